This design comes from an exercise in tuning for small area and a short achievable clock period on the open sky130 flow, not from production work.
At most, simulation tests tie the RTL to the original design; equivalence was not proved.
The runs stand in the order in which they began. Some may have run side by side, so a run need not build on the results above it, and the first need not be the original design.
Some runs may be left out. An edit can pass the tests and still lose a function that they never use.
For runs 3 to 7, 9, 11, 18, 19 and 21, only the layout was checked, not whether the RTL still works.
No activity file was given, so power comes from the tool's default toggle rates.

[design/flow/config.mk]
export PLATFORM = sky130hd
export DESIGN_NAME = stack_alu
export DESIGN_NICKNAME = stack_alu
export VERILOG_FILES = /design/flow/design.v
export SDC_FILE = /design/flow/constraint.sdc
export NUM_CORES = 4
export LEC_CHECK = 0
export CAP_MARGIN = 20
export CORE_MARGIN = 2
export CORE_UTILIZATION = 40
export SLEW_MARGIN = 20
[design/flow/constraint.sdc]
create_clock -name core_clock -period 7.5 [get_ports {clk}]
set_input_delay 1.5000 -clock core_clock [delete_from_list [all_inputs] [get_ports {clk}]]
set_output_delay 1.5000 -clock core_clock [all_outputs]
set_load 0.01 [all_outputs]
[design/flow/design.v]
module stack_alu #(
  parameter int DEPTH = 256,
  parameter int WIDTH = 4
) (
  input  logic             clk,
  input  logic             rst_n,
  input  logic [2:0]       opcode,
  input  logic [WIDTH-1:0] input_data,
  output logic [WIDTH-1:0] output_data,
  output logic             empty,
  output logic             full,
  output logic             overflow
);
  localparam int CW = $clog2(DEPTH + 1);
  localparam int MD = DEPTH - 3;   
  localparam logic [2:0] OP_ADD  = 3'b100;
  localparam logic [2:0] OP_MUL  = 3'b101;
  localparam logic [2:0] OP_PUSH = 3'b110;
  localparam logic [2:0] OP_POP  = 3'b111;
  logic [WIDTH-1:0] mem [MD];
  logic [CW-1:0]    count;
  logic [WIDTH-1:0] t_q, b_q, c_q;
  logic [WIDTH-1:0] out_q;
  logic             ovf_q;
  logic             empty_q, full_q, ge2_q;
  logic [MD-1:0]    wr_sel;   
  logic [MD-1:0]    rd_sel;   
  logic [WIDTH-1:0] rd_data;
  always_comb begin
    for (int j = 0; j < MD; j++) begin
      wr_sel[j] = (count == CW'(j + 3));
      rd_sel[j] = (count == CW'(j + 4));
    end
  end
  always_comb begin
    rd_data = '0;
    for (int j = 0; j < MD; j++)
      rd_data = rd_data | ({WIDTH{rd_sel[j]}} & mem[j]);
  end
  always_ff @(posedge clk) begin
    for (int j = 0; j < MD; j++)
      if (wr_sel[j]) mem[j] <= c_q;
  end
  logic signed [WIDTH-1:0]   a, b;
  logic signed [WIDTH:0]     sum;
  logic signed [2*WIDTH-1:0] prod;
  logic                      add_ovf, mul_ovf;
  logic [WIDTH-1:0]          alu_res;
  logic                      alu_ovf;
  assign a    = t_q;
  assign b    = b_q;
  assign sum  = {b[WIDTH-1], b} + {a[WIDTH-1], a};
  assign prod = (2*WIDTH)'(b) * (2*WIDTH)'(a);
  assign add_ovf = sum[WIDTH] ^ sum[WIDTH-1];
  assign mul_ovf = (prod[2*WIDTH-1:WIDTH-1] != {(WIDTH+1){prod[WIDTH-1]}});
  assign alu_res = opcode[0] ? prod[WIDTH-1:0] : sum[WIDTH-1:0];
  assign alu_ovf = opcode[0] ? mul_ovf : add_ovf;
  logic do_push, do_pop, do_arith, inc, dec;
  assign do_push  = (opcode == OP_PUSH) && !full_q;
  assign do_pop   = (opcode == OP_POP) && !empty_q;
  assign do_arith = (opcode[2:1] == 2'b10) && ge2_q;
  assign inc = do_push;
  assign dec = do_pop || do_arith;
  logic eq1, eq255, ge3;
  assign eq1   = (count == CW'(1));
  assign eq255 = (count == CW'(DEPTH - 1));
  assign ge3   = (count >= CW'(3));
  always_ff @(posedge clk or negedge rst_n) begin
    if (!rst_n) begin
      count   <= '0;
      out_q   <= '0;
      ovf_q   <= 1'b0;
      empty_q <= 1'b1;
      full_q  <= 1'b0;
      ge2_q   <= 1'b0;
    end else begin
      if (opcode == OP_PUSH || opcode == OP_POP) ovf_q <= 1'b0;
      if (do_pop) out_q <= t_q;
      if (do_arith) begin
        out_q <= alu_res;
        ovf_q <= alu_ovf;
      end
      if (inc) begin
        count   <= count + CW'(1);
        empty_q <= 1'b0;
        full_q  <= eq255;
        ge2_q   <= !empty_q;
      end else if (dec) begin
        count   <= count - CW'(1);
        empty_q <= eq1;
        full_q  <= 1'b0;
        ge2_q   <= ge3;
      end
    end
  end
  always_ff @(posedge clk) begin
    if (rst_n) begin
      if (inc) begin
        t_q <= input_data;
        b_q <= t_q;
        c_q <= b_q;
      end else if (dec) begin
        t_q <= do_arith ? alu_res : b_q;
        b_q <= c_q;
        c_q <= rd_data;
      end
    end
  end
  assign output_data = out_q;
  assign overflow    = ovf_q;
  assign empty       = empty_q;
  assign full        = full_q;
endmodule
[design/flow/run.sh]
#!/bin/bash
# synth_recipe.tcl (not shown) runs the flow's synth.tcl, then flattens the netlist and writes it again
# the make line also repeats each setting of config.mk as NAME=value (left out here)
make -C /OpenROAD-flow-scripts/flow DESIGN_CONFIG=/design/flow/config.mk WORK_HOME=/design/flow/orfs CLKGATE_MAP_FILE= SYNTH_SCRIPT=/design/flow/synth_recipe.tcl finish
==> summary.txt, run 1 <==
Power and ir drop
  • Sw power: between 5000 and 6000 uW
  • Internal: 10900 uW
  • Power density of the placed cells: 348 nW/um^2
  • Lkg Pwr: ~0.015 uW
  • Clock group share of total power: 31.5%
  • Comb pwr share: between 20% and 30%
  • Part of the power in registers: around 44%
  • Max VDD drop: 253 uV
  • Switching share of power: around a third

Timing
  • Final worst-path cycle share: ~71%
  • Final min period: approximately 5.3 ns
  • RSZ-0062 raised after global routing: false
  • Final Max Tran Viols: 1
  • Max Clk Rate: 188 MHz
  • Final Hold Fails: 0
  • Slew margin rel.: -0.115%
  • Final Skew: around 0.037 ns
  • Worst-margin pin slew: 1.46 ns
  • Final setup fails: 0
  • Setup ws final: around 2.2 ns
  • Setup TNS: 0 ns

GRT
  • Initial antenna violation count: 19
  • All-Layer GR Usage: 41.9%
  • First-pass GRT wire length: about 280000 um
  • Vias in the first global route: 27900
  • Largest net degree at the start of global routing: roughly 230
  • GR Overflow Total: 0

Yosys
  • Main synth FF type: edfxtp_1
  • Post-synth EDFFs: between 1000 and 1500
  • Ys Warns: 2
  • Async set-reset flop share out of synthesis: about 1.6%
  • Synth Register Bits: about 1000
  • Cells after Synth: ~2600
  • Post-synthesis instance area: 41000 um^2
  • Synth unique cells: a little under 70
  • Mean Syn Cell Area: 15.6 um^2
  • Sequential area share after synthesis: ~76%

Drt
  • Routed wl met2: 87200 um
  • WL met3: 38100 um
  • Highest routed layer: met5
  • Metal-1 WL: ~75000 um
  • Vias: between 30000 and 40000
  • ANT nets after route: 0
  • Post-route DRC violation count: 0
  • DR WL/cell: roughly 51 um
  • First-pass DRT Iterations: 7
  • Vias per inst: around 7.2
  • Final wirelength: 221000 um
  • Initial DRC count: 7181

Finish
  • Nets: roughly 2900
  • Commonest non-fill, non-tap cell in the layout: edfxtp_1
  • Most frequent cells in the layout: edfxtp_1, buf_4, a22oi_1, nor2_1, nand3_1
  • Fin cells: 4295
  • Fill count: just under 9000
  • Area Overhead vs Synth: 16.3%
  • Finished Core Util: around 47%
  • Share of cells above drive strength 1: 16.3%

Worst setup path
  • Crit path launch type: flip-flop
  • Internal reg-to-reg setup slack: around 2.2 ns
  • Max stage delay on crit path: about 0.95 ns
  • Worst reg2reg path depth: 9
  • Critical path peak fanout: 22
  • CP required: 7.94 ns
  • Worst path bufs/invs: 2
  • CP delay by family, top: simple AND/OR/NAND/NOR gates
  • Critical path class: reg -> reg
  • Reg2reg end: c_q[0]$_DFFE_PP_
  • Worst EP arrival: ~5.8 ns
  • Crit path cell chain: buf_4, or4b_2, nor2_1, buf_4, a2111oi_1, nand3_1, or4_1, nor4_1, a31oi_1
  • Reg-to-Reg Start: count[4]$_DFFE_PN0N_
  • Critical path endpoint category: flip-flop
  • Slowest cell on crit path: a2111oi_1
  • CP most frequent cell: buf_4

Floorplanning
  • Die Y: 324 um
  • I/O Pins: 16
  • Initial core utilization: between 40% and 50%
  • Die Area: roughly 110000 um^2
  • Die width: 324 um
  • Core area: around 100000 um^2
  • Row cnt: 117

Clocking
  • Post_cts resized: 0
  • Clock latency on the worst-skew pair: about 0.73 ns
  • H-tree depth: 3
  • CTS tree: built
  • Clock Tree Buf Depth: 3
  • Number of buffers created by CTS: roughly 110
  • Clk slew on worst S/H paths: 0.07 ns
  • Post-CTS setup buffers: 0
  • Clk sinks: around 1000
  • Root Buffer: clkbuf_16
  • Hold-fix buffers, CTS: 0

Place
  • Dpl ws: between 2 and 2.5 ns
  • Port Buf Inserts: 15
  • Placed insts: about 4000
  • DP HPWL: 149000 um
  • Routability cong.: 1.10

Hold path
  • Hold crit path type: reg -> reg
  • Hold path depth: 2
  • Hold EP: empty_q$_DFFE_PN1N_
  • Min-Delay Startpoint: empty_q$_DFFE_PN1N_

Outcome
  • Fail Reasons: max-capacitance violations, max-slew violations
  • Status: failed layout checks

Run
  • Max_cap viols: 1
[worst register-to-register path: cells and delay by family, from the launching register on]
family / cells / cell delay [ns]
AND/OR/NAND/NOR: 5 / 2.54
AO/OA/AOI/OAI: 2 / 1.09
flip-flops: 1 / 0.76
buffers and inverters: 2 / 0.67
[Yosys cell counts, types with 16 or more instances]
| cell | count | area [um^2] |
|---|---|---|
| buf_2 | 67 | 335 |
| nand4_1 | 85 | 532 |
| nand2_1 | 89 | 334 |
| a221oi_1 | 29 | 254 |
| clkbuf_1 | 66 | 248 |
| and3_1 | 32 | 200 |
| nor4_1 | 29 | 181 |
| inv_1 | 20 | 75.1 |
| a22oi_1 | 226 | 1700 |
| o22ai_1 | 32 | 200 |
| a21oi_1 | 40 | 200 |
| nor2_1 | 280 | 1050 |
| a22o_1 | 70 | 613 |
| dfrtp_1 | 16 | 400 |
| buf_1 | 20 | 75.1 |
| nand3_1 | 224 | 1120 |
| edfxtp_1 | 1024 | 30700 |
| ha_1 | 23 | 288 |
[flip-flops by register name, summed over array words and instances (netlist names)]
signal	count
mem	1012
empty_q	1
out_q	4
count	9
c_q	4
ge2_q	1
ovf_q	1
b_q	4
t_q	4
full_q	1
[routing by layer]
metal | track usage, % | up-vias
met1 | 51.9 | 15700
met3 | 20.1 | 923
met4 | 30.6 | 18
li1 | - | 11000
met2 | 56.5 | 3465
met5 | 0 | -
[worst max path at each step]
stage | endpoint | cells past startpoint | startpoint
2_1_floorplan | mem[0][0]$_DFFE_PP_ | 0 | c_q[0]$_DFFE_PP_
3_3_place_gp | c_q[0]$_DFFE_PP_ | 9 | count[4]$_DFFE_PN0N_
3_5_place_dp | c_q[0]$_DFFE_PP_ | 9 | count[4]$_DFFE_PN0N_
4_1_cts | c_q[0]$_DFFE_PP_ | 9 | count[4]$_DFFE_PN0N_
5_1_grt | c_q[0]$_DFFE_PP_ | 9 | count[4]$_DFFE_PN0N_
6_report | c_q[0]$_DFFE_PP_ | 9 | count[4]$_DFFE_PN0N_
[power groups by stage]
stage | registers, uW | clock network [uW] | logic [uW]
4_1_cts | 7360 | 5190 | 3700
2_1_floorplan | 7830 | 0 | 1360
5_1_grt | 7380 | 5400 | 3880
6_report | 7370 | 5230 | 4010
3_5_place_dp | 7480 | 0 | 3700
3_3_place_gp | 7490 | 0 | 3630
[logic make-up after synthesis]
family	count (synthesis)	synth area share, %
flops	1041	76.1
simple gates	857	11.0
compound gates	492	9.15
buf+inv	187	2.12
fa+ha+maj	33	1.19
xor+xnor	18	0.385
mux	4	0.0977
[area by class of cell]
type / instances / area (um^2) / share of cell area [%]
Sequential cell: 1041 / 31200 / 65.4
Multi-Input combinational cell: 1404 / 9380 / 19.7
Inverter: 20 / 75.1 / 0.158
Timing Repair Buffer: 253 / 1990 / 4.17
Clock buffer: 146 / 2920 / 6.13
Tap cell: 1368 / 1710 / 3.59
Clock inverter: 54 / 382 / 0.801
Antenna cell: 9 / 22.5 / 0.0473
[stage by stage]
stage	power, uW	hold WS, ns	cell area [um^2]
finish	16600	0.490	47700
detailed placement	11200	0.480	44300
floorplan	9200	0.481	41000
CTS	16300	0.489	47600
global route	16600	0.508	47600
global placement	11100	0.487	44200
==> inputs of run 2 (changes only) <==
--- a/design/flow/config.mk
+++ b/design/flow/config.mk
@@ -7,5 +7,7 @@
 export LEC_CHECK = 0
-export CAP_MARGIN = 20
+export ABC_CLOCK_PERIOD_IN_PS = 2500
+export CAP_MARGIN = 30
 export CORE_MARGIN = 2
 export CORE_UTILIZATION = 40
-export SLEW_MARGIN = 20
+export SETUP_SLACK_MARGIN = 5
+export SLEW_MARGIN = 30
==> run 2 against run 1 <==
Effect of this change:
- now clean on timing, DRC and antenna
- combinational power increased by 44%
- power increased by 12%
- global-route usage up 2.7 points
- first-iteration DRC count decreased by 0.11%
- die area unchanged
- clock-buffer cell count is 12 lower
- critical path depth is 6 higher
- register-to-register slack improved by 1.5 ns
- cell area rose by 12%
- sequential power decreased by 0.8%
- fmax grew 38%
- routed wire length grew 8.6%
- largest power group unchanged
==> summary.txt, run 2 <==
Outcome
  • Status: timing/DRC/antenna clean (was failed layout checks)

Timing
  • RSZ-0062 raised after global routing: true (was false)
  • Max Clk Rate: 258 MHz (was 188 MHz)
  • Final Hold Fails: 0 (unchanged)
  • Final setup fails: 0 (unchanged)
  • Final min period: 3.87 ns (was 5.33 ns)
  • Final Skew: 0.0323 ns (was 0.0370 ns)
  • Worst-margin pin slew: 1.17 ns (was 1.46 ns)
  • Slew margin rel.: 22.2% (was -0.115%)
  • Final worst-path cycle share: 51.7% (was 71.1%)
  • Final Max Tran Viols: 0 (was 1)
  • Setup TNS: 0 ns (unchanged)

Drt
  • DR WL/cell: 52.4 um (was 51.4 um)
  • Vias: 33800 (was 31100)
  • ANT nets after route: 0 (unchanged)
  • First-pass DRT Iterations: 9 (was 7)
  • Initial DRC count: 7173 (was 7181)
  • Post-route DRC violation count: 0 (unchanged)
  • Final wirelength: 240000 um (was 221000 um)
  • Vias per inst: 7.40 (was 7.25)

Finish
  • Finished Core Util: 52.3% (was 46.8%)
  • Fill count: 8304 (was 8789)
  • Max FFs per register: 1012 (unchanged)
  • Area Overhead vs Synth: 29.8% (was 16.3%)
  • Commonest non-fill, non-tap cell in the layout: edfxtp_1 (unchanged)
  • Most frequent cells in the layout: edfxtp_1, buf_4, nand3_1, a22oi_1, nor2_1 (was edfxtp_1, buf_4, a22oi_1, nor2_1, nand3_1)
  • Biggest register: mem (unchanged)
  • Largest registers: mem (1012), count (9) (unchanged)
  • Nets: 3133 (was 2871)
  • Share of cells above drive strength 1: 32.0% (was 16.3%)

GRT
  • GR Overflow Total: 0 (unchanged)
  • Largest net degree at the start of global routing: 99 (was 231)
  • Vias in the first global route: 29400 (was 27900)
  • First-pass GRT wire length: 299000 um (was 282000 um)
  • All-Layer GR Usage: 44.6% (was 41.9%)
  • Initial antenna violation count: 20 (was 19)

Worst setup path
  • Critical path peak fanout: 2 (was 22)
  • Critical path class: reg -> reg (unchanged)
  • CP required: 8.09 ns (was 7.94 ns)
  • Crit path launch type: flip-flop (unchanged)
  • Critical path endpoint category: flip-flop (unchanged)
  • Worst EP arrival: 4.47 ns (was 5.77 ns)

Floorplanning
  • Initial core utilization: 40.3% (unchanged)
  • Die Area: 105000 um^2 (unchanged)
  • Core area: 102000 um^2 (unchanged)
  • Die Y: 324 um (unchanged)
  • Die width: 324 um (unchanged)
  • I/O Pins: 16 (unchanged)
  • Row cnt: 117 (unchanged)

Power and ir drop
  • Lkg Pwr: 0.0174 uW (was 0.0151 uW)
  • Max VDD drop: 262 uV (was 253 uV)
  • Power density of the placed cells: 349 nW/um^2 (was 348 nW/um^2)
  • Total Power: 18600 uW (was 16600 uW)

Clocking
  • Clock Tree Buf Depth: 3 (unchanged)
  • CTS tree: built (unchanged)
  • Root Buffer: clkbuf_16 (unchanged)
  • Clock latency on the worst-skew pair: 0.73 ns (about the same)
  • Hold-fix buffers, CTS: 0 (unchanged)
  • Clk slew on worst S/H paths: 0.06 ns (was 0.07 ns)
  • Clk sinks: 1041 (unchanged)
  • Number of buffers created by CTS: 110 (was 109)
  • H-tree depth: 3 (unchanged)

Yosys
  • Async set-reset flop share out of synthesis: 1.63% (unchanged)
  • Synth area leader: edfxtp_1 (unchanged)
  • Post-synthesis instance area: 41000 um^2 (unchanged)
  • Synth unique cells: 68 (unchanged)
  • Synth cell count leaders: edfxtp_1, nor2_1, a22oi_1 (unchanged)
  • Cells after Synth: 2632 (unchanged)
  • Synth Register Bits: 1041 (unchanged)
  • Count leader, synth: edfxtp_1 (unchanged)
  • Multiplexer area fraction after synthesis: 0.0977% (unchanged)
  • XOR/XNOR share of the synthesized area: 0.385% (unchanged)
  • Ys Warns: 2 (unchanged)
  • Mean Syn Cell Area: 15.6 um^2 (unchanged)
  • Post-synth EDFFs: 1024 (unchanged)
  • Adder-cell area share of the yosys netlist: 1.19% (unchanged)
  • Main synth FF type: edfxtp_1 (unchanged)
  • Simple-Gate Fraction of Synth Area: 11.0% (unchanged)
  • Compound-Gate Fraction of Synth Area: 9.15% (unchanged)
  • Sequential area share after synthesis: 76.1% (unchanged)
  • Largest family of logic cells by synthesized area: simple AND/OR/NAND/NOR gates (unchanged)
  • Top cells by area, synth: edfxtp_1, a22oi_1, nand3_1 (unchanged)
  • Top cell type's share of synthesized area: 75.0% (unchanged)

Place
  • Routability cong.: 1.10 (about the same)
  • Port Buf Inserts: 15 (unchanged)
  • DP HPWL: 150000 um (was 149000 um)

Run
  • Max_cap viols: 0 (was 1)

Hold path
  • Hold crit path type: reg -> reg (unchanged)
-- run 2: cells by family (layout without fill, tap and decap cells) --
kind of cell	after synthesis	in the layout
flops	1041	1041
simple gates	857	859
compound gates	492	492
buf+inv	187	733
fa+ha+maj	33	33
xor+xnor	18	18
mux	4	4
other cells	0	25
-- run 2: stage by stage --
step | cells | area [um^2] | hold slack [ns] | worst slack (ns)
4_1_cts | 4435 | 51400 | 0.502 | 3.60
3_5_place_dp | 4072 | 44400 | 0.487 | 2.74
6_report | 4573 | 53200 | 0.501 | 3.63
2_1_floorplan | 2632 | 41300 | 0.479 | 3.48
3_3_place_gp | 4069 | 44300 | 0.479 | 1.97
5_1_grt | 4550 | 53200 | 0.526 | 3.44
-- run 2: final timing paths --
path                                      from              endpoint  slack [ns]  depth (start not counted)
max                           b_q[2]$_DFFE_PP_     ovf_q$_DFFE_PN0P_        3.63                         15
min                        empty_q$_DFFE_PN1N_   empty_q$_DFFE_PN1N_        0.50                          2
max reg2reg                   b_q[2]$_DFFE_PP_     ovf_q$_DFFE_PN0P_        3.63                         15
min reg2reg                empty_q$_DFFE_PN1N_   empty_q$_DFFE_PN1N_        0.50                          2
max in group asynchronous                rst_n   empty_q$_DFFE_PN1N_        6.08                          2
min in group asynchronous                rst_n  count[7]$_DFFE_PN0N_        1.14                          2
-- run 2: cell type report --
class                      count  area (um^2)  area share, %
antenna                       25         62.6          0.118
tap                         1368         1710           3.22
sequential                  1041        31200           58.6
clock buffer                 134         2930           5.50
inverter                      20         80.1          0.150
multi-input combinational   1406        11100           20.8
clock inverter                67          599           1.13
timing repair buffer         512         5560           10.4
-- run 2: metal layers --
metal / global-route usage, % / wire [um]
met1: 51.7 / 76700
met2: 58.7 / 90800
met3: 26.4 / 44200
met4: 35.6 / 27300
met5: 1.99 / 526
-- run 2: report_power, final --
| group | leakage, uW | internal (uW) | switching (uW) |
|---|---|---|---|
| logic | 0.00625 | 1750 | 4030 |
| registers | 0.00942 | 7220 | 92.7 |
| clock network | 0.00173 | 3080 | 2410 |
| total | 0.0174 | 12000 | 6540 |
-- run 2: repair_timing --
| action | 4_1_cts | 5_1_grt |
|---|---|---|
| gates cloned | 16 | 8 |
| setup buffers | 146 | 105 |
| gates resized for setup | 427 | 178 |
| setup endpoints to repair | 402 | 212 |
| pin swaps | 77 | 73 |
-- run 2: critical path, stage by stage (launching register included) --
cell	delay [ns]
edfxtp_1	0.40
and2_4	0.19
fa_1	0.52
inv_1	0.05
fa_1	0.45
fa_1	0.51
inv_2	0.05
ha_4	0.15
fa_2	0.35
a21o_1	0.18
a21oi_2	0.15
xnor2_1	0.14
xnor2_1	0.18
mux2i_1	0.23
and2_1	0.15
o21ai_1	0.07
==> inputs of run 3 (changes only) <==
--- a/design/flow/design.v
+++ b/design/flow/design.v
@@ -28,12 +28,43 @@
   logic [WIDTH-1:0] rd_data;
+  localparam int NH = (DEPTH >> 4) + 1;
+  logic [15:0]    lo_n;
+  logic [NH-1:0]  hi_n;
+  logic [DEPTH:3] sel;
   always_comb begin
-    for (int j = 0; j < MD; j++) begin
-      wr_sel[j] = (count == CW'(j + 3));
-      rd_sel[j] = (count == CW'(j + 4));
+    for (int i = 0; i < 16; i++) lo_n[i] = (count[3:0] != 4'(i));
+    for (int i = 0; i < NH; i++) hi_n[i] = (count[CW-1:4] != (CW-4)'(i));
+  end
+  for (genvar k = 3; k <= DEPTH; k++) begin : g_sel
+    stack_alu_nor2 u_sel (.a(hi_n[k >> 4]), .b(lo_n[k & 15]), .y(sel[k]));
+  end
+  assign wr_sel = sel[MD+2:3];
+  assign rd_sel = sel[MD+3:4];
+  localparam int NT = (MD + 2) / 3;    
+  localparam int NG = (NT + 2) / 3;    
+  logic [MD+2:0]          rs;
+  logic [WIDTH-1:0]       md [MD+3];
+  logic [NG*3-1:0]        t_n [WIDTH];
+  logic [NG-1:0]          grp [WIDTH];
+  always_comb begin
+    rs = '0;
+    rs[MD-1:0] = rd_sel;
+    for (int j = 0; j < MD + 3; j++) md[j] = (j < MD) ? mem[j] : '0;
+  end
+  for (genvar w = 0; w < WIDTH; w++) begin : g_bit
+    for (genvar t = 0; t < NG * 3; t++) begin : g_t
+      if (t < NT) begin : g_live
+        stack_alu_ao222n u_t (
+          .s0(rs[3*t]),     .d0(md[3*t][w]),
+          .s1(rs[3*t + 1]), .d1(md[3*t + 1][w]),
+          .s2(rs[3*t + 2]), .d2(md[3*t + 2][w]),
+          .y(t_n[w][t]));
+      end else begin : g_pad
+        assign t_n[w][t] = 1'b1;
+      end
     end
-  end
-  always_comb begin
-    rd_data = '0;
-    for (int j = 0; j < MD; j++)
-      rd_data = rd_data | ({WIDTH{rd_sel[j]}} & mem[j]);
+    for (genvar g = 0; g < NG; g++) begin : g_g
+      stack_alu_nand3 u_g (.a(t_n[w][3*g]), .b(t_n[w][3*g + 1]), .c(t_n[w][3*g + 2]),
+                           .y(grp[w][g]));
+    end
+    assign rd_data[w] = |grp[w];
   end
@@ -113 +144,15 @@
 endmodule
+module stack_alu_nor2 (input logic a, input logic b, output logic y);
+  assign y = ~(a | b);
+endmodule
+module stack_alu_nand3 (input logic a, input logic b, input logic c, output logic y);
+  assign y = ~(a & b & c);
+endmodule
+module stack_alu_ao222n (
+  input  logic s0, input logic d0,
+  input  logic s1, input logic d1,
+  input  logic s2, input logic d2,
+  output logic y
+);
+  assign y = ~((s0 & d0) | (s1 & d1) | (s2 & d2));
+endmodule
--- a/design/flow/config.mk
+++ b/design/flow/config.mk
@@ -13 +13,3 @@
 export SLEW_MARGIN = 30
+export SYNTH_HIERARCHICAL = 1
+export SYNTH_MINIMUM_KEEP_SIZE = 0
==> run 3 against run 2 <==
Effect of this change:
- clock skew up 0.0032 ns
- sequential cell count stayed put
- largest power group unchanged
- power fell by 25%
- setup slack better by 0.16 ns
- die area down 6.9%
- routed wire length decreased by 60%
- largest cell class unchanged
- critical path depth is 2 lower
- cell count decreased by 19%
- register-to-register slack improved by 0.16 ns
- critical endpoint unchanged
- clock-buffer cell count down 23
==> summary.txt, run 3 <==
Yosys
  • Compound-Gate Fraction of Synth Area: 9.67% (was 9.15%)
  • Count leader, synth: edfxtp_1 (unchanged)
  • Synth area leader: edfxtp_1 (unchanged)
  • Post-synthesis instance area: 38100 um^2 (was 41000 um^2)
  • Synth Register Bits: 1041 (unchanged)
  • Top cell type's share of synthesized area: 80.7% (was 75.0%)
  • Largest family of logic cells by synthesized area: compound AO/OA/AOI/OAI gates (was simple AND/OR/NAND/NOR gates)
  • Simple-Gate Fraction of Synth Area: 6.22% (was 11.0%)
  • Top cells by area, synth: edfxtp_1, a222oi_1, nor2_1 (was edfxtp_1, a22oi_1, nand3_1)
  • Mean Syn Cell Area: 18.6 um^2 (was 15.6 um^2)
  • Ys Warns: 14 (was 2)
  • Synth cell count leaders: edfxtp_1, a222oi_1, nor2_1 (was edfxtp_1, nor2_1, a22oi_1)
  • Sequential area share after synthesis: 81.8% (was 76.1%)
  • Synth unique cells: 50 (was 68)
  • Async set-reset flop share out of synthesis: 1.63% (unchanged)
  • Adder-cell area share of the yosys netlist: 1.28% (was 1.19%)
  • Post-synth EDFFs: 1024 (unchanged)
  • Main synth FF type: edfxtp_1 (unchanged)
  • Multiplexer area fraction after synthesis: 0.240% (was 0.0977%)
  • XOR/XNOR share of the synthesized area: 0.440% (was 0.385%)
  • Cells after Synth: 2048 (was 2632)

Timing
  • Worst-margin pin slew: 0.935 ns (was 1.17 ns)
  • Final min period: 3.71 ns (was 3.87 ns)
  • Final worst-path cycle share: 49.5% (was 51.7%)
  • Slew margin rel.: 37.6% (was 22.2%)
  • Final Hold Fails: 0 (unchanged)
  • Max Clk Rate: 270 MHz (was 258 MHz)
  • RSZ-0062 raised after global routing: true (unchanged)
  • Setup TNS: 0 ns (unchanged)
  • Final Max Tran Viols: 0 (unchanged)
  • Setup ws final: 3.79 ns (was 3.63 ns)
  • Final Skew: 0.0354 ns (was 0.0323 ns)
  • Final setup fails: 0 (unchanged)

GRT
  • Vias in the first global route: 21600 (was 29400)
  • First-pass GRT wire length: 140000 um (was 299000 um)
  • All-Layer GR Usage: 18.8% (was 44.6%)
  • Initial antenna violation count: 0 (was 20)
  • Largest net degree at the start of global routing: 118 (was 99)
  • GR Overflow Total: 0 (unchanged)

Clocking
  • Clock Tree Buf Depth: 3 (unchanged)
  • H-tree depth: 3 (unchanged)
  • Number of buffers created by CTS: 99 (was 110)
  • Clock latency on the worst-skew pair: 0.67 ns (was 0.73 ns)
  • CTS tree: built (unchanged)
  • Clk slew on worst S/H paths: 0.06 ns (about the same)
  • Clk sinks: 1041 (unchanged)
  • Root Buffer: clkbuf_16 (unchanged)

Finish
  • Area Overhead vs Synth: 21.6% (was 29.8%)
  • Fin cells: 3695 (was 4573)
  • Nets: 2393 (was 3133)
  • Finished Core Util: 48.9% (was 52.3%)
  • Share of cells above drive strength 1: 24.9% (was 32.0%)
  • Ant diodes: 0 (was 25)
  • Most frequent cells in the layout: edfxtp_1, a222oi_1, nor2_2, nor2_1, buf_4 (was edfxtp_1, buf_4, nand3_1, a22oi_1, nor2_1)
  • Max FFs per register: 1012 (unchanged)
  • Biggest register: mem (unchanged)
  • Largest registers: mem (1012), count (9) (unchanged)
  • Commonest non-fill, non-tap cell in the layout: edfxtp_1 (unchanged)

Outcome
  • Status: timing/DRC/antenna clean (unchanged)

Floorplanning
  • Die Y: 313 um (was 324 um)
  • Core area: 94700 um^2 (was 102000 um^2)
  • I/O Pins: 16 (unchanged)
  • Die Area: 97800 um^2 (was 105000 um^2)
  • Initial core utilization: 40.2% (was 40.3%)
  • Row cnt: 113 (was 117)
  • Die width: 313 um (was 324 um)

Worst setup path
  • Worst reg2reg path depth: 13 (was 15)
  • Reg-to-Reg Start: t_q[2]$_DFFE_PP_ (was b_q[2]$_DFFE_PP_)
  • Critical path peak fanout: 4 (was 2)
  • Critical path endpoint category: flip-flop (unchanged)
  • Crit path launch type: flip-flop (unchanged)
  • Worst Setup SP: t_q[2]$_DFFE_PP_ (was b_q[2]$_DFFE_PP_)
  • Reg2reg end: ovf_q$_DFFE_PN0P_ (unchanged)
  • CP required: 8.08 ns (was 8.09 ns)
  • Critical path destination: ovf_q$_DFFE_PN0P_ (unchanged)
  • Critical path class: reg -> reg (unchanged)
  • Worst EP arrival: 4.29 ns (was 4.47 ns)
  • Internal reg-to-reg setup slack: 3.79 ns (was 3.63 ns)

Place
  • Routability cong.: 0.811 (was 1.10)
  • Placed insts: 3355 (was 4072)
  • Port Buf Inserts: 15 (unchanged)
  • Dpl ws: 2.95 ns (was 2.74 ns)
  • DP HPWL: 52900 um (was 150000 um)

Run
  • Max_cap viols: 0 (unchanged)

Power and ir drop
  • Lkg Pwr: 0.0146 uW (was 0.0174 uW)
  • Max VDD drop: 196 uV (was 262 uV)
  • Power density of the placed cells: 303 nW/um^2 (was 349 nW/um^2)

Drt
  • Vias per inst: 6.04 (was 7.40)
  • DR WL/cell: 25.9 um (was 52.4 um)
  • Post-route DRC violation count: 0 (unchanged)
  • Vias: 22300 (was 33800)
  • ANT nets after route: 0 (unchanged)
  • Final wirelength: 95600 um (was 240000 um)
  • First-pass DRT Iterations: 8 (was 9)
  • Initial DRC count: 4117 (was 7173)

Hold path
  • Hold crit path type: reg -> reg (unchanged)
==> run 3: cells by family after synthesis <==
logic type / count (synthesis)
multiplexers: 9
AO/OA/AOI/OAI: 382
adder cells (fa/ha/maj): 33
AND/OR/NAND/NOR: 532
buffers and inverters: 33
other: 2
flip-flops: 1041
XOR/XNOR: 16
==> run 3: worst max-delay path: stages, from the launching register on <==
cell       delay [ns]
edfxtp_1         0.45
nand2_1          0.11
fa_1             0.50
inv_1            0.05
fa_1             0.46
fa_1             0.54
ha_4             0.15
inv_2            0.04
fa_2             0.35
nand2b_4         0.15
o2bb2ai_2        0.12
xnor3_1          0.25
mux2_4           0.32
a22oi_2          0.14
==> run 3: worst min-delay path by stage <==
| stage | startpoint | to | slack, ns | depth (start not counted) |
|---|---|---|---|---|
| 2_1_floorplan | empty_q$_DFFE_PN1N_ | ge2_q$_DFFE_PN0N_ | 0.53 | 1 |
| 3_5_place_dp | out_q[1]$_DFFE_PN0P_ | out_q[1]$_DFFE_PN0P_ | 0.55 | 2 |
| 5_1_grt | count[4]$_DFFE_PN0N_ | count[4]$_DFFE_PN0N_ | 0.61 | 1 |
| 4_1_cts | out_q[1]$_DFFE_PN0P_ | out_q[1]$_DFFE_PN0P_ | 0.55 | 2 |
| 6_report | count[4]$_DFFE_PN0N_ | count[4]$_DFFE_PN0N_ | 0.61 | 1 |
| 3_3_place_gp | out_q[1]$_DFFE_PN0P_ | out_q[1]$_DFFE_PN0P_ | 0.53 | 2 |
==> run 3: area by class of cell <==
cell class | instances | area, um^2
Timing Repair inverter | 1 | 8.76
Sequential cell | 1041 | 31200
Clock inverter | 69 | 759
Multi-Input combinational cell | 1000 | 8230
Fill cell | 7700 | 48400
Timing Repair Buffer | 186 | 1900
Tap cell | 1265 | 1580
Inverter | 22 | 103
Clock buffer | 111 | 2540
==> run 3: per-stage QoR <==
step | area, um^2 | hold slack, ns | power, uW
5_1_grt | 46300 | 0.608 | 14400
6_report | 46300 | 0.606 | 14000
4_1_cts | 45700 | 0.554 | 13800
3_5_place_dp | 40400 | 0.545 | 8160
2_1_floorplan | 38500 | 0.528 | 7550
3_3_place_gp | 40300 | 0.532 | 8130
==> run 3: what timing repair did <==
item,CTS,global route
setup buffers,127,27
pin swaps,90,66
hold buffers,0,0
hold endpoints to repair,0,0
endpoints found under the setup margin,949,251
resized for setup,212,87
cloned,4,2
==> run 3: modules after synthesis, one instance, submodules excluded <==
module | cells inside | area (um^2) | flops+latches | copies in the design
stack_alu | 1338 | 33200 | 1041 | 1
stack_alu_nand3 | 1 | 5.00 | 0 | 116
stack_alu_ao222n | 1 | 10.0 | 0 | 340
stack_alu_nor2 | 1 | 3.75 | 0 | 254
==> run 3: per-layer routing <==
metal,share of wire (%),vias up,GRT usage (%),routed length (um)
li1,-,9574,-,-
met2,48,1116,29.9,45700
met5,0,-,0,0
met4,2.6,0,5.37,2470
met3,8.2,166,3.36,7860
met1,41,11500,26.8,39600
==> run 3: where the power goes <==
group          internal, uW  switching [uW]  total (uW)
Combinational           804            1480        2280
Clock                  2930            2110        5040
Sequential             6590             107        6700
==> inputs of run 4 (changes only) <==
--- a/design/flow/design.v
+++ b/design/flow/design.v
@@ -76,3 +76,2 @@
   logic signed [WIDTH:0]     sum;
-  logic signed [2*WIDTH-1:0] prod;
   logic                      add_ovf, mul_ovf;
@@ -83,6 +82,6 @@
   assign sum  = {b[WIDTH-1], b} + {a[WIDTH-1], a};
-  assign prod = (2*WIDTH)'(b) * (2*WIDTH)'(a);
+  logic [WIDTH-1:0] mul_r;
+  stack_alu_mul u_mul (.a(a), .b(b), .r(mul_r), .ovf(mul_ovf));
   assign add_ovf = sum[WIDTH] ^ sum[WIDTH-1];
-  assign mul_ovf = (prod[2*WIDTH-1:WIDTH-1] != {(WIDTH+1){prod[WIDTH-1]}});
-  assign alu_res = opcode[0] ? prod[WIDTH-1:0] : sum[WIDTH-1:0];
+  assign alu_res = opcode[0] ? mul_r : sum[WIDTH-1:0];
   assign alu_ovf = opcode[0] ? mul_ovf : add_ovf;
@@ -158 +157,269 @@
 endmodule
+module stack_alu_mul (
+  input  logic [3:0] a,
+  input  logic [3:0] b,
+  output logic [3:0] r,
+  output logic       ovf
+);
+  always_comb begin
+    case ({b, a})
+      8'h00: {ovf, r} = 5'b00000;
+      8'h01: {ovf, r} = 5'b00000;
+      8'h02: {ovf, r} = 5'b00000;
+      8'h03: {ovf, r} = 5'b00000;
+      8'h04: {ovf, r} = 5'b00000;
+      8'h05: {ovf, r} = 5'b00000;
+      8'h06: {ovf, r} = 5'b00000;
+      8'h07: {ovf, r} = 5'b00000;
+      8'h08: {ovf, r} = 5'b00000;
+      8'h09: {ovf, r} = 5'b00000;
+      8'h0a: {ovf, r} = 5'b00000;
+      8'h0b: {ovf, r} = 5'b00000;
+      8'h0c: {ovf, r} = 5'b00000;
+      8'h0d: {ovf, r} = 5'b00000;
+      8'h0e: {ovf, r} = 5'b00000;
+      8'h0f: {ovf, r} = 5'b00000;
+      8'h10: {ovf, r} = 5'b00000;
+      8'h11: {ovf, r} = 5'b00001;
+      8'h12: {ovf, r} = 5'b00010;
+      8'h13: {ovf, r} = 5'b00011;
+      8'h14: {ovf, r} = 5'b00100;
+      8'h15: {ovf, r} = 5'b00101;
+      8'h16: {ovf, r} = 5'b00110;
+      8'h17: {ovf, r} = 5'b00111;
+      8'h18: {ovf, r} = 5'b01000;
+      8'h19: {ovf, r} = 5'b01001;
+      8'h1a: {ovf, r} = 5'b01010;
+      8'h1b: {ovf, r} = 5'b01011;
+      8'h1c: {ovf, r} = 5'b01100;
+      8'h1d: {ovf, r} = 5'b01101;
+      8'h1e: {ovf, r} = 5'b01110;
+      8'h1f: {ovf, r} = 5'b01111;
+      8'h20: {ovf, r} = 5'b00000;
+      8'h21: {ovf, r} = 5'b00010;
+      8'h22: {ovf, r} = 5'b00100;
+      8'h23: {ovf, r} = 5'b00110;
+      8'h24: {ovf, r} = 5'b11000;
+      8'h25: {ovf, r} = 5'b11010;
+      8'h26: {ovf, r} = 5'b11100;
+      8'h27: {ovf, r} = 5'b11110;
+      8'h28: {ovf, r} = 5'b10000;
+      8'h29: {ovf, r} = 5'b10010;
+      8'h2a: {ovf, r} = 5'b10100;
+      8'h2b: {ovf, r} = 5'b10110;
+      8'h2c: {ovf, r} = 5'b01000;
+      8'h2d: {ovf, r} = 5'b01010;
+      8'h2e: {ovf, r} = 5'b01100;
+      8'h2f: {ovf, r} = 5'b01110;
+      8'h30: {ovf, r} = 5'b00000;
+      8'h31: {ovf, r} = 5'b00011;
+      8'h32: {ovf, r} = 5'b00110;
+      8'h33: {ovf, r} = 5'b11001;
+      8'h34: {ovf, r} = 5'b11100;
+      8'h35: {ovf, r} = 5'b11111;
+      8'h36: {ovf, r} = 5'b10010;
+      8'h37: {ovf, r} = 5'b10101;
+      8'h38: {ovf, r} = 5'b11000;
+      8'h39: {ovf, r} = 5'b11011;
+      8'h3a: {ovf, r} = 5'b11110;
+      8'h3b: {ovf, r} = 5'b10001;
+      8'h3c: {ovf, r} = 5'b10100;
+      8'h3d: {ovf, r} = 5'b10111;
+      8'h3e: {ovf, r} = 5'b01010;
+      8'h3f: {ovf, r} = 5'b01101;
+      8'h40: {ovf, r} = 5'b00000;
+      8'h41: {ovf, r} = 5'b00100;
+      8'h42: {ovf, r} = 5'b11000;
+      8'h43: {ovf, r} = 5'b11100;
+      8'h44: {ovf, r} = 5'b10000;
+      8'h45: {ovf, r} = 5'b10100;
+      8'h46: {ovf, r} = 5'b11000;
+      8'h47: {ovf, r} = 5'b11100;
+      8'h48: {ovf, r} = 5'b10000;
+      8'h49: {ovf, r} = 5'b10100;
+      8'h4a: {ovf, r} = 5'b11000;
+      8'h4b: {ovf, r} = 5'b11100;
+      8'h4c: {ovf, r} = 5'b10000;
+      8'h4d: {ovf, r} = 5'b10100;
+      8'h4e: {ovf, r} = 5'b01000;
+      8'h4f: {ovf, r} = 5'b01100;
+      8'h50: {ovf, r} = 5'b00000;
+      8'h51: {ovf, r} = 5'b00101;
+      8'h52: {ovf, r} = 5'b11010;
+      8'h53: {ovf, r} = 5'b11111;
+      8'h54: {ovf, r} = 5'b10100;
+      8'h55: {ovf, r} = 5'b11001;
+      8'h56: {ovf, r} = 5'b11110;
+      8'h57: {ovf, r} = 5'b10011;
+      8'h58: {ovf, r} = 5'b11000;
+      8'h59: {ovf, r} = 5'b11101;
+      8'h5a: {ovf, r} = 5'b10010;
+      8'h5b: {ovf, r} = 5'b10111;
+      8'h5c: {ovf, r} = 5'b11100;
+      8'h5d: {ovf, r} = 5'b10001;
+      8'h5e: {ovf, r} = 5'b10110;
+      8'h5f: {ovf, r} = 5'b01011;
+      8'h60: {ovf, r} = 5'b00000;
+      8'h61: {ovf, r} = 5'b00110;
+      8'h62: {ovf, r} = 5'b11100;
+      8'h63: {ovf, r} = 5'b10010;
+      8'h64: {ovf, r} = 5'b11000;
+      8'h65: {ovf, r} = 5'b11110;
+      8'h66: {ovf, r} = 5'b10100;
+      8'h67: {ovf, r} = 5'b11010;
+      8'h68: {ovf, r} = 5'b10000;
+      8'h69: {ovf, r} = 5'b10110;
+      8'h6a: {ovf, r} = 5'b11100;
+      8'h6b: {ovf, r} = 5'b10010;
+      8'h6c: {ovf, r} = 5'b11000;
+      8'h6d: {ovf, r} = 5'b11110;
+      8'h6e: {ovf, r} = 5'b10100;
+      8'h6f: {ovf, r} = 5'b01010;
+      8'h70: {ovf, r} = 5'b00000;
+      8'h71: {ovf, r} = 5'b00111;
+      8'h72: {ovf, r} = 5'b11110;
+      8'h73: {ovf, r} = 5'b10101;
+      8'h74: {ovf, r} = 5'b11100;
+      8'h75: {ovf, r} = 5'b10011;
+      8'h76: {ovf, r} = 5'b11010;
+      8'h77: {ovf, r} = 5'b10001;
+      8'h78: {ovf, r} = 5'b11000;
+      8'h79: {ovf, r} = 5'b11111;
+      8'h7a: {ovf, r} = 5'b10110;
+      8'h7b: {ovf, r} = 5'b11101;
+      8'h7c: {ovf, r} = 5'b10100;
+      8'h7d: {ovf, r} = 5'b11011;
+      8'h7e: {ovf, r} = 5'b10010;
+      8'h7f: {ovf, r} = 5'b01001;
+      8'h80: {ovf, r} = 5'b00000;
+      8'h81: {ovf, r} = 5'b01000;
+      8'h82: {ovf, r} = 5'b10000;
+      8'h83: {ovf, r} = 5'b11000;
+      8'h84: {ovf, r} = 5'b10000;
+      8'h85: {ovf, r} = 5'b11000;
+      8'h86: {ovf, r} = 5'b10000;
+      8'h87: {ovf, r} = 5'b11000;
+      8'h88: {ovf, r} = 5'b10000;
+      8'h89: {ovf, r} = 5'b11000;
+      8'h8a: {ovf, r} = 5'b10000;
+      8'h8b: {ovf, r} = 5'b11000;
+      8'h8c: {ovf, r} = 5'b10000;
+      8'h8d: {ovf, r} = 5'b11000;
+      8'h8e: {ovf, r} = 5'b10000;
+      8'h8f: {ovf, r} = 5'b11000;
+      8'h90: {ovf, r} = 5'b00000;
+      8'h91: {ovf, r} = 5'b01001;
+      8'h92: {ovf, r} = 5'b10010;
+      8'h93: {ovf, r} = 5'b11011;
+      8'h94: {ovf, r} = 5'b10100;
+      8'h95: {ovf, r} = 5'b11101;
+      8'h96: {ovf, r} = 5'b10110;
+      8'h97: {ovf, r} = 5'b11111;
+      8'h98: {ovf, r} = 5'b11000;
+      8'h99: {ovf, r} = 5'b10001;
+      8'h9a: {ovf, r} = 5'b11010;
+      8'h9b: {ovf, r} = 5'b10011;
+      8'h9c: {ovf, r} = 5'b11100;
+      8'h9d: {ovf, r} = 5'b10101;
+      8'h9e: {ovf, r} = 5'b11110;
+      8'h9f: {ovf, r} = 5'b00111;
+      8'ha0: {ovf, r} = 5'b00000;
+      8'ha1: {ovf, r} = 5'b01010;
+      8'ha2: {ovf, r} = 5'b10100;
+      8'ha3: {ovf, r} = 5'b11110;
+      8'ha4: {ovf, r} = 5'b11000;
+      8'ha5: {ovf, r} = 5'b10010;
+      8'ha6: {ovf, r} = 5'b11100;
+      8'ha7: {ovf, r} = 5'b10110;
+      8'ha8: {ovf, r} = 5'b10000;
+      8'ha9: {ovf, r} = 5'b11010;
+      8'haa: {ovf, r} = 5'b10100;
+      8'hab: {ovf, r} = 5'b11110;
+      8'hac: {ovf, r} = 5'b11000;
+      8'had: {ovf, r} = 5'b10010;
+      8'hae: {ovf, r} = 5'b11100;
+      8'haf: {ovf, r} = 5'b00110;
+      8'hb0: {ovf, r} = 5'b00000;
+      8'hb1: {ovf, r} = 5'b01011;
+      8'hb2: {ovf, r} = 5'b10110;
+      8'hb3: {ovf, r} = 5'b10001;
+      8'hb4: {ovf, r} = 5'b11100;
+      8'hb5: {ovf, r} = 5'b10111;
+      8'hb6: {ovf, r} = 5'b10010;
+      8'hb7: {ovf, r} = 5'b11101;
+      8'hb8: {ovf, r} = 5'b11000;
+      8'hb9: {ovf, r} = 5'b10011;
+      8'hba: {ovf, r} = 5'b11110;
+      8'hbb: {ovf, r} = 5'b11001;
+      8'hbc: {ovf, r} = 5'b10100;
+      8'hbd: {ovf, r} = 5'b11111;
+      8'hbe: {ovf, r} = 5'b11010;
+      8'hbf: {ovf, r} = 5'b00101;
+      8'hc0: {ovf, r} = 5'b00000;
+      8'hc1: {ovf, r} = 5'b01100;
+      8'hc2: {ovf, r} = 5'b01000;
+      8'hc3: {ovf, r} = 5'b10100;
+      8'hc4: {ovf, r} = 5'b10000;
+      8'hc5: {ovf, r} = 5'b11100;
+      8'hc6: {ovf, r} = 5'b11000;
+      8'hc7: {ovf, r} = 5'b10100;
+      8'hc8: {ovf, r} = 5'b10000;
+      8'hc9: {ovf, r} = 5'b11100;
+      8'hca: {ovf, r} = 5'b11000;
+      8'hcb: {ovf, r} = 5'b10100;
+      8'hcc: {ovf, r} = 5'b10000;
+      8'hcd: {ovf, r} = 5'b11100;
+      8'hce: {ovf, r} = 5'b11000;
+      8'hcf: {ovf, r} = 5'b00100;
+      8'hd0: {ovf, r} = 5'b00000;
+      8'hd1: {ovf, r} = 5'b01101;
+      8'hd2: {ovf, r} = 5'b01010;
+      8'hd3: {ovf, r} = 5'b10111;
+      8'hd4: {ovf, r} = 5'b10100;
+      8'hd5: {ovf, r} = 5'b10001;
+      8'hd6: {ovf, r} = 5'b11110;
+      8'hd7: {ovf, r} = 5'b11011;
+      8'hd8: {ovf, r} = 5'b11000;
+      8'hd9: {ovf, r} = 5'b10101;
+      8'hda: {ovf, r} = 5'b10010;
+      8'hdb: {ovf, r} = 5'b11111;
+      8'hdc: {ovf, r} = 5'b11100;
+      8'hdd: {ovf, r} = 5'b11001;
+      8'hde: {ovf, r} = 5'b00110;
+      8'hdf: {ovf, r} = 5'b00011;
+      8'he0: {ovf, r} = 5'b00000;
+      8'he1: {ovf, r} = 5'b01110;
+      8'he2: {ovf, r} = 5'b01100;
+      8'he3: {ovf, r} = 5'b01010;
+      8'he4: {ovf, r} = 5'b01000;
+      8'he5: {ovf, r} = 5'b10110;
+      8'he6: {ovf, r} = 5'b10100;
+      8'he7: {ovf, r} = 5'b10010;
+      8'he8: {ovf, r} = 5'b10000;
+      8'he9: {ovf, r} = 5'b11110;
+      8'hea: {ovf, r} = 5'b11100;
+      8'heb: {ovf, r} = 5'b11010;
+      8'hec: {ovf, r} = 5'b11000;
+      8'hed: {ovf, r} = 5'b00110;
+      8'hee: {ovf, r} = 5'b00100;
+      8'hef: {ovf, r} = 5'b00010;
+      8'hf0: {ovf, r} = 5'b00000;
+      8'hf1: {ovf, r} = 5'b01111;
+      8'hf2: {ovf, r} = 5'b01110;
+      8'hf3: {ovf, r} = 5'b01101;
+      8'hf4: {ovf, r} = 5'b01100;
+      8'hf5: {ovf, r} = 5'b01011;
+      8'hf6: {ovf, r} = 5'b01010;
+      8'hf7: {ovf, r} = 5'b01001;
+      8'hf8: {ovf, r} = 5'b11000;
+      8'hf9: {ovf, r} = 5'b00111;
+      8'hfa: {ovf, r} = 5'b00110;
+      8'hfb: {ovf, r} = 5'b00101;
+      8'hfc: {ovf, r} = 5'b00100;
+      8'hfd: {ovf, r} = 5'b00011;
+      8'hfe: {ovf, r} = 5'b00010;
+      8'hff: {ovf, r} = 5'b00001;
+      default: {ovf, r} = 5'b0;
+    endcase
+  end
+endmodule
==> run 4 against run 3 <==
Effect of this change:
- still clean on timing, DRC and antenna
- area after synthesis up 0.33%
- fmax is 16% higher
- sequential cell count did not move
- cell area fell by 0.19%
- clock power rose by 2%
- setup slack improved by 0.50 ns
- synthesized cell count increased by 2.2%
- via count grew 3.0%
- sequential power is essentially flat
- die area grew 0.33%
- largest power group unchanged
==> summary.txt, run 4 <==
Outcome
  • Status: timing/DRC/antenna clean (unchanged)

Drt
  • Initial DRC count: 3890 (was 4117)
  • Metal-1 WL: 40000 um (was 39600 um)
  • Vias per inst: 6.17 (was 6.04)
  • WL met3: 10100 um (was 7860 um)
  • Vias: 23000 (was 22300)
  • Highest routed layer: met5 (was met4)
  • Final wirelength: 96900 um (was 95600 um)
  • First-pass DRT Iterations: 13 (was 8)
  • ANT nets after route: 0 (unchanged)
  • DR WL/cell: 26.0 um (was 25.9 um)
  • Routed wl met2: 43900 um (was 45700 um)
  • Post-route DRC violation count: 0 (unchanged)

Power and ir drop
  • Part of the power in registers: 48.0% (was 47.8%)
  • Lkg Pwr: 0.0144 uW (was 0.0146 uW)
  • Internal: 10300 uW (about the same)
  • Clock group share of total power: 36.6% (was 36.0%)
  • Sw power: 3690 uW (was 3700 uW)
  • Max VDD drop: 178 uV (was 196 uV)
  • Switching share of power: 26.3% (was 26.4%)
  • Power density of the placed cells: 303 nW/um^2 (about the same)
  • Comb pwr share: 15.4% (was 16.3%)

Yosys
  • Top cell type's share of synthesized area: 80.4% (was 80.7%)
  • Sequential area share after synthesis: 81.5% (was 81.8%)
  • Count leader, synth: edfxtp_1 (unchanged)
  • Post-synth EDFFs: 1024 (unchanged)
  • Cells after Synth: 2093 (was 2048)
  • Top cells by area, synth: edfxtp_1, a222oi_1, nor2_1 (unchanged)
  • Async set-reset flop share out of synthesis: 1.63% (unchanged)
  • Main synth FF type: edfxtp_1 (unchanged)
  • Synth cell count leaders: edfxtp_1, a222oi_1, nor2_1 (unchanged)
  • Mean Syn Cell Area: 18.3 um^2 (was 18.6 um^2)
  • Synth Register Bits: 1041 (unchanged)
  • Ys Warns: 15 (was 14)
  • Synth unique cells: 71 (was 50)
  • Synth area leader: edfxtp_1 (unchanged)
  • Post-synthesis instance area: 38200 um^2 (was 38100 um^2)

Floorplanning
  • Row cnt: 113 (unchanged)
  • Die Y: 313 um (about the same)
  • Die Area: 98100 um^2 (was 97800 um^2)
  • I/O Pins: 16 (unchanged)
  • Initial core utilization: 40.3% (was 40.2%)
  • Core area: 94900 um^2 (was 94700 um^2)
  • Die width: 313 um (about the same)

Clocking
  • Root Buffer: clkbuf_16 (unchanged)
  • Clock latency on the worst-skew pair: 0.66 ns (was 0.67 ns)
  • Clk sinks: 1041 (unchanged)
  • H-tree depth: 3 (unchanged)
  • Number of buffers created by CTS: 100 (was 99)
  • Clk slew on worst S/H paths: 0.06 ns (about the same)
  • Clock Tree Buf Depth: 3 (unchanged)
  • CTS tree: built (unchanged)

GRT
  • Initial antenna violation count: 2 (was 0)
  • Largest net degree at the start of global routing: 208 (was 118)
  • GR Overflow Total: 0 (unchanged)
  • All-Layer GR Usage: 19.0% (was 18.8%)
  • First-pass GRT wire length: 141000 um (was 140000 um)
  • Vias in the first global route: 22000 (was 21600)

Hold path
  • Hold path depth: 1 (unchanged)
  • Hold crit path type: reg -> reg (unchanged)
  • Hold EP: ovf_q$_DFFE_PN0P_ (was count[4]$_DFFE_PN0N_)
  • Min-Delay Startpoint: ovf_q$_DFFE_PN0P_ (was count[4]$_DFFE_PN0N_)

Worst setup path
  • Critical path class: reg -> reg (unchanged)
  • CP required: 7.90 ns (was 8.08 ns)
  • Slowest cell on crit path: nor4_4 (was fa_1)
  • Crit path cell chain: nor3b_4, buf_12, nand2_2, nor2_2, a222oi_1, nand3_1, nor4_4, nand4_1, nor3_2, nor2_1 (was nand2_1, fa_1, inv_1, fa_1, fa_1, ha_4, inv_2, fa_2, nand2b_4, o2bb2ai_2, xnor3_1, mux2_4, a22oi_2)
  • Reg-to-Reg Start: count[6]$_DFFE_PN0P_ (was t_q[2]$_DFFE_PP_)
  • Critical path peak fanout: 8 (was 4)
  • Crit path launch type: flip-flop (unchanged)
  • Reg2reg end: c_q[0]$_DFFE_PP_ (was ovf_q$_DFFE_PN0P_)
  • Max stage delay on crit path: 0.49 ns (was 0.54 ns)
  • Worst reg2reg path depth: 10 (was 13)
  • Worst EP arrival: 3.61 ns (was 4.29 ns)
  • Internal reg-to-reg setup slack: 4.29 ns (was 3.79 ns)
  • Critical path endpoint category: flip-flop (unchanged)

Finish
  • Largest registers: mem (1012), count (9) (unchanged)
  • Nets: 2400 (was 2393)
  • Ant diodes: 0 (unchanged)
  • Design area: 46200 um^2 (was 46300 um^2)
  • Fin cells: 3723 (was 3695)
  • Most frequent cells in the layout: edfxtp_1, a222oi_1, nor2_1, nor2_2, nand3_1 (was edfxtp_1, a222oi_1, nor2_2, nor2_1, buf_4)
  • Area Overhead vs Synth: 20.9% (was 21.6%)
  • Fill count: 7617 (was 7700)
  • Biggest register: mem (unchanged)
  • Commonest non-fill, non-tap cell in the layout: edfxtp_1 (unchanged)
  • Share of cells above drive strength 1: 23.3% (was 24.9%)
  • Max FFs per register: 1012 (unchanged)

Place
  • Placed insts: 3396 (was 3355)
  • Port Buf Inserts: 15 (unchanged)
  • DP HPWL: 54700 um (was 52900 um)
  • Routability cong.: 0.846 (was 0.811)
  • Placed cell area: 40200 um^2 (was 40400 um^2)

Timing
  • Max Clk Rate: 311 MHz (was 270 MHz)
  • Slew margin rel.: 36.6% (was 37.6%)
  • Final min period: 3.21 ns (was 3.71 ns)
  • Final setup fails: 0 (unchanged)
  • Worst-margin pin slew: 0.952 ns (was 0.935 ns)
  • Final Max Tran Viols: 0 (unchanged)
  • RSZ-0062 raised after global routing: true (unchanged)
  • Final Skew: 0.0374 ns (was 0.0354 ns)
  • Setup TNS: 0 ns (unchanged)
  • Final Hold Fails: 0 (unchanged)
  • Final worst-path cycle share: 42.8% (was 49.5%)

Run
  • Max_cap viols: 0 (unchanged)
run 4: kinds of logic after synthesis:
kind of cell             synth area share, %
AO/OA/AOI/OAI                           10.2
other                                 0.0196
buffers and inverters                  0.465
adder cells (fa/ha/maj)                0.602
XOR/XNOR                               0.252
multiplexers                           0.157
flip-flops                              81.5
AND/OR/NAND/NOR                         6.72
run 4: repair_timing:
| action | in CTS | in global routing |
|---|---|---|
| setup buffers | 85 | 47 |
| pin swaps | 106 | 99 |
| resized for setup | 286 | 102 |
| gates cloned | 5 | 4 |
| endpoints found under the setup margin | 859 | 153 |
| hold buffers | 0 | 0 |
run 4: how the worst max path moves through the flow:
stage / to / slack (ns) / from / depth (start not counted)
final: c_q[0]$_DFFE_PP_ / 4.29 / count[6]$_DFFE_PN0P_ / 10
after global routing: c_q[2]$_DFFE_PP_ / 4.24 / count[0]$_DFFE_PN0P_ / 10
after CTS: c_q[1]$_DFFE_PP_ / 4.38 / count[0]$_DFFE_PN0P_ / 11
after detailed placement: c_q[1]$_DFFE_PP_ / 3.07 / count[2]$_DFFE_PN0P_ / 10
after global placement: c_q[1]$_DFFE_PP_ / 2.85 / count[2]$_DFFE_PN0P_ / 10
after floorplan: mem[0][0]$_DFFE_PP_ / 3.48 / c_q[0]$_DFFE_PP_ / 0
run 4: per-module statistics from Yosys, one instance, submodules excluded:
| module | cells inside | times used |
|---|---|---|
| stack_alu | 1275 | 1 |
| stack_alu_ao222n | 1 | 340 |
| stack_alu_mul | 108 | 1 |
| stack_alu_nand3 | 1 | 116 |
| stack_alu_nor2 | 1 | 254 |
run 4: worst max-delay path: cells and delay by family, from the launching register on:
family                 cells  cell delay (ns)
flip-flops                 1             0.47
AO/OA/AOI/OAI              1             0.37
buffers and inverters      1             0.15
AND/OR/NAND/NOR            8             1.98
run 4: cell type report:
type / count / area [um^2] / area share (%)
flip-flops and latches: 1041 / 31200 / 67.5
clock buffers: 127 / 2730 / 5.90
multi-input cells: 1048 / 8320 / 18.0
clock inverters: 59 / 668 / 1.45
well taps: 1265 / 1580 / 3.42
repair buffers: 173 / 1700 / 3.68
inverters: 10 / 42.5 / 0.0920
run 4: metrics by stage:
stage	worst slack (ns)	hold WS (ns)	utilization, %	power (uW)
final	4.29	0.517	48.7	14000
after global routing	4.24	0.558	48.7	14400
after CTS	4.38	0.522	47.8	13800
after detailed placement	3.07	0.479	42.4	8120
after global placement	2.85	0.476	42.3	8080
after floorplan	3.48	0.483	-	7520
run 4: layer usage:
metal	up-vias	track usage, %
li1	9756	-
met1	11700	27.0
met2	1313	28.8
met3	205	5.05
met4	4	5.95
met5	-	0
run 4: power by group through the flow:
stage / sequential [uW] / clock, uW / combinational (uW)
2_1_floorplan: 6880 / 0 / 642
3_3_place_gp: 6840 / 0 / 1240
3_5_place_dp: 6850 / 0 / 1270
4_1_cts: 6720 / 5220 / 1880
5_1_grt: 6740 / 5450 / 2240
6_report: 6730 / 5140 / 2160
==> inputs of run 5 (changes only) <==
--- a/design/flow/design.v
+++ b/design/flow/design.v
@@ -13,3 +13,2 @@
 );
-  localparam int CW = $clog2(DEPTH + 1);
   localparam int MD = DEPTH - 3;   
@@ -20,3 +19,5 @@
   logic [WIDTH-1:0] mem [MD];
-  logic [CW-1:0]    count;
+  localparam int NH = (DEPTH >> 4) + 1;
+  logic [15:0]      lo_n;
+  logic [NH-1:0]    hi_n;
   logic [WIDTH-1:0] t_q, b_q, c_q;
@@ -28,10 +29,3 @@
   logic [WIDTH-1:0] rd_data;
-  localparam int NH = (DEPTH >> 4) + 1;
-  logic [15:0]    lo_n;
-  logic [NH-1:0]  hi_n;
   logic [DEPTH:3] sel;
-  always_comb begin
-    for (int i = 0; i < 16; i++) lo_n[i] = (count[3:0] != 4'(i));
-    for (int i = 0; i < NH; i++) hi_n[i] = (count[CW-1:4] != (CW-4)'(i));
-  end
   for (genvar k = 3; k <= DEPTH; k++) begin : g_sel
@@ -94,8 +88,9 @@
   logic eq1, eq255, ge3;
-  assign eq1   = (count == CW'(1));
-  assign eq255 = (count == CW'(DEPTH - 1));
-  assign ge3   = (count >= CW'(3));
+  assign eq1   = !hi_n[0] && !lo_n[1];
+  assign eq255 = !hi_n[(DEPTH - 1) >> 4] && !lo_n[(DEPTH - 1) & 15];
+  assign ge3   = hi_n[0] || (lo_n[0] && lo_n[1] && lo_n[2]);
   always_ff @(posedge clk or negedge rst_n) begin
     if (!rst_n) begin
-      count   <= '0;
+      lo_n    <= ~16'(1);
+      hi_n    <= ~NH'(1);
       out_q   <= '0;
@@ -113,3 +108,4 @@
       if (inc) begin
-        count   <= count + CW'(1);
+        lo_n    <= {lo_n[14:0], lo_n[15]};
+        if (!lo_n[15]) hi_n <= {hi_n[NH-2:0], 1'b1};
         empty_q <= 1'b0;
@@ -118,3 +114,4 @@
       end else if (dec) begin
-        count   <= count - CW'(1);
+        lo_n    <= {lo_n[0], lo_n[15:1]};
+        if (!lo_n[0]) hi_n <= {1'b1, hi_n[NH-1:1]};
         empty_q <= eq1;
==> run 5 against run 4 <==
Effect of this change:
- still clean on timing, DRC and antenna
- clock-buffer cell count is 1 higher
- via count decreased by 1.1%
- combinational power rose to 2.7 times the previous value
- utilization is 0.74 points lower
- cell area is 0.39% higher
- first-iteration DRC count shrank 3.9%
- fmax increased by 13%
- global-route usage decreased by 0.42 points
- clock power about the same
- non-clock buffer count shrank 21
==> summary.txt, run 5 <==
Drt
  • Post-route DRC violation count: 0 (unchanged)
  • First-pass DRT Iterations: 10 (was 13)
  • Final wirelength: 94100 um (was 96900 um)
  • Vias: 22700 (was 23000)
  • DR WL/cell: 25.0 um (was 26.0 um)
  • Initial DRC count: 3738 (was 3890)
  • ANT nets after route: 0 (unchanged)
  • Vias per inst: 6.05 (was 6.17)

Timing
  • Setup TNS: 0 ns (unchanged)
  • Final min period: 2.84 ns (was 3.21 ns)
  • Slew margin rel.: 43.5% (was 36.6%)
  • RSZ-0062 raised after global routing: true (unchanged)
  • Final Skew: 0.0211 ns (was 0.0374 ns)
  • Worst-margin pin slew: 0.848 ns (was 0.952 ns)
  • Final Hold Fails: 0 (unchanged)
  • Final Max Tran Viols: 0 (unchanged)
  • Final worst-path cycle share: 37.9% (was 42.8%)
  • Max Clk Rate: 352 MHz (was 311 MHz)
  • Final setup fails: 0 (unchanged)

Floorplanning
  • Die Y: 316 um (was 313 um)
  • Initial core utilization: 40.3% (about the same)
  • I/O Pins: 16 (unchanged)
  • Row cnt: 114 (was 113)
  • Die width: 316 um (was 313 um)
  • Die Area: 100000 um^2 (was 98100 um^2)
  • Core area: 96700 um^2 (was 94900 um^2)

Power and ir drop
  • Sw power: 6790 uW (was 3690 uW)
  • Comb pwr share: 28.7% (was 15.4%)
  • Clock group share of total power: 25.5% (was 36.6%)
  • Internal: 13500 uW (was 10300 uW)
  • Power density of the placed cells: 437 nW/um^2 (was 303 nW/um^2)
  • Switching share of power: 33.5% (was 26.3%)
  • Part of the power in registers: 45.8% (was 48.0%)
  • Lkg Pwr: 0.0147 uW (was 0.0144 uW)
  • Max VDD drop: 227 uV (was 178 uV)

Finish
  • Fin cells: 3758 (was 3723)
  • Register area: 31900 um^2 (was 31200 um^2)
  • Finished Core Util: 48.0% (was 48.7%)
  • Commonest non-fill, non-tap cell in the layout: edfxtp_1 (unchanged)
  • Fill count: 7929 (was 7617)
  • Footprint of the multi-input gates: 7820 um^2 (was 8320 um^2)
  • Largest registers: mem (1012), hi_n (17), lo_n (16) (was mem (1012), count (9))
  • Most frequent cells in the layout: edfxtp_1, a222oi_1, nor2_1, nand3_1, clkbuf_16 (was edfxtp_1, a222oi_1, nor2_1, nor2_2, nand3_1)
  • Max FFs per register: 1012 (unchanged)
  • Nets: 2421 (was 2400)
  • Area Overhead vs Synth: 19.0% (was 20.9%)
  • Share of cells above drive strength 1: 18.1% (was 23.3%)
  • Biggest register: mem (unchanged)
  • Ant diodes: 0 (unchanged)

Worst setup path
  • Critical path peak fanout: 2 (was 8)
  • Max stage delay on crit path: 0.57 ns (was 0.49 ns)
  • Internal reg-to-reg setup slack: 4.72 ns (was 4.29 ns)
  • Reg2reg end: c_q[2]$_DFFE_PP_ (was c_q[0]$_DFFE_PP_)
  • Critical path endpoint category: output port (was flip-flop)
  • Slowest cell on crit path: dfstp_2 (was nor4_4)
  • CP delay by family, top: flip-flops (was simple AND/OR/NAND/NOR gates)
  • Critical path class: reg -> out (was reg -> reg)
  • Worst reg2reg path depth: 9 (was 10)
  • CP required: 6.00 ns (was 7.90 ns)
  • Worst Setup SP: empty_q$_DFFE_PN1P_ (was count[6]$_DFFE_PN0P_)
  • Crit path cell chain: buf_6 (was nor3b_4, buf_12, nand2_2, nor2_2, a222oi_1, nand3_1, nor4_4, nand4_1, nor3_2, nor2_1)
  • Reg-to-Reg Start: lo_n[14]$_DFFE_PN0P_ (was count[6]$_DFFE_PN0P_)
  • Crit path launch type: flip-flop (unchanged)
  • Worst EP arrival: 1.34 ns (was 3.61 ns)
  • Worst path bufs/invs: 1 (unchanged)

Hold path
  • Hold crit path type: reg -> reg (unchanged)
  • Min-Delay Startpoint: hi_n[16]$_DFFE_PN0P_ (was ovf_q$_DFFE_PN0P_)
  • Hold EP: hi_n[16]$_DFFE_PN0P_ (was ovf_q$_DFFE_PN0P_)
  • Hold path depth: 2 (was 1)

Clocking
  • Clk sinks: 1065 (was 1041)
  • CTS tree: built (unchanged)
  • Clk slew on worst S/H paths: 0.06 ns (about the same)
  • Number of buffers created by CTS: 100 (unchanged)
  • Clock latency on the worst-skew pair: 0.67 ns (was 0.66 ns)
  • H-tree depth: 3 (unchanged)
  • Clock Tree Buf Depth: 3 (unchanged)
  • Root Buffer: clkbuf_16 (unchanged)

GRT
  • Vias in the first global route: 22000 (about the same)
  • GR Overflow Total: 0 (unchanged)
  • All-Layer GR Usage: 18.6% (was 19.0%)
  • Initial antenna violation count: 1 (was 2)
  • First-pass GRT wire length: 141000 um (about the same)
  • Largest net degree at the start of global routing: 118 (was 208)

Yosys
  • Top cell type's share of synthesized area: 78.8% (was 80.4%)
  • Count leader, synth: edfxtp_1 (unchanged)
  • Mean Syn Cell Area: 18.2 um^2 (was 18.3 um^2)
  • Sequential area share after synthesis: 81.5% (about the same)
  • Top cells by area, synth: edfxtp_1, a222oi_1, nor2_1 (unchanged)
  • Post-synthesis instance area: 39000 um^2 (was 38200 um^2)
  • Main synth FF type: edfxtp_1 (unchanged)
  • Synth area leader: edfxtp_1 (unchanged)
  • Async set-reset flop share out of synthesis: 3.85% (was 1.63%)
  • Cells after Synth: 2149 (was 2093)
  • Post-synth EDFFs: 1024 (unchanged)
  • Synth unique cells: 58 (was 71)
  • Ys Warns: 15 (unchanged)
  • Synth Register Bits: 1065 (was 1041)
  • Synth cell count leaders: edfxtp_1, a222oi_1, nor2_1 (unchanged)

Run
  • Max_cap viols: 0 (unchanged)

Outcome
  • Status: timing/DRC/antenna clean (unchanged)

Place
  • Placed insts: 3466 (was 3396)
  • DP HPWL: 51300 um (was 54700 um)
  • Port Buf Inserts: 15 (unchanged)
  • Routability cong.: 0.793 (was 0.846)
[run 5: changes by cell type after synthesis, sizes merged, moves of 5 or more]
cell / previous run / this run
a21oi: 13 / 19
dfrtp: 16 / 38
ha: 16 / 10
mux2: 0 / 15
mux2i: 6 / 16
nand2: 65 / 94
nand3: 129 / 122
nor2b: 8 / 3
nor3b: 6 / 1
o21ai: 11 / 24
[run 5: logic make-up (layout without fill, tap and decap cells)]
group	after synthesis	after routing	share of synthesized area, %
compound gates	426	426	10.2
xor+xnor	5	5	0.112
fa+ha+maj	12	12	0.398
buf+inv	35	344	0.523
flops	1065	1065	81.5
mux	31	31	0.921
other cells	2	24	0.0193
simple gates	573	575	6.39
[run 5: worst max path at each step]
stage	cells past startpoint	endpoint	slack, ns
finish	1	empty	4.66
global route	9	c_q[0]$_DFFE_PP_	4.64
CTS	1	empty	4.64
detailed placement	5	hi_n[3]$_DFFE_PN0P_	3.13
global placement	5	hi_n[3]$_DFFE_PN0P_	2.94
floorplan	0	mem[0][0]$_DFFE_PP_	3.48
[run 5: power groups by stage]
stage          Combinational (uW)  Clock [uW]  Sequential [uW]
6_report                     5810        5170             9280
5_1_grt                      6250        5490             9400
4_1_cts                      5630        5270             9300
3_5_place_dp                 4670           0             9550
3_3_place_gp                 4460           0             9460
2_1_floorplan                2960           0             9270
[run 5: what timing repair did]
action,4_1_cts,5_1_grt
pin swaps,106,67
setup buffers,79,23
hold buffers,0,0
gates resized for setup,217,31
setup endpoints to repair,72,30
cloned,6,0
[run 5: final cells by class]
class                   count  area share (%)
clock buffers             128            5.84
clock inverters            55            1.46
inverters                   9          0.0728
multi-input cells        1073            16.8
flip-flops and latches   1065            68.6
well taps                1276            3.44
repair buffers            152            3.71
[run 5: per-module statistics from Yosys (local to each module, per instance)]
| module | copies in the design | cells |
|---|---|---|
| stack_alu | 1 | 1337 |
| stack_alu_mul | 1 | 102 |
| stack_alu_ao222n | 340 | 1 |
| stack_alu_nand3 | 116 | 1 |
| stack_alu_nor2 | 254 | 1 |
[run 5: through the flow]
step	worst slack (ns)	hold WS [ns]	instance area, um^2	total power, uW
6_report	4.66	0.555	46400	20300
5_1_grt	4.64	0.582	46400	21100
4_1_cts	4.64	0.554	46100	20200
3_5_place_dp	3.13	0.467	41000	14200
3_3_place_gp	2.94	0.467	41000	13900
2_1_floorplan	3.48	0.479	39200	12200
[run 5: layer usage]
layer | vias to the layer above | share of wire [%] | track usage [%]
met5 | - | 0 | 0
li1 | 9850 | - | -
met4 | 0 | 2.0 | 5.25
met1 | 11700 | 42 | 26.7
met2 | 1064 | 48 | 29.7
met3 | 133 | 8.5 | 2.79
[run 5: worst min-delay path: cells and delay by family (launching register included)]
kind                   cells  cell delay [ns]
AOI/OAI and AO/OA          1             0.06
buffers and inverters      1             0.08
DFF                        1             0.38
==> inputs of run 6 (changes only) <==
--- a/design/flow/design.v
+++ b/design/flow/design.v
@@ -37,4 +37,5 @@
   localparam int NG = (NT + 2) / 3;    
-  logic [MD+2:0]          rs;
-  logic [WIDTH-1:0]       md [MD+3];
+  localparam int NS = NG * 9;          
+  logic [NS-1:0]          rs;
+  logic [WIDTH-1:0]       md [NS];
   logic [NG*3-1:0]        t_n [WIDTH];
@@ -44,3 +45,3 @@
     rs[MD-1:0] = rd_sel;
-    for (int j = 0; j < MD + 3; j++) md[j] = (j < MD) ? mem[j] : '0;
+    for (int j = 0; j < NS; j++) md[j] = (j < MD) ? mem[j] : '0;
   end
@@ -48,3 +49,3 @@
     for (genvar t = 0; t < NG * 3; t++) begin : g_t
-      if (t < NT) begin : g_live
+      if (3 * t + 2 < MD) begin : g_full
         stack_alu_ao222n u_t (
@@ -54,4 +55,5 @@
           .y(t_n[w][t]));
-      end else begin : g_pad
-        assign t_n[w][t] = 1'b1;
+      end else begin : g_part
+        assign t_n[w][t] = ~((rs[3*t] & md[3*t][w]) | (rs[3*t + 1] & md[3*t + 1][w]) |
+                             (rs[3*t + 2] & md[3*t + 2][w]));
       end
@@ -59,4 +61,8 @@
     for (genvar g = 0; g < NG; g++) begin : g_g
-      stack_alu_nand3 u_g (.a(t_n[w][3*g]), .b(t_n[w][3*g + 1]), .c(t_n[w][3*g + 2]),
-                           .y(grp[w][g]));
+      if (9 * g + 8 < MD) begin : g_full
+        stack_alu_nand3 u_g (.a(t_n[w][3*g]), .b(t_n[w][3*g + 1]), .c(t_n[w][3*g + 2]),
+                             .y(grp[w][g]));
+      end else begin : g_part
+        assign grp[w][g] = ~(t_n[w][3*g] & t_n[w][3*g + 1] & t_n[w][3*g + 2]);
+      end
     end
--- a/design/flow/config.mk
+++ b/design/flow/config.mk
@@ -11,2 +11,4 @@
 export CORE_UTILIZATION = 40
+export CTS_CLUSTER_DIAMETER = 80
+export CTS_CLUSTER_SIZE = 30
 export SETUP_SLACK_MARGIN = 5
==> run 6 against run 5 <==
Effect of this change:
- die area is 0.31% lower
- utilization down 1.5 points
- global-route usage fell by 0.26 points
- sequential share of layout area up 2.4 points
- largest cell class unchanged
==> summary.txt, run 6 <==
Clocking
  • Clock Tree Buf Depth: 3 (unchanged)
  • Clk sinks: 1065 (unchanged)
  • Clk slew on worst S/H paths: 0.11 ns (was 0.06 ns)
  • Clock latency on the worst-skew pair: 0.64 ns (was 0.67 ns)
  • Root Buffer: clkbuf_16 (unchanged)
  • Number of buffers created by CTS: 43 (was 100)
  • H-tree depth: 2 (was 3)
  • CTS tree: built (unchanged)

Place
  • DP HPWL: 51000 um (was 51300 um)
  • Port Buf Inserts: 15 (unchanged)
  • Routability cong.: 0.794 (was 0.793)
  • Placed insts: 3386 (was 3466)

Floorplanning
  • Row cnt: 114 (unchanged)
  • Die width: 316 um (about the same)
  • Initial core utilization: 40.3% (about the same)
  • Die Y: 316 um (about the same)
  • Core area: 96600 um^2 (was 96700 um^2)
  • I/O Pins: 16 (unchanged)
  • Die Area: 99700 um^2 (was 100000 um^2)

Yosys
  • Synth unique cells: 58 (unchanged)
  • Synth area leader: edfxtp_1 (unchanged)
  • Post-synthesis instance area: 38900 um^2 (was 39000 um^2)
  • Main synth FF type: edfxtp_1 (unchanged)
  • Top cells by area, synth: edfxtp_1, a222oi_1, nor2_1 (unchanged)
  • Count leader, synth: edfxtp_1 (unchanged)
  • Cells after Synth: 2103 (was 2149)
  • Async set-reset flop share out of synthesis: 3.85% (unchanged)
  • Post-synth EDFFs: 1024 (unchanged)
  • Mean Syn Cell Area: 18.5 um^2 (was 18.2 um^2)
  • Sequential area share after synthesis: 81.7% (was 81.5%)
  • Synth Register Bits: 1065 (unchanged)
  • Ys Warns: 16 (was 15)
  • Top cell type's share of synthesized area: 79.1% (was 78.8%)
  • Synth cell count leaders: edfxtp_1, a222oi_1, nor2_1 (unchanged)

Drt
  • First-pass DRT Iterations: 10 (unchanged)
  • Vias: 22400 (was 22700)
  • DR WL/cell: 26.1 um (was 25.0 um)
  • Final wirelength: 94600 um (was 94100 um)
  • ANT nets after route: 0 (unchanged)
  • Post-route DRC violation count: 0 (unchanged)
  • Vias per inst: 6.19 (was 6.05)
  • Initial DRC count: 3664 (was 3738)

Power and ir drop
  • Power density of the placed cells: 410 nW/um^2 (was 437 nW/um^2)
  • Lkg Pwr: 0.0138 uW (was 0.0147 uW)
  • Max VDD drop: 234 uV (was 227 uV)
  • Total Power: 18400 uW (was 20300 uW)

Worst setup path
  • CP required: 6.00 ns (about the same)
  • Worst path bufs/invs: 1 (unchanged)
  • Crit path launch type: flip-flop (unchanged)
  • Critical path class: reg -> out (unchanged)
  • Slowest cell on crit path: dfstp_2 (unchanged)
  • Max stage delay on crit path: 0.59 ns (was 0.57 ns)
  • Worst EP arrival: 1.31 ns (was 1.34 ns)
  • Crit path cell chain: buf_6 (unchanged)
  • Critical path endpoint category: output port (unchanged)
  • Critical path peak fanout: 2 (unchanged)
  • CP delay by family, top: flip-flops (unchanged)

Timing
  • Final min period: 2.81 ns (was 2.84 ns)
  • Final Hold Fails: 0 (unchanged)
  • Final Skew: 0.0392 ns (was 0.0211 ns)
  • Final setup fails: 0 (unchanged)
  • RSZ-0062 raised after global routing: true (unchanged)
  • Setup TNS: 0 ns (unchanged)
  • Final worst-path cycle share: 37.4% (was 37.9%)
  • Slew margin rel.: 36.9% (was 43.5%)
  • Final Max Tran Viols: 0 (unchanged)
  • Max Clk Rate: 356 MHz (was 352 MHz)
  • Worst-margin pin slew: 0.943 ns (was 0.848 ns)

GRT
  • Largest net degree at the start of global routing: 251 (was 118)
  • Initial antenna violation count: 2 (was 1)
  • All-Layer GR Usage: 18.3% (was 18.6%)
  • GR Overflow Total: 0 (unchanged)
  • First-pass GRT wire length: 139000 um (was 141000 um)
  • Vias in the first global route: 21600 (was 22000)

Finish
  • Finished Core Util: 46.5% (was 48.0%)
  • Area Overhead vs Synth: 15.5% (was 19.0%)
  • Biggest register: mem (unchanged)
  • Nets: 2347 (was 2421)
  • Largest registers: mem (1012), hi_n (17), lo_n (16) (unchanged)
  • Share of cells above drive strength 1: 20.0% (was 18.1%)
  • Commonest non-fill, non-tap cell in the layout: edfxtp_1 (unchanged)
  • Most frequent cells in the layout: edfxtp_1, a222oi_1, nor2_1, nand3_1, buf_4 (was edfxtp_1, a222oi_1, nor2_1, nand3_1, clkbuf_16)
  • Fin cells: 3626 (was 3758)
  • Fill count: 7936 (was 7929)
  • Ant diodes: 0 (unchanged)
  • Max FFs per register: 1012 (unchanged)

Run
  • Max_cap viols: 0 (unchanged)

Outcome
  • Status: timing/DRC/antenna clean (unchanged)

Hold path
  • Hold crit path type: reg -> reg (unchanged)
[run 6: report_power, final]
part	internal [uW]	total, uW	switching, uW
Clock	1140	2850	1710
Combinational	2040	6350	4310
Sequential	8630	9200	568
[run 6: per-stage QoR]
step	setup slack, ns	instance area, um^2	hold slack, ns
after floorplan	3.48	39100	0.480
after global placement	3.48	40800	0.488
after detailed placement	3.39	40800	0.494
after CTS	4.67	44100	0.519
after global routing	4.66	44900	0.569
final	4.69	44900	0.539
[run 6: layout make-up]
type	instances	area, um^2	share of cell area, %
clock inverter	12	100	0.223
inverter	7	26.3	0.0585
multi-input combinational	1011	7850	17.5
timing repair buffer	199	2270	5.05
clock buffer	56	1180	2.62
sequential	1065	31900	71.0
tap	1276	1600	3.56
[run 6: repair_timing]
item                       4_1_cts  5_1_grt
setup buffers                  117       47
hold buffers                     0        0
gates cloned                     5        2
setup endpoints to repair      157       69
gates resized for setup        209       68
pin swaps                       97      124
[run 6: per-module statistics from Yosys, one instance, submodules excluded]
module            cells inside  flip-flops and latches  times used  cell area (um^2)
stack_alu                 1299                    1065           1             33300
stack_alu_ao222n             1                       0         336              10.0
stack_alu_mul              102                       0           1               671
stack_alu_nand3              1                       0         112              5.00
stack_alu_nor2               1                       0         254              3.75
[run 6: metal layers]
layer	track usage (%)	share of wire, %
met3	2.27	7.7
met2	30.3	49
met4	4.38	2.3
met1	26.0	41
met5	0	0
[run 6: path summary, 6_finish.rpt]
kind,from,end,slack (ns),depth (start not counted)
max,empty_q$_DFFE_PN1P_,empty,4.69,1
max reg2reg,lo_n[0]$_DFFE_PN1P_,c_q[1]$_DFFE_PP_,4.76,9
min,out_q[1]$_DFFE_PN0P_,out_q[1]$_DFFE_PN0P_,0.54,2
max in group asynchronous,rst_n,lo_n[1]$_DFFE_PN0P_,6.09,2
min reg2reg,out_q[1]$_DFFE_PN0P_,out_q[1]$_DFFE_PN0P_,0.54,2
min in group asynchronous,rst_n,out_q[0]$_DFFE_PN0P_,0.94,2
[run 6: kinds of logic (layout without fill, tap and decap cells)]
| group | after synthesis | after routing | share of synthesized area, % |
|---|---|---|---|
| xor+xnor | 5 | 5 | 0.113 |
| fa+ha+maj | 12 | 12 | 0.399 |
| simple gates | 537 | 541 | 6.05 |
| compound gates | 418 | 419 | 10.2 |
| flops | 1065 | 1065 | 81.7 |
| buf+inv | 32 | 274 | 0.479 |
| mux | 34 | 34 | 1.05 |
==> inputs of run 7 (changes only) <==
--- a/design/flow/design.v
+++ b/design/flow/design.v
@@ -13,72 +13,89 @@
 );
-  localparam int MD = DEPTH - 3;   
-  localparam logic [2:0] OP_ADD  = 3'b100;
-  localparam logic [2:0] OP_MUL  = 3'b101;
   localparam logic [2:0] OP_PUSH = 3'b110;
   localparam logic [2:0] OP_POP  = 3'b111;
-  logic [WIDTH-1:0] mem [MD];
-  localparam int NH = (DEPTH >> 4) + 1;
-  logic [15:0]      lo_n;
-  logic [NH-1:0]    hi_n;
-  logic [WIDTH-1:0] t_q, b_q, c_q;
+  localparam int LO = 4;                  
+  localparam int NL = 1 << LO;            
+  localparam int NR = DEPTH / NL + 1;     
+  localparam int GR = 4;                  
+  localparam int NP = (NR + GR - 1) / GR;
+  logic [NL-1:0]    lo;
+  logic [NR-1:0]    hi;
+  logic [WIDTH-1:0] mem [4:DEPTH];
+  logic [WIDTH-1:0] t_q, b_q;
+  logic [WIDTH-1:0] c_part [NP];
+  logic [WIDTH-1:0] c_val;
   logic [WIDTH-1:0] out_q;
   logic             ovf_q;
-  logic             empty_q, full_q, ge2_q;
-  logic [MD-1:0]    wr_sel;   
-  logic [MD-1:0]    rd_sel;   
-  logic [WIDTH-1:0] rd_data;
-  logic [DEPTH:3] sel;
-  for (genvar k = 3; k <= DEPTH; k++) begin : g_sel
-    stack_alu_nor2 u_sel (.a(hi_n[k >> 4]), .b(lo_n[k & 15]), .y(sel[k]));
-  end
-  assign wr_sel = sel[MD+2:3];
-  assign rd_sel = sel[MD+3:4];
-  localparam int NT = (MD + 2) / 3;    
-  localparam int NG = (NT + 2) / 3;    
-  localparam int NS = NG * 9;          
-  logic [NS-1:0]          rs;
-  logic [WIDTH-1:0]       md [NS];
-  logic [NG*3-1:0]        t_n [WIDTH];
-  logic [NG-1:0]          grp [WIDTH];
+  logic             empty_q, nfull_q, ge2_q;
+  logic             nempty_o, full_o;
   always_comb begin
-    rs = '0;
-    rs[MD-1:0] = rd_sel;
-    for (int j = 0; j < NS; j++) md[j] = (j < MD) ? mem[j] : '0;
+    c_val = '0;
+    for (int p = 0; p < NP; p++) c_val = c_val | c_part[p];
   end
+  logic [NL-1:0] lo_n;
+  logic [NR-1:0] hi_n;
+  assign lo_n = ~lo;
+  assign hi_n = ~hi;
+  for (genvar i = 4; i <= DEPTH; i++) begin : g_wr
+    logic we;
+    stack_alu_nor2 u_we (.a(hi_n[(i - 1) / NL]), .b(lo_n[(i - 1) % NL]), .y(we));
+    always_ff @(posedge clk) begin
+      if (we) mem[i] <= c_val;
+    end
+  end
+  logic [NR-1:0] row_n [WIDTH];           
   for (genvar w = 0; w < WIDTH; w++) begin : g_bit
-    for (genvar t = 0; t < NG * 3; t++) begin : g_t
-      if (3 * t + 2 < MD) begin : g_full
-        stack_alu_ao222n u_t (
-          .s0(rs[3*t]),     .d0(md[3*t][w]),
-          .s1(rs[3*t + 1]), .d1(md[3*t + 1][w]),
-          .s2(rs[3*t + 2]), .d2(md[3*t + 2][w]),
-          .y(t_n[w][t]));
-      end else begin : g_part
-        assign t_n[w][t] = ~((rs[3*t] & md[3*t][w]) | (rs[3*t + 1] & md[3*t + 1][w]) |
-                             (rs[3*t + 2] & md[3*t + 2][w]));
+    for (genvar h = 0; h < NR; h++) begin : g_row
+      localparam int FIRST = (h == 0) ? 4 : 0;                
+      localparam int LAST  = (NL * h + NL - 1 > DEPTH) ? DEPTH - NL * h : NL - 1;
+      localparam int NS    = LAST - FIRST + 1;
+      localparam int NT    = (NS + 2) / 3;                     
+      logic [3*NT-1:0] s, d;
+      logic [NT-1:0]   t_n;
+      for (genvar k = 0; k < 3 * NT; k++) begin : g_s
+        if (k < NS) begin : g_live
+          assign s[k] = lo[FIRST + k];
+          assign d[k] = mem[NL * h + FIRST + k][w];
+        end else begin : g_pad
+          assign s[k] = 1'b0;
+          assign d[k] = 1'b0;
+        end
       end
-    end
-    for (genvar g = 0; g < NG; g++) begin : g_g
-      if (9 * g + 8 < MD) begin : g_full
-        stack_alu_nand3 u_g (.a(t_n[w][3*g]), .b(t_n[w][3*g + 1]), .c(t_n[w][3*g + 2]),
-                             .y(grp[w][g]));
-      end else begin : g_part
-        assign grp[w][g] = ~(t_n[w][3*g] & t_n[w][3*g + 1] & t_n[w][3*g + 2]);
+      for (genvar t = 0; t < NT; t++) begin : g_t
+        if (3 * t + 2 < NS) begin : g_full
+          stack_alu_ao222n u_t (.s0(s[3*t]), .d0(d[3*t]), .s1(s[3*t+1]), .d1(d[3*t+1]),
+                                .s2(s[3*t+2]), .d2(d[3*t+2]), .y(t_n[t]));
+        end else begin : g_part
+          assign t_n[t] = ~((s[3*t] & d[3*t]) | (s[3*t+1] & d[3*t+1]) |
+                            (s[3*t+2] & d[3*t+2]));
+        end
+      end
+      if (NT == 6) begin : g_six
+        logic x, y;
+        stack_alu_nand3 u_x (.a(t_n[0]), .b(t_n[1]), .c(t_n[2]), .y(x));
+        stack_alu_nand3 u_y (.a(t_n[3]), .b(t_n[4]), .c(t_n[5]), .y(y));
+        stack_alu_oa21n u_r (.a(x), .b(y), .c(hi[h]), .y(row_n[w][h]));
+      end else begin : g_other
+        assign row_n[w][h] = ~(hi[h] & ~&t_n);
       end
     end
-    assign rd_data[w] = |grp[w];
   end
-  always_ff @(posedge clk) begin
-    for (int j = 0; j < MD; j++)
-      if (wr_sel[j]) mem[j] <= c_q;
+  logic [WIDTH-1:0] rd_part [NP];
+  always_comb begin
+    for (int p = 0; p < NP; p++)
+      for (int w = 0; w < WIDTH; w++) begin
+        rd_part[p][w] = 1'b0;
+        for (int h = GR * p; h < GR * p + GR && h < NR; h++)
+          rd_part[p][w] = rd_part[p][w] | ~row_n[w][h];
+      end
   end
-  logic signed [WIDTH-1:0]   a, b;
-  logic signed [WIDTH:0]     sum;
-  logic                      add_ovf, mul_ovf;
-  logic [WIDTH-1:0]          alu_res;
-  logic                      alu_ovf;
-  assign a    = t_q;
-  assign b    = b_q;
-  assign sum  = {b[WIDTH-1], b} + {a[WIDTH-1], a};
-  logic [WIDTH-1:0] mul_r;
+  logic signed [WIDTH-1:0] a, b;
+  logic signed [WIDTH:0]   sum;
+  logic                    add_ovf, mul_ovf;
+  logic [WIDTH-1:0]        mul_r;
+  logic [WIDTH-1:0]        alu_res;
+  logic                    alu_ovf;
+  assign a   = t_q;
+  assign b   = b_q;
+  assign sum = {b[WIDTH-1], b} + {a[WIDTH-1], a};
   stack_alu_mul u_mul (.a(a), .b(b), .r(mul_r), .ovf(mul_ovf));
@@ -88,3 +105,3 @@
   logic do_push, do_pop, do_arith, inc, dec;
-  assign do_push  = (opcode == OP_PUSH) && !full_q;
+  assign do_push  = (opcode == OP_PUSH) && nfull_q;
   assign do_pop   = (opcode == OP_POP) && !empty_q;
@@ -94,14 +111,16 @@
   logic eq1, eq255, ge3;
-  assign eq1   = !hi_n[0] && !lo_n[1];
-  assign eq255 = !hi_n[(DEPTH - 1) >> 4] && !lo_n[(DEPTH - 1) & 15];
-  assign ge3   = hi_n[0] || (lo_n[0] && lo_n[1] && lo_n[2]);
+  assign eq1   = hi[0] && lo[1];
+  assign eq255 = hi[(DEPTH - 1) / NL] && lo[(DEPTH - 1) % NL];
+  assign ge3   = !(hi[0] && (lo[0] || lo[1] || lo[2]));
   always_ff @(posedge clk or negedge rst_n) begin
     if (!rst_n) begin
-      lo_n    <= ~16'(1);
-      hi_n    <= ~NH'(1);
-      out_q   <= '0;
-      ovf_q   <= 1'b0;
-      empty_q <= 1'b1;
-      full_q  <= 1'b0;
-      ge2_q   <= 1'b0;
+      lo       <= NL'(1);
+      hi       <= NR'(1);
+      out_q    <= '0;
+      ovf_q    <= 1'b0;
+      empty_q  <= 1'b1;
+      nfull_q  <= 1'b1;
+      ge2_q    <= 1'b0;
+      nempty_o <= 1'b0;
+      full_o   <= 1'b0;
     end else begin
@@ -114,13 +133,17 @@
       if (inc) begin
-        lo_n    <= {lo_n[14:0], lo_n[15]};
-        if (!lo_n[15]) hi_n <= {hi_n[NH-2:0], 1'b1};
-        empty_q <= 1'b0;
-        full_q  <= eq255;
-        ge2_q   <= !empty_q;
+        lo       <= {lo[NL-2:0], lo[NL-1]};
+        if (lo[NL-1]) hi <= {hi[NR-2:0], 1'b0};
+        empty_q  <= 1'b0;
+        nfull_q  <= !eq255;
+        ge2_q    <= !empty_q;
+        nempty_o <= 1'b1;
+        full_o   <= eq255;
       end else if (dec) begin
-        lo_n    <= {lo_n[0], lo_n[15:1]};
-        if (!lo_n[0]) hi_n <= {1'b1, hi_n[NH-1:1]};
-        empty_q <= eq1;
-        full_q  <= 1'b0;
-        ge2_q   <= ge3;
+        lo       <= {lo[0], lo[NL-1:1]};
+        if (lo[0]) hi <= {1'b0, hi[NR-1:1]};
+        empty_q  <= eq1;
+        nfull_q  <= 1'b1;
+        ge2_q    <= ge3;
+        nempty_o <= !eq1;
+        full_o   <= 1'b0;
       end
@@ -133,7 +156,8 @@
         b_q <= t_q;
-        c_q <= b_q;
+        c_part[0] <= b_q;
+        for (int p = 1; p < NP; p++) c_part[p] <= '0;
       end else if (dec) begin
         t_q <= do_arith ? alu_res : b_q;
-        b_q <= c_q;
-        c_q <= rd_data;
+        b_q <= c_val;
+        for (int p = 0; p < NP; p++) c_part[p] <= rd_part[p];
       end
@@ -143,4 +167,4 @@
   assign overflow    = ovf_q;
-  assign empty       = empty_q;
-  assign full        = full_q;
+  assign empty       = !nempty_o;
+  assign full        = full_o;
 endmodule
@@ -152,2 +176,5 @@
 endmodule
+module stack_alu_oa21n (input logic a, input logic b, input logic c, output logic y);
+  assign y = ~((a | b) & c);
+endmodule
 module stack_alu_ao222n (
--- a/design/flow/config.mk
+++ b/design/flow/config.mk
@@ -13,3 +13,3 @@
 export CTS_CLUSTER_SIZE = 30
-export SETUP_SLACK_MARGIN = 5
+export SETUP_SLACK_MARGIN = 4.88
 export SLEW_MARGIN = 30
==> run 7 against run 6 <==
Effect of this change:
- clock power grew 8.4%
- die area rose by 2.4%
- sequential power shrank 18%
- routed wire length increased by 11%
- power shrank 13%
- first-iteration DRC count increased by 13%
- clock skew shrank 0.0011 ns
- utilization is 2.0 points lower
- largest power group unchanged
==> summary.txt, run 7 <==
Clocking
  • CTS tree: built (unchanged)
  • Clk sinks: 1083 (was 1065)
  • Hold-fix buffers, CTS: 0 (unchanged)
  • Clock latency on the worst-skew pair: 0.65 ns (was 0.64 ns)
  • Root Buffer: clkbuf_16 (unchanged)
  • H-tree depth: 2 (unchanged)
  • Clk slew on worst S/H paths: 0.11 ns (about the same)
  • Clock Tree Buf Depth: 3 (unchanged)
  • Number of buffers created by CTS: 45 (was 43)

GRT
  • Vias in the first global route: 22800 (was 21600)
  • All-Layer GR Usage: 20.0% (was 18.3%)
  • Initial antenna violation count: 1 (was 2)
  • GR Overflow Total: 0 (unchanged)
  • First-pass GRT wire length: 153000 um (was 139000 um)
  • Largest net degree at the start of global routing: 94 (was 251)

Yosys
  • Synth area leader: edfxtp_1 (unchanged)
  • Synth cell count leaders: edfxtp_1, a222oi_1, nor2_1 (unchanged)
  • Async set-reset flop share out of synthesis: 3.97% (was 3.85%)
  • Cells after Synth: 2246 (was 2103)
  • Main synth FF type: edfxtp_1 (unchanged)
  • Mean Syn Cell Area: 17.7 um^2 (was 18.5 um^2)
  • Top cell type's share of synthesized area: 78.4% (was 79.1%)
  • Sequential area share after synthesis: 81.2% (was 81.7%)
  • Synth unique cells: 62 (was 58)
  • Post-synthesis instance area: 39800 um^2 (was 38900 um^2)
  • Simple-Gate Fraction of Synth Area: 5.87% (was 6.05%)
  • Synth Register Bits: 1083 (was 1065)
  • Top cells by area, synth: edfxtp_1, a222oi_1, nor2_1 (unchanged)
  • XOR/XNOR share of the synthesized area: 0.0660% (was 0.113%)
  • Adder-cell area share of the yosys netlist: 0.427% (was 0.399%)
  • Ys Warns: 16 (unchanged)
  • Multiplexer area fraction after synthesis: 0.126% (was 1.05%)
  • Post-synth EDFFs: 1040 (was 1024)
  • Count leader, synth: edfxtp_1 (unchanged)
  • Largest family of logic cells by synthesized area: compound AO/OA/AOI/OAI gates (unchanged)
  • Compound-Gate Fraction of Synth Area: 11.4% (was 10.2%)

Timing
  • Final Hold Fails: 0 (unchanged)
  • Max Clk Rate: 368 MHz (was 356 MHz)
  • Setup TNS: 0 ns (unchanged)
  • Slew margin rel.: 33.6% (was 36.9%)
  • Final min period: 2.72 ns (was 2.81 ns)
  • RSZ-0062 raised after global routing: true (unchanged)
  • Final Skew: 0.0381 ns (was 0.0392 ns)
  • Final worst-path cycle share: 36.3% (was 37.4%)
  • Worst-margin pin slew: 0.995 ns (was 0.943 ns)
  • Final Max Tran Viols: 0 (unchanged)
  • Final setup fails: 0 (unchanged)

Place
  • Placed insts: 3548 (was 3386)
  • DP HPWL: 59300 um (was 51000 um)
  • Port Buf Inserts: 15 (unchanged)
  • Routability cong.: 0.826 (was 0.794)

Drt
  • DR WL/cell: 28.7 um (was 26.1 um)
  • First-pass DRT Iterations: 10 (unchanged)
  • ANT nets after route: 0 (unchanged)
  • Post-route DRC violation count: 0 (unchanged)
  • Initial DRC count: 4134 (was 3664)
  • Vias per inst: 6.32 (was 6.19)
  • Vias: 23200 (was 22400)
  • Final wirelength: 105000 um (was 94600 um)

Floorplanning
  • Initial core utilization: 40.4% (was 40.3%)
  • Die Y: 319 um (was 316 um)
  • Die width: 319 um (was 316 um)
  • Die Area: 102000 um^2 (was 99700 um^2)
  • Core area: 98600 um^2 (was 96600 um^2)
  • Row cnt: 115 (was 114)
  • I/O Pins: 16 (unchanged)

Worst setup path
  • Crit path launch type: flip-flop (unchanged)
  • Worst EP arrival: 1.22 ns (was 1.31 ns)
  • Critical path class: reg -> out (unchanged)
  • CP required: 6.00 ns (about the same)
  • Critical path endpoint category: output port (unchanged)
  • Critical path peak fanout: 2 (unchanged)

Finish
  • Ant diodes: 0 (unchanged)
  • Share of cells above drive strength 1: 8.70% (was 20.0%)
  • Register area: 32300 um^2 (was 31900 um^2)
  • Footprint of the multi-input gates: 7350 um^2 (was 7850 um^2)
  • Most frequent cells in the layout: edfxtp_1, a222oi_1, nor2_1, nand3_1, nand2_1 (was edfxtp_1, a222oi_1, nor2_1, nand3_1, buf_4)
  • Fin cells: 3667 (was 3626)
  • Fill count: 8356 (was 7936)
  • Largest registers: mem (1012), c_part (20), hi (17) (was mem (1012), hi_n (17), lo_n (16))
  • Max FFs per register: 1012 (unchanged)
  • Nets: 2369 (was 2347)
  • Finished Core Util: 44.5% (was 46.5%)
  • Commonest non-fill, non-tap cell in the layout: edfxtp_1 (unchanged)
  • Biggest register: mem (unchanged)
  • Area Overhead vs Synth: 10.1% (was 15.5%)

Run
  • Max_cap viols: 0 (unchanged)

Power and ir drop
  • Power density of the placed cells: 366 nW/um^2 (was 410 nW/um^2)
  • Max VDD drop: 216 uV (was 234 uV)
  • Lkg Pwr: 0.0108 uW (was 0.0138 uW)

Hold path
  • Hold crit path type: reg -> reg (unchanged)

Outcome
  • Status: timing/DRC/antenna clean (unchanged)
run 7: changes by cell type after synthesis, moves of 20 or more:
cell,change
o21ai_1,+69
nand2_1,+31
inv_1,+29
nor4_1,-29
a222oi_1,-20
run 7: kinds of logic (layout without fill, tap and decap cells):
kind of cell / count (synthesis) / in the layout
xor gates and xnor gates: 3 / 3
and+or+nand+nor: 541 / 544
DFF: 1083 / 1083
buffers and inverters: 76 / 205
adders and majority gates: 13 / 13
AOI/OAI and AO/OA: 525 / 527
muxes: 5 / 5
run 7: routing by layer:
metal  wire length, um  global-route usage (%)  up-vias
met5                 0                       0        -
met4              2650                    5.24        0
met3             10800                    3.17      126
met2             49800                    32.6     1332
met1             41800                    28.2    11900
li1                  -                       -     9839
run 7: worst max-delay path: stages, from the launching register on:
cell	delay [ns]
dfrtp_1	0.39
inv_2	0.09
buf_6	0.11
run 7: worst paths after layout:
check | start | end | slack [ns] | depth (start not counted)
hold reg to reg | empty_q$_DFFE_PN1P_ | empty_q$_DFFE_PN1P_ | 0.51 | 2
setup reg to reg | lo[8]$_DFFE_PN0P_ | mem[153][3]$_DFFE_PP_ | 4.91 | 3
hold / removal | empty_q$_DFFE_PN1P_ | empty_q$_DFFE_PN1P_ | 0.51 | 2
min in group asynchronous | rst_n | lo[15]$_DFFE_PN0P_ | 0.78 | 1
setup / recovery | nempty_o$_DFFE_PN0P_ | empty | 4.78 | 2
max in group asynchronous | rst_n | hi[0]$_DFFE_PN1P_ | 6.13 | 2
run 7: timing repair:
item | 4_1_cts | 5_1_grt
setup endpoints to repair | 852 | 338
pin swaps | 6 | 1
endpoints found under the hold margin | 0 | 0
setup buffers | 15 | 18
gates cloned | 4 | 1
gates resized for setup | 67 | 25
run 7: final cells by class:
| class | count | area share, % |
|---|---|---|
| Clock buffer | 66 | 2.94 |
| Clock inverter | 14 | 0.399 |
| Inverter | 36 | 0.340 |
| Multi-Input combinational cell | 1092 | 16.8 |
| Sequential cell | 1083 | 73.7 |
| Tap cell | 1287 | 3.67 |
| Timing Repair Buffer | 89 | 2.13 |
run 7: through the flow:
stage | power (uW) | area, um^2 | setup WS [ns] | hold slack, ns
3_5_place_dp | 12900 | 41800 | 3.00 | 0.479
2_1_floorplan | 10700 | 39900 | 4.48 | 0.465
5_1_grt | 16600 | 43900 | 4.73 | 0.527
4_1_cts | 16000 | 43600 | 4.74 | 0.507
6_report | 16000 | 43900 | 4.78 | 0.512
3_3_place_gp | 12700 | 41700 | 3.13 | 0.483
run 7: modules after synthesis (local to each module, per instance):
| module | flip-flops and latches | copies in the design |
|---|---|---|
| stack_alu_nand3 | 0 | 120 |
| stack_alu_nor2 | 0 | 253 |
| stack_alu_mul | 0 | 1 |
| stack_alu_ao222n | 0 | 316 |
| stack_alu_oa21n | 0 | 60 |
| stack_alu | 1083 | 1 |
run 7: report_power, final:
| part | total, uW | internal [uW] | switching [uW] |
|---|---|---|---|
| logic | 5460 | 1720 | 3740 |
| clock network | 3090 | 1280 | 1810 |
| registers | 7500 | 7230 | 271 |
==> inputs of run 8 (changes only) <==
--- a/design/flow/design.v
+++ b/design/flow/design.v
@@ -28,4 +28,3 @@
   logic             ovf_q;
-  logic             empty_q, nfull_q, ge2_q;
-  logic             nempty_o, full_o;
+  logic             nempty_q, full_q, ge2_q;
   always_comb begin
@@ -105,4 +104,4 @@
   logic do_push, do_pop, do_arith, inc, dec;
-  assign do_push  = (opcode == OP_PUSH) && nfull_q;
-  assign do_pop   = (opcode == OP_POP) && !empty_q;
+  assign do_push  = (opcode == OP_PUSH) && !full_q;
+  assign do_pop   = (opcode == OP_POP) && nempty_q;
   assign do_arith = (opcode[2:1] == 2'b10) && ge2_q;
@@ -120,7 +119,5 @@
       ovf_q    <= 1'b0;
-      empty_q  <= 1'b1;
-      nfull_q  <= 1'b1;
+      nempty_q <= 1'b0;
+      full_q   <= 1'b0;
       ge2_q    <= 1'b0;
-      nempty_o <= 1'b0;
-      full_o   <= 1'b0;
     end else begin
@@ -135,7 +132,5 @@
         if (lo[NL-1]) hi <= {hi[NR-2:0], 1'b0};
-        empty_q  <= 1'b0;
-        nfull_q  <= !eq255;
-        ge2_q    <= !empty_q;
-        nempty_o <= 1'b1;
-        full_o   <= eq255;
+        nempty_q <= 1'b1;
+        full_q   <= eq255;
+        ge2_q    <= nempty_q;
       end else if (dec) begin
@@ -143,7 +138,5 @@
         if (lo[0]) hi <= {1'b0, hi[NR-1:1]};
-        empty_q  <= eq1;
-        nfull_q  <= 1'b1;
+        nempty_q <= !eq1;
+        full_q   <= 1'b0;
         ge2_q    <= ge3;
-        nempty_o <= !eq1;
-        full_o   <= 1'b0;
       end
@@ -167,4 +160,4 @@
   assign overflow    = ovf_q;
-  assign empty       = !nempty_o;
-  assign full        = full_o;
+  assign empty       = !nempty_q;
+  assign full        = full_q;
 endmodule
--- a/design/flow/config.mk
+++ b/design/flow/config.mk
@@ -13,3 +13,3 @@
 export CTS_CLUSTER_SIZE = 30
-export SETUP_SLACK_MARGIN = 4.88
+export SETUP_SLACK_MARGIN = 5
 export SLEW_MARGIN = 30
==> run 8 against run 7 <==
Effect of this change:
- still clean on timing, DRC and antenna
- sequential cell count decreased by 2
- global-route usage is 0.39 points higher
- synthesized cell count down 0.36%
- sequential share of layout area down 0.34 points
- combinational power rose by 3.7%
- register-to-register slack worse by 0.02 ns
- setup slack worse by 0.032 ns
- area after synthesis down 0.25%
- critical path depth down 1
- largest cell class unchanged
==> summary.txt, run 8 <==
Floorplanning
  • Die Y: 319 um (about the same)
  • Core area: 98400 um^2 (was 98600 um^2)
  • Die Area: 102000 um^2 (about the same)
  • Initial core utilization: 40.4% (about the same)
  • Die width: 319 um (about the same)
  • I/O Pins: 16 (unchanged)
  • Row cnt: 115 (unchanged)

Clocking
  • Hold-fix buffers, CTS: 0 (unchanged)
  • Clock Tree Buf Depth: 3 (unchanged)
  • Root Buffer: clkbuf_16 (unchanged)
  • H-tree depth: 2 (unchanged)
  • Clock latency on the worst-skew pair: 0.64 ns (was 0.65 ns)
  • Clk sinks: 1081 (was 1083)
  • CTS tree: built (unchanged)
  • Number of buffers created by CTS: 46 (was 45)
  • Clk slew on worst S/H paths: 0.10 ns (was 0.11 ns)

Yosys
  • Post-synthesis instance area: 39700 um^2 (was 39800 um^2)
  • Top cells by area, synth: edfxtp_1, a222oi_1, nor2_1 (unchanged)
  • Mean Syn Cell Area: 17.7 um^2 (about the same)
  • Synth cell count leaders: edfxtp_1, a222oi_1, nor2_1 (unchanged)
  • Synth unique cells: 67 (was 62)
  • Sequential area share after synthesis: 81.2% (about the same)
  • Ys Warns: 16 (unchanged)
  • Count leader, synth: edfxtp_1 (unchanged)
  • Post-synth EDFFs: 1040 (unchanged)
  • Synth Register Bits: 1081 (was 1083)
  • Top cell type's share of synthesized area: 78.6% (was 78.4%)
  • Async set-reset flop share out of synthesis: 3.79% (was 3.97%)
  • Cells after Synth: 2238 (was 2246)
  • Main synth FF type: edfxtp_1 (unchanged)
  • Synth area leader: edfxtp_1 (unchanged)

Drt
  • DR WL/cell: 29.1 um (was 28.7 um)
  • Vias: 23400 (was 23200)
  • ANT nets after route: 0 (unchanged)
  • Post-route DRC violation count: 0 (unchanged)
  • Final wirelength: 107000 um (was 105000 um)
  • First-pass DRT Iterations: 8 (was 10)
  • Vias per inst: 6.38 (was 6.32)
  • Initial DRC count: 4690 (was 4134)

Outcome
  • Status: timing/DRC/antenna clean (unchanged)

Worst setup path
  • CP required: 6.00 ns (about the same)
  • CP delay by family, top: flip-flops (unchanged)
  • Worst EP arrival: 1.25 ns (was 1.22 ns)
  • Crit path cell chain: buf_6 (was inv_2, buf_6)
  • Critical path class: reg -> out (unchanged)
  • Worst reg2reg path depth: 11 (was 3)
  • Slowest cell on crit path: dfrtp_2 (was dfrtp_1)
  • Max stage delay on crit path: 0.48 ns (was 0.39 ns)
  • Worst path bufs/invs: 1 (was 2)
  • Critical path endpoint category: output port (unchanged)
  • Worst path depth: 1 (was 2)
  • Critical path peak fanout: 2 (unchanged)
  • Crit path launch type: flip-flop (unchanged)

Finish
  • Most frequent cells in the layout: edfxtp_1, a222oi_1, nor2_1, nand3_1, nand2_1 (unchanged)
  • Share of cells above drive strength 1: 9.83% (was 8.70%)
  • Finished Core Util: 44.7% (was 44.5%)
  • Fill count: 8448 (was 8356)
  • Area Overhead vs Synth: 10.8% (was 10.1%)
  • Fin cells: 3677 (was 3667)
  • Largest registers: mem (1012), c_part (20), hi (17) (unchanged)
  • Max FFs per register: 1012 (unchanged)
  • Commonest non-fill, non-tap cell in the layout: edfxtp_1 (unchanged)
  • Biggest register: mem (unchanged)
  • Ant diodes: 0 (unchanged)
  • Nets: 2382 (was 2369)

Place
  • Placed insts: 3541 (was 3548)
  • Routability cong.: 0.802 (was 0.826)
  • DP HPWL: 59500 um (was 59300 um)
  • Port Buf Inserts: 15 (unchanged)

Power and ir drop
  • Lkg Pwr: 0.0109 uW (was 0.0108 uW)
  • Max VDD drop: 223 uV (was 216 uV)
  • Power density of the placed cells: 368 nW/um^2 (was 366 nW/um^2)

Timing
  • Slew margin rel.: 37.6% (was 33.6%)
  • Final Skew: 0.0338 ns (was 0.0381 ns)
  • Final Max Tran Viols: 0 (unchanged)
  • Worst-margin pin slew: 0.936 ns (was 0.995 ns)
  • Final min period: 2.75 ns (was 2.72 ns)
  • Final Hold Fails: 0 (unchanged)
  • WHS: 0.509 ns (was 0.512 ns)
  • Final setup fails: 0 (unchanged)
  • Setup TNS: 0 ns (unchanged)
  • Max Clk Rate: 363 MHz (was 368 MHz)
  • Final worst-path cycle share: 36.7% (was 36.3%)
  • RSZ-0062 raised after global routing: true (unchanged)

Hold path
  • Hold crit path type: reg -> reg (unchanged)
  • Hold path depth: 2 (unchanged)

GRT
  • Vias in the first global route: 22900 (was 22800)
  • GR Overflow Total: 0 (unchanged)
  • Initial antenna violation count: 1 (unchanged)
  • Largest net degree at the start of global routing: 108 (was 94)
  • All-Layer GR Usage: 20.4% (was 20.0%)
  • First-pass GRT wire length: 155000 um (was 153000 um)

Run
  • Max_cap viols: 0 (unchanged)
## run 8: cell types whose count changed after synthesis, moves of 3 or more
| cell | before | now |
|---|---|---|
| nand3_1 | 142 | 139 |
| inv_1 | 36 | 39 |
| o2111ai_1 | 3 | 0 |
| o21ai_1 | 70 | 65 |
| nor2_1 | 270 | 274 |
| a311oi_1 | 0 | 3 |
| buf_4 | 3 | 6 |
| clkbuf_1 | 17 | 7 |
| buf_1 | 0 | 4 |
| o22a_1 | 7 | 4 |
| mux2i_1 | 5 | 2 |
| buf_2 | 14 | 17 |
| o211ai_1 | 1 | 6 |
| a31oi_1 | 24 | 27 |
## run 8: worst reg2reg max path, stage by stage, from the launching register on
cell	delay [ns]
edfxtp_1	0.47
buf_6	0.18
buf_4	0.14
ha_1	0.21
o21a_1	0.19
o32ai_1	0.34
a311oi_1	0.12
a31oi_1	0.31
nand2_1	0.13
nand2_1	0.08
o21ai_1	0.06
a31oi_1	0.23
## run 8: final timing paths
check,from,endpoint,slack (ns)
max,full_q$_DFFE_PN0P_,full,4.75
min,out_q[0]$_DFFE_PN0P_,out_q[0]$_DFFE_PN0P_,0.51
max reg2reg,t_q[1]$_DFFE_PP_,t_q[3]$_DFFE_PP_,4.89
min reg2reg,out_q[0]$_DFFE_PN0P_,out_q[0]$_DFFE_PN0P_,0.51
max in group asynchronous,rst_n,lo[14]$_DFFE_PN0P_,6.09
min in group asynchronous,rst_n,ovf_q$_DFFE_PN0P_,0.93
## run 8: cells by family (layout without fill, tap and decap cells)
group                      count (synthesis)  in the layout  share of synthesized area (%)
xor gates and xnor gates                   4              4                         0.0882
DFF                                     1081           1081                           81.2
AOI/OAI and AO/OA                        519            521                           11.4
and+or+nand+nor                          541            545                           5.90
muxes                                      2              2                         0.0504
adders and majority gates                 12             12                          0.391
buffers and inverters                     79            225                          0.920
## run 8: stage by stage
step	area, um^2	setup slack [ns]	total power [uW]
after floorplan	39800	4.57	10700
after global placement	41600	3.39	12800
after detailed placement	41700	3.48	12900
after CTS	43700	4.72	16100
after global routing	44000	4.72	16800
final	44000	4.75	16200
## run 8: final cells by class
cell class | count | area (um^2) | share of cell area [%]
Tap cell | 1287 | 1610 | 3.66
Multi-Input combinational cell | 1084 | 7350 | 16.7
Sequential cell | 1081 | 32300 | 73.4
Inverter | 40 | 171 | 0.390
Timing Repair Buffer | 109 | 1090 | 2.47
Clock buffer | 61 | 1270 | 2.89
Clock inverter | 15 | 208 | 0.472
## run 8: power breakdown
group          internal (uW)  switching [uW]  leakage, uW  total (uW)
logic                   1780            3880      0.00334        5660
registers               7210             213      0.00685        7430
clock network           1290            1830     0.000716        3120
## run 8: modules after synthesis (local to each module, per instance)
module | times used | area [um^2] | flip-flops and latches | cells inside
stack_alu | 1 | 34000 | 1081 | 1390
stack_alu_mul | 1 | 672 | 0 | 99
stack_alu_ao222n | 316 | 10.0 | 0 | 1
stack_alu_nand3 | 120 | 5.00 | 0 | 1
stack_alu_oa21n | 60 | 5.00 | 0 | 1
stack_alu_nor2 | 253 | 3.75 | 0 | 1
## run 8: timing repair
item,in CTS,in global routing
pin swaps,9,12
setup buffers,30,24
gates cloned,6,0
gates resized for setup,72,34
setup endpoints to repair,1115,532
## run 8: routing by layer
metal  up-vias  track usage, %  routed length, um
met3       190            3.09              10500
met2      1375            33.3              50700
met4         0            6.18               3470
met1     12000            28.4              42300
met5         -               0                  0
li1       9868               -                  -
==> inputs of run 9 (changes only) <==
--- a/design/flow/design.v
+++ b/design/flow/design.v
@@ -15,10 +15,13 @@
   localparam logic [2:0] OP_POP  = 3'b111;
-  localparam int LO = 4;                  
-  localparam int NL = 1 << LO;            
-  localparam int NR = DEPTH / NL + 1;     
+  localparam int MD = DEPTH - 3;          
+  localparam int NL = 16;                 
+  localparam int NR = 17;                 
+  localparam int NM = NL * NR;            
+  localparam int NW = (MD + NL - 1) / NL;   
   localparam int GR = 4;                  
-  localparam int NP = (NR + GR - 1) / GR;
+  localparam int NP = (NW + GR - 1) / GR;
+  localparam int M0 = NM - 4;             
   logic [NL-1:0]    lo;
   logic [NR-1:0]    hi;
-  logic [WIDTH-1:0] mem [4:DEPTH];
+  logic [WIDTH-1:0] mem [MD];
   logic [WIDTH-1:0] t_q, b_q;
@@ -28,3 +31,4 @@
   logic             ovf_q;
-  logic             nempty_q, full_q, ge2_q;
+  logic             empty_q, nfull_q, ge2_q;
+  logic             nempty_o, full_o;
   always_comb begin
@@ -37,5 +41,6 @@
   assign hi_n = ~hi;
-  for (genvar i = 4; i <= DEPTH; i++) begin : g_wr
+  for (genvar i = 0; i < MD; i++) begin : g_wr
+    localparam int MW = (i + NM - 1) % NM;
     logic we;
-    stack_alu_nor2 u_we (.a(hi_n[(i - 1) / NL]), .b(lo_n[(i - 1) % NL]), .y(we));
+    stack_alu_nor2 u_we (.a(hi_n[MW / NL]), .b(lo_n[MW % NL]), .y(we));
     always_ff @(posedge clk) begin
@@ -44,15 +49,14 @@
   end
-  logic [NR-1:0] row_n [WIDTH];           
+  logic [NW-1:0] row_n [WIDTH];           
   for (genvar w = 0; w < WIDTH; w++) begin : g_bit
-    for (genvar h = 0; h < NR; h++) begin : g_row
-      localparam int FIRST = (h == 0) ? 4 : 0;                
-      localparam int LAST  = (NL * h + NL - 1 > DEPTH) ? DEPTH - NL * h : NL - 1;
-      localparam int NS    = LAST - FIRST + 1;
-      localparam int NT    = (NS + 2) / 3;                     
+    for (genvar h = 0; h < NW; h++) begin : g_row
+      localparam int NS = (NL * h + NL > MD) ? MD - NL * h : NL;    
+      localparam int NT = (NS + 2) / 3;                             
       logic [3*NT-1:0] s, d;
       logic [NT-1:0]   t_n;
+      logic            x, y;
       for (genvar k = 0; k < 3 * NT; k++) begin : g_s
         if (k < NS) begin : g_live
-          assign s[k] = lo[FIRST + k];
-          assign d[k] = mem[NL * h + FIRST + k][w];
+          assign s[k] = lo[k];
+          assign d[k] = mem[NL * h + k][w];
         end else begin : g_pad
@@ -71,10 +75,9 @@
       end
+      stack_alu_nand3 u_x (.a(t_n[0]), .b(t_n[1]), .c(t_n[2]), .y(x));
       if (NT == 6) begin : g_six
-        logic x, y;
-        stack_alu_nand3 u_x (.a(t_n[0]), .b(t_n[1]), .c(t_n[2]), .y(x));
         stack_alu_nand3 u_y (.a(t_n[3]), .b(t_n[4]), .c(t_n[5]), .y(y));
-        stack_alu_oa21n u_r (.a(x), .b(y), .c(hi[h]), .y(row_n[w][h]));
-      end else begin : g_other
-        assign row_n[w][h] = ~(hi[h] & ~&t_n);
+      end else begin : g_less
+        assign y = ~&t_n[NT-1:3];
       end
+      stack_alu_oa21n u_r (.a(x), .b(y), .c(hi[h]), .y(row_n[w][h]));
     end
@@ -86,3 +89,3 @@
         rd_part[p][w] = 1'b0;
-        for (int h = GR * p; h < GR * p + GR && h < NR; h++)
+        for (int h = GR * p; h < GR * p + GR && h < NW; h++)
           rd_part[p][w] = rd_part[p][w] | ~row_n[w][h];
@@ -104,4 +107,4 @@
   logic do_push, do_pop, do_arith, inc, dec;
-  assign do_push  = (opcode == OP_PUSH) && !full_q;
-  assign do_pop   = (opcode == OP_POP) && nempty_q;
+  assign do_push  = (opcode == OP_PUSH) && nfull_q;
+  assign do_pop   = (opcode == OP_POP) && !empty_q;
   assign do_arith = (opcode[2:1] == 2'b10) && ge2_q;
@@ -110,14 +113,16 @@
   logic eq1, eq255, ge3;
-  assign eq1   = hi[0] && lo[1];
-  assign eq255 = hi[(DEPTH - 1) / NL] && lo[(DEPTH - 1) % NL];
-  assign ge3   = !(hi[0] && (lo[0] || lo[1] || lo[2]));
+  assign eq1   = hi[(M0 + 1) / NL] && lo[(M0 + 1) % NL];
+  assign eq255 = hi[(DEPTH - 5) / NL] && lo[(DEPTH - 5) % NL];
+  assign ge3   = !(hi[M0 / NL] && (lo[M0 % NL] || lo[(M0 + 1) % NL] || lo[(M0 + 2) % NL]));
   always_ff @(posedge clk or negedge rst_n) begin
     if (!rst_n) begin
-      lo       <= NL'(1);
-      hi       <= NR'(1);
+      lo       <= NL'(1) << (M0 % NL);
+      hi       <= NR'(1) << (M0 / NL);
       out_q    <= '0;
       ovf_q    <= 1'b0;
-      nempty_q <= 1'b0;
-      full_q   <= 1'b0;
+      empty_q  <= 1'b1;
+      nfull_q  <= 1'b1;
       ge2_q    <= 1'b0;
+      nempty_o <= 1'b0;
+      full_o   <= 1'b0;
     end else begin
@@ -131,12 +136,16 @@
         lo       <= {lo[NL-2:0], lo[NL-1]};
-        if (lo[NL-1]) hi <= {hi[NR-2:0], 1'b0};
-        nempty_q <= 1'b1;
-        full_q   <= eq255;
-        ge2_q    <= nempty_q;
+        if (lo[NL-1]) hi <= {hi[NR-2:0], hi[NR-1]};
+        empty_q  <= 1'b0;
+        nfull_q  <= !eq255;
+        ge2_q    <= !empty_q;
+        nempty_o <= 1'b1;
+        full_o   <= eq255;
       end else if (dec) begin
         lo       <= {lo[0], lo[NL-1:1]};
-        if (lo[0]) hi <= {1'b0, hi[NR-1:1]};
-        nempty_q <= !eq1;
-        full_q   <= 1'b0;
+        if (lo[0]) hi <= {hi[0], hi[NR-1:1]};
+        empty_q  <= eq1;
+        nfull_q  <= 1'b1;
         ge2_q    <= ge3;
+        nempty_o <= !eq1;
+        full_o   <= 1'b0;
       end
@@ -160,4 +169,4 @@
   assign overflow    = ovf_q;
-  assign empty       = !nempty_q;
-  assign full        = full_q;
+  assign empty       = !nempty_o;
+  assign full        = full_o;
 endmodule
--- a/design/flow/config.mk
+++ b/design/flow/config.mk
@@ -13,3 +13,3 @@
 export CTS_CLUSTER_SIZE = 30
-export SETUP_SLACK_MARGIN = 5
+export SETUP_SLACK_MARGIN = 4.88
 export SLEW_MARGIN = 30
==> run 9 against run 8 <==
Effect of this change:
- hold slack gained 0.020 ns
- utilization shrank 0.14 points
- largest cell class unchanged
- routed wire length grew 2.9%
- setup slack lost 0.024 ns
==> summary.txt, run 9 <==
Floorplanning
  • Die width: 319 um (about the same)
  • Core area: 98300 um^2 (was 98400 um^2)
  • Row cnt: 115 (unchanged)
  • I/O Pins: 16 (unchanged)
  • Initial core utilization: 40.4% (about the same)
  • Die Area: 102000 um^2 (about the same)
  • Die Y: 319 um (about the same)

Drt
  • Initial DRC count: 4415 (was 4690)
  • Post-route DRC violation count: 0 (unchanged)
  • Vias: 23700 (was 23400)
  • ANT nets after route: 0 (unchanged)
  • First-pass DRT Iterations: 8 (unchanged)
  • DR WL/cell: 29.8 um (was 29.1 um)
  • Final wirelength: 110000 um (was 107000 um)
  • Vias per inst: 6.42 (was 6.38)

Yosys
  • Mean Syn Cell Area: 17.5 um^2 (was 17.7 um^2)
  • Count leader, synth: edfxtp_1 (unchanged)
  • Post-synth EDFFs: 1036 (was 1040)
  • Main synth FF type: edfxtp_1 (unchanged)
  • Sequential area share after synthesis: 81.2% (about the same)
  • Top cells by area, synth: edfxtp_1, a222oi_1, nor2_1 (unchanged)
  • Ys Warns: 15 (was 16)
  • Synth area leader: edfxtp_1 (unchanged)
  • Synth unique cells: 60 (was 67)
  • Synth Register Bits: 1079 (was 1081)
  • Post-synthesis instance area: 39700 um^2 (about the same)
  • Synth cell count leaders: edfxtp_1, a222oi_1, nor2_1 (unchanged)
  • Top cell type's share of synthesized area: 78.4% (was 78.6%)
  • Cells after Synth: 2260 (was 2238)
  • Async set-reset flop share out of synthesis: 3.99% (was 3.79%)

Power and ir drop
  • Power density of the placed cells: 368 nW/um^2 (about the same)
  • Lkg Pwr: 0.0110 uW (was 0.0109 uW)
  • Max VDD drop: 207 uV (was 223 uV)

Clocking
  • Number of buffers created by CTS: 44 (was 46)
  • CTS tree: built (unchanged)
  • Clock latency on the worst-skew pair: 0.63 ns (was 0.64 ns)
  • Root Buffer: clkbuf_16 (unchanged)
  • Clk sinks: 1079 (was 1081)
  • Clk slew on worst S/H paths: 0.12 ns (was 0.10 ns)
  • Hold-fix buffers, CTS: 0 (unchanged)
  • H-tree depth: 2 (unchanged)
  • Clock Tree Buf Depth: 3 (unchanged)

Worst setup path
  • Slowest cell on crit path: dfrtp_2 (unchanged)
  • Worst EP arrival: 1.28 ns (was 1.25 ns)
  • CP required: 6.00 ns (about the same)
  • Critical path peak fanout: 2 (unchanged)
  • Critical path endpoint category: output port (unchanged)
  • CP delay by family, top: flip-flops (unchanged)
  • Crit path launch type: flip-flop (unchanged)
  • Max stage delay on crit path: 0.50 ns (was 0.48 ns)
  • Crit path cell chain: buf_6 (unchanged)
  • Critical path class: reg -> out (unchanged)
  • Worst path bufs/invs: 1 (unchanged)

GRT
  • Vias in the first global route: 23200 (was 22900)
  • All-Layer GR Usage: 21.0% (was 20.4%)
  • GR Overflow Total: 0 (unchanged)
  • First-pass GRT wire length: 158000 um (was 155000 um)
  • Largest net degree at the start of global routing: 169 (was 108)
  • Initial antenna violation count: 1 (unchanged)

Timing
  • Final Max Tran Viols: 0 (unchanged)
  • Final min period: 2.78 ns (was 2.75 ns)
  • Worst-margin pin slew: 0.997 ns (was 0.936 ns)
  • RSZ-0062 raised after global routing: true (unchanged)
  • Slew margin rel.: 33.5% (was 37.6%)
  • WHS: 0.529 ns (was 0.509 ns)
  • Final Skew: 0.0281 ns (was 0.0338 ns)
  • Setup ws final: 4.72 ns (was 4.75 ns)
  • Final setup fails: 0 (unchanged)
  • Final worst-path cycle share: 37.0% (was 36.7%)
  • Setup TNS: 0 ns (unchanged)
  • Max Clk Rate: 360 MHz (was 363 MHz)
  • Final Hold Fails: 0 (unchanged)

Place
  • DP HPWL: 63300 um (was 59500 um)
  • Placed cell area: 41600 um^2 (was 41700 um^2)
  • Routability cong.: 0.815 (was 0.802)
  • Dpl ws: 3.13 ns (was 3.48 ns)
  • Port Buf Inserts: 15 (unchanged)
  • Placed insts: 3566 (was 3541)

Finish
  • Share of cells above drive strength 1: 9.32% (was 9.83%)
  • Nets: 2403 (was 2382)
  • Commonest non-fill, non-tap cell in the layout: edfxtp_1 (unchanged)
  • Biggest register: mem (unchanged)
  • Fin cells: 3692 (was 3677)
  • Area Overhead vs Synth: 10.4% (was 10.8%)
  • Largest registers: mem (1012), hi (17) (was mem (1012), c_part (20), hi (17))
  • Most frequent cells in the layout: edfxtp_1, a222oi_1, nor2_1, nand3_1, nand2_1 (unchanged)
  • Design area: 43800 um^2 (was 44000 um^2)
  • Max FFs per register: 1012 (unchanged)

Hold path
  • Hold crit path type: reg -> reg (unchanged)

Outcome
  • Status: timing/DRC/antenna clean (unchanged)

Run
  • Max_cap viols: 0 (unchanged)
run 9: through the flow:
stage / utilization [%] / total power, uW
after detailed placement: 42.3 / 12800
after CTS: 44.3 / 16000
final: 44.6 / 16100
after global placement: 42.3 / 12700
after floorplan: - / 10600
after global routing: 44.6 / 16700
run 9: where the power goes:
group | leakage (uW) | internal (uW) | switching (uW)
Combinational | 0.00346 | 1780 | 3850
Sequential | 0.00685 | 7230 | 248
Clock | 0.000655 | 1240 | 1770
run 9: final cells by class:
cell class              count  area, um^2
fillers                  8408       54500
flip-flops and latches   1079       32200
multi-input cells        1109        7330
well taps                1287        1610
clock buffers              54        1160
repair buffers            107        1100
clock inverters            14         190
inverters                  40         161
diodes                      2        5.00
run 9: what timing repair did:
item,CTS,global route
endpoints found under the setup margin,636,83
resized for setup,93,19
pin swaps,19,6
gates cloned,7,0
setup buffers,26,21
run 9: Yosys stat by module, one instance, submodules excluded:
| module | cells inside | cell area (um^2) |
|---|---|---|
| stack_alu | 1399 | 33900 |
| stack_alu_ao222n | 1 | 10.0 |
| stack_alu_mul | 104 | 669 |
| stack_alu_nand3 | 1 | 5.00 |
| stack_alu_nor2 | 1 | 3.75 |
| stack_alu_oa21n | 1 | 5.00 |
run 9: worst min-delay path: cells and delay by family, from the launching register on:
family           cells  cell delay [ns]
AO/OA/AOI/OAI        1             0.07
AND/OR/NAND/NOR      1             0.07
flip-flops           1             0.40
run 9: worst paths after layout:
path / cells after the start / startpoint / to / slack [ns]
worst max-delay path: 1 / out_q[0]$_DFFE_PN0P_ / output_data[0] / 4.72
worst min-delay path: 2 / empty_q$_DFFE_PN1P_ / empty_q$_DFFE_PN1P_ / 0.53
worst max register to register: 5 / lo[5]$_DFFE_PN0P_ / c_part[2][2]$_SDFFCE_PP0P_ / 4.87
worst min register to register: 2 / empty_q$_DFFE_PN1P_ / empty_q$_DFFE_PN1P_ / 0.53
max in group asynchronous: 1 / rst_n / lo[8]$_DFFE_PN0P_ / 6.14
min in group asynchronous: 1 / rst_n / ovf_q$_DFFE_PN0P_ / 0.86
run 9: kinds of logic after synthesis:
family | share of synthesized area (%)
buf+inv | 0.893
mux | 0.104
flops | 81.2
fa+ha+maj | 0.429
compound gates | 11.3
simple gates | 6.02
xor+xnor | 0.0663
run 9: metal layers:
| layer | GRT usage [%] | up-vias | share of wire [%] |
|---|---|---|---|
| met5 | 0 | - | 0 |
| met4 | 6.62 | 0 | 3.2 |
| met3 | 3.54 | 192 | 11 |
| met2 | 33.8 | 1493 | 47 |
| met1 | 29.2 | 12100 | 39 |
| li1 | - | 9887 | - |
==> inputs of run 10 (changes only) <==
--- a/design/flow/design.v
+++ b/design/flow/design.v
@@ -125,4 +125,2 @@
       ge2_q    <= 1'b0;
-      nempty_o <= 1'b0;
-      full_o   <= 1'b0;
     end else begin
@@ -140,4 +138,2 @@
         ge2_q    <= !empty_q;
-        nempty_o <= 1'b1;
-        full_o   <= eq255;
       end else if (dec) begin
@@ -148,6 +144,13 @@
         ge2_q    <= ge3;
-        nempty_o <= !eq1;
-        full_o   <= 1'b0;
       end
     end
+  end
+  always_ff @(posedge clk or negedge rst_n) begin
+    if (!rst_n) begin
+      nempty_o <= 1'b0;
+      full_o   <= 1'b0;
+    end else begin
+      nempty_o <= inc || (dec ? !eq1 : !empty_q);
+      full_o   <= inc ? eq255 : (!dec && !nfull_q);
+    end
   end
--- a/design/flow/config.mk
+++ b/design/flow/config.mk
@@ -10,3 +10,3 @@
 export CORE_MARGIN = 2
-export CORE_UTILIZATION = 40
+export CORE_UTILIZATION = 55
 export CTS_CLUSTER_DIAMETER = 80
==> run 10 against run 9 <==
Effect of this change:
- non-clock buffer count is 8 lower
- utilization is 16 points higher
- hold slack better by 0.0057 ns
- sequential share of layout area is 0.98 points higher
- clock skew is 0.0040 ns higher
- fmax is 4.1% higher
- cell count is 9.5% lower
==> summary.txt, run 10 <==
Outcome
  • Status: timing/DRC/antenna clean (unchanged)

Timing
  • Slew margin rel.: 34.9% (was 33.5%)
  • Final worst-path cycle share: 35.6% (was 37.0%)
  • RSZ-0062 raised after global routing: true (unchanged)
  • Final min period: 2.67 ns (was 2.78 ns)
  • Final Skew: 0.0322 ns (was 0.0281 ns)
  • Max Clk Rate: 375 MHz (was 360 MHz)
  • Final setup fails: 0 (unchanged)
  • Setup TNS: 0 ns (unchanged)
  • Final Max Tran Viols: 0 (unchanged)
  • Worst-margin pin slew: 0.977 ns (was 0.997 ns)
  • Final Hold Fails: 0 (unchanged)
  • Setup ws final: 4.83 ns (was 4.72 ns)

Finish
  • Share of cells above drive strength 1: 8.78% (was 9.32%)
  • Commonest non-fill, non-tap cell in the layout: edfxtp_1 (unchanged)
  • Biggest register: mem (unchanged)
  • Ant diodes: 0 (was 2)
  • Fill count: 5276 (was 8408)
  • Fin cells: 3342 (was 3692)
  • Nets: 2386 (was 2403)
  • Most frequent cells in the layout: edfxtp_1, a222oi_1, nor2_1, nand3_1, nand2_1 (unchanged)
  • Largest registers: mem (1012), hi (17) (unchanged)
  • Finished Core Util: 60.4% (was 44.6%)
  • Max FFs per register: 1012 (unchanged)
  • Area Overhead vs Synth: 8.77% (was 10.4%)

Floorplanning
  • Initial core utilization: 55.6% (was 40.4%)
  • Row cnt: 98 (was 115)
  • Die Area: 74400 um^2 (was 102000 um^2)
  • Core area: 71500 um^2 (was 98300 um^2)
  • I/O Pins: 16 (unchanged)
  • Die width: 273 um (was 319 um)
  • Die Y: 273 um (was 319 um)

Worst setup path
  • Crit path launch type: flip-flop (unchanged)
  • Worst EP arrival: 3.05 ns (was 1.28 ns)
  • Max stage delay on crit path: 0.40 ns (was 0.50 ns)
  • Critical path peak fanout: 33 (was 2)
  • Crit path cell chain: buf_4, buf_8, a222oi_1, nand3_1, o21ai_1, nand4_1, nor2_1, nor2_1 (was buf_6)
  • Critical path class: reg -> reg (was reg -> out)
  • Critical path endpoint category: flip-flop (was output port)
  • CP required: 7.88 ns (was 6.00 ns)
  • CP most frequent cell: nor2_1
  • Slowest cell on crit path: dfrtp_2 (unchanged)

Clocking
  • CTS tree: built (unchanged)
  • Clk slew on worst S/H paths: 0.11 ns (was 0.12 ns)
  • Number of buffers created by CTS: 45 (was 44)
  • Root Buffer: clkbuf_16 (unchanged)
  • Clock Tree Buf Depth: 3 (unchanged)
  • Hold-fix buffers, CTS: 0 (unchanged)
  • H-tree depth: 2 (unchanged)
  • Clock latency on the worst-skew pair: 0.62 ns (was 0.63 ns)
  • Clk sinks: 1079 (unchanged)

Place
  • Routability cong.: 0.846 (was 0.815)
  • DP HPWL: 61200 um (was 63300 um)
  • Placed insts: 3232 (was 3566)
  • Dpl ws: 3.23 ns (was 3.13 ns)
  • Port Buf Inserts: 15 (unchanged)

Power and ir drop
  • Comb pwr share: 34.9% (about the same)
  • Max VDD drop: 265 uV (was 207 uV)
  • Lkg Pwr: 0.0110 uW (about the same)
  • Sw power: 5820 uW (was 5870 uW)
  • Total Power: 16100 uW (about the same)
  • Part of the power in registers: 45.8% (was 46.4%)
  • Clock group share of total power: 19.3% (was 18.6%)
  • Switching share of power: 36.1% (was 36.4%)
  • Internal: 10300 uW (about the same)
  • Power density of the placed cells: 373 nW/um^2 (was 368 nW/um^2)

Yosys
  • Synth cell count leaders: edfxtp_1, a222oi_1, nor2_1 (unchanged)
  • Count leader, synth: edfxtp_1 (unchanged)
  • Top cell type's share of synthesized area: 78.3% (was 78.4%)
  • Sequential area share after synthesis: 81.1% (was 81.2%)
  • Main synth FF type: edfxtp_1 (unchanged)
  • Post-synthesis instance area: 39700 um^2 (about the same)
  • Post-synth EDFFs: 1036 (unchanged)
  • Top cells by area, synth: edfxtp_1, a222oi_1, nor2_1 (unchanged)
  • Async set-reset flop share out of synthesis: 3.99% (unchanged)
  • Cells after Synth: 2254 (was 2260)
  • Synth area leader: edfxtp_1 (unchanged)
  • Ys Warns: 15 (unchanged)
  • Synth Register Bits: 1079 (unchanged)
  • Mean Syn Cell Area: 17.6 um^2 (was 17.5 um^2)
  • Synth unique cells: 69 (was 60)

Drt
  • First-pass DRT Iterations: 9 (was 8)
  • Vias per inst: 6.94 (was 6.42)
  • Post-route DRC violation count: 0 (unchanged)
  • Vias: 23200 (was 23700)
  • ANT nets after route: 0 (unchanged)
  • Initial DRC count: 4015 (was 4415)
  • Final wirelength: 105000 um (was 110000 um)
  • DR WL/cell: 31.5 um (was 29.8 um)

GRT
  • Vias in the first global route: 22400 (was 23200)
  • All-Layer GR Usage: 28.1% (was 21.0%)
  • Initial antenna violation count: 0 (was 1)
  • Largest net degree at the start of global routing: 191 (was 169)
  • First-pass GRT wire length: 152000 um (was 158000 um)
  • GR Overflow Total: 0 (unchanged)

Hold path
  • Hold crit path type: reg -> reg (unchanged)

Run
  • Max_cap viols: 0 (unchanged)
-- run 10: cell count changes in the layout (fill, tap and decap cells not counted), sizes merged, moves of 3 or more --
cell | previous run | this run
o31ai | 7 | 4
nor2b | 7 | 4
nand2 | 93 | 88
buf | 100 | 94
o21ai | 84 | 77
inv | 38 | 44
a211oi | 7 | 3
a21oi | 16 | 13
nand3 | 146 | 151
-- run 10: stage by stage --
step	hold WS, ns	instance area, um^2
finish	0.535	43200
global route	0.563	43200
CTS	0.531	43000
detailed placement	0.485	41300
global placement	0.481	41300
floorplan	0.476	39800
-- run 10: Yosys stat by module (local to each module, per instance) --
module | cells inside | times used
stack_alu | 1396 | 1
stack_alu_mul | 101 | 1
stack_alu_nand3 | 1 | 124
stack_alu_nor2 | 1 | 253
stack_alu_oa21n | 1 | 64
stack_alu_ao222n | 1 | 316
-- run 10: worst max-delay path: cells and delay by family (launching register included) --
family | cells | cell delay, ns
and+or+nand+nor | 4 | 0.87
AOI/OAI and AO/OA | 2 | 0.60
DFF | 1 | 0.40
buffers and inverters | 2 | 0.53
-- run 10: timing repair --
action                     4_1_cts  5_1_grt
resized for setup               64       22
cloned                           4        0
setup buffers                   17       16
setup endpoints to repair      460      106
pin swaps                       11       13
-- run 10: path summary, 6_finish.rpt --
check | startpoint | endpoint | slack [ns] | cells past startpoint
max reg2reg | lo[14]$_DFFE_PN0P_ | c_part[0][2]$_DFFE_PP_ | 4.83 | 8
max | lo[14]$_DFFE_PN0P_ | c_part[0][2]$_DFFE_PP_ | 4.83 | 8
min | empty_q$_DFFE_PN1P_ | empty_q$_DFFE_PN1P_ | 0.53 | 2
max in group asynchronous | rst_n | lo[8]$_DFFE_PN0P_ | 6.08 | 2
min in group asynchronous | rst_n | ovf_q$_DFFE_PN0P_ | 0.95 | 2
min reg2reg | empty_q$_DFFE_PN1P_ | empty_q$_DFFE_PN1P_ | 0.53 | 2
-- run 10: area by class of cell --
class                           count  area (um^2)  area share [%]
Tap cell                          950         1190            2.75
Inverter                           42          160           0.371
Timing Repair Buffer               99          887            2.05
Multi-Input combinational cell   1099         7270            16.8
Clock inverter                     20          269           0.623
Sequential cell                  1079        32200            74.6
Clock buffer                       53         1200            2.77
-- run 10: power groups by stage --
| stage | sequential [uW] | clock [uW] | combinational, uW |
|---|---|---|---|
| floorplan | 7750 | 0 | 2890 |
| finish | 7370 | 3110 | 5630 |
| CTS | 7410 | 3150 | 5490 |
| global placement | 7560 | 0 | 5280 |
| detailed placement | 7570 | 0 | 5360 |
| global route | 7390 | 3350 | 5930 |
-- run 10: metal layers --
metal	vias to the layer above	GRT usage [%]	wire, um
met5	-	0	0
met4	0	9.34	3700
met3	157	4.91	10600
met2	1340	44.4	49300
met1	11800	40.2	41500
li1	9866	-	-
-- run 10: cell families after synthesis --
| group | synth area share (%) |
|---|---|
| flops | 81.1 |
| simple gates | 6.12 |
| compound gates | 11.3 |
| buf+inv | 0.977 |
| fa+ha+maj | 0.365 |
| xor+xnor | 0.0882 |
| mux | 0.107 |
==> inputs of run 11 (changes only) <==
--- a/design/flow/design.v
+++ b/design/flow/design.v
@@ -29,4 +29,4 @@
   logic [WIDTH-1:0] c_val;
-  logic [WIDTH-1:0] out_q;
-  logic             ovf_q;
+  logic [WIDTH-1:0] out_n, out_d, out_o;
+  logic             ovf_n, ovf_d, ovf_o;
   logic             empty_q, nfull_q, ge2_q;
@@ -120,4 +120,4 @@
       hi       <= NR'(1) << (M0 / NL);
-      out_q    <= '0;
-      ovf_q    <= 1'b0;
+      out_n    <= '1;
+      ovf_n    <= 1'b1;
       empty_q  <= 1'b1;
@@ -126,8 +126,4 @@
     end else begin
-      if (opcode == OP_PUSH || opcode == OP_POP) ovf_q <= 1'b0;
-      if (do_pop) out_q <= t_q;
-      if (do_arith) begin
-        out_q <= alu_res;
-        ovf_q <= alu_ovf;
-      end
+      out_n    <= ~out_d;
+      ovf_n    <= ~ovf_d;
       if (inc) begin
@@ -156,2 +152,21 @@
   end
+  always_comb begin
+    out_d = ~out_n;
+    ovf_d = ~ovf_n;
+    if (opcode == OP_PUSH || opcode == OP_POP) ovf_d = 1'b0;
+    if (do_pop) out_d = t_q;
+    if (do_arith) begin
+      out_d = alu_res;
+      ovf_d = alu_ovf;
+    end
+  end
+  always_ff @(posedge clk or negedge rst_n) begin
+    if (!rst_n) begin
+      out_o <= '0;
+      ovf_o <= 1'b0;
+    end else begin
+      out_o <= out_d;
+      ovf_o <= ovf_d;
+    end
+  end
   always_ff @(posedge clk) begin
@@ -170,4 +185,4 @@
   end
-  assign output_data = out_q;
-  assign overflow    = ovf_q;
+  assign output_data = out_o;
+  assign overflow    = ovf_o;
   assign empty       = !nempty_o;
--- a/design/flow/config.mk
+++ b/design/flow/config.mk
@@ -10,3 +10,3 @@
 export CORE_MARGIN = 2
-export CORE_UTILIZATION = 55
+export CORE_UTILIZATION = 40
 export CTS_CLUSTER_DIAMETER = 80
==> run 11 against run 10 <==
Effect of this change:
- still clean on timing, DRC and antenna
- cell area grew 2.0%
- first-iteration DRC count grew 6.5%
- hold slack better by 0.039 ns
- area after synthesis up 0.57%
- global-route usage shrank 8.1 points
- via count is 1.2% higher
- fmax increased by 0.60%
- critical endpoint is now empty
- largest cell class unchanged
- largest power group unchanged
- highest routed layer unchanged
==> summary.txt, run 11 <==
Floorplanning
  • I/O Pins: 16 (unchanged)
  • Die Y: 320 um (was 273 um)
  • Die Area: 102000 um^2 (was 74400 um^2)
  • Core area: 98700 um^2 (was 71500 um^2)
  • Initial core utilization: 40.5% (was 55.6%)
  • Row cnt: 115 (was 98)
  • Die width: 320 um (was 273 um)

Yosys
  • Sequential area share after synthesis: 80.9% (was 81.1%)
  • Cells after Synth: 2297 (was 2254)
  • Synth Register Bits: 1084 (was 1079)
  • Async set-reset flop share out of synthesis: 4.43% (was 3.99%)
  • Post-synth EDFFs: 1036 (unchanged)
  • Top cells by area, synth: edfxtp_1, a222oi_1, nor2_1 (unchanged)
  • Count leader, synth: edfxtp_1 (unchanged)
  • Ys Warns: 15 (unchanged)
  • Synth cell count leaders: edfxtp_1, a222oi_1, nor2_1 (unchanged)
  • Synth unique cells: 66 (was 69)
  • Mean Syn Cell Area: 17.4 um^2 (was 17.6 um^2)
  • Synth area leader: edfxtp_1 (unchanged)
  • Top cell type's share of synthesized area: 77.9% (was 78.3%)
  • Main synth FF type: edfxtp_1 (unchanged)
  • Post-synthesis instance area: 39900 um^2 (was 39700 um^2)

Place
  • Placed insts: 3611 (was 3232)
  • Routability cong.: 0.836 (was 0.846)
  • DP HPWL: 61400 um (was 61200 um)
  • Port Buf Inserts: 15 (unchanged)

Worst setup path
  • Worst EP arrival: 1.15 ns (was 3.05 ns)
  • Reg-to-Reg Start: lo[0]$_DFFE_PN0P_ (was lo[14]$_DFFE_PN0P_)
  • Critical path peak fanout: 1 (was 33)
  • Worst reg2reg path depth: 7 (was 8)
  • Reg2reg end: c_part[0][1]$_DFFE_PP_ (was c_part[0][2]$_DFFE_PP_)
  • CP required: 6.00 ns (was 7.88 ns)
  • Critical path endpoint category: output port (was flip-flop)
  • Critical path class: reg -> out (was reg -> reg)
  • Internal reg-to-reg setup slack: 4.89 ns (was 4.83 ns)
  • Critical path destination: empty (was c_part[0][2]$_DFFE_PP_)
  • Crit path launch type: flip-flop (unchanged)
  • Worst Setup SP: nempty_o$_DFF_PN0_ (was lo[14]$_DFFE_PN0P_)

Drt
  • First-pass DRT Iterations: 7 (was 9)
  • Initial DRC count: 4275 (was 4015)
  • Vias: 23500 (was 23200)
  • Vias per inst: 6.29 (was 6.94)
  • DR WL/cell: 28.4 um (was 31.5 um)
  • Post-route DRC violation count: 0 (unchanged)
  • Final wirelength: 106000 um (was 105000 um)
  • ANT nets after route: 0 (unchanged)

Finish
  • Fin cells: 3729 (was 3342)
  • Max FFs per register: 1012 (unchanged)
  • Biggest register: mem (unchanged)
  • Area Overhead vs Synth: 10.3% (was 8.77%)
  • Finished Core Util: 44.6% (was 60.4%)
  • Nets: 2431 (was 2386)
  • Fill count: 8474 (was 5276)
  • Largest registers: mem (1012), hi (17) (unchanged)
  • Register area: 32400 um^2 (was 32200 um^2)
  • Share of cells above drive strength 1: 9.58% (was 8.78%)
  • Commonest non-fill, non-tap cell in the layout: edfxtp_1 (unchanged)
  • Most frequent cells in the layout: edfxtp_1, a222oi_1, nor2_1, nand3_1, nand2_1 (unchanged)
  • Footprint of the multi-input gates: 7410 um^2 (was 7270 um^2)
  • Ant diodes: 0 (unchanged)

Power and ir drop
  • Lkg Pwr: 0.0110 uW (about the same)
  • Total Power: 16400 uW (was 16100 uW)
  • Power density of the placed cells: 373 nW/um^2 (about the same)
  • Max VDD drop: 242 uV (was 265 uV)

GRT
  • Routing usage on met1: 27.9% (was 40.2%)
  • M2 GR Usage: 31.8% (was 44.4%)
  • Largest net degree at the start of global routing: 103 (was 191)
  • GR Overflow Total: 0 (unchanged)
  • Initial antenna violation count: 0 (unchanged)
  • First-pass GRT wire length: 152000 um (about the same)
  • Vias in the first global route: 22800 (was 22400)
  • All-Layer GR Usage: 20.0% (was 28.1%)
  • GRT Max-Usage Layer: met2 (unchanged)
  • Met3 Track Usage GR: 3.80% (was 4.91%)

Hold path
  • Hold crit path type: reg -> reg (unchanged)
  • Min-Delay Startpoint: empty_q$_DFFE_PN1P_ (unchanged)

Clocking
  • Number of buffers created by CTS: 46 (was 45)
  • Clk sinks: 1084 (was 1079)
  • Clk slew on worst S/H paths: 0.10 ns (was 0.11 ns)
  • Clock latency on the worst-skew pair: 0.63 ns (was 0.62 ns)
  • Clock Tree Buf Depth: 3 (unchanged)
  • Hold-fix buffers, CTS: 0 (unchanged)
  • CTS tree: built (unchanged)
  • H-tree depth: 2 (unchanged)
  • Root Buffer: clkbuf_16 (unchanged)

Timing
  • Worst-margin pin slew: 0.974 ns (was 0.977 ns)
  • Setup TNS: 0 ns (unchanged)
  • Final setup fails: 0 (unchanged)
  • Max Clk Rate: 377 MHz (was 375 MHz)
  • Final min period: 2.65 ns (was 2.67 ns)
  • Final Hold Fails: 0 (unchanged)
  • Final Skew: 0.0261 ns (was 0.0322 ns)
  • RSZ-0062 raised after global routing: true (unchanged)
  • Slew margin rel.: 35.1% (was 34.9%)
  • Final worst-path cycle share: 35.3% (was 35.6%)
  • Final Max Tran Viols: 0 (unchanged)
  • WHS: 0.574 ns (was 0.535 ns)

Outcome
  • Status: timing/DRC/antenna clean (unchanged)

Run
  • Max_cap viols: 0 (unchanged)
run 11: critical path: stages (launching register included):
cell and delay, ns:
dfrtp_1 0.38, inv_2 0.05, buf_6 0.09
run 11: report_power, final:
group	switching (uW)	internal, uW
clock network	1810	1330
registers	387	7610
logic	4040	1230
total	6240	10200
run 11: per-module statistics from Yosys (local to each module, per instance):
module | flip-flops and latches | cells | times used | cell area, um^2
stack_alu | 1084 | 1438 | 1 | 34200
stack_alu_mul | 0 | 102 | 1 | 671
stack_alu_ao222n | 0 | 1 | 316 | 10.0
stack_alu_nand3 | 0 | 1 | 124 | 5.00
stack_alu_oa21n | 0 | 1 | 64 | 5.00
stack_alu_nor2 | 0 | 1 | 253 | 3.75
run 11: how the worst min path moves through the flow:
stage	to	slack, ns	depth (start not counted)
global placement	ge2_q$_DFFE_PN0P_	0.55	1
CTS	ge2_q$_DFFE_PN0P_	0.58	1
finish	ge2_q$_DFFE_PN0P_	0.57	1
detailed placement	ge2_q$_DFFE_PN0P_	0.56	1
floorplan	ge2_q$_DFFE_PN0P_	0.52	1
global route	ge2_q$_DFFE_PN0P_	0.63	1
run 11: per-layer routing:
metal | vias up | wire length (um)
li1 | 9940 | -
met1 | 12100 | 41900
met2 | 1313 | 49500
met3 | 154 | 11200
met4 | 0 | 3310
met5 | - | 0
run 11: layout make-up:
cell class | instances | area share [%]
sequential | 1084 | 73.5
multi-input combinational | 1133 | 16.8
tap | 1287 | 3.66
clock buffer | 61 | 2.93
timing repair buffer | 100 | 2.18
clock inverter | 18 | 0.528
inverter | 46 | 0.403
run 11: timing repair:
item	4_1_cts	5_1_grt
gates cloned	5	0
gates resized for setup	75	24
setup buffers	14	20
setup endpoints to repair	582	262
pin swaps	16	3
run 11: kinds of logic after synthesis:
| kind of cell | count (synthesis) | synth area share (%) |
|---|---|---|
| flops | 1084 | 80.9 |
| mux | 2 | 0.0501 |
| xor+xnor | 7 | 0.154 |
| compound gates | 498 | 11.0 |
| fa+ha+maj | 12 | 0.388 |
| buf+inv | 84 | 0.940 |
| simple gates | 610 | 6.54 |
run 11: stage by stage:
| stage | setup slack [ns] | instance area, um^2 |
|---|---|---|
| 6_report | 4.85 | 44000 |
| 3_3_place_gp | 3.51 | 41900 |
| 3_5_place_dp | 3.40 | 41900 |
| 2_1_floorplan | 4.53 | 40000 |
| 5_1_grt | 4.78 | 44000 |
| 4_1_cts | 4.81 | 43800 |
==> inputs of run 12 (changes only) <==
--- a/design/flow/design.v
+++ b/design/flow/design.v
@@ -29,4 +29,4 @@
   logic [WIDTH-1:0] c_val;
-  logic [WIDTH-1:0] out_n, out_d, out_o;
-  logic             ovf_n, ovf_d, ovf_o;
+  logic [WIDTH-1:0] out_q;
+  logic             ovf_q;
   logic             empty_q, nfull_q, ge2_q;
@@ -120,4 +120,4 @@
       hi       <= NR'(1) << (M0 / NL);
-      out_n    <= '1;
-      ovf_n    <= 1'b1;
+      out_q    <= '0;
+      ovf_q    <= 1'b0;
       empty_q  <= 1'b1;
@@ -126,4 +126,8 @@
     end else begin
-      out_n    <= ~out_d;
-      ovf_n    <= ~ovf_d;
+      if (opcode == OP_PUSH || opcode == OP_POP) ovf_q <= 1'b0;
+      if (do_pop) out_q <= t_q;
+      if (do_arith) begin
+        out_q <= alu_res;
+        ovf_q <= alu_ovf;
+      end
       if (inc) begin
@@ -152,21 +156,2 @@
   end
-  always_comb begin
-    out_d = ~out_n;
-    ovf_d = ~ovf_n;
-    if (opcode == OP_PUSH || opcode == OP_POP) ovf_d = 1'b0;
-    if (do_pop) out_d = t_q;
-    if (do_arith) begin
-      out_d = alu_res;
-      ovf_d = alu_ovf;
-    end
-  end
-  always_ff @(posedge clk or negedge rst_n) begin
-    if (!rst_n) begin
-      out_o <= '0;
-      ovf_o <= 1'b0;
-    end else begin
-      out_o <= out_d;
-      ovf_o <= ovf_d;
-    end
-  end
   always_ff @(posedge clk) begin
@@ -185,4 +170,4 @@
   end
-  assign output_data = out_o;
-  assign overflow    = ovf_o;
+  assign output_data = out_q;
+  assign overflow    = ovf_q;
   assign empty       = !nempty_o;
==> run 12 against run 11 <==
Effect of this change:
- non-clock buffer count is 5 higher
- via count is 0.32% lower
- cell count is 1.2% lower
- sequential cell count is 5 lower
- power is 3.1% lower
- largest power group unchanged
==> summary.txt, run 12 <==
Outcome
  • Status: timing/DRC/antenna clean (unchanged)

Yosys
  • Main synth FF type: edfxtp_1 (unchanged)
  • Synth area leader: edfxtp_1 (unchanged)
  • Ys Warns: 15 (unchanged)
  • Sequential area share after synthesis: 81.1% (was 80.9%)
  • Synth Register Bits: 1079 (was 1084)
  • Async set-reset flop share out of synthesis: 3.99% (was 4.43%)
  • Post-synth EDFFs: 1036 (unchanged)
  • Count leader, synth: edfxtp_1 (unchanged)
  • Post-synthesis instance area: 39700 um^2 (was 39900 um^2)
  • Cells after Synth: 2254 (was 2297)
  • Top cells by area, synth: edfxtp_1, a222oi_1, nor2_1 (unchanged)
  • Top cell type's share of synthesized area: 78.3% (was 77.9%)
  • Synth cell count leaders: edfxtp_1, a222oi_1, nor2_1 (unchanged)
  • Mean Syn Cell Area: 17.6 um^2 (was 17.4 um^2)
  • Synth unique cells: 69 (was 66)

GRT
  • Initial antenna violation count: 0 (unchanged)
  • GR Overflow Total: 0 (unchanged)
  • Vias in the first global route: 22700 (was 22800)
  • Largest net degree at the start of global routing: 182 (was 103)
  • All-Layer GR Usage: 20.0% (about the same)
  • First-pass GRT wire length: 153000 um (was 152000 um)

Power and ir drop
  • Total Power: 15900 uW (was 16400 uW)
  • Max VDD drop: 201 uV (was 242 uV)
  • Power density of the placed cells: 364 nW/um^2 (was 373 nW/um^2)
  • Lkg Pwr: 0.0110 uW (about the same)

Drt
  • Post-route DRC violation count: 0 (unchanged)
  • First-pass DRT Iterations: 9 (was 7)
  • Final wirelength: 106000 um (about the same)
  • Initial DRC count: 4367 (was 4275)
  • DR WL/cell: 28.7 um (was 28.4 um)
  • ANT nets after route: 0 (unchanged)
  • Vias: 23400 (was 23500)
  • Vias per inst: 6.34 (was 6.29)

Timing
  • Final worst-path cycle share: 35.6% (was 35.3%)
  • Slew margin rel.: 38.2% (was 35.1%)
  • Final min period: 2.67 ns (was 2.65 ns)
  • Worst-margin pin slew: 0.925 ns (was 0.974 ns)
  • Final Max Tran Viols: 0 (unchanged)
  • Final setup fails: 0 (unchanged)
  • Final Skew: 0.0265 ns (was 0.0261 ns)
  • Setup TNS: 0 ns (unchanged)
  • Final Hold Fails: 0 (unchanged)
  • RSZ-0062 raised after global routing: true (unchanged)
  • Max Clk Rate: 375 MHz (was 377 MHz)

Finish
  • Nets: 2389 (was 2431)
  • Biggest register: mem (unchanged)
  • Fill count: 8437 (was 8474)
  • Max FFs per register: 1012 (unchanged)
  • Commonest non-fill, non-tap cell in the layout: edfxtp_1 (unchanged)
  • Share of cells above drive strength 1: 8.75% (was 9.58%)
  • Largest registers: mem (1012), hi (17) (unchanged)
  • Register area: 32200 um^2 (was 32400 um^2)
  • Ant diodes: 0 (unchanged)
  • Footprint of the multi-input gates: 7270 um^2 (was 7410 um^2)
  • Most frequent cells in the layout: edfxtp_1, a222oi_1, nor2_1, nand3_1, nand2_1 (unchanged)
  • Area Overhead vs Synth: 9.88% (was 10.3%)

Place
  • Routability cong.: 0.817 (was 0.836)
  • DP HPWL: 61100 um (was 61400 um)
  • Port Buf Inserts: 15 (unchanged)

Floorplanning
  • Row cnt: 115 (unchanged)
  • Die Area: 102000 um^2 (about the same)
  • Die width: 319 um (was 320 um)
  • I/O Pins: 16 (unchanged)
  • Die Y: 319 um (was 320 um)
  • Core area: 98400 um^2 (was 98700 um^2)
  • Initial core utilization: 40.3% (was 40.5%)

Clocking
  • Number of buffers created by CTS: 43 (was 46)
  • CTS tree: built (unchanged)
  • Root Buffer: clkbuf_16 (unchanged)
  • Clock latency on the worst-skew pair: 0.63 ns (about the same)
  • Clk sinks: 1079 (was 1084)
  • Clk slew on worst S/H paths: 0.11 ns (was 0.10 ns)
  • Clock Tree Buf Depth: 3 (unchanged)
  • H-tree depth: 2 (unchanged)

Worst setup path
  • Slowest cell on crit path: dfrtp_1 (unchanged)
  • Critical path class: reg -> out (unchanged)
  • Worst EP arrival: 1.17 ns (was 1.15 ns)
  • CP required: 6.00 ns (about the same)
  • Crit path launch type: flip-flop (unchanged)
  • Crit path cell chain: inv_1, buf_6 (was inv_2, buf_6)
  • Critical path endpoint category: output port (unchanged)
  • Critical path peak fanout: 1 (unchanged)
  • Max stage delay on crit path: 0.39 ns (was 0.38 ns)

Hold path
  • Hold crit path type: reg -> reg (unchanged)

Run
  • Max_cap viols: 0 (unchanged)
-- run 12: cell types whose count changed after synthesis, sizes merged, moves of 4 or more --
cell,before,now
a21o,1,5
a21oi,19,13
dfstp,9,4
inv,46,42
nand2,119,88
nand3,146,151
nor2,305,289
nor3,7,2
o221a,18,0
o221ai,3,16
o22ai,1,19
-- run 12: cells by family (layout without fill, tap and decap cells) --
family                     after synthesis  after routing  synth area share (%)
AOI/OAI and AO/OA                      515            517                  11.3
xor gates and xnor gates                 4              4                0.0882
adders and majority gates               11             11                 0.365
buffers and inverters                   80            222                 0.977
DFF                                   1079           1079                  81.1
muxes                                    3              3                 0.107
and+or+nand+nor                        562            563                  6.12
-- run 12: metal layers --
metal  track usage (%)  share of wire, %  vias to the layer above
met3              2.74               9.9                      171
li1                  -                 -                     9862
met5                 0                 0                        -
met2              32.7                48                     1356
met1              28.1                39                    12000
met4              5.90               3.2                        0
-- run 12: worst max-delay path: cells and delay by family, from the launching register on --
family / cells / cell delay, ns
buf+inv: 2 / 0.16
flops: 1 / 0.39
-- run 12: worst paths after layout --
kind / start / end / slack [ns] / depth (start not counted)
setup / recovery: nempty_o$_DFF_PN0_ / empty / 4.83 / 2
hold / removal: empty_q$_DFFE_PN1P_ / empty_q$_DFFE_PN1P_ / 0.52 / 2
setup reg to reg: lo[7]$_DFFE_PN0P_ / c_part[0][3]$_DFFE_PP_ / 4.92 / 7
hold reg to reg: empty_q$_DFFE_PN1P_ / empty_q$_DFFE_PN1P_ / 0.52 / 2
max in group asynchronous: rst_n / lo[14]$_DFFE_PN0P_ / 6.16 / 1
min in group asynchronous: rst_n / out_q[0]$_DFFE_PN0P_ / 0.86 / 1
-- run 12: per-stage QoR --
stage	instances	area, um^2	util (%)	hold slack (ns)	worst slack (ns)
3_3_place_gp	3561	41600	42.3	0.477	3.43
6_report	3686	43600	44.3	0.523	4.83
2_1_floorplan	2254	39800	-	0.476	4.70
5_1_grt	3686	43600	44.3	0.582	4.78
4_1_cts	3661	43300	44.0	0.532	4.79
3_5_place_dp	3562	41700	42.3	0.492	3.33
-- run 12: layout make-up --
type | count | share of cell area [%]
flip-flops and latches | 1079 | 73.9
multi-input cells | 1098 | 16.7
well taps | 1287 | 3.69
clock buffers | 65 | 2.80
repair buffers | 105 | 2.31
inverters | 42 | 0.376
clock inverters | 10 | 0.292
-- run 12: report_power, final --
group | switching, uW | total [uW] | internal (uW) | leakage [uW]
registers | 248 | 7480 | 7230 | 0.00685
logic | 3690 | 5450 | 1760 | 0.00345
clock network | 1740 | 2970 | 1230 | 0.000647
total | 5680 | 15900 | 10200 | 0.0110
-- run 12: per-module statistics from Yosys (local to each module, per instance) --
module	flip-flops and latches	cell area (um^2)
stack_alu	1079	33900
stack_alu_mul	0	739
stack_alu_ao222n	0	10.0
stack_alu_nand3	0	5.00
stack_alu_oa21n	0	5.00
stack_alu_nor2	0	3.75
-- run 12: what timing repair did --
item	CTS	global route
pin swaps	13	15
setup buffers	21	25
endpoints found under the setup margin	630	332
gates cloned	3	0
gates resized for setup	68	25
hold buffers	0	0
==> inputs of run 13 (changes only) <==
--- a/design/flow/config.mk
+++ b/design/flow/config.mk
@@ -11,4 +11,4 @@
 export CORE_UTILIZATION = 40
-export CTS_CLUSTER_DIAMETER = 80
-export CTS_CLUSTER_SIZE = 30
+export CTS_CLUSTER_DIAMETER = 60
+export CTS_CLUSTER_SIZE = 50
 export SETUP_SLACK_MARGIN = 4.88
==> run 13 against run 12 <==
Effect of this change:
- utilization rose by 0.82 points
- area after synthesis did not move
- sequential share of layout area fell by 1.3 points
- combinational power rose by 1%
- setup slack got worse by 0.036 ns
- global-route usage rose by 0.14 points
- power rose by 5.7%
- clock skew rose by 0.0017 ns
- first-iteration DRC count rose by 3.7%
- sequential power barely moved
- die area did not move
- critical path type unchanged
- highest routed layer is now met5
==> summary.txt, run 13 <==
Outcome
  • Status: timing/DRC/antenna clean (unchanged)

Finish
  • Most frequent cells in the layout: edfxtp_1, a222oi_1, nor2_1, nand3_1, nand2_1 (unchanged)
  • Largest registers: mem (1012), hi (17) (unchanged)
  • Commonest non-fill, non-tap cell in the layout: edfxtp_1 (unchanged)
  • Register area: 32200 um^2 (unchanged)
  • Max FFs per register: 1012 (unchanged)
  • Share of cells above drive strength 1: 10.6% (was 8.75%)
  • Footprint of the multi-input gates: 7260 um^2 (was 7270 um^2)
  • Nets: 2405 (was 2389)
  • Area Overhead vs Synth: 11.9% (was 9.88%)
  • Finished Core Util: 45.2% (was 44.3%)
  • Fill count: 8345 (was 8437)
  • Ant diodes: 0 (unchanged)
  • Biggest register: mem (unchanged)

Worst setup path
  • Worst reg2reg path depth: 7 (unchanged)
  • Worst path bufs/invs: 1 (was 2)
  • CP delay by family, top: flip-flops (unchanged)
  • Max stage delay on crit path: 0.40 ns (was 0.39 ns)
  • CP required: 6.00 ns (about the same)
  • Crit path launch type: flip-flop (unchanged)
  • Worst EP arrival: 1.21 ns (was 1.17 ns)
  • Reg-to-Reg Start: lo[1]$_DFFE_PN0P_ (was lo[7]$_DFFE_PN0P_)
  • Critical path endpoint category: output port (unchanged)
  • Critical path class: reg -> out (unchanged)
  • Internal reg-to-reg setup slack: 4.92 ns (about the same)
  • Critical path peak fanout: 2 (was 1)
  • Crit path cell chain: buf_2 (was inv_1, buf_6)
  • Reg2reg end: c_part[0][1]$_DFFE_PP_ (was c_part[0][3]$_DFFE_PP_)
  • Slowest cell on crit path: dfrtp_1 (unchanged)

Timing
  • RSZ-0062 raised after global routing: true (unchanged)
  • Final Skew: 0.0282 ns (was 0.0265 ns)
  • Final Max Tran Viols: 0 (unchanged)
  • Final min period: 2.71 ns (was 2.67 ns)
  • Final Hold Fails: 0 (unchanged)
  • Worst-margin pin slew: 0.947 ns (was 0.925 ns)
  • Final worst-path cycle share: 36.1% (was 35.6%)
  • Setup TNS: 0 ns (unchanged)
  • Max Clk Rate: 370 MHz (was 375 MHz)
  • Final setup fails: 0 (unchanged)
  • Slew margin rel.: 36.8% (was 38.2%)

Drt
  • Vias per inst: 6.33 (was 6.34)
  • Initial DRC count: 4528 (was 4367)
  • First-pass DRT Iterations: 8 (was 9)
  • DR WL/cell: 28.6 um (was 28.7 um)
  • Vias: 23600 (was 23400)
  • ANT nets after route: 0 (unchanged)
  • Final wirelength: 107000 um (was 106000 um)
  • Post-route DRC violation count: 0 (unchanged)

Yosys
  • Async set-reset flop share out of synthesis: 3.99% (unchanged)
  • Adder-cell area share of the yosys netlist: 0.365% (unchanged)
  • Multiplexer area fraction after synthesis: 0.107% (unchanged)
  • Cells after Synth: 2254 (unchanged)
  • Largest family of logic cells by synthesized area: compound AO/OA/AOI/OAI gates (unchanged)
  • Count leader, synth: edfxtp_1 (unchanged)
  • XOR/XNOR share of the synthesized area: 0.0882% (unchanged)
  • Main synth FF type: edfxtp_1 (unchanged)
  • Synth Register Bits: 1079 (unchanged)
  • Synth unique cells: 69 (unchanged)
  • Compound-Gate Fraction of Synth Area: 11.3% (unchanged)
  • Mean Syn Cell Area: 17.6 um^2 (unchanged)
  • Post-synth EDFFs: 1036 (unchanged)
  • Top cells by area, synth: edfxtp_1, a222oi_1, nor2_1 (unchanged)
  • Sequential area share after synthesis: 81.1% (unchanged)
  • Simple-Gate Fraction of Synth Area: 6.12% (unchanged)
  • Top cell type's share of synthesized area: 78.3% (unchanged)
  • Ys Warns: 15 (unchanged)
  • Synth area leader: edfxtp_1 (unchanged)
  • Synth cell count leaders: edfxtp_1, a222oi_1, nor2_1 (unchanged)
  • Post-synthesis instance area: 39700 um^2 (unchanged)

Clocking
  • Clock latency on the worst-skew pair: 0.67 ns (was 0.63 ns)
  • Root Buffer: clkbuf_16 (unchanged)
  • Clk slew on worst S/H paths: 0.10 ns (was 0.11 ns)
  • Clock Tree Buf Depth: 3 (unchanged)
  • Number of buffers created by CTS: 58 (was 43)
  • H-tree depth: 2 (unchanged)
  • CTS tree: built (unchanged)
  • Clk sinks: 1079 (unchanged)

Hold path
  • Hold crit path type: reg -> reg (unchanged)
  • Min-Delay Startpoint: empty_q$_DFFE_PN1P_ (unchanged)
  • Hold EP: empty_q$_DFFE_PN1P_ (unchanged)
  • Hold path depth: 2 (unchanged)

Power and ir drop
  • Clock group share of total power: 22.8% (was 18.7%)
  • Comb pwr share: 32.8% (was 34.3%)
  • Part of the power in registers: 44.5% (was 47.1%)
  • Internal: 10700 uW (was 10200 uW)
  • Sw power: 6110 uW (was 5680 uW)
  • Switching share of power: 36.3% (was 35.7%)
  • Max VDD drop: 206 uV (was 201 uV)
  • Lkg Pwr: 0.0113 uW (was 0.0110 uW)
  • Power density of the placed cells: 378 nW/um^2 (was 364 nW/um^2)

GRT
  • First-pass GRT wire length: 154000 um (was 153000 um)
  • All-Layer GR Usage: 20.2% (was 20.0%)
  • Largest net degree at the start of global routing: 182 (unchanged)
  • Initial antenna violation count: 1 (was 0)
  • Vias in the first global route: 22800 (was 22700)
  • GR Overflow Total: 0 (unchanged)

Floorplanning
  • Die width: 319 um (unchanged)
  • Die Y: 319 um (unchanged)
  • Initial core utilization: 40.3% (unchanged)
  • Die Area: 102000 um^2 (unchanged)
  • Core area: 98400 um^2 (unchanged)
  • Row cnt: 115 (unchanged)
  • I/O Pins: 16 (unchanged)

Place
  • DP HPWL: 61100 um (unchanged)
  • Routability cong.: 0.817 (unchanged)
  • Port Buf Inserts: 15 (unchanged)

Run
  • Max_cap viols: 0 (unchanged)
run 13: cell counts after synthesis:
Identical to the previous run, type by type.
run 13: power by group through the flow:
stage / combinational (uW) / clock [uW] / sequential [uW]
6_report: 5510 / 3830 / 7470
5_1_grt: 5810 / 4100 / 7490
4_1_cts: 5230 / 3890 / 7550
3_5_place_dp: 5070 / 0 / 7710
3_3_place_gp: 4950 / 0 / 7700
2_1_floorplan: 2890 / 0 / 7750
run 13: modules after synthesis (local to each module, per instance):
module | cells inside | flops+latches | times used
stack_alu_nand3 | 1 | 0 | 124
stack_alu | 1396 | 1079 | 1
stack_alu_oa21n | 1 | 0 | 64
stack_alu_nor2 | 1 | 0 | 253
stack_alu_mul | 101 | 0 | 1
stack_alu_ao222n | 1 | 0 | 316
run 13: cells by family after synthesis:
family                   Yosys count
AO/OA/AOI/OAI                    515
flip-flops                      1079
multiplexers                       3
AND/OR/NAND/NOR                  562
adder cells (fa/ha/maj)           11
XOR/XNOR                           4
buffers and inverters             80
run 13: how the worst max path moves through the flow:
stage	start	end	slack, ns	depth (start not counted)
CTS	out_q[2]$_DFFE_PN0P_	output_data[2]	4.75	1
detailed placement	opcode[2]	hi[8]$_DFFE_PN0P_	3.33	6
floorplan	opcode[2]	b_q[0]$_DFFE_PP_	4.70	4
finish	out_q[2]$_DFFE_PN0P_	output_data[2]	4.79	1
global placement	opcode[2]	c_part[2][3]$_SDFFCE_PP0P_	3.43	3
global route	out_q[2]$_DFFE_PN0P_	output_data[2]	4.74	1
run 13: repair_timing:
action / in CTS / in global routing
endpoints found under the setup margin: 630 / 291
setup buffers: 19 / 28
cloned: 3 / 0
gates resized for setup: 67 / 25
pin swaps: 12 / 17
hold buffers: 0 / 0
run 13: cell type report:
class / count / share of cell area, %
sequential: 1079 / 72.5
multi-input combinational: 1098 / 16.3
tap: 1287 / 3.62
clock buffer: 62 / 3.44
timing repair buffer: 106 / 2.28
clock inverter: 48 / 1.41
inverter: 42 / 0.369
run 13: metal layers:
metal / track usage (%) / wire length, um / up-vias
met4: 6.17 / 3540 / 2
met2: 32.7 / 50300 / 1455
li1: - / - / 9940
met3: 2.93 / 11200 / 183
met1: 28.3 / 41600 / 12000
met5: 0 / 13 / -
run 13: through the flow:
step | instances | hold WS, ns | setup WS (ns) | power [uW] | instance area, um^2
finish | 3722 | 0.526 | 4.79 | 16800 | 44400
global route | 3722 | 0.570 | 4.74 | 17400 | 44400
CTS | 3694 | 0.528 | 4.75 | 16700 | 44100
detailed placement | 3562 | 0.492 | 3.33 | 12800 | 41700
global placement | 3561 | 0.477 | 3.43 | 12600 | 41600
floorplan | 2254 | 0.476 | 4.70 | 10600 | 39800
==> inputs of run 14 (changes only) <==
--- a/design/flow/config.mk
+++ b/design/flow/config.mk
@@ -11,5 +11,5 @@
 export CORE_UTILIZATION = 40
-export CTS_CLUSTER_DIAMETER = 60
-export CTS_CLUSTER_SIZE = 50
-export SETUP_SLACK_MARGIN = 4.88
+export CTS_CLUSTER_DIAMETER = 80
+export CTS_CLUSTER_SIZE = 30
+export SETUP_SLACK_MARGIN = 4.75
 export SLEW_MARGIN = 30
==> run 14 against run 13 <==
Effect of this change:
- still clean on timing, DRC and antenna
- global-route usage fell by 0.32 points
- clock-buffer cell count increased by 3
- combinational power fell by 4.5%
- routed wire length decreased by 1.7%
- power shrank 6.1%
- synthesized cell count unchanged
- sequential cell count is the same
- fmax is 0.53% lower
- via count is 1.4% lower
- area after synthesis unchanged
- sequential share of layout area increased by 1.8 points
- utilization is 1.1 points lower
- critical endpoint is now hi[8]$_DFFE_PN0P_
==> summary.txt, run 14 <==
Power and ir drop
  • Lkg Pwr: 0.0108 uW (was 0.0113 uW)
  • Power density of the placed cells: 364 nW/um^2 (was 378 nW/um^2)
  • Internal: 10200 uW (was 10700 uW)
  • Part of the power in registers: 47.9% (was 44.5%)
  • Max VDD drop: 245 uV (was 206 uV)
  • Clock group share of total power: 18.8% (was 22.8%)
  • Sw power: 5630 uW (was 6110 uW)
  • Comb pwr share: 33.3% (was 32.8%)
  • Switching share of power: 35.7% (was 36.3%)

Yosys
  • Largest family of logic cells by synthesized area: compound AO/OA/AOI/OAI gates (unchanged)
  • Main synth FF type: edfxtp_1 (unchanged)
  • Post-synthesis instance area: 39700 um^2 (unchanged)
  • Count leader, synth: edfxtp_1 (unchanged)
  • Multiplexer area fraction after synthesis: 0.107% (unchanged)
  • Synth cell count leaders: edfxtp_1, a222oi_1, nor2_1 (unchanged)
  • Post-synth EDFFs: 1036 (unchanged)
  • Top cells by area, synth: edfxtp_1, a222oi_1, nor2_1 (unchanged)
  • Top cell type's share of synthesized area: 78.3% (unchanged)
  • Compound-Gate Fraction of Synth Area: 11.3% (unchanged)
  • Sequential area share after synthesis: 81.1% (unchanged)
  • Synth Register Bits: 1079 (unchanged)
  • Synth unique cells: 69 (unchanged)
  • Adder-cell area share of the yosys netlist: 0.365% (unchanged)
  • XOR/XNOR share of the synthesized area: 0.0882% (unchanged)
  • Async set-reset flop share out of synthesis: 3.99% (unchanged)
  • Ys Warns: 15 (unchanged)
  • Mean Syn Cell Area: 17.6 um^2 (unchanged)
  • Cells after Synth: 2254 (unchanged)
  • Synth area leader: edfxtp_1 (unchanged)
  • Simple-Gate Fraction of Synth Area: 6.12% (unchanged)

Timing
  • Final min period: 2.72 ns (was 2.71 ns)
  • Setup TNS: 0 ns (unchanged)
  • Worst-margin pin slew: 0.934 ns (was 0.947 ns)
  • Slew margin rel.: 37.8% (was 36.8%)
  • Final Max Tran Viols: 0 (unchanged)
  • Max Clk Rate: 368 MHz (was 370 MHz)
  • Final Hold Fails: 0 (unchanged)
  • RSZ-0062 raised after global routing: false (was true)
  • Final setup fails: 0 (unchanged)
  • Final Skew: 0.0207 ns (was 0.0282 ns)
  • Final worst-path cycle share: 36.3% (was 36.1%)

Finish
  • Finished Core Util: 44.1% (was 45.2%)
  • Footprint of the multi-input gates: 7230 um^2 (was 7260 um^2)
  • Largest registers: mem (1012), hi (17) (unchanged)
  • Commonest non-fill, non-tap cell in the layout: edfxtp_1 (unchanged)
  • Register area: 32200 um^2 (about the same)
  • Biggest register: mem (unchanged)
  • Fill count: 8466 (was 8345)
  • Share of cells above drive strength 1: 7.61% (was 10.6%)
  • Most frequent cells in the layout: edfxtp_1, a222oi_1, nor2_1, nand3_1, nand2_1 (unchanged)
  • Area Overhead vs Synth: 9.20% (was 11.9%)
  • Nets: 2367 (was 2405)
  • Max FFs per register: 1012 (unchanged)

Drt
  • First-pass DRT Iterations: 10 (was 8)
  • ANT nets after route: 0 (unchanged)
  • Post-route DRC violation count: 0 (unchanged)
  • Vias: 23200 (was 23600)
  • WL met3: 9640 um (was 11200 um)
  • Metal-1 WL: 42000 um (was 41600 um)
  • Highest routed layer: met4 (was met5)
  • Initial DRC count: 4190 (was 4528)
  • Vias per inst: 6.34 (was 6.33)
  • Final wirelength: 105000 um (was 107000 um)
  • Routed wl met2: 49900 um (was 50300 um)
  • DR WL/cell: 28.6 um (about the same)

Worst setup path
  • Critical path endpoint category: flip-flop (was output port)
  • Worst reg2reg path depth: 7 (unchanged)
  • Reg2reg end: c_part[0][0]$_DFFE_PP_ (was c_part[0][1]$_DFFE_PP_)
  • CP required: 7.97 ns (was 6.00 ns)
  • Worst EP arrival: 3.18 ns (was 1.21 ns)
  • Internal reg-to-reg setup slack: 4.82 ns (was 4.92 ns)
  • Crit path launch type: primary input (was flip-flop)
  • Worst Setup SP: opcode[1] (was out_q[2]$_DFFE_PN0P_)
  • Critical path class: in -> reg (was reg -> out)
  • Critical path peak fanout: 35 (was 2)
  • Reg-to-Reg Start: lo[3]$_DFFE_PN0P_ (was lo[1]$_DFFE_PN0P_)

Floorplanning
  • I/O Pins: 16 (unchanged)
  • Row cnt: 115 (unchanged)
  • Core area: 98400 um^2 (unchanged)
  • Die width: 319 um (unchanged)
  • Initial core utilization: 40.3% (unchanged)
  • Die Y: 319 um (unchanged)
  • Die Area: 102000 um^2 (unchanged)

GRT
  • First-pass GRT wire length: 152000 um (was 154000 um)
  • Initial antenna violation count: 0 (was 1)
  • GR Overflow Total: 0 (unchanged)
  • Largest net degree at the start of global routing: 182 (unchanged)
  • All-Layer GR Usage: 19.9% (was 20.2%)
  • Vias in the first global route: 22600 (was 22800)

Hold path
  • Hold EP: empty_q$_DFFE_PN1P_ (unchanged)
  • Hold crit path type: reg -> reg (unchanged)
  • Hold path depth: 2 (unchanged)
  • Min-Delay Startpoint: empty_q$_DFFE_PN1P_ (unchanged)

Place
  • DP HPWL: 61100 um (unchanged)
  • Port Buf Inserts: 15 (unchanged)
  • Routability cong.: 0.817 (unchanged)

Clocking
  • Root Buffer: clkbuf_16 (unchanged)
  • Clk sinks: 1079 (unchanged)
  • Hold-fix buffers, CTS: 0 (unchanged)
  • H-tree depth: 2 (unchanged)
  • Clk slew on worst S/H paths: 0.11 ns (was 0.10 ns)
  • Clock latency on the worst-skew pair: 0.62 ns (was 0.67 ns)
  • CTS tree: built (unchanged)
  • Clock Tree Buf Depth: 3 (unchanged)
  • Number of buffers created by CTS: 43 (was 58)

Outcome
  • Status: timing/DRC/antenna clean (unchanged)

Run
  • Max_cap viols: 0 (unchanged)
[run 14: changes by cell type in the layout (fill, tap and decap cells not counted), sizes merged]
cell	before	now
buf	100	76
clkbuf	64	65
clkdlybuf4s15	0	1
clkinv	18	8
clkinvlp	3	2
diode	0	1
dlygate4sd2	0	2
inv	67	40
[run 14: per-layer routing]
| layer | track usage, % | vias to the layer above |
|---|---|---|
| met5 | 0 | - |
| met4 | 5.69 | 0 |
| met3 | 2.73 | 159 |
| met2 | 32.4 | 1300 |
| met1 | 27.9 | 11900 |
| li1 | - | 9823 |
[run 14: critical path: stages]
cell           delay [ns]
dlygate4sd2_1        0.51
and4b_1              0.31
buf_6                0.29
nand2_4              0.26
o22ai_1              0.21
a31oi_1              0.07
[run 14: through the flow]
step                hold WS, ns  area, um^2  std cells  total power (uW)  setup WS (ns)
floorplan                 0.476       39800       2254             10600           4.70
global placement          0.477       41600       3561             12600           3.43
detailed placement        0.492       41700       3562             12800           3.33
CTS                       0.532       43200       3653             15700           4.75
global route              0.584       43400       3664             16400           4.73
finish                    0.534       43400       3665             15800           4.78
[run 14: logic make-up after synthesis]
kind of cell               after synthesis
buffers and inverters                   80
adders and majority gates               11
AOI/OAI and AO/OA                      515
muxes                                    3
and+or+nand+nor                        562
DFF                                   1079
xor gates and xnor gates                 4
[run 14: cell type report]
type                       instances  share of cell area [%]
antenna                            1                 0.00577
sequential                      1079                    74.3
multi-input combinational       1098                    16.7
inverter                          42                   0.369
tap                             1287                    3.71
clock inverter                    10                   0.294
timing repair buffer              83                    1.79
clock buffer                      65                    2.82
[run 14: worst max-delay path by stage]
stage	end	cells past startpoint
floorplan	b_q[0]$_DFFE_PP_	4
global placement	c_part[2][3]$_SDFFCE_PP0P_	3
detailed placement	hi[8]$_DFFE_PN0P_	6
CTS	c_part[0][2]$_DFFE_PP_	7
global route	hi[0]$_DFFE_PN0P_	6
finish	hi[8]$_DFFE_PN0P_	6
[run 14: what timing repair did]
item                       CTS  global route
setup endpoints to repair  473           102
setup buffers               13            11
gates resized for setup     53            17
hold endpoints to repair     0             0
pin swaps                    6             9
cloned                       3             0
[run 14: Yosys stat by module, one instance, submodules excluded]
module | cell area, um^2 | cells inside | flops+latches | copies in the design
stack_alu_ao222n | 10.0 | 1 | 0 | 316
stack_alu | 33900 | 1396 | 1079 | 1
stack_alu_nor2 | 3.75 | 1 | 0 | 253
stack_alu_nand3 | 5.00 | 1 | 0 | 124
stack_alu_oa21n | 5.00 | 1 | 0 | 64
stack_alu_mul | 739 | 101 | 0 | 1
[run 14: power by group through the flow]
stage	sequential (uW)	clock, uW	combinational [uW]
final	7560	2960	5260
after floorplan	7750	0	2890
after global placement	7700	0	4950
after detailed placement	7710	0	5070
after global routing	7590	3210	5570
after CTS	7570	3020	5130
==> inputs of run 15 (changes only) <==
--- a/design/flow/config.mk
+++ b/design/flow/config.mk
@@ -13,3 +13,3 @@
 export CTS_CLUSTER_SIZE = 30
-export SETUP_SLACK_MARGIN = 4.75
+export SETUP_SLACK_MARGIN = 5.0
 export SLEW_MARGIN = 30
==> run 15 against run 14 <==
Effect of this change:
- still clean on timing, DRC and antenna
- sequential cell count did not move
- setup slack improved by 0.033 ns
- clock power rose by 2%
- cell count rose by 0.82%
- utilization rose by 0.44 points
- via count rose by 1.6%
==> summary.txt, run 15 <==
GRT
  • Vias in the first global route: 22800 (was 22600)
  • All-Layer GR Usage: 20.6% (was 19.9%)
  • First-pass GRT wire length: 155000 um (was 152000 um)
  • Largest net degree at the start of global routing: 91 (was 182)
  • GR Overflow Total: 0 (unchanged)
  • Initial antenna violation count: 4 (was 0)

Clocking
  • Root Buffer: clkbuf_16 (unchanged)
  • Clock latency on the worst-skew pair: 0.64 ns (was 0.62 ns)
  • H-tree depth: 2 (unchanged)
  • CTS tree: built (unchanged)
  • Clk sinks: 1079 (unchanged)
  • Hold-fix buffers, CTS: 0 (unchanged)
  • Number of buffers created by CTS: 45 (was 43)
  • Clk slew on worst S/H paths: 0.11 ns (about the same)
  • Clock Tree Buf Depth: 3 (unchanged)

Finish
  • Nets: 2399 (was 2367)
  • Largest registers: mem (1012), hi (17) (unchanged)
  • Share of cells above drive strength 1: 9.90% (was 7.61%)
  • Commonest non-fill, non-tap cell in the layout: edfxtp_1 (unchanged)
  • Fill count: 8511 (was 8466)
  • Most frequent cells in the layout: edfxtp_1, a222oi_1, nor2_1, nand3_1, nand2_1 (unchanged)
  • Finished Core Util: 44.5% (was 44.1%)
  • Biggest register: mem (unchanged)
  • Area Overhead vs Synth: 10.3% (was 9.20%)
  • Max FFs per register: 1012 (unchanged)

Drt
  • ANT nets after route: 0 (unchanged)
  • Routed wl met2: 51800 um (was 49900 um)
  • Final wirelength: 108000 um (was 105000 um)
  • First-pass DRT Iterations: 12 (was 10)
  • DR WL/cell: 29.2 um (was 28.6 um)
  • Vias per inst: 6.39 (was 6.34)
  • Metal-1 WL: 41300 um (was 42000 um)
  • Post-route DRC violation count: 0 (unchanged)
  • WL met3: 11200 um (was 9640 um)
  • Highest routed layer: met5 (was met4)
  • Initial DRC count: 4634 (was 4190)
  • Vias: 23600 (was 23200)

Hold path
  • Min-Delay Startpoint: empty_q$_DFFE_PN1P_ (unchanged)
  • Hold crit path type: reg -> reg (unchanged)

Yosys
  • Synth unique cells: 69 (unchanged)
  • Post-synthesis instance area: 39700 um^2 (unchanged)
  • Top cells by area, synth: edfxtp_1, a222oi_1, nor2_1 (unchanged)
  • Synth cell count leaders: edfxtp_1, a222oi_1, nor2_1 (unchanged)
  • Ys Warns: 15 (unchanged)
  • Synth area leader: edfxtp_1 (unchanged)
  • Count leader, synth: edfxtp_1 (unchanged)
  • Synth Register Bits: 1079 (unchanged)
  • Post-synth EDFFs: 1036 (unchanged)
  • Mean Syn Cell Area: 17.6 um^2 (unchanged)
  • Main synth FF type: edfxtp_1 (unchanged)
  • Cells after Synth: 2254 (unchanged)
  • Sequential area share after synthesis: 81.1% (unchanged)
  • Top cell type's share of synthesized area: 78.3% (unchanged)
  • Async set-reset flop share out of synthesis: 3.99% (unchanged)

Floorplanning
  • Die width: 319 um (unchanged)
  • Die Area: 102000 um^2 (unchanged)
  • Die Y: 319 um (unchanged)
  • I/O Pins: 16 (unchanged)
  • Core area: 98400 um^2 (unchanged)
  • Row cnt: 115 (unchanged)
  • Initial core utilization: 40.3% (unchanged)

Timing
  • Final Hold Fails: 0 (unchanged)
  • Final worst-path cycle share: 35.8% (was 36.3%)
  • RSZ-0062 raised after global routing: true (was false)
  • Setup TNS: 0 ns (unchanged)
  • Final Skew: 0.0534 ns (was 0.0207 ns)
  • Worst-margin pin slew: 0.930 ns (was 0.934 ns)
  • Max Clk Rate: 372 MHz (was 368 MHz)
  • Final Max Tran Viols: 0 (unchanged)
  • Final min period: 2.69 ns (was 2.72 ns)
  • Final setup fails: 0 (unchanged)
  • Slew margin rel.: 38.0% (was 37.8%)

Power and ir drop
  • Max VDD drop: 192 uV (was 245 uV)
  • Lkg Pwr: 0.0110 uW (was 0.0108 uW)
  • Power density of the placed cells: 368 nW/um^2 (was 364 nW/um^2)

Worst setup path
  • Worst path bufs/invs: 1 (was 2)
  • CP delay by family, top: flip-flops (was buffers and inverters)
  • Slowest cell on crit path: dfrtp_1 (was dlygate4sd2_1)
  • Worst EP arrival: 1.19 ns (was 3.18 ns)
  • Crit path cell chain: buf_2 (was dlygate4sd2_1, and4b_1, buf_6, nand2_4, o22ai_1, a31oi_1)
  • Critical path class: reg -> out (was in -> reg)
  • Max stage delay on crit path: 0.41 ns (was 0.51 ns)
  • Critical path endpoint category: output port (was flip-flop)
  • CP required: 6.00 ns (was 7.97 ns)
  • Worst Setup SP: out_q[1]$_DFFE_PN0P_ (was opcode[1])
  • Critical path peak fanout: 2 (was 35)
  • Crit path launch type: flip-flop (was primary input)
  • Reg-to-Reg Start: lo[8]$_DFFE_PN0P_ (was lo[3]$_DFFE_PN0P_)

Run
  • Max_cap viols: 0 (unchanged)

Place
  • Routability cong.: 0.828 (was 0.817)
  • Port Buf Inserts: 15 (unchanged)
  • DP HPWL: 62300 um (was 61100 um)

Outcome
  • Status: timing/DRC/antenna clean (unchanged)
-- run 15: changes by cell type in the layout (fill, tap and decap cells not counted), moves of 3 or more --
cell | before | now
buf_4 | 44 | 64
clkbuf_1 | 18 | 10
o21ai_2 | 2 | 8
buf_6 | 16 | 21
clkinvlp_4 | 2 | 7
nand3_1 | 151 | 146
nand3_2 | 0 | 5
o21ai_1 | 64 | 59
or4_2 | 0 | 3
-- run 15: stage by stage --
step	hold WS (ns)	power, uW	instance area [um^2]	setup WS [ns]	std cells
after CTS	0.529	16000	43500	4.77	3671
final	0.530	16100	43800	4.81	3695
after global routing	0.562	16700	43800	4.76	3692
after global placement	0.487	12800	41600	3.42	3562
after detailed placement	0.491	12900	41600	3.28	3562
after floorplan	0.476	10600	39800	4.70	2254
-- run 15: cell type report --
cell class	instances	area (um^2)	share of cell area, %
clock inverters	13	153	0.348
flip-flops and latches	1079	32200	73.6
clock buffers	60	1250	2.86
multi-input cells	1101	7330	16.7
repair buffers	110	1030	2.35
inverters	42	180	0.411
well taps	1287	1610	3.68
diodes	3	7.51	0.0171
-- run 15: power by group --
group	switching [uW]	internal, uW	total (uW)	leakage [uW]
clock	1790	1230	3020	0.000685
combinational	3890	1760	5650	0.00348
sequential	193	7230	7430	0.00685
total	5870	10200	16100	0.0110
-- run 15: cells by family after synthesis --
kind of cell	synth area share (%)
flip-flops	81.1
AND/OR/NAND/NOR	6.12
multiplexers	0.107
XOR/XNOR	0.0882
adder cells (fa/ha/maj)	0.365
buffers and inverters	0.977
AO/OA/AOI/OAI	11.3
-- run 15: what timing repair did --
action | 4_1_cts | 5_1_grt
setup endpoints to repair | 1088 | 350
gates resized for setup | 91 | 27
cloned | 6 | 0
pin swaps | 14 | 13
setup buffers | 30 | 19
-- run 15: worst paths after layout --
kind	endpoint	slack, ns	cells past startpoint
worst max-delay path	output_data[1]	4.81	1
worst min-delay path	empty_q$_DFFE_PN1P_	0.53	2
worst max register to register	c_part[0][3]$_DFFE_PP_	4.97	7
worst min register to register	empty_q$_DFFE_PN1P_	0.53	2
max in group asynchronous	lo[5]$_DFFE_PN0P_	6.17	1
min in group asynchronous	out_q[1]$_DFFE_PN0P_	0.84	1
-- run 15: routing by layer --
| layer | vias to the layer above | global-route usage [%] |
|---|---|---|
| met3 | 179 | 3.04 |
| met2 | 1431 | 33.8 |
| li1 | 9912 | - |
| met1 | 12100 | 28.3 |
| met4 | 2 | 6.57 |
| met5 | - | 0 |
-- run 15: worst register-to-register path: cells and delay by family (launching register included) --
family                 cells  cell delay [ns]
AND/OR/NAND/NOR            4             0.70
AO/OA/AOI/OAI              2             0.70
buffers and inverters      1             0.29
flip-flops                 1             0.61
-- run 15: per-module statistics from Yosys, one instance, submodules excluded --
module	area [um^2]	times used	flip-flops and latches	cells inside
stack_alu_nor2	3.75	253	0	1
stack_alu	33900	1	1079	1396
stack_alu_oa21n	5.00	64	0	1
stack_alu_mul	739	1	0	101
stack_alu_nand3	5.00	124	0	1
stack_alu_ao222n	10.0	316	0	1
==> inputs of run 16 (changes only) <==
--- a/design/flow/config.mk
+++ b/design/flow/config.mk
@@ -11,5 +11,6 @@
 export CORE_UTILIZATION = 40
+export CTS_BUF_LIST = sky130_fd_sc_hd__clkbuf_8 sky130_fd_sc_hd__clkbuf_16
 export CTS_CLUSTER_DIAMETER = 80
 export CTS_CLUSTER_SIZE = 30
-export SETUP_SLACK_MARGIN = 5.0
+export SETUP_SLACK_MARGIN = 4.88
 export SLEW_MARGIN = 30
==> run 16 against run 15 <==
Effect of this change:
- critical path depth grew 1
- fmax rose by 0.63%
- sequential share of layout area is 0.29 points higher
- first-iteration DRC count shrank 9.6%
- non-clock buffer count decreased by 5
- clock power down 3%
- register-to-register slack lost 0.04 ns
- area after synthesis unchanged
- hold slack got worse by 0.0032 ns
- critical path type unchanged
- via count fell by 0.82%
==> summary.txt, run 16 <==
Worst setup path
  • Worst EP arrival: 1.17 ns (was 1.19 ns)
  • Worst reg2reg path depth: 7 (unchanged)
  • Critical path class: reg -> out (unchanged)
  • Critical path endpoint category: output port (unchanged)
  • Critical path peak fanout: 1 (was 2)
  • Crit path launch type: flip-flop (unchanged)
  • CP required: 6.00 ns (about the same)

Yosys
  • Cells after Synth: 2254 (unchanged)
  • Sequential area share after synthesis: 81.1% (unchanged)
  • Count leader, synth: edfxtp_1 (unchanged)
  • Mean Syn Cell Area: 17.6 um^2 (unchanged)
  • Post-synthesis instance area: 39700 um^2 (unchanged)
  • Top cell type's share of synthesized area: 78.3% (unchanged)
  • Synth area leader: edfxtp_1 (unchanged)
  • Ys Warns: 15 (unchanged)
  • Async set-reset flop share out of synthesis: 3.99% (unchanged)
  • Post-synth EDFFs: 1036 (unchanged)
  • Synth Register Bits: 1079 (unchanged)
  • Synth cell count leaders: edfxtp_1, a222oi_1, nor2_1 (unchanged)
  • Main synth FF type: edfxtp_1 (unchanged)
  • Top cells by area, synth: edfxtp_1, a222oi_1, nor2_1 (unchanged)
  • Synth unique cells: 69 (unchanged)

GRT
  • Largest net degree at the start of global routing: 182 (was 91)
  • GR Overflow Total: 0 (unchanged)
  • All-Layer GR Usage: 20.0% (was 20.6%)
  • First-pass GRT wire length: 153000 um (was 155000 um)
  • Initial antenna violation count: 0 (was 4)
  • Vias in the first global route: 22600 (was 22800)

Floorplanning
  • Die Y: 319 um (unchanged)
  • Core area: 98400 um^2 (unchanged)
  • Die Area: 102000 um^2 (unchanged)
  • I/O Pins: 16 (unchanged)
  • Row cnt: 115 (unchanged)
  • Initial core utilization: 40.3% (unchanged)
  • Die width: 319 um (unchanged)

Place
  • DP HPWL: 61100 um (was 62300 um)
  • Routability cong.: 0.817 (was 0.828)
  • Dpl ws: 3.33 ns (was 3.28 ns)
  • Port Buf Inserts: 15 (unchanged)

Finish
  • Fill count: 8437 (was 8511)
  • Biggest register: mem (unchanged)
  • Commonest non-fill, non-tap cell in the layout: edfxtp_1 (unchanged)
  • Max FFs per register: 1012 (unchanged)
  • Ant diodes: 0 (was 3)
  • Most frequent cells in the layout: edfxtp_1, a222oi_1, nor2_1, nand3_1, nand2_1 (unchanged)
  • Area Overhead vs Synth: 9.88% (was 10.3%)
  • Largest registers: mem (1012), hi (17) (unchanged)
  • Nets: 2389 (was 2399)
  • Share of cells above drive strength 1: 8.75% (was 9.90%)

Clocking
  • Clock latency on the worst-skew pair: 0.63 ns (was 0.64 ns)
  • Root Buffer: clkbuf_16 (unchanged)
  • Clk sinks: 1079 (unchanged)
  • Number of buffers created by CTS: 43 (was 45)
  • Clock Tree Buf Depth: 3 (unchanged)
  • H-tree depth: 2 (unchanged)
  • CTS tree: built (unchanged)
  • Clk slew on worst S/H paths: 0.11 ns (about the same)

Power and ir drop
  • Power density of the placed cells: 364 nW/um^2 (was 368 nW/um^2)
  • Max VDD drop: 201 uV (was 192 uV)
  • Lkg Pwr: 0.0110 uW (about the same)

Hold path
  • Hold path depth: 2 (unchanged)
  • Hold crit path type: reg -> reg (unchanged)

Run
  • Max_cap viols: 0 (unchanged)

Drt
  • Vias per inst: 6.35 (was 6.39)
  • Final wirelength: 106000 um (was 108000 um)
  • First-pass DRT Iterations: 7 (was 12)
  • ANT nets after route: 0 (unchanged)
  • Post-route DRC violation count: 0 (unchanged)
  • Vias: 23400 (was 23600)
  • Initial DRC count: 4190 (was 4634)
  • DR WL/cell: 28.7 um (was 29.2 um)

Timing
  • Slew margin rel.: 38.9% (was 38.0%)
  • Final Skew: 0.0227 ns (was 0.0534 ns)
  • Final Hold Fails: 0 (unchanged)
  • Worst-margin pin slew: 0.916 ns (was 0.930 ns)
  • Final setup fails: 0 (unchanged)
  • Final Max Tran Viols: 0 (unchanged)
  • Final min period: 2.67 ns (was 2.69 ns)
  • Final worst-path cycle share: 35.6% (was 35.8%)
  • Max Clk Rate: 375 MHz (was 372 MHz)
  • Setup TNS: 0 ns (unchanged)
  • RSZ-0062 raised after global routing: true (unchanged)
  • Setup ws final: 4.83 ns (was 4.81 ns)

Outcome
  • Status: timing/DRC/antenna clean (unchanged)
## run 16: worst max-delay path, stage by stage (launching register included)
cell and delay [ns]:
dfrtp_1 0.39, inv_1 0.06, buf_6 0.10
## run 16: modules after synthesis, one instance, submodules excluded
module	flops+latches	cell area [um^2]	cells inside
stack_alu	1079	33900	1396
stack_alu_mul	0	739	101
stack_alu_ao222n	0	10.0	1
stack_alu_nand3	0	5.00	1
stack_alu_oa21n	0	5.00	1
stack_alu_nor2	0	3.75	1
## run 16: worst paths after layout
| kind | start | to | slack (ns) |
|---|---|---|---|
| setup / recovery | nempty_o$_DFF_PN0_ | empty | 4.83 |
| hold / removal | empty_q$_DFFE_PN1P_ | empty_q$_DFFE_PN1P_ | 0.53 |
| setup reg to reg | lo[7]$_DFFE_PN0P_ | c_part[0][3]$_DFFE_PP_ | 4.93 |
| hold reg to reg | empty_q$_DFFE_PN1P_ | empty_q$_DFFE_PN1P_ | 0.53 |
| max in group asynchronous | rst_n | lo[14]$_DFFE_PN0P_ | 6.15 |
| min in group asynchronous | rst_n | out_q[0]$_DFFE_PN0P_ | 0.86 |
## run 16: through the flow
stage          std cells  hold slack [ns]  utilization, %  instance area (um^2)  total power (uW)
2_1_floorplan       2254            0.476               -                 39800             10600
3_3_place_gp        3561            0.477            42.3                 41600             12600
3_5_place_dp        3562            0.492            42.3                 41700             12800
4_1_cts             3661            0.532            44.0                 43300             15800
5_1_grt             3686            0.582            44.3                 43600             16500
6_report            3686            0.527            44.3                 43600             15900
## run 16: area by class of cell
| cell class | instances | area [um^2] | share of cell area [%] |
|---|---|---|---|
| timing repair buffer | 105 | 1010 | 2.31 |
| clock buffer | 47 | 1150 | 2.64 |
| inverter | 42 | 164 | 0.376 |
| clock inverter | 28 | 195 | 0.447 |
| sequential | 1079 | 32200 | 73.9 |
| tap | 1287 | 1610 | 3.69 |
| multi-input combinational | 1098 | 7270 | 16.7 |
## run 16: kinds of logic (layout without fill, tap and decap cells)
| logic type | count (synthesis) | count (layout) | share of synthesized area [%] |
|---|---|---|---|
| compound gates | 515 | 517 | 11.3 |
| xor+xnor | 4 | 4 | 0.0882 |
| fa+ha+maj | 11 | 11 | 0.365 |
| buf+inv | 80 | 222 | 0.977 |
| flops | 1079 | 1079 | 81.1 |
| mux | 3 | 3 | 0.107 |
| simple gates | 562 | 563 | 6.12 |
## run 16: repair_timing
action,4_1_cts,5_1_grt
setup buffers,21,25
resized for setup,68,25
cloned,3,0
hold buffers,0,0
setup endpoints to repair,630,332
pin swaps,13,15
## run 16: layer usage
layer	wire (um)	vias to the layer above	track usage, %
met3	10200	158	2.74
met2	50500	1332	32.7
li1	-	9869	-
met1	41800	12100	28.1
met5	0	-	0
met4	3350	0	5.90
## run 16: report_power, final
part / internal, uW / switching [uW]
sequential: 7230 / 248
clock: 1210 / 1740
combinational: 1760 / 3690
total: 10200 / 5680
==> inputs of run 17 (changes only) <==
--- a/design/flow/config.mk
+++ b/design/flow/config.mk
@@ -8,6 +8,5 @@
 export ABC_CLOCK_PERIOD_IN_PS = 2500
-export CAP_MARGIN = 30
+export CAP_MARGIN = 20
 export CORE_MARGIN = 2
 export CORE_UTILIZATION = 40
-export CTS_BUF_LIST = sky130_fd_sc_hd__clkbuf_8 sky130_fd_sc_hd__clkbuf_16
 export CTS_CLUSTER_DIAMETER = 80
@@ -15,3 +14,3 @@
 export SETUP_SLACK_MARGIN = 4.88
-export SLEW_MARGIN = 30
+export SLEW_MARGIN = 20
 export SYNTH_HIERARCHICAL = 1
==> run 17 against run 16 <==
Effect of this change:
- largest cell class unchanged
- still clean
- die area did not move
- critical endpoint unchanged
- critical path depth did not move
- register-to-register slack got worse by 0.02 ns
- sequential cell count did not move
==> summary.txt, run 17 <==
Outcome
  • Status: timing/DRC/antenna clean (unchanged)

Drt
  • Routed wl met2: 50500 um (about the same)
  • WL met3: 10200 um (about the same)
  • Final wirelength: 106000 um (about the same)
  • Post-route DRC violation count: 0 (unchanged)
  • Initial DRC count: 4637 (was 4190)
  • Metal-1 WL: 42000 um (was 41800 um)
  • DR WL/cell: 28.8 um (was 28.7 um)
  • Highest routed layer: met4 (unchanged)
  • ANT nets after route: 0 (unchanged)
  • Vias per inst: 6.36 (was 6.35)
  • First-pass DRT Iterations: 9 (was 7)
  • Vias: 23400 (about the same)

Floorplanning
  • I/O Pins: 16 (unchanged)
  • Die Y: 319 um (unchanged)
  • Row cnt: 115 (unchanged)
  • Die width: 319 um (unchanged)
  • Core area: 98400 um^2 (unchanged)
  • Initial core utilization: 40.3% (unchanged)
  • Die Area: 102000 um^2 (unchanged)

Yosys
  • Main synth FF type: edfxtp_1 (unchanged)
  • Top cell type's share of synthesized area: 78.3% (unchanged)
  • Ys Warns: 15 (unchanged)
  • Cells after Synth: 2254 (unchanged)
  • Count leader, synth: edfxtp_1 (unchanged)
  • Synth Register Bits: 1079 (unchanged)
  • Post-synth EDFFs: 1036 (unchanged)
  • Mean Syn Cell Area: 17.6 um^2 (unchanged)
  • Synth cell count leaders: edfxtp_1, a222oi_1, nor2_1 (unchanged)
  • Sequential area share after synthesis: 81.1% (unchanged)
  • Synth area leader: edfxtp_1 (unchanged)
  • Post-synthesis instance area: 39700 um^2 (unchanged)
  • Async set-reset flop share out of synthesis: 3.99% (unchanged)
  • Synth unique cells: 69 (unchanged)
  • Top cells by area, synth: edfxtp_1, a222oi_1, nor2_1 (unchanged)

Timing
  • Final min period: 2.68 ns (was 2.67 ns)
  • Final setup fails: 0 (unchanged)
  • Final Max Tran Viols: 0 (unchanged)
  • Max Clk Rate: 373 MHz (was 375 MHz)
  • Final worst-path cycle share: 35.7% (was 35.6%)
  • Worst-margin pin slew: 0.970 ns (was 0.916 ns)
  • Final Hold Fails: 0 (unchanged)
  • Slew margin rel.: 35.3% (was 38.9%)
  • Setup TNS: 0 ns (unchanged)
  • Final Skew: 0.0250 ns (was 0.0227 ns)
  • RSZ-0062 raised after global routing: true (unchanged)

Hold path
  • Hold crit path type: reg -> reg (unchanged)

Power and ir drop
  • Lkg Pwr: 0.0109 uW (was 0.0110 uW)
  • Switching share of power: 35.8% (about the same)
  • Sw power: 5680 uW (about the same)
  • Clock group share of total power: 18.3% (was 18.5%)
  • Internal: 10200 uW (about the same)
  • Power density of the placed cells: 363 nW/um^2 (was 364 nW/um^2)
  • Max VDD drop: 185 uV (was 201 uV)
  • Part of the power in registers: 47.3% (was 47.1%)
  • Comb pwr share: 34.4% (was 34.3%)

Place
  • Port Buf Inserts: 15 (unchanged)
  • Routability cong.: 0.817 (unchanged)
  • DP HPWL: 60800 um (was 61100 um)

Worst setup path
  • Crit path cell chain: inv_1, buf_6 (unchanged)
  • Critical path endpoint category: output port (unchanged)
  • Crit path launch type: flip-flop (unchanged)
  • Critical path peak fanout: 1 (unchanged)
  • CP required: 6.00 ns (about the same)
  • Worst path bufs/invs: 2 (unchanged)
  • Max stage delay on crit path: 0.39 ns (about the same)
  • CP delay by family, top: flip-flops (unchanged)
  • Internal reg-to-reg setup slack: 4.91 ns (was 4.93 ns)
  • Critical path class: reg -> out (unchanged)
  • Worst EP arrival: 1.18 ns (was 1.17 ns)
  • Slowest cell on crit path: dfrtp_1 (unchanged)

GRT
  • All-Layer GR Usage: 20.1% (was 20.0%)
  • First-pass GRT wire length: 153000 um (about the same)
  • Initial antenna violation count: 0 (unchanged)
  • Largest net degree at the start of global routing: 182 (unchanged)
  • Vias in the first global route: 22500 (was 22600)
  • GR Overflow Total: 0 (unchanged)

Finish
  • Largest registers: mem (1012), hi (17) (unchanged)
  • Most frequent cells in the layout: edfxtp_1, a222oi_1, nor2_1, nand3_1, nand2_1 (unchanged)
  • Commonest non-fill, non-tap cell in the layout: edfxtp_1 (unchanged)
  • Finished Core Util: 44.3% (about the same)
  • Fill count: 8446 (was 8437)
  • Nets: 2384 (was 2389)
  • Area Overhead vs Synth: 9.76% (was 9.88%)
  • Share of cells above drive strength 1: 8.45% (was 8.75%)
  • Max FFs per register: 1012 (unchanged)
  • Biggest register: mem (unchanged)

Clocking
  • Clock Tree Buf Depth: 3 (unchanged)
  • H-tree depth: 2 (unchanged)
  • Clk sinks: 1079 (unchanged)
  • Hold-fix buffers, CTS: 0 (unchanged)
  • Clk slew on worst S/H paths: 0.11 ns (about the same)
  • CTS tree: built (unchanged)
  • Root Buffer: clkbuf_16 (unchanged)
  • Clock latency on the worst-skew pair: 0.63 ns (about the same)
  • Number of buffers created by CTS: 43 (unchanged)

Run
  • Max_cap viols: 0 (unchanged)
[run 17: kinds of logic (layout without fill, tap and decap cells)]
| group | Yosys count | in the layout | synth area share [%] |
|---|---|---|---|
| compound gates | 515 | 517 | 11.3 |
| fa+ha+maj | 11 | 11 | 0.365 |
| mux | 3 | 3 | 0.107 |
| other cells | 0 | 1 | 0 |
| simple gates | 562 | 563 | 6.12 |
| flops | 1079 | 1079 | 81.1 |
| xor+xnor | 4 | 4 | 0.0882 |
| buf+inv | 80 | 214 | 0.977 |
[run 17: layer usage]
metal | track usage (%) | vias to the layer above
li1 | - | 9843
met1 | 28.7 | 12000
met2 | 32.8 | 1397
met3 | 2.50 | 161
met4 | 5.25 | 0
met5 | 0 | -
[run 17: stage by stage]
stage                     cells  power (uW)  setup slack (ns)  cell area, um^2  hold slack (ns)
after floorplan            2254       10600              4.70            39800            0.476
after global placement     3561       12600              3.43            41600            0.477
after detailed placement   3561       12800              3.33            41600            0.491
after CTS                  3656       15700              4.78            43300            0.529
after global routing       3678       16400              4.77            43600            0.571
final                      3679       15800              4.82            43600            0.526
[run 17: cell type report]
type | instances | area, um^2 | share of cell area (%)
clock inverter | 12 | 106 | 0.244
clock buffer | 60 | 1180 | 2.71
sequential | 1079 | 32200 | 74.0
tap | 1287 | 1610 | 3.69
timing repair buffer | 100 | 1010 | 2.32
antenna | 1 | 2.50 | 0.00574
inverter | 42 | 160 | 0.367
multi-input combinational | 1098 | 7280 | 16.7
[run 17: what timing repair did]
action                     in CTS  in global routing
cloned                          3                  0
resized for setup              70                 23
pin swaps                      12                 14
setup endpoints to repair     643                249
setup buffers                  20                 21
hold endpoints to repair        0                  0
[run 17: per-module statistics from Yosys, one instance, submodules excluded]
module	cells inside	cell area [um^2]
stack_alu_ao222n	1	10.0
stack_alu	1396	33900
stack_alu_nor2	1	3.75
stack_alu_nand3	1	5.00
stack_alu_mul	101	739
stack_alu_oa21n	1	5.00
[run 17: path summary, 6_finish.rpt]
path | cells after the start | start | to
min in group asynchronous | 1 | rst_n | out_q[0]$_DFFE_PN0P_
setup reg to reg | 7 | lo[14]$_DFFE_PN0P_ | c_part[0][2]$_DFFE_PP_
setup / recovery | 2 | nempty_o$_DFF_PN0_ | empty
hold reg to reg | 2 | empty_q$_DFFE_PN1P_ | empty_q$_DFFE_PN1P_
hold / removal | 2 | empty_q$_DFFE_PN1P_ | empty_q$_DFFE_PN1P_
max in group asynchronous | 1 | rst_n | lo[6]$_DFFE_PN0P_
[run 17: worst register-to-register path, delay by kind of cell, from the launching register on]
family | cells | cell delay (ns)
flops | 1 | 0.64
compound gates | 2 | 0.69
simple gates | 4 | 0.74
buf+inv | 1 | 0.27
[run 17: power by group through the flow]
stage	registers (uW)	logic (uW)	clock network (uW)
6_report	7490	5450	2900
5_1_grt	7510	5780	3140
4_1_cts	7540	5230	2950
3_5_place_dp	7710	5070	0
3_3_place_gp	7700	4950	0
2_1_floorplan	7750	2890	0
==> inputs of run 18 (changes only) <==
--- a/design/flow/design.v
+++ b/design/flow/design.v
@@ -28,2 +28,4 @@
   logic [WIDTH-1:0] c_part [NP];
+  logic [WIDTH-1:0] c_push;
+  logic             c_sel;
   logic [WIDTH-1:0] c_val;
@@ -36,2 +38,3 @@
     for (int p = 0; p < NP; p++) c_val = c_val | c_part[p];
+    if (c_sel) c_val = c_push;
   end
@@ -159,9 +162,10 @@
       if (inc) begin
-        t_q <= input_data;
-        b_q <= t_q;
-        c_part[0] <= b_q;
-        for (int p = 1; p < NP; p++) c_part[p] <= '0;
+        t_q    <= input_data;
+        b_q    <= t_q;
+        c_push <= b_q;
+        c_sel  <= 1'b1;
       end else if (dec) begin
-        t_q <= do_arith ? alu_res : b_q;
-        b_q <= c_val;
+        t_q    <= do_arith ? alu_res : b_q;
+        b_q    <= c_val;
+        c_sel  <= 1'b0;
         for (int p = 0; p < NP; p++) c_part[p] <= rd_part[p];
--- a/design/flow/config.mk
+++ b/design/flow/config.mk
@@ -8,3 +8,3 @@
 export ABC_CLOCK_PERIOD_IN_PS = 2500
-export CAP_MARGIN = 20
+export CAP_MARGIN = 30
 export CORE_MARGIN = 2
@@ -14,3 +14,3 @@
 export SETUP_SLACK_MARGIN = 4.88
-export SLEW_MARGIN = 20
+export SLEW_MARGIN = 30
 export SYNTH_HIERARCHICAL = 1
==> run 18 against run 17 <==
Effect of this change:
- synthesized cell count increased by 0.98%
- cell count increased by 0.63%
- die area increased by 0.58%
- routed wire length increased by 0.57%
- largest power group unchanged
==> summary.txt, run 18 <==
Timing
  • Final Skew: 0.0287 ns (was 0.0250 ns)
  • Max Clk Rate: 364 MHz (was 373 MHz)
  • Slew margin rel.: 37.6% (was 35.3%)
  • Setup TNS: 0 ns (unchanged)
  • RSZ-0062 raised after global routing: true (unchanged)
  • Final Hold Fails: 0 (unchanged)
  • Final min period: 2.75 ns (was 2.68 ns)
  • Final worst-path cycle share: 36.6% (was 35.7%)
  • Final setup fails: 0 (unchanged)
  • Worst-margin pin slew: 0.936 ns (was 0.970 ns)
  • Final Max Tran Viols: 0 (unchanged)

Worst setup path
  • Internal reg-to-reg setup slack: 4.92 ns (was 4.91 ns)
  • Critical path peak fanout: 2 (was 1)
  • Crit path launch type: flip-flop (unchanged)
  • Max stage delay on crit path: 0.47 ns (was 0.39 ns)
  • Critical path endpoint category: output port (unchanged)
  • Worst Setup SP: out_q[0]$_DFFE_PN0P_ (was nempty_o$_DFF_PN0_)
  • Worst EP arrival: 1.25 ns (was 1.18 ns)
  • Worst path bufs/invs: 1 (was 2)
  • CP required: 6.00 ns (about the same)
  • Reg-to-Reg Start: lo[3]$_DFFE_PN0P_ (was lo[14]$_DFFE_PN0P_)
  • Slowest cell on crit path: dfrtp_2 (was dfrtp_1)
  • Critical path class: reg -> out (unchanged)
  • Crit path cell chain: buf_6 (was inv_1, buf_6)
  • CP delay by family, top: flip-flops (unchanged)

Clocking
  • CTS tree: built (unchanged)
  • Clk slew on worst S/H paths: 0.11 ns (about the same)
  • Clock latency on the worst-skew pair: 0.65 ns (was 0.63 ns)
  • Number of buffers created by CTS: 46 (was 43)
  • H-tree depth: 2 (unchanged)
  • Clock Tree Buf Depth: 3 (unchanged)
  • Root Buffer: clkbuf_16 (unchanged)
  • Clk sinks: 1084 (was 1079)
  • Hold-fix buffers, CTS: 0 (unchanged)

Finish
  • Fill count: 8470 (was 8446)
  • Share of cells above drive strength 1: 8.99% (was 8.45%)
  • Biggest register: mem (unchanged)
  • Nets: 2405 (was 2384)
  • Max FFs per register: 1012 (unchanged)
  • Largest registers: mem (1012), hi (17) (unchanged)
  • Area Overhead vs Synth: 9.99% (was 9.76%)
  • Commonest non-fill, non-tap cell in the layout: edfxtp_1 (unchanged)
  • Ant diodes: 0 (was 1)
  • Most frequent cells in the layout: edfxtp_1, a222oi_1, nor2_1, nand3_1, nand2_1 (unchanged)

Floorplanning
  • Die width: 320 um (was 319 um)
  • Initial core utilization: 40.5% (was 40.3%)
  • Row cnt: 115 (unchanged)
  • Die Area: 102000 um^2 (about the same)
  • Die Y: 320 um (was 319 um)
  • I/O Pins: 16 (unchanged)
  • Core area: 98700 um^2 (was 98400 um^2)

GRT
  • GR Overflow Total: 0 (unchanged)
  • Vias in the first global route: 22900 (was 22500)
  • First-pass GRT wire length: 155000 um (was 153000 um)
  • All-Layer GR Usage: 20.3% (was 20.1%)
  • Largest net degree at the start of global routing: 89 (was 182)
  • Initial antenna violation count: 2 (was 0)

Place
  • Port Buf Inserts: 15 (unchanged)
  • DP HPWL: 61500 um (was 60800 um)
  • Routability cong.: 0.814 (was 0.817)

Yosys
  • Async set-reset flop share out of synthesis: 3.97% (was 3.99%)
  • Synth area leader: edfxtp_1 (unchanged)
  • Synth cell count leaders: edfxtp_1, a222oi_1, nor2_1 (unchanged)
  • Sequential area share after synthesis: 81.0% (was 81.1%)
  • Synth unique cells: 63 (was 69)
  • Count leader, synth: edfxtp_1 (unchanged)
  • Top cells by area, synth: edfxtp_1, a222oi_1, nor2_1 (unchanged)
  • Top cell type's share of synthesized area: 78.3% (about the same)
  • Post-synthesis instance area: 39900 um^2 (was 39700 um^2)
  • Cells after Synth: 2276 (was 2254)
  • Ys Warns: 15 (unchanged)
  • Main synth FF type: edfxtp_1 (unchanged)
  • Mean Syn Cell Area: 17.6 um^2 (about the same)
  • Post-synth EDFFs: 1041 (was 1036)
  • Synth Register Bits: 1084 (was 1079)

Run
  • Max_cap viols: 0 (unchanged)

Hold path
  • Hold crit path type: reg -> reg (unchanged)
  • Min-Delay Startpoint: hi[16]$_DFFE_PN1P_ (was empty_q$_DFFE_PN1P_)

Power and ir drop
  • Total Power: 17300 uW (was 15800 uW)
  • Power density of the placed cells: 393 nW/um^2 (was 363 nW/um^2)
  • Lkg Pwr: 0.0138 uW (was 0.0109 uW)
  • Max VDD drop: 217 uV (was 185 uV)

Drt
  • First-pass DRT Iterations: 7 (was 9)
  • ANT nets after route: 0 (unchanged)
  • Initial DRC count: 4040 (was 4637)
  • Post-route DRC violation count: 0 (unchanged)
  • Final wirelength: 107000 um (was 106000 um)
  • Vias: 23500 (was 23400)
  • Vias per inst: 6.34 (was 6.36)
  • DR WL/cell: 28.8 um (about the same)

Outcome
  • Status: timing/DRC/antenna clean (unchanged)
-- run 18: path summary, 6_finish.rpt --
path / endpoint / depth (start not counted)
max: output_data[0] / 1
min: hi[16]$_DFFE_PN1P_ / 2
max reg2reg: c_part[1][1]$_DFFE_PP_ / 5
min reg2reg: hi[16]$_DFFE_PN1P_ / 2
max in group asynchronous: lo[9]$_DFFE_PN0P_ / 2
min in group asynchronous: nempty_o$_DFF_PN0_ / 2
-- run 18: cells by family (layout without fill, tap and decap cells) --
family,after synthesis,count (layout),share of synthesized area [%]
multiplexers,20,20,0.536
XOR/XNOR,4,4,0.0877
adder cells (fa/ha/maj),13,13,0.426
flip-flops,1084,1084,81.0
AO/OA/AOI/OAI,517,521,11.0
AND/OR/NAND/NOR,558,559,6.03
buffers and inverters,80,214,0.974
-- run 18: metrics by stage --
step                      cell area, um^2  utilization (%)  setup WS (ns)  hold slack, ns  std cells
final                               43900             44.5           4.75           0.580       3702
after CTS                           43700             44.3           4.71           0.574       3689
after global routing                43900             44.5           4.71           0.596       3702
after global placement              41900             42.4           3.38           0.545       3589
after detailed placement            41900             42.5           3.28           0.555       3590
after floorplan                     40000                -           3.97           0.473       2276
-- run 18: per-layer routing --
metal | global-route usage [%] | vias to the layer above | part of all wire, % | wire [um]
met4 | 5.35 | 0 | 2.9 | 3140
li1 | - | 9908 | - | -
met3 | 3.27 | 159 | 10 | 11000
met1 | 28.4 | 12000 | 39 | 41700
met5 | 0 | - | 0 | 0
met2 | 33.2 | 1364 | 48 | 50700
-- run 18: cell type report --
| cell class | instances | area (um^2) | share of cell area [%] |
|---|---|---|---|
| sequential | 1084 | 32400 | 73.7 |
| multi-input combinational | 1117 | 7380 | 16.8 |
| tap | 1287 | 1610 | 3.67 |
| clock buffer | 57 | 1280 | 2.91 |
| timing repair buffer | 88 | 871 | 1.98 |
| clock inverter | 23 | 234 | 0.533 |
| inverter | 46 | 190 | 0.433 |
-- run 18: what timing repair did --
| item | CTS | global route |
|---|---|---|
| gates cloned | 5 | 0 |
| endpoints found under the setup margin | 931 | 430 |
| pin swaps | 5 | 4 |
| setup buffers | 14 | 13 |
| gates resized for setup | 75 | 16 |
-- run 18: Yosys stat by module (local to each module, per instance) --
module / flops+latches / copies in the design
stack_alu: 1084 / 1
stack_alu_oa21n: 0 / 64
stack_alu_ao222n: 0 / 316
stack_alu_nand3: 0 / 124
stack_alu_nor2: 0 / 253
stack_alu_mul: 0 / 1
-- run 18: report_power, final --
| part | switching [uW] | internal [uW] | total, uW | leakage (uW) |
|---|---|---|---|---|
| clock network | 1840 | 1330 | 3170 | 0.000746 |
| registers | 673 | 8770 | 9440 | 0.0102 |
| logic | 3430 | 1220 | 4650 | 0.00291 |
| total | 5940 | 11300 | 17300 | 0.0138 |
==> inputs of run 19 (changes only) <==
--- a/design/flow/design.v
+++ b/design/flow/design.v
@@ -109,8 +109,9 @@
   assign alu_ovf = opcode[0] ? mul_ovf : add_ovf;
-  logic do_push, do_pop, do_arith, inc, dec;
-  assign do_push  = (opcode == OP_PUSH) && nfull_q;
-  assign do_pop   = (opcode == OP_POP) && !empty_q;
-  assign do_arith = (opcode[2:1] == 2'b10) && ge2_q;
-  assign inc = do_push;
-  assign dec = do_pop || do_arith;
+  logic do_pop, do_arith, inc, dec, inc_s, dec_s, ar_s;
+  stack_alu_ctl u_ctl_n (.opcode(opcode), .nfull(nfull_q), .empty(empty_q), .ge2(ge2_q),
+                         .inc(inc), .dec(dec), .pop(), .arith());
+  stack_alu_ctl u_ctl_s (.opcode(opcode), .nfull(nfull_q), .empty(empty_q), .ge2(ge2_q),
+                         .inc(inc_s), .dec(dec_s), .pop(), .arith(ar_s));
+  stack_alu_ctl u_ctl_r (.opcode(opcode), .nfull(nfull_q), .empty(empty_q), .ge2(ge2_q),
+                         .inc(), .dec(), .pop(do_pop), .arith(do_arith));
   logic eq1, eq255, ge3;
@@ -161,3 +162,3 @@
     if (rst_n) begin
-      if (inc) begin
+      if (inc_s) begin
         t_q    <= input_data;
@@ -166,4 +167,4 @@
         c_sel  <= 1'b1;
-      end else if (dec) begin
-        t_q    <= do_arith ? alu_res : b_q;
+      end else if (dec_s) begin
+        t_q    <= ar_s ? alu_res : b_q;
         b_q    <= c_val;
@@ -179,2 +180,17 @@
 endmodule
+module stack_alu_ctl (
+  input  logic [2:0] opcode,
+  input  logic       nfull,
+  input  logic       empty,
+  input  logic       ge2,
+  output logic       inc,
+  output logic       dec,
+  output logic       pop,
+  output logic       arith
+);
+  assign pop   = (opcode == 3'b111) && !empty;
+  assign arith = (opcode[2:1] == 2'b10) && ge2;
+  assign inc   = (opcode == 3'b110) && nfull;
+  assign dec   = pop || arith;
+endmodule
 module stack_alu_nor2 (input logic a, input logic b, output logic y);
==> run 19 against run 18 <==
Effect of this change:
- combinational power is 27% higher
- still clean
- critical endpoint is now c_part[2][3]$_DFFE_PP_
- first-iteration DRC count fell by 1.7%
- routed wire length shrank 1.7%
- sequential power shrank 9.7%
- die area up 0.17%
- cell area up 0.19%
- clock-buffer cell count shrank 6
- critical path type is now reg -> reg
- cell count increased by 0.35%
- register-to-register slack worse by 0.14 ns
==> summary.txt, run 19 <==
Clocking
  • Number of buffers created by CTS: 45 (was 46)
  • Hold-fix buffers, CTS: 0 (unchanged)
  • Clock latency on the worst-skew pair: 0.65 ns (about the same)
  • Clk sinks: 1084 (unchanged)
  • H-tree depth: 2 (unchanged)
  • CTS tree: built (unchanged)
  • Root Buffer: clkbuf_16 (unchanged)
  • Clock Tree Buf Depth: 3 (unchanged)
  • Clk slew on worst S/H paths: 0.11 ns (about the same)

Timing
  • Final min period: 2.72 ns (was 2.75 ns)
  • Worst-margin pin slew: 1.01 ns (was 0.936 ns)
  • Slew margin rel.: 32.4% (was 37.6%)
  • RSZ-0062 raised after global routing: true (unchanged)
  • Final Hold Fails: 0 (unchanged)
  • Final Max Tran Viols: 0 (unchanged)
  • Setup TNS: 0 ns (unchanged)
  • Final worst-path cycle share: 36.3% (was 36.6%)
  • Final Skew: 0.0333 ns (was 0.0287 ns)
  • Final setup fails: 0 (unchanged)
  • Max Clk Rate: 368 MHz (was 364 MHz)

Floorplanning
  • Core area: 99600 um^2 (was 98700 um^2)
  • Row cnt: 116 (was 115)
  • Die Area: 103000 um^2 (was 102000 um^2)
  • Initial core utilization: 40.2% (was 40.5%)
  • Die width: 320 um (about the same)
  • I/O Pins: 16 (unchanged)
  • Die Y: 320 um (about the same)

Finish
  • Fin cells: 3715 (was 3702)
  • Commonest non-fill, non-tap cell in the layout: edfxtp_1 (unchanged)
  • Footprint of the multi-input gates: 7440 um^2 (was 7380 um^2)
  • Register area: 32400 um^2 (about the same)
  • Max FFs per register: 1012 (unchanged)
  • Area Overhead vs Synth: 10.0% (was 9.99%)
  • Most frequent cells in the layout: edfxtp_1, a222oi_1, nor2_1, nand3_1, nand2_1 (unchanged)
  • Largest registers: mem (1012), hi (17) (unchanged)
  • Share of cells above drive strength 1: 8.77% (was 8.99%)
  • Fill count: 8547 (was 8470)
  • Nets: 2417 (was 2405)
  • Biggest register: mem (unchanged)

Worst setup path
  • Reg-to-Reg Start: lo[2]$_DFFE_PN0N_ (was lo[3]$_DFFE_PN0P_)
  • Slowest cell on crit path: dfrtp_4 (was dfrtp_2)
  • Critical path class: reg -> reg (was reg -> out)
  • Crit path cell chain: buf_8, a222oi_1, nand3_1, o21ai_1, nand4_1 (was buf_6)
  • Critical path endpoint category: flip-flop (was output port)
  • Worst path bufs/invs: 1 (unchanged)
  • CP required: 7.73 ns (was 6.00 ns)
  • CP delay by family, top: compound AO/OA/AOI/OAI gates (was flip-flops)
  • Crit path launch type: flip-flop (unchanged)
  • Critical path peak fanout: 52 (was 2)
  • Max stage delay on crit path: 0.62 ns (was 0.47 ns)
  • Worst Setup SP: lo[2]$_DFFE_PN0N_ (was out_q[0]$_DFFE_PN0P_)
  • Worst EP arrival: 2.95 ns (was 1.25 ns)

Power and ir drop
  • Comb pwr share: 33.9% (was 26.9%)
  • Max VDD drop: 218 uV (was 217 uV)
  • Power density of the placed cells: 395 nW/um^2 (was 393 nW/um^2)
  • Clock group share of total power: 17.1% (was 18.4%)
  • Sw power: 6650 uW (was 5940 uW)
  • Part of the power in registers: 49.0% (was 54.7%)
  • Switching share of power: 38.2% (was 34.4%)
  • Internal: 10700 uW (was 11300 uW)
  • Lkg Pwr: 0.0136 uW (was 0.0138 uW)

Drt
  • First-pass DRT Iterations: 9 (was 7)
  • Post-route DRC violation count: 0 (unchanged)
  • ANT nets after route: 0 (unchanged)
  • Final wirelength: 105000 um (was 107000 um)
  • Vias: 23100 (was 23500)
  • DR WL/cell: 28.2 um (was 28.8 um)
  • Initial DRC count: 3972 (was 4040)
  • Vias per inst: 6.21 (was 6.34)

GRT
  • First-pass GRT wire length: 152000 um (was 155000 um)
  • GR Overflow Total: 0 (unchanged)
  • Met3 Track Usage GR: 3.16% (was 3.27%)
  • Routing usage on met1: 27.7% (was 28.4%)
  • GRT Max-Usage Layer: met2 (unchanged)
  • Vias in the first global route: 22700 (was 22900)
  • M2 GR Usage: 32.1% (was 33.2%)
  • Largest net degree at the start of global routing: 96 (was 89)
  • Initial antenna violation count: 2 (unchanged)
  • All-Layer GR Usage: 19.9% (was 20.3%)

Run
  • Max_cap viols: 0 (unchanged)

Outcome
  • Status: timing/DRC/antenna clean (unchanged)

Place
  • Port Buf Inserts: 15 (unchanged)
  • Placed insts: 3609 (was 3590)
  • Routability cong.: 0.847 (was 0.814)
  • DP HPWL: 60600 um (was 61500 um)

Hold path
  • Min-Delay Startpoint: empty_q$_DFFE_PN1N_ (was hi[16]$_DFFE_PN1P_)
  • Hold crit path type: reg -> reg (unchanged)

Yosys
  • Mean Syn Cell Area: 17.5 um^2 (was 17.6 um^2)
  • Cells after Synth: 2284 (was 2276)
  • Ys Warns: 15 (unchanged)
  • Post-synthesis instance area: 40000 um^2 (was 39900 um^2)
run 19: changes by cell type in the layout (fill, tap and decap cells not counted), sizes merged, moves of 4 or more:
cell | previous run | this run
nand2 | 103 | 107
clkinv | 11 | 7
buf | 81 | 88
o31ai | 5 | 1
a31oi | 19 | 2
nor2 | 278 | 283
mux2 | 1 | 5
mux2i | 18 | 42
o21ai | 87 | 103
o22ai | 18 | 1
run 19: worst paths after layout:
kind / end / slack, ns / cells after the start
setup / recovery: c_part[2][3]$_DFFE_PP_ / 4.78 / 5
hold / removal: empty_q$_DFFE_PN1N_ / 0.57 / 2
setup reg to reg: c_part[2][3]$_DFFE_PP_ / 4.78 / 5
hold reg to reg: empty_q$_DFFE_PN1N_ / 0.57 / 2
max in group asynchronous: lo[9]$_DFFE_PN0N_ / 6.06 / 2
min in group asynchronous: nempty_o$_DFF_PN0_ / 0.94 / 2
run 19: tightest hold or removal path, delay by kind of cell, from the launching register on:
family / cells / cell delay (ns)
compound gates: 1 / 0.07
flops: 1 / 0.43
simple gates: 1 / 0.08
run 19: power groups by stage:
stage | registers [uW] | clock network [uW] | logic (uW)
global placement | 8670 | 0 | 5480
detailed placement | 8700 | 0 | 5600
global route | 8600 | 3240 | 6180
floorplan | 8740 | 0 | 2710
finish | 8520 | 2970 | 5900
CTS | 8520 | 3040 | 5770
run 19: routing by layer:
metal,up-vias,wire [um]
met5,-,0
met3,176,9690
li1,9855,-
met4,0,3600
met1,11800,41900
met2,1285,49500
run 19: area by class of cell:
type	instances	area share, %
sequential	1084	73.6
multi-input combinational	1119	16.9
tap	1298	3.69
clock buffer	51	2.66
timing repair buffer	98	2.38
inverter	47	0.415
clock inverter	17	0.392
antenna	1	0.00569
run 19: repair_timing:
item,4_1_cts,5_1_grt
setup buffers,16,16
endpoints found under the setup margin,622,368
pin swaps,8,12
gates cloned,3,1
gates resized for setup,75,34
run 19: per-stage QoR:
step	hold slack, ns	util [%]	setup WS [ns]	instance area [um^2]	total power, uW
2_1_floorplan	0.472	-	3.97	40100	11500
3_3_place_gp	0.559	42.2	3.31	42000	14200
3_5_place_dp	0.552	42.3	3.28	42100	14300
4_1_cts	0.568	43.9	4.78	43800	17300
5_1_grt	0.586	44.2	4.76	44000	18000
6_report	0.566	44.2	4.78	44000	17400
==> inputs of run 20 (changes only) <==
--- a/design/flow/design.v
+++ b/design/flow/design.v
@@ -28,4 +28,2 @@
   logic [WIDTH-1:0] c_part [NP];
-  logic [WIDTH-1:0] c_push;
-  logic             c_sel;
   logic [WIDTH-1:0] c_val;
@@ -38,3 +36,2 @@
     for (int p = 0; p < NP; p++) c_val = c_val | c_part[p];
-    if (c_sel) c_val = c_push;
   end
@@ -109,9 +106,8 @@
   assign alu_ovf = opcode[0] ? mul_ovf : add_ovf;
-  logic do_pop, do_arith, inc, dec, inc_s, dec_s, ar_s;
-  stack_alu_ctl u_ctl_n (.opcode(opcode), .nfull(nfull_q), .empty(empty_q), .ge2(ge2_q),
-                         .inc(inc), .dec(dec), .pop(), .arith());
-  stack_alu_ctl u_ctl_s (.opcode(opcode), .nfull(nfull_q), .empty(empty_q), .ge2(ge2_q),
-                         .inc(inc_s), .dec(dec_s), .pop(), .arith(ar_s));
-  stack_alu_ctl u_ctl_r (.opcode(opcode), .nfull(nfull_q), .empty(empty_q), .ge2(ge2_q),
-                         .inc(), .dec(), .pop(do_pop), .arith(do_arith));
+  logic do_push, do_pop, do_arith, inc, dec;
+  assign do_push  = (opcode == OP_PUSH) && nfull_q;
+  assign do_pop   = (opcode == OP_POP) && !empty_q;
+  assign do_arith = (opcode[2:1] == 2'b10) && ge2_q;
+  assign inc = do_push;
+  assign dec = do_pop || do_arith;
   logic eq1, eq255, ge3;
@@ -162,11 +158,10 @@
     if (rst_n) begin
-      if (inc_s) begin
-        t_q    <= input_data;
-        b_q    <= t_q;
-        c_push <= b_q;
-        c_sel  <= 1'b1;
-      end else if (dec_s) begin
-        t_q    <= ar_s ? alu_res : b_q;
-        b_q    <= c_val;
-        c_sel  <= 1'b0;
+      if (inc) begin
+        t_q <= input_data;
+        b_q <= t_q;
+        c_part[0] <= b_q;
+        for (int p = 1; p < NP; p++) c_part[p] <= '0;
+      end else if (dec) begin
+        t_q <= do_arith ? alu_res : b_q;
+        b_q <= c_val;
         for (int p = 0; p < NP; p++) c_part[p] <= rd_part[p];
@@ -180,17 +175,2 @@
 endmodule
-module stack_alu_ctl (
-  input  logic [2:0] opcode,
-  input  logic       nfull,
-  input  logic       empty,
-  input  logic       ge2,
-  output logic       inc,
-  output logic       dec,
-  output logic       pop,
-  output logic       arith
-);
-  assign pop   = (opcode == 3'b111) && !empty;
-  assign arith = (opcode[2:1] == 2'b10) && ge2;
-  assign inc   = (opcode == 3'b110) && nfull;
-  assign dec   = pop || arith;
-endmodule
 module stack_alu_nor2 (input logic a, input logic b, output logic y);
--- a/design/flow/config.mk
+++ b/design/flow/config.mk
@@ -13,2 +13,3 @@
 export CTS_CLUSTER_SIZE = 30
+export PLACE_DENSITY = 0.75
 export SETUP_SLACK_MARGIN = 4.88
==> run 20 against run 19 <==
Effect of this change:
- fmax decreased by 1.2%
- clock skew increased by 0.0012 ns
- setup slack got worse by 0.033 ns
- die area decreased by 0.75%
- largest power group unchanged
==> summary.txt, run 20 <==
Outcome
  • Status: timing/DRC/antenna clean (unchanged)

Clocking
  • CTS tree: built (unchanged)
  • H-tree depth: 2 (unchanged)
  • Root Buffer: clkbuf_16 (unchanged)
  • Clock latency on the worst-skew pair: 0.63 ns (was 0.65 ns)
  • Number of buffers created by CTS: 43 (was 45)
  • Clk slew on worst S/H paths: 0.11 ns (about the same)
  • Clk sinks: 1079 (was 1084)
  • Clock Tree Buf Depth: 3 (unchanged)

Timing
  • Worst-margin pin slew: 0.947 ns (was 1.01 ns)
  • Setup ws final: 4.75 ns (was 4.78 ns)
  • Setup TNS: 0 ns (unchanged)
  • Final setup fails: 0 (unchanged)
  • Final Hold Fails: 0 (unchanged)
  • Max Clk Rate: 363 MHz (was 368 MHz)
  • Final worst-path cycle share: 36.7% (was 36.3%)
  • Final min period: 2.75 ns (was 2.72 ns)
  • Final Skew: 0.0345 ns (was 0.0333 ns)
  • RSZ-0062 raised after global routing: true (unchanged)
  • Slew margin rel.: 36.9% (was 32.4%)
  • Final Max Tran Viols: 0 (unchanged)

Finish
  • Fin cells: 3682 (was 3715)
  • Fill count: 8360 (was 8547)
  • Nets: 2388 (was 2417)
  • Finished Core Util: 44.2% (about the same)
  • Commonest non-fill, non-tap cell in the layout: edfxtp_1 (unchanged)
  • Share of cells above drive strength 1: 8.43% (was 8.77%)
  • Ant diodes: 0 (was 1)
  • Biggest register: mem (unchanged)
  • Largest registers: mem (1012), hi (17) (unchanged)
  • Area Overhead vs Synth: 9.52% (was 10.0%)
  • Most frequent cells in the layout: edfxtp_1, a222oi_1, nor2_1, nand3_1, nand2_1 (unchanged)
  • Design area: 43500 um^2 (was 44000 um^2)
  • Max FFs per register: 1012 (unchanged)
  • Footprint of the multi-input gates: 7260 um^2 (was 7440 um^2)
  • Register area: 32200 um^2 (was 32400 um^2)

Power and ir drop
  • Power density of the placed cells: 363 nW/um^2 (was 395 nW/um^2)
  • Max VDD drop: 245 uV (was 218 uV)
  • Clock group share of total power: 18.4% (was 17.1%)
  • Comb pwr share: 34.6% (was 33.9%)
  • Switching share of power: 35.8% (was 38.2%)
  • Internal: 10100 uW (was 10700 uW)
  • Lkg Pwr: 0.0109 uW (was 0.0136 uW)
  • Sw power: 5640 uW (was 6650 uW)
  • Part of the power in registers: 47.1% (was 49.0%)

Worst setup path
  • Worst EP arrival: 1.25 ns (was 2.95 ns)
  • CP required: 6.00 ns (was 7.73 ns)
  • Critical path peak fanout: 1 (was 52)
  • CP delay by family, top: flip-flops (was compound AO/OA/AOI/OAI gates)
  • Crit path cell chain: buf_6 (was buf_8, a222oi_1, nand3_1, o21ai_1, nand4_1)
  • Worst path bufs/invs: 1 (unchanged)
  • Max stage delay on crit path: 0.49 ns (was 0.62 ns)
  • Critical path endpoint category: output port (was flip-flop)
  • Crit path launch type: flip-flop (unchanged)
  • Critical path class: reg -> out (was reg -> reg)
  • Slowest cell on crit path: dfrtp_2 (was dfrtp_4)

Yosys
  • Ys Warns: 15 (unchanged)
  • Sequential area share after synthesis: just over 80%
  • Cells after Synth: 2254 (was 2284)
  • Synth Register Bits: 1079
  • Mean Syn Cell Area: 17.6 um^2 (was 17.5 um^2)
  • Post-synth EDFFs: 1036
  • Async set-reset flop share out of synthesis: 3.99%
  • Top cells by area, synth: edfxtp_1, a222oi_1, nor2_1
  • Main synth FF type: edfxtp_1
  • Synth cell count leaders: edfxtp_1, a222oi_1, nor2_1
  • Synth area leader: edfxtp_1
  • Top cell type's share of synthesized area: 78.3%
  • Post-synthesis instance area: 39700 um^2 (was 40000 um^2)
  • Count leader, synth: edfxtp_1
  • Synth unique cells: 69

Drt
  • Final wirelength: 99600 um (was 105000 um)
  • Initial DRC count: 4739 (was 3972)
  • First-pass DRT Iterations: 9 (unchanged)
  • Vias per inst: 6.40 (was 6.21)
  • DR WL/cell: 27.1 um (was 28.2 um)
  • Post-route DRC violation count: 0 (unchanged)
  • ANT nets after route: 0 (unchanged)
  • Vias: 23600 (was 23100)

Floorplanning
  • Row cnt: 115 (was 116)
  • Die width: 319 um (was 320 um)
  • I/O Pins: 16 (unchanged)
  • Die Y: 319 um (was 320 um)
  • Core area: 98400 um^2 (was 99600 um^2)
  • Die Area: 102000 um^2 (was 103000 um^2)
  • Initial core utilization: 40.3% (was 40.2%)

Place
  • Placed insts: 3560 (was 3609)
  • Dpl ws: 3.31 ns (was 3.28 ns)
  • Routability cong.: 0.869 (was 0.847)
  • Port Buf Inserts: 15 (unchanged)
  • DP HPWL: 56700 um (was 60600 um)
  • Placed cell area: 41600 um^2 (was 42100 um^2)

GRT
  • GR Overflow Total: 0 (unchanged)
  • Initial antenna violation count: 0 (was 2)
  • First-pass GRT wire length: 146000 um (was 152000 um)
  • Largest net degree at the start of global routing: 116 (was 96)
  • Vias in the first global route: 22500 (was 22700)
  • All-Layer GR Usage: 18.7% (was 19.9%)

Hold path
  • Hold crit path type: reg -> reg (unchanged)

Run
  • Max_cap viols: 0 (unchanged)
## run 20: final cells by class
class	instances	area share [%]
repair buffers	104	2.13
well taps	1287	3.70
clock buffers	67	2.83
flip-flops and latches	1079	74.1
multi-input cells	1098	16.7
inverters	42	0.371
clock inverters	5	0.150
## run 20: logic make-up (layout without fill, tap and decap cells)
kind of cell | count (synthesis) | in the layout | share of synthesized area [%]
flip-flops | 1079 | 1079 | 81.1
buffers and inverters | 80 | 218 | 0.977
XOR/XNOR | 4 | 4 | 0.0882
adder cells (fa/ha/maj) | 11 | 11 | 0.365
AO/OA/AOI/OAI | 515 | 517 | 11.3
multiplexers | 3 | 3 | 0.107
AND/OR/NAND/NOR | 562 | 563 | 6.12
## run 20: path summary, 6_finish.rpt
path                                     start                     end  slack, ns  cells past startpoint
setup / recovery              full_o$_DFF_PN0_                    full       4.75                      1
hold / removal             empty_q$_DFFE_PN1P_     empty_q$_DFFE_PN1P_       0.55                      2
setup reg to reg            lo[14]$_DFFE_PN0P_  c_part[0][0]$_DFFE_PP_       4.87                      7
hold reg to reg            empty_q$_DFFE_PN1P_     empty_q$_DFFE_PN1P_       0.55                      2
max in group asynchronous                rst_n      lo[10]$_DFFE_PN0P_       6.06                      2
min in group asynchronous                rst_n        full_o$_DFF_PN0_       0.97                      2
## run 20: per-module statistics from Yosys (local to each module, per instance)
module	cell area (um^2)	times used	flip-flops and latches	cells inside
stack_alu_mul	739	1	0	101
stack_alu	33900	1	1079	1396
stack_alu_ao222n	10.0	316	0	1
stack_alu_oa21n	5.00	64	0	1
stack_alu_nand3	5.00	124	0	1
stack_alu_nor2	3.75	253	0	1
## run 20: stage by stage
step | power (uW) | hold WS, ns
6_report | 15800 | 0.550
4_1_cts | 15600 | 0.543
5_1_grt | 16300 | 0.577
2_1_floorplan | 10600 | 0.476
3_3_place_gp | 12600 | 0.495
3_5_place_dp | 12700 | 0.506
## run 20: what timing repair did
action | CTS | global route
gates resized for setup | 61 | 22
setup buffers | 18 | 28
pin swaps | 5 | 9
hold buffers | 0 | 0
setup endpoints to repair | 196 | 107
gates cloned | 3 | 0
## run 20: routing by layer
metal | routed length (um) | up-vias | GRT usage, %
li1 | - | 9862 | -
met1 | 36300 | 11800 | 25.6
met2 | 47100 | 1717 | 30.2
met3 | 12700 | 200 | 3.86
met4 | 3460 | 0 | 5.73
met5 | 0 | - | 0
## run 20: power groups by stage
| stage | logic [uW] | registers [uW] | clock network, uW |
|---|---|---|---|
| 2_1_floorplan | 2890 | 7750 | 0 |
| 3_3_place_gp | 4960 | 7630 | 0 |
| 3_5_place_dp | 5050 | 7640 | 0 |
| 4_1_cts | 5140 | 7490 | 2920 |
| 5_1_grt | 5760 | 7440 | 3110 |
| 6_report | 5450 | 7420 | 2900 |
==> inputs of run 21 (changes only) <==
==> design/flow/design.v (replaced) <==
module stack_alu #(
  parameter int DEPTH = 256,
  parameter int WIDTH = 4
) (
  input  logic             clk,
  input  logic             rst_n,
  input  logic [2:0]       opcode,
  input  logic [WIDTH-1:0] input_data,
  output logic [WIDTH-1:0] output_data,
  output logic             empty,
  output logic             full,
  output logic             overflow
);
  localparam logic [2:0] OP_PUSH = 3'b110;
  localparam logic [2:0] OP_POP  = 3'b111;
  localparam int MD = DEPTH - 3;          
  localparam int NL = 16;                 
  localparam int NR = 17;                 
  localparam int NM = NL * NR;            
  localparam int NW = (MD + NL - 1) / NL;   
  localparam int GR = 4;                  
  localparam int NP = (NW + GR - 1) / GR;
  localparam int M0 = NM - 4;             
  logic [NL-1:0]    lo;
  logic [NR-1:0]    hi;
  logic [WIDTH-1:0] mem [MD];
  logic [WIDTH-1:0] t_q, b_q;
  logic [WIDTH-1:0] c_part [NP];
  logic [WIDTH-1:0] c_val;
  logic [WIDTH-1:0] out_q;
  logic             ovf_q;
  logic             empty_q, nfull_q, ge2_q;
  logic             nempty_o, full_o;
  always_comb begin
    c_val = '0;
    for (int p = 0; p < NP; p++) c_val = c_val | c_part[p];
  end
  logic [NL-1:0] lo_n;
  logic [NR-1:0] hi_n;
  assign lo_n = ~lo;
  assign hi_n = ~hi;
  for (genvar i = 0; i < MD; i++) begin : g_wr
    localparam int MW = (i + NM - 1) % NM;
    logic we;
    stack_alu_nor2 u_we (.a(hi_n[MW / NL]), .b(lo_n[MW % NL]), .y(we));
    always_ff @(posedge clk) begin
      if (we) mem[i] <= c_val;
    end
  end
  logic [NW-1:0] row_n [WIDTH];           
  for (genvar w = 0; w < WIDTH; w++) begin : g_bit
    for (genvar h = 0; h < NW; h++) begin : g_row
      localparam int NS = (NL * h + NL > MD) ? MD - NL * h : NL;    
      localparam int NT = (NS + 2) / 3;                             
      logic [3*NT-1:0] s, d;
      logic [NT-1:0]   t_n;
      logic            x, y;
      for (genvar k = 0; k < 3 * NT; k++) begin : g_s
        if (k < NS) begin : g_live
          assign s[k] = lo[k];
          assign d[k] = mem[NL * h + k][w];
        end else begin : g_pad
          assign s[k] = 1'b0;
          assign d[k] = 1'b0;
        end
      end
      for (genvar t = 0; t < NT; t++) begin : g_t
        if (3 * t + 2 < NS) begin : g_full
          stack_alu_ao222n u_t (.s0(s[3*t]), .d0(d[3*t]), .s1(s[3*t+1]), .d1(d[3*t+1]),
                                .s2(s[3*t+2]), .d2(d[3*t+2]), .y(t_n[t]));
        end else begin : g_part
          assign t_n[t] = ~((s[3*t] & d[3*t]) | (s[3*t+1] & d[3*t+1]) |
                            (s[3*t+2] & d[3*t+2]));
        end
      end
      stack_alu_nand3 u_x (.a(t_n[0]), .b(t_n[1]), .c(t_n[2]), .y(x));
      if (NT == 6) begin : g_six
        stack_alu_nand3 u_y (.a(t_n[3]), .b(t_n[4]), .c(t_n[5]), .y(y));
      end else begin : g_less
        assign y = ~&t_n[NT-1:3];
      end
      stack_alu_oa21n u_r (.a(x), .b(y), .c(hi[h]), .y(row_n[w][h]));
    end
  end
  logic [WIDTH-1:0] rd_part [NP];
  always_comb begin
    for (int p = 0; p < NP; p++)
      for (int w = 0; w < WIDTH; w++) begin
        rd_part[p][w] = 1'b0;
        for (int h = GR * p; h < GR * p + GR && h < NW; h++)
          rd_part[p][w] = rd_part[p][w] | ~row_n[w][h];
      end
  end
  logic signed [WIDTH-1:0] a, b;
  logic signed [WIDTH:0]   sum;
  logic                    add_ovf, mul_ovf;
  logic [WIDTH-1:0]        mul_r;
  logic [WIDTH-1:0]        alu_res;
  logic                    alu_ovf;
  assign a   = t_q;
  assign b   = b_q;
  assign sum = {b[WIDTH-1], b} + {a[WIDTH-1], a};
  stack_alu_mul u_mul (.a(a), .b(b), .r(mul_r), .ovf(mul_ovf));
  assign add_ovf = sum[WIDTH] ^ sum[WIDTH-1];
  assign alu_res = opcode[0] ? mul_r : sum[WIDTH-1:0];
  assign alu_ovf = opcode[0] ? mul_ovf : add_ovf;
  logic do_push, do_pop, do_arith, inc, dec;
  assign do_push  = (opcode == OP_PUSH) && nfull_q;
  assign do_pop   = (opcode == OP_POP) && !empty_q;
  assign do_arith = (opcode[2:1] == 2'b10) && ge2_q;
  assign inc = do_push;
  assign dec = do_pop || do_arith;
  logic eq1, eq255, ge3;
  assign eq1   = hi[(M0 + 1) / NL] && lo[(M0 + 1) % NL];
  assign eq255 = hi[(DEPTH - 5) / NL] && lo[(DEPTH - 5) % NL];
  assign ge3   = !(hi[M0 / NL] && (lo[M0 % NL] || lo[(M0 + 1) % NL] || lo[(M0 + 2) % NL]));
  always_ff @(posedge clk or negedge rst_n) begin
    if (!rst_n) begin
      lo       <= NL'(1) << (M0 % NL);
      hi       <= NR'(1) << (M0 / NL);
      out_q    <= '0;
      ovf_q    <= 1'b0;
      empty_q  <= 1'b1;
      nfull_q  <= 1'b1;
      ge2_q    <= 1'b0;
    end else begin
      if (opcode == OP_PUSH || opcode == OP_POP) ovf_q <= 1'b0;
      if (do_pop) out_q <= t_q;
      if (do_arith) begin
        out_q <= alu_res;
        ovf_q <= alu_ovf;
      end
      if (inc) begin
        lo       <= {lo[NL-2:0], lo[NL-1]};
        if (lo[NL-1]) hi <= {hi[NR-2:0], hi[NR-1]};
        empty_q  <= 1'b0;
        nfull_q  <= !eq255;
        ge2_q    <= !empty_q;
      end else if (dec) begin
        lo       <= {lo[0], lo[NL-1:1]};
        if (lo[0]) hi <= {hi[0], hi[NR-1:1]};
        empty_q  <= eq1;
        nfull_q  <= 1'b1;
        ge2_q    <= ge3;
      end
    end
  end
  always_ff @(posedge clk or negedge rst_n) begin
    if (!rst_n) begin
      nempty_o <= 1'b0;
      full_o   <= 1'b0;
    end else begin
      nempty_o <= inc || (dec ? !eq1 : !empty_q);
      full_o   <= inc ? eq255 : (!dec && !nfull_q);
    end
  end
  always_ff @(posedge clk) begin
    if (rst_n) begin
      if (inc) begin
        t_q <= input_data;
        b_q <= t_q;
        c_part[0] <= b_q;
        for (int p = 1; p < NP; p++) c_part[p] <= '0;
      end else if (dec) begin
        t_q <= do_arith ? alu_res : b_q;
        b_q <= c_val;
        for (int p = 0; p < NP; p++) c_part[p] <= rd_part[p];
      end
    end
  end
  assign output_data = out_q;
  assign overflow    = ovf_q;
  assign empty       = !nempty_o;
  assign full        = full_o;
endmodule
module stack_alu_nor2 (input logic a, input logic b, output logic y);
  assign y = ~(a | b);
endmodule
module stack_alu_nand3 (input logic a, input logic b, input logic c, output logic y);
  assign y = ~(a & b & c);
endmodule
module stack_alu_oa21n (input logic a, input logic b, input logic c, output logic y);
  assign y = ~((a | b) & c);
endmodule
module stack_alu_ao222n (
  input  logic s0, input logic d0,
  input  logic s1, input logic d1,
  input  logic s2, input logic d2,
  output logic y
);
  assign y = ~((s0 & d0) | (s1 & d1) | (s2 & d2));
endmodule
module stack_alu_mul (
  input  logic [3:0] a,
  input  logic [3:0] b,
  output logic [3:0] r,
  output logic       ovf
);
  assign r = 4'(b * a);
  always_comb begin
    case ({b, a})
      8'h00: ovf = 1'b0;
      8'h01: ovf = 1'b0;
      8'h02: ovf = 1'b0;
      8'h03: ovf = 1'b0;
      8'h04: ovf = 1'b0;
      8'h05: ovf = 1'b0;
      8'h06: ovf = 1'b0;
      8'h07: ovf = 1'b0;
      8'h08: ovf = 1'b0;
      8'h09: ovf = 1'b0;
      8'h0a: ovf = 1'b0;
      8'h0b: ovf = 1'b0;
      8'h0c: ovf = 1'b0;
      8'h0d: ovf = 1'b0;
      8'h0e: ovf = 1'b0;
      8'h0f: ovf = 1'b0;
      8'h10: ovf = 1'b0;
      8'h11: ovf = 1'b0;
      8'h12: ovf = 1'b0;
      8'h13: ovf = 1'b0;
      8'h14: ovf = 1'b0;
      8'h15: ovf = 1'b0;
      8'h16: ovf = 1'b0;
      8'h17: ovf = 1'b0;
      8'h18: ovf = 1'b0;
      8'h19: ovf = 1'b0;
      8'h1a: ovf = 1'b0;
      8'h1b: ovf = 1'b0;
      8'h1c: ovf = 1'b0;
      8'h1d: ovf = 1'b0;
      8'h1e: ovf = 1'b0;
      8'h1f: ovf = 1'b0;
      8'h20: ovf = 1'b0;
      8'h21: ovf = 1'b0;
      8'h22: ovf = 1'b0;
      8'h23: ovf = 1'b0;
      8'h24: ovf = 1'b1;
      8'h25: ovf = 1'b1;
      8'h26: ovf = 1'b1;
      8'h27: ovf = 1'b1;
      8'h28: ovf = 1'b1;
      8'h29: ovf = 1'b1;
      8'h2a: ovf = 1'b1;
      8'h2b: ovf = 1'b1;
      8'h2c: ovf = 1'b0;
      8'h2d: ovf = 1'b0;
      8'h2e: ovf = 1'b0;
      8'h2f: ovf = 1'b0;
      8'h30: ovf = 1'b0;
      8'h31: ovf = 1'b0;
      8'h32: ovf = 1'b0;
      8'h33: ovf = 1'b1;
      8'h34: ovf = 1'b1;
      8'h35: ovf = 1'b1;
      8'h36: ovf = 1'b1;
      8'h37: ovf = 1'b1;
      8'h38: ovf = 1'b1;
      8'h39: ovf = 1'b1;
      8'h3a: ovf = 1'b1;
      8'h3b: ovf = 1'b1;
      8'h3c: ovf = 1'b1;
      8'h3d: ovf = 1'b1;
      8'h3e: ovf = 1'b0;
      8'h3f: ovf = 1'b0;
      8'h40: ovf = 1'b0;
      8'h41: ovf = 1'b0;
      8'h42: ovf = 1'b1;
      8'h43: ovf = 1'b1;
      8'h44: ovf = 1'b1;
      8'h45: ovf = 1'b1;
      8'h46: ovf = 1'b1;
      8'h47: ovf = 1'b1;
      8'h48: ovf = 1'b1;
      8'h49: ovf = 1'b1;
      8'h4a: ovf = 1'b1;
      8'h4b: ovf = 1'b1;
      8'h4c: ovf = 1'b1;
      8'h4d: ovf = 1'b1;
      8'h4e: ovf = 1'b0;
      8'h4f: ovf = 1'b0;
      8'h50: ovf = 1'b0;
      8'h51: ovf = 1'b0;
      8'h52: ovf = 1'b1;
      8'h53: ovf = 1'b1;
      8'h54: ovf = 1'b1;
      8'h55: ovf = 1'b1;
      8'h56: ovf = 1'b1;
      8'h57: ovf = 1'b1;
      8'h58: ovf = 1'b1;
      8'h59: ovf = 1'b1;
      8'h5a: ovf = 1'b1;
      8'h5b: ovf = 1'b1;
      8'h5c: ovf = 1'b1;
      8'h5d: ovf = 1'b1;
      8'h5e: ovf = 1'b1;
      8'h5f: ovf = 1'b0;
      8'h60: ovf = 1'b0;
      8'h61: ovf = 1'b0;
      8'h62: ovf = 1'b1;
      8'h63: ovf = 1'b1;
      8'h64: ovf = 1'b1;
      8'h65: ovf = 1'b1;
      8'h66: ovf = 1'b1;
      8'h67: ovf = 1'b1;
      8'h68: ovf = 1'b1;
      8'h69: ovf = 1'b1;
      8'h6a: ovf = 1'b1;
      8'h6b: ovf = 1'b1;
      8'h6c: ovf = 1'b1;
      8'h6d: ovf = 1'b1;
      8'h6e: ovf = 1'b1;
      8'h6f: ovf = 1'b0;
      8'h70: ovf = 1'b0;
      8'h71: ovf = 1'b0;
      8'h72: ovf = 1'b1;
      8'h73: ovf = 1'b1;
      8'h74: ovf = 1'b1;
      8'h75: ovf = 1'b1;
      8'h76: ovf = 1'b1;
      8'h77: ovf = 1'b1;
      8'h78: ovf = 1'b1;
      8'h79: ovf = 1'b1;
      8'h7a: ovf = 1'b1;
      8'h7b: ovf = 1'b1;
      8'h7c: ovf = 1'b1;
      8'h7d: ovf = 1'b1;
      8'h7e: ovf = 1'b1;
      8'h7f: ovf = 1'b0;
      8'h80: ovf = 1'b0;
      8'h81: ovf = 1'b0;
      8'h82: ovf = 1'b1;
      8'h83: ovf = 1'b1;
      8'h84: ovf = 1'b1;
      8'h85: ovf = 1'b1;
      8'h86: ovf = 1'b1;
      8'h87: ovf = 1'b1;
      8'h88: ovf = 1'b1;
      8'h89: ovf = 1'b1;
      8'h8a: ovf = 1'b1;
      8'h8b: ovf = 1'b1;
      8'h8c: ovf = 1'b1;
      8'h8d: ovf = 1'b1;
      8'h8e: ovf = 1'b1;
      8'h8f: ovf = 1'b1;
      8'h90: ovf = 1'b0;
      8'h91: ovf = 1'b0;
      8'h92: ovf = 1'b1;
      8'h93: ovf = 1'b1;
      8'h94: ovf = 1'b1;
      8'h95: ovf = 1'b1;
      8'h96: ovf = 1'b1;
      8'h97: ovf = 1'b1;
      8'h98: ovf = 1'b1;
      8'h99: ovf = 1'b1;
      8'h9a: ovf = 1'b1;
      8'h9b: ovf = 1'b1;
      8'h9c: ovf = 1'b1;
      8'h9d: ovf = 1'b1;
      8'h9e: ovf = 1'b1;
      8'h9f: ovf = 1'b0;
      8'ha0: ovf = 1'b0;
      8'ha1: ovf = 1'b0;
      8'ha2: ovf = 1'b1;
      8'ha3: ovf = 1'b1;
      8'ha4: ovf = 1'b1;
      8'ha5: ovf = 1'b1;
      8'ha6: ovf = 1'b1;
      8'ha7: ovf = 1'b1;
      8'ha8: ovf = 1'b1;
      8'ha9: ovf = 1'b1;
      8'haa: ovf = 1'b1;
      8'hab: ovf = 1'b1;
      8'hac: ovf = 1'b1;
      8'had: ovf = 1'b1;
      8'hae: ovf = 1'b1;
      8'haf: ovf = 1'b0;
      8'hb0: ovf = 1'b0;
      8'hb1: ovf = 1'b0;
      8'hb2: ovf = 1'b1;
      8'hb3: ovf = 1'b1;
      8'hb4: ovf = 1'b1;
      8'hb5: ovf = 1'b1;
      8'hb6: ovf = 1'b1;
      8'hb7: ovf = 1'b1;
      8'hb8: ovf = 1'b1;
      8'hb9: ovf = 1'b1;
      8'hba: ovf = 1'b1;
      8'hbb: ovf = 1'b1;
      8'hbc: ovf = 1'b1;
      8'hbd: ovf = 1'b1;
      8'hbe: ovf = 1'b1;
      8'hbf: ovf = 1'b0;
      8'hc0: ovf = 1'b0;
      8'hc1: ovf = 1'b0;
      8'hc2: ovf = 1'b0;
      8'hc3: ovf = 1'b1;
      8'hc4: ovf = 1'b1;
      8'hc5: ovf = 1'b1;
      8'hc6: ovf = 1'b1;
      8'hc7: ovf = 1'b1;
      8'hc8: ovf = 1'b1;
      8'hc9: ovf = 1'b1;
      8'hca: ovf = 1'b1;
      8'hcb: ovf = 1'b1;
      8'hcc: ovf = 1'b1;
      8'hcd: ovf = 1'b1;
      8'hce: ovf = 1'b1;
      8'hcf: ovf = 1'b0;
      8'hd0: ovf = 1'b0;
      8'hd1: ovf = 1'b0;
      8'hd2: ovf = 1'b0;
      8'hd3: ovf = 1'b1;
      8'hd4: ovf = 1'b1;
      8'hd5: ovf = 1'b1;
      8'hd6: ovf = 1'b1;
      8'hd7: ovf = 1'b1;
      8'hd8: ovf = 1'b1;
      8'hd9: ovf = 1'b1;
      8'hda: ovf = 1'b1;
      8'hdb: ovf = 1'b1;
      8'hdc: ovf = 1'b1;
      8'hdd: ovf = 1'b1;
      8'hde: ovf = 1'b0;
      8'hdf: ovf = 1'b0;
      8'he0: ovf = 1'b0;
      8'he1: ovf = 1'b0;
      8'he2: ovf = 1'b0;
      8'he3: ovf = 1'b0;
      8'he4: ovf = 1'b0;
      8'he5: ovf = 1'b1;
      8'he6: ovf = 1'b1;
      8'he7: ovf = 1'b1;
      8'he8: ovf = 1'b1;
      8'he9: ovf = 1'b1;
      8'hea: ovf = 1'b1;
      8'heb: ovf = 1'b1;
      8'hec: ovf = 1'b1;
      8'hed: ovf = 1'b0;
      8'hee: ovf = 1'b0;
      8'hef: ovf = 1'b0;
      8'hf0: ovf = 1'b0;
      8'hf1: ovf = 1'b0;
      8'hf2: ovf = 1'b0;
      8'hf3: ovf = 1'b0;
      8'hf4: ovf = 1'b0;
      8'hf5: ovf = 1'b0;
      8'hf6: ovf = 1'b0;
      8'hf7: ovf = 1'b0;
      8'hf8: ovf = 1'b1;
      8'hf9: ovf = 1'b0;
      8'hfa: ovf = 1'b0;
      8'hfb: ovf = 1'b0;
      8'hfc: ovf = 1'b0;
      8'hfd: ovf = 1'b0;
      8'hfe: ovf = 1'b0;
      8'hff: ovf = 1'b0;
      default: ovf = 1'b0;
    endcase
  end
endmodule
--- a/design/flow/config.mk
+++ b/design/flow/config.mk
@@ -13,3 +13,2 @@
 export CTS_CLUSTER_SIZE = 30
-export PLACE_DENSITY = 0.75
 export SETUP_SLACK_MARGIN = 4.88
==> run 21 against run 20 <==
Effect of this change:
- sequential share of layout area is 0.65 points higher
- cell count is 2.4% lower
- critical path depth unchanged
- cell area is 0.88% lower
- sequential cell count unchanged
- setup slack better by 0.036 ns
- fmax rose by 1.3%
- hold slack worse by 0.025 ns
- still clean
- register-to-register slack improved by 0.06 ns
- sequential power rose by 1%
- power rose by 1.3%
- die area is 1.0% lower
==> summary.txt, run 21 <==
Outcome
  • Status: timing/DRC/antenna clean (unchanged)

GRT
  • All-Layer GR Usage: 20.0% (was 18.7%)
  • Largest net degree at the start of global routing: 196 (was 116)
  • GR Overflow Total: 0 (unchanged)
  • Initial antenna violation count: 0 (unchanged)
  • Vias in the first global route: 22500 (about the same)
  • Met3 Track Usage GR: 2.64% (was 3.86%)
  • Routing usage on met1: 27.6% (was 25.6%)
  • First-pass GRT wire length: 151000 um (was 146000 um)
  • GRT Max-Usage Layer: met2 (unchanged)
  • M2 GR Usage: 33.1% (was 30.2%)

Place
  • Routability cong.: 0.829 (was 0.869)
  • DP HPWL: 59900 um (was 56700 um)
  • Placed cell area: 41300 um^2 (was 41600 um^2)
  • Placed insts: 3501 (was 3560)
  • Port Buf Inserts: 15 (unchanged)

Yosys
  • Top cell type's share of synthesized area: 79.2% (was 78.3%)
  • Main synth FF type: edfxtp_1 (unchanged)
  • Cells after Synth: 2198 (was 2254)
  • Post-synthesis instance area: 39300 um^2 (was 39700 um^2)
  • Sequential area share after synthesis: 81.9% (was 81.1%)
  • Top cells by area, synth: edfxtp_1, a222oi_1, nor2_1 (unchanged)
  • Post-synth EDFFs: 1036 (unchanged)
  • Synth unique cells: 55 (was 69)
  • Async set-reset flop share out of synthesis: 3.99% (unchanged)
  • Mean Syn Cell Area: 17.9 um^2 (was 17.6 um^2)
  • Ys Warns: 15 (unchanged)
  • Synth area leader: edfxtp_1 (unchanged)
  • Synth Register Bits: 1079 (unchanged)
  • Synth cell count leaders: edfxtp_1, a222oi_1, nor2_1 (unchanged)
  • Count leader, synth: edfxtp_1 (unchanged)

Drt
  • DR WL/cell: 28.8 um (was 27.1 um)
  • Initial DRC count: 4314 (was 4739)
  • Post-route DRC violation count: 0 (unchanged)
  • Final wirelength: 103000 um (was 99600 um)
  • ANT nets after route: 0 (unchanged)
  • Vias: 22700 (was 23600)
  • First-pass DRT Iterations: 9 (unchanged)
  • Vias per inst: 6.33 (was 6.40)

Clocking
  • H-tree depth: 2 (unchanged)
  • Clk sinks: 1079 (unchanged)
  • Clock Tree Buf Depth: 3 (unchanged)
  • Root Buffer: clkbuf_16 (unchanged)
  • Number of buffers created by CTS: 47 (was 43)
  • Clock latency on the worst-skew pair: 0.63 ns (about the same)
  • Clk slew on worst S/H paths: 0.11 ns (about the same)
  • CTS tree: built (unchanged)

Worst setup path
  • CP delay by family, top: flip-flops (unchanged)
  • CP required: 6.00 ns (about the same)
  • Crit path launch type: flip-flop (unchanged)
  • Crit path cell chain: buf_2 (was buf_6)
  • Slowest cell on crit path: dfrtp_1 (was dfrtp_2)
  • Critical path class: reg -> out (unchanged)
  • Worst EP arrival: 1.22 ns (was 1.25 ns)
  • Max stage delay on crit path: 0.43 ns (was 0.49 ns)
  • Worst path bufs/invs: 1 (unchanged)
  • Critical path endpoint category: output port (unchanged)
  • Critical path peak fanout: 2 (was 1)

Finish
  • Design area: 43100 um^2 (was 43500 um^2)
  • Biggest register: mem (unchanged)
  • Max FFs per register: 1012 (unchanged)
  • Ant diodes: 0 (unchanged)
  • Commonest non-fill, non-tap cell in the layout: edfxtp_1 (unchanged)
  • Area Overhead vs Synth: 9.69% (was 9.52%)
  • Largest registers: mem (1012), hi (17) (unchanged)
  • Share of cells above drive strength 1: 7.94% (was 8.43%)
  • Most frequent cells in the layout: edfxtp_1, a222oi_1, nor2_1, nand3_1, nand2_1 (unchanged)
  • Fill count: 8339 (was 8360)
  • Nets: 2310 (was 2388)
  • Fin cells: 3592 (was 3682)

Timing
  • Final setup fails: 0 (unchanged)
  • Final Max Tran Viols: 0 (unchanged)
  • Final worst-path cycle share: 36.2% (was 36.7%)
  • RSZ-0062 raised after global routing: true (unchanged)
  • Final min period: 2.72 ns (was 2.75 ns)
  • Slew margin rel.: 35.7% (was 36.9%)
  • Final Skew: 0.0341 ns (was 0.0345 ns)
  • Max Clk Rate: 368 MHz (was 363 MHz)
  • Setup TNS: 0 ns (unchanged)
  • Worst-margin pin slew: 0.965 ns (was 0.947 ns)
  • Final Hold Fails: 0 (unchanged)
  • WHS: 0.525 ns (was 0.550 ns)

Power and ir drop
  • Max VDD drop: 169 uV (was 245 uV)
  • Lkg Pwr: 0.0107 uW (was 0.0109 uW)
  • Total Power: 16000 uW (was 15800 uW)
  • Power density of the placed cells: 371 nW/um^2 (was 363 nW/um^2)

Floorplanning
  • Row cnt: 114 (was 115)
  • Core area: 97000 um^2 (was 98400 um^2)
  • Initial core utilization: 40.5% (was 40.3%)
  • Die width: 317 um (was 319 um)
  • Die Y: 317 um (was 319 um)
  • Die Area: 101000 um^2 (was 102000 um^2)
  • I/O Pins: 16 (unchanged)

Hold path
  • Hold crit path type: reg -> reg (unchanged)

Run
  • Max_cap viols: 0 (unchanged)
==> run 21: cell types whose count changed after synthesis, moves of 3 or more <==
cell      change
nand3_1       -7
a21oi_1       -6
buf_2         -4
inv_1         -4
nand2b_1      -4
o21ai_0       -4
xnor2_1       +4
and2_1        +3
buf_4         -3
nor2_1        -3
==> run 21: cell families after synthesis <==
| kind of cell | Yosys count | synth area share (%) |
|---|---|---|
| DFF | 1079 | 81.9 |
| AOI/OAI and AO/OA | 488 | 10.9 |
| xor gates and xnor gates | 8 | 0.178 |
| and+or+nand+nor | 547 | 5.97 |
| adders and majority gates | 9 | 0.306 |
| buffers and inverters | 67 | 0.764 |
==> run 21: path summary, 6_finish.rpt <==
kind                                      startpoint               endpoint  slack, ns  depth (start not counted)
worst max-delay path            out_q[0]$_DFFE_PN0P_         output_data[0]       4.78                          1
worst min-delay path            out_q[1]$_DFFE_PN0P_   out_q[1]$_DFFE_PN0P_       0.53                          2
worst max register to register     lo[5]$_DFFE_PN0P_  mem[134][3]$_DFFE_PP_       4.93                          4
worst min register to register  out_q[1]$_DFFE_PN0P_   out_q[1]$_DFFE_PN0P_       0.53                          2
max in group asynchronous                      rst_n      lo[8]$_DFFE_PN0P_       5.97                          2
min in group asynchronous                      rst_n       full_o$_DFF_PN0_       1.05                          2
==> run 21: metrics by stage <==
stage,setup WS [ns],utilization (%)
6_report,4.78,44.4
4_1_cts,4.75,44.4
2_1_floorplan,4.70,-
3_3_place_gp,3.37,42.6
5_1_grt,4.75,44.4
3_5_place_dp,3.22,42.6
==> run 21: final cells by class <==
type	count	area, um^2	area share [%]
clock buffers	53	1260	2.93
clock inverters	20	274	0.636
inverters	37	151	0.351
multi-input cells	1055	6940	16.1
flip-flops and latches	1079	32200	74.8
well taps	1276	1600	3.70
repair buffers	72	653	1.52
==> run 21: worst register-to-register path, stage by stage (launching register included) <==
cell	delay, ns
dfrtp_2	0.74
buf_6	0.52
clkinvlp_4	0.32
buf_4	0.28
nor2_1	0.38
==> run 21: per-module statistics from Yosys, one instance, submodules excluded <==
| module | flops+latches | times used | cells inside | cell area (um^2) |
|---|---|---|---|---|
| stack_alu | 1079 | 1 | 1396 | 33900 |
| stack_alu_mul | 0 | 1 | 45 | 328 |
| stack_alu_ao222n | 0 | 316 | 1 | 10.0 |
| stack_alu_nand3 | 0 | 124 | 1 | 5.00 |
| stack_alu_oa21n | 0 | 64 | 1 | 5.00 |
| stack_alu_nor2 | 0 | 253 | 1 | 3.75 |
==> run 21: power by group <==
group          internal, uW  leakage [uW]  switching, uW  total, uW
Sequential             7230       0.00685            284       7510
Clock                  1340      0.000738           1850       3190
Combinational          1670       0.00308           3600       5280
Total                 10200        0.0107           5740      16000
==> run 21: repair_timing <==
action / 4_1_cts / 5_1_grt
pin swaps: 4 / 7
gates resized for setup: 63 / 31
hold buffers: 0 / 0
setup endpoints to repair: 637 / 252
gates cloned: 3 / 0
setup buffers: 14 / 1
==> run 21: per-layer routing <==
layer,vias up,part of all wire (%)
met5,-,0
li1,9604,-
met1,11600,39
met3,181,9.4
met2,1316,48
met4,0,3.4
==> inputs of run 22 (changes only) <==
==> design/flow/design.v: back to that of run 10 <==
--- a/design/flow/config.mk
+++ b/design/flow/config.mk
@@ -13,2 +13,3 @@
 export CTS_CLUSTER_SIZE = 30
+export GPL_TIMING_DRIVEN = 0
 export SETUP_SLACK_MARGIN = 4.88
==> run 22 against run 21 <==
Effect of this change:
- synthesized cell count grew 2.5%
- largest cell class unchanged
- register-to-register slack improved by 0.02 ns
- sequential power rose by 2%
- non-clock buffer count up 39
- sequential cell count did not move
- hold slack lost 0.037 ns
- cell count rose by 2.9%
- clock-buffer cell count is 18 higher
- largest power group unchanged
- die area up 1.0%
- fmax increased by 1.1%
==> summary.txt, run 22 <==
Timing
  • Max Clk Rate: 372 MHz (was 368 MHz)
  • Worst-margin pin slew: 0.843 ns (was 0.965 ns)
  • Final Hold Fails: 0 (unchanged)
  • RSZ-0062 raised after global routing: true (unchanged)
  • Final Max Tran Viols: 0 (unchanged)
  • Final setup fails: 0 (unchanged)
  • Slew margin rel.: 43.7% (was 35.7%)
  • Final min period: 2.69 ns (was 2.72 ns)
  • Setup TNS: 0 ns (unchanged)
  • Final Skew: 0.0368 ns (was 0.0341 ns)
  • Final worst-path cycle share: 35.8% (was 36.2%)

Worst setup path
  • CP required: 6.00 ns (about the same)
  • Critical path peak fanout: 1 (was 2)
  • Critical path class: reg -> out (unchanged)
  • Crit path cell chain: inv_1, buf_2 (was buf_2)
  • Internal reg-to-reg setup slack: 4.95 ns (was 4.93 ns)
  • Critical path endpoint category: output port (unchanged)
  • Reg-to-Reg Start: t_q[1]$_DFFE_PP_ (was lo[5]$_DFFE_PN0P_)
  • CP delay by family, top: flip-flops (unchanged)
  • Worst EP arrival: 1.19 ns (was 1.22 ns)
  • Max stage delay on crit path: 0.39 ns (was 0.43 ns)
  • Worst path bufs/invs: 2 (was 1)
  • Reg2reg end: t_q[2]$_DFFE_PP_ (was mem[134][3]$_DFFE_PP_)
  • Slowest cell on crit path: dfrtp_1 (unchanged)
  • Worst reg2reg path depth: 12 (was 4)
  • Crit path launch type: flip-flop (unchanged)

Outcome
  • Status: timing/DRC/antenna clean (unchanged)

Yosys
  • Post-synthesis instance area: 39700 um^2 (was 39300 um^2)
  • Count leader, synth: edfxtp_1 (unchanged)
  • Top cell type's share of synthesized area: 78.3% (was 79.2%)
  • Synth area leader: edfxtp_1 (unchanged)
  • Cells after Synth: 2254 (was 2198)
  • Adder-cell area share of the yosys netlist: 0.365% (was 0.306%)
  • Multiplexer area fraction after synthesis: 0.107% (was 0%)
  • Sequential area share after synthesis: 81.1% (was 81.9%)
  • Async set-reset flop share out of synthesis: 3.99% (unchanged)
  • Mean Syn Cell Area: 17.6 um^2 (was 17.9 um^2)
  • Ys Warns: 15 (unchanged)
  • Post-synth EDFFs: 1036 (unchanged)
  • XOR/XNOR share of the synthesized area: 0.0882% (was 0.178%)
  • Top cells by area, synth: edfxtp_1, a222oi_1, nor2_1 (unchanged)
  • Simple-Gate Fraction of Synth Area: 6.12% (was 5.97%)
  • Synth Register Bits: 1079 (unchanged)
  • Synth cell count leaders: edfxtp_1, a222oi_1, nor2_1 (unchanged)
  • Largest family of logic cells by synthesized area: compound AO/OA/AOI/OAI gates (unchanged)
  • Main synth FF type: edfxtp_1 (unchanged)
  • Synth unique cells: 69 (was 55)
  • Compound-Gate Fraction of Synth Area: 11.3% (was 10.9%)

Clocking
  • Root Buffer: clkbuf_16 (unchanged)
  • Clk slew on worst S/H paths: 0.10 ns (was 0.11 ns)
  • H-tree depth: 2 (unchanged)
  • Hold-fix buffers, CTS: 0 (unchanged)
  • Clock Tree Buf Depth: 3 (unchanged)
  • Clock latency on the worst-skew pair: 0.64 ns (was 0.63 ns)
  • Number of buffers created by CTS: 44 (was 47)
  • CTS tree: built (unchanged)
  • Clk sinks: 1079 (unchanged)

Drt
  • Vias per inst: 6.27 (was 6.33)
  • Initial DRC count: 3753 (was 4314)
  • Post-route DRC violation count: 0 (unchanged)
  • First-pass DRT Iterations: 8 (was 9)
  • ANT nets after route: 0 (unchanged)
  • Final wirelength: 103000 um (about the same)
  • DR WL/cell: 27.9 um (was 28.8 um)
  • Vias: 23200 (was 22700)

Place
  • Port Buf Inserts: 15 (unchanged)
  • Routability cong.: 0.843 (was 0.829)
  • DP HPWL: 63800 um (was 59900 um)

Floorplanning
  • Row cnt: 115 (was 114)
  • Initial core utilization: 40.3% (was 40.5%)
  • Core area: 98400 um^2 (was 97000 um^2)
  • Die Area: 102000 um^2 (was 101000 um^2)
  • Die Y: 319 um (was 317 um)
  • Die width: 319 um (was 317 um)
  • I/O Pins: 16 (unchanged)

Hold path
  • Min-Delay Startpoint: out_q[2]$_DFFE_PN0P_ (was out_q[1]$_DFFE_PN0P_)
  • Hold EP: out_q[2]$_DFFE_PN0P_ (was out_q[1]$_DFFE_PN0P_)
  • Hold crit path type: reg -> reg (unchanged)
  • Hold path depth: 2 (unchanged)

Finish
  • Most frequent cells in the layout: edfxtp_1, a222oi_1, nor2_1, nand3_1, nand2_1 (unchanged)
  • Largest registers: mem (1012), hi (17) (unchanged)
  • Share of cells above drive strength 1: 9.01% (was 7.94%)
  • Register area: 32200 um^2 (about the same)
  • Ant diodes: 0 (unchanged)
  • Max FFs per register: 1012 (unchanged)
  • Biggest register: mem (unchanged)
  • Nets: 2395 (was 2310)
  • Area Overhead vs Synth: 11.0% (was 9.69%)
  • Fill count: 8526 (was 8339)
  • Footprint of the multi-input gates: 7240 um^2 (was 6940 um^2)
  • Commonest non-fill, non-tap cell in the layout: edfxtp_1 (unchanged)

Power and ir drop
  • Total Power: 16000 uW (about the same)
  • Max VDD drop: 249 uV (was 169 uV)
  • Lkg Pwr: 0.0111 uW (was 0.0107 uW)
  • Power density of the placed cells: 363 nW/um^2 (was 371 nW/um^2)

GRT
  • Initial antenna violation count: 2 (was 0)
  • GR Overflow Total: 0 (unchanged)
  • Largest net degree at the start of global routing: 67 (was 196)
  • Vias in the first global route: 22800 (was 22500)
  • First-pass GRT wire length: 149000 um (was 151000 um)
  • All-Layer GR Usage: 19.7% (was 20.0%)

Run
  • Max_cap viols: 0 (unchanged)
run 22: stage by stage:
stage          setup WS (ns)  utilization (%)  hold slack, ns  area (um^2)  instances
4_1_cts                 4.79             44.6           0.495        43900       3687
3_5_place_dp            3.57             43.1           0.477        42400       3593
2_1_floorplan           4.70                -           0.476        39800       2254
6_report                4.81             44.8           0.488        44100       3696
5_1_grt                 4.79             44.8           0.534        44100       3696
3_3_place_gp            2.37             42.2           0.467        41500       3556
run 22: where the power goes:
| group | switching, uW | total, uW | internal, uW |
|---|---|---|---|
| clock network | 1780 | 3040 | 1270 |
| registers | 452 | 7690 | 7240 |
| logic | 3520 | 5270 | 1750 |
| total | 5750 | 16000 | 10200 |
run 22: repair_timing:
action / in CTS / in global routing
resized for setup: 42 / 16
setup endpoints to repair: 74 / 61
pin swaps: 9 / 3
gates cloned: 1 / 2
setup buffers: 13 / 7
run 22: layout make-up:
class | instances | area share, %
repair buffers | 73 | 2.52
plain buffers | 38 | 0.667
multi-input cells | 1097 | 16.4
clock buffers | 71 | 2.85
flip-flops and latches | 1079 | 73.2
inverters | 42 | 0.375
well taps | 1287 | 3.65
clock inverters | 9 | 0.344
run 22: worst max-delay path by stage:
| stage | from | endpoint | slack [ns] | cells after the start |
|---|---|---|---|---|
| 5_1_grt | nempty_o$_DFF_PN0_ | empty | 4.79 | 2 |
| 3_5_place_dp | opcode[1] | c_part[3][0]$_SDFFCE_PP0P_ | 3.57 | 5 |
| 4_1_cts | nempty_o$_DFF_PN0_ | empty | 4.79 | 2 |
| 2_1_floorplan | opcode[2] | b_q[0]$_DFFE_PP_ | 4.70 | 4 |
| 3_3_place_gp | lo[8]$_DFFE_PN0P_ | mem[41][1]$_DFFE_PP_ | 2.37 | 2 |
| 6_report | nempty_o$_DFF_PN0_ | empty | 4.81 | 2 |
run 22: tightest hold or removal path, stage by stage (launching register included):
cell     delay [ns]
dfrtp_1        0.35
nand2_1        0.05
o21ai_0        0.06
run 22: kinds of logic (layout without fill, tap and decap cells):
| kind of cell | Yosys count | in the layout |
|---|---|---|
| flops | 1079 | 1079 |
| simple gates | 562 | 563 |
| compound gates | 515 | 516 |
| buf+inv | 80 | 233 |
| fa+ha+maj | 11 | 11 |
| xor+xnor | 4 | 4 |
| mux | 3 | 3 |
run 22: layer usage:
layer	routed length [um]	vias to the layer above	part of all wire (%)	GRT usage, %
met2	49200	1227	48	32.5
met1	40800	11900	40	26.8
li1	-	9893	-	-
met4	3400	0	3.3	6.34
met5	0	-	0	0
met3	9760	157	9.5	3.14
run 22: modules after synthesis (local to each module, per instance):
module | copies in the design | flops+latches
stack_alu | 1 | 1079
stack_alu_mul | 1 | 0
stack_alu_oa21n | 64 | 0
stack_alu_ao222n | 316 | 0
stack_alu_nand3 | 124 | 0
stack_alu_nor2 | 253 | 0
==> inputs of run 23 (changes only) <==
--- a/design/flow/config.mk
+++ b/design/flow/config.mk
@@ -13,3 +13,2 @@
 export CTS_CLUSTER_SIZE = 30
-export GPL_TIMING_DRIVEN = 0
 export SETUP_SLACK_MARGIN = 4.88
@@ -18 +17,2 @@
 export SYNTH_MINIMUM_KEEP_SIZE = 0
+export TNS_END_PERCENT = 10
==> run 23 against run 22 <==
Effect of this change:
- sequential share of layout area up 0.90 points
- global-route usage up 0.12 points
- clock power down 3%
- highest routed layer unchanged
- largest power group unchanged
- die area unchanged
- critical endpoint is now output_data[1]
- still clean on timing, DRC and antenna
==> summary.txt, run 23 <==
Run
  • Max_cap viols: 0 (unchanged)

Yosys
  • Sequential area share after synthesis: 81.1% (unchanged)
  • Count leader, synth: edfxtp_1 (unchanged)
  • Synth unique cells: 69 (unchanged)
  • Main synth FF type: edfxtp_1 (unchanged)
  • Synth cell count leaders: edfxtp_1, a222oi_1, nor2_1 (unchanged)
  • Async set-reset flop share out of synthesis: 3.99% (unchanged)
  • Synth area leader: edfxtp_1 (unchanged)
  • Mean Syn Cell Area: 17.6 um^2 (unchanged)
  • Top cells by area, synth: edfxtp_1, a222oi_1, nor2_1 (unchanged)
  • Synth Register Bits: 1079 (unchanged)
  • Top cell type's share of synthesized area: 78.3% (unchanged)
  • Post-synthesis instance area: 39700 um^2 (unchanged)
  • Cells after Synth: 2254 (unchanged)
  • Post-synth EDFFs: 1036 (unchanged)
  • Ys Warns: 15 (unchanged)

Worst setup path
  • Crit path cell chain: clkdlybuf4s15_1 (was inv_1, buf_2)
  • CP required: 6.00 ns (about the same)
  • CP delay by family, top: flip-flops (unchanged)
  • Worst path bufs/invs: 1 (was 2)
  • Crit path launch type: flip-flop (unchanged)
  • Critical path peak fanout: 2 (was 1)
  • Worst EP arrival: 1.26 ns (was 1.19 ns)
  • Slowest cell on crit path: dfrtp_1 (unchanged)
  • Max stage delay on crit path: 0.40 ns (was 0.39 ns)
  • Critical path class: reg -> out (unchanged)
  • Critical path endpoint category: output port (unchanged)

GRT
  • Vias in the first global route: 22500 (was 22800)
  • All-Layer GR Usage: 19.8% (was 19.7%)
  • First-pass GRT wire length: 151000 um (was 149000 um)
  • Routing usage on met1: 27.9% (was 26.8%)
  • M2 GR Usage: 32.2% (was 32.5%)
  • Largest net degree at the start of global routing: 182 (was 67)
  • GR Overflow Total: 0 (unchanged)
  • GRT Max-Usage Layer: met2 (unchanged)
  • Initial antenna violation count: 0 (was 2)
  • Met3 Track Usage GR: 2.70% (was 3.14%)

Clocking
  • H-tree depth: 2 (unchanged)
  • Root Buffer: clkbuf_16 (unchanged)
  • CTS tree: built (unchanged)
  • Clk slew on worst S/H paths: 0.11 ns (was 0.10 ns)
  • Clock latency on the worst-skew pair: 0.63 ns (was 0.64 ns)
  • Clk sinks: 1079 (unchanged)
  • Clock Tree Buf Depth: 3 (unchanged)
  • Number of buffers created by CTS: 43 (was 44)
  • Hold-fix buffers, CTS: 0 (unchanged)

Drt
  • First-pass DRT Iterations: 8 (unchanged)
  • Vias per inst: 6.35 (was 6.27)
  • ANT nets after route: 0 (unchanged)
  • Post-route DRC violation count: 0 (unchanged)
  • Vias: 23300 (was 23200)
  • DR WL/cell: 28.7 um (was 27.9 um)
  • Final wirelength: 105000 um (was 103000 um)
  • Initial DRC count: 4458 (was 3753)

Hold path
  • Hold crit path type: reg -> reg (unchanged)

Timing
  • RSZ-0062 raised after global routing: true (unchanged)
  • Setup TNS: 0 ns (unchanged)
  • Final Skew: 0.0218 ns (was 0.0368 ns)
  • Final Hold Fails: 0 (unchanged)
  • WHS: 0.534 ns (was 0.488 ns)
  • Final Max Tran Viols: 0 (unchanged)
  • Final min period: 2.76 ns (was 2.69 ns)
  • Final setup fails: 0 (unchanged)
  • Final worst-path cycle share: 36.8% (was 35.8%)
  • Worst-margin pin slew: 0.923 ns (was 0.843 ns)
  • Slew margin rel.: 38.5% (was 43.7%)
  • Max Clk Rate: 363 MHz (was 372 MHz)

Floorplanning
  • Row cnt: 115 (unchanged)
  • Die Area: 102000 um^2 (unchanged)
  • Initial core utilization: 40.3% (unchanged)
  • Die width: 319 um (unchanged)
  • Core area: 98400 um^2 (unchanged)
  • I/O Pins: 16 (unchanged)
  • Die Y: 319 um (unchanged)

Finish
  • Share of cells above drive strength 1: 7.92% (was 9.01%)
  • Max FFs per register: 1012 (unchanged)
  • Register area: 32200 um^2 (about the same)
  • Commonest non-fill, non-tap cell in the layout: edfxtp_1 (unchanged)
  • Biggest register: mem (unchanged)
  • Most frequent cells in the layout: edfxtp_1, a222oi_1, nor2_1, nand3_1, nand2_1 (unchanged)
  • Largest registers: mem (1012), hi (17) (unchanged)
  • Area Overhead vs Synth: 9.60% (was 11.0%)
  • Footprint of the multi-input gates: 7240 um^2 (unchanged)
  • Ant diodes: 0 (unchanged)
  • Nets: 2376 (was 2395)
  • Fill count: 8465 (was 8526)

Power and ir drop
  • Lkg Pwr: 0.0109 uW (was 0.0111 uW)
  • Power density of the placed cells: 365 nW/um^2 (was 363 nW/um^2)
  • Max VDD drop: 258 uV (was 249 uV)

Outcome
  • Status: timing/DRC/antenna clean (unchanged)

Place
  • Port Buf Inserts: 15 (unchanged)
  • Routability cong.: 0.817 (was 0.843)
  • DP HPWL: 61100 um (was 63800 um)
run 23: logic make-up after synthesis:
| logic type | synth area share (%) |
|---|---|
| and+or+nand+nor | 6.12 |
| DFF | 81.1 |
| AOI/OAI and AO/OA | 11.3 |
| adders and majority gates | 0.365 |
| buffers and inverters | 0.977 |
| muxes | 0.107 |
| xor gates and xnor gates | 0.0882 |
run 23: report_power, final:
group          internal [uW]  switching [uW]  total [uW]
combinational           1750            3680        5440
sequential              7230             253        7490
clock                   1230            1730        2960
total                  10200            5670       15900
run 23: modules after synthesis, one instance, submodules excluded:
module / flip-flops and latches / copies in the design / cells inside
stack_alu_mul: 0 / 1 / 101
stack_alu_oa21n: 0 / 64 / 1
stack_alu: 1079 / 1 / 1396
stack_alu_nor2: 0 / 253 / 1
stack_alu_nand3: 0 / 124 / 1
stack_alu_ao222n: 0 / 316 / 1
run 23: what timing repair did:
item / in CTS / in global routing
pin swaps: 4 / 17
setup buffers: 7 / 26
endpoints found under the setup margin: 630 / 619
cloned: 3 / 0
resized for setup: 30 / 41
run 23: worst paths after layout:
path | from | to | slack [ns] | cells after the start
worst max-delay path | out_q[1]$_DFFE_PN0P_ | output_data[1] | 4.74 | 1
worst min-delay path | empty_q$_DFFE_PN1P_ | empty_q$_DFFE_PN1P_ | 0.53 | 2
worst max register to register | lo[3]$_DFFE_PN0P_ | c_part[0][0]$_DFFE_PP_ | 4.92 | 7
worst min register to register | empty_q$_DFFE_PN1P_ | empty_q$_DFFE_PN1P_ | 0.53 | 2
max in group asynchronous | rst_n | lo[14]$_DFFE_PN0P_ | 6.15 | 1
min in group asynchronous | rst_n | out_q[0]$_DFFE_PN0P_ | 0.86 | 1
run 23: layer usage:
metal	vias up	wire length, um
li1	9849	-
met1	11900	41500
met2	1358	49800
met3	181	10500
met4	0	3710
met5	-	0
run 23: through the flow:
stage / cells / worst slack (ns) / total power [uW] / area (um^2) / util (%)
2_1_floorplan: 2254 / 4.70 / 10600 / 39800 / -
3_3_place_gp: 3561 / 3.43 / 12600 / 41600 / 42.3
3_5_place_dp: 3562 / 3.33 / 12800 / 41700 / 42.3
4_1_cts: 3647 / 4.61 / 15700 / 43100 / 43.8
5_1_grt: 3673 / 4.70 / 16500 / 43500 / 44.2
6_report: 3673 / 4.74 / 15900 / 43500 / 44.2
run 23: area by class of cell:
cell class,count,area share (%)
clock inverters,10,0.293
multi-input cells,1098,16.6
well taps,1287,3.70
inverters,42,0.377
flip-flops and latches,1079,74.1
repair buffers,92,2.12
clock buffers,65,2.81

static timing again, ports no longer ideal:
No port has a modelled driver above. Below, the same layouts with a new extraction and two added sets of constraints.
Step 1 assumes that a clkbuf_16 drives the clock port and a buf_2 every other input.
Step 2 adds t to the input delays and takes it off the output delays; t is the mean of the earliest and latest rising clock arrival at the registers after step 1. Input paths then give back, and output paths get back, about the clock's delay inside the block.
a / b / c = no drivers / after step 1 / after step 2; a / b = the first two.
run | shift t [ns] | setup slack, ns | worst hold slack (ns) | clock arrival spread, ns | worst register clock-pin slew, ns
run 1 | 0.792 | 2.170 / 2.170 / 2.170 | 0.490 / 0.490 / 0.490 | 0.038 / 0.038 | 0.07 / 0.07
run 2 | 0.794 | 3.625 / 3.625 / 3.625 | 0.501 / 0.501 / 0.501 | 0.034 / 0.033 | 0.07 / 0.07
run 3 | 0.723 | 3.790 / 3.790 / 3.790 | 0.606 / 0.606 / 0.606 | 0.038 / 0.038 | 0.07 / 0.07
run 4 | 0.707 | 4.290 / 4.290 / 4.213 | 0.517 / 0.517 / 0.517 | 0.039 / 0.039 | 0.07 / 0.07
run 5 | 0.731 | 4.660 / 4.589 / 4.349 | 0.555 / 0.555 / 0.555 | 0.028 / 0.028 | 0.07 / 0.07
run 6 | 0.685 | 4.694 / 4.629 / 4.371 | 0.539 / 0.539 / 0.539 | 0.039 / 0.039 | 0.12 / 0.12
run 7 | 0.690 | 4.780 / 4.717 / 4.281 | 0.512 / 0.512 / 0.512 | 0.038 / 0.038 | 0.12 / 0.12
run 8 | 0.694 | 4.748 / 4.680 / 4.347 | 0.509 / 0.509 / 0.509 | 0.035 / 0.035 | 0.11 / 0.11
run 9 | 0.688 | 4.724 / 4.652 / 4.292 | 0.529 / 0.529 / 0.529 | 0.029 / 0.029 | 0.12 / 0.12
run 10 | 0.676 | 4.833 / 4.770 / 4.289 | 0.535 / 0.535 / 0.535 | 0.041 / 0.040 | 0.12 / 0.12
run 11 | 0.678 | 4.849 / 4.786 / 4.347 | 0.574 / 0.574 / 0.574 | 0.032 / 0.032 | 0.11 / 0.11
run 12 | 0.690 | 4.831 / 4.758 / 4.326 | 0.523 / 0.523 / 0.523 | 0.028 / 0.027 | 0.11 / 0.11
run 13 | 0.728 | 4.795 / 4.724 / 4.309 | 0.526 / 0.526 / 0.526 | 0.037 / 0.037 | 0.11 / 0.11
run 14 | 0.688 | 4.781 / 4.749 / 4.143 | 0.534 / 0.534 / 0.534 | 0.022 / 0.022 | 0.11 / 0.11
run 15 | 0.682 | 4.814 / 4.742 / 4.403 | 0.530 / 0.530 / 0.530 | 0.054 / 0.055 | 0.11 / 0.11
run 16 | 0.690 | 4.831 / 4.758 / 4.326 | 0.527 / 0.527 / 0.527 | 0.026 / 0.026 | 0.11 / 0.11
run 17 | 0.689 | 4.821 / 4.752 / 4.241 | 0.526 / 0.526 / 0.526 | 0.033 / 0.033 | 0.12 / 0.12
run 18 | 0.703 | 4.755 / 4.687 / 4.249 | 0.580 / 0.580 / 0.580 | 0.036 / 0.035 | 0.12 / 0.12
run 19 | 0.694 | 4.780 / 4.768 / 4.227 | 0.566 / 0.566 / 0.566 | 0.035 / 0.035 | 0.11 / 0.11
run 20 | 0.688 | 4.747 / 4.671 / 4.237 | 0.550 / 0.550 / 0.550 | 0.036 / 0.036 | 0.12 / 0.12
run 21 | 0.686 | 4.783 / 4.714 / 4.281 | 0.525 / 0.525 / 0.525 | 0.036 / 0.036 | 0.11 / 0.11
run 22 | 0.683 | 4.813 / 4.748 / 4.216 | 0.488 / 0.488 / 0.488 | 0.037 / 0.037 | 0.12 / 0.12
run 23 | 0.691 | 4.742 / 4.671 / 4.164 | 0.534 / 0.534 / 0.534 | 0.024 / 0.024 | 0.11 / 0.11
The setup slack of run 14, which loses most, moves by -0.032 ns with the drivers and by -0.638 ns with both steps.
